This design comes from an exercise in tuning for small area, a short achievable clock period and few clock cycles per item on the open sky130 flow, not from production work. In this exercise RTL edits were held to simulation tests only and were not proved equivalent to the original. Runs are listed by start time; runs that overlapped did not see each other's results, and the first one shown may already differ from the original design. The series may have gaps, and a smaller design here may also do less where the tests do not look. Power figures rest on the tool's default switching activity, not on a simulated workload.

`design/flow/config.mk`:
```
export PLATFORM = sky130hd
export DESIGN_NAME = fc_accum
export DESIGN_NICKNAME = fc_accum
export VERILOG_FILES = /design/flow/design.v
export SDC_FILE = /design/flow/constraint.sdc
export NUM_CORES = 4
export LEC_CHECK = 0
export CAP_MARGIN = 20
export CORE_MARGIN = 2
export CORE_UTILIZATION = 40
export PLACE_DENSITY = 0.6
export SLEW_MARGIN = 20
```
`design/flow/constraint.sdc`:
```
create_clock -name core_clock -period 12.5 [get_ports {i_clk}]
set_input_delay 2.5000 -clock core_clock [delete_from_list [all_inputs] [get_ports {i_clk}]]
set_output_delay 2.5000 -clock core_clock [all_outputs]
set_load 0.01 [all_outputs]
```
`design/flow/design.v`:
```
module fc_accum #(
  parameter int DATAW = 20,
  parameter int ADDRW = 12,
  parameter int FRAC  = 16,
  parameter int NUM   = 2048,
  parameter int RELU  = 1
) (
  input  logic             i_clk,
  input  logic             i_reset,
  input  logic             i_start,
  input  logic [DATAW-1:0] i_bias,
  output logic             o_busy,
  output logic             o_done,
  output logic             o_crd,
  output logic [ADDRW-1:0] o_caddr_rd,
  input  logic [DATAW-1:0] i_cdata_rd,
  output logic [ADDRW-1:0] o_waddr,
  input  logic [DATAW-1:0] i_wdata,
  output logic             o_cwr,
  output logic [2:0]       o_csel,
  output logic [ADDRW-1:0] o_caddr_wr,
  output logic [DATAW-1:0] o_cdata_wr
);
  localparam logic [2:0] S_IDLE  = 3'd0;
  localparam logic [2:0] S_READ  = 3'd1;
  localparam logic [2:0] S_DRAIN = 3'd2;
  localparam logic [2:0] S_WRITE = 3'd3;
  localparam logic [2:0] S_FIN   = 3'd4;
  localparam int AW = 2*DATAW + $clog2(NUM) + 1;
  localparam logic [ADDRW-1:0] LAST = ADDRW'(NUM-1);
  localparam logic signed [AW-1:0] HALF    = {{(AW-FRAC){1'b0}}, 1'b1, {(FRAC-1){1'b0}}};
  localparam logic signed [AW-1:0] SAT_MAX = {{(AW-DATAW+1){1'b0}}, {(DATAW-1){1'b1}}};
  localparam logic signed [AW-1:0] SAT_MIN = {{(AW-DATAW+1){1'b1}}, {(DATAW-1){1'b0}}};
  logic [2:0]              r_state;
  logic [ADDRW-1:0]        r_cnt;
  logic signed [AW-1:0]    r_acc;
  logic                    r_vld;
  logic                    r_busy;
  logic                    r_done;
  logic                    r_crd;
  logic                    r_cwr;
  logic [2:0]              r_csel;
  logic [DATAW-1:0]        r_cdata_wr;
  logic signed [2*DATAW-1:0] w_prod;
  logic signed [AW-1:0]      w_prod_ext;
  logic signed [AW-1:0]      w_acc_next;
  logic signed [AW-1:0]      w_shift;
  logic [DATAW-1:0]          w_sat;
  logic [DATAW-1:0]          w_final;
  logic signed [AW-1:0]      w_bias_ext;
  assign w_prod     = $signed(i_cdata_rd) * $signed(i_wdata);
  assign w_prod_ext = {{(AW-2*DATAW){w_prod[2*DATAW-1]}}, w_prod};
  assign w_acc_next = r_vld ? (r_acc + w_prod_ext) : r_acc;
  assign w_shift    = (w_acc_next + HALF) >>> FRAC;
  assign w_bias_ext = {{(AW-DATAW-FRAC){i_bias[DATAW-1]}}, i_bias, {FRAC{1'b0}}};
  always_comb begin
    w_sat = w_shift[DATAW-1:0];
    if (w_shift > SAT_MAX)      w_sat = {1'b0, {(DATAW-1){1'b1}}};
    else if (w_shift < SAT_MIN) w_sat = {1'b1, {(DATAW-1){1'b0}}};
    w_final = w_sat;
    if (RELU != 0 && w_sat[DATAW-1]) w_final = '0;
  end
  always_ff @(posedge i_clk) begin
    if (i_reset) begin
      r_state    <= S_IDLE;
      r_cnt      <= '0;
      r_acc      <= '0;
      r_vld      <= 1'b0;
      r_busy     <= 1'b0;
      r_done     <= 1'b0;
      r_crd      <= 1'b0;
      r_cwr      <= 1'b0;
      r_csel     <= 3'b000;
      r_cdata_wr <= '0;
    end else begin
      r_vld <= r_crd;
      case (r_state)
        S_IDLE: begin
          if (i_start) begin
            r_state    <= S_READ;
            r_cnt      <= '0;
            r_acc      <= w_bias_ext;
            r_busy     <= 1'b1;
            r_crd      <= 1'b1;
            r_csel     <= 3'b101;
            r_cdata_wr <= '0;
          end
        end
        S_READ: begin
          r_acc <= w_acc_next;
          if (r_cnt == LAST) begin
            r_state <= S_DRAIN;
            r_cnt   <= '0;
            r_crd   <= 1'b0;
            r_csel  <= 3'b000;
          end else begin
            r_cnt <= r_cnt + ADDRW'(1);
          end
        end
        S_DRAIN: begin
          r_acc      <= w_acc_next;
          r_cdata_wr <= w_final;
          r_cwr      <= 1'b1;
          r_csel     <= 3'b110;
          r_state    <= S_WRITE;
        end
        S_WRITE: begin
          r_cwr   <= 1'b0;
          r_csel  <= 3'b000;
          r_busy  <= 1'b0;
          r_done  <= 1'b1;
          r_state <= S_FIN;
        end
        S_FIN: begin
          r_done  <= 1'b0;
          r_state <= S_IDLE;
        end
        default: r_state <= S_IDLE;
      endcase
    end
  end
  assign o_busy     = r_busy;
  assign o_done     = r_done;
  assign o_crd      = r_crd;
  assign o_caddr_rd = r_cnt;
  assign o_waddr    = r_cnt;
  assign o_cwr      = r_cwr;
  assign o_csel     = r_csel;
  assign o_caddr_wr = '0;
  assign o_cdata_wr = r_cdata_wr;
endmodule
```
`design/flow/run.sh`:
```
#!/bin/bash
# synth_recipe.tcl (not shown) runs the flow's synth.tcl, then flattens the netlist and writes it again
# the make line also repeats each setting of config.mk as NAME=value (left out here)
make -C /OpenROAD-flow-scripts/flow DESIGN_CONFIG=/design/flow/config.mk WORK_HOME=/design/flow/orfs CLKGATE_MAP_FILE= SYNTH_SCRIPT=/design/flow/synth_recipe.tcl finish
```
==> results.tsv, run 1 <==
metric	value	unit
met1_length	31.90	mm
cp.arrival	12190	ps
htree_num_levels	3	
cp_data_required_time	12760	ps
grt_pass1_vias	21436	
worst-path-stages	27	
place_hpwl	60.12	mm
crit_type	primary input to register	
multi_input_area	20600	um^2
cts_root_buf	clkbuf_16	
crit_family	adder cells	
setup_viol_count_final	0	
avgViaCountPerCell	5.050	
dieWidth	260.6	um
remaining_drc_errors	0	
min_path_cells	2	
fmaxAchievable	0.08377	GHz
grt_overflow	0	
synth-seq-cells	94	
worst_pin_slew	1119	ps
dieArea	67940	um^2
ant_nets	0	
synthFlopType	dfxtp_1	
final_max_slew_viol_count	0	
endpoint_kind	register	
drt_iter0_drc	1451	
finClkSkew	13.96	ps
grtUsageTotal	21.75	%
met2_length	34.58	mm
hold_buffers	0	
area_growth	9.123	%
cpPeakStageDelay	840	ps
dp_cells	4035	
fin_tns_setup	0	ps
synth_top_area_share	41.49	%
dieHeight	260.6	um
initial_core_util	40.22	%
fin_crit_sh	95.50	%
hold_path_class	register to register	
drt_wl_total	69.88	mm
fin_cells	4052	
antenna_found_initial	1	
n_fill_cell	6566	
relSlewSlack	25.39	%
synthCells	3128	
wl_met3	2.272	mm
placed_area	28440	um^2
worstPathMaxFanout	20	
reg2reg_depth	25	
place_congestion	0.9136	
grt_pass1_wl	117.5	mm
cts.sinks	94	
avgSynthCellArea	8.423	um^2
synth_area_leaders	fa_1 (41%), inv_1 (12%), ha_1 (7.4%)	
final_cell_area	28750	um^2
highest_layer	met4	
io_buffer_count	112	
grt_max_degree	95	
core-area	65510	um^2
cts_tree	done	
syn-cell-area	26350	um^2
vias	20461	
ioPinCount	126	
crit_path_top_delay_cell	clkdlybuf4s50_1	
synth_top_area_cell	fa_1	
clockBufferDepth	2	
rrSetupSlack	3660	ps
worst_path_most_repeated_cell	fa_1	
fin_nets	3947	
yosysWarnings	1	
rsz0062_at_grt	false	
synth_edf_count	0	
crit_path_start_kind	primary input	
cts_made_buffers	9	
outcome	finished clean	
seq_area	1883	um^2
fin_crit	11940	ps
ys_async_sr_fraction	0	%
rows	94	
drt_first_pass_iters	6	
ys_seq_area_share	7.143	%
hold_viol_final	0	
wl_per_cell	17.25	um
crit_buf_inv	6	
maxCapViolCount	0	
clock_latency	370	ps
ys_types	90	
final_layout_size_suffix_gt1_share	4.581	%
clkTransAtPathRegs	70	ps
## path summary, 6_finish.rpt
check	start	endpoint
setup / recovery	i_wdata[8]	r_cdata_wr[18]
hold / removal	r_cwr	r_cwr
setup reg to reg	r_acc[18]	r_cdata_wr[18]
hold reg to reg	r_cwr	r_cwr
## cells in the mapped netlist (12+ instances only)
library cell,number
inv_1,822
fa_1,546
nand2_1,344
and2_1,192
ha_1,155
clkbuf_1,119
a21oi_1,115
nor2_1,103
dfxtp_1,94
o21ai_0,62
nand3_1,50
a211oi_1,37
nor3_1,34
xnor2_1,32
buf_4,30
nor2b_1,26
a21o_1,24
and3_1,24
nand2b_1,21
nand4_1,21
a221oi_1,17
o21a_1,17
mux2i_1,16
or3_1,15
xor2_1,13
a31oi_1,12
## routing by layer
layer,track usage (%),vias to the layer above
li1,-,9580
met1,30.68,10418
met2,37.25,408
met3,1.622,55
met4,3.492,0
met5,0,-
## state kept, by name, summed over array words and instances (netlist names)
signal,cells
r_vld,1
r_done,1
r_cnt,12
r_state,3
r_cwr,1
r_cdata_wr,19
r_crd,1
r_csel,3
r_acc,52
r_busy,1
## cell type report
class                      count  share of cell area (%)
multi-input combinational   2051                   71.65
inverter                     823                   10.75
sequential                    94                   6.550
timing repair buffer         204                   6.336
tap                          864                   3.760
clock buffer                  11                  0.8443
clock inverter                 4                  0.1088
antenna                        1                0.008704
## stage by stage
stage	setup slack, ps	hold slack (ps)	utilization [%]
after floorplan	486.9	443.5	-
after global placement	96.72	445.2	43.42
after detailed placement	158.3	450.0	43.42
after CTS	515.3	459.7	43.84
after global routing	94.81	487.9	43.89
final	562.4	456.5	43.89
## placed cells by master (no fill, tap or decap), types with 21 or more instances in the layout
cell,n
xnor2_1,32
and2_1,192
clkdlybuf4s50_1,105
ha_1,155
nand4_1,21
nor2_1,103
a21oi_1,115
buf_4,92
fa_1,545
nand3_1,50
o21ai_0,61
nand2_1,343
inv_1,822
nor3_1,33
and3_1,24
nand2b_1,21
nor2b_1,26
a21o_1,24
a211oi_1,37
dfxtp_1,93
## worst reg2reg max path, delay by kind of cell, from the launching register on
family / cells / cell delay [ps]
buffers and inverters: 5 / 510
DFF: 1 / 370
and+or+nand+nor: 7 / 2510
adders and majority gates: 8 / 4020
AOI/OAI and AO/OA: 5 / 1330
## what timing repair did
action | 4_1_cts | 5_1_grt
resized for setup | 0 | 8
setup buffers | 0 | 1
setup endpoints to repair | 0 | 14
## cells by family (layout without fill, tap and decap cells)
group                      after synthesis  after routing  share of synthesized area, %
AOI/OAI and AO/OA                      384            384                         9.807
DFF                                     94             94                         7.142
muxes                                   20             20                        0.8216
adders and majority gates              701            701                         48.85
xor gates and xnor gates                45             45                         1.496
other                                    1             14                       0.01423
and+or+nand+nor                        888            888                         16.94
buffers and inverters                  995           1042                         14.93
Testbench counts, summed over its fixed seeds: cycles 262,648, items 128.
Power of run 1 is left out: the tool's default activity adds up to more than one toggle a clock period on the data nets, which glitch-free logic cannot reach.
==> run 2, diff against run 1 <==
==> design/flow/design.v (replaced) <==
module fc_accum #(
  parameter int DATAW = 20,
  parameter int ADDRW = 12,
  parameter int FRAC  = 16,
  parameter int NUM   = 2048,
  parameter int RELU  = 1
) (
  input  logic             i_clk,
  input  logic             i_reset,
  input  logic             i_start,
  input  logic [DATAW-1:0] i_bias,
  output logic             o_busy,
  output logic             o_done,
  output logic             o_crd,
  output logic [ADDRW-1:0] o_caddr_rd,
  input  logic [DATAW-1:0] i_cdata_rd,
  output logic [ADDRW-1:0] o_waddr,
  input  logic [DATAW-1:0] i_wdata,
  output logic             o_cwr,
  output logic [2:0]       o_csel,
  output logic [ADDRW-1:0] o_caddr_wr,
  output logic [DATAW-1:0] o_cdata_wr
);
  localparam int AW = 51;
  localparam int NB = 12;
  logic              r_busy, r_done, r_crd, r_drain;
  logic [10:0]       r_cnt;
  logic              r_v1;       
  logic              v_q;        
  logic              w_start;
  logic [19:0]       d_q;
  logic [9:0]        one_q, two_q, neg_q;
  logic [AW-1:0]     acc_q;
  logic [NB-1:0]     cy_q;       
  logic [AW-1:0]     acc_d;
  logic [NB-1:0]     cy_d;
  assign w_start = i_start & ~r_busy & ~r_done;
  logic [20:0] wx;
  assign wx = {i_wdata, 1'b0};
  always_ff @(posedge i_clk) begin
    for (int i = 0; i < 10; i++) begin
      one_q[i] <= r_v1 & (wx[2*i+1] ^ wx[2*i]);
      two_q[i] <= r_v1 & ((wx[2*i+2] & ~wx[2*i+1] & ~wx[2*i]) | (~wx[2*i+2] & wx[2*i+1] & wx[2*i]));
      neg_q[i] <= r_v1 & wx[2*i+2] & ~(wx[2*i+1] & wx[2*i]);
    end
    d_q <= i_cdata_rd;
  end
  logic [20:0] dx;
  assign dx = {d_q[19], d_q};
  wire pp0_0 = (((one_q[0] & dx[0]) | (two_q[0] & 1'b0)) ^ neg_q[0]);
  wire pp0_1 = (((one_q[0] & dx[1]) | (two_q[0] & dx[0])) ^ neg_q[0]);
  wire pp0_2 = (((one_q[0] & dx[2]) | (two_q[0] & dx[1])) ^ neg_q[0]);
  wire pp0_3 = (((one_q[0] & dx[3]) | (two_q[0] & dx[2])) ^ neg_q[0]);
  wire pp0_4 = (((one_q[0] & dx[4]) | (two_q[0] & dx[3])) ^ neg_q[0]);
  wire pp0_5 = (((one_q[0] & dx[5]) | (two_q[0] & dx[4])) ^ neg_q[0]);
  wire pp0_6 = (((one_q[0] & dx[6]) | (two_q[0] & dx[5])) ^ neg_q[0]);
  wire pp0_7 = (((one_q[0] & dx[7]) | (two_q[0] & dx[6])) ^ neg_q[0]);
  wire pp0_8 = (((one_q[0] & dx[8]) | (two_q[0] & dx[7])) ^ neg_q[0]);
  wire pp0_9 = (((one_q[0] & dx[9]) | (two_q[0] & dx[8])) ^ neg_q[0]);
  wire pp0_10 = (((one_q[0] & dx[10]) | (two_q[0] & dx[9])) ^ neg_q[0]);
  wire pp0_11 = (((one_q[0] & dx[11]) | (two_q[0] & dx[10])) ^ neg_q[0]);
  wire pp0_12 = (((one_q[0] & dx[12]) | (two_q[0] & dx[11])) ^ neg_q[0]);
  wire pp0_13 = (((one_q[0] & dx[13]) | (two_q[0] & dx[12])) ^ neg_q[0]);
  wire pp0_14 = (((one_q[0] & dx[14]) | (two_q[0] & dx[13])) ^ neg_q[0]);
  wire pp0_15 = (((one_q[0] & dx[15]) | (two_q[0] & dx[14])) ^ neg_q[0]);
  wire pp0_16 = (((one_q[0] & dx[16]) | (two_q[0] & dx[15])) ^ neg_q[0]);
  wire pp0_17 = (((one_q[0] & dx[17]) | (two_q[0] & dx[16])) ^ neg_q[0]);
  wire pp0_18 = (((one_q[0] & dx[18]) | (two_q[0] & dx[17])) ^ neg_q[0]);
  wire pp0_19 = (((one_q[0] & dx[19]) | (two_q[0] & dx[18])) ^ neg_q[0]);
  wire pp0_20 = ~(((one_q[0] & dx[20]) | (two_q[0] & dx[19])) ^ neg_q[0]) & v_q;
  wire pp1_0 = (((one_q[1] & dx[0]) | (two_q[1] & 1'b0)) ^ neg_q[1]);
  wire pp1_1 = (((one_q[1] & dx[1]) | (two_q[1] & dx[0])) ^ neg_q[1]);
  wire pp1_2 = (((one_q[1] & dx[2]) | (two_q[1] & dx[1])) ^ neg_q[1]);
  wire pp1_3 = (((one_q[1] & dx[3]) | (two_q[1] & dx[2])) ^ neg_q[1]);
  wire pp1_4 = (((one_q[1] & dx[4]) | (two_q[1] & dx[3])) ^ neg_q[1]);
  wire pp1_5 = (((one_q[1] & dx[5]) | (two_q[1] & dx[4])) ^ neg_q[1]);
  wire pp1_6 = (((one_q[1] & dx[6]) | (two_q[1] & dx[5])) ^ neg_q[1]);
  wire pp1_7 = (((one_q[1] & dx[7]) | (two_q[1] & dx[6])) ^ neg_q[1]);
  wire pp1_8 = (((one_q[1] & dx[8]) | (two_q[1] & dx[7])) ^ neg_q[1]);
  wire pp1_9 = (((one_q[1] & dx[9]) | (two_q[1] & dx[8])) ^ neg_q[1]);
  wire pp1_10 = (((one_q[1] & dx[10]) | (two_q[1] & dx[9])) ^ neg_q[1]);
  wire pp1_11 = (((one_q[1] & dx[11]) | (two_q[1] & dx[10])) ^ neg_q[1]);
  wire pp1_12 = (((one_q[1] & dx[12]) | (two_q[1] & dx[11])) ^ neg_q[1]);
  wire pp1_13 = (((one_q[1] & dx[13]) | (two_q[1] & dx[12])) ^ neg_q[1]);
  wire pp1_14 = (((one_q[1] & dx[14]) | (two_q[1] & dx[13])) ^ neg_q[1]);
  wire pp1_15 = (((one_q[1] & dx[15]) | (two_q[1] & dx[14])) ^ neg_q[1]);
  wire pp1_16 = (((one_q[1] & dx[16]) | (two_q[1] & dx[15])) ^ neg_q[1]);
  wire pp1_17 = (((one_q[1] & dx[17]) | (two_q[1] & dx[16])) ^ neg_q[1]);
  wire pp1_18 = (((one_q[1] & dx[18]) | (two_q[1] & dx[17])) ^ neg_q[1]);
  wire pp1_19 = (((one_q[1] & dx[19]) | (two_q[1] & dx[18])) ^ neg_q[1]);
  wire pp1_20 = ~(((one_q[1] & dx[20]) | (two_q[1] & dx[19])) ^ neg_q[1]) & v_q;
  wire pp2_0 = (((one_q[2] & dx[0]) | (two_q[2] & 1'b0)) ^ neg_q[2]);
  wire pp2_1 = (((one_q[2] & dx[1]) | (two_q[2] & dx[0])) ^ neg_q[2]);
  wire pp2_2 = (((one_q[2] & dx[2]) | (two_q[2] & dx[1])) ^ neg_q[2]);
  wire pp2_3 = (((one_q[2] & dx[3]) | (two_q[2] & dx[2])) ^ neg_q[2]);
  wire pp2_4 = (((one_q[2] & dx[4]) | (two_q[2] & dx[3])) ^ neg_q[2]);
  wire pp2_5 = (((one_q[2] & dx[5]) | (two_q[2] & dx[4])) ^ neg_q[2]);
  wire pp2_6 = (((one_q[2] & dx[6]) | (two_q[2] & dx[5])) ^ neg_q[2]);
  wire pp2_7 = (((one_q[2] & dx[7]) | (two_q[2] & dx[6])) ^ neg_q[2]);
  wire pp2_8 = (((one_q[2] & dx[8]) | (two_q[2] & dx[7])) ^ neg_q[2]);
  wire pp2_9 = (((one_q[2] & dx[9]) | (two_q[2] & dx[8])) ^ neg_q[2]);
  wire pp2_10 = (((one_q[2] & dx[10]) | (two_q[2] & dx[9])) ^ neg_q[2]);
  wire pp2_11 = (((one_q[2] & dx[11]) | (two_q[2] & dx[10])) ^ neg_q[2]);
  wire pp2_12 = (((one_q[2] & dx[12]) | (two_q[2] & dx[11])) ^ neg_q[2]);
  wire pp2_13 = (((one_q[2] & dx[13]) | (two_q[2] & dx[12])) ^ neg_q[2]);
  wire pp2_14 = (((one_q[2] & dx[14]) | (two_q[2] & dx[13])) ^ neg_q[2]);
  wire pp2_15 = (((one_q[2] & dx[15]) | (two_q[2] & dx[14])) ^ neg_q[2]);
  wire pp2_16 = (((one_q[2] & dx[16]) | (two_q[2] & dx[15])) ^ neg_q[2]);
  wire pp2_17 = (((one_q[2] & dx[17]) | (two_q[2] & dx[16])) ^ neg_q[2]);
  wire pp2_18 = (((one_q[2] & dx[18]) | (two_q[2] & dx[17])) ^ neg_q[2]);
  wire pp2_19 = (((one_q[2] & dx[19]) | (two_q[2] & dx[18])) ^ neg_q[2]);
  wire pp2_20 = ~(((one_q[2] & dx[20]) | (two_q[2] & dx[19])) ^ neg_q[2]) & v_q;
  wire pp3_0 = (((one_q[3] & dx[0]) | (two_q[3] & 1'b0)) ^ neg_q[3]);
  wire pp3_1 = (((one_q[3] & dx[1]) | (two_q[3] & dx[0])) ^ neg_q[3]);
  wire pp3_2 = (((one_q[3] & dx[2]) | (two_q[3] & dx[1])) ^ neg_q[3]);
  wire pp3_3 = (((one_q[3] & dx[3]) | (two_q[3] & dx[2])) ^ neg_q[3]);
  wire pp3_4 = (((one_q[3] & dx[4]) | (two_q[3] & dx[3])) ^ neg_q[3]);
  wire pp3_5 = (((one_q[3] & dx[5]) | (two_q[3] & dx[4])) ^ neg_q[3]);
  wire pp3_6 = (((one_q[3] & dx[6]) | (two_q[3] & dx[5])) ^ neg_q[3]);
  wire pp3_7 = (((one_q[3] & dx[7]) | (two_q[3] & dx[6])) ^ neg_q[3]);
  wire pp3_8 = (((one_q[3] & dx[8]) | (two_q[3] & dx[7])) ^ neg_q[3]);
  wire pp3_9 = (((one_q[3] & dx[9]) | (two_q[3] & dx[8])) ^ neg_q[3]);
  wire pp3_10 = (((one_q[3] & dx[10]) | (two_q[3] & dx[9])) ^ neg_q[3]);
  wire pp3_11 = (((one_q[3] & dx[11]) | (two_q[3] & dx[10])) ^ neg_q[3]);
  wire pp3_12 = (((one_q[3] & dx[12]) | (two_q[3] & dx[11])) ^ neg_q[3]);
  wire pp3_13 = (((one_q[3] & dx[13]) | (two_q[3] & dx[12])) ^ neg_q[3]);
  wire pp3_14 = (((one_q[3] & dx[14]) | (two_q[3] & dx[13])) ^ neg_q[3]);
  wire pp3_15 = (((one_q[3] & dx[15]) | (two_q[3] & dx[14])) ^ neg_q[3]);
  wire pp3_16 = (((one_q[3] & dx[16]) | (two_q[3] & dx[15])) ^ neg_q[3]);
  wire pp3_17 = (((one_q[3] & dx[17]) | (two_q[3] & dx[16])) ^ neg_q[3]);
  wire pp3_18 = (((one_q[3] & dx[18]) | (two_q[3] & dx[17])) ^ neg_q[3]);
  wire pp3_19 = (((one_q[3] & dx[19]) | (two_q[3] & dx[18])) ^ neg_q[3]);
  wire pp3_20 = ~(((one_q[3] & dx[20]) | (two_q[3] & dx[19])) ^ neg_q[3]) & v_q;
  wire pp4_0 = (((one_q[4] & dx[0]) | (two_q[4] & 1'b0)) ^ neg_q[4]);
  wire pp4_1 = (((one_q[4] & dx[1]) | (two_q[4] & dx[0])) ^ neg_q[4]);
  wire pp4_2 = (((one_q[4] & dx[2]) | (two_q[4] & dx[1])) ^ neg_q[4]);
  wire pp4_3 = (((one_q[4] & dx[3]) | (two_q[4] & dx[2])) ^ neg_q[4]);
  wire pp4_4 = (((one_q[4] & dx[4]) | (two_q[4] & dx[3])) ^ neg_q[4]);
  wire pp4_5 = (((one_q[4] & dx[5]) | (two_q[4] & dx[4])) ^ neg_q[4]);
  wire pp4_6 = (((one_q[4] & dx[6]) | (two_q[4] & dx[5])) ^ neg_q[4]);
  wire pp4_7 = (((one_q[4] & dx[7]) | (two_q[4] & dx[6])) ^ neg_q[4]);
  wire pp4_8 = (((one_q[4] & dx[8]) | (two_q[4] & dx[7])) ^ neg_q[4]);
  wire pp4_9 = (((one_q[4] & dx[9]) | (two_q[4] & dx[8])) ^ neg_q[4]);
  wire pp4_10 = (((one_q[4] & dx[10]) | (two_q[4] & dx[9])) ^ neg_q[4]);
  wire pp4_11 = (((one_q[4] & dx[11]) | (two_q[4] & dx[10])) ^ neg_q[4]);
  wire pp4_12 = (((one_q[4] & dx[12]) | (two_q[4] & dx[11])) ^ neg_q[4]);
  wire pp4_13 = (((one_q[4] & dx[13]) | (two_q[4] & dx[12])) ^ neg_q[4]);
  wire pp4_14 = (((one_q[4] & dx[14]) | (two_q[4] & dx[13])) ^ neg_q[4]);
  wire pp4_15 = (((one_q[4] & dx[15]) | (two_q[4] & dx[14])) ^ neg_q[4]);
  wire pp4_16 = (((one_q[4] & dx[16]) | (two_q[4] & dx[15])) ^ neg_q[4]);
  wire pp4_17 = (((one_q[4] & dx[17]) | (two_q[4] & dx[16])) ^ neg_q[4]);
  wire pp4_18 = (((one_q[4] & dx[18]) | (two_q[4] & dx[17])) ^ neg_q[4]);
  wire pp4_19 = (((one_q[4] & dx[19]) | (two_q[4] & dx[18])) ^ neg_q[4]);
  wire pp4_20 = ~(((one_q[4] & dx[20]) | (two_q[4] & dx[19])) ^ neg_q[4]) & v_q;
  wire pp5_0 = (((one_q[5] & dx[0]) | (two_q[5] & 1'b0)) ^ neg_q[5]);
  wire pp5_1 = (((one_q[5] & dx[1]) | (two_q[5] & dx[0])) ^ neg_q[5]);
  wire pp5_2 = (((one_q[5] & dx[2]) | (two_q[5] & dx[1])) ^ neg_q[5]);
  wire pp5_3 = (((one_q[5] & dx[3]) | (two_q[5] & dx[2])) ^ neg_q[5]);
  wire pp5_4 = (((one_q[5] & dx[4]) | (two_q[5] & dx[3])) ^ neg_q[5]);
  wire pp5_5 = (((one_q[5] & dx[5]) | (two_q[5] & dx[4])) ^ neg_q[5]);
  wire pp5_6 = (((one_q[5] & dx[6]) | (two_q[5] & dx[5])) ^ neg_q[5]);
  wire pp5_7 = (((one_q[5] & dx[7]) | (two_q[5] & dx[6])) ^ neg_q[5]);
  wire pp5_8 = (((one_q[5] & dx[8]) | (two_q[5] & dx[7])) ^ neg_q[5]);
  wire pp5_9 = (((one_q[5] & dx[9]) | (two_q[5] & dx[8])) ^ neg_q[5]);
  wire pp5_10 = (((one_q[5] & dx[10]) | (two_q[5] & dx[9])) ^ neg_q[5]);
  wire pp5_11 = (((one_q[5] & dx[11]) | (two_q[5] & dx[10])) ^ neg_q[5]);
  wire pp5_12 = (((one_q[5] & dx[12]) | (two_q[5] & dx[11])) ^ neg_q[5]);
  wire pp5_13 = (((one_q[5] & dx[13]) | (two_q[5] & dx[12])) ^ neg_q[5]);
  wire pp5_14 = (((one_q[5] & dx[14]) | (two_q[5] & dx[13])) ^ neg_q[5]);
  wire pp5_15 = (((one_q[5] & dx[15]) | (two_q[5] & dx[14])) ^ neg_q[5]);
  wire pp5_16 = (((one_q[5] & dx[16]) | (two_q[5] & dx[15])) ^ neg_q[5]);
  wire pp5_17 = (((one_q[5] & dx[17]) | (two_q[5] & dx[16])) ^ neg_q[5]);
  wire pp5_18 = (((one_q[5] & dx[18]) | (two_q[5] & dx[17])) ^ neg_q[5]);
  wire pp5_19 = (((one_q[5] & dx[19]) | (two_q[5] & dx[18])) ^ neg_q[5]);
  wire pp5_20 = ~(((one_q[5] & dx[20]) | (two_q[5] & dx[19])) ^ neg_q[5]) & v_q;
  wire pp6_0 = (((one_q[6] & dx[0]) | (two_q[6] & 1'b0)) ^ neg_q[6]);
  wire pp6_1 = (((one_q[6] & dx[1]) | (two_q[6] & dx[0])) ^ neg_q[6]);
  wire pp6_2 = (((one_q[6] & dx[2]) | (two_q[6] & dx[1])) ^ neg_q[6]);
  wire pp6_3 = (((one_q[6] & dx[3]) | (two_q[6] & dx[2])) ^ neg_q[6]);
  wire pp6_4 = (((one_q[6] & dx[4]) | (two_q[6] & dx[3])) ^ neg_q[6]);
  wire pp6_5 = (((one_q[6] & dx[5]) | (two_q[6] & dx[4])) ^ neg_q[6]);
  wire pp6_6 = (((one_q[6] & dx[6]) | (two_q[6] & dx[5])) ^ neg_q[6]);
  wire pp6_7 = (((one_q[6] & dx[7]) | (two_q[6] & dx[6])) ^ neg_q[6]);
  wire pp6_8 = (((one_q[6] & dx[8]) | (two_q[6] & dx[7])) ^ neg_q[6]);
  wire pp6_9 = (((one_q[6] & dx[9]) | (two_q[6] & dx[8])) ^ neg_q[6]);
  wire pp6_10 = (((one_q[6] & dx[10]) | (two_q[6] & dx[9])) ^ neg_q[6]);
  wire pp6_11 = (((one_q[6] & dx[11]) | (two_q[6] & dx[10])) ^ neg_q[6]);
  wire pp6_12 = (((one_q[6] & dx[12]) | (two_q[6] & dx[11])) ^ neg_q[6]);
  wire pp6_13 = (((one_q[6] & dx[13]) | (two_q[6] & dx[12])) ^ neg_q[6]);
  wire pp6_14 = (((one_q[6] & dx[14]) | (two_q[6] & dx[13])) ^ neg_q[6]);
  wire pp6_15 = (((one_q[6] & dx[15]) | (two_q[6] & dx[14])) ^ neg_q[6]);
  wire pp6_16 = (((one_q[6] & dx[16]) | (two_q[6] & dx[15])) ^ neg_q[6]);
  wire pp6_17 = (((one_q[6] & dx[17]) | (two_q[6] & dx[16])) ^ neg_q[6]);
  wire pp6_18 = (((one_q[6] & dx[18]) | (two_q[6] & dx[17])) ^ neg_q[6]);
  wire pp6_19 = (((one_q[6] & dx[19]) | (two_q[6] & dx[18])) ^ neg_q[6]);
  wire pp6_20 = ~(((one_q[6] & dx[20]) | (two_q[6] & dx[19])) ^ neg_q[6]) & v_q;
  wire pp7_0 = (((one_q[7] & dx[0]) | (two_q[7] & 1'b0)) ^ neg_q[7]);
  wire pp7_1 = (((one_q[7] & dx[1]) | (two_q[7] & dx[0])) ^ neg_q[7]);
  wire pp7_2 = (((one_q[7] & dx[2]) | (two_q[7] & dx[1])) ^ neg_q[7]);
  wire pp7_3 = (((one_q[7] & dx[3]) | (two_q[7] & dx[2])) ^ neg_q[7]);
  wire pp7_4 = (((one_q[7] & dx[4]) | (two_q[7] & dx[3])) ^ neg_q[7]);
  wire pp7_5 = (((one_q[7] & dx[5]) | (two_q[7] & dx[4])) ^ neg_q[7]);
  wire pp7_6 = (((one_q[7] & dx[6]) | (two_q[7] & dx[5])) ^ neg_q[7]);
  wire pp7_7 = (((one_q[7] & dx[7]) | (two_q[7] & dx[6])) ^ neg_q[7]);
  wire pp7_8 = (((one_q[7] & dx[8]) | (two_q[7] & dx[7])) ^ neg_q[7]);
  wire pp7_9 = (((one_q[7] & dx[9]) | (two_q[7] & dx[8])) ^ neg_q[7]);
  wire pp7_10 = (((one_q[7] & dx[10]) | (two_q[7] & dx[9])) ^ neg_q[7]);
  wire pp7_11 = (((one_q[7] & dx[11]) | (two_q[7] & dx[10])) ^ neg_q[7]);
  wire pp7_12 = (((one_q[7] & dx[12]) | (two_q[7] & dx[11])) ^ neg_q[7]);
  wire pp7_13 = (((one_q[7] & dx[13]) | (two_q[7] & dx[12])) ^ neg_q[7]);
  wire pp7_14 = (((one_q[7] & dx[14]) | (two_q[7] & dx[13])) ^ neg_q[7]);
  wire pp7_15 = (((one_q[7] & dx[15]) | (two_q[7] & dx[14])) ^ neg_q[7]);
  wire pp7_16 = (((one_q[7] & dx[16]) | (two_q[7] & dx[15])) ^ neg_q[7]);
  wire pp7_17 = (((one_q[7] & dx[17]) | (two_q[7] & dx[16])) ^ neg_q[7]);
  wire pp7_18 = (((one_q[7] & dx[18]) | (two_q[7] & dx[17])) ^ neg_q[7]);
  wire pp7_19 = (((one_q[7] & dx[19]) | (two_q[7] & dx[18])) ^ neg_q[7]);
  wire pp7_20 = ~(((one_q[7] & dx[20]) | (two_q[7] & dx[19])) ^ neg_q[7]) & v_q;
  wire pp8_0 = (((one_q[8] & dx[0]) | (two_q[8] & 1'b0)) ^ neg_q[8]);
  wire pp8_1 = (((one_q[8] & dx[1]) | (two_q[8] & dx[0])) ^ neg_q[8]);
  wire pp8_2 = (((one_q[8] & dx[2]) | (two_q[8] & dx[1])) ^ neg_q[8]);
  wire pp8_3 = (((one_q[8] & dx[3]) | (two_q[8] & dx[2])) ^ neg_q[8]);
  wire pp8_4 = (((one_q[8] & dx[4]) | (two_q[8] & dx[3])) ^ neg_q[8]);
  wire pp8_5 = (((one_q[8] & dx[5]) | (two_q[8] & dx[4])) ^ neg_q[8]);
  wire pp8_6 = (((one_q[8] & dx[6]) | (two_q[8] & dx[5])) ^ neg_q[8]);
  wire pp8_7 = (((one_q[8] & dx[7]) | (two_q[8] & dx[6])) ^ neg_q[8]);
  wire pp8_8 = (((one_q[8] & dx[8]) | (two_q[8] & dx[7])) ^ neg_q[8]);
  wire pp8_9 = (((one_q[8] & dx[9]) | (two_q[8] & dx[8])) ^ neg_q[8]);
  wire pp8_10 = (((one_q[8] & dx[10]) | (two_q[8] & dx[9])) ^ neg_q[8]);
  wire pp8_11 = (((one_q[8] & dx[11]) | (two_q[8] & dx[10])) ^ neg_q[8]);
  wire pp8_12 = (((one_q[8] & dx[12]) | (two_q[8] & dx[11])) ^ neg_q[8]);
  wire pp8_13 = (((one_q[8] & dx[13]) | (two_q[8] & dx[12])) ^ neg_q[8]);
  wire pp8_14 = (((one_q[8] & dx[14]) | (two_q[8] & dx[13])) ^ neg_q[8]);
  wire pp8_15 = (((one_q[8] & dx[15]) | (two_q[8] & dx[14])) ^ neg_q[8]);
  wire pp8_16 = (((one_q[8] & dx[16]) | (two_q[8] & dx[15])) ^ neg_q[8]);
  wire pp8_17 = (((one_q[8] & dx[17]) | (two_q[8] & dx[16])) ^ neg_q[8]);
  wire pp8_18 = (((one_q[8] & dx[18]) | (two_q[8] & dx[17])) ^ neg_q[8]);
  wire pp8_19 = (((one_q[8] & dx[19]) | (two_q[8] & dx[18])) ^ neg_q[8]);
  wire pp8_20 = ~(((one_q[8] & dx[20]) | (two_q[8] & dx[19])) ^ neg_q[8]) & v_q;
  wire pp9_0 = (((one_q[9] & dx[0]) | (two_q[9] & 1'b0)) ^ neg_q[9]);
  wire pp9_1 = (((one_q[9] & dx[1]) | (two_q[9] & dx[0])) ^ neg_q[9]);
  wire pp9_2 = (((one_q[9] & dx[2]) | (two_q[9] & dx[1])) ^ neg_q[9]);
  wire pp9_3 = (((one_q[9] & dx[3]) | (two_q[9] & dx[2])) ^ neg_q[9]);
  wire pp9_4 = (((one_q[9] & dx[4]) | (two_q[9] & dx[3])) ^ neg_q[9]);
  wire pp9_5 = (((one_q[9] & dx[5]) | (two_q[9] & dx[4])) ^ neg_q[9]);
  wire pp9_6 = (((one_q[9] & dx[6]) | (two_q[9] & dx[5])) ^ neg_q[9]);
  wire pp9_7 = (((one_q[9] & dx[7]) | (two_q[9] & dx[6])) ^ neg_q[9]);
  wire pp9_8 = (((one_q[9] & dx[8]) | (two_q[9] & dx[7])) ^ neg_q[9]);
  wire pp9_9 = (((one_q[9] & dx[9]) | (two_q[9] & dx[8])) ^ neg_q[9]);
  wire pp9_10 = (((one_q[9] & dx[10]) | (two_q[9] & dx[9])) ^ neg_q[9]);
  wire pp9_11 = (((one_q[9] & dx[11]) | (two_q[9] & dx[10])) ^ neg_q[9]);
  wire pp9_12 = (((one_q[9] & dx[12]) | (two_q[9] & dx[11])) ^ neg_q[9]);
  wire pp9_13 = (((one_q[9] & dx[13]) | (two_q[9] & dx[12])) ^ neg_q[9]);
  wire pp9_14 = (((one_q[9] & dx[14]) | (two_q[9] & dx[13])) ^ neg_q[9]);
  wire pp9_15 = (((one_q[9] & dx[15]) | (two_q[9] & dx[14])) ^ neg_q[9]);
  wire pp9_16 = (((one_q[9] & dx[16]) | (two_q[9] & dx[15])) ^ neg_q[9]);
  wire pp9_17 = (((one_q[9] & dx[17]) | (two_q[9] & dx[16])) ^ neg_q[9]);
  wire pp9_18 = (((one_q[9] & dx[18]) | (two_q[9] & dx[17])) ^ neg_q[9]);
  wire pp9_19 = (((one_q[9] & dx[19]) | (two_q[9] & dx[18])) ^ neg_q[9]);
  wire pp9_20 = ~(((one_q[9] & dx[20]) | (two_q[9] & dx[19])) ^ neg_q[9]) & v_q;
  logic fs1, fc1;
  logic fs2, fc2;
  logic fs3, fc3;
  logic fs4, fc4;
  logic fs5, fc5;
  logic fs6, fc6;
  logic fs7, fc7;
  logic fs8, fc8;
  logic fs9, fc9;
  logic fs10, fc10;
  logic fs11, fc11;
  logic fs12, fc12;
  logic fs13, fc13;
  logic fs14, fc14;
  logic fs15, fc15;
  logic fs16, fc16;
  logic fs17, fc17;
  logic fs18, fc18;
  logic fs19, fc19;
  logic fs20, fc20;
  logic fs21, fc21;
  logic fs22, fc22;
  logic fs23, fc23;
  logic fs24, fc24;
  logic fs25, fc25;
  logic fs26, fc26;
  logic fs27, fc27;
  logic fs28, fc28;
  logic fs29, fc29;
  logic fs30, fc30;
  logic fs31, fc31;
  logic fs32, fc32;
  logic fs33, fc33;
  logic fs34, fc34;
  logic fs35, fc35;
  logic fs36, fc36;
  logic fs37, fc37;
  logic fs38, fc38;
  logic fs39, fc39;
  logic fs40, fc40;
  logic fs41, fc41;
  logic fs42, fc42;
  logic fs43, fc43;
  logic fs44, fc44;
  logic fs45, fc45;
  logic fs46, fc46;
  logic fs47, fc47;
  logic fs48, fc48;
  logic fs49, fc49;
  logic fs50, fc50;
  logic fs51, fc51;
  logic fs52, fc52;
  logic fs53, fc53;
  logic fs54, fc54;
  logic fs55, fc55;
  logic fs56, fc56;
  logic fs57, fc57;
  logic fs58, fc58;
  logic fs59, fc59;
  logic fs60, fc60;
  logic fs61, fc61;
  logic fs62, fc62;
  logic fs63, fc63;
  logic fs64, fc64;
  logic fs65, fc65;
  logic fs66, fc66;
  logic fs67, fc67;
  logic fs68, fc68;
  logic fs69, fc69;
  logic fs70, fc70;
  logic fs71, fc71;
  logic fs72, fc72;
  logic fs73, fc73;
  logic fs74, fc74;
  logic fs75, fc75;
  logic fs76, fc76;
  logic fs77, fc77;
  logic fs78, fc78;
  logic fs79, fc79;
  logic fs80, fc80;
  logic fs81, fc81;
  logic fs82, fc82;
  logic fs83, fc83;
  logic fs84, fc84;
  logic fs85, fc85;
  logic fs86, fc86;
  logic fs87, fc87;
  logic fs88, fc88;
  logic fs89, fc89;
  logic fs90, fc90;
  logic fs91, fc91;
  logic fs92, fc92;
  logic fs93, fc93;
  logic fs94, fc94;
  logic fs95, fc95;
  logic fs96, fc96;
  logic fs97, fc97;
  logic fs98, fc98;
  logic fs99, fc99;
  logic fs100, fc100;
  logic fs101, fc101;
  logic fs102, fc102;
  logic fs103, fc103;
  logic fs104, fc104;
  logic fs105, fc105;
  logic fs106, fc106;
  logic fs107, fc107;
  logic fs108, fc108;
  logic fs109, fc109;
  logic fs110, fc110;
  logic fs111, fc111;
  logic fs112, fc112;
  logic fs113, fc113;
  logic fs114, fc114;
  logic fs115, fc115;
  logic fs116, fc116;
  logic fs117, fc117;
  logic fs118, fc118;
  logic fs119, fc119;
  logic fs120, fc120;
  logic fs121, fc121;
  logic fs122, fc122;
  logic fs123, fc123;
  logic fs124, fc124;
  logic fs125, fc125;
  logic fs126, fc126;
  logic fs127, fc127;
  logic fs128, fc128;
  logic fs129, fc129;
  logic fs130, fc130;
  logic fs131, fc131;
  logic fs132, fc132;
  logic fs133, fc133;
  logic fs134, fc134;
  logic fs135, fc135;
  logic fs136, fc136;
  logic fs137, fc137;
  logic fs138, fc138;
  logic fs139, fc139;
  logic fs140, fc140;
  logic fs141, fc141;
  logic fs142, fc142;
  logic fs143, fc143;
  logic fs144, fc144;
  logic fs145, fc145;
  logic fs146, fc146;
  logic fs147, fc147;
  logic fs148, fc148;
  logic fs149, fc149;
  logic fs150, fc150;
  logic fs151, fc151;
  logic fs152, fc152;
  logic fs153, fc153;
  logic fs154, fc154;
  logic fs155, fc155;
  logic fs156, fc156;
  logic fs157, fc157;
  logic fs158, fc158;
  logic fs159, fc159;
  logic fs160, fc160;
  logic fs161, fc161;
  logic fs162, fc162;
  logic fs163, fc163;
  logic fs164, fc164;
  logic fs165, fc165;
  logic fs166, fc166;
  logic fs167, fc167;
  logic fs168, fc168;
  logic fs169, fc169;
  logic fs170, fc170;
  logic fs171, fc171;
  logic fs172, fc172;
  logic fs173, fc173;
  logic fs174, fc174;
  logic fs175, fc175;
  logic fs176, fc176;
  logic fs177, fc177;
  logic fs178, fc178;
  logic fs179, fc179;
  logic fs180, fc180;
  logic fs181, fc181;
  logic fs182, fc182;
  logic fs183, fc183;
  logic fs184, fc184;
  logic fs185, fc185;
  logic fs186, fc186;
  logic fs187, fc187;
  logic fs188, fc188;
  logic fs189, fc189;
  logic fs190, fc190;
  logic fs191, fc191;
  logic fs192, fc192;
  logic fs193, fc193;
  logic fs194, fc194;
  logic fs195, fc195;
  logic fs196, fc196;
  logic fs197, fc197;
  logic fs198, fc198;
  logic fs199, fc199;
  logic fs200, fc200;
  logic fs201, fc201;
  logic fs202, fc202;
  logic fs203, fc203;
  logic fs204, fc204;
  logic fs205, fc205;
  logic fs206, fc206;
  logic fs207, fc207;
  logic fs208, fc208;
  logic fs209, fc209;
  logic fs210, fc210;
  logic fs211, fc211;
  logic fs212, fc212;
  logic fs213, fc213;
  logic fs214, fc214;
  logic fs215, fc215;
  logic fs216, fc216;
  logic fs217, fc217;
  logic fs218, fc218;
  logic fs219, fc219;
  logic fs220, fc220;
  logic fs221, fc221;
  logic fs222, fc222;
  logic fs223, fc223;
  logic fs224, fc224;
  logic fs225, fc225;
  logic fs226, fc226;
  logic fs227, fc227;
  logic fs228, fc228;
  logic fs229, fc229;
  logic fs230, fc230;
  logic fs231, fc231;
  fc_ha u_ha1 (.a(acc_q[0]), .b(neg_q[0]), .s(fs1), .co(fc1));
  fc_ha u_ha2 (.a(acc_q[1]), .b(fc1), .s(fs2), .co(fc2));
  fc_fa u_fa3 (.a(acc_q[2]), .b(neg_q[1]), .c(fc2), .s(fs3), .co(fc3));
  fc_ha u_ha4 (.a(pp0_2), .b(pp1_0), .s(fs4), .co(fc4));
  fc_fa u_fa5 (.a(acc_q[3]), .b(pp0_3), .c(pp1_1), .s(fs5), .co(fc5));
  fc_ha u_ha6 (.a(fc4), .b(fc3), .s(fs6), .co(fc6));
  fc_fa u_fa7 (.a(acc_q[4]), .b(neg_q[2]), .c(pp0_4), .s(fs7), .co(fc7));
  fc_fa u_fa8 (.a(pp1_2), .b(pp2_0), .c(fc5), .s(fs8), .co(fc8));
  fc_ha u_ha9 (.a(fs7), .b(fc6), .s(fs9), .co(fc9));
  fc_fa u_fa10 (.a(acc_q[5]), .b(pp0_5), .c(pp1_3), .s(fs10), .co(fc10));
  fc_fa u_fa11 (.a(pp2_1), .b(fc7), .c(fs10), .s(fs11), .co(fc11));
  fc_ha u_ha12 (.a(fc9), .b(fc8), .s(fs12), .co(fc12));
  fc_fa u_fa13 (.a(acc_q[6]), .b(neg_q[3]), .c(pp0_6), .s(fs13), .co(fc13));
  fc_fa u_fa14 (.a(pp1_4), .b(pp2_2), .c(pp3_0), .s(fs14), .co(fc14));
  fc_fa u_fa15 (.a(fc10), .b(fs13), .c(fs14), .s(fs15), .co(fc15));
  fc_ha u_ha16 (.a(fc11), .b(fs15), .s(fs16), .co(fc16));
  fc_fa u_fa17 (.a(acc_q[7]), .b(pp0_7), .c(pp1_5), .s(fs17), .co(fc17));
  fc_fa u_fa18 (.a(pp2_3), .b(pp3_1), .c(fc13), .s(fs18), .co(fc18));
  fc_fa u_fa19 (.a(fc14), .b(fs17), .c(fs18), .s(fs19), .co(fc19));
  fc_ha u_ha20 (.a(fc15), .b(fc16), .s(fs20), .co(fc20));
  fc_fa u_fa21 (.a(acc_q[8]), .b(neg_q[4]), .c(pp0_8), .s(fs21), .co(fc21));
  fc_fa u_fa22 (.a(pp1_6), .b(pp2_4), .c(pp3_2), .s(fs22), .co(fc22));
  fc_fa u_fa23 (.a(pp4_0), .b(fc17), .c(fs21), .s(fs23), .co(fc23));
  fc_fa u_fa24 (.a(fs22), .b(fc18), .c(fs23), .s(fs24), .co(fc24));
  fc_ha u_ha25 (.a(fc19), .b(fc20), .s(fs25), .co(fc25));
  fc_fa u_fa26 (.a(acc_q[9]), .b(pp0_9), .c(pp1_7), .s(fs26), .co(fc26));
  fc_fa u_fa27 (.a(pp2_5), .b(pp3_3), .c(pp4_1), .s(fs27), .co(fc27));
  fc_fa u_fa28 (.a(fc21), .b(fc22), .c(fs26), .s(fs28), .co(fc28));
  fc_fa u_fa29 (.a(fs27), .b(fc23), .c(fs28), .s(fs29), .co(fc29));
  fc_ha u_ha30 (.a(fc24), .b(fs29), .s(fs30), .co(fc30));
  fc_fa u_fa31 (.a(acc_q[10]), .b(neg_q[5]), .c(pp0_10), .s(fs31), .co(fc31));
  fc_fa u_fa32 (.a(pp1_8), .b(pp2_6), .c(pp3_4), .s(fs32), .co(fc32));
  fc_fa u_fa33 (.a(pp4_2), .b(pp5_0), .c(fc26), .s(fs33), .co(fc33));
  fc_fa u_fa34 (.a(fc27), .b(fs31), .c(fs32), .s(fs34), .co(fc34));
  fc_fa u_fa35 (.a(fs33), .b(fc28), .c(fs34), .s(fs35), .co(fc35));
  fc_ha u_ha36 (.a(fc29), .b(fs35), .s(fs36), .co(fc36));
  fc_fa u_fa37 (.a(acc_q[11]), .b(pp0_11), .c(pp1_9), .s(fs37), .co(fc37));
  fc_fa u_fa38 (.a(pp2_7), .b(pp3_5), .c(pp4_3), .s(fs38), .co(fc38));
  fc_fa u_fa39 (.a(pp5_1), .b(fc31), .c(fc32), .s(fs39), .co(fc39));
  fc_fa u_fa40 (.a(fs37), .b(fs38), .c(fc33), .s(fs40), .co(fc40));
  fc_fa u_fa41 (.a(fs39), .b(fc34), .c(fs40), .s(fs41), .co(fc41));
  fc_ha u_ha42 (.a(fc35), .b(fc36), .s(fs42), .co(fc42));
  fc_fa u_fa43 (.a(acc_q[12]), .b(neg_q[6]), .c(pp0_12), .s(fs43), .co(fc43));
  fc_fa u_fa44 (.a(pp1_10), .b(pp2_8), .c(pp3_6), .s(fs44), .co(fc44));
  fc_fa u_fa45 (.a(pp4_4), .b(pp5_2), .c(pp6_0), .s(fs45), .co(fc45));
  fc_fa u_fa46 (.a(fc37), .b(fc38), .c(fs43), .s(fs46), .co(fc46));
  fc_fa u_fa47 (.a(fs44), .b(fs45), .c(fc39), .s(fs47), .co(fc47));
  fc_fa u_fa48 (.a(fs46), .b(fc40), .c(fs47), .s(fs48), .co(fc48));
  fc_ha u_ha49 (.a(fc41), .b(fs48), .s(fs49), .co(fc49));
  fc_fa u_fa50 (.a(acc_q[13]), .b(pp0_13), .c(pp1_11), .s(fs50), .co(fc50));
  fc_fa u_fa51 (.a(pp2_9), .b(pp3_7), .c(pp4_5), .s(fs51), .co(fc51));
  fc_fa u_fa52 (.a(pp5_3), .b(pp6_1), .c(fc43), .s(fs52), .co(fc52));
  fc_fa u_fa53 (.a(fc44), .b(fc45), .c(fs50), .s(fs53), .co(fc53));
  fc_fa u_fa54 (.a(fs51), .b(fs52), .c(fc46), .s(fs54), .co(fc54));
  fc_fa u_fa55 (.a(fs53), .b(fc47), .c(fs54), .s(fs55), .co(fc55));
  fc_ha u_ha56 (.a(fc48), .b(fs55), .s(fs56), .co(fc56));
  fc_fa u_fa57 (.a(acc_q[14]), .b(neg_q[7]), .c(pp0_14), .s(fs57), .co(fc57));
  fc_fa u_fa58 (.a(pp1_12), .b(pp2_10), .c(pp3_8), .s(fs58), .co(fc58));
  fc_fa u_fa59 (.a(pp4_6), .b(pp5_4), .c(pp6_2), .s(fs59), .co(fc59));
  fc_fa u_fa60 (.a(pp7_0), .b(fc50), .c(fc51), .s(fs60), .co(fc60));
  fc_fa u_fa61 (.a(fs57), .b(fs58), .c(fs59), .s(fs61), .co(fc61));
  fc_fa u_fa62 (.a(fc52), .b(fs60), .c(fc53), .s(fs62), .co(fc62));
  fc_fa u_fa63 (.a(fs61), .b(fc54), .c(fs62), .s(fs63), .co(fc63));
  fc_ha u_ha64 (.a(fc55), .b(fs63), .s(fs64), .co(fc64));
  fc_fa u_fa65 (.a(acc_q[15]), .b(pp0_15), .c(pp1_13), .s(fs65), .co(fc65));
  fc_fa u_fa66 (.a(pp2_11), .b(pp3_9), .c(pp4_7), .s(fs66), .co(fc66));
  fc_fa u_fa67 (.a(pp5_5), .b(pp6_3), .c(pp7_1), .s(fs67), .co(fc67));
  fc_fa u_fa68 (.a(fc57), .b(fc58), .c(fc59), .s(fs68), .co(fc68));
  fc_fa u_fa69 (.a(fs65), .b(fs66), .c(fs67), .s(fs69), .co(fc69));
  fc_fa u_fa70 (.a(fc60), .b(fs68), .c(fc61), .s(fs70), .co(fc70));
  fc_fa u_fa71 (.a(fs69), .b(fc62), .c(fs70), .s(fs71), .co(fc71));
  fc_ha u_ha72 (.a(fc63), .b(fs71), .s(fs72), .co(fc72));
  fc_fa u_fa73 (.a(acc_q[16]), .b(neg_q[8]), .c(pp0_16), .s(fs73), .co(fc73));
  fc_fa u_fa74 (.a(pp1_14), .b(pp2_12), .c(pp3_10), .s(fs74), .co(fc74));
  fc_fa u_fa75 (.a(pp4_8), .b(pp5_6), .c(pp6_4), .s(fs75), .co(fc75));
  fc_fa u_fa76 (.a(pp7_2), .b(pp8_0), .c(fc65), .s(fs76), .co(fc76));
  fc_fa u_fa77 (.a(fc66), .b(fc67), .c(fs73), .s(fs77), .co(fc77));
  fc_fa u_fa78 (.a(fs74), .b(fs75), .c(fc68), .s(fs78), .co(fc78));
  fc_fa u_fa79 (.a(fs76), .b(fc69), .c(fs77), .s(fs79), .co(fc79));
  fc_fa u_fa80 (.a(fs78), .b(fc70), .c(fs79), .s(fs80), .co(fc80));
  fc_ha u_ha81 (.a(fc71), .b(fs80), .s(fs81), .co(fc81));
  fc_fa u_fa82 (.a(acc_q[17]), .b(pp0_17), .c(pp1_15), .s(fs82), .co(fc82));
  fc_fa u_fa83 (.a(pp2_13), .b(pp3_11), .c(pp4_9), .s(fs83), .co(fc83));
  fc_fa u_fa84 (.a(pp5_7), .b(pp6_5), .c(pp7_3), .s(fs84), .co(fc84));
  fc_fa u_fa85 (.a(pp8_1), .b(fc73), .c(fc74), .s(fs85), .co(fc85));
  fc_fa u_fa86 (.a(fc75), .b(fs82), .c(fs83), .s(fs86), .co(fc86));
  fc_fa u_fa87 (.a(fs84), .b(fc76), .c(fs85), .s(fs87), .co(fc87));
  fc_fa u_fa88 (.a(fc77), .b(fs86), .c(fc78), .s(fs88), .co(fc88));
  fc_fa u_fa89 (.a(fs87), .b(fc79), .c(fs88), .s(fs89), .co(fc89));
  fc_ha u_ha90 (.a(fc80), .b(fc81), .s(fs90), .co(fc90));
  fc_fa u_fa91 (.a(acc_q[18]), .b(neg_q[9]), .c(pp0_18), .s(fs91), .co(fc91));
  fc_fa u_fa92 (.a(pp1_16), .b(pp2_14), .c(pp3_12), .s(fs92), .co(fc92));
  fc_fa u_fa93 (.a(pp4_10), .b(pp5_8), .c(pp6_6), .s(fs93), .co(fc93));
  fc_fa u_fa94 (.a(pp7_4), .b(pp8_2), .c(pp9_0), .s(fs94), .co(fc94));
  fc_fa u_fa95 (.a(fc82), .b(fc83), .c(fc84), .s(fs95), .co(fc95));
  fc_fa u_fa96 (.a(fs91), .b(fs92), .c(fs93), .s(fs96), .co(fc96));
  fc_fa u_fa97 (.a(fs94), .b(fc85), .c(fs95), .s(fs97), .co(fc97));
  fc_fa u_fa98 (.a(fc86), .b(fs96), .c(fc87), .s(fs98), .co(fc98));
  fc_fa u_fa99 (.a(fs97), .b(fc88), .c(fs98), .s(fs99), .co(fc99));
  fc_ha u_ha100 (.a(fc89), .b(fs99), .s(fs100), .co(fc100));
  fc_fa u_fa101 (.a(acc_q[19]), .b(pp0_19), .c(pp1_17), .s(fs101), .co(fc101));
  fc_fa u_fa102 (.a(pp2_15), .b(pp3_13), .c(pp4_11), .s(fs102), .co(fc102));
  fc_fa u_fa103 (.a(pp5_9), .b(pp6_7), .c(pp7_5), .s(fs103), .co(fc103));
  fc_fa u_fa104 (.a(pp8_3), .b(pp9_1), .c(fc91), .s(fs104), .co(fc104));
  fc_fa u_fa105 (.a(fc92), .b(fc93), .c(fc94), .s(fs105), .co(fc105));
  fc_fa u_fa106 (.a(fs101), .b(fs102), .c(fs103), .s(fs106), .co(fc106));
  fc_fa u_fa107 (.a(fc95), .b(fs104), .c(fs105), .s(fs107), .co(fc107));
  fc_fa u_fa108 (.a(fc96), .b(fs106), .c(fc97), .s(fs108), .co(fc108));
  fc_fa u_fa109 (.a(fs107), .b(fc98), .c(fs108), .s(fs109), .co(fc109));
  fc_ha u_ha110 (.a(fc99), .b(fs109), .s(fs110), .co(fc110));
  fc_fa u_fa111 (.a(acc_q[20]), .b(v_q), .c(pp0_20), .s(fs111), .co(fc111));
  fc_fa u_fa112 (.a(pp1_18), .b(pp2_16), .c(pp3_14), .s(fs112), .co(fc112));
  fc_fa u_fa113 (.a(pp4_12), .b(pp5_10), .c(pp6_8), .s(fs113), .co(fc113));
  fc_fa u_fa114 (.a(pp7_6), .b(pp8_4), .c(pp9_2), .s(fs114), .co(fc114));
  fc_fa u_fa115 (.a(fc101), .b(fc102), .c(fc103), .s(fs115), .co(fc115));
  fc_fa u_fa116 (.a(fs111), .b(fs112), .c(fs113), .s(fs116), .co(fc116));
  fc_fa u_fa117 (.a(fs114), .b(fc104), .c(fc105), .s(fs117), .co(fc117));
  fc_fa u_fa118 (.a(fs115), .b(fc106), .c(fs116), .s(fs118), .co(fc118));
  fc_fa u_fa119 (.a(fc107), .b(fs117), .c(fs118), .s(fs119), .co(fc119));
  fc_fa u_fa120 (.a(fc108), .b(fs119), .c(fc109), .s(fs120), .co(fc120));
  fc_fa u_fa121 (.a(acc_q[21]), .b(v_q), .c(pp1_19), .s(fs121), .co(fc121));
  fc_fa u_fa122 (.a(pp2_17), .b(pp3_15), .c(pp4_13), .s(fs122), .co(fc122));
  fc_fa u_fa123 (.a(pp5_11), .b(pp6_9), .c(pp7_7), .s(fs123), .co(fc123));
  fc_fa u_fa124 (.a(pp8_5), .b(pp9_3), .c(fc111), .s(fs124), .co(fc124));
  fc_fa u_fa125 (.a(fc112), .b(fc113), .c(fc114), .s(fs125), .co(fc125));
  fc_fa u_fa126 (.a(fs121), .b(fs122), .c(fs123), .s(fs126), .co(fc126));
  fc_fa u_fa127 (.a(fc115), .b(fs124), .c(fs125), .s(fs127), .co(fc127));
  fc_fa u_fa128 (.a(fc116), .b(fs126), .c(fc117), .s(fs128), .co(fc128));
  fc_fa u_fa129 (.a(fs127), .b(fc118), .c(fs128), .s(fs129), .co(fc129));
  fc_ha u_ha130 (.a(fc119), .b(fs129), .s(fs130), .co(fc130));
  fc_fa u_fa131 (.a(acc_q[22]), .b(pp1_20), .c(pp2_18), .s(fs131), .co(fc131));
  fc_fa u_fa132 (.a(pp3_16), .b(pp4_14), .c(pp5_12), .s(fs132), .co(fc132));
  fc_fa u_fa133 (.a(pp6_10), .b(pp7_8), .c(pp8_6), .s(fs133), .co(fc133));
  fc_fa u_fa134 (.a(pp9_4), .b(fc121), .c(fc122), .s(fs134), .co(fc134));
  fc_fa u_fa135 (.a(fc123), .b(fs131), .c(fs132), .s(fs135), .co(fc135));
  fc_fa u_fa136 (.a(fs133), .b(fc124), .c(fc125), .s(fs136), .co(fc136));
  fc_fa u_fa137 (.a(fs134), .b(fc126), .c(fs135), .s(fs137), .co(fc137));
  fc_fa u_fa138 (.a(fc127), .b(fs136), .c(fs137), .s(fs138), .co(fc138));
  fc_fa u_fa139 (.a(fc128), .b(fs138), .c(fc129), .s(fs139), .co(fc139));
  fc_fa u_fa140 (.a(acc_q[23]), .b(v_q), .c(pp2_19), .s(fs140), .co(fc140));
  fc_fa u_fa141 (.a(pp3_17), .b(pp4_15), .c(pp5_13), .s(fs141), .co(fc141));
  fc_fa u_fa142 (.a(pp6_11), .b(pp7_9), .c(pp8_7), .s(fs142), .co(fc142));
  fc_fa u_fa143 (.a(pp9_5), .b(fc131), .c(fc132), .s(fs143), .co(fc143));
  fc_fa u_fa144 (.a(fc133), .b(fs140), .c(fs141), .s(fs144), .co(fc144));
  fc_fa u_fa145 (.a(fs142), .b(fc134), .c(fs143), .s(fs145), .co(fc145));
  fc_fa u_fa146 (.a(fc135), .b(fs144), .c(fc136), .s(fs146), .co(fc146));
  fc_fa u_fa147 (.a(fs145), .b(fc137), .c(fs146), .s(fs147), .co(fc147));
  fc_ha u_ha148 (.a(fc138), .b(fs147), .s(fs148), .co(fc148));
  fc_fa u_fa149 (.a(acc_q[24]), .b(pp2_20), .c(pp3_18), .s(fs149), .co(fc149));
  fc_fa u_fa150 (.a(pp4_16), .b(pp5_14), .c(pp6_12), .s(fs150), .co(fc150));
  fc_fa u_fa151 (.a(pp7_10), .b(pp8_8), .c(pp9_6), .s(fs151), .co(fc151));
  fc_fa u_fa152 (.a(fc140), .b(fc141), .c(fc142), .s(fs152), .co(fc152));
  fc_fa u_fa153 (.a(fs149), .b(fs150), .c(fs151), .s(fs153), .co(fc153));
  fc_fa u_fa154 (.a(fc143), .b(fs152), .c(fc144), .s(fs154), .co(fc154));
  fc_fa u_fa155 (.a(fs153), .b(fc145), .c(fs154), .s(fs155), .co(fc155));
  fc_fa u_fa156 (.a(fc146), .b(fs155), .c(fc147), .s(fs156), .co(fc156));
  fc_fa u_fa157 (.a(acc_q[25]), .b(v_q), .c(pp3_19), .s(fs157), .co(fc157));
  fc_fa u_fa158 (.a(pp4_17), .b(pp5_15), .c(pp6_13), .s(fs158), .co(fc158));
  fc_fa u_fa159 (.a(pp7_11), .b(pp8_9), .c(pp9_7), .s(fs159), .co(fc159));
  fc_fa u_fa160 (.a(fc149), .b(fc150), .c(fc151), .s(fs160), .co(fc160));
  fc_fa u_fa161 (.a(fs157), .b(fs158), .c(fs159), .s(fs161), .co(fc161));
  fc_fa u_fa162 (.a(fc152), .b(fs160), .c(fc153), .s(fs162), .co(fc162));
  fc_fa u_fa163 (.a(fs161), .b(fc154), .c(fs162), .s(fs163), .co(fc163));
  fc_ha u_ha164 (.a(fc155), .b(fs163), .s(fs164), .co(fc164));
  fc_fa u_fa165 (.a(acc_q[26]), .b(pp3_20), .c(pp4_18), .s(fs165), .co(fc165));
  fc_fa u_fa166 (.a(pp5_16), .b(pp6_14), .c(pp7_12), .s(fs166), .co(fc166));
  fc_fa u_fa167 (.a(pp8_10), .b(pp9_8), .c(fc157), .s(fs167), .co(fc167));
  fc_fa u_fa168 (.a(fc158), .b(fc159), .c(fs165), .s(fs168), .co(fc168));
  fc_fa u_fa169 (.a(fs166), .b(fc160), .c(fs167), .s(fs169), .co(fc169));
  fc_fa u_fa170 (.a(fc161), .b(fs168), .c(fc162), .s(fs170), .co(fc170));
  fc_fa u_fa171 (.a(fs169), .b(fc163), .c(fs170), .s(fs171), .co(fc171));
  fc_fa u_fa172 (.a(acc_q[27]), .b(v_q), .c(pp4_19), .s(fs172), .co(fc172));
  fc_fa u_fa173 (.a(pp5_17), .b(pp6_15), .c(pp7_13), .s(fs173), .co(fc173));
  fc_fa u_fa174 (.a(pp8_11), .b(pp9_9), .c(fc165), .s(fs174), .co(fc174));
  fc_fa u_fa175 (.a(fc166), .b(fs172), .c(fs173), .s(fs175), .co(fc175));
  fc_fa u_fa176 (.a(fc167), .b(fs174), .c(fc168), .s(fs176), .co(fc176));
  fc_fa u_fa177 (.a(fs175), .b(fc169), .c(fs176), .s(fs177), .co(fc177));
  fc_ha u_ha178 (.a(fc170), .b(fs177), .s(fs178), .co(fc178));
  fc_fa u_fa179 (.a(acc_q[28]), .b(pp4_20), .c(pp5_18), .s(fs179), .co(fc179));
  fc_fa u_fa180 (.a(pp6_16), .b(pp7_14), .c(pp8_12), .s(fs180), .co(fc180));
  fc_fa u_fa181 (.a(pp9_10), .b(fc172), .c(fc173), .s(fs181), .co(fc181));
  fc_fa u_fa182 (.a(fs179), .b(fs180), .c(fc174), .s(fs182), .co(fc182));
  fc_fa u_fa183 (.a(fs181), .b(fc175), .c(fs182), .s(fs183), .co(fc183));
  fc_fa u_fa184 (.a(fc176), .b(fs183), .c(fc177), .s(fs184), .co(fc184));
  fc_fa u_fa185 (.a(acc_q[29]), .b(v_q), .c(pp5_19), .s(fs185), .co(fc185));
  fc_fa u_fa186 (.a(pp6_17), .b(pp7_15), .c(pp8_13), .s(fs186), .co(fc186));
  fc_fa u_fa187 (.a(pp9_11), .b(fc179), .c(fc180), .s(fs187), .co(fc187));
  fc_fa u_fa188 (.a(fs185), .b(fs186), .c(fc181), .s(fs188), .co(fc188));
  fc_fa u_fa189 (.a(fs187), .b(fc182), .c(fs188), .s(fs189), .co(fc189));
  fc_ha u_ha190 (.a(fc183), .b(fs189), .s(fs190), .co(fc190));
  fc_fa u_fa191 (.a(acc_q[30]), .b(pp5_20), .c(pp6_18), .s(fs191), .co(fc191));
  fc_fa u_fa192 (.a(pp7_16), .b(pp8_14), .c(pp9_12), .s(fs192), .co(fc192));
  fc_fa u_fa193 (.a(fc185), .b(fc186), .c(fs191), .s(fs193), .co(fc193));
  fc_fa u_fa194 (.a(fs192), .b(fc187), .c(fs193), .s(fs194), .co(fc194));
  fc_fa u_fa195 (.a(fc188), .b(fs194), .c(fc189), .s(fs195), .co(fc195));
  fc_fa u_fa196 (.a(acc_q[31]), .b(v_q), .c(pp6_19), .s(fs196), .co(fc196));
  fc_fa u_fa197 (.a(pp7_17), .b(pp8_15), .c(pp9_13), .s(fs197), .co(fc197));
  fc_fa u_fa198 (.a(fc191), .b(fc192), .c(fs196), .s(fs198), .co(fc198));
  fc_fa u_fa199 (.a(fs197), .b(fc193), .c(fs198), .s(fs199), .co(fc199));
  fc_ha u_ha200 (.a(fc194), .b(fs199), .s(fs200), .co(fc200));
  fc_fa u_fa201 (.a(acc_q[32]), .b(pp6_20), .c(pp7_18), .s(fs201), .co(fc201));
  fc_fa u_fa202 (.a(pp8_16), .b(pp9_14), .c(fc196), .s(fs202), .co(fc202));
  fc_fa u_fa203 (.a(fc197), .b(fs201), .c(fs202), .s(fs203), .co(fc203));
  fc_fa u_fa204 (.a(fc198), .b(fs203), .c(fc199), .s(fs204), .co(fc204));
  fc_fa u_fa205 (.a(acc_q[33]), .b(v_q), .c(pp7_19), .s(fs205), .co(fc205));
  fc_fa u_fa206 (.a(pp8_17), .b(pp9_15), .c(fc201), .s(fs206), .co(fc206));
  fc_fa u_fa207 (.a(fs205), .b(fc202), .c(fs206), .s(fs207), .co(fc207));
  fc_ha u_ha208 (.a(fc203), .b(fs207), .s(fs208), .co(fc208));
  fc_fa u_fa209 (.a(acc_q[34]), .b(pp7_20), .c(pp8_18), .s(fs209), .co(fc209));
  fc_fa u_fa210 (.a(pp9_16), .b(fc205), .c(fs209), .s(fs210), .co(fc210));
  fc_fa u_fa211 (.a(fc206), .b(fs210), .c(fc207), .s(fs211), .co(fc211));
  fc_fa u_fa212 (.a(acc_q[35]), .b(v_q), .c(pp8_19), .s(fs212), .co(fc212));
  fc_fa u_fa213 (.a(pp9_17), .b(fc209), .c(fs212), .s(fs213), .co(fc213));
  fc_ha u_ha214 (.a(fc210), .b(fs213), .s(fs214), .co(fc214));
  fc_fa u_fa215 (.a(acc_q[36]), .b(pp8_20), .c(pp9_18), .s(fs215), .co(fc215));
  fc_fa u_fa216 (.a(fc212), .b(fs215), .c(fc213), .s(fs216), .co(fc216));
  fc_fa u_fa217 (.a(acc_q[37]), .b(v_q), .c(pp9_19), .s(fs217), .co(fc217));
  fc_ha u_ha218 (.a(fc215), .b(fs217), .s(fs218), .co(fc218));
  fc_fa u_fa219 (.a(acc_q[38]), .b(pp9_20), .c(fc217), .s(fs219), .co(fc219));
  fc_ha u_ha220 (.a(acc_q[39]), .b(v_q), .s(fs220), .co(fc220));
  fc_ha u_ha221 (.a(acc_q[40]), .b(v_q), .s(fs221), .co(fc221));
  fc_ha u_ha222 (.a(acc_q[41]), .b(v_q), .s(fs222), .co(fc222));
  fc_ha u_ha223 (.a(acc_q[42]), .b(v_q), .s(fs223), .co(fc223));
  fc_ha u_ha224 (.a(acc_q[43]), .b(v_q), .s(fs224), .co(fc224));
  fc_ha u_ha225 (.a(acc_q[44]), .b(v_q), .s(fs225), .co(fc225));
  fc_ha u_ha226 (.a(acc_q[45]), .b(v_q), .s(fs226), .co(fc226));
  fc_ha u_ha227 (.a(acc_q[46]), .b(v_q), .s(fs227), .co(fc227));
  fc_ha u_ha228 (.a(acc_q[47]), .b(v_q), .s(fs228), .co(fc228));
  fc_ha u_ha229 (.a(acc_q[48]), .b(v_q), .s(fs229), .co(fc229));
  fc_ha u_ha230 (.a(acc_q[49]), .b(v_q), .s(fs230), .co(fc230));
  fc_ha u_ha231 (.a(acc_q[50]), .b(v_q), .s(fs231), .co(fc231));
  logic [AW-1:0] s_row, t_row;
  assign s_row = {fc230, fc229, fc228, fc227, fc226, fc225, fc224, fc223, fc222, fc221, fc220, fs220, fc218, fs218, fc214, fs214, fc208, fs208, fc200, fs200, fc190, fs190, fc178, fs178, fc164, fs164, fc148, fs148, fc130, fs130, fc110, fc100, fc90, fs89, fc72, fc64, fc56, fc49, fc42, fs41, fc30, fc25, fs24, fs19, fc12, fs11, fs9, fs5, fs4, fs2, fs1};
  assign t_row = {fs231, fs230, fs229, fs228, fs227, fs226, fs225, fs224, fs223, fs222, fs221, fc219, fs219, fc216, fs216, fc211, fs211, fc204, fs204, fc195, fs195, fc184, fs184, fc171, fs171, fc156, fs156, fc139, fs139, fc120, fs120, fs110, fs100, fs90, fs81, fs72, fs64, fs56, fs49, fs42, fs36, fs30, fs25, fs20, fs16, fs12, fs8, fs6, fs3, pp0_1, pp0_0};
  logic [4:0] blk0;
  assign blk0 = {1'b0, s_row[3:0]} + {1'b0, t_row[3:0]} + 5'(1'b0);
  assign acc_d[3:0] = blk0[3:0];
  assign cy_d[1] = blk0[4];
  logic [4:0] blk1;
  assign blk1 = {1'b0, s_row[7:4]} + {1'b0, t_row[7:4]} + 5'(cy_q[1]);
  assign acc_d[7:4] = blk1[3:0];
  assign cy_d[2] = blk1[4];
  logic [4:0] blk2;
  assign blk2 = {1'b0, s_row[11:8]} + {1'b0, t_row[11:8]} + 5'(cy_q[2]);
  assign acc_d[11:8] = blk2[3:0];
  assign cy_d[3] = blk2[4];
  logic [4:0] blk3;
  assign blk3 = {1'b0, s_row[15:12]} + {1'b0, t_row[15:12]} + 5'(cy_q[3]);
  assign acc_d[15:12] = blk3[3:0];
  assign cy_d[4] = blk3[4];
  logic [4:0] blk4;
  assign blk4 = {1'b0, s_row[19:16]} + {1'b0, t_row[19:16]} + 5'(cy_q[4]);
  assign acc_d[19:16] = blk4[3:0];
  assign cy_d[5] = blk4[4];
  logic [4:0] blk5;
  assign blk5 = {1'b0, s_row[23:20]} + {1'b0, t_row[23:20]} + 5'(cy_q[5]);
  assign acc_d[23:20] = blk5[3:0];
  assign cy_d[6] = blk5[4];
  logic [4:0] blk6;
  assign blk6 = {1'b0, s_row[27:24]} + {1'b0, t_row[27:24]} + 5'(cy_q[6]);
  assign acc_d[27:24] = blk6[3:0];
  assign cy_d[7] = blk6[4];
  logic [4:0] blk7;
  assign blk7 = {1'b0, s_row[31:28]} + {1'b0, t_row[31:28]} + 5'(cy_q[7]);
  assign acc_d[31:28] = blk7[3:0];
  assign cy_d[8] = blk7[4];
  logic [4:0] blk8;
  assign blk8 = {1'b0, s_row[35:32]} + {1'b0, t_row[35:32]} + 5'(cy_q[8]);
  assign acc_d[35:32] = blk8[3:0];
  assign cy_d[9] = blk8[4];
  logic [4:0] blk9;
  assign blk9 = {1'b0, s_row[39:36]} + {1'b0, t_row[39:36]} + 5'(cy_q[9]);
  assign acc_d[39:36] = blk9[3:0];
  assign cy_d[10] = blk9[4];
  logic [4:0] blk10;
  assign blk10 = {1'b0, s_row[43:40]} + {1'b0, t_row[43:40]} + 5'(cy_q[10]);
  assign acc_d[43:40] = blk10[3:0];
  assign cy_d[11] = blk10[4];
  logic [7:0] blk11;
  assign blk11 = {1'b0, s_row[50:44]} + {1'b0, t_row[50:44]} + 8'(cy_q[11]);
  assign acc_d[50:44] = blk11[6:0];
  assign cy_d[0] = 1'b0;
  always_ff @(posedge i_clk) begin
    if (w_start & ~i_reset) begin
      acc_q <= {{(AW-36){i_bias[19]}}, i_bias, 1'b1, 15'd0};
      cy_q  <= '0;
    end else begin
      acc_q <= acc_d;
      cy_q  <= cy_d;
    end
  end
  always_ff @(posedge i_clk) begin
    if (i_reset) begin
      r_busy  <= 1'b0;
      r_done  <= 1'b0;
      r_crd   <= 1'b0;
      r_drain <= 1'b0;
      r_v1    <= 1'b0;
      v_q     <= 1'b0;
      r_cnt   <= '0;
    end else begin
      r_v1 <= r_crd;
      v_q  <= r_v1;
      r_done <= 1'b0;
      if (w_start) begin
        r_busy <= 1'b1;
        r_crd  <= 1'b1;
        r_cnt  <= '0;
      end
      if (r_crd) begin
        r_cnt <= r_cnt + 11'd1;
        if (r_cnt == 11'd2047) begin
          r_crd   <= 1'b0;
          r_drain <= 1'b1;
        end
      end
      if (r_drain & ~r_v1 & ~v_q & (cy_q == '0)) begin
        r_drain <= 1'b0;
        r_busy  <= 1'b0;
        r_done  <= 1'b1;
      end
    end
  end
  logic [19:0] w_res;
  always_comb begin
    if (acc_q[AW-1])              w_res = '0;
    else if (|acc_q[AW-2:35])     w_res = 20'h7FFFF;
    else                          w_res = acc_q[35:16];
  end
  assign o_busy     = r_busy;
  assign o_done     = r_done;
  assign o_crd      = r_crd;
  assign o_caddr_rd = {1'b0, r_cnt};
  assign o_waddr    = {1'b0, r_cnt};
  assign o_cwr      = r_done;
  assign o_csel     = {r_crd | r_done, r_done, r_crd};
  assign o_caddr_wr = '0;
  assign o_cdata_wr = w_res;
endmodule
module fc_fa (
  input  logic a, b, c,
  output logic s, co
);
  assign s  = a ^ b ^ c;
  assign co = (a & b) | (a & c) | (b & c);
endmodule
module fc_ha (
  input  logic a, b,
  output logic s, co
);
  assign s  = a ^ b;
  assign co = a & b;
endmodule
--- a/design/flow/config.mk
+++ b/design/flow/config.mk
@@ -10,3 +10,5 @@
 export CORE_UTILIZATION = 40
 export PLACE_DENSITY = 0.6
 export SLEW_MARGIN = 20
+export SYNTH_HIERARCHICAL = 1
+export SYNTH_MINIMUM_KEEP_SIZE = 0
==> run 2 against run 1 <==
Still clean. Design area is 44% lower. Synthesized cell count shrank 54%. Register-to-register slack better by 3700 ps. Via count is 49% lower. Global-route usage fell by 0.98 points. Non-clock buffer count fell by 75. Clock skew shrank 2.3 ps. Synthesized area down 46%. Setup slack better by 6700 ps. Sequential cell count is 35 higher. Die area is 45% lower. Critical path depth down 22. Highest routed layer unchanged.
==> results.tsv, run 2 <==
metric	value	unit
drt_iter0_drc	862	
dieArea	37390	um^2
cts_resized	0	
initial_core_util	40.42	%
cts_made_buffers	17	
yosys-top-cells-count	fa_1 (213), xnor2_1 (203), a22oi_1 (191), dfxtp_1 (129), clkbuf_1 (100)	
cp_data_required_time	10000	ps
fin_crit	5261	ps
avgSynthCellArea	9.926	um^2
dieHeight	193.4	um
endpoint_kind	output port	
synthCells	1445	
final_max_slew_viol_count	0	
grt_overflow	0	
p_leak	6.401	nW
clock_latency	440	ps
syn-cell-area	14340	um^2
rsz0062_at_grt	false	
power_per_cell_area	181.7	nW/um^2
ys_seq_area_share	18.00	%
remaining_drc_errors	0	
io_buffer_count	110	
regMostFlops	acc_q	
worst_pin_slew	946.1	ps
outcome	finished clean	
cts_tree	done	
fin_crit_sh	42.09	%
final_layout_size_suffix_gt1_share	4.110	%
finClkSkew	11.63	ps
rrSetupSlack	7340	ps
cts.sinks	129	
ant_nets	0	
rows	69	
hold_viol_final	0	
fmaxAchievable	0.1901	GHz
place_congestion	0.8929	
reg2reg_depth	13	
ioPinCount	126	
cts_root_buf	clkbuf_16	
crit_path_start_kind	register	
layout_common_cells	fa_1 (213), xnor2_1 (203), a22oi_1 (191)	
synth_top_area_cell	fa_1	
relSlewSlack	36.84	%
ys_async_sr_fraction	0	%
wl_per_cell	19.64	um
synth_area_leaders	fa_1 (30%), dfxtp_1 (18%), xnor2_1 (12%)	
min_path_cells	1	
antenna_found_initial	0	
yosysWarnings	7	
synthFlopType	dfxtp_1	
core-area	35480	um^2
fin_hold_ws	500.7	ps
fin_tns_setup	0	ps
worstPathMaxFanout	19	
grt_max_degree	49	
maxCapViolCount	0	
dieWidth	193.4	um
synth_top_area_share	29.73	%
final_common_cell	fa_1	
hold_buffers	0	
grt_pass1_wl	61.64	mm
drt_wl_total	37.75	mm
grtUsageTotal	20.77	%
hold_path_class	register to register	
top_regs	acc_q: 51 flops, d_q: 20 flops	
yosysMostFrequentCell	fa_1	
drt_first_pass_iters	6	
htree_num_levels	4	
ir_drop	0.1079	mV
vias	10494	
post_cts.repair.setup_buffers	0	
setup_viol_count_final	0	
fin_nets	1813	
clkTransAtPathRegs	60	ps
avgViaCountPerCell	5.460	
crit_type	register to output port	
area_growth	11.89	%
cp.arrival	2760	ps
ys_types	47	
n_fill_cell	3353	
grt_pass1_vias	11276	
synth_edf_count	0	
clockBufferDepth	2	
place_hpwl	28.37	mm
largest_reg_flops	51	
synth-seq-cells	129	
-- run 2: critical path: stages (launching register included) --
cell             delay [ps]
dfxtp_1                 330
nor4_1                  320
nand4_1                 760
nor2_1                  330
nor2_1                   70
clkdlybuf4s50_1         510
-- run 2: path summary, 6_finish.rpt --
path,from,end
min reg2reg,r_drain,r_drain
max reg2reg,one_q[5],acc_q[23]
max,acc_q[36],o_cdata_wr[3]
min,r_drain,r_drain
-- run 2: routing by layer --
metal | vias to the layer above | global-route usage [%] | part of all wire [%]
met4 | 0 | 8.397 | 3.4
li1 | 4792 | - | -
met1 | 5241 | 27.36 | 44
met3 | 77 | 4.376 | 5.9
met2 | 384 | 33.36 | 47
met5 | - | 0 | 0
-- run 2: cells by family after synthesis --
| kind of cell | count (synthesis) | synth area share [%] |
|---|---|---|
| AND/OR/NAND/NOR | 254 | 8.749 |
| multiplexers | 2 | 0.1483 |
| XOR/XNOR | 230 | 14.04 |
| flip-flops | 129 | 18.00 |
| other | 1 | 0.02614 |
| AO/OA/AOI/OAI | 304 | 14.40 |
| adder cells (fa/ha/maj) | 303 | 37.58 |
| buffers and inverters | 222 | 7.048 |
-- run 2: area by class of cell --
type / count / area (um^2) / area share [%]
Clock inverter: 15 / 173.9 / 1.084
Clock buffer: 17 / 425.4 / 2.651
Timing Repair Buffer: 129 / 1244 / 7.749
Antenna cell: 1 / 2.502 / 0.01559
Tap cell: 461 / 576.8 / 3.594
Multi-Input combinational cell: 1108 / 10810 / 67.37
Inverter: 62 / 232.7 / 1.450
Sequential cell: 129 / 2582 / 16.09
-- run 2: Yosys stat by module (local to each module, per instance) --
module / area (um^2) / flops+latches / times used / cells inside
fc_ha: 12.51 / 0 / 41 / 1
fc_fa: 20.02 / 0 / 190 / 1
fc_accum: 10030 / 129 / 1 / 1214
-- run 2: where the power goes --
| group | internal [W] | switching (W) |
|---|---|---|
| sequential | 0.000538 | 0.000133 |
| combinational | 0.000856 | 0.000861 |
| clock | 0.000301 | 0.000227 |
| total | 0.00169 | 0.00122 |
-- run 2: per-stage QoR --
stage | utilization (%) | instances | cell area [um^2] | power, W | setup WS, ps
after CTS | 45.22 | 1921 | 16050 | 0.002968 | 7107
after floorplan | - | 1459 | 14400 | 0.001965 | 7794
after global routing | 45.22 | 1921 | 16050 | 0.003264 | 6828
after global placement | 43.53 | 1889 | 15450 | 0.002370 | 7437
after detailed placement | 43.53 | 1889 | 15450 | 0.002418 | 7315
final | 45.23 | 1922 | 16050 | 0.002916 | 7239
Testbench counts for the RTL of run 2, summed over its fixed seeds: cycles 263,075, items 128.
==> run 3, diff against run 2 <==
--- a/design/flow/design.v
+++ b/design/flow/design.v
@@ -22,14 +22,17 @@
   output logic [DATAW-1:0] o_cdata_wr
 );
   localparam int AW = 51;
-  localparam int NB = 12;
+  localparam int NB = 6;
   logic              r_busy, r_done, r_crd, r_drain;
   logic [10:0]       r_cnt;
   logic              r_v1;       
   logic              v_q;        
+  logic              v2_q;       
   logic              w_start;
   logic [19:0]       d_q;
   logic [9:0]        one_q, two_q, neg_q;
+  logic [72:0]  s1_q;
+  logic [72:0]  s1_d;
   logic [AW-1:0]     acc_q;
   logic [NB-1:0]     cy_q;       
   logic [AW-1:0]     acc_d;
@@ -39,9 +42,9 @@
   assign wx = {i_wdata, 1'b0};
   always_ff @(posedge i_clk) begin
     for (int i = 0; i < 10; i++) begin
-      one_q[i] <= r_v1 & (wx[2*i+1] ^ wx[2*i]);
-      two_q[i] <= r_v1 & ((wx[2*i+2] & ~wx[2*i+1] & ~wx[2*i]) | (~wx[2*i+2] & wx[2*i+1] & wx[2*i]));
-      neg_q[i] <= r_v1 & wx[2*i+2] & ~(wx[2*i+1] & wx[2*i]);
+      one_q[i] <= ~i_reset & r_v1 & (wx[2*i+1] ^ wx[2*i]);
+      two_q[i] <= ~i_reset & r_v1 & ((wx[2*i+2] & ~wx[2*i+1] & ~wx[2*i]) | (~wx[2*i+2] & wx[2*i+1] & wx[2*i]));
+      neg_q[i] <= ~i_reset & r_v1 & wx[2*i+2] & ~(wx[2*i+1] & wx[2*i]);
     end
     d_q <= i_cdata_rd;
   end
@@ -488,287 +491,355 @@
   logic fs229, fc229;
   logic fs230, fc230;
   logic fs231, fc231;
-  fc_ha u_ha1 (.a(acc_q[0]), .b(neg_q[0]), .s(fs1), .co(fc1));
-  fc_ha u_ha2 (.a(acc_q[1]), .b(fc1), .s(fs2), .co(fc2));
-  fc_fa u_fa3 (.a(acc_q[2]), .b(neg_q[1]), .c(fc2), .s(fs3), .co(fc3));
-  fc_ha u_ha4 (.a(pp0_2), .b(pp1_0), .s(fs4), .co(fc4));
-  fc_fa u_fa5 (.a(acc_q[3]), .b(pp0_3), .c(pp1_1), .s(fs5), .co(fc5));
-  fc_ha u_ha6 (.a(fc4), .b(fc3), .s(fs6), .co(fc6));
-  fc_fa u_fa7 (.a(acc_q[4]), .b(neg_q[2]), .c(pp0_4), .s(fs7), .co(fc7));
-  fc_fa u_fa8 (.a(pp1_2), .b(pp2_0), .c(fc5), .s(fs8), .co(fc8));
+  logic fs232, fc232;
+  logic fs233, fc233;
+  logic fs234, fc234;
+  logic fs235, fc235;
+  logic fs236, fc236;
+  logic fs237, fc237;
+  logic fs238, fc238;
+  logic fs239, fc239;
+  logic fs240, fc240;
+  fc_ha u_ha1 (.a(neg_q[1]), .b(pp0_2), .s(fs1), .co(fc1));
+  fc_ha u_ha2 (.a(pp0_3), .b(pp1_1), .s(fs2), .co(fc2));
+  fc_fa u_fa3 (.a(neg_q[2]), .b(pp0_4), .c(pp1_2), .s(fs3), .co(fc3));
+  fc_ha u_ha4 (.a(pp2_0), .b(fc2), .s(fs4), .co(fc4));
+  fc_fa u_fa5 (.a(pp0_5), .b(pp1_3), .c(pp2_1), .s(fs5), .co(fc5));
+  fc_ha u_ha6 (.a(fc3), .b(fs5), .s(fs6), .co(fc6));
+  fc_fa u_fa7 (.a(neg_q[3]), .b(pp0_6), .c(pp1_4), .s(fs7), .co(fc7));
+  fc_fa u_fa8 (.a(pp2_2), .b(pp3_0), .c(fc5), .s(fs8), .co(fc8));
   fc_ha u_ha9 (.a(fs7), .b(fc6), .s(fs9), .co(fc9));
-  fc_fa u_fa10 (.a(acc_q[5]), .b(pp0_5), .c(pp1_3), .s(fs10), .co(fc10));
-  fc_fa u_fa11 (.a(pp2_1), .b(fc7), .c(fs10), .s(fs11), .co(fc11));
-  fc_ha u_ha12 (.a(fc9), .b(fc8), .s(fs12), .co(fc12));
-  fc_fa u_fa13 (.a(acc_q[6]), .b(neg_q[3]), .c(pp0_6), .s(fs13), .co(fc13));
-  fc_fa u_fa14 (.a(pp1_4), .b(pp2_2), .c(pp3_0), .s(fs14), .co(fc14));
+  fc_fa u_fa10 (.a(pp0_7), .b(pp1_5), .c(pp2_3), .s(fs10), .co(fc10));
+  fc_fa u_fa11 (.a(pp3_1), .b(fc7), .c(fs10), .s(fs11), .co(fc11));
+  fc_ha u_ha12 (.a(fc8), .b(fs11), .s(fs12), .co(fc12));
+  fc_fa u_fa13 (.a(neg_q[4]), .b(pp0_8), .c(pp1_6), .s(fs13), .co(fc13));
+  fc_fa u_fa14 (.a(pp2_4), .b(pp3_2), .c(pp4_0), .s(fs14), .co(fc14));
   fc_fa u_fa15 (.a(fc10), .b(fs13), .c(fs14), .s(fs15), .co(fc15));
   fc_ha u_ha16 (.a(fc11), .b(fs15), .s(fs16), .co(fc16));
-  fc_fa u_fa17 (.a(acc_q[7]), .b(pp0_7), .c(pp1_5), .s(fs17), .co(fc17));
-  fc_fa u_fa18 (.a(pp2_3), .b(pp3_1), .c(fc13), .s(fs18), .co(fc18));
-  fc_fa u_fa19 (.a(fc14), .b(fs17), .c(fs18), .s(fs19), .co(fc19));
-  fc_ha u_ha20 (.a(fc15), .b(fc16), .s(fs20), .co(fc20));
-  fc_fa u_fa21 (.a(acc_q[8]), .b(neg_q[4]), .c(pp0_8), .s(fs21), .co(fc21));
-  fc_fa u_fa22 (.a(pp1_6), .b(pp2_4), .c(pp3_2), .s(fs22), .co(fc22));
-  fc_fa u_fa23 (.a(pp4_0), .b(fc17), .c(fs21), .s(fs23), .co(fc23));
+  fc_fa u_fa17 (.a(pp0_9), .b(pp1_7), .c(pp2_5), .s(fs17), .co(fc17));
+  fc_fa u_fa18 (.a(pp3_3), .b(pp4_1), .c(fc13), .s(fs18), .co(fc18));
+  fc_fa u_fa19 (.a(fc14), .b(fs17), .c(fc15), .s(fs19), .co(fc19));
+  fc_ha u_ha20 (.a(fs18), .b(fc16), .s(fs20), .co(fc20));
+  fc_fa u_fa21 (.a(neg_q[5]), .b(pp0_10), .c(pp1_8), .s(fs21), .co(fc21));
+  fc_fa u_fa22 (.a(pp2_6), .b(pp3_4), .c(pp4_2), .s(fs22), .co(fc22));
+  fc_fa u_fa23 (.a(pp5_0), .b(fc17), .c(fs21), .s(fs23), .co(fc23));
   fc_fa u_fa24 (.a(fs22), .b(fc18), .c(fs23), .s(fs24), .co(fc24));
-  fc_ha u_ha25 (.a(fc19), .b(fc20), .s(fs25), .co(fc25));
-  fc_fa u_fa26 (.a(acc_q[9]), .b(pp0_9), .c(pp1_7), .s(fs26), .co(fc26));
-  fc_fa u_fa27 (.a(pp2_5), .b(pp3_3), .c(pp4_1), .s(fs27), .co(fc27));
+  fc_ha u_ha25 (.a(fc19), .b(fs24), .s(fs25), .co(fc25));
+  fc_fa u_fa26 (.a(pp0_11), .b(pp1_9), .c(pp2_7), .s(fs26), .co(fc26));
+  fc_fa u_fa27 (.a(pp3_5), .b(pp4_3), .c(pp5_1), .s(fs27), .co(fc27));
   fc_fa u_fa28 (.a(fc21), .b(fc22), .c(fs26), .s(fs28), .co(fc28));
   fc_fa u_fa29 (.a(fs27), .b(fc23), .c(fs28), .s(fs29), .co(fc29));
   fc_ha u_ha30 (.a(fc24), .b(fs29), .s(fs30), .co(fc30));
-  fc_fa u_fa31 (.a(acc_q[10]), .b(neg_q[5]), .c(pp0_10), .s(fs31), .co(fc31));
-  fc_fa u_fa32 (.a(pp1_8), .b(pp2_6), .c(pp3_4), .s(fs32), .co(fc32));
-  fc_fa u_fa33 (.a(pp4_2), .b(pp5_0), .c(fc26), .s(fs33), .co(fc33));
+  fc_fa u_fa31 (.a(neg_q[6]), .b(pp0_12), .c(pp1_10), .s(fs31), .co(fc31));
+  fc_fa u_fa32 (.a(pp2_8), .b(pp3_6), .c(pp4_4), .s(fs32), .co(fc32));
+  fc_fa u_fa33 (.a(pp5_2), .b(pp6_0), .c(fc26), .s(fs33), .co(fc33));
   fc_fa u_fa34 (.a(fc27), .b(fs31), .c(fs32), .s(fs34), .co(fc34));
-  fc_fa u_fa35 (.a(fs33), .b(fc28), .c(fs34), .s(fs35), .co(fc35));
+  fc_fa u_fa35 (.a(fc28), .b(fs33), .c(fs34), .s(fs35), .co(fc35));
   fc_ha u_ha36 (.a(fc29), .b(fs35), .s(fs36), .co(fc36));
-  fc_fa u_fa37 (.a(acc_q[11]), .b(pp0_11), .c(pp1_9), .s(fs37), .co(fc37));
-  fc_fa u_fa38 (.a(pp2_7), .b(pp3_5), .c(pp4_3), .s(fs38), .co(fc38));
-  fc_fa u_fa39 (.a(pp5_1), .b(fc31), .c(fc32), .s(fs39), .co(fc39));
+  fc_fa u_fa37 (.a(pp0_13), .b(pp1_11), .c(pp2_9), .s(fs37), .co(fc37));
+  fc_fa u_fa38 (.a(pp3_7), .b(pp4_5), .c(pp5_3), .s(fs38), .co(fc38));
+  fc_fa u_fa39 (.a(pp6_1), .b(fc31), .c(fc32), .s(fs39), .co(fc39));
   fc_fa u_fa40 (.a(fs37), .b(fs38), .c(fc33), .s(fs40), .co(fc40));
-  fc_fa u_fa41 (.a(fs39), .b(fc34), .c(fs40), .s(fs41), .co(fc41));
+  fc_fa u_fa41 (.a(fc34), .b(fs39), .c(fs40), .s(fs41), .co(fc41));
   fc_ha u_ha42 (.a(fc35), .b(fc36), .s(fs42), .co(fc42));
-  fc_fa u_fa43 (.a(acc_q[12]), .b(neg_q[6]), .c(pp0_12), .s(fs43), .co(fc43));
-  fc_fa u_fa44 (.a(pp1_10), .b(pp2_8), .c(pp3_6), .s(fs44), .co(fc44));
-  fc_fa u_fa45 (.a(pp4_4), .b(pp5_2), .c(pp6_0), .s(fs45), .co(fc45));
+  fc_fa u_fa43 (.a(neg_q[7]), .b(pp0_14), .c(pp1_12), .s(fs43), .co(fc43));
+  fc_fa u_fa44 (.a(pp2_10), .b(pp3_8), .c(pp4_6), .s(fs44), .co(fc44));
+  fc_fa u_fa45 (.a(pp5_4), .b(pp6_2), .c(pp7_0), .s(fs45), .co(fc45));
   fc_fa u_fa46 (.a(fc37), .b(fc38), .c(fs43), .s(fs46), .co(fc46));
   fc_fa u_fa47 (.a(fs44), .b(fs45), .c(fc39), .s(fs47), .co(fc47));
   fc_fa u_fa48 (.a(fs46), .b(fc40), .c(fs47), .s(fs48), .co(fc48));
   fc_ha u_ha49 (.a(fc41), .b(fs48), .s(fs49), .co(fc49));
-  fc_fa u_fa50 (.a(acc_q[13]), .b(pp0_13), .c(pp1_11), .s(fs50), .co(fc50));
-  fc_fa u_fa51 (.a(pp2_9), .b(pp3_7), .c(pp4_5), .s(fs51), .co(fc51));
-  fc_fa u_fa52 (.a(pp5_3), .b(pp6_1), .c(fc43), .s(fs52), .co(fc52));
+  fc_fa u_fa50 (.a(pp0_15), .b(pp1_13), .c(pp2_11), .s(fs50), .co(fc50));
+  fc_fa u_fa51 (.a(pp3_9), .b(pp4_7), .c(pp5_5), .s(fs51), .co(fc51));
+  fc_fa u_fa52 (.a(pp6_3), .b(pp7_1), .c(fc43), .s(fs52), .co(fc52));
   fc_fa u_fa53 (.a(fc44), .b(fc45), .c(fs50), .s(fs53), .co(fc53));
-  fc_fa u_fa54 (.a(fs51), .b(fs52), .c(fc46), .s(fs54), .co(fc54));
+  fc_fa u_fa54 (.a(fs51), .b(fc46), .c(fs52), .s(fs54), .co(fc54));
   fc_fa u_fa55 (.a(fs53), .b(fc47), .c(fs54), .s(fs55), .co(fc55));
   fc_ha u_ha56 (.a(fc48), .b(fs55), .s(fs56), .co(fc56));
-  fc_fa u_fa57 (.a(acc_q[14]), .b(neg_q[7]), .c(pp0_14), .s(fs57), .co(fc57));
-  fc_fa u_fa58 (.a(pp1_12), .b(pp2_10), .c(pp3_8), .s(fs58), .co(fc58));
-  fc_fa u_fa59 (.a(pp4_6), .b(pp5_4), .c(pp6_2), .s(fs59), .co(fc59));
-  fc_fa u_fa60 (.a(pp7_0), .b(fc50), .c(fc51), .s(fs60), .co(fc60));
+  fc_fa u_fa57 (.a(neg_q[8]), .b(pp0_16), .c(pp1_14), .s(fs57), .co(fc57));
+  fc_fa u_fa58 (.a(pp2_12), .b(pp3_10), .c(pp4_8), .s(fs58), .co(fc58));
+  fc_fa u_fa59 (.a(pp5_6), .b(pp6_4), .c(pp7_2), .s(fs59), .co(fc59));
+  fc_fa u_fa60 (.a(pp8_0), .b(fc50), .c(fc51), .s(fs60), .co(fc60));
   fc_fa u_fa61 (.a(fs57), .b(fs58), .c(fs59), .s(fs61), .co(fc61));
-  fc_fa u_fa62 (.a(fc52), .b(fs60), .c(fc53), .s(fs62), .co(fc62));
+  fc_fa u_fa62 (.a(fc52), .b(fc53), .c(fs60), .s(fs62), .co(fc62));
   fc_fa u_fa63 (.a(fs61), .b(fc54), .c(fs62), .s(fs63), .co(fc63));
   fc_ha u_ha64 (.a(fc55), .b(fs63), .s(fs64), .co(fc64));
-  fc_fa u_fa65 (.a(acc_q[15]), .b(pp0_15), .c(pp1_13), .s(fs65), .co(fc65));
-  fc_fa u_fa66 (.a(pp2_11), .b(pp3_9), .c(pp4_7), .s(fs66), .co(fc66));
-  fc_fa u_fa67 (.a(pp5_5), .b(pp6_3), .c(pp7_1), .s(fs67), .co(fc67));
+  fc_fa u_fa65 (.a(pp0_17), .b(pp1_15), .c(pp2_13), .s(fs65), .co(fc65));
+  fc_fa u_fa66 (.a(pp3_11), .b(pp4_9), .c(pp5_7), .s(fs66), .co(fc66));
+  fc_fa u_fa67 (.a(pp6_5), .b(pp7_3), .c(pp8_1), .s(fs67), .co(fc67));
   fc_fa u_fa68 (.a(fc57), .b(fc58), .c(fc59), .s(fs68), .co(fc68));
   fc_fa u_fa69 (.a(fs65), .b(fs66), .c(fs67), .s(fs69), .co(fc69));
-  fc_fa u_fa70 (.a(fc60), .b(fs68), .c(fc61), .s(fs70), .co(fc70));
+  fc_fa u_fa70 (.a(fc60), .b(fc61), .c(fs68), .s(fs70), .co(fc70));
   fc_fa u_fa71 (.a(fs69), .b(fc62), .c(fs70), .s(fs71), .co(fc71));
   fc_ha u_ha72 (.a(fc63), .b(fs71), .s(fs72), .co(fc72));
-  fc_fa u_fa73 (.a(acc_q[16]), .b(neg_q[8]), .c(pp0_16), .s(fs73), .co(fc73));
-  fc_fa u_fa74 (.a(pp1_14), .b(pp2_12), .c(pp3_10), .s(fs74), .co(fc74));
-  fc_fa u_fa75 (.a(pp4_8), .b(pp5_6), .c(pp6_4), .s(fs75), .co(fc75));
-  fc_fa u_fa76 (.a(pp7_2), .b(pp8_0), .c(fc65), .s(fs76), .co(fc76));
+  fc_fa u_fa73 (.a(neg_q[9]), .b(pp0_18), .c(pp1_16), .s(fs73), .co(fc73));
+  fc_fa u_fa74 (.a(pp2_14), .b(pp3_12), .c(pp4_10), .s(fs74), .co(fc74));
+  fc_fa u_fa75 (.a(pp5_8), .b(pp6_6), .c(pp7_4), .s(fs75), .co(fc75));
+  fc_fa u_fa76 (.a(pp8_2), .b(pp9_0), .c(fc65), .s(fs76), .co(fc76));
   fc_fa u_fa77 (.a(fc66), .b(fc67), .c(fs73), .s(fs77), .co(fc77));
   fc_fa u_fa78 (.a(fs74), .b(fs75), .c(fc68), .s(fs78), .co(fc78));
-  fc_fa u_fa79 (.a(fs76), .b(fc69), .c(fs77), .s(fs79), .co(fc79));
-  fc_fa u_fa80 (.a(fs78), .b(fc70), .c(fs79), .s(fs80), .co(fc80));
+  fc_fa u_fa79 (.a(fc69), .b(fs76), .c(fs77), .s(fs79), .co(fc79));
+  fc_fa u_fa80 (.a(fc70), .b(fs78), .c(fs79), .s(fs80), .co(fc80));
   fc_ha u_ha81 (.a(fc71), .b(fs80), .s(fs81), .co(fc81));
-  fc_fa u_fa82 (.a(acc_q[17]), .b(pp0_17), .c(pp1_15), .s(fs82), .co(fc82));
-  fc_fa u_fa83 (.a(pp2_13), .b(pp3_11), .c(pp4_9), .s(fs83), .co(fc83));
-  fc_fa u_fa84 (.a(pp5_7), .b(pp6_5), .c(pp7_3), .s(fs84), .co(fc84));
-  fc_fa u_fa85 (.a(pp8_1), .b(fc73), .c(fc74), .s(fs85), .co(fc85));
+  fc_fa u_fa82 (.a(pp0_19), .b(pp1_17), .c(pp2_15), .s(fs82), .co(fc82));
+  fc_fa u_fa83 (.a(pp3_13), .b(pp4_11), .c(pp5_9), .s(fs83), .co(fc83));
+  fc_fa u_fa84 (.a(pp6_7), .b(pp7_5), .c(pp8_3), .s(fs84), .co(fc84));
+  fc_fa u_fa85 (.a(pp9_1), .b(fc73), .c(fc74), .s(fs85), .co(fc85));
   fc_fa u_fa86 (.a(fc75), .b(fs82), .c(fs83), .s(fs86), .co(fc86));
-  fc_fa u_fa87 (.a(fs84), .b(fc76), .c(fs85), .s(fs87), .co(fc87));
-  fc_fa u_fa88 (.a(fc77), .b(fs86), .c(fc78), .s(fs88), .co(fc88));
+  fc_fa u_fa87 (.a(fs84), .b(fc76), .c(fc77), .s(fs87), .co(fc87));
+  fc_fa u_fa88 (.a(fs85), .b(fs86), .c(fc78), .s(fs88), .co(fc88));
   fc_fa u_fa89 (.a(fs87), .b(fc79), .c(fs88), .s(fs89), .co(fc89));
   fc_ha u_ha90 (.a(fc80), .b(fc81), .s(fs90), .co(fc90));
-  fc_fa u_fa91 (.a(acc_q[18]), .b(neg_q[9]), .c(pp0_18), .s(fs91), .co(fc91));
-  fc_fa u_fa92 (.a(pp1_16), .b(pp2_14), .c(pp3_12), .s(fs92), .co(fc92));
-  fc_fa u_fa93 (.a(pp4_10), .b(pp5_8), .c(pp6_6), .s(fs93), .co(fc93));
-  fc_fa u_fa94 (.a(pp7_4), .b(pp8_2), .c(pp9_0), .s(fs94), .co(fc94));
-  fc_fa u_fa95 (.a(fc82), .b(fc83), .c(fc84), .s(fs95), .co(fc95));
-  fc_fa u_fa96 (.a(fs91), .b(fs92), .c(fs93), .s(fs96), .co(fc96));
-  fc_fa u_fa97 (.a(fs94), .b(fc85), .c(fs95), .s(fs97), .co(fc97));
-  fc_fa u_fa98 (.a(fc86), .b(fs96), .c(fc87), .s(fs98), .co(fc98));
-  fc_fa u_fa99 (.a(fs97), .b(fc88), .c(fs98), .s(fs99), .co(fc99));
-  fc_ha u_ha100 (.a(fc89), .b(fs99), .s(fs100), .co(fc100));
-  fc_fa u_fa101 (.a(acc_q[19]), .b(pp0_19), .c(pp1_17), .s(fs101), .co(fc101));
-  fc_fa u_fa102 (.a(pp2_15), .b(pp3_13), .c(pp4_11), .s(fs102), .co(fc102));
-  fc_fa u_fa103 (.a(pp5_9), .b(pp6_7), .c(pp7_5), .s(fs103), .co(fc103));
-  fc_fa u_fa104 (.a(pp8_3), .b(pp9_1), .c(fc91), .s(fs104), .co(fc104));
-  fc_fa u_fa105 (.a(fc92), .b(fc93), .c(fc94), .s(fs105), .co(fc105));
-  fc_fa u_fa106 (.a(fs101), .b(fs102), .c(fs103), .s(fs106), .co(fc106));
-  fc_fa u_fa107 (.a(fc95), .b(fs104), .c(fs105), .s(fs107), .co(fc107));
-  fc_fa u_fa108 (.a(fc96), .b(fs106), .c(fc97), .s(fs108), .co(fc108));
-  fc_fa u_fa109 (.a(fs107), .b(fc98), .c(fs108), .s(fs109), .co(fc109));
-  fc_ha u_ha110 (.a(fc99), .b(fs109), .s(fs110), .co(fc110));
-  fc_fa u_fa111 (.a(acc_q[20]), .b(v_q), .c(pp0_20), .s(fs111), .co(fc111));
-  fc_fa u_fa112 (.a(pp1_18), .b(pp2_16), .c(pp3_14), .s(fs112), .co(fc112));
-  fc_fa u_fa113 (.a(pp4_12), .b(pp5_10), .c(pp6_8), .s(fs113), .co(fc113));
-  fc_fa u_fa114 (.a(pp7_6), .b(pp8_4), .c(pp9_2), .s(fs114), .co(fc114));
-  fc_fa u_fa115 (.a(fc101), .b(fc102), .c(fc103), .s(fs115), .co(fc115));
-  fc_fa u_fa116 (.a(fs111), .b(fs112), .c(fs113), .s(fs116), .co(fc116));
-  fc_fa u_fa117 (.a(fs114), .b(fc104), .c(fc105), .s(fs117), .co(fc117));
-  fc_fa u_fa118 (.a(fs115), .b(fc106), .c(fs116), .s(fs118), .co(fc118));
-  fc_fa u_fa119 (.a(fc107), .b(fs117), .c(fs118), .s(fs119), .co(fc119));
-  fc_fa u_fa120 (.a(fc108), .b(fs119), .c(fc109), .s(fs120), .co(fc120));
-  fc_fa u_fa121 (.a(acc_q[21]), .b(v_q), .c(pp1_19), .s(fs121), .co(fc121));
-  fc_fa u_fa122 (.a(pp2_17), .b(pp3_15), .c(pp4_13), .s(fs122), .co(fc122));
-  fc_fa u_fa123 (.a(pp5_11), .b(pp6_9), .c(pp7_7), .s(fs123), .co(fc123));
-  fc_fa u_fa124 (.a(pp8_5), .b(pp9_3), .c(fc111), .s(fs124), .co(fc124));
-  fc_fa u_fa125 (.a(fc112), .b(fc113), .c(fc114), .s(fs125), .co(fc125));
-  fc_fa u_fa126 (.a(fs121), .b(fs122), .c(fs123), .s(fs126), .co(fc126));
-  fc_fa u_fa127 (.a(fc115), .b(fs124), .c(fs125), .s(fs127), .co(fc127));
-  fc_fa u_fa128 (.a(fc116), .b(fs126), .c(fc117), .s(fs128), .co(fc128));
-  fc_fa u_fa129 (.a(fs127), .b(fc118), .c(fs128), .s(fs129), .co(fc129));
-  fc_ha u_ha130 (.a(fc119), .b(fs129), .s(fs130), .co(fc130));
-  fc_fa u_fa131 (.a(acc_q[22]), .b(pp1_20), .c(pp2_18), .s(fs131), .co(fc131));
-  fc_fa u_fa132 (.a(pp3_16), .b(pp4_14), .c(pp5_12), .s(fs132), .co(fc132));
-  fc_fa u_fa133 (.a(pp6_10), .b(pp7_8), .c(pp8_6), .s(fs133), .co(fc133));
-  fc_fa u_fa134 (.a(pp9_4), .b(fc121), .c(fc122), .s(fs134), .co(fc134));
-  fc_fa u_fa135 (.a(fc123), .b(fs131), .c(fs132), .s(fs135), .co(fc135));
-  fc_fa u_fa136 (.a(fs133), .b(fc124), .c(fc125), .s(fs136), .co(fc136));
-  fc_fa u_fa137 (.a(fs134), .b(fc126), .c(fs135), .s(fs137), .co(fc137));
-  fc_fa u_fa138 (.a(fc127), .b(fs136), .c(fs137), .s(fs138), .co(fc138));
-  fc_fa u_fa139 (.a(fc128), .b(fs138), .c(fc129), .s(fs139), .co(fc139));
-  fc_fa u_fa140 (.a(acc_q[23]), .b(v_q), .c(pp2_19), .s(fs140), .co(fc140));
-  fc_fa u_fa141 (.a(pp3_17), .b(pp4_15), .c(pp5_13), .s(fs141), .co(fc141));
-  fc_fa u_fa142 (.a(pp6_11), .b(pp7_9), .c(pp8_7), .s(fs142), .co(fc142));
-  fc_fa u_fa143 (.a(pp9_5), .b(fc131), .c(fc132), .s(fs143), .co(fc143));
-  fc_fa u_fa144 (.a(fc133), .b(fs140), .c(fs141), .s(fs144), .co(fc144));
-  fc_fa u_fa145 (.a(fs142), .b(fc134), .c(fs143), .s(fs145), .co(fc145));
-  fc_fa u_fa146 (.a(fc135), .b(fs144), .c(fc136), .s(fs146), .co(fc146));
-  fc_fa u_fa147 (.a(fs145), .b(fc137), .c(fs146), .s(fs147), .co(fc147));
-  fc_ha u_ha148 (.a(fc138), .b(fs147), .s(fs148), .co(fc148));
-  fc_fa u_fa149 (.a(acc_q[24]), .b(pp2_20), .c(pp3_18), .s(fs149), .co(fc149));
-  fc_fa u_fa150 (.a(pp4_16), .b(pp5_14), .c(pp6_12), .s(fs150), .co(fc150));
-  fc_fa u_fa151 (.a(pp7_10), .b(pp8_8), .c(pp9_6), .s(fs151), .co(fc151));
-  fc_fa u_fa152 (.a(fc140), .b(fc141), .c(fc142), .s(fs152), .co(fc152));
-  fc_fa u_fa153 (.a(fs149), .b(fs150), .c(fs151), .s(fs153), .co(fc153));
-  fc_fa u_fa154 (.a(fc143), .b(fs152), .c(fc144), .s(fs154), .co(fc154));
-  fc_fa u_fa155 (.a(fs153), .b(fc145), .c(fs154), .s(fs155), .co(fc155));
-  fc_fa u_fa156 (.a(fc146), .b(fs155), .c(fc147), .s(fs156), .co(fc156));
-  fc_fa u_fa157 (.a(acc_q[25]), .b(v_q), .c(pp3_19), .s(fs157), .co(fc157));
-  fc_fa u_fa158 (.a(pp4_17), .b(pp5_15), .c(pp6_13), .s(fs158), .co(fc158));
-  fc_fa u_fa159 (.a(pp7_11), .b(pp8_9), .c(pp9_7), .s(fs159), .co(fc159));
-  fc_fa u_fa160 (.a(fc149), .b(fc150), .c(fc151), .s(fs160), .co(fc160));
-  fc_fa u_fa161 (.a(fs157), .b(fs158), .c(fs159), .s(fs161), .co(fc161));
-  fc_fa u_fa162 (.a(fc152), .b(fs160), .c(fc153), .s(fs162), .co(fc162));
-  fc_fa u_fa163 (.a(fs161), .b(fc154), .c(fs162), .s(fs163), .co(fc163));
-  fc_ha u_ha164 (.a(fc155), .b(fs163), .s(fs164), .co(fc164));
-  fc_fa u_fa165 (.a(acc_q[26]), .b(pp3_20), .c(pp4_18), .s(fs165), .co(fc165));
-  fc_fa u_fa166 (.a(pp5_16), .b(pp6_14), .c(pp7_12), .s(fs166), .co(fc166));
-  fc_fa u_fa167 (.a(pp8_10), .b(pp9_8), .c(fc157), .s(fs167), .co(fc167));
-  fc_fa u_fa168 (.a(fc158), .b(fc159), .c(fs165), .s(fs168), .co(fc168));
-  fc_fa u_fa169 (.a(fs166), .b(fc160), .c(fs167), .s(fs169), .co(fc169));
-  fc_fa u_fa170 (.a(fc161), .b(fs168), .c(fc162), .s(fs170), .co(fc170));
-  fc_fa u_fa171 (.a(fs169), .b(fc163), .c(fs170), .s(fs171), .co(fc171));
-  fc_fa u_fa172 (.a(acc_q[27]), .b(v_q), .c(pp4_19), .s(fs172), .co(fc172));
-  fc_fa u_fa173 (.a(pp5_17), .b(pp6_15), .c(pp7_13), .s(fs173), .co(fc173));
-  fc_fa u_fa174 (.a(pp8_11), .b(pp9_9), .c(fc165), .s(fs174), .co(fc174));
-  fc_fa u_fa175 (.a(fc166), .b(fs172), .c(fs173), .s(fs175), .co(fc175));
-  fc_fa u_fa176 (.a(fc167), .b(fs174), .c(fc168), .s(fs176), .co(fc176));
-  fc_fa u_fa177 (.a(fs175), .b(fc169), .c(fs176), .s(fs177), .co(fc177));
-  fc_ha u_ha178 (.a(fc170), .b(fs177), .s(fs178), .co(fc178));
-  fc_fa u_fa179 (.a(acc_q[28]), .b(pp4_20), .c(pp5_18), .s(fs179), .co(fc179));
-  fc_fa u_fa180 (.a(pp6_16), .b(pp7_14), .c(pp8_12), .s(fs180), .co(fc180));
-  fc_fa u_fa181 (.a(pp9_10), .b(fc172), .c(fc173), .s(fs181), .co(fc181));
-  fc_fa u_fa182 (.a(fs179), .b(fs180), .c(fc174), .s(fs182), .co(fc182));
-  fc_fa u_fa183 (.a(fs181), .b(fc175), .c(fs182), .s(fs183), .co(fc183));
-  fc_fa u_fa184 (.a(fc176), .b(fs183), .c(fc177), .s(fs184), .co(fc184));
-  fc_fa u_fa185 (.a(acc_q[29]), .b(v_q), .c(pp5_19), .s(fs185), .co(fc185));
-  fc_fa u_fa186 (.a(pp6_17), .b(pp7_15), .c(pp8_13), .s(fs186), .co(fc186));
-  fc_fa u_fa187 (.a(pp9_11), .b(fc179), .c(fc180), .s(fs187), .co(fc187));
-  fc_fa u_fa188 (.a(fs185), .b(fs186), .c(fc181), .s(fs188), .co(fc188));
-  fc_fa u_fa189 (.a(fs187), .b(fc182), .c(fs188), .s(fs189), .co(fc189));
-  fc_ha u_ha190 (.a(fc183), .b(fs189), .s(fs190), .co(fc190));
-  fc_fa u_fa191 (.a(acc_q[30]), .b(pp5_20), .c(pp6_18), .s(fs191), .co(fc191));
-  fc_fa u_fa192 (.a(pp7_16), .b(pp8_14), .c(pp9_12), .s(fs192), .co(fc192));
-  fc_fa u_fa193 (.a(fc185), .b(fc186), .c(fs191), .s(fs193), .co(fc193));
-  fc_fa u_fa194 (.a(fs192), .b(fc187), .c(fs193), .s(fs194), .co(fc194));
-  fc_fa u_fa195 (.a(fc188), .b(fs194), .c(fc189), .s(fs195), .co(fc195));
-  fc_fa u_fa196 (.a(acc_q[31]), .b(v_q), .c(pp6_19), .s(fs196), .co(fc196));
-  fc_fa u_fa197 (.a(pp7_17), .b(pp8_15), .c(pp9_13), .s(fs197), .co(fc197));
-  fc_fa u_fa198 (.a(fc191), .b(fc192), .c(fs196), .s(fs198), .co(fc198));
-  fc_fa u_fa199 (.a(fs197), .b(fc193), .c(fs198), .s(fs199), .co(fc199));
-  fc_ha u_ha200 (.a(fc194), .b(fs199), .s(fs200), .co(fc200));
-  fc_fa u_fa201 (.a(acc_q[32]), .b(pp6_20), .c(pp7_18), .s(fs201), .co(fc201));
-  fc_fa u_fa202 (.a(pp8_16), .b(pp9_14), .c(fc196), .s(fs202), .co(fc202));
-  fc_fa u_fa203 (.a(fc197), .b(fs201), .c(fs202), .s(fs203), .co(fc203));
-  fc_fa u_fa204 (.a(fc198), .b(fs203), .c(fc199), .s(fs204), .co(fc204));
-  fc_fa u_fa205 (.a(acc_q[33]), .b(v_q), .c(pp7_19), .s(fs205), .co(fc205));
-  fc_fa u_fa206 (.a(pp8_17), .b(pp9_15), .c(fc201), .s(fs206), .co(fc206));
-  fc_fa u_fa207 (.a(fs205), .b(fc202), .c(fs206), .s(fs207), .co(fc207));
-  fc_ha u_ha208 (.a(fc203), .b(fs207), .s(fs208), .co(fc208));
-  fc_fa u_fa209 (.a(acc_q[34]), .b(pp7_20), .c(pp8_18), .s(fs209), .co(fc209));
-  fc_fa u_fa210 (.a(pp9_16), .b(fc205), .c(fs209), .s(fs210), .co(fc210));
-  fc_fa u_fa211 (.a(fc206), .b(fs210), .c(fc207), .s(fs211), .co(fc211));
-  fc_fa u_fa212 (.a(acc_q[35]), .b(v_q), .c(pp8_19), .s(fs212), .co(fc212));
-  fc_fa u_fa213 (.a(pp9_17), .b(fc209), .c(fs212), .s(fs213), .co(fc213));
-  fc_ha u_ha214 (.a(fc210), .b(fs213), .s(fs214), .co(fc214));
-  fc_fa u_fa215 (.a(acc_q[36]), .b(pp8_20), .c(pp9_18), .s(fs215), .co(fc215));
-  fc_fa u_fa216 (.a(fc212), .b(fs215), .c(fc213), .s(fs216), .co(fc216));
-  fc_fa u_fa217 (.a(acc_q[37]), .b(v_q), .c(pp9_19), .s(fs217), .co(fc217));
-  fc_ha u_ha218 (.a(fc215), .b(fs217), .s(fs218), .co(fc218));
-  fc_fa u_fa219 (.a(acc_q[38]), .b(pp9_20), .c(fc217), .s(fs219), .co(fc219));
-  fc_ha u_ha220 (.a(acc_q[39]), .b(v_q), .s(fs220), .co(fc220));
-  fc_ha u_ha221 (.a(acc_q[40]), .b(v_q), .s(fs221), .co(fc221));
-  fc_ha u_ha222 (.a(acc_q[41]), .b(v_q), .s(fs222), .co(fc222));
-  fc_ha u_ha223 (.a(acc_q[42]), .b(v_q), .s(fs223), .co(fc223));
-  fc_ha u_ha224 (.a(acc_q[43]), .b(v_q), .s(fs224), .co(fc224));
-  fc_ha u_ha225 (.a(acc_q[44]), .b(v_q), .s(fs225), .co(fc225));
-  fc_ha u_ha226 (.a(acc_q[45]), .b(v_q), .s(fs226), .co(fc226));
-  fc_ha u_ha227 (.a(acc_q[46]), .b(v_q), .s(fs227), .co(fc227));
-  fc_ha u_ha228 (.a(acc_q[47]), .b(v_q), .s(fs228), .co(fc228));
-  fc_ha u_ha229 (.a(acc_q[48]), .b(v_q), .s(fs229), .co(fc229));
-  fc_ha u_ha230 (.a(acc_q[49]), .b(v_q), .s(fs230), .co(fc230));
-  fc_ha u_ha231 (.a(acc_q[50]), .b(v_q), .s(fs231), .co(fc231));
+  fc_fa u_fa91 (.a(pp0_20), .b(pp1_18), .c(pp2_16), .s(fs91), .co(fc91));
+  fc_fa u_fa92 (.a(pp3_14), .b(pp4_12), .c(pp5_10), .s(fs92), .co(fc92));
+  fc_fa u_fa93 (.a(pp6_8), .b(pp7_6), .c(pp8_4), .s(fs93), .co(fc93));
+  fc_fa u_fa94 (.a(pp9_2), .b(fc82), .c(fc83), .s(fs94), .co(fc94));
+  fc_fa u_fa95 (.a(fc84), .b(fs91), .c(fs92), .s(fs95), .co(fc95));
+  fc_fa u_fa96 (.a(fs93), .b(fc85), .c(fc86), .s(fs96), .co(fc96));
+  fc_fa u_fa97 (.a(fs94), .b(fs95), .c(fc87), .s(fs97), .co(fc97));
+  fc_fa u_fa98 (.a(fs96), .b(fc88), .c(fs97), .s(fs98), .co(fc98));
+  fc_ha u_ha99 (.a(fc89), .b(fs98), .s(fs99), .co(fc99));
+  fc_fa u_fa100 (.a(pp1_19), .b(pp2_17), .c(pp3_15), .s(fs100), .co(fc100));
+  fc_fa u_fa101 (.a(pp4_13), .b(pp5_11), .c(pp6_9), .s(fs101), .co(fc101));
+  fc_fa u_fa102 (.a(pp7_7), .b(pp8_5), .c(pp9_3), .s(fs102), .co(fc102));
+  fc_fa u_fa103 (.a(fc91), .b(fc92), .c(fc93), .s(fs103), .co(fc103));
+  fc_fa u_fa104 (.a(fs100), .b(fs101), .c(fs102), .s(fs104), .co(fc104));
+  fc_fa u_fa105 (.a(fc94), .b(fc95), .c(fs103), .s(fs105), .co(fc105));
+  fc_fa u_fa106 (.a(fs104), .b(fc96), .c(fs105), .s(fs106), .co(fc106));
+  fc_fa u_fa107 (.a(fc97), .b(fs106), .c(fc98), .s(fs107), .co(fc107));
+  fc_fa u_fa108 (.a(pp1_20), .b(pp2_18), .c(pp3_16), .s(fs108), .co(fc108));
+  fc_fa u_fa109 (.a(pp4_14), .b(pp5_12), .c(pp6_10), .s(fs109), .co(fc109));
+  fc_fa u_fa110 (.a(pp7_8), .b(pp8_6), .c(pp9_4), .s(fs110), .co(fc110));
+  fc_fa u_fa111 (.a(fc100), .b(fc101), .c(fc102), .s(fs111), .co(fc111));
+  fc_fa u_fa112 (.a(fs108), .b(fs109), .c(fs110), .s(fs112), .co(fc112));
+  fc_fa u_fa113 (.a(fc103), .b(fc104), .c(fs111), .s(fs113), .co(fc113));
+  fc_fa u_fa114 (.a(fs112), .b(fc105), .c(fs113), .s(fs114), .co(fc114));
+  fc_ha u_ha115 (.a(fc106), .b(fs114), .s(fs115), .co(fc115));
+  fc_fa u_fa116 (.a(pp2_19), .b(pp3_17), .c(pp4_15), .s(fs116), .co(fc116));
+  fc_fa u_fa117 (.a(pp5_13), .b(pp6_11), .c(pp7_9), .s(fs117), .co(fc117));
+  fc_fa u_fa118 (.a(pp8_7), .b(pp9_5), .c(fc108), .s(fs118), .co(fc118));
+  fc_fa u_fa119 (.a(fc109), .b(fc110), .c(fs116), .s(fs119), .co(fc119));
+  fc_fa u_fa120 (.a(fs117), .b(fc111), .c(fc112), .s(fs120), .co(fc120));
+  fc_fa u_fa121 (.a(fs118), .b(fs119), .c(fc113), .s(fs121), .co(fc121));
+  fc_fa u_fa122 (.a(fs120), .b(fc114), .c(fs121), .s(fs122), .co(fc122));
+  fc_fa u_fa123 (.a(pp2_20), .b(pp3_18), .c(pp4_16), .s(fs123), .co(fc123));
+  fc_fa u_fa124 (.a(pp5_14), .b(pp6_12), .c(pp7_10), .s(fs124), .co(fc124));
+  fc_fa u_fa125 (.a(pp8_8), .b(pp9_6), .c(fc116), .s(fs125), .co(fc125));
+  fc_fa u_fa126 (.a(fc117), .b(fs123), .c(fs124), .s(fs126), .co(fc126));
+  fc_fa u_fa127 (.a(fc118), .b(fc119), .c(fs125), .s(fs127), .co(fc127));
+  fc_fa u_fa128 (.a(fs126), .b(fc120), .c(fs127), .s(fs128), .co(fc128));
+  fc_ha u_ha129 (.a(fc121), .b(fs128), .s(fs129), .co(fc129));
+  fc_fa u_fa130 (.a(pp3_19), .b(pp4_17), .c(pp5_15), .s(fs130), .co(fc130));
+  fc_fa u_fa131 (.a(pp6_13), .b(pp7_11), .c(pp8_9), .s(fs131), .co(fc131));
+  fc_fa u_fa132 (.a(pp9_7), .b(fc123), .c(fc124), .s(fs132), .co(fc132));
+  fc_fa u_fa133 (.a(fs130), .b(fs131), .c(fc125), .s(fs133), .co(fc133));
+  fc_fa u_fa134 (.a(fc126), .b(fs132), .c(fc127), .s(fs134), .co(fc134));
+  fc_fa u_fa135 (.a(fs133), .b(fc128), .c(fs134), .s(fs135), .co(fc135));
+  fc_fa u_fa136 (.a(pp3_20), .b(pp4_18), .c(pp5_16), .s(fs136), .co(fc136));
+  fc_fa u_fa137 (.a(pp6_14), .b(pp7_12), .c(pp8_10), .s(fs137), .co(fc137));
+  fc_fa u_fa138 (.a(pp9_8), .b(fc130), .c(fc131), .s(fs138), .co(fc138));
+  fc_fa u_fa139 (.a(fs136), .b(fs137), .c(fc132), .s(fs139), .co(fc139));
+  fc_fa u_fa140 (.a(fs138), .b(fc133), .c(fs139), .s(fs140), .co(fc140));
+  fc_ha u_ha141 (.a(fc134), .b(fs140), .s(fs141), .co(fc141));
+  fc_fa u_fa142 (.a(pp4_19), .b(pp5_17), .c(pp6_15), .s(fs142), .co(fc142));
+  fc_fa u_fa143 (.a(pp7_13), .b(pp8_11), .c(pp9_9), .s(fs143), .co(fc143));
+  fc_fa u_fa144 (.a(fc136), .b(fc137), .c(fs142), .s(fs144), .co(fc144));
+  fc_fa u_fa145 (.a(fs143), .b(fc138), .c(fs144), .s(fs145), .co(fc145));
+  fc_fa u_fa146 (.a(fc139), .b(fs145), .c(fc140), .s(fs146), .co(fc146));
+  fc_fa u_fa147 (.a(pp4_20), .b(pp5_18), .c(pp6_16), .s(fs147), .co(fc147));
+  fc_fa u_fa148 (.a(pp7_14), .b(pp8_12), .c(pp9_10), .s(fs148), .co(fc148));
+  fc_fa u_fa149 (.a(fc142), .b(fc143), .c(fs147), .s(fs149), .co(fc149));
+  fc_fa u_fa150 (.a(fs148), .b(fc144), .c(fs149), .s(fs150), .co(fc150));
+  fc_ha u_ha151 (.a(fc145), .b(fs150), .s(fs151), .co(fc151));
+  fc_fa u_fa152 (.a(pp5_19), .b(pp6_17), .c(pp7_15), .s(fs152), .co(fc152));
+  fc_fa u_fa153 (.a(pp8_13), .b(pp9_11), .c(fc147), .s(fs153), .co(fc153));
+  fc_fa u_fa154 (.a(fc148), .b(fs152), .c(fc149), .s(fs154), .co(fc154));
+  fc_fa u_fa155 (.a(fs153), .b(fs154), .c(fc150), .s(fs155), .co(fc155));
+  fc_fa u_fa156 (.a(pp5_20), .b(pp6_18), .c(pp7_16), .s(fs156), .co(fc156));
+  fc_fa u_fa157 (.a(pp8_14), .b(pp9_12), .c(fc152), .s(fs157), .co(fc157));
+  fc_fa u_fa158 (.a(fs156), .b(fc153), .c(fs157), .s(fs158), .co(fc158));
+  fc_ha u_ha159 (.a(fc154), .b(fs158), .s(fs159), .co(fc159));
+  fc_fa u_fa160 (.a(pp6_19), .b(pp7_17), .c(pp8_15), .s(fs160), .co(fc160));
+  fc_fa u_fa161 (.a(pp9_13), .b(fc156), .c(fs160), .s(fs161), .co(fc161));
+  fc_fa u_fa162 (.a(fc157), .b(fs161), .c(fc158), .s(fs162), .co(fc162));
+  fc_fa u_fa163 (.a(pp6_20), .b(pp7_18), .c(pp8_16), .s(fs163), .co(fc163));
+  fc_fa u_fa164 (.a(pp9_14), .b(fc160), .c(fs163), .s(fs164), .co(fc164));
+  fc_ha u_ha165 (.a(fc161), .b(fs164), .s(fs165), .co(fc165));
+  fc_fa u_fa166 (.a(pp7_19), .b(pp8_17), .c(pp9_15), .s(fs166), .co(fc166));
+  fc_fa u_fa167 (.a(fc163), .b(fs166), .c(fc164), .s(fs167), .co(fc167));
+  fc_fa u_fa168 (.a(pp7_20), .b(pp8_18), .c(pp9_16), .s(fs168), .co(fc168));
+  fc_ha u_ha169 (.a(fc166), .b(fs168), .s(fs169), .co(fc169));
+  fc_fa u_fa170 (.a(pp8_19), .b(pp9_17), .c(fc168), .s(fs170), .co(fc170));
+  fc_ha u_ha171 (.a(pp8_20), .b(pp9_18), .s(fs171), .co(fc171));
+  fc_ha u_ha172 (.a(neg_q[0]), .b(pp0_0), .s(fs172), .co(fc172));
+  fc_ha u_ha173 (.a(pp0_1), .b(fc172), .s(fs173), .co(fc173));
+  fc_fa u_fa174 (.a(pp1_0), .b(fs1), .c(fc173), .s(fs174), .co(fc174));
+  fc_fa u_fa175 (.a(fc1), .b(fs2), .c(fc174), .s(fs175), .co(fc175));
+  fc_fa u_fa176 (.a(fs3), .b(fs4), .c(fc175), .s(fs176), .co(fc176));
+  fc_fa u_fa177 (.a(acc_q[5]), .b(s1_q[5]), .c(s1_q[6]), .s(fs177), .co(fc177));
+  fc_fa u_fa178 (.a(acc_q[6]), .b(s1_q[8]), .c(s1_q[9]), .s(fs178), .co(fc178));
+  fc_fa u_fa179 (.a(acc_q[7]), .b(s1_q[10]), .c(s1_q[11]), .s(fs179), .co(fc179));
+  fc_fa u_fa180 (.a(acc_q[8]), .b(s1_q[12]), .c(s1_q[13]), .s(fs180), .co(fc180));
+  fc_fa u_fa181 (.a(acc_q[9]), .b(s1_q[14]), .c(s1_q[15]), .s(fs181), .co(fc181));
+  fc_fa u_fa182 (.a(acc_q[10]), .b(s1_q[16]), .c(s1_q[17]), .s(fs182), .co(fc182));
+  fc_fa u_fa183 (.a(acc_q[11]), .b(s1_q[18]), .c(s1_q[19]), .s(fs183), .co(fc183));
+  fc_fa u_fa184 (.a(acc_q[12]), .b(s1_q[20]), .c(s1_q[21]), .s(fs184), .co(fc184));
+  fc_fa u_fa185 (.a(acc_q[13]), .b(s1_q[22]), .c(s1_q[23]), .s(fs185), .co(fc185));
+  fc_fa u_fa186 (.a(acc_q[14]), .b(s1_q[24]), .c(s1_q[25]), .s(fs186), .co(fc186));
+  fc_fa u_fa187 (.a(acc_q[15]), .b(s1_q[26]), .c(s1_q[27]), .s(fs187), .co(fc187));
+  fc_fa u_fa188 (.a(acc_q[16]), .b(s1_q[28]), .c(s1_q[29]), .s(fs188), .co(fc188));
+  fc_fa u_fa189 (.a(acc_q[17]), .b(s1_q[30]), .c(s1_q[31]), .s(fs189), .co(fc189));
+  fc_fa u_fa190 (.a(acc_q[18]), .b(s1_q[32]), .c(s1_q[33]), .s(fs190), .co(fc190));
+  fc_fa u_fa191 (.a(acc_q[19]), .b(s1_q[34]), .c(s1_q[35]), .s(fs191), .co(fc191));
+  fc_fa u_fa192 (.a(acc_q[20]), .b(s1_q[36]), .c(s1_q[37]), .s(fs192), .co(fc192));
+  fc_ha u_ha193 (.a(v2_q), .b(fc191), .s(fs193), .co(fc193));
+  fc_fa u_fa194 (.a(acc_q[21]), .b(s1_q[38]), .c(s1_q[39]), .s(fs194), .co(fc194));
+  fc_fa u_fa195 (.a(v2_q), .b(fc192), .c(fs194), .s(fs195), .co(fc195));
+  fc_fa u_fa196 (.a(acc_q[22]), .b(s1_q[40]), .c(s1_q[41]), .s(fs196), .co(fc196));
+  fc_ha u_ha197 (.a(fc194), .b(fs196), .s(fs197), .co(fc197));
+  fc_fa u_fa198 (.a(acc_q[23]), .b(s1_q[42]), .c(s1_q[43]), .s(fs198), .co(fc198));
+  fc_fa u_fa199 (.a(v2_q), .b(fc196), .c(fs198), .s(fs199), .co(fc199));
+  fc_fa u_fa200 (.a(acc_q[24]), .b(s1_q[44]), .c(s1_q[45]), .s(fs200), .co(fc200));
+  fc_ha u_ha201 (.a(fc198), .b(fs200), .s(fs201), .co(fc201));
+  fc_fa u_fa202 (.a(acc_q[25]), .b(s1_q[46]), .c(s1_q[47]), .s(fs202), .co(fc202));
+  fc_fa u_fa203 (.a(v2_q), .b(fc200), .c(fs202), .s(fs203), .co(fc203));
+  fc_fa u_fa204 (.a(acc_q[26]), .b(s1_q[48]), .c(s1_q[49]), .s(fs204), .co(fc204));
+  fc_ha u_ha205 (.a(fc202), .b(fs204), .s(fs205), .co(fc205));
+  fc_fa u_fa206 (.a(acc_q[27]), .b(s1_q[50]), .c(s1_q[51]), .s(fs206), .co(fc206));
+  fc_fa u_fa207 (.a(v2_q), .b(fc204), .c(fs206), .s(fs207), .co(fc207));
+  fc_fa u_fa208 (.a(acc_q[28]), .b(s1_q[52]), .c(s1_q[53]), .s(fs208), .co(fc208));
+  fc_ha u_ha209 (.a(fc206), .b(fs208), .s(fs209), .co(fc209));
+  fc_fa u_fa210 (.a(acc_q[29]), .b(s1_q[54]), .c(s1_q[55]), .s(fs210), .co(fc210));
+  fc_fa u_fa211 (.a(v2_q), .b(fc208), .c(fs210), .s(fs211), .co(fc211));
+  fc_fa u_fa212 (.a(acc_q[30]), .b(s1_q[56]), .c(s1_q[57]), .s(fs212), .co(fc212));
+  fc_ha u_ha213 (.a(fc210), .b(fs212), .s(fs213), .co(fc213));
+  fc_fa u_fa214 (.a(acc_q[31]), .b(s1_q[58]), .c(s1_q[59]), .s(fs214), .co(fc214));
+  fc_fa u_fa215 (.a(v2_q), .b(fc212), .c(fs214), .s(fs215), .co(fc215));
+  fc_fa u_fa216 (.a(acc_q[32]), .b(s1_q[60]), .c(s1_q[61]), .s(fs216), .co(fc216));
+  fc_ha u_ha217 (.a(fc214), .b(fs216), .s(fs217), .co(fc217));
+  fc_fa u_fa218 (.a(acc_q[33]), .b(s1_q[62]), .c(s1_q[63]), .s(fs218), .co(fc218));
+  fc_fa u_fa219 (.a(v2_q), .b(fc216), .c(fs218), .s(fs219), .co(fc219));
+  fc_fa u_fa220 (.a(acc_q[34]), .b(s1_q[64]), .c(s1_q[65]), .s(fs220), .co(fc220));
+  fc_ha u_ha221 (.a(fc218), .b(fs220), .s(fs221), .co(fc221));
+  fc_fa u_fa222 (.a(acc_q[35]), .b(s1_q[66]), .c(s1_q[67]), .s(fs222), .co(fc222));
+  fc_fa u_fa223 (.a(v2_q), .b(fc220), .c(fs222), .s(fs223), .co(fc223));
+  fc_fa u_fa224 (.a(acc_q[36]), .b(s1_q[68]), .c(s1_q[69]), .s(fs224), .co(fc224));
+  fc_ha u_ha225 (.a(fc222), .b(fs224), .s(fs225), .co(fc225));
+  fc_fa u_fa226 (.a(acc_q[37]), .b(s1_q[70]), .c(s1_q[71]), .s(fs226), .co(fc226));
+  fc_fa u_fa227 (.a(v2_q), .b(fc224), .c(fs226), .s(fs227), .co(fc227));
+  fc_fa u_fa228 (.a(acc_q[38]), .b(s1_q[72]), .c(fc226), .s(fs228), .co(fc228));
+  fc_ha u_ha229 (.a(acc_q[39]), .b(v2_q), .s(fs229), .co(fc229));
+  fc_ha u_ha230 (.a(acc_q[40]), .b(v2_q), .s(fs230), .co(fc230));
+  fc_ha u_ha231 (.a(acc_q[41]), .b(v2_q), .s(fs231), .co(fc231));
+  fc_ha u_ha232 (.a(acc_q[42]), .b(v2_q), .s(fs232), .co(fc232));
+  fc_ha u_ha233 (.a(acc_q[43]), .b(v2_q), .s(fs233), .co(fc233));
+  fc_ha u_ha234 (.a(acc_q[44]), .b(v2_q), .s(fs234), .co(fc234));
+  fc_ha u_ha235 (.a(acc_q[45]), .b(v2_q), .s(fs235), .co(fc235));
+  fc_ha u_ha236 (.a(acc_q[46]), .b(v2_q), .s(fs236), .co(fc236));
+  fc_ha u_ha237 (.a(acc_q[47]), .b(v2_q), .s(fs237), .co(fc237));
+  fc_ha u_ha238 (.a(acc_q[48]), .b(v2_q), .s(fs238), .co(fc238));
+  fc_ha u_ha239 (.a(acc_q[49]), .b(v2_q), .s(fs239), .co(fc239));
+  fc_ha u_ha240 (.a(acc_q[50]), .b(v2_q), .s(fs240), .co(fc240));
+  assign s1_d[0] = fs172;    
+  assign s1_d[1] = fs173;    
+  assign s1_d[2] = fs174;    
+  assign s1_d[3] = fs175;    
+  assign s1_d[4] = fs176;    
+  assign s1_d[5] = fc176;    
+  assign s1_d[6] = fc4;    
+  assign s1_d[7] = fs6;    
+  assign s1_d[8] = fs8;    
+  assign s1_d[9] = fs9;    
+  assign s1_d[10] = fc9;    
+  assign s1_d[11] = fs12;    
+  assign s1_d[12] = fc12;    
+  assign s1_d[13] = fs16;    
+  assign s1_d[14] = fs19;    
+  assign s1_d[15] = fs20;    
+  assign s1_d[16] = fc20;    
+  assign s1_d[17] = fs25;    
+  assign s1_d[18] = fc25;    
+  assign s1_d[19] = fs30;    
+  assign s1_d[20] = fc30;    
+  assign s1_d[21] = fs36;    
+  assign s1_d[22] = fs41;    
+  assign s1_d[23] = fs42;    
+  assign s1_d[24] = fc42;    
+  assign s1_d[25] = fs49;    
+  assign s1_d[26] = fc49;    
+  assign s1_d[27] = fs56;    
+  assign s1_d[28] = fc56;    
+  assign s1_d[29] = fs64;    
+  assign s1_d[30] = fc64;    
+  assign s1_d[31] = fs72;    
+  assign s1_d[32] = fc72;    
+  assign s1_d[33] = fs81;    
+  assign s1_d[34] = fs89;    
+  assign s1_d[35] = fs90;    
+  assign s1_d[36] = fc90;    
+  assign s1_d[37] = fs99;    
+  assign s1_d[38] = fc99;    
+  assign s1_d[39] = fs107;    
+  assign s1_d[40] = fs115;    
+  assign s1_d[41] = fc107;    
+  assign s1_d[42] = fc115;    
+  assign s1_d[43] = fs122;    
+  assign s1_d[44] = fs129;    
+  assign s1_d[45] = fc122;    
+  assign s1_d[46] = fc129;    
+  assign s1_d[47] = fs135;    
+  assign s1_d[48] = fs141;    
+  assign s1_d[49] = fc135;    
+  assign s1_d[50] = fc141;    
+  assign s1_d[51] = fs146;    
+  assign s1_d[52] = fs151;    
+  assign s1_d[53] = fc146;    
+  assign s1_d[54] = fc151;    
+  assign s1_d[55] = fs155;    
+  assign s1_d[56] = fs159;    
+  assign s1_d[57] = fc155;    
+  assign s1_d[58] = fc159;    
+  assign s1_d[59] = fs162;    
+  assign s1_d[60] = fs165;    
+  assign s1_d[61] = fc162;    
+  assign s1_d[62] = fc165;    
+  assign s1_d[63] = fs167;    
+  assign s1_d[64] = fs169;    
+  assign s1_d[65] = fc167;    
+  assign s1_d[66] = fc169;    
+  assign s1_d[67] = fs170;    
+  assign s1_d[68] = fs171;    
+  assign s1_d[69] = fc170;    
+  assign s1_d[70] = pp9_19;    
+  assign s1_d[71] = fc171;    
+  assign s1_d[72] = pp9_20;    
+  always_ff @(posedge i_clk) s1_q <= s1_d;
   logic [AW-1:0] s_row, t_row;
-  assign s_row = {fc230, fc229, fc228, fc227, fc226, fc225, fc224, fc223, fc222, fc221, fc220, fs220, fc218, fs218, fc214, fs214, fc208, fs208, fc200, fs200, fc190, fs190, fc178, fs178, fc164, fs164, fc148, fs148, fc130, fs130, fc110, fc100, fc90, fs89, fc72, fc64, fc56, fc49, fc42, fs41, fc30, fc25, fs24, fs19, fc12, fs11, fs9, fs5, fs4, fs2, fs1};
-  assign t_row = {fs231, fs230, fs229, fs228, fs227, fs226, fs225, fs224, fs223, fs222, fs221, fc219, fs219, fc216, fs216, fc211, fs211, fc204, fs204, fc195, fs195, fc184, fs184, fc171, fs171, fc156, fs156, fc139, fs139, fc120, fs120, fs110, fs100, fs90, fs81, fs72, fs64, fs56, fs49, fs42, fs36, fs30, fs25, fs20, fs16, fs12, fs8, fs6, fs3, pp0_1, pp0_0};
-  logic [4:0] blk0;
-  assign blk0 = {1'b0, s_row[3:0]} + {1'b0, t_row[3:0]} + 5'(1'b0);
-  assign acc_d[3:0] = blk0[3:0];
-  assign cy_d[1] = blk0[4];
-  logic [4:0] blk1;
-  assign blk1 = {1'b0, s_row[7:4]} + {1'b0, t_row[7:4]} + 5'(cy_q[1]);
-  assign acc_d[7:4] = blk1[3:0];
-  assign cy_d[2] = blk1[4];
-  logic [4:0] blk2;
-  assign blk2 = {1'b0, s_row[11:8]} + {1'b0, t_row[11:8]} + 5'(cy_q[2]);
-  assign acc_d[11:8] = blk2[3:0];
-  assign cy_d[3] = blk2[4];
-  logic [4:0] blk3;
-  assign blk3 = {1'b0, s_row[15:12]} + {1'b0, t_row[15:12]} + 5'(cy_q[3]);
-  assign acc_d[15:12] = blk3[3:0];
-  assign cy_d[4] = blk3[4];
-  logic [4:0] blk4;
-  assign blk4 = {1'b0, s_row[19:16]} + {1'b0, t_row[19:16]} + 5'(cy_q[4]);
-  assign acc_d[19:16] = blk4[3:0];
-  assign cy_d[5] = blk4[4];
-  logic [4:0] blk5;
-  assign blk5 = {1'b0, s_row[23:20]} + {1'b0, t_row[23:20]} + 5'(cy_q[5]);
-  assign acc_d[23:20] = blk5[3:0];
-  assign cy_d[6] = blk5[4];
-  logic [4:0] blk6;
-  assign blk6 = {1'b0, s_row[27:24]} + {1'b0, t_row[27:24]} + 5'(cy_q[6]);
-  assign acc_d[27:24] = blk6[3:0];
-  assign cy_d[7] = blk6[4];
-  logic [4:0] blk7;
-  assign blk7 = {1'b0, s_row[31:28]} + {1'b0, t_row[31:28]} + 5'(cy_q[7]);
-  assign acc_d[31:28] = blk7[3:0];
-  assign cy_d[8] = blk7[4];
-  logic [4:0] blk8;
-  assign blk8 = {1'b0, s_row[35:32]} + {1'b0, t_row[35:32]} + 5'(cy_q[8]);
-  assign acc_d[35:32] = blk8[3:0];
-  assign cy_d[9] = blk8[4];
-  logic [4:0] blk9;
-  assign blk9 = {1'b0, s_row[39:36]} + {1'b0, t_row[39:36]} + 5'(cy_q[9]);
-  assign acc_d[39:36] = blk9[3:0];
-  assign cy_d[10] = blk9[4];
-  logic [4:0] blk10;
-  assign blk10 = {1'b0, s_row[43:40]} + {1'b0, t_row[43:40]} + 5'(cy_q[10]);
-  assign acc_d[43:40] = blk10[3:0];
-  assign cy_d[11] = blk10[4];
-  logic [7:0] blk11;
-  assign blk11 = {1'b0, s_row[50:44]} + {1'b0, t_row[50:44]} + 8'(cy_q[11]);
-  assign acc_d[50:44] = blk11[6:0];
+  assign s_row = {fc239, fc238, fc237, fc236, fc235, fc234, fc233, fc232, fc231, fc230, fc229, fs229, fc227, fc225, fs225, fc221, fs221, fc217, fs217, fc213, fs213, fc209, fs209, fc205, fs205, fc201, fs201, fc197, fs197, fc193, fs192, fc190, fc189, fc188, fc187, fc186, fc185, fc184, fc183, fc182, fc181, fc180, fc179, fc178, fc177, s1_q[7], acc_q[4], acc_q[3], acc_q[2], acc_q[1], acc_q[0]};
+  assign t_row = {fs240, fs239, fs238, fs237, fs236, fs235, fs234, fs233, fs232, fs231, fs230, fc228, fs228, fs227, fc223, fs223, fc219, fs219, fc215, fs215, fc211, fs211, fc207, fs207, fc203, fs203, fc199, fs199, fc195, fs195, fs193, fs191, fs190, fs189, fs188, fs187, fs186, fs185, fs184, fs183, fs182, fs181, fs180, fs179, fs178, fs177, s1_q[4], s1_q[3], s1_q[2], s1_q[1], s1_q[0]};
+  logic [8:0] blk0;
+  assign blk0 = {1'b0, s_row[7:0]} + {1'b0, t_row[7:0]} + 9'(1'b0);
+  assign acc_d[7:0] = blk0[7:0];
+  assign cy_d[1] = blk0[8];
+  logic [8:0] blk1;
+  assign blk1 = {1'b0, s_row[15:8]} + {1'b0, t_row[15:8]} + 9'(cy_q[1]);
+  assign acc_d[15:8] = blk1[7:0];
+  assign cy_d[2] = blk1[8];
+  logic [8:0] blk2;
+  assign blk2 = {1'b0, s_row[23:16]} + {1'b0, t_row[23:16]} + 9'(cy_q[2]);
+  assign acc_d[23:16] = blk2[7:0];
+  assign cy_d[3] = blk2[8];
+  logic [8:0] blk3;
+  assign blk3 = {1'b0, s_row[31:24]} + {1'b0, t_row[31:24]} + 9'(cy_q[3]);
+  assign acc_d[31:24] = blk3[7:0];
+  assign cy_d[4] = blk3[8];
+  logic [8:0] blk4;
+  assign blk4 = {1'b0, s_row[39:32]} + {1'b0, t_row[39:32]} + 9'(cy_q[4]);
+  assign acc_d[39:32] = blk4[7:0];
+  assign cy_d[5] = blk4[8];
+  logic [11:0] blk5;
+  assign blk5 = {1'b0, s_row[50:40]} + {1'b0, t_row[50:40]} + 12'(cy_q[5]);
+  assign acc_d[50:40] = blk5[10:0];
   assign cy_d[0] = 1'b0;
   always_ff @(posedge i_clk) begin
     if (w_start & ~i_reset) begin
@@ -779,43 +850,61 @@
       cy_q  <= cy_d;
     end
   end
+  logic n_busy, n_done, n_crd, n_drain;
+  logic [10:0] n_cnt;
+  always_comb begin
+    n_busy  = r_busy;
+    n_done  = 1'b0;
+    n_crd   = r_crd;
+    n_drain = r_drain;
+    n_cnt   = r_cnt;
+    if (w_start) begin
+      n_busy = 1'b1;
+      n_crd  = 1'b1;
+      n_cnt  = '0;
+    end
+    if (r_crd) begin
+      n_cnt = r_cnt + 11'd1;
+      if (r_cnt == 11'd2047) begin
+        n_crd   = 1'b0;
+        n_drain = 1'b1;
+      end
+    end
+    if (r_drain & ~r_v1 & ~v_q & ~v2_q & (cy_q == '0)) begin
+      n_drain = 1'b0;
+      n_busy  = 1'b0;
+      n_done  = 1'b1;
+    end
+  end
+  logic r_csel2;    
   always_ff @(posedge i_clk) begin
     if (i_reset) begin
       r_busy  <= 1'b0;
       r_done  <= 1'b0;
       r_crd   <= 1'b0;
       r_drain <= 1'b0;
+      r_csel2 <= 1'b0;
       r_v1    <= 1'b0;
       v_q     <= 1'b0;
+      v2_q    <= 1'b0;
       r_cnt   <= '0;
     end else begin
-      r_v1 <= r_crd;
-      v_q  <= r_v1;
-      r_done <= 1'b0;
-      if (w_start) begin
-        r_busy <= 1'b1;
-        r_crd  <= 1'b1;
-        r_cnt  <= '0;
-      end
-      if (r_crd) begin
-        r_cnt <= r_cnt + 11'd1;
-        if (r_cnt == 11'd2047) begin
-          r_crd   <= 1'b0;
-          r_drain <= 1'b1;
-        end
-      end
-      if (r_drain & ~r_v1 & ~v_q & (cy_q == '0)) begin
-        r_drain <= 1'b0;
-        r_busy  <= 1'b0;
-        r_done  <= 1'b1;
-      end
+      r_v1    <= r_crd;
+      v_q     <= r_v1;
+      v2_q    <= v_q;
+      r_busy  <= n_busy;
+      r_done  <= n_done;
+      r_crd   <= n_crd;
+      r_drain <= n_drain;
+      r_csel2 <= n_crd | n_done;
+      r_cnt   <= n_cnt;
     end
   end
-  logic [19:0] w_res;
-  always_comb begin
-    if (acc_q[AW-1])              w_res = '0;
-    else if (|acc_q[AW-2:35])     w_res = 20'h7FFFF;
-    else                          w_res = acc_q[35:16];
+  logic [19:0] r_res;
+  always_ff @(posedge i_clk) begin
+    if (acc_q[AW-1])              r_res <= '0;
+    else if (|acc_q[AW-2:35])     r_res <= 20'h7FFFF;
+    else                          r_res <= {1'b0, acc_q[34:16]};
   end
   assign o_busy     = r_busy;
   assign o_done     = r_done;
@@ -823,9 +912,9 @@
   assign o_caddr_rd = {1'b0, r_cnt};
   assign o_waddr    = {1'b0, r_cnt};
   assign o_cwr      = r_done;
-  assign o_csel     = {r_crd | r_done, r_done, r_crd};
+  assign o_csel     = {r_csel2, r_done, r_crd};
   assign o_caddr_wr = '0;
-  assign o_cdata_wr = w_res;
+  assign o_cdata_wr = r_res;
 endmodule
 module fc_fa (
   input  logic a, b, c,
--- a/design/flow/config.mk
+++ b/design/flow/config.mk
@@ -5,10 +5,10 @@
 export SDC_FILE = /design/flow/constraint.sdc
 export NUM_CORES = 4
 export LEC_CHECK = 0
-export CAP_MARGIN = 20
+export CAP_MARGIN = 60
 export CORE_MARGIN = 2
 export CORE_UTILIZATION = 40
 export PLACE_DENSITY = 0.6
-export SLEW_MARGIN = 20
+export SLEW_MARGIN = 60
 export SYNTH_HIERARCHICAL = 1
 export SYNTH_MINIMUM_KEEP_SIZE = 0
==> run 3 against run 2 <==
Combinational power decreased by 35%. Setup slack improved by 1100 ps. Core utilization increased by 0.75 points. Sequential power increased by 46%. Largest cell class unchanged. Critical endpoint is now o_crd. Sequential share of layout area increased by 7.3 points. First-iteration DRC count increased by 17%. Clock power increased by 56%.
==> results.tsv, run 3 <==
metric	value	unit
dieArea	42630	um^2
top_regs	s1_q: 73 flops, acc_q: 51 flops, d_q: 20 flops	
ys_async_sr_fraction	0	%
outcome	finished clean	
io_buffer_count	110	
cts_made_buffers	25	
yosysMostFrequentCell	dfxtp_1	
worst_slack	8361	ps
fin_crit	4139	ps
ant_nets	0	
grt_max_degree	61	
place_hpwl	28.62	mm
ys_types	51	
drt_iter0_drc	1010	
clockBufferDepth	3	
crit_buf_inv	1	
crit_path_top_delay_cell	clkdlybuf4s50_1	
layout_common_cells	xnor2_1 (208), fa_1 (201), dfxtp_1 (193)	
avgViaCountPerCell	5.466	
worstReg2RegStart	d_q[8]	
largest_reg_flops	73	
remaining_drc_errors	0	
endpoint_kind	output port	
use_met1	27.75	%
fin_nets	1964	
cpPeakStageDelay	600	ps
dp_cells	2100	
fin_cells	2145	
ir_drop	0.08706	mV
worst_pin_slew	605.3	ps
synth_top_area_cell	dfxtp_1	
grtUsageTotal	19.90	%
dieWidth	206.5	um
p_sw_share	34.19	%
regMostFlops	s1_q	
switching_power	0.0009980	W
p_clk_share	28.1	%
grt_pass1_vias	12093	
syn-cell-area	16400	um^2
fin_hold_ws	499.7	ps
hold_path_class	register to register	
rrSetupSlack	8610	ps
dieHeight	206.5	um
avgSynthCellArea	10.44	um^2
final_max_slew_viol_count	0	
fin_crit_sh	33.11	%
p_int	0.001921	W
cp_cell_sequence	clkdlybuf4s50_1	
ioPinCount	126	
ys_seq_area_share	26.49	%
rows	74	
reg2reg_to	s1_q[39]	
maxCapViolCount	0	
crit_family	buffers and inverters	
met3_usage	4.257	%
crit_path_start	r_crd	
rsz0062_at_grt	false	
finClkSkew	8.490	ps
area_growth	13.98	%
power_per_cell_area	156.2	nW/um^2
core-area	40650	um^2
antenna_found_initial	0	
yosysWarnings	7	
grt_overflow	0	
post_cts.repair.setup_buffers	0	
n_antenna_cell	0	
clkTransAtPathRegs	60	ps
wl_per_cell	19.33	um
cp_data_required_time	10000	ps
final_common_cell	xnor2_1	
fmaxAchievable	0.2416	GHz
htree_num_levels	1	
clock_latency	540	ps
setup_viol_count_final	0	
yosys-top-cells-count	dfxtp_1 (217), xnor2_1 (208), fa_1 (201), a22oi_1 (191), ha_1 (105)	
hold_viol_final	0	
synth-seq-cells	217	
p_leak	7.701	nW
cts_tree	done	
n_fill_cell	3780	
cts_resized	0	
power	0.002919	W
power_frac_seq	33.7	%
synthCells	1571	
drt_first_pass_iters	7	
fin_tns_setup	0	ps
reg2reg_depth	8	
worstPathMaxFanout	17	
crit_end	o_crd	
grt_pass1_wl	66.61	mm
vias	11725	
crit_path_start_kind	register	
worst-path-stages	1	
synth_top_area_share	26.49	%
final_layout_size_suffix_gt1_share	6.820	%
place_congestion	0.8270	
synth_area_leaders	dfxtp_1 (26%), fa_1 (25%), xnor2_1 (11%)	
synth_edf_count	0	
cts.sinks	217	
relSlewSlack	59.65	%
p_comb_share	38.2	%
hold_buffers	0	
pre_cts_ws	7944	ps
synthFlopType	dfxtp_1	
grtUsageMet2	31.22	%
initial_core_util	40.34	%
crit_type	register to output port	
drt_wl_total	41.46	mm
cts_root_buf	clkbuf_16	
cp.arrival	1640	ps
busiest_layer	met2	
==> run 3: changes by cell type after synthesis, moves of 12 or more <==
cell / change
dfxtp_1: +88
inv_1: -47
nor2_1: +18
a211oi_1: +16
ha_1: +15
and2_1: -13
nand2b_1: +13
fa_1: -12
==> run 3: cell families after synthesis <==
kind of cell             share of synthesized area (%)
other                                          0.02287
XOR/XNOR                                         12.45
multiplexers                                    0.2518
buffers and inverters                            4.937
flip-flops                                       26.49
AO/OA/AOI/OAI                                    14.83
AND/OR/NAND/NOR                                  8.470
adder cells (fa/ha/maj)                          32.55
==> run 3: worst min-delay path by stage <==
stage	start	endpoint	slack, ps	depth (start not counted)
final	r_drain	r_done	500	2
after global routing	r_drain	r_done	550	2
after CTS	r_drain	r_done	510	2
after detailed placement	r_drain	r_drain	490	2
after global placement	r_drain	r_drain	490	2
after floorplan	neg_q[0]	s1_q[0]	450	1
==> run 3: routing by layer <==
layer	vias to the layer above	wire length (um)	share of wire (%)
met5	-	0	0
met4	0	818	2.0
met3	78	3865	9.3
met2	507	18270	44
met1	5724	18510	45
li1	5416	-	-
==> run 3: layout make-up <==
cell class / count / area [um^2] / share of cell area (%)
clock buffer: 31 / 678.2 / 3.629
clock inverter: 14 / 259.0 / 1.386
inverter: 15 / 56.30 / 0.3013
multi-input combinational: 1192 / 11300 / 60.48
sequential: 217 / 4377 / 23.42
tap: 532 / 665.6 / 3.562
timing repair buffer: 144 / 1350 / 7.224
==> run 3: power by group through the flow <==
stage / combinational (W) / clock (W) / sequential, W
floorplan: 0.000835 / 0 / 0.000955
global placement: 0.00108 / 0 / 0.000999
detailed placement: 0.00111 / 0 / 0.00100
CTS: 0.00112 / 0.000845 / 0.000987
global route: 0.00128 / 0.000872 / 0.00101
finish: 0.00111 / 0.000822 / 0.000983
==> run 3: per-module statistics from Yosys, one instance, submodules excluded <==
module	flops+latches	times used
fc_accum	217	1
fc_fa	0	190
fc_ha	0	50
==> run 3: stage by stage <==
stage / cell area [um^2] / util [%]
2_1_floorplan: 16450 / -
4_1_cts: 18680 / 45.96
6_report: 18690 / 45.98
3_5_place_dp: 17750 / 43.66
5_1_grt: 18690 / 45.98
3_3_place_gp: 17700 / 43.56
Testbench counts for the RTL of run 3, summed over its fixed seeds: cycles 263,062, items 128.
==> run 4, diff against run 3 <==
==> design/flow/flow/run.sh (new file) <==
#!/bin/bash
# The standard layout, with two changes:
#  - the port buffers are sky130_fd_sc_hd__buf_2 instead of the buffer that
#    buffer_ports picks by default (a delay cell, clkdlybuf4s50_1);
#  - repair_timing aims for 9 ns of setup slack.
# The clock period, the constraints and every other step are the standard ones.
set -euo pipefail
bash standard.sh "BUFFER_PORTS_ARGS=-buffer_cell sky130_fd_sc_hd__buf_2" SETUP_SLACK_MARGIN=9 finish > standard.log 2>&1
==> design/flow/standard.sh (new file) <==
#!/bin/bash
# synth_recipe.tcl (not shown) runs the flow's synth.tcl, then flattens the netlist and writes it again
# the make line also repeats each setting of config.mk as NAME=value (left out here)
make -C /OpenROAD-flow-scripts/flow DESIGN_CONFIG=/design/flow/config.mk WORK_HOME=/design/flow/orfs CLKGATE_MAP_FILE= SYNTH_SCRIPT=/design/flow/synth_recipe.tcl "${@:-finish}"
removed: design/flow/run.sh
==> run 4 against run 3 <==
Combinational power barely moved. Sequential share of layout area barely moved. Non-clock buffer count rose by 36. Largest cell class unchanged. Largest power group unchanged. Synthesized area did not move. Via count rose by 2.3%. Routed wire length rose by 5.1%. Design area rose by 2.5%. Clock power fell by 2%.
==> results.tsv, run 4 <==
metric	value	unit
outcome	finished clean	
ys_seq_area_share	26.49	%
worstPathMaxFanout	4	
hold_viol_final	0	
seq_area	4481	um^2
crit_family	flip-flops	
power_per_cell_area	151.0	nW/um^2
final_layout_size_suffix_gt1_share	17.81	%
cp_cell_sequence	buf_6	
vias	11994	
area_growth	16.78	%
synth_area_leaders	dfxtp_1 (26%), fa_1 (25%), xnor2_1 (11%)	
crit_path_top_delay_cell	dfxtp_4	
worst_pin_slew	505.8	ps
multi_input_area	11390	um^2
synth-seq-cells	217	
remaining_drc_errors	0	
cts_root_buf	clkbuf_16	
initial_core_util	40.34	%
grt_pass1_wl	68.78	mm
avgSynthCellArea	10.44	um^2
wl_per_cell	19.97	um
synth_edf_count	0	
fin_hold_ws	509.7	ps
layout_common_cells	xnor2_1 (206), fa_1 (193), a22oi_1 (184)	
grtUsageTotal	20.69	%
fin_crit	3520	ps
fin_crit_sh	28.16	%
antenna_found_initial	0	
core-area	40650	um^2
drt_wl_total	43.59	mm
cts_made_buffers	26	
grt_pass1_vias	12371	
yosysMostFrequentCell	dfxtp_1	
setup_viol_count_final	0	
rows	74	
cpPeakStageDelay	360	ps
hold_buffers	0	
final_common_cell	xnor2_1	
n_fill_cell	3780	
synthFlopType	dfxtp_1	
regMostFlops	s1_q	
maxCapViolCount	0	
dieArea	42630	um^2
ioPinCount	126	
cp.arrival	1020	ps
ys_async_sr_fraction	0	%
dieHeight	206.5	um
crit_buf_inv	1	
n_antenna_cell	0	
hold_path_class	register to register	
io_buffer_count	110	
fin_nets	2001	
ys_types	51	
avgViaCountPerCell	5.494	
cts.sinks	217	
largest_reg_flops	73	
clockBufferDepth	3	
synth_top_area_share	26.49	%
final_max_slew_viol_count	0	
grt_overflow	0	
clock_latency	550	ps
crit_type	register to output port	
relSlewSlack	65.85	%
endpoint_kind	output port	
fmaxAchievable	0.2841	GHz
synthCells	1571	
final_cell_area	19150	um^2
p_leak	8.151	nW
cts_tree	done	
placed_area	17200	um^2
rsz0062_at_grt	true	
top_regs	s1_q: 73 flops, acc_q: 51 flops, d_q: 20 flops	
yosysWarnings	7	
crit_path_start_kind	register	
grt_max_degree	31	
synth_top_area_cell	dfxtp_1	
place_hpwl	28.18	mm
drt_iter0_drc	1041	
drt_first_pass_iters	6	
htree_num_levels	1	
fin_tns_setup	0	ps
clkTransAtPathRegs	60	ps
finClkSkew	14.67	ps
ir_drop	0.1008	mV
yosys-top-cells-count	dfxtp_1 (217), xnor2_1 (208), fa_1 (201), a22oi_1 (191), ha_1 (105)	
ant_nets	0	
fin_util	47.11	%
cp_data_required_time	10000	ps
syn-cell-area	16400	um^2
place_congestion	0.8603	
dieWidth	206.5	um
==> run 4: final timing paths <==
check,from,end,slack (ps),cells after the start
max reg2reg,one_q[0],s1_q[39],9010,9
max,r_done,o_done,8980,1
min reg2reg,r_drain,r_drain,510,2
min,r_drain,r_drain,510,2
==> run 4: metal layers <==
metal / track usage, % / up-vias / routed length [um]
li1: - / 5498 / -
met1: 28.67 / 5886 / 19270
met2: 32.12 / 525 / 19280
met3: 4.494 / 85 / 3932
met4: 6.633 / 0 / 1105
met5: 0 / - / 0
==> run 4: logic make-up (layout without fill, tap and decap cells) <==
| group | count (synthesis) | count (layout) | share of synthesized area (%) |
|---|---|---|---|
| AO/OA/AOI/OAI | 350 | 350 | 14.83 |
| XOR/XNOR | 233 | 233 | 12.45 |
| adder cells (fa/ha/maj) | 306 | 306 | 32.55 |
| buffers and inverters | 176 | 242 | 4.937 |
| flip-flops | 217 | 217 | 26.49 |
| multiplexers | 4 | 4 | 0.2518 |
| other | 1 | 15 | 0.02287 |
| AND/OR/NAND/NOR | 284 | 284 | 8.470 |
==> run 4: repair_timing <==
| action | CTS | global route |
|---|---|---|
| gates resized for setup | 125 | 39 |
| setup buffers | 26 | 5 |
| pin swaps | 4 | 2 |
| cloned | 4 | 2 |
| endpoints found under the setup margin | 41 | 58 |
==> run 4: cell type report <==
class	instances	share of cell area (%)
clock buffer	36	3.914
clock inverter	11	0.8691
inverter	15	0.2940
multi-input combinational	1192	59.49
sequential	217	23.40
tap	532	3.476
timing repair buffer	180	8.553
==> run 4: Yosys stat by module (local to each module, per instance) <==
| module | flip-flops and latches | times used | cell area, um^2 | cells |
|---|---|---|---|---|
| fc_accum | 217 | 1 | 11970 | 1331 |
| fc_ha | 0 | 50 | 12.51 | 1 |
| fc_fa | 0 | 190 | 20.02 | 1 |
==> run 4: where the power goes <==
group	internal [W]	leakage (nW)	switching [W]
Sequential	0.000853	1.82	0.000123
Clock	0.000501	0.446	0.000302
Combinational	0.000522	5.89	0.000590
Total	0.00188	8.15	0.00101
==> run 4: through the flow <==
| step | total power [W] | cells | setup slack [ps] |
|---|---|---|---|
| 3_3_place_gp | 0.002047 | 2097 | 8014 |
| 4_1_cts | 0.002907 | 2176 | 8946 |
| 2_1_floorplan | 0.001790 | 1585 | 8989 |
| 3_5_place_dp | 0.002068 | 2099 | 8143 |
| 5_1_grt | 0.003136 | 2183 | 8940 |
| 6_report | 0.002891 | 2183 | 8980 |
==> run 5, diff against run 4 <==
--- a/design/flow/design.v
+++ b/design/flow/design.v
@@ -38,15 +38,38 @@
   logic [AW-1:0]     acc_d;
   logic [NB-1:0]     cy_d;
   assign w_start = i_start & ~r_busy & ~r_done;
+  logic        r_idle;      
+  logic        v_n;
+  logic [19:0] d_n;
+  logic [9:0]  one_n, two_n, neg_n, e_n;
   logic [20:0] wx;
-  assign wx = {i_wdata, 1'b0};
-  always_ff @(posedge i_clk) begin
+  logic [9:0]  e_q;
+  assign wx  = {i_wdata, 1'b0};
+  assign v_n = r_v1 | r_idle;
+  assign d_n = r_idle ? i_bias : i_cdata_rd;
+  always_comb begin
     for (int i = 0; i < 10; i++) begin
-      one_q[i] <= ~i_reset & r_v1 & (wx[2*i+1] ^ wx[2*i]);
-      two_q[i] <= ~i_reset & r_v1 & ((wx[2*i+2] & ~wx[2*i+1] & ~wx[2*i]) | (~wx[2*i+2] & wx[2*i+1] & wx[2*i]));
-      neg_q[i] <= ~i_reset & r_v1 & wx[2*i+2] & ~(wx[2*i+1] & wx[2*i]);
+      one_n[i] = r_v1 & (wx[2*i+1] ^ wx[2*i]);
+      two_n[i] = r_v1 & ((wx[2*i+2] & ~wx[2*i+1] & ~wx[2*i]) | (~wx[2*i+2] & wx[2*i+1] & wx[2*i]));
+      neg_n[i] = r_v1 & wx[2*i+2] & ~(wx[2*i+1] & wx[2*i]);
     end
-    d_q <= i_cdata_rd;
+    one_n[8] = one_n[8] | r_idle;
+    for (int i = 0; i < 10; i++)
+      e_n[i] = v_n & ~(((one_n[i] | two_n[i]) & d_n[19]) ^ neg_n[i]);
+  end
+  always_ff @(posedge i_clk) begin
+    if (i_reset) begin
+      one_q <= '0;
+      two_q <= '0;
+      neg_q <= '0;
+      e_q   <= '0;
+    end else begin
+      one_q <= one_n;
+      two_q <= two_n;
+      neg_q <= neg_n;
+      e_q   <= e_n;
+    end
+    d_q <= d_n;
   end
   logic [20:0] dx;
   assign dx = {d_q[19], d_q};
@@ -70,7 +93,6 @@
   wire pp0_17 = (((one_q[0] & dx[17]) | (two_q[0] & dx[16])) ^ neg_q[0]);
   wire pp0_18 = (((one_q[0] & dx[18]) | (two_q[0] & dx[17])) ^ neg_q[0]);
   wire pp0_19 = (((one_q[0] & dx[19]) | (two_q[0] & dx[18])) ^ neg_q[0]);
-  wire pp0_20 = ~(((one_q[0] & dx[20]) | (two_q[0] & dx[19])) ^ neg_q[0]) & v_q;
   wire pp1_0 = (((one_q[1] & dx[0]) | (two_q[1] & 1'b0)) ^ neg_q[1]);
   wire pp1_1 = (((one_q[1] & dx[1]) | (two_q[1] & dx[0])) ^ neg_q[1]);
   wire pp1_2 = (((one_q[1] & dx[2]) | (two_q[1] & dx[1])) ^ neg_q[1]);
@@ -91,7 +113,6 @@
   wire pp1_17 = (((one_q[1] & dx[17]) | (two_q[1] & dx[16])) ^ neg_q[1]);
   wire pp1_18 = (((one_q[1] & dx[18]) | (two_q[1] & dx[17])) ^ neg_q[1]);
   wire pp1_19 = (((one_q[1] & dx[19]) | (two_q[1] & dx[18])) ^ neg_q[1]);
-  wire pp1_20 = ~(((one_q[1] & dx[20]) | (two_q[1] & dx[19])) ^ neg_q[1]) & v_q;
   wire pp2_0 = (((one_q[2] & dx[0]) | (two_q[2] & 1'b0)) ^ neg_q[2]);
   wire pp2_1 = (((one_q[2] & dx[1]) | (two_q[2] & dx[0])) ^ neg_q[2]);
   wire pp2_2 = (((one_q[2] & dx[2]) | (two_q[2] & dx[1])) ^ neg_q[2]);
@@ -112,7 +133,6 @@
   wire pp2_17 = (((one_q[2] & dx[17]) | (two_q[2] & dx[16])) ^ neg_q[2]);
   wire pp2_18 = (((one_q[2] & dx[18]) | (two_q[2] & dx[17])) ^ neg_q[2]);
   wire pp2_19 = (((one_q[2] & dx[19]) | (two_q[2] & dx[18])) ^ neg_q[2]);
-  wire pp2_20 = ~(((one_q[2] & dx[20]) | (two_q[2] & dx[19])) ^ neg_q[2]) & v_q;
   wire pp3_0 = (((one_q[3] & dx[0]) | (two_q[3] & 1'b0)) ^ neg_q[3]);
   wire pp3_1 = (((one_q[3] & dx[1]) | (two_q[3] & dx[0])) ^ neg_q[3]);
   wire pp3_2 = (((one_q[3] & dx[2]) | (two_q[3] & dx[1])) ^ neg_q[3]);
@@ -133,7 +153,6 @@
   wire pp3_17 = (((one_q[3] & dx[17]) | (two_q[3] & dx[16])) ^ neg_q[3]);
   wire pp3_18 = (((one_q[3] & dx[18]) | (two_q[3] & dx[17])) ^ neg_q[3]);
   wire pp3_19 = (((one_q[3] & dx[19]) | (two_q[3] & dx[18])) ^ neg_q[3]);
-  wire pp3_20 = ~(((one_q[3] & dx[20]) | (two_q[3] & dx[19])) ^ neg_q[3]) & v_q;
   wire pp4_0 = (((one_q[4] & dx[0]) | (two_q[4] & 1'b0)) ^ neg_q[4]);
   wire pp4_1 = (((one_q[4] & dx[1]) | (two_q[4] & dx[0])) ^ neg_q[4]);
   wire pp4_2 = (((one_q[4] & dx[2]) | (two_q[4] & dx[1])) ^ neg_q[4]);
@@ -154,7 +173,6 @@
   wire pp4_17 = (((one_q[4] & dx[17]) | (two_q[4] & dx[16])) ^ neg_q[4]);
   wire pp4_18 = (((one_q[4] & dx[18]) | (two_q[4] & dx[17])) ^ neg_q[4]);
   wire pp4_19 = (((one_q[4] & dx[19]) | (two_q[4] & dx[18])) ^ neg_q[4]);
-  wire pp4_20 = ~(((one_q[4] & dx[20]) | (two_q[4] & dx[19])) ^ neg_q[4]) & v_q;
   wire pp5_0 = (((one_q[5] & dx[0]) | (two_q[5] & 1'b0)) ^ neg_q[5]);
   wire pp5_1 = (((one_q[5] & dx[1]) | (two_q[5] & dx[0])) ^ neg_q[5]);
   wire pp5_2 = (((one_q[5] & dx[2]) | (two_q[5] & dx[1])) ^ neg_q[5]);
@@ -175,7 +193,6 @@
   wire pp5_17 = (((one_q[5] & dx[17]) | (two_q[5] & dx[16])) ^ neg_q[5]);
   wire pp5_18 = (((one_q[5] & dx[18]) | (two_q[5] & dx[17])) ^ neg_q[5]);
   wire pp5_19 = (((one_q[5] & dx[19]) | (two_q[5] & dx[18])) ^ neg_q[5]);
-  wire pp5_20 = ~(((one_q[5] & dx[20]) | (two_q[5] & dx[19])) ^ neg_q[5]) & v_q;
   wire pp6_0 = (((one_q[6] & dx[0]) | (two_q[6] & 1'b0)) ^ neg_q[6]);
   wire pp6_1 = (((one_q[6] & dx[1]) | (two_q[6] & dx[0])) ^ neg_q[6]);
   wire pp6_2 = (((one_q[6] & dx[2]) | (two_q[6] & dx[1])) ^ neg_q[6]);
@@ -196,7 +213,6 @@
   wire pp6_17 = (((one_q[6] & dx[17]) | (two_q[6] & dx[16])) ^ neg_q[6]);
   wire pp6_18 = (((one_q[6] & dx[18]) | (two_q[6] & dx[17])) ^ neg_q[6]);
   wire pp6_19 = (((one_q[6] & dx[19]) | (two_q[6] & dx[18])) ^ neg_q[6]);
-  wire pp6_20 = ~(((one_q[6] & dx[20]) | (two_q[6] & dx[19])) ^ neg_q[6]) & v_q;
   wire pp7_0 = (((one_q[7] & dx[0]) | (two_q[7] & 1'b0)) ^ neg_q[7]);
   wire pp7_1 = (((one_q[7] & dx[1]) | (two_q[7] & dx[0])) ^ neg_q[7]);
   wire pp7_2 = (((one_q[7] & dx[2]) | (two_q[7] & dx[1])) ^ neg_q[7]);
@@ -217,7 +233,6 @@
   wire pp7_17 = (((one_q[7] & dx[17]) | (two_q[7] & dx[16])) ^ neg_q[7]);
   wire pp7_18 = (((one_q[7] & dx[18]) | (two_q[7] & dx[17])) ^ neg_q[7]);
   wire pp7_19 = (((one_q[7] & dx[19]) | (two_q[7] & dx[18])) ^ neg_q[7]);
-  wire pp7_20 = ~(((one_q[7] & dx[20]) | (two_q[7] & dx[19])) ^ neg_q[7]) & v_q;
   wire pp8_0 = (((one_q[8] & dx[0]) | (two_q[8] & 1'b0)) ^ neg_q[8]);
   wire pp8_1 = (((one_q[8] & dx[1]) | (two_q[8] & dx[0])) ^ neg_q[8]);
   wire pp8_2 = (((one_q[8] & dx[2]) | (two_q[8] & dx[1])) ^ neg_q[8]);
@@ -238,7 +253,6 @@
   wire pp8_17 = (((one_q[8] & dx[17]) | (two_q[8] & dx[16])) ^ neg_q[8]);
   wire pp8_18 = (((one_q[8] & dx[18]) | (two_q[8] & dx[17])) ^ neg_q[8]);
   wire pp8_19 = (((one_q[8] & dx[19]) | (two_q[8] & dx[18])) ^ neg_q[8]);
-  wire pp8_20 = ~(((one_q[8] & dx[20]) | (two_q[8] & dx[19])) ^ neg_q[8]) & v_q;
   wire pp9_0 = (((one_q[9] & dx[0]) | (two_q[9] & 1'b0)) ^ neg_q[9]);
   wire pp9_1 = (((one_q[9] & dx[1]) | (two_q[9] & dx[0])) ^ neg_q[9]);
   wire pp9_2 = (((one_q[9] & dx[2]) | (two_q[9] & dx[1])) ^ neg_q[9]);
@@ -259,7 +273,6 @@
   wire pp9_17 = (((one_q[9] & dx[17]) | (two_q[9] & dx[16])) ^ neg_q[9]);
   wire pp9_18 = (((one_q[9] & dx[18]) | (two_q[9] & dx[17])) ^ neg_q[9]);
   wire pp9_19 = (((one_q[9] & dx[19]) | (two_q[9] & dx[18])) ^ neg_q[9]);
-  wire pp9_20 = ~(((one_q[9] & dx[20]) | (two_q[9] & dx[19])) ^ neg_q[9]) & v_q;
   logic fs1, fc1;
   logic fs2, fc2;
   logic fs3, fc3;
@@ -500,6 +513,11 @@
   logic fs238, fc238;
   logic fs239, fc239;
   logic fs240, fc240;
+  logic fs241, fc241;
+  logic fs242, fc242;
+  logic fs243, fc243;
+  logic fs244, fc244;
+  logic fs245, fc245;
   fc_ha u_ha1 (.a(neg_q[1]), .b(pp0_2), .s(fs1), .co(fc1));
   fc_ha u_ha2 (.a(pp0_3), .b(pp1_1), .s(fs2), .co(fc2));
   fc_fa u_fa3 (.a(neg_q[2]), .b(pp0_4), .c(pp1_2), .s(fs3), .co(fc3));
@@ -590,7 +608,7 @@
   fc_fa u_fa88 (.a(fs85), .b(fs86), .c(fc78), .s(fs88), .co(fc88));
   fc_fa u_fa89 (.a(fs87), .b(fc79), .c(fs88), .s(fs89), .co(fc89));
   fc_ha u_ha90 (.a(fc80), .b(fc81), .s(fs90), .co(fc90));
-  fc_fa u_fa91 (.a(pp0_20), .b(pp1_18), .c(pp2_16), .s(fs91), .co(fc91));
+  fc_fa u_fa91 (.a(e_q[0]), .b(pp1_18), .c(pp2_16), .s(fs91), .co(fc91));
   fc_fa u_fa92 (.a(pp3_14), .b(pp4_12), .c(pp5_10), .s(fs92), .co(fc92));
   fc_fa u_fa93 (.a(pp6_8), .b(pp7_6), .c(pp8_4), .s(fs93), .co(fc93));
   fc_fa u_fa94 (.a(pp9_2), .b(fc82), .c(fc83), .s(fs94), .co(fc94));
@@ -607,7 +625,7 @@
   fc_fa u_fa105 (.a(fc94), .b(fc95), .c(fs103), .s(fs105), .co(fc105));
   fc_fa u_fa106 (.a(fs104), .b(fc96), .c(fs105), .s(fs106), .co(fc106));
   fc_fa u_fa107 (.a(fc97), .b(fs106), .c(fc98), .s(fs107), .co(fc107));
-  fc_fa u_fa108 (.a(pp1_20), .b(pp2_18), .c(pp3_16), .s(fs108), .co(fc108));
+  fc_fa u_fa108 (.a(e_q[1]), .b(pp2_18), .c(pp3_16), .s(fs108), .co(fc108));
   fc_fa u_fa109 (.a(pp4_14), .b(pp5_12), .c(pp6_10), .s(fs109), .co(fc109));
   fc_fa u_fa110 (.a(pp7_8), .b(pp8_6), .c(pp9_4), .s(fs110), .co(fc110));
   fc_fa u_fa111 (.a(fc100), .b(fc101), .c(fc102), .s(fs111), .co(fc111));
@@ -622,7 +640,7 @@
   fc_fa u_fa120 (.a(fs117), .b(fc111), .c(fc112), .s(fs120), .co(fc120));
   fc_fa u_fa121 (.a(fs118), .b(fs119), .c(fc113), .s(fs121), .co(fc121));
   fc_fa u_fa122 (.a(fs120), .b(fc114), .c(fs121), .s(fs122), .co(fc122));
-  fc_fa u_fa123 (.a(pp2_20), .b(pp3_18), .c(pp4_16), .s(fs123), .co(fc123));
+  fc_fa u_fa123 (.a(e_q[2]), .b(pp3_18), .c(pp4_16), .s(fs123), .co(fc123));
   fc_fa u_fa124 (.a(pp5_14), .b(pp6_12), .c(pp7_10), .s(fs124), .co(fc124));
   fc_fa u_fa125 (.a(pp8_8), .b(pp9_6), .c(fc116), .s(fs125), .co(fc125));
   fc_fa u_fa126 (.a(fc117), .b(fs123), .c(fs124), .s(fs126), .co(fc126));
@@ -635,7 +653,7 @@
   fc_fa u_fa133 (.a(fs130), .b(fs131), .c(fc125), .s(fs133), .co(fc133));
   fc_fa u_fa134 (.a(fc126), .b(fs132), .c(fc127), .s(fs134), .co(fc134));
   fc_fa u_fa135 (.a(fs133), .b(fc128), .c(fs134), .s(fs135), .co(fc135));
-  fc_fa u_fa136 (.a(pp3_20), .b(pp4_18), .c(pp5_16), .s(fs136), .co(fc136));
+  fc_fa u_fa136 (.a(e_q[3]), .b(pp4_18), .c(pp5_16), .s(fs136), .co(fc136));
   fc_fa u_fa137 (.a(pp6_14), .b(pp7_12), .c(pp8_10), .s(fs137), .co(fc137));
   fc_fa u_fa138 (.a(pp9_8), .b(fc130), .c(fc131), .s(fs138), .co(fc138));
   fc_fa u_fa139 (.a(fs136), .b(fs137), .c(fc132), .s(fs139), .co(fc139));
@@ -646,7 +664,7 @@
   fc_fa u_fa144 (.a(fc136), .b(fc137), .c(fs142), .s(fs144), .co(fc144));
   fc_fa u_fa145 (.a(fs143), .b(fc138), .c(fs144), .s(fs145), .co(fc145));
   fc_fa u_fa146 (.a(fc139), .b(fs145), .c(fc140), .s(fs146), .co(fc146));
-  fc_fa u_fa147 (.a(pp4_20), .b(pp5_18), .c(pp6_16), .s(fs147), .co(fc147));
+  fc_fa u_fa147 (.a(e_q[4]), .b(pp5_18), .c(pp6_16), .s(fs147), .co(fc147));
   fc_fa u_fa148 (.a(pp7_14), .b(pp8_12), .c(pp9_10), .s(fs148), .co(fc148));
   fc_fa u_fa149 (.a(fc142), .b(fc143), .c(fs147), .s(fs149), .co(fc149));
   fc_fa u_fa150 (.a(fs148), .b(fc144), .c(fs149), .s(fs150), .co(fc150));
@@ -655,91 +673,96 @@
   fc_fa u_fa153 (.a(pp8_13), .b(pp9_11), .c(fc147), .s(fs153), .co(fc153));
   fc_fa u_fa154 (.a(fc148), .b(fs152), .c(fc149), .s(fs154), .co(fc154));
   fc_fa u_fa155 (.a(fs153), .b(fs154), .c(fc150), .s(fs155), .co(fc155));
-  fc_fa u_fa156 (.a(pp5_20), .b(pp6_18), .c(pp7_16), .s(fs156), .co(fc156));
+  fc_fa u_fa156 (.a(e_q[5]), .b(pp6_18), .c(pp7_16), .s(fs156), .co(fc156));
   fc_fa u_fa157 (.a(pp8_14), .b(pp9_12), .c(fc152), .s(fs157), .co(fc157));
   fc_fa u_fa158 (.a(fs156), .b(fc153), .c(fs157), .s(fs158), .co(fc158));
   fc_ha u_ha159 (.a(fc154), .b(fs158), .s(fs159), .co(fc159));
   fc_fa u_fa160 (.a(pp6_19), .b(pp7_17), .c(pp8_15), .s(fs160), .co(fc160));
   fc_fa u_fa161 (.a(pp9_13), .b(fc156), .c(fs160), .s(fs161), .co(fc161));
   fc_fa u_fa162 (.a(fc157), .b(fs161), .c(fc158), .s(fs162), .co(fc162));
-  fc_fa u_fa163 (.a(pp6_20), .b(pp7_18), .c(pp8_16), .s(fs163), .co(fc163));
+  fc_fa u_fa163 (.a(e_q[6]), .b(pp7_18), .c(pp8_16), .s(fs163), .co(fc163));
   fc_fa u_fa164 (.a(pp9_14), .b(fc160), .c(fs163), .s(fs164), .co(fc164));
   fc_ha u_ha165 (.a(fc161), .b(fs164), .s(fs165), .co(fc165));
   fc_fa u_fa166 (.a(pp7_19), .b(pp8_17), .c(pp9_15), .s(fs166), .co(fc166));
   fc_fa u_fa167 (.a(fc163), .b(fs166), .c(fc164), .s(fs167), .co(fc167));
-  fc_fa u_fa168 (.a(pp7_20), .b(pp8_18), .c(pp9_16), .s(fs168), .co(fc168));
+  fc_fa u_fa168 (.a(e_q[7]), .b(pp8_18), .c(pp9_16), .s(fs168), .co(fc168));
   fc_ha u_ha169 (.a(fc166), .b(fs168), .s(fs169), .co(fc169));
   fc_fa u_fa170 (.a(pp8_19), .b(pp9_17), .c(fc168), .s(fs170), .co(fc170));
-  fc_ha u_ha171 (.a(pp8_20), .b(pp9_18), .s(fs171), .co(fc171));
+  fc_ha u_ha171 (.a(e_q[8]), .b(pp9_18), .s(fs171), .co(fc171));
   fc_ha u_ha172 (.a(neg_q[0]), .b(pp0_0), .s(fs172), .co(fc172));
   fc_ha u_ha173 (.a(pp0_1), .b(fc172), .s(fs173), .co(fc173));
   fc_fa u_fa174 (.a(pp1_0), .b(fs1), .c(fc173), .s(fs174), .co(fc174));
   fc_fa u_fa175 (.a(fc1), .b(fs2), .c(fc174), .s(fs175), .co(fc175));
   fc_fa u_fa176 (.a(fs3), .b(fs4), .c(fc175), .s(fs176), .co(fc176));
-  fc_fa u_fa177 (.a(acc_q[5]), .b(s1_q[5]), .c(s1_q[6]), .s(fs177), .co(fc177));
-  fc_fa u_fa178 (.a(acc_q[6]), .b(s1_q[8]), .c(s1_q[9]), .s(fs178), .co(fc178));
-  fc_fa u_fa179 (.a(acc_q[7]), .b(s1_q[10]), .c(s1_q[11]), .s(fs179), .co(fc179));
-  fc_fa u_fa180 (.a(acc_q[8]), .b(s1_q[12]), .c(s1_q[13]), .s(fs180), .co(fc180));
-  fc_fa u_fa181 (.a(acc_q[9]), .b(s1_q[14]), .c(s1_q[15]), .s(fs181), .co(fc181));
-  fc_fa u_fa182 (.a(acc_q[10]), .b(s1_q[16]), .c(s1_q[17]), .s(fs182), .co(fc182));
-  fc_fa u_fa183 (.a(acc_q[11]), .b(s1_q[18]), .c(s1_q[19]), .s(fs183), .co(fc183));
-  fc_fa u_fa184 (.a(acc_q[12]), .b(s1_q[20]), .c(s1_q[21]), .s(fs184), .co(fc184));
-  fc_fa u_fa185 (.a(acc_q[13]), .b(s1_q[22]), .c(s1_q[23]), .s(fs185), .co(fc185));
-  fc_fa u_fa186 (.a(acc_q[14]), .b(s1_q[24]), .c(s1_q[25]), .s(fs186), .co(fc186));
-  fc_fa u_fa187 (.a(acc_q[15]), .b(s1_q[26]), .c(s1_q[27]), .s(fs187), .co(fc187));
-  fc_fa u_fa188 (.a(acc_q[16]), .b(s1_q[28]), .c(s1_q[29]), .s(fs188), .co(fc188));
-  fc_fa u_fa189 (.a(acc_q[17]), .b(s1_q[30]), .c(s1_q[31]), .s(fs189), .co(fc189));
-  fc_fa u_fa190 (.a(acc_q[18]), .b(s1_q[32]), .c(s1_q[33]), .s(fs190), .co(fc190));
-  fc_fa u_fa191 (.a(acc_q[19]), .b(s1_q[34]), .c(s1_q[35]), .s(fs191), .co(fc191));
-  fc_fa u_fa192 (.a(acc_q[20]), .b(s1_q[36]), .c(s1_q[37]), .s(fs192), .co(fc192));
-  fc_ha u_ha193 (.a(v2_q), .b(fc191), .s(fs193), .co(fc193));
-  fc_fa u_fa194 (.a(acc_q[21]), .b(s1_q[38]), .c(s1_q[39]), .s(fs194), .co(fc194));
-  fc_fa u_fa195 (.a(v2_q), .b(fc192), .c(fs194), .s(fs195), .co(fc195));
-  fc_fa u_fa196 (.a(acc_q[22]), .b(s1_q[40]), .c(s1_q[41]), .s(fs196), .co(fc196));
-  fc_ha u_ha197 (.a(fc194), .b(fs196), .s(fs197), .co(fc197));
-  fc_fa u_fa198 (.a(acc_q[23]), .b(s1_q[42]), .c(s1_q[43]), .s(fs198), .co(fc198));
-  fc_fa u_fa199 (.a(v2_q), .b(fc196), .c(fs198), .s(fs199), .co(fc199));
-  fc_fa u_fa200 (.a(acc_q[24]), .b(s1_q[44]), .c(s1_q[45]), .s(fs200), .co(fc200));
-  fc_ha u_ha201 (.a(fc198), .b(fs200), .s(fs201), .co(fc201));
-  fc_fa u_fa202 (.a(acc_q[25]), .b(s1_q[46]), .c(s1_q[47]), .s(fs202), .co(fc202));
-  fc_fa u_fa203 (.a(v2_q), .b(fc200), .c(fs202), .s(fs203), .co(fc203));
-  fc_fa u_fa204 (.a(acc_q[26]), .b(s1_q[48]), .c(s1_q[49]), .s(fs204), .co(fc204));
-  fc_ha u_ha205 (.a(fc202), .b(fs204), .s(fs205), .co(fc205));
-  fc_fa u_fa206 (.a(acc_q[27]), .b(s1_q[50]), .c(s1_q[51]), .s(fs206), .co(fc206));
-  fc_fa u_fa207 (.a(v2_q), .b(fc204), .c(fs206), .s(fs207), .co(fc207));
-  fc_fa u_fa208 (.a(acc_q[28]), .b(s1_q[52]), .c(s1_q[53]), .s(fs208), .co(fc208));
-  fc_ha u_ha209 (.a(fc206), .b(fs208), .s(fs209), .co(fc209));
-  fc_fa u_fa210 (.a(acc_q[29]), .b(s1_q[54]), .c(s1_q[55]), .s(fs210), .co(fc210));
-  fc_fa u_fa211 (.a(v2_q), .b(fc208), .c(fs210), .s(fs211), .co(fc211));
-  fc_fa u_fa212 (.a(acc_q[30]), .b(s1_q[56]), .c(s1_q[57]), .s(fs212), .co(fc212));
-  fc_ha u_ha213 (.a(fc210), .b(fs212), .s(fs213), .co(fc213));
-  fc_fa u_fa214 (.a(acc_q[31]), .b(s1_q[58]), .c(s1_q[59]), .s(fs214), .co(fc214));
-  fc_fa u_fa215 (.a(v2_q), .b(fc212), .c(fs214), .s(fs215), .co(fc215));
-  fc_fa u_fa216 (.a(acc_q[32]), .b(s1_q[60]), .c(s1_q[61]), .s(fs216), .co(fc216));
-  fc_ha u_ha217 (.a(fc214), .b(fs216), .s(fs217), .co(fc217));
-  fc_fa u_fa218 (.a(acc_q[33]), .b(s1_q[62]), .c(s1_q[63]), .s(fs218), .co(fc218));
-  fc_fa u_fa219 (.a(v2_q), .b(fc216), .c(fs218), .s(fs219), .co(fc219));
-  fc_fa u_fa220 (.a(acc_q[34]), .b(s1_q[64]), .c(s1_q[65]), .s(fs220), .co(fc220));
-  fc_ha u_ha221 (.a(fc218), .b(fs220), .s(fs221), .co(fc221));
-  fc_fa u_fa222 (.a(acc_q[35]), .b(s1_q[66]), .c(s1_q[67]), .s(fs222), .co(fc222));
-  fc_fa u_fa223 (.a(v2_q), .b(fc220), .c(fs222), .s(fs223), .co(fc223));
-  fc_fa u_fa224 (.a(acc_q[36]), .b(s1_q[68]), .c(s1_q[69]), .s(fs224), .co(fc224));
-  fc_ha u_ha225 (.a(fc222), .b(fs224), .s(fs225), .co(fc225));
-  fc_fa u_fa226 (.a(acc_q[37]), .b(s1_q[70]), .c(s1_q[71]), .s(fs226), .co(fc226));
-  fc_fa u_fa227 (.a(v2_q), .b(fc224), .c(fs226), .s(fs227), .co(fc227));
-  fc_fa u_fa228 (.a(acc_q[38]), .b(s1_q[72]), .c(fc226), .s(fs228), .co(fc228));
-  fc_ha u_ha229 (.a(acc_q[39]), .b(v2_q), .s(fs229), .co(fc229));
-  fc_ha u_ha230 (.a(acc_q[40]), .b(v2_q), .s(fs230), .co(fc230));
-  fc_ha u_ha231 (.a(acc_q[41]), .b(v2_q), .s(fs231), .co(fc231));
-  fc_ha u_ha232 (.a(acc_q[42]), .b(v2_q), .s(fs232), .co(fc232));
-  fc_ha u_ha233 (.a(acc_q[43]), .b(v2_q), .s(fs233), .co(fc233));
-  fc_ha u_ha234 (.a(acc_q[44]), .b(v2_q), .s(fs234), .co(fc234));
-  fc_ha u_ha235 (.a(acc_q[45]), .b(v2_q), .s(fs235), .co(fc235));
-  fc_ha u_ha236 (.a(acc_q[46]), .b(v2_q), .s(fs236), .co(fc236));
-  fc_ha u_ha237 (.a(acc_q[47]), .b(v2_q), .s(fs237), .co(fc237));
-  fc_ha u_ha238 (.a(acc_q[48]), .b(v2_q), .s(fs238), .co(fc238));
-  fc_ha u_ha239 (.a(acc_q[49]), .b(v2_q), .s(fs239), .co(fc239));
-  fc_ha u_ha240 (.a(acc_q[50]), .b(v2_q), .s(fs240), .co(fc240));
+  fc_fa u_fa177 (.a(s1_q[5]), .b(s1_q[6]), .c(s1_q[7]), .s(fs177), .co(fc177));
+  fc_fa u_fa178 (.a(s1_q[8]), .b(s1_q[9]), .c(acc_f[6]), .s(fs178), .co(fc178));
+  fc_fa u_fa179 (.a(s1_q[10]), .b(s1_q[11]), .c(acc_f[7]), .s(fs179), .co(fc179));
+  fc_fa u_fa180 (.a(s1_q[12]), .b(s1_q[13]), .c(acc_f[8]), .s(fs180), .co(fc180));
+  fc_fa u_fa181 (.a(s1_q[14]), .b(s1_q[15]), .c(acc_f[9]), .s(fs181), .co(fc181));
+  fc_fa u_fa182 (.a(s1_q[16]), .b(s1_q[17]), .c(acc_f[10]), .s(fs182), .co(fc182));
+  fc_fa u_fa183 (.a(s1_q[18]), .b(s1_q[19]), .c(acc_f[11]), .s(fs183), .co(fc183));
+  fc_fa u_fa184 (.a(s1_q[20]), .b(s1_q[21]), .c(acc_f[12]), .s(fs184), .co(fc184));
+  fc_fa u_fa185 (.a(s1_q[22]), .b(s1_q[23]), .c(acc_f[13]), .s(fs185), .co(fc185));
+  fc_fa u_fa186 (.a(s1_q[24]), .b(s1_q[25]), .c(acc_f[14]), .s(fs186), .co(fc186));
+  fc_fa u_fa187 (.a(s1_q[26]), .b(s1_q[27]), .c(clr2_q), .s(fs187), .co(fc187));
+  fc_ha u_ha188 (.a(acc_f[15]), .b(fc186), .s(fs188), .co(fc188));
+  fc_fa u_fa189 (.a(s1_q[28]), .b(s1_q[29]), .c(acc_f[16]), .s(fs189), .co(fc189));
+  fc_ha u_ha190 (.a(fc187), .b(fs189), .s(fs190), .co(fc190));
+  fc_fa u_fa191 (.a(s1_q[30]), .b(s1_q[31]), .c(acc_f[17]), .s(fs191), .co(fc191));
+  fc_ha u_ha192 (.a(fc189), .b(fs191), .s(fs192), .co(fc192));
+  fc_fa u_fa193 (.a(s1_q[32]), .b(s1_q[33]), .c(acc_f[18]), .s(fs193), .co(fc193));
+  fc_ha u_ha194 (.a(fc191), .b(fs193), .s(fs194), .co(fc194));
+  fc_fa u_fa195 (.a(s1_q[34]), .b(s1_q[35]), .c(acc_f[19]), .s(fs195), .co(fc195));
+  fc_ha u_ha196 (.a(fc193), .b(fs195), .s(fs196), .co(fc196));
+  fc_fa u_fa197 (.a(s1_q[36]), .b(s1_q[37]), .c(v2_q), .s(fs197), .co(fc197));
+  fc_fa u_fa198 (.a(acc_f[20]), .b(fc195), .c(fs197), .s(fs198), .co(fc198));
+  fc_fa u_fa199 (.a(s1_q[38]), .b(s1_q[39]), .c(v2_q), .s(fs199), .co(fc199));
+  fc_fa u_fa200 (.a(acc_f[21]), .b(fc197), .c(fs199), .s(fs200), .co(fc200));
+  fc_fa u_fa201 (.a(s1_q[40]), .b(s1_q[41]), .c(acc_f[22]), .s(fs201), .co(fc201));
+  fc_ha u_ha202 (.a(fc199), .b(fs201), .s(fs202), .co(fc202));
+  fc_fa u_fa203 (.a(s1_q[42]), .b(s1_q[43]), .c(v2_q), .s(fs203), .co(fc203));
+  fc_fa u_fa204 (.a(acc_f[23]), .b(fc201), .c(fs203), .s(fs204), .co(fc204));
+  fc_fa u_fa205 (.a(s1_q[44]), .b(s1_q[45]), .c(acc_f[24]), .s(fs205), .co(fc205));
+  fc_ha u_ha206 (.a(fc203), .b(fs205), .s(fs206), .co(fc206));
+  fc_fa u_fa207 (.a(s1_q[46]), .b(s1_q[47]), .c(v2_q), .s(fs207), .co(fc207));
+  fc_fa u_fa208 (.a(acc_f[25]), .b(fc205), .c(fs207), .s(fs208), .co(fc208));
+  fc_fa u_fa209 (.a(s1_q[48]), .b(s1_q[49]), .c(acc_f[26]), .s(fs209), .co(fc209));
+  fc_ha u_ha210 (.a(fc207), .b(fs209), .s(fs210), .co(fc210));
+  fc_fa u_fa211 (.a(s1_q[50]), .b(s1_q[51]), .c(v2_q), .s(fs211), .co(fc211));
+  fc_fa u_fa212 (.a(acc_f[27]), .b(fc209), .c(fs211), .s(fs212), .co(fc212));
+  fc_fa u_fa213 (.a(s1_q[52]), .b(s1_q[53]), .c(acc_f[28]), .s(fs213), .co(fc213));
+  fc_ha u_ha214 (.a(fc211), .b(fs213), .s(fs214), .co(fc214));
+  fc_fa u_fa215 (.a(s1_q[54]), .b(s1_q[55]), .c(v2_q), .s(fs215), .co(fc215));
+  fc_fa u_fa216 (.a(acc_f[29]), .b(fc213), .c(fs215), .s(fs216), .co(fc216));
+  fc_fa u_fa217 (.a(s1_q[56]), .b(s1_q[57]), .c(acc_f[30]), .s(fs217), .co(fc217));
+  fc_ha u_ha218 (.a(fc215), .b(fs217), .s(fs218), .co(fc218));
+  fc_fa u_fa219 (.a(s1_q[58]), .b(s1_q[59]), .c(v2_q), .s(fs219), .co(fc219));
+  fc_fa u_fa220 (.a(acc_f[31]), .b(fc217), .c(fs219), .s(fs220), .co(fc220));
+  fc_fa u_fa221 (.a(s1_q[60]), .b(s1_q[61]), .c(acc_f[32]), .s(fs221), .co(fc221));
+  fc_ha u_ha222 (.a(fc219), .b(fs221), .s(fs222), .co(fc222));
+  fc_fa u_fa223 (.a(s1_q[62]), .b(s1_q[63]), .c(v2_q), .s(fs223), .co(fc223));
+  fc_fa u_fa224 (.a(acc_f[33]), .b(fc221), .c(fs223), .s(fs224), .co(fc224));
+  fc_fa u_fa225 (.a(s1_q[64]), .b(s1_q[65]), .c(acc_f[34]), .s(fs225), .co(fc225));
+  fc_ha u_ha226 (.a(fc223), .b(fs225), .s(fs226), .co(fc226));
+  fc_fa u_fa227 (.a(s1_q[66]), .b(s1_q[67]), .c(v2_q), .s(fs227), .co(fc227));
+  fc_fa u_fa228 (.a(acc_f[35]), .b(fc225), .c(fs227), .s(fs228), .co(fc228));
+  fc_fa u_fa229 (.a(s1_q[68]), .b(s1_q[69]), .c(acc_f[36]), .s(fs229), .co(fc229));
+  fc_ha u_ha230 (.a(fc227), .b(fs229), .s(fs230), .co(fc230));
+  fc_fa u_fa231 (.a(s1_q[70]), .b(s1_q[71]), .c(v2_q), .s(fs231), .co(fc231));
+  fc_fa u_fa232 (.a(acc_f[37]), .b(fc229), .c(fs231), .s(fs232), .co(fc232));
+  fc_fa u_fa233 (.a(s1_q[72]), .b(acc_f[38]), .c(fc231), .s(fs233), .co(fc233));
+  fc_ha u_ha234 (.a(v2_q), .b(acc_f[39]), .s(fs234), .co(fc234));
+  fc_ha u_ha235 (.a(v2_q), .b(acc_f[40]), .s(fs235), .co(fc235));
+  fc_ha u_ha236 (.a(v2_q), .b(acc_f[41]), .s(fs236), .co(fc236));
+  fc_ha u_ha237 (.a(v2_q), .b(acc_f[42]), .s(fs237), .co(fc237));
+  fc_ha u_ha238 (.a(v2_q), .b(acc_f[43]), .s(fs238), .co(fc238));
+  fc_ha u_ha239 (.a(v2_q), .b(acc_f[44]), .s(fs239), .co(fc239));
+  fc_ha u_ha240 (.a(v2_q), .b(acc_f[45]), .s(fs240), .co(fc240));
+  fc_ha u_ha241 (.a(v2_q), .b(acc_f[46]), .s(fs241), .co(fc241));
+  fc_ha u_ha242 (.a(v2_q), .b(acc_f[47]), .s(fs242), .co(fc242));
+  fc_ha u_ha243 (.a(v2_q), .b(acc_f[48]), .s(fs243), .co(fc243));
+  fc_ha u_ha244 (.a(v2_q), .b(acc_f[49]), .s(fs244), .co(fc244));
+  fc_ha u_ha245 (.a(v2_q), .b(acc_f[50]), .s(fs245), .co(fc245));
   assign s1_d[0] = fs172;    
   assign s1_d[1] = fs173;    
   assign s1_d[2] = fs174;    
@@ -812,43 +835,43 @@
   assign s1_d[69] = fc170;    
   assign s1_d[70] = pp9_19;    
   assign s1_d[71] = fc171;    
-  assign s1_d[72] = pp9_20;    
+  assign s1_d[72] = e_q[9];    
   always_ff @(posedge i_clk) s1_q <= s1_d;
   logic [AW-1:0] s_row, t_row;
-  assign s_row = {fc239, fc238, fc237, fc236, fc235, fc234, fc233, fc232, fc231, fc230, fc229, fs229, fc227, fc225, fs225, fc221, fs221, fc217, fs217, fc213, fs213, fc209, fs209, fc205, fs205, fc201, fs201, fc197, fs197, fc193, fs192, fc190, fc189, fc188, fc187, fc186, fc185, fc184, fc183, fc182, fc181, fc180, fc179, fc178, fc177, s1_q[7], acc_q[4], acc_q[3], acc_q[2], acc_q[1], acc_q[0]};
-  assign t_row = {fs240, fs239, fs238, fs237, fs236, fs235, fs234, fs233, fs232, fs231, fs230, fc228, fs228, fs227, fc223, fs223, fc219, fs219, fc215, fs215, fc211, fs211, fc207, fs207, fc203, fs203, fc199, fs199, fc195, fs195, fs193, fs191, fs190, fs189, fs188, fs187, fs186, fs185, fs184, fs183, fs182, fs181, fs180, fs179, fs178, fs177, s1_q[4], s1_q[3], s1_q[2], s1_q[1], s1_q[0]};
+  assign s_row = {fc244, fc243, fc242, fc241, fc240, fc239, fc238, fc237, fc236, fc235, fc234, fs234, fc232, fc230, fs230, fc226, fs226, fc222, fs222, fc218, fs218, fc214, fs214, fc210, fs210, fc206, fs206, fc202, fs202, fc198, fc196, fc194, fc192, fc190, fc188, fs187, fc185, fc184, fc183, fc182, fc181, fc180, fc179, fc178, fc177, acc_f[5], s1_q[4], s1_q[3], s1_q[2], s1_q[1], s1_q[0]};
+  assign t_row = {fs245, fs244, fs243, fs242, fs241, fs240, fs239, fs238, fs237, fs236, fs235, fc233, fs233, fs232, fc228, fs228, fc224, fs224, fc220, fs220, fc216, fs216, fc212, fs212, fc208, fs208, fc204, fs204, fc200, fs200, fs198, fs196, fs194, fs192, fs190, fs188, fs186, fs185, fs184, fs183, fs182, fs181, fs180, fs179, fs178, fs177, acc_f[4], acc_f[3], acc_f[2], acc_f[1], acc_f[0]};
   logic [8:0] blk0;
   assign blk0 = {1'b0, s_row[7:0]} + {1'b0, t_row[7:0]} + 9'(1'b0);
   assign acc_d[7:0] = blk0[7:0];
   assign cy_d[1] = blk0[8];
   logic [8:0] blk1;
-  assign blk1 = {1'b0, s_row[15:8]} + {1'b0, t_row[15:8]} + 9'(cy_q[1]);
+  assign blk1 = {1'b0, s_row[15:8]} + {1'b0, t_row[15:8]} + 9'(cy_f[1]);
   assign acc_d[15:8] = blk1[7:0];
   assign cy_d[2] = blk1[8];
   logic [8:0] blk2;
-  assign blk2 = {1'b0, s_row[23:16]} + {1'b0, t_row[23:16]} + 9'(cy_q[2]);
+  assign blk2 = {1'b0, s_row[23:16]} + {1'b0, t_row[23:16]} + 9'(cy_f[2]);
   assign acc_d[23:16] = blk2[7:0];
   assign cy_d[3] = blk2[8];
   logic [8:0] blk3;
-  assign blk3 = {1'b0, s_row[31:24]} + {1'b0, t_row[31:24]} + 9'(cy_q[3]);
+  assign blk3 = {1'b0, s_row[31:24]} + {1'b0, t_row[31:24]} + 9'(cy_f[3]);
   assign acc_d[31:24] = blk3[7:0];
   assign cy_d[4] = blk3[8];
   logic [8:0] blk4;
-  assign blk4 = {1'b0, s_row[39:32]} + {1'b0, t_row[39:32]} + 9'(cy_q[4]);
+  assign blk4 = {1'b0, s_row[39:32]} + {1'b0, t_row[39:32]} + 9'(cy_f[4]);
   assign acc_d[39:32] = blk4[7:0];
   assign cy_d[5] = blk4[8];
   logic [11:0] blk5;
-  assign blk5 = {1'b0, s_row[50:40]} + {1'b0, t_row[50:40]} + 12'(cy_q[5]);
+  assign blk5 = {1'b0, s_row[50:40]} + {1'b0, t_row[50:40]} + 12'(cy_f[5]);
   assign acc_d[50:40] = blk5[10:0];
   assign cy_d[0] = 1'b0;
+  logic clr1_q, clr2_q;
+  logic [AW-1:0] acc_f;
+  logic [NB-1:0] cy_f;
+  assign acc_f = acc_q & ~{AW{clr2_q}};
+  assign cy_f  = cy_q & ~{NB{clr2_q}};
   always_ff @(posedge i_clk) begin
-    if (w_start & ~i_reset) begin
-      acc_q <= {{(AW-36){i_bias[19]}}, i_bias, 1'b1, 15'd0};
-      cy_q  <= '0;
-    end else begin
-      acc_q <= acc_d;
-      cy_q  <= cy_d;
-    end
+    acc_q <= acc_d;
+    cy_q  <= cy_d;
   end
   logic n_busy, n_done, n_crd, n_drain;
   logic [10:0] n_cnt;
@@ -877,6 +900,7 @@
     end
   end
   logic r_csel2;    
+  logic r_crd_o;    
   always_ff @(posedge i_clk) begin
     if (i_reset) begin
       r_busy  <= 1'b0;
@@ -884,14 +908,22 @@
       r_crd   <= 1'b0;
       r_drain <= 1'b0;
       r_csel2 <= 1'b0;
+      r_crd_o <= 1'b0;
+      r_idle  <= 1'b1;
+      clr1_q  <= 1'b1;
+      clr2_q  <= 1'b1;
       r_v1    <= 1'b0;
       v_q     <= 1'b0;
       v2_q    <= 1'b0;
       r_cnt   <= '0;
     end else begin
       r_v1    <= r_crd;
-      v_q     <= r_v1;
+      v_q     <= v_n;
       v2_q    <= v_q;
+      clr1_q  <= r_idle;
+      clr2_q  <= clr1_q;
+      r_idle  <= ~n_busy;
+      r_crd_o <= w_start | (r_crd_o & (r_cnt != 11'd2047));
       r_busy  <= n_busy;
       r_done  <= n_done;
       r_crd   <= n_crd;
@@ -908,11 +940,11 @@
   end
   assign o_busy     = r_busy;
   assign o_done     = r_done;
-  assign o_crd      = r_crd;
+  assign o_crd      = r_crd_o;
   assign o_caddr_rd = {1'b0, r_cnt};
   assign o_waddr    = {1'b0, r_cnt};
   assign o_cwr      = r_done;
-  assign o_csel     = {r_csel2, r_done, r_crd};
+  assign o_csel     = {r_csel2, r_done, r_crd_o};
   assign o_caddr_wr = '0;
   assign o_cdata_wr = r_res;
 endmodule
==> run 5 against run 4 <==
Still clean on timing, DRC and antenna. Via count is 0.58% higher. Synthesized cell count grew 3.4%. Clock-buffer cell count grew 3. Clock skew up 1.1 ps. Sequential cell count increased by 14. Design area up 2.8%. Clock power grew 5.1%. Combinational power is 44% lower. Total power down 17%. Maximum frequency down 1.1%. Critical endpoint is now o_caddr_rd[4].
==> results.tsv, run 5 <==
metric	value	unit
outcome	finished clean	
synth_top_area_share	27.14	%
regMostFlops	s1_q	
ant_nets	0	
hold_viol_final	0	
synth_edf_count	0	
crit_path_start_kind	register	
hold_path_class	register to register	
final_common_cell	xnor2_1	
final_layout_size_suffix_gt1_share	18.78	%
synth-seq-cells	231	
ir_drop	0.1093	mV
fin_hold_ws	341.2	ps
cp_cell_sequence	buf_6	
area_growth	15.51	%
crit_end	o_caddr_rd[4]	
worstReg2RegStart	two_q[1]	
fin_crit_sh	28.48	%
synthCells	1625	
grt_max_degree	33	
wl_per_cell	18.59	um
maxCapViolCount	0	
grt_pass1_wl	65.90	mm
p_clk_share	35.0	%
crit_path_start	r_cnt[4]	
clock_latency	570	ps
synth_top_area_cell	dfxtp_1	
place_hpwl	30.42	mm
endpoint_kind	output port	
rrSetupSlack	9010	ps
drt_first_pass_iters	8	
ys_types	52	
yosysMostFrequentCell	dfxtp_1	
place_congestion	0.8915	
finClkSkew	15.81	ps
dieArea	44270	um^2
p_leak	8.349	nW
top_regs	s1_q: 73 flops, acc_q: 51 flops, d_q: 20 flops	
vias	12063	
cp_data_required_time	10000	ps
dieHeight	210.4	um
initial_core_util	40.54	%
cts_root_buf	clkbuf_16	
drt_wl_total	42.00	mm
crit_buf_inv	1	
n_fill_cell	3890	
largest_reg_flops	73	
ys_async_sr_fraction	0	%
worstPathMaxFanout	6	
n_antenna_cell	0	
yosysWarnings	7	
remaining_drc_errors	0	
core-area	42040	um^2
layout_common_cells	xnor2_1 (227), fa_1 (199), a22oi_1 (189)	
syn-cell-area	17040	um^2
grt_pass1_vias	12072	
cts.sinks	231	
switching_power	0.0007457	W
dieWidth	210.4	um
crit_family	flip-flops	
rows	75	
synthFlopType	dfxtp_1	
clkTransAtPathRegs	60	ps
yosys-top-cells-count	dfxtp_1 (231), xnor2_1 (227), fa_1 (202), a22oi_1 (191), nor2_1 (132)	
grtUsageTotal	18.80	%
worst-path-stages	1	
fin_nets	2073	
synth_area_leaders	dfxtp_1 (27%), fa_1 (24%), xnor2_1 (12%)	
p_int	0.001664	W
htree_num_levels	1	
p_comb_share	25.7	%
reg2reg_to	s1_q[39]	
crit_type	register to output port	
power_per_cell_area	122.4	nW/um^2
avgSynthCellArea	10.49	um^2
cts_tree	done	
rsz0062_at_grt	true	
cpPeakStageDelay	380	ps
antenna_found_initial	0	
ioPinCount	126	
fin_tns_setup	0	ps
clockBufferDepth	3	
fin_crit	3560	ps
grt_overflow	0	
p_sw_share	30.94	%
fmaxAchievable	0.2809	GHz
drt_iter0_drc	988	
cts_made_buffers	29	
reg2reg_depth	8	
io_buffer_count	110	
avgViaCountPerCell	5.340	
setup_viol_count_final	0	
final_max_slew_viol_count	0	
power_frac_seq	39.3	%
ys_seq_area_share	27.14	%
crit_path_top_delay_cell	dfxtp_4	
cp.arrival	1060	ps
-- run 5: cell types whose count changed after synthesis, sizes merged, moves of 11 or more --
cell,previous run,this run
a211oi,17,4
buf,60,48
dfxtp,217,231
inv,15,37
mux2,1,22
nand2,64,44
nor2,101,132
nor2b,16,65
nor3b,13,2
o21ai,51,14
xnor2,208,227
-- run 5: kinds of logic (layout without fill, tap and decap cells) --
kind of cell / Yosys count / after routing / share of synthesized area (%)
AOI/OAI and AO/OA: 297 / 297 / 12.65
DFF: 231 / 231 / 27.14
and+or+nand+nor: 332 / 332 / 9.427
adders and majority gates: 311 / 311 / 31.73
muxes: 24 / 24 / 1.645
buffers and inverters: 185 / 266 / 4.846
other: 1 / 15 / 0.02201
xor gates and xnor gates: 244 / 244 / 12.54
-- run 5: routing by layer --
layer	vias up	track usage, %	routed length, um
li1	5628	-	-
met1	5898	25.79	18500
met2	467	29.90	19150
met3	70	3.948	3307
met4	0	5.707	1044
met5	-	0	0
-- run 5: stage by stage --
step	cells	area [um^2]	util [%]	power [W]	setup WS, ps
finish	2259	19690	46.82	0.002410	8940
global placement	2161	17810	42.37	0.001548	8489
global route	2259	19690	46.82	0.002578	8900
floorplan	1639	17160	-	0.001408	9000
detailed placement	2164	17890	42.55	0.001572	8698
CTS	2234	19370	46.09	0.002437	8906
-- run 5: cell type report --
cell class / instances / area [um^2] / share of cell area [%]
clock buffer: 39 / 833.3 / 4.233
multi-input combinational: 1223 / 11700 / 59.42
sequential: 231 / 4810 / 24.43
inverter: 37 / 138.9 / 0.7055
clock inverter: 13 / 157.7 / 0.8009
tap: 539 / 674.4 / 3.426
timing repair buffer: 177 / 1375 / 6.985
-- run 5: per-module statistics from Yosys (local to each module, per instance) --
| module | cells | cell area [um^2] | flip-flops and latches |
|---|---|---|---|
| fc_accum | 1380 | 12540 | 231 |
| fc_fa | 1 | 20.02 | 0 |
| fc_ha | 1 | 12.51 | 0 |
-- run 5: timing repair --
| item | 4_1_cts | 5_1_grt |
|---|---|---|
| endpoints found under the setup margin | 59 | 61 |
| gates resized for setup | 103 | 29 |
| pin swaps | 1 | 4 |
| endpoints found under the hold margin | 0 | 0 |
| setup buffers | 18 | 24 |
| hold buffers | 0 | 0 |
-- run 5: worst min-delay path by stage --
stage / start / end / slack (ps) / depth (start not counted)
after CTS: e_q[9] / s1_q[72] / 350 / 0
final: e_q[9] / s1_q[72] / 340 / 0
after detailed placement: e_q[9] / s1_q[72] / 350 / 0
after global routing: e_q[9] / s1_q[72] / 360 / 0
after global placement: e_q[9] / s1_q[72] / 350 / 0
after floorplan: e_q[9] / s1_q[72] / 310 / 0
-- run 5: power by group through the flow --
| stage | logic (W) | clock network, W | registers (W) |
|---|---|---|---|
| floorplan | 0.000483 | 0 | 0.000925 |
| global placement | 0.000576 | 0 | 0.000972 |
| detailed placement | 0.000596 | 0 | 0.000976 |
| CTS | 0.000610 | 0.000872 | 0.000955 |
| global route | 0.000711 | 0.000904 | 0.000963 |
| finish | 0.000619 | 0.000844 | 0.000947 |
-- run 5: worst register-to-register path, stage by stage, from the launching register on --
cell and delay (ps):
dfxtp_4 460, a22oi_1 130, xnor2_1 230, fa_1 480, fa_1 400, fa_2 380, fa_1 470, fa_1 390
fa_1 430
Testbench counts for the RTL of run 5, summed over its fixed seeds: cycles 263,065, items 128.
==> run 6, diff against run 5 <==
==> design/flow/design.v: back to that of run 3 <==
==> design/flow/flow/run.sh (replaced) <==
#!/bin/bash
# The standard layout, with two changes:
#  - the port buffers are sky130_fd_sc_hd__buf_1 instead of the buffer that
#    buffer_ports picks by default (a delay cell, clkdlybuf4s50_1); the
#    resizer may upsize them as usual;
#  - repair_timing aims for 9 ns of setup slack.
# The clock period, the constraints and every other step are the standard ones.
set -euo pipefail
bash standard.sh "BUFFER_PORTS_ARGS=-buffer_cell sky130_fd_sc_hd__buf_1" SETUP_SLACK_MARGIN=9 finish > standard.log 2>&1
--- a/design/flow/config.mk
+++ b/design/flow/config.mk
@@ -8,6 +8,8 @@
 export CAP_MARGIN = 60
 export CORE_MARGIN = 2
 export CORE_UTILIZATION = 40
+export CTS_CLUSTER_DIAMETER = 80
+export CTS_CLUSTER_SIZE = 30
 export PLACE_DENSITY = 0.6
 export SLEW_MARGIN = 60
 export SYNTH_HIERARCHICAL = 1
==> run 6 against run 5 <==
Routed wire length is 1.5% higher. Clock-buffer cell count is 21 lower. Non-clock buffer count is 1 higher. Global-route usage is 1.6 points higher. Combinational power is 78% higher. First-iteration DRC count is 2.2% lower. Register-to-register slack hardly changed. Critical path type unchanged. Highest routed layer unchanged.
==> results.tsv, run 6 <==
metric	value	unit
outcome	finished clean	
ioPinCount	126	
yosys-top-cells-count	dfxtp_1 (217), xnor2_1 (208), fa_1 (201), a22oi_1 (191), ha_1 (105)	
wl_per_cell	19.72	um
avgViaCountPerCell	5.492	
crit_buf_inv	1	
final_max_slew_viol_count	0	
grt_max_degree	31	
finClkSkew	24.39	ps
yosysMostFrequentCell	dfxtp_1	
dp_cells	2097	
place_congestion	0.8358	
p_leak	7.770	nW
largest_reg_flops	73	
initial_core_util	40.34	%
synthMuxAreaShare	0.2518	%
final_layout_size_suffix_gt1_share	13.01	%
rsz0062_at_grt	true	
crit_path_top_delay_cell	dfxtp_4	
final_common_cell	xnor2_1	
crit_family	flip-flops	
cts_tree	done	
ir_drop	0.09761	mV
drt_first_pass_iters	6	
area_growth	13.67	%
synthCells	1571	
syn-cell-area	16400	um^2
cts.sinks	217	
crit_type	register to output port	
fin_crit_sh	28.19	%
cts_made_buffers	16	
hold_viol_final	0	
regMostFlops	s1_q	
synthFlopType	dfxtp_1	
ant_nets	0	
drt_wl_total	42.64	mm
cp_data_required_time	10000	ps
grt_pass1_wl	67.74	mm
vias	11874	
yosysWarnings	7	
htree_num_levels	1	
dieWidth	206.5	um
synth_top_area_share	26.49	%
rows	74	
clockBufferDepth	3	
core-area	40650	um^2
fin_tns_setup	0	ps
cp.arrival	1020	ps
cts_root_buf	clkbuf_16	
setup_viol_count_final	0	
dieHeight	206.5	um
grt_pass1_vias	12282	
fin_nets	1989	
clkTransAtPathRegs	100	ps
synth-seq-cells	217	
synth_area_leaders	dfxtp_1 (26%), fa_1 (25%), xnor2_1 (11%)	
cpPeakStageDelay	380	ps
synth-simple-area-share	8.470	%
grtUsageTotal	20.36	%
top_regs	s1_q: 73 flops, acc_q: 51 flops, d_q: 20 flops	
endpoint_kind	output port	
drt_iter0_drc	966	
fmaxAchievable	0.2838	GHz
ys_async_sr_fraction	0	%
ys_types	51	
power_per_cell_area	142.3	nW/um^2
antenna_found_initial	0	
grt_overflow	0	
maxCapViolCount	0	
synth_xor_area_share	12.45	%
seq_area	4497	um^2
remaining_drc_errors	0	
hold_path_class	register to register	
place_hpwl	28.26	mm
synth_edf_count	0	
cp_cell_sequence	buf_6	
ys_seq_area_share	26.49	%
fin_crit	3524	ps
n_fill_cell	3795	
avgSynthCellArea	10.44	um^2
n_antenna_cell	0	
worstPathMaxFanout	4	
synth_compound_area_share	14.83	%
synth_adder_area_share	32.55	%
dieArea	42630	um^2
multi_input_area	11370	um^2
layout_common_cells	xnor2_1 (206), fa_1 (193), a22oi_1 (186)	
synth_comb_area_leader	adder cells	
fin_hold_ws	521.8	ps
clock_latency	530	ps
io_buffer_count	110	
synth_top_area_cell	dfxtp_1	
crit_path_start_kind	register	
fin_cells	2162	
==> run 6: timing repair <==
action	4_1_cts	5_1_grt
hold buffers	0	0
gates resized for setup	160	30
gates cloned	5	0
pin swaps	4	5
setup buffers	28	4
setup endpoints to repair	53	52
==> run 6: final cells by class <==
cell class / instances / share of cell area, %
sequential: 217 / 24.13
clock inverter: 10 / 0.8458
tap: 532 / 3.571
clock buffer: 18 / 2.356
inverter: 15 / 0.3021
multi-input combinational: 1192 / 60.98
timing repair buffer: 178 / 7.820
==> run 6: per-stage QoR <==
step | instance area [um^2] | setup slack, ps | utilization [%] | power [W]
after floorplan | 16460 | 8989 | - | 0.001790
after global placement | 17000 | 7774 | 41.82 | 0.002032
after detailed placement | 17050 | 8139 | 41.94 | 0.002061
after CTS | 18490 | 8948 | 45.49 | 0.002674
after global routing | 18640 | 8923 | 45.86 | 0.002881
final | 18640 | 8976 | 45.86 | 0.002652
==> run 6: path summary, 6_finish.rpt <==
path,endpoint,start,slack (ps),cells after the start
worst max register to register,s1_q[39],one_q[0],9000,9
worst min register to register,r_done,r_drain,520,2
worst min-delay path,r_done,r_drain,520,2
worst max-delay path,o_done,r_done,8980,1
==> run 6: kinds of logic (layout without fill, tap and decap cells) <==
family,count (synthesis),count (layout)
adder cells (fa/ha/maj),306,306
AND/OR/NAND/NOR,284,284
buffers and inverters,176,221
AO/OA/AOI/OAI,350,350
XOR/XNOR,233,233
multiplexers,4,4
other,1,15
flip-flops,217,217
==> run 6: Yosys stat by module, one instance, submodules excluded <==
module	times used	area, um^2	flops+latches	cells
fc_fa	190	20.02	0	1
fc_ha	50	12.51	0	1
fc_accum	1	11970	217	1331
==> run 6: worst register-to-register path, stage by stage (launching register included) <==
cell,delay (ps)
dfxtp_4,380
buf_12,150
a22oi_2,210
xnor2_2,160
fa_1,470
fa_2,370
fa_1,400
fa_1,470
fa_2,350
fa_1,430
==> run 6: power by group <==
part / leakage (nW) / internal [W] / switching (W)
Clock: 0.288 / 0.000279 / 0.000296
Sequential: 1.82 / 0.000849 / 0.000125
Combinational: 5.66 / 0.000515 / 0.000589
Total: 7.77 / 0.00164 / 0.00101
==> run 6: metal layers <==
metal  wire length (um)  global-route usage (%)  share of wire, %  up-vias
met1              19510                   28.44                46     5862
li1                   -                       -                 -     5458
met2              18570                   31.75                44      468
met5                  0                       0                 0        -
met4               1259                   6.786               3.0        0
met3               3305                   3.690               7.8       86
Testbench counts for the RTL of run 6, summed over its fixed seeds: cycles 263,062, items 128.
==> run 7, diff against run 6 <==
--- a/design/flow/config.mk
+++ b/design/flow/config.mk
@@ -7,10 +7,10 @@
 export LEC_CHECK = 0
 export CAP_MARGIN = 60
 export CORE_MARGIN = 2
-export CORE_UTILIZATION = 40
+export CORE_UTILIZATION = 70
 export CTS_CLUSTER_DIAMETER = 80
 export CTS_CLUSTER_SIZE = 30
-export PLACE_DENSITY = 0.6
+export PLACE_DENSITY = 0.85
 export SLEW_MARGIN = 60
 export SYNTH_HIERARCHICAL = 1
 export SYNTH_MINIMUM_KEEP_SIZE = 0
==> run 7 against run 6 <==
Sequential power grew 0.5%. Setup slack improved by 10 ps. Synthesized cell count stayed put. First-iteration DRC count is 58% higher. Synthesized area unchanged. Clock-buffer cell count decreased by 3. Register-to-register slack barely moved. Sequential share of layout area is 0.66 points higher. Critical path depth did not move. Largest cell class unchanged. Design area down 2.3%. Still clean on timing, DRC and antenna. Worst hold slack gained 10 ps. Clock skew decreased by 1.9 ps.
==> results.tsv, run 7 <==
metric	value	unit
whs_endpoint	r_res[17]	
synthFlopType	dfxtp_1	
avgViaCountPerCell	6.441	
synth_top_area_cell	dfxtp_1	
drt_first_pass_iters	6	
fin_crit_sh	28.11	%
multi_input_area	11430	um^2
relSlewSlack	65.63	%
syn-cell-area	16400	um^2
fmaxAchievable	0.2846	GHz
largest_reg_flops	73	
fin_nets	1995	
cts_root_buf	clkbuf_16	
use_met1	45.50	%
ys_async_sr_fraction	0	%
clkTransAtPathRegs	110	ps
fin_tns_setup	0	ps
ant_nets	0	
crit_family	flip-flops	
crit_path_top_delay_cell	dfxtp_4	
synth_area_leaders	dfxtp_1 (26%), fa_1 (25%), xnor2_1 (11%)	
busiest_layer	met2	
worst-path-stages	1	
regMostFlops	s1_q	
hold_buffers	0	
seq_area	4516	um^2
antenna_found_initial	0	
cts_tree	done	
cts_made_buffers	13	
clock_latency	500	ps
synth_edf_count	0	
crit_path_start_kind	register	
initial_core_util	70.49	%
fin_crit	3514	ps
clockBufferDepth	3	
yosysWarnings	7	
rows	56	
n_fill_cell	1481	
grtUsageMet2	54.85	%
crit_buf_inv	1	
hold_path_class	register to register	
crit_path_start	r_done	
synth-seq-cells	217	
ys_types	51	
worstPathMaxFanout	5	
cp_cell_sequence	buf_2	
grtUsageTotal	33.58	%
avgSynthCellArea	10.44	um^2
finClkSkew	22.45	ps
worst_slack	8986	ps
endpoint_kind	output port	
place_hpwl	26.74	mm
cp_data_required_time	10000	ps
grt_pass1_vias	12327	
ys_seq_area_share	26.49	%
grt_max_degree	31	
top_regs	s1_q: 73 flops, acc_q: 51 flops, d_q: 20 flops	
rrSetupSlack	8990	ps
wl_per_cell	22.07	um
pre_cts_ws	8045	ps
cp.arrival	1010	ps
rsz0062_at_grt	true	
drt_iter0_drc	1527	
yosysMostFrequentCell	dfxtp_1	
final_max_slew_viol_count	0	
power_per_cell_area	141.5	nW/um^2
io_buffer_count	110	
met3_usage	6.718	%
ir_drop	0.1116	mV
drt_wl_total	43.06	mm
reg2reg_depth	8	
dieHeight	157.1	um
htree_num_levels	1	
dieWidth	157.1	um
maxCapViolCount	0	
fin_hold_ws	531.9	ps
reg2reg_to	s1_q[35]	
final_layout_size_suffix_gt1_share	13.43	%
worst_pin_slew	502.5	ps
synthCells	1571	
p_leak	7.695	nW
cpPeakStageDelay	390	ps
grt_overflow	0	
core-area	23260	um^2
cts.sinks	217	
outcome	finished clean	
grt_pass1_wl	65.09	mm
synth_top_area_share	26.49	%
yosys-top-cells-count	dfxtp_1 (217), xnor2_1 (208), fa_1 (201), a22oi_1 (191), ha_1 (105)	
ioPinCount	126	
setup_viol_count_final	0	
worstReg2RegStart	one_q[7]	
vias	12566	
remaining_drc_errors	0	
place_congestion	0.9361	
min_from	acc_q[33]	
hold_viol_final	0	
area_growth	11.09	%
min_path_cells	2	
layout_common_cells	xnor2_1 (206), fa_1 (194), a22oi_1 (179)	
final_common_cell	xnor2_1	
crit_type	register to output port	
dieArea	24660	um^2
-- run 7: cell counts after synthesis --
No cell type changed its count.
-- run 7: repair_timing --
| item | CTS | global route |
|---|---|---|
| resized for setup | 106 | 88 |
| setup buffers | 27 | 24 |
| setup endpoints to repair | 60 | 61 |
| gates cloned | 2 | 1 |
| pin swaps | 1 | 5 |
-- run 7: cell families (layout without fill, tap and decap cells) --
| logic type | count (synthesis) | count (layout) | share of synthesized area [%] |
|---|---|---|---|
| buf+inv | 176 | 222 | 4.937 |
| xor+xnor | 233 | 233 | 12.45 |
| fa+ha+maj | 306 | 306 | 32.55 |
| flops | 217 | 217 | 26.49 |
| simple gates | 284 | 284 | 8.470 |
| other cells | 1 | 16 | 0.02287 |
| compound gates | 350 | 350 | 14.83 |
| mux | 4 | 4 | 0.2518 |
-- run 7: worst max path at each step --
stage	endpoint
after floorplan	s1_q[39]
after global placement	two_q[0]
after detailed placement	acc_q[48]
after CTS	acc_q[48]
after global routing	s1_q[35]
final	o_csel[1]
-- run 7: per-layer routing --
metal,wire length [um],vias to the layer above
li1,-,5472
met2,19910,813
met4,1749,0
met3,4765,165
met1,16640,6116
met5,0,-
-- run 7: stage by stage --
step / instances / total power [W] / instance area [um^2] / util [%]
floorplan: 1585 / 0.001790 / 16460 / -
global placement: 1874 / 0.001999 / 16670 / 71.67
detailed placement: 1876 / 0.002066 / 16730 / 71.91
CTS: 1925 / 0.002546 / 17670 / 75.94
global route: 1950 / 0.002784 / 18210 / 78.30
finish: 1951 / 0.002578 / 18220 / 78.31
-- run 7: area by class of cell --
cell class | count | area share (%)
timing repair buffer | 187 | 7.672
clock inverter | 5 | 0.4602
antenna | 1 | 0.01374
sequential | 217 | 24.79
multi-input combinational | 1192 | 62.74
inverter | 15 | 0.3091
clock buffer | 15 | 1.827
tap | 319 | 2.191
-- run 7: power breakdown --
group	leakage [nW]	switching, W	internal, W
logic	5.67	0.000614	0.000519
clock network	0.203	0.000257	0.000209
registers	1.82	0.000130	0.000849
total	7.69	0.00100	0.00158
-- run 7: modules after synthesis, one instance, submodules excluded --
module | cell area [um^2] | copies in the design | flops+latches
fc_accum | 11970 | 1 | 217
fc_fa | 20.02 | 190 | 0
fc_ha | 12.51 | 50 | 0
==> run 8, diff against run 7 <==
--- a/design/flow/design.v
+++ b/design/flow/design.v
@@ -841,8 +841,9 @@
   assign blk5 = {1'b0, s_row[50:40]} + {1'b0, t_row[50:40]} + 12'(cy_q[5]);
   assign acc_d[50:40] = blk5[10:0];
   assign cy_d[0] = 1'b0;
+  logic r_idle;    
   always_ff @(posedge i_clk) begin
-    if (w_start & ~i_reset) begin
+    if (r_idle) begin
       acc_q <= {{(AW-36){i_bias[19]}}, i_bias, 1'b1, 15'd0};
       cy_q  <= '0;
     end else begin
@@ -884,6 +885,7 @@
       r_crd   <= 1'b0;
       r_drain <= 1'b0;
       r_csel2 <= 1'b0;
+      r_idle  <= 1'b1;
       r_v1    <= 1'b0;
       v_q     <= 1'b0;
       v2_q    <= 1'b0;
@@ -897,6 +899,7 @@
       r_crd   <= n_crd;
       r_drain <= n_drain;
       r_csel2 <= n_crd | n_done;
+      r_idle  <= ~n_busy;
       r_cnt   <= n_cnt;
     end
   end
==> run 8 against run 7 <==
Still clean. Worst hold slack got worse by 2.7 ps. Die area down 0.41%. Non-clock buffer count fell by 17. Core utilization about the same. Clock power is 2% lower.
==> results.tsv, run 8 <==
metric	value	unit
regMostFlops	s1_q	
dieHeight	156.7	um
grtUsageTotal	33.40	%
worst_path_most_repeated_cell	fa_1	
top_regs	s1_q: 73 flops, acc_q: 51 flops, d_q: 20 flops	
outcome	finished clean	
fin_nets	1958	
n_fill_cell	1384	
antenna_found_initial	1	
power_per_cell_area	121.8	nW/um^2
area_growth	9.187	%
remaining_drc_errors	0	
wl_per_cell	21.71	um
dieWidth	156.7	um
synth_area_leaders	dfxtp_1 (27%), fa_1 (25%), xnor2_1 (11%)	
grt_pass1_vias	12462	
yosysMostFrequentCell	dfxtp_1	
cts.sinks	218	
worstPathMaxFanout	21	
cp_data_required_time	12880	ps
place_hpwl	26.96	mm
htree_num_levels	1	
cp_cell_sequence	a22oi_1, xnor2_1, fa_1, fa_1, fa_2, fa_1, fa_2, fa_1	
reg2reg_depth	8	
p_leak	7.535	nW
crit_family	adder cells	
endpoint_kind	register	
finClkSkew	20.00	ps
grt_max_degree	69	
fin_hold_ws	529.2	ps
largest_reg_flops	73	
final_max_slew_viol_count	0	
layout_common_cells	xnor2_1 (211), fa_1 (195), a22oi_1 (183)	
synthCells	1549	
clkTransAtPathRegs	100	ps
reg2reg_to	s1_q[39]	
hold_viol_final	0	
crit_end	s1_q[39]	
cts_tree	done	
grt_overflow	0	
maxCapViolCount	0	
dieArea	24560	um^2
rrSetupSlack	8960	ps
initial_core_util	71.68	%
clockBufferDepth	3	
setup_viol_count_final	0	
cp.arrival	3920	ps
rsz0062_at_grt	true	
clock_latency	500	ps
ys_types	53	
final_common_cell	xnor2_1	
grt_pass1_wl	64.56	mm
worst_pin_slew	512.1	ps
drt_iter0_drc	1485	
ir_drop	0.1463	mV
ys_seq_area_share	26.73	%
yosys-top-cells-count	dfxtp_1 (218), xnor2_1 (212), fa_1 (201), a22oi_1 (191), nor2_1 (108)	
cpPeakStageDelay	540	ps
synthFlopType	dfxtp_1	
syn-cell-area	16330	um^2
final_layout_size_suffix_gt1_share	13.17	%
cts_root_buf	clkbuf_16	
crit_path_top_delay_cell	dfxtp_4	
avgSynthCellArea	10.54	um^2
crit_type	register to register	
crit_path_start	one_q[2]	
rows	55	
hold_path_class	register to register	
io_buffer_count	110	
synth_edf_count	0	
relSlewSlack	65.86	%
crit_path_start_kind	register	
crit_buf_inv	0	
fin_crit_sh	28.32	%
ioPinCount	126	
fin_tns_setup	0	ps
n_antenna_cell	0	
fmaxAchievable	0.2825	GHz
core-area	22780	um^2
yosysWarnings	7	
drt_first_pass_iters	9	
avgViaCountPerCell	6.507	
cts_made_buffers	12	
ant_nets	0	
vias	12415	
place_congestion	0.8889	
worstReg2RegStart	one_q[2]	
fin_crit	3540	ps
ys_async_sr_fraction	0	%
drt_wl_total	41.42	mm
synth_top_area_share	26.73	%
synth-seq-cells	218	
worst-path-stages	8	
synth_top_area_cell	dfxtp_1	
-- run 8: cell types whose count changed after synthesis, sizes merged, moves of 5 or more --
cell / delta
a21o: -6
mux2: +6
nand2: -14
a31oi: +6
nor2: +7
o21ai: -7
nand2b: -5
inv: +6
o21bai: -5
a211oi: -9
o21a: +5
-- run 8: area by class of cell --
cell class	count	area, um^2	area share [%]
Sequential cell	218	4528	25.40
Inverter	21	78.83	0.4421
Clock inverter	4	55.05	0.3088
Timing Repair Buffer	170	1145	6.422
Clock buffer	16	356.6	2.000
Tap cell	313	391.6	2.197
Multi-Input combinational cell	1166	11270	63.23
-- run 8: per-stage QoR --
stage / instances / power (W) / cell area, um^2 / util, % / setup slack, ps
CTS: 1895 / 0.002164 / 17530 / 76.98 / 9000
finish: 1908 / 0.002172 / 17830 / 78.27 / 8960
detailed placement: 1851 / 0.001703 / 16670 / 73.18 / 8327
floorplan: 1563 / 0.001495 / 16390 / - / 9007
global placement: 1849 / 0.001647 / 16610 / 72.92 / 7988
global route: 1908 / 0.002323 / 17830 / 78.27 / 8926
-- run 8: worst min-delay path by stage --
stage / to / slack [ps] / cells after the start / start
after floorplan: s1_q[0] / 450 / 1 / neg_q[0]
final: r_res[4] / 530 / 2 / acc_q[20]
after detailed placement: r_drain / 490 / 2 / r_drain
after global placement: r_cnt[5] / 480 / 2 / r_cnt[5]
after global routing: r_res[1] / 560 / 2 / acc_q[17]
after CTS: r_busy / 520 / 1 / r_busy
-- run 8: kinds of logic (layout without fill, tap and decap cells) --
group,count (synthesis),in the layout,synth area share (%)
AOI/OAI and AO/OA,341,341,14.69
xor gates and xnor gates,236,236,12.66
adders and majority gates,306,306,32.69
buffers and inverters,179,211,4.981
DFF,218,218,26.73
muxes,8,8,0.5441
other,1,15,0.02297
and+or+nand+nor,260,260,7.686
-- run 8: routing by layer --
metal,GRT usage (%),vias to the layer above,part of all wire [%]
li1,-,5357,-
met1,44.21,5899,37
met2,54.72,913,46
met3,6.840,246,12
met4,12.15,0,5.2
met5,0,-,0
-- run 8: tightest hold or removal path: cells and delay by family, from the launching register on --
family	cells	cell delay [ps]
DFF	1	350
and+or+nand+nor	2	150
-- run 8: Yosys stat by module, one instance, submodules excluded --
module,cells,flip-flops and latches,copies in the design,area [um^2]
fc_fa,1,0,190,20.02
fc_accum,1309,218,1,11900
fc_ha,1,0,50,12.51
-- run 8: what timing repair did --
item	in CTS	in global routing
setup buffers	24	13
resized for setup	111	57
pin swaps	0	2
endpoints found under the setup margin	51	49
hold buffers	0	0
-- run 8: power breakdown --
group,switching [W],internal [W]
sequential,0.0000953,0.000790
clock,0.000247,0.000213
combinational,0.000444,0.000383
Testbench counts for the RTL of run 8, summed over its fixed seeds: cycles 263,062, items 128.
==> run 9, diff against run 8 <==
--- a/design/flow/design.v
+++ b/design/flow/design.v
@@ -22,7 +22,7 @@
   output logic [DATAW-1:0] o_cdata_wr
 );
   localparam int AW = 51;
-  localparam int NB = 6;
+  localparam int NB = 12;
   logic              r_busy, r_done, r_crd, r_drain;
   logic [10:0]       r_cnt;
   logic              r_v1;       
@@ -817,29 +817,170 @@
   logic [AW-1:0] s_row, t_row;
   assign s_row = {fc239, fc238, fc237, fc236, fc235, fc234, fc233, fc232, fc231, fc230, fc229, fs229, fc227, fc225, fs225, fc221, fs221, fc217, fs217, fc213, fs213, fc209, fs209, fc205, fs205, fc201, fs201, fc197, fs197, fc193, fs192, fc190, fc189, fc188, fc187, fc186, fc185, fc184, fc183, fc182, fc181, fc180, fc179, fc178, fc177, s1_q[7], acc_q[4], acc_q[3], acc_q[2], acc_q[1], acc_q[0]};
   assign t_row = {fs240, fs239, fs238, fs237, fs236, fs235, fs234, fs233, fs232, fs231, fs230, fc228, fs228, fs227, fc223, fs223, fc219, fs219, fc215, fs215, fc211, fs211, fc207, fs207, fc203, fs203, fc199, fs199, fc195, fs195, fs193, fs191, fs190, fs189, fs188, fs187, fs186, fs185, fs184, fs183, fs182, fs181, fs180, fs179, fs178, fs177, s1_q[4], s1_q[3], s1_q[2], s1_q[1], s1_q[0]};
-  logic [8:0] blk0;
-  assign blk0 = {1'b0, s_row[7:0]} + {1'b0, t_row[7:0]} + 9'(1'b0);
-  assign acc_d[7:0] = blk0[7:0];
-  assign cy_d[1] = blk0[8];
-  logic [8:0] blk1;
-  assign blk1 = {1'b0, s_row[15:8]} + {1'b0, t_row[15:8]} + 9'(cy_q[1]);
-  assign acc_d[15:8] = blk1[7:0];
-  assign cy_d[2] = blk1[8];
-  logic [8:0] blk2;
-  assign blk2 = {1'b0, s_row[23:16]} + {1'b0, t_row[23:16]} + 9'(cy_q[2]);
-  assign acc_d[23:16] = blk2[7:0];
-  assign cy_d[3] = blk2[8];
-  logic [8:0] blk3;
-  assign blk3 = {1'b0, s_row[31:24]} + {1'b0, t_row[31:24]} + 9'(cy_q[3]);
-  assign acc_d[31:24] = blk3[7:0];
-  assign cy_d[4] = blk3[8];
-  logic [8:0] blk4;
-  assign blk4 = {1'b0, s_row[39:32]} + {1'b0, t_row[39:32]} + 9'(cy_q[4]);
-  assign acc_d[39:32] = blk4[7:0];
-  assign cy_d[5] = blk4[8];
-  logic [11:0] blk5;
-  assign blk5 = {1'b0, s_row[50:40]} + {1'b0, t_row[50:40]} + 12'(cy_q[5]);
-  assign acc_d[50:40] = blk5[10:0];
+  logic rs1, rc1;
+  fc_ha u_rha1 (.a(acc_q[0]), .b(s1_q[0]), .s(rs1), .co(rc1));
+  assign acc_d[0] = rs1;
+  logic rs2, rc2;
+  fc_fa u_rfa2 (.a(acc_q[1]), .b(s1_q[1]), .c(rc1), .s(rs2), .co(rc2));
+  assign acc_d[1] = rs2;
+  logic rs3, rc3;
+  fc_fa u_rfa3 (.a(acc_q[2]), .b(s1_q[2]), .c(rc2), .s(rs3), .co(rc3));
+  assign acc_d[2] = rs3;
+  logic rs4, rc4;
+  fc_fa u_rfa4 (.a(acc_q[3]), .b(s1_q[3]), .c(rc3), .s(rs4), .co(rc4));
+  assign acc_d[3] = rs4;
+  logic rs5, rc5;
+  fc_fa u_rfa5 (.a(acc_q[4]), .b(s1_q[4]), .c(rc4), .s(rs5), .co(rc5));
+  assign acc_d[4] = rs5;
+  logic rs6, rc6;
+  fc_fa u_rfa6 (.a(s1_q[7]), .b(fs177), .c(rc5), .s(rs6), .co(rc6));
+  assign acc_d[5] = rs6;
+  assign cy_d[1] = rc6;
+  logic rs7, rc7;
+  fc_fa u_rfa7 (.a(fc177), .b(fs178), .c(cy_q[1]), .s(rs7), .co(rc7));
+  assign acc_d[6] = rs7;
+  logic rs8, rc8;
+  fc_fa u_rfa8 (.a(fc178), .b(fs179), .c(rc7), .s(rs8), .co(rc8));
+  assign acc_d[7] = rs8;
+  logic rs9, rc9;
+  fc_fa u_rfa9 (.a(fc179), .b(fs180), .c(rc8), .s(rs9), .co(rc9));
+  assign acc_d[8] = rs9;
+  logic rs10, rc10;
+  fc_fa u_rfa10 (.a(fc180), .b(fs181), .c(rc9), .s(rs10), .co(rc10));
+  assign acc_d[9] = rs10;
+  logic rs11, rc11;
+  fc_fa u_rfa11 (.a(fc181), .b(fs182), .c(rc10), .s(rs11), .co(rc11));
+  assign acc_d[10] = rs11;
+  assign cy_d[2] = rc11;
+  logic rs12, rc12;
+  fc_fa u_rfa12 (.a(fc182), .b(fs183), .c(cy_q[2]), .s(rs12), .co(rc12));
+  assign acc_d[11] = rs12;
+  logic rs13, rc13;
+  fc_fa u_rfa13 (.a(fc183), .b(fs184), .c(rc12), .s(rs13), .co(rc13));
+  assign acc_d[12] = rs13;
+  logic rs14, rc14;
+  fc_fa u_rfa14 (.a(fc184), .b(fs185), .c(rc13), .s(rs14), .co(rc14));
+  assign acc_d[13] = rs14;
+  logic rs15, rc15;
+  fc_fa u_rfa15 (.a(fc185), .b(fs186), .c(rc14), .s(rs15), .co(rc15));
+  assign acc_d[14] = rs15;
+  logic rs16, rc16;
+  fc_fa u_rfa16 (.a(fc186), .b(fs187), .c(rc15), .s(rs16), .co(rc16));
+  assign acc_d[15] = rs16;
+  assign cy_d[3] = rc16;
+  logic rs17, rc17;
+  fc_fa u_rfa17 (.a(fc187), .b(fs188), .c(cy_q[3]), .s(rs17), .co(rc17));
+  assign acc_d[16] = rs17;
+  logic rs18, rc18;
+  fc_fa u_rfa18 (.a(fc188), .b(fs189), .c(rc17), .s(rs18), .co(rc18));
+  assign acc_d[17] = rs18;
+  logic rs19, rc19;
+  fc_fa u_rfa19 (.a(fc189), .b(fs190), .c(rc18), .s(rs19), .co(rc19));
+  assign acc_d[18] = rs19;
+  logic rs20, rc20;
+  fc_fa u_rfa20 (.a(fc190), .b(fs191), .c(rc19), .s(rs20), .co(rc20));
+  assign acc_d[19] = rs20;
+  logic rs21, rc21;
+  fc_fa u_rfa21 (.a(fs192), .b(fs193), .c(rc20), .s(rs21), .co(rc21));
+  assign acc_d[20] = rs21;
+  assign cy_d[4] = rc21;
+  logic rs22, rc22;
+  fc_fa u_rfa22 (.a(fc193), .b(fs195), .c(cy_q[4]), .s(rs22), .co(rc22));
+  assign acc_d[21] = rs22;
+  logic rs23, rc23;
+  fc_fa u_rfa23 (.a(fs197), .b(fc195), .c(rc22), .s(rs23), .co(rc23));
+  assign acc_d[22] = rs23;
+  logic rs24, rc24;
+  fc_fa u_rfa24 (.a(fc197), .b(fs199), .c(rc23), .s(rs24), .co(rc24));
+  assign acc_d[23] = rs24;
+  assign cy_d[5] = rc24;
+  logic rs25, rc25;
+  fc_fa u_rfa25 (.a(fs201), .b(fc199), .c(cy_q[5]), .s(rs25), .co(rc25));
+  assign acc_d[24] = rs25;
+  logic rs26, rc26;
+  fc_fa u_rfa26 (.a(fc201), .b(fs203), .c(rc25), .s(rs26), .co(rc26));
+  assign acc_d[25] = rs26;
+  logic rs27, rc27;
+  fc_fa u_rfa27 (.a(fs205), .b(fc203), .c(rc26), .s(rs27), .co(rc27));
+  assign acc_d[26] = rs27;
+  logic rs28, rc28;
+  fc_fa u_rfa28 (.a(fc205), .b(fs207), .c(rc27), .s(rs28), .co(rc28));
+  assign acc_d[27] = rs28;
+  assign cy_d[6] = rc28;
+  logic rs29, rc29;
+  fc_fa u_rfa29 (.a(fs209), .b(fc207), .c(cy_q[6]), .s(rs29), .co(rc29));
+  assign acc_d[28] = rs29;
+  logic rs30, rc30;
+  fc_fa u_rfa30 (.a(fc209), .b(fs211), .c(rc29), .s(rs30), .co(rc30));
+  assign acc_d[29] = rs30;
+  logic rs31, rc31;
+  fc_fa u_rfa31 (.a(fs213), .b(fc211), .c(rc30), .s(rs31), .co(rc31));
+  assign acc_d[30] = rs31;
+  logic rs32, rc32;
+  fc_fa u_rfa32 (.a(fc213), .b(fs215), .c(rc31), .s(rs32), .co(rc32));
+  assign acc_d[31] = rs32;
+  assign cy_d[7] = rc32;
+  logic rs33, rc33;
+  fc_fa u_rfa33 (.a(fs217), .b(fc215), .c(cy_q[7]), .s(rs33), .co(rc33));
+  assign acc_d[32] = rs33;
+  logic rs34, rc34;
+  fc_fa u_rfa34 (.a(fc217), .b(fs219), .c(rc33), .s(rs34), .co(rc34));
+  assign acc_d[33] = rs34;
+  logic rs35, rc35;
+  fc_fa u_rfa35 (.a(fs221), .b(fc219), .c(rc34), .s(rs35), .co(rc35));
+  assign acc_d[34] = rs35;
+  logic rs36, rc36;
+  fc_fa u_rfa36 (.a(fc221), .b(fs223), .c(rc35), .s(rs36), .co(rc36));
+  assign acc_d[35] = rs36;
+  assign cy_d[8] = rc36;
+  logic rs37, rc37;
+  fc_fa u_rfa37 (.a(fs225), .b(fc223), .c(cy_q[8]), .s(rs37), .co(rc37));
+  assign acc_d[36] = rs37;
+  logic rs38, rc38;
+  fc_fa u_rfa38 (.a(fc225), .b(fs227), .c(rc37), .s(rs38), .co(rc38));
+  assign acc_d[37] = rs38;
+  logic rs39, rc39;
+  fc_fa u_rfa39 (.a(fc227), .b(fs228), .c(rc38), .s(rs39), .co(rc39));
+  assign acc_d[38] = rs39;
+  logic rs40, rc40;
+  fc_fa u_rfa40 (.a(fs229), .b(fc228), .c(rc39), .s(rs40), .co(rc40));
+  assign acc_d[39] = rs40;
+  assign cy_d[9] = rc40;
+  logic rs41, rc41;
+  fc_fa u_rfa41 (.a(fc229), .b(fs230), .c(cy_q[9]), .s(rs41), .co(rc41));
+  assign acc_d[40] = rs41;
+  logic rs42, rc42;
+  fc_fa u_rfa42 (.a(fc230), .b(fs231), .c(rc41), .s(rs42), .co(rc42));
+  assign acc_d[41] = rs42;
+  logic rs43, rc43;
+  fc_fa u_rfa43 (.a(fc231), .b(fs232), .c(rc42), .s(rs43), .co(rc43));
+  assign acc_d[42] = rs43;
+  logic rs44, rc44;
+  fc_fa u_rfa44 (.a(fc232), .b(fs233), .c(rc43), .s(rs44), .co(rc44));
+  assign acc_d[43] = rs44;
+  logic rs45, rc45;
+  fc_fa u_rfa45 (.a(fc233), .b(fs234), .c(rc44), .s(rs45), .co(rc45));
+  assign acc_d[44] = rs45;
+  assign cy_d[10] = rc45;
+  logic rs46, rc46;
+  fc_fa u_rfa46 (.a(fc234), .b(fs235), .c(cy_q[10]), .s(rs46), .co(rc46));
+  assign acc_d[45] = rs46;
+  logic rs47, rc47;
+  fc_fa u_rfa47 (.a(fc235), .b(fs236), .c(rc46), .s(rs47), .co(rc47));
+  assign acc_d[46] = rs47;
+  logic rs48, rc48;
+  fc_fa u_rfa48 (.a(fc236), .b(fs237), .c(rc47), .s(rs48), .co(rc48));
+  assign acc_d[47] = rs48;
+  logic rs49, rc49;
+  fc_fa u_rfa49 (.a(fc237), .b(fs238), .c(rc48), .s(rs49), .co(rc49));
+  assign acc_d[48] = rs49;
+  logic rs50, rc50;
+  fc_fa u_rfa50 (.a(fc238), .b(fs239), .c(rc49), .s(rs50), .co(rc50));
+  assign acc_d[49] = rs50;
+  assign cy_d[11] = rc50;
+  logic rs51, rc51;
+  fc_fa u_rfa51 (.a(fc239), .b(fs240), .c(cy_q[11]), .s(rs51), .co(rc51));
+  assign acc_d[50] = rs51;
   assign cy_d[0] = 1'b0;
   logic r_idle;    
   always_ff @(posedge i_clk) begin
==> run 9 against run 8 <==
Via count shrank 14%. First-iteration DRC count shrank 5.1%. Critical path depth shrank 7. Routed wire length shrank 8.3%. Synthesized cell count shrank 12%. Non-clock buffer count shrank 3. Setup slack gained 39 ps. Critical path type is now register to output port. Largest power group unchanged.
==> results.tsv, run 9 <==
metric	value	unit
hold_viol_final	0	
cpPeakStageDelay	400	ps
grt_overflow	0	
fin_tns_setup	0	ps
fin_crit	3500	ps
cp_data_required_time	10000	ps
initial_core_util	71.67	%
antenna_found_initial	0	
clock_latency	490	ps
synthCells	1358	
synth_top_area_share	30.62	%
busiest_layer	met2	
ys_seq_area_share	28.58	%
drt_first_pass_iters	7	
worstPathMaxFanout	4	
grtUsageMet2	50.90	%
remaining_drc_errors	0	
worst_pin_slew	570.9	ps
drt_iter0_drc	1410	
cp_cell_sequence	buf_6	
p_leak	7.145	nW
pre_cts_ws	8541	ps
layout_common_cells	fa_1 (235), xnor2_1 (200), a22oi_1 (187)	
avgViaCountPerCell	6.388	
crit_buf_inv	1	
yosysWarnings	7	
fin_util	78.01	%
endpoint_kind	output port	
area_growth	8.844	%
clockBufferDepth	3	
rows	54	
yosysMostFrequentCell	fa_1	
rsz0062_at_grt	true	
crit_path_start	r_done	
ioPinCount	126	
fin_cells	1680	
fin_nets	1759	
htree_num_levels	1	
place_hpwl	24.90	mm
ys_types	45	
met3_usage	5.750	%
synth-seq-cells	224	
yosys-top-cells-count	fa_1 (240), dfxtp_1 (224), xnor2_1 (200), a22oi_1 (190), clkbuf_1 (100)	
setup_viol_count_final	0	
dieHeight	153.7	um
clkTransAtPathRegs	110	ps
outcome	finished clean	
power_per_cell_area	114.5	nW/um^2
final_common_cell	fa_1	
final_max_slew_viol_count	0	
n_fill_cell	1325	
worstReg2RegStart	two_q[0]	
cts_root_buf	clkbuf_16	
dieWidth	153.7	um
drt_wl_total	37.98	mm
hold_buffers	0	
core-area	21890	um^2
wl_per_cell	22.61	um
min_from	r_drain	
largest_reg_flops	73	
top_regs	s1_q: 73 flops, acc_q: 51 flops, d_q: 20 flops	
vias	10732	
worst_slack	9000	ps
avgSynthCellArea	11.55	um^2
cts.sinks	224	
grtUsageTotal	31.33	%
crit_type	register to output port	
dp_cells	1623	
final_layout_size_suffix_gt1_share	14.43	%
ant_nets	0	
crit_family	flip-flops	
synth_edf_count	0	
crit_path_start_kind	register	
use_met1	43.44	%
synthFlopType	dfxtp_1	
grt_pass1_wl	58.93	mm
cp.arrival	1000	ps
fin_crit_sh	28.00	%
hold_path_class	register to register	
synth_top_area_cell	fa_1	
ys_async_sr_fraction	0	%
maxCapViolCount	0	
relSlewSlack	61.65	%
cts_made_buffers	12	
n_antenna_cell	0	
dieArea	23630	um^2
io_buffer_count	110	
regMostFlops	s1_q	
crit_path_top_delay_cell	dfxtp_4	
cts_tree	done	
ir_drop	0.1071	mV
power	0.001955	W
grt_pass1_vias	11100	
place_congestion	0.9530	
fmaxAchievable	0.2857	GHz
synth_area_leaders	fa_1 (31%), dfxtp_1 (29%), xnor2_1 (11%)	
syn-cell-area	15690	um^2
grt_max_degree	64	
finClkSkew	15.66	ps
-- run 9: changes by cell type after synthesis, sizes merged, moves of 16 or more --
cell and delta:
nand2 -25, ha -44, inv +16, nor2 -94, fa +39, o21ai -16
-- run 9: area by class of cell --
| type | count | area [um^2] | share of cell area, % |
|---|---|---|---|
| Inverter | 37 | 138.9 | 0.8132 |
| Clock buffer | 15 | 332.8 | 1.949 |
| Tap cell | 280 | 350.3 | 2.051 |
| Multi-Input combinational cell | 953 | 10420 | 61.04 |
| Timing Repair Buffer | 167 | 1137 | 6.660 |
| Sequential cell | 224 | 4658 | 27.28 |
| Clock inverter | 4 | 36.28 | 0.2125 |
-- run 9: worst paths after layout --
kind,end,slack (ps),cells past startpoint
max,o_csel[1],9000,1
min,r_drain,480,1
min reg2reg,r_drain,480,1
max reg2reg,s1_q[39],9000,8
-- run 9: report_power, final --
group | total (W) | switching [W] | internal (W) | leakage, nW
clock network | 0.000435 | 0.000238 | 0.000197 | 0.183
registers | 0.000910 | 0.0000987 | 0.000811 | 1.88
logic | 0.000611 | 0.000312 | 0.000298 | 5.09
total | 0.00196 | 0.000649 | 0.00131 | 7.15
-- run 9: modules after synthesis, one instance, submodules excluded --
module    cell area, um^2  flops+latches  copies in the design  cells inside
fc_fa               20.02              0                   240             1
fc_accum            10250            224                     1          1067
fc_ha               12.51              0                    51             1
-- run 9: metrics by stage --
stage | hold WS [ps] | instance area, um^2
floorplan | 432.7 | 15750
global placement | 441.6 | 15910
detailed placement | 459.8 | 15970
CTS | 483.9 | 16800
global route | 519.2 | 17080
finish | 481.0 | 17080
-- run 9: logic make-up after synthesis --
logic type / share of synthesized area [%]
adders and majority gates: 35.49
AOI/OAI and AO/OA: 11.67
DFF: 28.58
xor gates and xnor gates: 11.83
buffers and inverters: 5.630
and+or+nand+nor: 5.407
muxes: 1.364
other: 0.02390
-- run 9: metal layers --
metal	wire (um)	up-vias
met2	17680	758
met5	0	-
met1	14560	5264
met4	1536	0
li1	-	4569
met3	4198	141
-- run 9: timing repair --
| action | in CTS | in global routing |
|---|---|---|
| pin swaps | 2 | 2 |
| setup buffers | 25 | 13 |
| endpoints found under the setup margin | 39 | 40 |
| cloned | 0 | 0 |
| gates resized for setup | 112 | 39 |
Testbench counts for the RTL of run 9, summed over its fixed seeds: cycles 263,285, items 128.
==> run 10, diff against run 9 <==
--- a/design/flow/design.v
+++ b/design/flow/design.v
@@ -500,182 +500,182 @@
   logic fs238, fc238;
   logic fs239, fc239;
   logic fs240, fc240;
-  fc_ha u_ha1 (.a(neg_q[1]), .b(pp0_2), .s(fs1), .co(fc1));
-  fc_ha u_ha2 (.a(pp0_3), .b(pp1_1), .s(fs2), .co(fc2));
-  fc_fa u_fa3 (.a(neg_q[2]), .b(pp0_4), .c(pp1_2), .s(fs3), .co(fc3));
-  fc_ha u_ha4 (.a(pp2_0), .b(fc2), .s(fs4), .co(fc4));
-  fc_fa u_fa5 (.a(pp0_5), .b(pp1_3), .c(pp2_1), .s(fs5), .co(fc5));
-  fc_ha u_ha6 (.a(fc3), .b(fs5), .s(fs6), .co(fc6));
-  fc_fa u_fa7 (.a(neg_q[3]), .b(pp0_6), .c(pp1_4), .s(fs7), .co(fc7));
-  fc_fa u_fa8 (.a(pp2_2), .b(pp3_0), .c(fc5), .s(fs8), .co(fc8));
-  fc_ha u_ha9 (.a(fs7), .b(fc6), .s(fs9), .co(fc9));
-  fc_fa u_fa10 (.a(pp0_7), .b(pp1_5), .c(pp2_3), .s(fs10), .co(fc10));
-  fc_fa u_fa11 (.a(pp3_1), .b(fc7), .c(fs10), .s(fs11), .co(fc11));
-  fc_ha u_ha12 (.a(fc8), .b(fs11), .s(fs12), .co(fc12));
-  fc_fa u_fa13 (.a(neg_q[4]), .b(pp0_8), .c(pp1_6), .s(fs13), .co(fc13));
-  fc_fa u_fa14 (.a(pp2_4), .b(pp3_2), .c(pp4_0), .s(fs14), .co(fc14));
-  fc_fa u_fa15 (.a(fc10), .b(fs13), .c(fs14), .s(fs15), .co(fc15));
-  fc_ha u_ha16 (.a(fc11), .b(fs15), .s(fs16), .co(fc16));
-  fc_fa u_fa17 (.a(pp0_9), .b(pp1_7), .c(pp2_5), .s(fs17), .co(fc17));
-  fc_fa u_fa18 (.a(pp3_3), .b(pp4_1), .c(fc13), .s(fs18), .co(fc18));
-  fc_fa u_fa19 (.a(fc14), .b(fs17), .c(fc15), .s(fs19), .co(fc19));
-  fc_ha u_ha20 (.a(fs18), .b(fc16), .s(fs20), .co(fc20));
-  fc_fa u_fa21 (.a(neg_q[5]), .b(pp0_10), .c(pp1_8), .s(fs21), .co(fc21));
-  fc_fa u_fa22 (.a(pp2_6), .b(pp3_4), .c(pp4_2), .s(fs22), .co(fc22));
-  fc_fa u_fa23 (.a(pp5_0), .b(fc17), .c(fs21), .s(fs23), .co(fc23));
-  fc_fa u_fa24 (.a(fs22), .b(fc18), .c(fs23), .s(fs24), .co(fc24));
-  fc_ha u_ha25 (.a(fc19), .b(fs24), .s(fs25), .co(fc25));
-  fc_fa u_fa26 (.a(pp0_11), .b(pp1_9), .c(pp2_7), .s(fs26), .co(fc26));
-  fc_fa u_fa27 (.a(pp3_5), .b(pp4_3), .c(pp5_1), .s(fs27), .co(fc27));
-  fc_fa u_fa28 (.a(fc21), .b(fc22), .c(fs26), .s(fs28), .co(fc28));
-  fc_fa u_fa29 (.a(fs27), .b(fc23), .c(fs28), .s(fs29), .co(fc29));
-  fc_ha u_ha30 (.a(fc24), .b(fs29), .s(fs30), .co(fc30));
-  fc_fa u_fa31 (.a(neg_q[6]), .b(pp0_12), .c(pp1_10), .s(fs31), .co(fc31));
-  fc_fa u_fa32 (.a(pp2_8), .b(pp3_6), .c(pp4_4), .s(fs32), .co(fc32));
-  fc_fa u_fa33 (.a(pp5_2), .b(pp6_0), .c(fc26), .s(fs33), .co(fc33));
-  fc_fa u_fa34 (.a(fc27), .b(fs31), .c(fs32), .s(fs34), .co(fc34));
-  fc_fa u_fa35 (.a(fc28), .b(fs33), .c(fs34), .s(fs35), .co(fc35));
-  fc_ha u_ha36 (.a(fc29), .b(fs35), .s(fs36), .co(fc36));
-  fc_fa u_fa37 (.a(pp0_13), .b(pp1_11), .c(pp2_9), .s(fs37), .co(fc37));
-  fc_fa u_fa38 (.a(pp3_7), .b(pp4_5), .c(pp5_3), .s(fs38), .co(fc38));
-  fc_fa u_fa39 (.a(pp6_1), .b(fc31), .c(fc32), .s(fs39), .co(fc39));
-  fc_fa u_fa40 (.a(fs37), .b(fs38), .c(fc33), .s(fs40), .co(fc40));
-  fc_fa u_fa41 (.a(fc34), .b(fs39), .c(fs40), .s(fs41), .co(fc41));
-  fc_ha u_ha42 (.a(fc35), .b(fc36), .s(fs42), .co(fc42));
-  fc_fa u_fa43 (.a(neg_q[7]), .b(pp0_14), .c(pp1_12), .s(fs43), .co(fc43));
-  fc_fa u_fa44 (.a(pp2_10), .b(pp3_8), .c(pp4_6), .s(fs44), .co(fc44));
-  fc_fa u_fa45 (.a(pp5_4), .b(pp6_2), .c(pp7_0), .s(fs45), .co(fc45));
-  fc_fa u_fa46 (.a(fc37), .b(fc38), .c(fs43), .s(fs46), .co(fc46));
-  fc_fa u_fa47 (.a(fs44), .b(fs45), .c(fc39), .s(fs47), .co(fc47));
-  fc_fa u_fa48 (.a(fs46), .b(fc40), .c(fs47), .s(fs48), .co(fc48));
-  fc_ha u_ha49 (.a(fc41), .b(fs48), .s(fs49), .co(fc49));
-  fc_fa u_fa50 (.a(pp0_15), .b(pp1_13), .c(pp2_11), .s(fs50), .co(fc50));
-  fc_fa u_fa51 (.a(pp3_9), .b(pp4_7), .c(pp5_5), .s(fs51), .co(fc51));
-  fc_fa u_fa52 (.a(pp6_3), .b(pp7_1), .c(fc43), .s(fs52), .co(fc52));
-  fc_fa u_fa53 (.a(fc44), .b(fc45), .c(fs50), .s(fs53), .co(fc53));
-  fc_fa u_fa54 (.a(fs51), .b(fc46), .c(fs52), .s(fs54), .co(fc54));
-  fc_fa u_fa55 (.a(fs53), .b(fc47), .c(fs54), .s(fs55), .co(fc55));
-  fc_ha u_ha56 (.a(fc48), .b(fs55), .s(fs56), .co(fc56));
-  fc_fa u_fa57 (.a(neg_q[8]), .b(pp0_16), .c(pp1_14), .s(fs57), .co(fc57));
-  fc_fa u_fa58 (.a(pp2_12), .b(pp3_10), .c(pp4_8), .s(fs58), .co(fc58));
-  fc_fa u_fa59 (.a(pp5_6), .b(pp6_4), .c(pp7_2), .s(fs59), .co(fc59));
-  fc_fa u_fa60 (.a(pp8_0), .b(fc50), .c(fc51), .s(fs60), .co(fc60));
-  fc_fa u_fa61 (.a(fs57), .b(fs58), .c(fs59), .s(fs61), .co(fc61));
-  fc_fa u_fa62 (.a(fc52), .b(fc53), .c(fs60), .s(fs62), .co(fc62));
-  fc_fa u_fa63 (.a(fs61), .b(fc54), .c(fs62), .s(fs63), .co(fc63));
-  fc_ha u_ha64 (.a(fc55), .b(fs63), .s(fs64), .co(fc64));
-  fc_fa u_fa65 (.a(pp0_17), .b(pp1_15), .c(pp2_13), .s(fs65), .co(fc65));
-  fc_fa u_fa66 (.a(pp3_11), .b(pp4_9), .c(pp5_7), .s(fs66), .co(fc66));
-  fc_fa u_fa67 (.a(pp6_5), .b(pp7_3), .c(pp8_1), .s(fs67), .co(fc67));
-  fc_fa u_fa68 (.a(fc57), .b(fc58), .c(fc59), .s(fs68), .co(fc68));
-  fc_fa u_fa69 (.a(fs65), .b(fs66), .c(fs67), .s(fs69), .co(fc69));
-  fc_fa u_fa70 (.a(fc60), .b(fc61), .c(fs68), .s(fs70), .co(fc70));
-  fc_fa u_fa71 (.a(fs69), .b(fc62), .c(fs70), .s(fs71), .co(fc71));
-  fc_ha u_ha72 (.a(fc63), .b(fs71), .s(fs72), .co(fc72));
-  fc_fa u_fa73 (.a(neg_q[9]), .b(pp0_18), .c(pp1_16), .s(fs73), .co(fc73));
-  fc_fa u_fa74 (.a(pp2_14), .b(pp3_12), .c(pp4_10), .s(fs74), .co(fc74));
-  fc_fa u_fa75 (.a(pp5_8), .b(pp6_6), .c(pp7_4), .s(fs75), .co(fc75));
-  fc_fa u_fa76 (.a(pp8_2), .b(pp9_0), .c(fc65), .s(fs76), .co(fc76));
-  fc_fa u_fa77 (.a(fc66), .b(fc67), .c(fs73), .s(fs77), .co(fc77));
-  fc_fa u_fa78 (.a(fs74), .b(fs75), .c(fc68), .s(fs78), .co(fc78));
-  fc_fa u_fa79 (.a(fc69), .b(fs76), .c(fs77), .s(fs79), .co(fc79));
-  fc_fa u_fa80 (.a(fc70), .b(fs78), .c(fs79), .s(fs80), .co(fc80));
-  fc_ha u_ha81 (.a(fc71), .b(fs80), .s(fs81), .co(fc81));
-  fc_fa u_fa82 (.a(pp0_19), .b(pp1_17), .c(pp2_15), .s(fs82), .co(fc82));
-  fc_fa u_fa83 (.a(pp3_13), .b(pp4_11), .c(pp5_9), .s(fs83), .co(fc83));
-  fc_fa u_fa84 (.a(pp6_7), .b(pp7_5), .c(pp8_3), .s(fs84), .co(fc84));
-  fc_fa u_fa85 (.a(pp9_1), .b(fc73), .c(fc74), .s(fs85), .co(fc85));
-  fc_fa u_fa86 (.a(fc75), .b(fs82), .c(fs83), .s(fs86), .co(fc86));
-  fc_fa u_fa87 (.a(fs84), .b(fc76), .c(fc77), .s(fs87), .co(fc87));
-  fc_fa u_fa88 (.a(fs85), .b(fs86), .c(fc78), .s(fs88), .co(fc88));
-  fc_fa u_fa89 (.a(fs87), .b(fc79), .c(fs88), .s(fs89), .co(fc89));
-  fc_ha u_ha90 (.a(fc80), .b(fc81), .s(fs90), .co(fc90));
-  fc_fa u_fa91 (.a(pp0_20), .b(pp1_18), .c(pp2_16), .s(fs91), .co(fc91));
-  fc_fa u_fa92 (.a(pp3_14), .b(pp4_12), .c(pp5_10), .s(fs92), .co(fc92));
-  fc_fa u_fa93 (.a(pp6_8), .b(pp7_6), .c(pp8_4), .s(fs93), .co(fc93));
-  fc_fa u_fa94 (.a(pp9_2), .b(fc82), .c(fc83), .s(fs94), .co(fc94));
-  fc_fa u_fa95 (.a(fc84), .b(fs91), .c(fs92), .s(fs95), .co(fc95));
-  fc_fa u_fa96 (.a(fs93), .b(fc85), .c(fc86), .s(fs96), .co(fc96));
-  fc_fa u_fa97 (.a(fs94), .b(fs95), .c(fc87), .s(fs97), .co(fc97));
-  fc_fa u_fa98 (.a(fs96), .b(fc88), .c(fs97), .s(fs98), .co(fc98));
-  fc_ha u_ha99 (.a(fc89), .b(fs98), .s(fs99), .co(fc99));
-  fc_fa u_fa100 (.a(pp1_19), .b(pp2_17), .c(pp3_15), .s(fs100), .co(fc100));
-  fc_fa u_fa101 (.a(pp4_13), .b(pp5_11), .c(pp6_9), .s(fs101), .co(fc101));
-  fc_fa u_fa102 (.a(pp7_7), .b(pp8_5), .c(pp9_3), .s(fs102), .co(fc102));
-  fc_fa u_fa103 (.a(fc91), .b(fc92), .c(fc93), .s(fs103), .co(fc103));
-  fc_fa u_fa104 (.a(fs100), .b(fs101), .c(fs102), .s(fs104), .co(fc104));
-  fc_fa u_fa105 (.a(fc94), .b(fc95), .c(fs103), .s(fs105), .co(fc105));
-  fc_fa u_fa106 (.a(fs104), .b(fc96), .c(fs105), .s(fs106), .co(fc106));
-  fc_fa u_fa107 (.a(fc97), .b(fs106), .c(fc98), .s(fs107), .co(fc107));
-  fc_fa u_fa108 (.a(pp1_20), .b(pp2_18), .c(pp3_16), .s(fs108), .co(fc108));
-  fc_fa u_fa109 (.a(pp4_14), .b(pp5_12), .c(pp6_10), .s(fs109), .co(fc109));
-  fc_fa u_fa110 (.a(pp7_8), .b(pp8_6), .c(pp9_4), .s(fs110), .co(fc110));
-  fc_fa u_fa111 (.a(fc100), .b(fc101), .c(fc102), .s(fs111), .co(fc111));
-  fc_fa u_fa112 (.a(fs108), .b(fs109), .c(fs110), .s(fs112), .co(fc112));
-  fc_fa u_fa113 (.a(fc103), .b(fc104), .c(fs111), .s(fs113), .co(fc113));
-  fc_fa u_fa114 (.a(fs112), .b(fc105), .c(fs113), .s(fs114), .co(fc114));
-  fc_ha u_ha115 (.a(fc106), .b(fs114), .s(fs115), .co(fc115));
-  fc_fa u_fa116 (.a(pp2_19), .b(pp3_17), .c(pp4_15), .s(fs116), .co(fc116));
-  fc_fa u_fa117 (.a(pp5_13), .b(pp6_11), .c(pp7_9), .s(fs117), .co(fc117));
-  fc_fa u_fa118 (.a(pp8_7), .b(pp9_5), .c(fc108), .s(fs118), .co(fc118));
-  fc_fa u_fa119 (.a(fc109), .b(fc110), .c(fs116), .s(fs119), .co(fc119));
-  fc_fa u_fa120 (.a(fs117), .b(fc111), .c(fc112), .s(fs120), .co(fc120));
-  fc_fa u_fa121 (.a(fs118), .b(fs119), .c(fc113), .s(fs121), .co(fc121));
-  fc_fa u_fa122 (.a(fs120), .b(fc114), .c(fs121), .s(fs122), .co(fc122));
-  fc_fa u_fa123 (.a(pp2_20), .b(pp3_18), .c(pp4_16), .s(fs123), .co(fc123));
-  fc_fa u_fa124 (.a(pp5_14), .b(pp6_12), .c(pp7_10), .s(fs124), .co(fc124));
-  fc_fa u_fa125 (.a(pp8_8), .b(pp9_6), .c(fc116), .s(fs125), .co(fc125));
-  fc_fa u_fa126 (.a(fc117), .b(fs123), .c(fs124), .s(fs126), .co(fc126));
-  fc_fa u_fa127 (.a(fc118), .b(fc119), .c(fs125), .s(fs127), .co(fc127));
-  fc_fa u_fa128 (.a(fs126), .b(fc120), .c(fs127), .s(fs128), .co(fc128));
-  fc_ha u_ha129 (.a(fc121), .b(fs128), .s(fs129), .co(fc129));
-  fc_fa u_fa130 (.a(pp3_19), .b(pp4_17), .c(pp5_15), .s(fs130), .co(fc130));
-  fc_fa u_fa131 (.a(pp6_13), .b(pp7_11), .c(pp8_9), .s(fs131), .co(fc131));
-  fc_fa u_fa132 (.a(pp9_7), .b(fc123), .c(fc124), .s(fs132), .co(fc132));
-  fc_fa u_fa133 (.a(fs130), .b(fs131), .c(fc125), .s(fs133), .co(fc133));
-  fc_fa u_fa134 (.a(fc126), .b(fs132), .c(fc127), .s(fs134), .co(fc134));
-  fc_fa u_fa135 (.a(fs133), .b(fc128), .c(fs134), .s(fs135), .co(fc135));
-  fc_fa u_fa136 (.a(pp3_20), .b(pp4_18), .c(pp5_16), .s(fs136), .co(fc136));
-  fc_fa u_fa137 (.a(pp6_14), .b(pp7_12), .c(pp8_10), .s(fs137), .co(fc137));
-  fc_fa u_fa138 (.a(pp9_8), .b(fc130), .c(fc131), .s(fs138), .co(fc138));
-  fc_fa u_fa139 (.a(fs136), .b(fs137), .c(fc132), .s(fs139), .co(fc139));
-  fc_fa u_fa140 (.a(fs138), .b(fc133), .c(fs139), .s(fs140), .co(fc140));
-  fc_ha u_ha141 (.a(fc134), .b(fs140), .s(fs141), .co(fc141));
-  fc_fa u_fa142 (.a(pp4_19), .b(pp5_17), .c(pp6_15), .s(fs142), .co(fc142));
-  fc_fa u_fa143 (.a(pp7_13), .b(pp8_11), .c(pp9_9), .s(fs143), .co(fc143));
-  fc_fa u_fa144 (.a(fc136), .b(fc137), .c(fs142), .s(fs144), .co(fc144));
-  fc_fa u_fa145 (.a(fs143), .b(fc138), .c(fs144), .s(fs145), .co(fc145));
-  fc_fa u_fa146 (.a(fc139), .b(fs145), .c(fc140), .s(fs146), .co(fc146));
-  fc_fa u_fa147 (.a(pp4_20), .b(pp5_18), .c(pp6_16), .s(fs147), .co(fc147));
-  fc_fa u_fa148 (.a(pp7_14), .b(pp8_12), .c(pp9_10), .s(fs148), .co(fc148));
-  fc_fa u_fa149 (.a(fc142), .b(fc143), .c(fs147), .s(fs149), .co(fc149));
-  fc_fa u_fa150 (.a(fs148), .b(fc144), .c(fs149), .s(fs150), .co(fc150));
-  fc_ha u_ha151 (.a(fc145), .b(fs150), .s(fs151), .co(fc151));
-  fc_fa u_fa152 (.a(pp5_19), .b(pp6_17), .c(pp7_15), .s(fs152), .co(fc152));
-  fc_fa u_fa153 (.a(pp8_13), .b(pp9_11), .c(fc147), .s(fs153), .co(fc153));
-  fc_fa u_fa154 (.a(fc148), .b(fs152), .c(fc149), .s(fs154), .co(fc154));
-  fc_fa u_fa155 (.a(fs153), .b(fs154), .c(fc150), .s(fs155), .co(fc155));
-  fc_fa u_fa156 (.a(pp5_20), .b(pp6_18), .c(pp7_16), .s(fs156), .co(fc156));
-  fc_fa u_fa157 (.a(pp8_14), .b(pp9_12), .c(fc152), .s(fs157), .co(fc157));
-  fc_fa u_fa158 (.a(fs156), .b(fc153), .c(fs157), .s(fs158), .co(fc158));
-  fc_ha u_ha159 (.a(fc154), .b(fs158), .s(fs159), .co(fc159));
-  fc_fa u_fa160 (.a(pp6_19), .b(pp7_17), .c(pp8_15), .s(fs160), .co(fc160));
-  fc_fa u_fa161 (.a(pp9_13), .b(fc156), .c(fs160), .s(fs161), .co(fc161));
-  fc_fa u_fa162 (.a(fc157), .b(fs161), .c(fc158), .s(fs162), .co(fc162));
-  fc_fa u_fa163 (.a(pp6_20), .b(pp7_18), .c(pp8_16), .s(fs163), .co(fc163));
-  fc_fa u_fa164 (.a(pp9_14), .b(fc160), .c(fs163), .s(fs164), .co(fc164));
-  fc_ha u_ha165 (.a(fc161), .b(fs164), .s(fs165), .co(fc165));
-  fc_fa u_fa166 (.a(pp7_19), .b(pp8_17), .c(pp9_15), .s(fs166), .co(fc166));
-  fc_fa u_fa167 (.a(fc163), .b(fs166), .c(fc164), .s(fs167), .co(fc167));
-  fc_fa u_fa168 (.a(pp7_20), .b(pp8_18), .c(pp9_16), .s(fs168), .co(fc168));
-  fc_ha u_ha169 (.a(fc166), .b(fs168), .s(fs169), .co(fc169));
-  fc_fa u_fa170 (.a(pp8_19), .b(pp9_17), .c(fc168), .s(fs170), .co(fc170));
+  fc_ha u_ha1 (.a(neg_q[8]), .b(pp0_16), .s(fs1), .co(fc1));
+  fc_ha u_ha2 (.a(pp0_17), .b(pp1_15), .s(fs2), .co(fc2));
+  fc_fa u_fa3 (.a(neg_q[9]), .b(pp0_18), .c(pp1_16), .s(fs3), .co(fc3));
+  fc_ha u_ha4 (.a(pp2_14), .b(pp3_12), .s(fs4), .co(fc4));
+  fc_fa u_fa5 (.a(pp0_19), .b(pp1_17), .c(pp2_15), .s(fs5), .co(fc5));
+  fc_ha u_ha6 (.a(pp3_13), .b(pp4_11), .s(fs6), .co(fc6));
+  fc_fa u_fa7 (.a(pp0_20), .b(pp1_18), .c(pp2_16), .s(fs7), .co(fc7));
+  fc_ha u_ha8 (.a(pp3_14), .b(pp4_12), .s(fs8), .co(fc8));
+  fc_fa u_fa9 (.a(pp1_19), .b(pp2_17), .c(pp3_15), .s(fs9), .co(fc9));
+  fc_ha u_ha10 (.a(pp1_20), .b(pp2_18), .s(fs10), .co(fc10));
+  fc_ha u_ha11 (.a(neg_q[5]), .b(pp0_10), .s(fs11), .co(fc11));
+  fc_ha u_ha12 (.a(pp0_11), .b(pp1_9), .s(fs12), .co(fc12));
+  fc_fa u_fa13 (.a(neg_q[6]), .b(pp0_12), .c(pp1_10), .s(fs13), .co(fc13));
+  fc_ha u_ha14 (.a(pp2_8), .b(pp3_6), .s(fs14), .co(fc14));
+  fc_fa u_fa15 (.a(pp0_13), .b(pp1_11), .c(pp2_9), .s(fs15), .co(fc15));
+  fc_ha u_ha16 (.a(pp3_7), .b(pp4_5), .s(fs16), .co(fc16));
+  fc_fa u_fa17 (.a(neg_q[7]), .b(pp0_14), .c(pp1_12), .s(fs17), .co(fc17));
+  fc_fa u_fa18 (.a(pp2_10), .b(pp3_8), .c(pp4_6), .s(fs18), .co(fc18));
+  fc_ha u_ha19 (.a(pp5_4), .b(pp6_2), .s(fs19), .co(fc19));
+  fc_fa u_fa20 (.a(pp0_15), .b(pp1_13), .c(pp2_11), .s(fs20), .co(fc20));
+  fc_fa u_fa21 (.a(pp3_9), .b(pp4_7), .c(pp5_5), .s(fs21), .co(fc21));
+  fc_ha u_ha22 (.a(pp6_3), .b(pp7_1), .s(fs22), .co(fc22));
+  fc_fa u_fa23 (.a(pp1_14), .b(pp2_12), .c(pp3_10), .s(fs23), .co(fc23));
+  fc_fa u_fa24 (.a(pp4_8), .b(pp5_6), .c(pp6_4), .s(fs24), .co(fc24));
+  fc_fa u_fa25 (.a(pp7_2), .b(pp8_0), .c(fs1), .s(fs25), .co(fc25));
+  fc_fa u_fa26 (.a(pp2_13), .b(pp3_11), .c(pp4_9), .s(fs26), .co(fc26));
+  fc_fa u_fa27 (.a(pp5_7), .b(pp6_5), .c(pp7_3), .s(fs27), .co(fc27));
+  fc_fa u_fa28 (.a(pp8_1), .b(fc1), .c(fs2), .s(fs28), .co(fc28));
+  fc_fa u_fa29 (.a(pp4_10), .b(pp5_8), .c(pp6_6), .s(fs29), .co(fc29));
+  fc_fa u_fa30 (.a(pp7_4), .b(pp8_2), .c(pp9_0), .s(fs30), .co(fc30));
+  fc_fa u_fa31 (.a(fc2), .b(fs4), .c(fs3), .s(fs31), .co(fc31));
+  fc_fa u_fa32 (.a(pp5_9), .b(pp6_7), .c(pp7_5), .s(fs32), .co(fc32));
+  fc_fa u_fa33 (.a(pp8_3), .b(pp9_1), .c(fc4), .s(fs33), .co(fc33));
+  fc_fa u_fa34 (.a(fs6), .b(fc3), .c(fs5), .s(fs34), .co(fc34));
+  fc_fa u_fa35 (.a(pp5_10), .b(pp6_8), .c(pp7_6), .s(fs35), .co(fc35));
+  fc_fa u_fa36 (.a(pp8_4), .b(pp9_2), .c(fc6), .s(fs36), .co(fc36));
+  fc_fa u_fa37 (.a(fs8), .b(fc5), .c(fs7), .s(fs37), .co(fc37));
+  fc_fa u_fa38 (.a(pp4_13), .b(pp5_11), .c(pp6_9), .s(fs38), .co(fc38));
+  fc_fa u_fa39 (.a(pp7_7), .b(pp8_5), .c(pp9_3), .s(fs39), .co(fc39));
+  fc_fa u_fa40 (.a(fc8), .b(fc7), .c(fs9), .s(fs40), .co(fc40));
+  fc_fa u_fa41 (.a(pp3_16), .b(pp4_14), .c(pp5_12), .s(fs41), .co(fc41));
+  fc_fa u_fa42 (.a(pp6_10), .b(pp7_8), .c(pp8_6), .s(fs42), .co(fc42));
+  fc_fa u_fa43 (.a(pp9_4), .b(fs10), .c(fc9), .s(fs43), .co(fc43));
+  fc_fa u_fa44 (.a(pp2_19), .b(pp3_17), .c(pp4_15), .s(fs44), .co(fc44));
+  fc_fa u_fa45 (.a(pp5_13), .b(pp6_11), .c(pp7_9), .s(fs45), .co(fc45));
+  fc_fa u_fa46 (.a(pp8_7), .b(pp9_5), .c(fc10), .s(fs46), .co(fc46));
+  fc_fa u_fa47 (.a(pp2_20), .b(pp3_18), .c(pp4_16), .s(fs47), .co(fc47));
+  fc_fa u_fa48 (.a(pp5_14), .b(pp6_12), .c(pp7_10), .s(fs48), .co(fc48));
+  fc_ha u_ha49 (.a(pp8_8), .b(pp9_6), .s(fs49), .co(fc49));
+  fc_fa u_fa50 (.a(pp3_19), .b(pp4_17), .c(pp5_15), .s(fs50), .co(fc50));
+  fc_fa u_fa51 (.a(pp6_13), .b(pp7_11), .c(pp8_9), .s(fs51), .co(fc51));
+  fc_fa u_fa52 (.a(pp3_20), .b(pp4_18), .c(pp5_16), .s(fs52), .co(fc52));
+  fc_ha u_ha53 (.a(pp6_14), .b(pp7_12), .s(fs53), .co(fc53));
+  fc_fa u_fa54 (.a(pp4_19), .b(pp5_17), .c(pp6_15), .s(fs54), .co(fc54));
+  fc_ha u_ha55 (.a(pp4_20), .b(pp5_18), .s(fs55), .co(fc55));
+  fc_ha u_ha56 (.a(neg_q[3]), .b(pp0_6), .s(fs56), .co(fc56));
+  fc_ha u_ha57 (.a(pp0_7), .b(pp1_5), .s(fs57), .co(fc57));
+  fc_fa u_fa58 (.a(neg_q[4]), .b(pp0_8), .c(pp1_6), .s(fs58), .co(fc58));
+  fc_ha u_ha59 (.a(pp2_4), .b(pp3_2), .s(fs59), .co(fc59));
+  fc_fa u_fa60 (.a(pp0_9), .b(pp1_7), .c(pp2_5), .s(fs60), .co(fc60));
+  fc_ha u_ha61 (.a(pp3_3), .b(pp4_1), .s(fs61), .co(fc61));
+  fc_fa u_fa62 (.a(pp1_8), .b(pp2_6), .c(pp3_4), .s(fs62), .co(fc62));
+  fc_fa u_fa63 (.a(pp4_2), .b(pp5_0), .c(fs11), .s(fs63), .co(fc63));
+  fc_fa u_fa64 (.a(pp2_7), .b(pp3_5), .c(pp4_3), .s(fs64), .co(fc64));
+  fc_fa u_fa65 (.a(pp5_1), .b(fc11), .c(fs12), .s(fs65), .co(fc65));
+  fc_fa u_fa66 (.a(pp4_4), .b(pp5_2), .c(pp6_0), .s(fs66), .co(fc66));
+  fc_fa u_fa67 (.a(fc12), .b(fs14), .c(fs13), .s(fs67), .co(fc67));
+  fc_fa u_fa68 (.a(pp5_3), .b(pp6_1), .c(fc14), .s(fs68), .co(fc68));
+  fc_fa u_fa69 (.a(fs16), .b(fc13), .c(fs15), .s(fs69), .co(fc69));
+  fc_fa u_fa70 (.a(pp7_0), .b(fc16), .c(fs19), .s(fs70), .co(fc70));
+  fc_fa u_fa71 (.a(fc15), .b(fs17), .c(fs18), .s(fs71), .co(fc71));
+  fc_fa u_fa72 (.a(fc19), .b(fs22), .c(fc17), .s(fs72), .co(fc72));
+  fc_fa u_fa73 (.a(fc18), .b(fs20), .c(fs21), .s(fs73), .co(fc73));
+  fc_fa u_fa74 (.a(fc22), .b(fc20), .c(fc21), .s(fs74), .co(fc74));
+  fc_fa u_fa75 (.a(fs23), .b(fs24), .c(fs25), .s(fs75), .co(fc75));
+  fc_fa u_fa76 (.a(fc23), .b(fc24), .c(fs26), .s(fs76), .co(fc76));
+  fc_fa u_fa77 (.a(fs27), .b(fc25), .c(fs28), .s(fs77), .co(fc77));
+  fc_fa u_fa78 (.a(fc26), .b(fc27), .c(fs29), .s(fs78), .co(fc78));
+  fc_fa u_fa79 (.a(fs30), .b(fc28), .c(fs31), .s(fs79), .co(fc79));
+  fc_fa u_fa80 (.a(fc29), .b(fc30), .c(fs32), .s(fs80), .co(fc80));
+  fc_fa u_fa81 (.a(fs33), .b(fc31), .c(fs34), .s(fs81), .co(fc81));
+  fc_fa u_fa82 (.a(fc32), .b(fs35), .c(fc33), .s(fs82), .co(fc82));
+  fc_fa u_fa83 (.a(fs36), .b(fc34), .c(fs37), .s(fs83), .co(fc83));
+  fc_fa u_fa84 (.a(fc35), .b(fs38), .c(fs39), .s(fs84), .co(fc84));
+  fc_fa u_fa85 (.a(fc36), .b(fc37), .c(fs40), .s(fs85), .co(fc85));
+  fc_fa u_fa86 (.a(fc38), .b(fc39), .c(fs41), .s(fs86), .co(fc86));
+  fc_fa u_fa87 (.a(fs42), .b(fc40), .c(fs43), .s(fs87), .co(fc87));
+  fc_fa u_fa88 (.a(fc41), .b(fc42), .c(fs44), .s(fs88), .co(fc88));
+  fc_fa u_fa89 (.a(fs45), .b(fs46), .c(fc43), .s(fs89), .co(fc89));
+  fc_fa u_fa90 (.a(fs49), .b(fc44), .c(fc45), .s(fs90), .co(fc90));
+  fc_fa u_fa91 (.a(fs47), .b(fs48), .c(fc46), .s(fs91), .co(fc91));
+  fc_fa u_fa92 (.a(pp9_7), .b(fc49), .c(fc47), .s(fs92), .co(fc92));
+  fc_fa u_fa93 (.a(fc48), .b(fs50), .c(fs51), .s(fs93), .co(fc93));
+  fc_fa u_fa94 (.a(pp8_10), .b(pp9_8), .c(fs53), .s(fs94), .co(fc94));
+  fc_fa u_fa95 (.a(fc50), .b(fc51), .c(fs52), .s(fs95), .co(fc95));
+  fc_fa u_fa96 (.a(pp7_13), .b(pp8_11), .c(pp9_9), .s(fs96), .co(fc96));
+  fc_fa u_fa97 (.a(fc53), .b(fc52), .c(fs54), .s(fs97), .co(fc97));
+  fc_fa u_fa98 (.a(pp6_16), .b(pp7_14), .c(pp8_12), .s(fs98), .co(fc98));
+  fc_fa u_fa99 (.a(pp9_10), .b(fs55), .c(fc54), .s(fs99), .co(fc99));
+  fc_fa u_fa100 (.a(pp5_19), .b(pp6_17), .c(pp7_15), .s(fs100), .co(fc100));
+  fc_fa u_fa101 (.a(pp8_13), .b(pp9_11), .c(fc55), .s(fs101), .co(fc101));
+  fc_fa u_fa102 (.a(pp5_20), .b(pp6_18), .c(pp7_16), .s(fs102), .co(fc102));
+  fc_ha u_ha103 (.a(pp8_14), .b(pp9_12), .s(fs103), .co(fc103));
+  fc_fa u_fa104 (.a(pp6_19), .b(pp7_17), .c(pp8_15), .s(fs104), .co(fc104));
+  fc_ha u_ha105 (.a(pp6_20), .b(pp7_18), .s(fs105), .co(fc105));
+  fc_ha u_ha106 (.a(neg_q[2]), .b(pp0_4), .s(fs106), .co(fc106));
+  fc_ha u_ha107 (.a(pp0_5), .b(pp1_3), .s(fs107), .co(fc107));
+  fc_fa u_fa108 (.a(pp1_4), .b(pp2_2), .c(pp3_0), .s(fs108), .co(fc108));
+  fc_fa u_fa109 (.a(pp2_3), .b(pp3_1), .c(fc56), .s(fs109), .co(fc109));
+  fc_fa u_fa110 (.a(pp4_0), .b(fc57), .c(fs59), .s(fs110), .co(fc110));
+  fc_fa u_fa111 (.a(fc59), .b(fs61), .c(fc58), .s(fs111), .co(fc111));
+  fc_fa u_fa112 (.a(fc61), .b(fc60), .c(fs62), .s(fs112), .co(fc112));
+  fc_fa u_fa113 (.a(fc62), .b(fs64), .c(fc63), .s(fs113), .co(fc113));
+  fc_fa u_fa114 (.a(fc64), .b(fs66), .c(fc65), .s(fs114), .co(fc114));
+  fc_fa u_fa115 (.a(fc66), .b(fs68), .c(fc67), .s(fs115), .co(fc115));
+  fc_fa u_fa116 (.a(fc68), .b(fs70), .c(fc69), .s(fs116), .co(fc116));
+  fc_fa u_fa117 (.a(fc70), .b(fc71), .c(fs72), .s(fs117), .co(fc117));
+  fc_fa u_fa118 (.a(fc72), .b(fc73), .c(fs74), .s(fs118), .co(fc118));
+  fc_fa u_fa119 (.a(fc74), .b(fs76), .c(fc75), .s(fs119), .co(fc119));
+  fc_fa u_fa120 (.a(fc76), .b(fs78), .c(fc77), .s(fs120), .co(fc120));
+  fc_fa u_fa121 (.a(fc78), .b(fs80), .c(fc79), .s(fs121), .co(fc121));
+  fc_fa u_fa122 (.a(fc80), .b(fs82), .c(fc81), .s(fs122), .co(fc122));
+  fc_fa u_fa123 (.a(fs84), .b(fc82), .c(fc83), .s(fs123), .co(fc123));
+  fc_fa u_fa124 (.a(fc84), .b(fs86), .c(fs87), .s(fs124), .co(fc124));
+  fc_fa u_fa125 (.a(fc86), .b(fs88), .c(fc87), .s(fs125), .co(fc125));
+  fc_fa u_fa126 (.a(fc88), .b(fs90), .c(fs91), .s(fs126), .co(fc126));
+  fc_fa u_fa127 (.a(fc90), .b(fs92), .c(fs93), .s(fs127), .co(fc127));
+  fc_fa u_fa128 (.a(fs94), .b(fc92), .c(fc93), .s(fs128), .co(fc128));
+  fc_fa u_fa129 (.a(fs96), .b(fc94), .c(fc95), .s(fs129), .co(fc129));
+  fc_fa u_fa130 (.a(fc96), .b(fs98), .c(fc97), .s(fs130), .co(fc130));
+  fc_fa u_fa131 (.a(fc98), .b(fs100), .c(fs101), .s(fs131), .co(fc131));
+  fc_fa u_fa132 (.a(fs103), .b(fc100), .c(fs102), .s(fs132), .co(fc132));
+  fc_fa u_fa133 (.a(pp9_13), .b(fc103), .c(fc102), .s(fs133), .co(fc133));
+  fc_fa u_fa134 (.a(pp8_16), .b(pp9_14), .c(fs105), .s(fs134), .co(fc134));
+  fc_fa u_fa135 (.a(pp7_19), .b(pp8_17), .c(pp9_15), .s(fs135), .co(fc135));
+  fc_ha u_ha136 (.a(pp7_20), .b(pp8_18), .s(fs136), .co(fc136));
+  fc_ha u_ha137 (.a(neg_q[1]), .b(pp0_2), .s(fs137), .co(fc137));
+  fc_ha u_ha138 (.a(pp0_3), .b(pp1_1), .s(fs138), .co(fc138));
+  fc_fa u_fa139 (.a(pp1_2), .b(pp2_0), .c(fs106), .s(fs139), .co(fc139));
+  fc_fa u_fa140 (.a(pp2_1), .b(fc106), .c(fs107), .s(fs140), .co(fc140));
+  fc_fa u_fa141 (.a(fc107), .b(fs56), .c(fs108), .s(fs141), .co(fc141));
+  fc_fa u_fa142 (.a(fs57), .b(fc108), .c(fs109), .s(fs142), .co(fc142));
+  fc_fa u_fa143 (.a(fs58), .b(fc109), .c(fs110), .s(fs143), .co(fc143));
+  fc_fa u_fa144 (.a(fs60), .b(fc110), .c(fs111), .s(fs144), .co(fc144));
+  fc_fa u_fa145 (.a(fs63), .b(fc111), .c(fs112), .s(fs145), .co(fc145));
+  fc_fa u_fa146 (.a(fs65), .b(fc112), .c(fs113), .s(fs146), .co(fc146));
+  fc_fa u_fa147 (.a(fs67), .b(fc113), .c(fs114), .s(fs147), .co(fc147));
+  fc_fa u_fa148 (.a(fs69), .b(fc114), .c(fs115), .s(fs148), .co(fc148));
+  fc_fa u_fa149 (.a(fs71), .b(fc115), .c(fs116), .s(fs149), .co(fc149));
+  fc_fa u_fa150 (.a(fs73), .b(fc116), .c(fs117), .s(fs150), .co(fc150));
+  fc_fa u_fa151 (.a(fs75), .b(fc117), .c(fs118), .s(fs151), .co(fc151));
+  fc_fa u_fa152 (.a(fs77), .b(fc118), .c(fs119), .s(fs152), .co(fc152));
+  fc_fa u_fa153 (.a(fs79), .b(fc119), .c(fs120), .s(fs153), .co(fc153));
+  fc_fa u_fa154 (.a(fs81), .b(fc120), .c(fs121), .s(fs154), .co(fc154));
+  fc_fa u_fa155 (.a(fs83), .b(fc121), .c(fs122), .s(fs155), .co(fc155));
+  fc_fa u_fa156 (.a(fs85), .b(fc122), .c(fs123), .s(fs156), .co(fc156));
+  fc_fa u_fa157 (.a(fc85), .b(fc123), .c(fs124), .s(fs157), .co(fc157));
+  fc_fa u_fa158 (.a(fs89), .b(fc124), .c(fs125), .s(fs158), .co(fc158));
+  fc_fa u_fa159 (.a(fc89), .b(fs126), .c(fc125), .s(fs159), .co(fc159));
+  fc_fa u_fa160 (.a(fc91), .b(fs127), .c(fc126), .s(fs160), .co(fc160));
+  fc_fa u_fa161 (.a(fs95), .b(fs128), .c(fc127), .s(fs161), .co(fc161));
+  fc_fa u_fa162 (.a(fs97), .b(fc128), .c(fs129), .s(fs162), .co(fc162));
+  fc_fa u_fa163 (.a(fs99), .b(fc129), .c(fs130), .s(fs163), .co(fc163));
+  fc_fa u_fa164 (.a(fc99), .b(fs131), .c(fc130), .s(fs164), .co(fc164));
+  fc_fa u_fa165 (.a(fc101), .b(fs132), .c(fc131), .s(fs165), .co(fc165));
+  fc_fa u_fa166 (.a(fs104), .b(fc132), .c(fs133), .s(fs166), .co(fc166));
+  fc_fa u_fa167 (.a(fc104), .b(fs134), .c(fc133), .s(fs167), .co(fc167));
+  fc_fa u_fa168 (.a(fc105), .b(fs135), .c(fc134), .s(fs168), .co(fc168));
+  fc_fa u_fa169 (.a(pp9_16), .b(fs136), .c(fc135), .s(fs169), .co(fc169));
+  fc_fa u_fa170 (.a(pp8_19), .b(pp9_17), .c(fc136), .s(fs170), .co(fc170));
   fc_ha u_ha171 (.a(pp8_20), .b(pp9_18), .s(fs171), .co(fc171));
   fc_ha u_ha172 (.a(neg_q[0]), .b(pp0_0), .s(fs172), .co(fc172));
   fc_ha u_ha173 (.a(pp0_1), .b(fc172), .s(fs173), .co(fc173));
-  fc_fa u_fa174 (.a(pp1_0), .b(fs1), .c(fc173), .s(fs174), .co(fc174));
-  fc_fa u_fa175 (.a(fc1), .b(fs2), .c(fc174), .s(fs175), .co(fc175));
-  fc_fa u_fa176 (.a(fs3), .b(fs4), .c(fc175), .s(fs176), .co(fc176));
+  fc_fa u_fa174 (.a(pp1_0), .b(fs137), .c(fc173), .s(fs174), .co(fc174));
+  fc_fa u_fa175 (.a(fc137), .b(fs138), .c(fc174), .s(fs175), .co(fc175));
+  fc_fa u_fa176 (.a(fc138), .b(fs139), .c(fc175), .s(fs176), .co(fc176));
   fc_fa u_fa177 (.a(acc_q[5]), .b(s1_q[5]), .c(s1_q[6]), .s(fs177), .co(fc177));
   fc_fa u_fa178 (.a(acc_q[6]), .b(s1_q[8]), .c(s1_q[9]), .s(fs178), .co(fc178));
   fc_fa u_fa179 (.a(acc_q[7]), .b(s1_q[10]), .c(s1_q[11]), .s(fs179), .co(fc179));
@@ -746,72 +746,72 @@
   assign s1_d[3] = fs175;    
   assign s1_d[4] = fs176;    
   assign s1_d[5] = fc176;    
-  assign s1_d[6] = fc4;    
-  assign s1_d[7] = fs6;    
-  assign s1_d[8] = fs8;    
-  assign s1_d[9] = fs9;    
-  assign s1_d[10] = fc9;    
-  assign s1_d[11] = fs12;    
-  assign s1_d[12] = fc12;    
-  assign s1_d[13] = fs16;    
-  assign s1_d[14] = fs19;    
-  assign s1_d[15] = fs20;    
-  assign s1_d[16] = fc20;    
-  assign s1_d[17] = fs25;    
-  assign s1_d[18] = fc25;    
-  assign s1_d[19] = fs30;    
-  assign s1_d[20] = fc30;    
-  assign s1_d[21] = fs36;    
-  assign s1_d[22] = fs41;    
-  assign s1_d[23] = fs42;    
-  assign s1_d[24] = fc42;    
-  assign s1_d[25] = fs49;    
-  assign s1_d[26] = fc49;    
-  assign s1_d[27] = fs56;    
-  assign s1_d[28] = fc56;    
-  assign s1_d[29] = fs64;    
-  assign s1_d[30] = fc64;    
-  assign s1_d[31] = fs72;    
-  assign s1_d[32] = fc72;    
-  assign s1_d[33] = fs81;    
-  assign s1_d[34] = fs89;    
-  assign s1_d[35] = fs90;    
-  assign s1_d[36] = fc90;    
-  assign s1_d[37] = fs99;    
-  assign s1_d[38] = fc99;    
-  assign s1_d[39] = fs107;    
-  assign s1_d[40] = fs115;    
-  assign s1_d[41] = fc107;    
-  assign s1_d[42] = fc115;    
-  assign s1_d[43] = fs122;    
-  assign s1_d[44] = fs129;    
-  assign s1_d[45] = fc122;    
-  assign s1_d[46] = fc129;    
-  assign s1_d[47] = fs135;    
-  assign s1_d[48] = fs141;    
-  assign s1_d[49] = fc135;    
-  assign s1_d[50] = fc141;    
-  assign s1_d[51] = fs146;    
-  assign s1_d[52] = fs151;    
-  assign s1_d[53] = fc146;    
-  assign s1_d[54] = fc151;    
-  assign s1_d[55] = fs155;    
-  assign s1_d[56] = fs159;    
-  assign s1_d[57] = fc155;    
-  assign s1_d[58] = fc159;    
-  assign s1_d[59] = fs162;    
-  assign s1_d[60] = fs165;    
-  assign s1_d[61] = fc162;    
-  assign s1_d[62] = fc165;    
-  assign s1_d[63] = fs167;    
-  assign s1_d[64] = fs169;    
-  assign s1_d[65] = fc167;    
+  assign s1_d[6] = fc139;    
+  assign s1_d[7] = fs140;    
+  assign s1_d[8] = fc140;    
+  assign s1_d[9] = fs141;    
+  assign s1_d[10] = fc141;    
+  assign s1_d[11] = fs142;    
+  assign s1_d[12] = fc142;    
+  assign s1_d[13] = fs143;    
+  assign s1_d[14] = fc143;    
+  assign s1_d[15] = fs144;    
+  assign s1_d[16] = fc144;    
+  assign s1_d[17] = fs145;    
+  assign s1_d[18] = fc145;    
+  assign s1_d[19] = fs146;    
+  assign s1_d[20] = fc146;    
+  assign s1_d[21] = fs147;    
+  assign s1_d[22] = fc147;    
+  assign s1_d[23] = fs148;    
+  assign s1_d[24] = fc148;    
+  assign s1_d[25] = fs149;    
+  assign s1_d[26] = fc149;    
+  assign s1_d[27] = fs150;    
+  assign s1_d[28] = fc150;    
+  assign s1_d[29] = fs151;    
+  assign s1_d[30] = fc151;    
+  assign s1_d[31] = fs152;    
+  assign s1_d[32] = fc152;    
+  assign s1_d[33] = fs153;    
+  assign s1_d[34] = fc153;    
+  assign s1_d[35] = fs154;    
+  assign s1_d[36] = fc154;    
+  assign s1_d[37] = fs155;    
+  assign s1_d[38] = fc155;    
+  assign s1_d[39] = fs156;    
+  assign s1_d[40] = fc156;    
+  assign s1_d[41] = fs157;    
+  assign s1_d[42] = fc157;    
+  assign s1_d[43] = fs158;    
+  assign s1_d[44] = fc158;    
+  assign s1_d[45] = fs159;    
+  assign s1_d[46] = fc159;    
+  assign s1_d[47] = fs160;    
+  assign s1_d[48] = fc160;    
+  assign s1_d[49] = fs161;    
+  assign s1_d[50] = fc161;    
+  assign s1_d[51] = fs162;    
+  assign s1_d[52] = fc162;    
+  assign s1_d[53] = fs163;    
+  assign s1_d[54] = fc163;    
+  assign s1_d[55] = fs164;    
+  assign s1_d[56] = fc164;    
+  assign s1_d[57] = fs165;    
+  assign s1_d[58] = fc165;    
+  assign s1_d[59] = fs166;    
+  assign s1_d[60] = fc166;    
+  assign s1_d[61] = fs167;    
+  assign s1_d[62] = fc167;    
+  assign s1_d[63] = fs168;    
+  assign s1_d[64] = fc168;    
+  assign s1_d[65] = fs169;    
   assign s1_d[66] = fc169;    
   assign s1_d[67] = fs170;    
-  assign s1_d[68] = fs171;    
-  assign s1_d[69] = fc170;    
-  assign s1_d[70] = pp9_19;    
-  assign s1_d[71] = fc171;    
+  assign s1_d[68] = fc170;    
+  assign s1_d[69] = fs171;    
+  assign s1_d[70] = fc171;    
+  assign s1_d[71] = pp9_19;    
   assign s1_d[72] = pp9_20;    
   always_ff @(posedge i_clk) s1_q <= s1_d;
   logic [AW-1:0] s_row, t_row;
==> run 10 against run 9 <==
Combinational power shrank 4.3%. Maximum frequency shrank 0.80%. Non-clock buffer count shrank 24. Setup slack lost 28 ps. Register-to-register slack gained 70 ps. Sequential power grew 2%. Die area is the same. Routed wire length shrank 1.1%. Highest routed layer unchanged.
==> results.tsv, run 10 <==
metric	value	unit
fin_tns_setup	0	ps
maxCapViolCount	0	
fmaxAchievable	0.2834	GHz
synth_top_area_share	30.62	%
clockBufferDepth	3	
power_per_cell_area	119.7	nW/um^2
cpPeakStageDelay	390	ps
cts.sinks	224	
reg2reg_depth	7	
dieWidth	153.7	um
ys_seq_area_share	28.58	%
dp_cells	1616	
cp.arrival	1030	ps
relSlewSlack	61.63	%
rrSetupSlack	9070	ps
final_layout_size_suffix_gt1_share	13.77	%
grt_pass1_wl	59.76	mm
worst_pin_slew	575.6	ps
synthCells	1358	
synth_edf_count	0	
yosys-top-cells-count	fa_1 (240), dfxtp_1 (224), xnor2_1 (200), a22oi_1 (190), clkbuf_1 (100)	
top_regs	s1_q: 73 flops, acc_q: 51 flops, d_q: 20 flops	
dieArea	23630	um^2
synth-seq-cells	224	
grt_overflow	0	
regMostFlops	s1_q	
whs_endpoint	r_res[2]	
clock_latency	510	ps
finClkSkew	25.32	ps
hold_path_class	register to register	
vias	10674	
ioPinCount	126	
largest_reg_flops	73	
synth_comb_area_leader	adder cells	
area_growth	7.440	%
initial_core_util	71.67	%
ant_nets	0	
min_path_cells	2	
placed_area	15920	um^2
ys_types	45	
outcome	finished clean	
synth_adder_area_share	35.49	%
drt_first_pass_iters	12	
rsz0062_at_grt	true	
crit_type	register to output port	
reg2reg_to	s1_q[41]	
layout_common_cells	fa_1 (238), xnor2_1 (200), a22oi_1 (190)	
cts_root_buf	clkbuf_16	
ir_drop	0.1040	mV
synthFlopType	dfxtp_1	
fin_cells	1660	
crit_family	flip-flops	
htree_num_levels	1	
min_from	acc_q[18]	
fin_nets	1737	
hold_viol_final	0	
worstReg2RegStart	two_q[3]	
fin_hold_ws	478.2	ps
final_max_slew_viol_count	0	
avgViaCountPerCell	6.430	
synth-simple-area-share	5.407	%
yosysMostFrequentCell	fa_1	
grt_max_degree	64	
yosysWarnings	7	
grt_pass1_vias	11267	
synth_xor_area_share	11.83	%
n_antenna_cell	0	
endpoint_kind	output port	
grtUsageTotal	31.96	%
final_common_cell	fa_1	
crit_path_start_kind	register	
syn-cell-area	15690	um^2
rows	54	
remaining_drc_errors	0	
antenna_found_initial	0	
synth_compound_area_share	11.67	%
crit_buf_inv	1	
drt_iter0_drc	1591	
avgSynthCellArea	11.55	um^2
drt_wl_total	37.56	mm
final_cell_area	16860	um^2
hold_buffers	0	
fin_crit_sh	28.23	%
fin_crit	3528	ps
crit_path_top_delay_cell	dfxtp_4	
place_hpwl	24.95	mm
p_leak	7.077	nW
synthMuxAreaShare	1.364	%
cp_cell_sequence	buf_2	
cp_data_required_time	10000	ps
io_buffer_count	110	
place_congestion	0.9243	
clkTransAtPathRegs	120	ps
dieHeight	153.7	um
synth_top_area_cell	fa_1	
core-area	21890	um^2
wl_per_cell	22.63	um
cts_made_buffers	14	
synth_area_leaders	fa_1 (31%), dfxtp_1 (29%), xnor2_1 (11%)	
worstPathMaxFanout	6	
setup_viol_count_final	0	
cts_tree	done	
ys_async_sr_fraction	0	%
-- run 10: cell types whose count changed in the layout (fill, tap and decap cells not counted), sizes merged --
cell,previous run,this run
clkinv,1,3
clkinvlp,0,1
buf,159,131
clkbuf,23,28
-- run 10: worst max-delay path by stage --
stage | start | end | slack [ps] | cells past startpoint
final | r_done | o_cwr | 8970 | 1
after floorplan | two_q[0] | s1_q[39] | 9130 | 9
after CTS | r_cnt[5] | o_caddr_rd[5] | 8970 | 1
after detailed placement | i_reset | two_q[0] | 8510 | 5
after global placement | i_reset | two_q[0] | 7930 | 5
after global routing | r_done | o_done | 8930 | 1
-- run 10: kinds of logic after synthesis --
logic type | after synthesis
AO/OA/AOI/OAI | 265
XOR/XNOR | 212
adder cells (fa/ha/maj) | 301
buffers and inverters | 195
flip-flops | 224
multiplexers | 19
other | 1
AND/OR/NAND/NOR | 141
-- run 10: layer usage --
metal	GRT usage, %	wire length (um)	up-vias
li1	-	-	4526
met1	42.33	13820	5312
met2	53.27	18580	712
met3	6.172	3745	124
met4	11.27	1418	0
met5	0	0	-
-- run 10: cell type report --
class                      count  area (um^2)
clock inverter                 7        106.4
clock buffer                  16        379.1
inverter                      37        138.9
fill                        1359         5034
timing repair buffer         143        858.3
tap                          280        350.3
multi-input combinational    953        10400
sequential                   224         4623
-- run 10: stage by stage --
stage	power [W]	setup slack (ps)	util, %
floorplan	0.001332	9129	-
global placement	0.001449	7926	72.42
finish	0.002018	8972	77.01
global route	0.002156	8931	77.01
detailed placement	0.001505	8507	72.73
CTS	0.002026	8971	76.39
-- run 10: power by group --
part	leakage [nW]	total, W	switching (W)	internal, W
Clock	0.229	0.000510	0.000274	0.000236
Combinational	4.98	0.000585	0.000293	0.000291
Sequential	1.87	0.000924	0.000110	0.000813
-- run 10: repair_timing --
item	in CTS	in global routing
gates cloned	0	0
setup buffers	17	4
resized for setup	74	35
endpoints found under the setup margin	41	60
-- run 10: modules after synthesis, one instance, submodules excluded --
module / flops+latches / area, um^2 / cells inside / copies in the design
fc_accum: 224 / 10250 / 1067 / 1
fc_fa: 0 / 20.02 / 1 / 240
fc_ha: 0 / 12.51 / 1 / 51
Testbench counts for the RTL of run 10, summed over its fixed seeds: cycles 263,288, items 128.
==> run 11, diff against run 10 <==
--- a/design/flow/design.v
+++ b/design/flow/design.v
@@ -22,7 +22,7 @@
   output logic [DATAW-1:0] o_cdata_wr
 );
   localparam int AW = 51;
-  localparam int NB = 12;
+  localparam int NB = 14;
   logic              r_busy, r_done, r_crd, r_drain;
   logic [10:0]       r_cnt;
   logic              r_v1;       
@@ -832,12 +832,12 @@
   logic rs5, rc5;
   fc_fa u_rfa5 (.a(acc_q[4]), .b(s1_q[4]), .c(rc4), .s(rs5), .co(rc5));
   assign acc_d[4] = rs5;
+  assign cy_d[1] = rc5;
   logic rs6, rc6;
-  fc_fa u_rfa6 (.a(s1_q[7]), .b(fs177), .c(rc5), .s(rs6), .co(rc6));
+  fc_fa u_rfa6 (.a(s1_q[7]), .b(fs177), .c(cy_q[1]), .s(rs6), .co(rc6));
   assign acc_d[5] = rs6;
-  assign cy_d[1] = rc6;
   logic rs7, rc7;
-  fc_fa u_rfa7 (.a(fc177), .b(fs178), .c(cy_q[1]), .s(rs7), .co(rc7));
+  fc_fa u_rfa7 (.a(fc177), .b(fs178), .c(rc6), .s(rs7), .co(rc7));
   assign acc_d[6] = rs7;
   logic rs8, rc8;
   fc_fa u_rfa8 (.a(fc178), .b(fs179), .c(rc7), .s(rs8), .co(rc8));
@@ -845,21 +845,22 @@
   logic rs9, rc9;
   fc_fa u_rfa9 (.a(fc179), .b(fs180), .c(rc8), .s(rs9), .co(rc9));
   assign acc_d[8] = rs9;
+  assign cy_d[2] = rc9;
   logic rs10, rc10;
-  fc_fa u_rfa10 (.a(fc180), .b(fs181), .c(rc9), .s(rs10), .co(rc10));
+  fc_fa u_rfa10 (.a(fc180), .b(fs181), .c(cy_q[2]), .s(rs10), .co(rc10));
   assign acc_d[9] = rs10;
   logic rs11, rc11;
   fc_fa u_rfa11 (.a(fc181), .b(fs182), .c(rc10), .s(rs11), .co(rc11));
   assign acc_d[10] = rs11;
-  assign cy_d[2] = rc11;
   logic rs12, rc12;
-  fc_fa u_rfa12 (.a(fc182), .b(fs183), .c(cy_q[2]), .s(rs12), .co(rc12));
+  fc_fa u_rfa12 (.a(fc182), .b(fs183), .c(rc11), .s(rs12), .co(rc12));
   assign acc_d[11] = rs12;
   logic rs13, rc13;
   fc_fa u_rfa13 (.a(fc183), .b(fs184), .c(rc12), .s(rs13), .co(rc13));
   assign acc_d[12] = rs13;
+  assign cy_d[3] = rc13;
   logic rs14, rc14;
-  fc_fa u_rfa14 (.a(fc184), .b(fs185), .c(rc13), .s(rs14), .co(rc14));
+  fc_fa u_rfa14 (.a(fc184), .b(fs185), .c(cy_q[3]), .s(rs14), .co(rc14));
   assign acc_d[13] = rs14;
   logic rs15, rc15;
   fc_fa u_rfa15 (.a(fc185), .b(fs186), .c(rc14), .s(rs15), .co(rc15));
@@ -867,12 +868,12 @@
   logic rs16, rc16;
   fc_fa u_rfa16 (.a(fc186), .b(fs187), .c(rc15), .s(rs16), .co(rc16));
   assign acc_d[15] = rs16;
-  assign cy_d[3] = rc16;
   logic rs17, rc17;
-  fc_fa u_rfa17 (.a(fc187), .b(fs188), .c(cy_q[3]), .s(rs17), .co(rc17));
+  fc_fa u_rfa17 (.a(fc187), .b(fs188), .c(rc16), .s(rs17), .co(rc17));
   assign acc_d[16] = rs17;
+  assign cy_d[4] = rc17;
   logic rs18, rc18;
-  fc_fa u_rfa18 (.a(fc188), .b(fs189), .c(rc17), .s(rs18), .co(rc18));
+  fc_fa u_rfa18 (.a(fc188), .b(fs189), .c(cy_q[4]), .s(rs18), .co(rc18));
   assign acc_d[17] = rs18;
   logic rs19, rc19;
   fc_fa u_rfa19 (.a(fc189), .b(fs190), .c(rc18), .s(rs19), .co(rc19));
@@ -883,9 +884,9 @@
   logic rs21, rc21;
   fc_fa u_rfa21 (.a(fs192), .b(fs193), .c(rc20), .s(rs21), .co(rc21));
   assign acc_d[20] = rs21;
-  assign cy_d[4] = rc21;
+  assign cy_d[5] = rc21;
   logic rs22, rc22;
-  fc_fa u_rfa22 (.a(fc193), .b(fs195), .c(cy_q[4]), .s(rs22), .co(rc22));
+  fc_fa u_rfa22 (.a(fc193), .b(fs195), .c(cy_q[5]), .s(rs22), .co(rc22));
   assign acc_d[21] = rs22;
   logic rs23, rc23;
   fc_fa u_rfa23 (.a(fs197), .b(fc195), .c(rc22), .s(rs23), .co(rc23));
@@ -893,9 +894,9 @@
   logic rs24, rc24;
   fc_fa u_rfa24 (.a(fc197), .b(fs199), .c(rc23), .s(rs24), .co(rc24));
   assign acc_d[23] = rs24;
-  assign cy_d[5] = rc24;
+  assign cy_d[6] = rc24;
   logic rs25, rc25;
-  fc_fa u_rfa25 (.a(fs201), .b(fc199), .c(cy_q[5]), .s(rs25), .co(rc25));
+  fc_fa u_rfa25 (.a(fs201), .b(fc199), .c(cy_q[6]), .s(rs25), .co(rc25));
   assign acc_d[24] = rs25;
   logic rs26, rc26;
   fc_fa u_rfa26 (.a(fc201), .b(fs203), .c(rc25), .s(rs26), .co(rc26));
@@ -903,28 +904,29 @@
   logic rs27, rc27;
   fc_fa u_rfa27 (.a(fs205), .b(fc203), .c(rc26), .s(rs27), .co(rc27));
   assign acc_d[26] = rs27;
+  assign cy_d[7] = rc27;
   logic rs28, rc28;
-  fc_fa u_rfa28 (.a(fc205), .b(fs207), .c(rc27), .s(rs28), .co(rc28));
+  fc_fa u_rfa28 (.a(fc205), .b(fs207), .c(cy_q[7]), .s(rs28), .co(rc28));
   assign acc_d[27] = rs28;
-  assign cy_d[6] = rc28;
   logic rs29, rc29;
-  fc_fa u_rfa29 (.a(fs209), .b(fc207), .c(cy_q[6]), .s(rs29), .co(rc29));
+  fc_fa u_rfa29 (.a(fs209), .b(fc207), .c(rc28), .s(rs29), .co(rc29));
   assign acc_d[28] = rs29;
   logic rs30, rc30;
   fc_fa u_rfa30 (.a(fc209), .b(fs211), .c(rc29), .s(rs30), .co(rc30));
   assign acc_d[29] = rs30;
+  assign cy_d[8] = rc30;
   logic rs31, rc31;
-  fc_fa u_rfa31 (.a(fs213), .b(fc211), .c(rc30), .s(rs31), .co(rc31));
+  fc_fa u_rfa31 (.a(fs213), .b(fc211), .c(cy_q[8]), .s(rs31), .co(rc31));
   assign acc_d[30] = rs31;
   logic rs32, rc32;
   fc_fa u_rfa32 (.a(fc213), .b(fs215), .c(rc31), .s(rs32), .co(rc32));
   assign acc_d[31] = rs32;
-  assign cy_d[7] = rc32;
   logic rs33, rc33;
-  fc_fa u_rfa33 (.a(fs217), .b(fc215), .c(cy_q[7]), .s(rs33), .co(rc33));
+  fc_fa u_rfa33 (.a(fs217), .b(fc215), .c(rc32), .s(rs33), .co(rc33));
   assign acc_d[32] = rs33;
+  assign cy_d[9] = rc33;
   logic rs34, rc34;
-  fc_fa u_rfa34 (.a(fc217), .b(fs219), .c(rc33), .s(rs34), .co(rc34));
+  fc_fa u_rfa34 (.a(fc217), .b(fs219), .c(cy_q[9]), .s(rs34), .co(rc34));
   assign acc_d[33] = rs34;
   logic rs35, rc35;
   fc_fa u_rfa35 (.a(fs221), .b(fc219), .c(rc34), .s(rs35), .co(rc35));
@@ -932,9 +934,9 @@
   logic rs36, rc36;
   fc_fa u_rfa36 (.a(fc221), .b(fs223), .c(rc35), .s(rs36), .co(rc36));
   assign acc_d[35] = rs36;
-  assign cy_d[8] = rc36;
+  assign cy_d[10] = rc36;
   logic rs37, rc37;
-  fc_fa u_rfa37 (.a(fs225), .b(fc223), .c(cy_q[8]), .s(rs37), .co(rc37));
+  fc_fa u_rfa37 (.a(fs225), .b(fc223), .c(cy_q[10]), .s(rs37), .co(rc37));
   assign acc_d[36] = rs37;
   logic rs38, rc38;
   fc_fa u_rfa38 (.a(fc225), .b(fs227), .c(rc37), .s(rs38), .co(rc38));
@@ -942,18 +944,19 @@
   logic rs39, rc39;
   fc_fa u_rfa39 (.a(fc227), .b(fs228), .c(rc38), .s(rs39), .co(rc39));
   assign acc_d[38] = rs39;
+  assign cy_d[11] = rc39;
   logic rs40, rc40;
-  fc_fa u_rfa40 (.a(fs229), .b(fc228), .c(rc39), .s(rs40), .co(rc40));
+  fc_fa u_rfa40 (.a(fs229), .b(fc228), .c(cy_q[11]), .s(rs40), .co(rc40));
   assign acc_d[39] = rs40;
-  assign cy_d[9] = rc40;
   logic rs41, rc41;
-  fc_fa u_rfa41 (.a(fc229), .b(fs230), .c(cy_q[9]), .s(rs41), .co(rc41));
+  fc_fa u_rfa41 (.a(fc229), .b(fs230), .c(rc40), .s(rs41), .co(rc41));
   assign acc_d[40] = rs41;
   logic rs42, rc42;
   fc_fa u_rfa42 (.a(fc230), .b(fs231), .c(rc41), .s(rs42), .co(rc42));
   assign acc_d[41] = rs42;
+  assign cy_d[12] = rc42;
   logic rs43, rc43;
-  fc_fa u_rfa43 (.a(fc231), .b(fs232), .c(rc42), .s(rs43), .co(rc43));
+  fc_fa u_rfa43 (.a(fc231), .b(fs232), .c(cy_q[12]), .s(rs43), .co(rc43));
   assign acc_d[42] = rs43;
   logic rs44, rc44;
   fc_fa u_rfa44 (.a(fc232), .b(fs233), .c(rc43), .s(rs44), .co(rc44));
@@ -961,15 +964,15 @@
   logic rs45, rc45;
   fc_fa u_rfa45 (.a(fc233), .b(fs234), .c(rc44), .s(rs45), .co(rc45));
   assign acc_d[44] = rs45;
-  assign cy_d[10] = rc45;
   logic rs46, rc46;
-  fc_fa u_rfa46 (.a(fc234), .b(fs235), .c(cy_q[10]), .s(rs46), .co(rc46));
+  fc_fa u_rfa46 (.a(fc234), .b(fs235), .c(rc45), .s(rs46), .co(rc46));
   assign acc_d[45] = rs46;
   logic rs47, rc47;
   fc_fa u_rfa47 (.a(fc235), .b(fs236), .c(rc46), .s(rs47), .co(rc47));
   assign acc_d[46] = rs47;
+  assign cy_d[13] = rc47;
   logic rs48, rc48;
-  fc_fa u_rfa48 (.a(fc236), .b(fs237), .c(rc47), .s(rs48), .co(rc48));
+  fc_fa u_rfa48 (.a(fc236), .b(fs237), .c(cy_q[13]), .s(rs48), .co(rc48));
   assign acc_d[47] = rs48;
   logic rs49, rc49;
   fc_fa u_rfa49 (.a(fc237), .b(fs238), .c(rc48), .s(rs49), .co(rc49));
@@ -977,18 +980,21 @@
   logic rs50, rc50;
   fc_fa u_rfa50 (.a(fc238), .b(fs239), .c(rc49), .s(rs50), .co(rc50));
   assign acc_d[49] = rs50;
-  assign cy_d[11] = rc50;
   logic rs51, rc51;
-  fc_fa u_rfa51 (.a(fc239), .b(fs240), .c(cy_q[11]), .s(rs51), .co(rc51));
+  fc_fa u_rfa51 (.a(fc239), .b(fs240), .c(rc50), .s(rs51), .co(rc51));
   assign acc_d[50] = rs51;
   assign cy_d[0] = 1'b0;
   logic r_idle;    
+  logic w_neg, w_ovf;
+  assign w_neg = acc_q[AW-1];
+  assign w_ovf = ~acc_q[AW-1] & (|acc_q[AW-2:35]);
   always_ff @(posedge i_clk) begin
     if (r_idle) begin
       acc_q <= {{(AW-36){i_bias[19]}}, i_bias, 1'b1, 15'd0};
       cy_q  <= '0;
     end else begin
       acc_q <= acc_d;
+      acc_q[34:16] <= (acc_d[34:16] | {19{n_done & w_ovf}}) & ~{19{n_done & w_neg}};
       cy_q  <= cy_d;
     end
   end
@@ -1044,12 +1050,6 @@
       r_cnt   <= n_cnt;
     end
   end
-  logic [19:0] r_res;
-  always_ff @(posedge i_clk) begin
-    if (acc_q[AW-1])              r_res <= '0;
-    else if (|acc_q[AW-2:35])     r_res <= 20'h7FFFF;
-    else                          r_res <= {1'b0, acc_q[34:16]};
-  end
   assign o_busy     = r_busy;
   assign o_done     = r_done;
   assign o_crd      = r_crd;
@@ -1058,7 +1058,7 @@
   assign o_cwr      = r_done;
   assign o_csel     = {r_csel2, r_done, r_crd};
   assign o_caddr_wr = '0;
-  assign o_cdata_wr = r_res;
+  assign o_cdata_wr = {1'b0, acc_q[34:16]};
 endmodule
 module fc_fa (
   input  logic a, b, c,
==> run 11 against run 10 <==
Still clean on timing, DRC and antenna. Clock skew down 12 ps. Final cell count up 1.4%. Global-route usage down 0.76 points. Worst hold slack better by 15 ps. Via count up 1.6%. Largest cell class unchanged.
==> results.tsv, run 11 <==
metric	value	unit
min_from	r_drain	
yosysMostFrequentCell	fa_1	
power_frac_seq	42.8	%
fin_tns_setup	0	ps
outcome	finished clean	
grt_pass1_wl	58.70	mm
dieHeight	153.4	um
power_per_cell_area	118.2	nW/um^2
place_congestion	0.8937	
top_regs	s1_q: 73 flops, acc_q: 51 flops, d_q: 20 flops	
crit_path_top_delay_cell	dfxtp_2	
cts_made_buffers	12	
syn-cell-area	15620	um^2
final_common_cell	fa_1	
reg2reg_depth	8	
ys_seq_area_share	26.53	%
cpPeakStageDelay	380	ps
ant_nets	0	
worstReg2RegStart	two_q[0]	
crit_type	register to output port	
regMostFlops	s1_q	
synth_top_area_share	30.75	%
n_fill_cell	1338	
setup_viol_count_final	0	
final_layout_size_suffix_gt1_share	15.74	%
n_antenna_cell	0	
cp_cell_sequence	buf_2	
cp_data_required_time	10000	ps
yosys-top-cells-count	fa_1 (240), dfxtp_1 (207), xnor2_1 (201), a22oi_1 (191), clkbuf_1 (99)	
cts_root_buf	clkbuf_16	
hold_buffers	0	
cp.arrival	1020	ps
finClkSkew	12.96	ps
ys_async_sr_fraction	0	%
layout_common_cells	fa_1 (240), xnor2_1 (201), a22oi_1 (191)	
avgViaCountPerCell	6.443	
reg2reg_to	s1_q[39]	
synthFlopType	dfxtp_1	
core-area	21890	um^2
fin_nets	1762	
switching_power	0.0006743	W
worstPathMaxFanout	4	
ir_drop	0.1343	mV
fmaxAchievable	0.2843	GHz
worst_slack	8982	ps
cts.sinks	207	
place_hpwl	24.87	mm
cts_tree	done	
pre_cts_ws	8477	ps
rrSetupSlack	9080	ps
drt_iter0_drc	1315	
endpoint_kind	output port	
rows	54	
remaining_drc_errors	0	
grtUsageTotal	31.20	%
area_growth	6.848	%
grt_pass1_vias	10907	
synth_area_leaders	fa_1 (31%), dfxtp_1 (27%), xnor2_1 (11%)	
final_max_slew_viol_count	0	
synth_edf_count	0	
p_int	0.001299	W
synthCells	1383	
yosysWarnings	7	
ys_types	49	
fin_crit	3518	ps
p_sw_share	34.17	%
ioPinCount	126	
io_buffer_count	110	
avgSynthCellArea	11.30	um^2
crit_buf_inv	1	
drt_wl_total	37.12	mm
clkTransAtPathRegs	110	ps
hold_path_class	register to register	
p_clk_share	22.4	%
crit_path_start_kind	register	
maxCapViolCount	0	
hold_viol_final	0	
rsz0062_at_grt	true	
largest_reg_flops	73	
antenna_found_initial	1	
dieArea	23530	um^2
grt_overflow	0	
min_path_cells	2	
wl_per_cell	22.04	um
htree_num_levels	1	
p_comb_share	34.8	%
synth_top_area_cell	fa_1	
synth-seq-cells	207	
worst_pin_slew	619.1	ps
grt_max_degree	86	
dieWidth	153.4	um
clockBufferDepth	3	
initial_core_util	71.36	%
clock_latency	490	ps
p_leak	7.035	nW
vias	10850	
whs_endpoint	r_drain	
fin_crit_sh	28.14	%
crit_family	flip-flops	
relSlewSlack	58.67	%
drt_first_pass_iters	6	
[run 11: cell types whose count changed after synthesis, moves of 4 or more]
cell	delta
a21oi_1	-20
a221oi_1	+9
a221oi_2	+10
buf_4	+19
buf_6	+4
dfxtp_1	-17
mux2_2	-17
nand3b_1	-9
nor2_1	+40
nor3_1	+6
[run 11: worst max path at each step]
stage                         from          to  cells after the start
after floorplan           two_q[0]    s1_q[39]                      9
after global placement     i_reset    two_q[0]                      5
after detailed placement   i_reset    two_q[0]                      5
after CTS                    r_crd       o_crd                      1
after global routing      r_cnt[8]  o_waddr[8]                      1
final                     r_cnt[8]  o_waddr[8]                      1
[run 11: cells by family after synthesis]
group                    count (synthesis)  share of synthesized area, %
buffers and inverters                  218                         6.920
AND/OR/NAND/NOR                        179                         6.359
AO/OA/AOI/OAI                          263                         12.50
XOR/XNOR                               212                         11.89
other                                    1                       0.02400
adder cells (fa/ha/maj)                301                         35.64
multiplexers                             2                        0.1442
flip-flops                             207                         26.53
[run 11: modules after synthesis (local to each module, per instance)]
| module | cells | times used | area, um^2 |
|---|---|---|---|
| fc_accum | 1092 | 1 | 10180 |
| fc_ha | 1 | 51 | 12.51 |
| fc_fa | 1 | 240 | 20.02 |
[run 11: timing repair]
item	CTS	global route
setup buffers	25	14
endpoints found under the setup margin	50	46
cloned	0	0
resized for setup	90	44
[run 11: worst min-delay path: stages, from the launching register on]
cell	delay, ps
dfxtp_1	330
inv_1	60
a211oi_1	60
[run 11: power groups by stage]
stage                     sequential (W)  combinational [W]  clock [W]
final                           0.000845           0.000687   0.000441
after detailed placement        0.000869           0.000601          0
after global routing            0.000854           0.000783   0.000473
after floorplan                 0.000818           0.000509          0
after CTS                       0.000847           0.000654   0.000449
after global placement          0.000865           0.000552          0
[run 11: metrics by stage]
step / utilization [%] / cells / instance area, um^2 / power (W) / hold WS (ps)
after global placement: 71.35 / 1623 / 15620 / 0.001417 / 449.9
final: 76.25 / 1684 / 16690 / 0.001973 / 493.5
after global routing: 76.25 / 1684 / 16690 / 0.002110 / 509.6
after detailed placement: 71.69 / 1625 / 15690 / 0.001470 / 460.9
after floorplan: - / 1397 / 15680 / 0.001327 / 430.8
after CTS: 75.07 / 1670 / 16430 / 0.001950 / 478.6
[run 11: per-layer routing]
layer,global-route usage (%),share of wire [%],vias to the layer above
li1,-,-,4584
met1,44.38,39,5381
met2,50.30,48,761
met3,4.962,10,124
met4,9.087,3.4,0
met5,0,0,-
[run 11: cell type report]
class | count | area (um^2) | share of cell area, %
Clock buffer | 13 | 325.3 | 1.949
Clock inverter | 7 | 80.08 | 0.4797
Inverter | 40 | 150.1 | 0.8995
Multi-Input combinational cell | 972 | 10460 | 62.67
Sequential cell | 207 | 4297 | 25.74
Tap cell | 280 | 350.3 | 2.099
Timing Repair Buffer | 165 | 1028 | 6.161
Testbench counts for the RTL of run 11, summed over its fixed seeds: cycles 263,332, items 128.

## separate check: timing with driven ports
No port has a modelled driver above. Below, the same layouts with a new extraction and two added sets of constraints.
Step 1 (the two cells are an assumption about what drives the block):
set clk [get_ports {i_clk}]
set_driving_cell -lib_cell sky130_fd_sc_hd__clkbuf_16 $clk
set_driving_cell -lib_cell sky130_fd_sc_hd__buf_2 [delete_from_list [all_inputs] $clk]
Step 2, shift: input delay + t, output delay - t, t = (earliest + latest rising clock arrival at the registers) / 2. This alone moves slack from input paths to output paths.
Slacks: no drivers / after step 1 / after step 2; pairs: no drivers / after step 1.
run	shift t [ns]	setup slack, ns	worst hold slack (ns)
run 1	0.407	0.562 / 0.586 / 0.179	0.457 / 0.457 / 0.457
run 2	0.485	7.239 / 7.186 / 7.345	0.501 / 0.501 / 0.501
run 3	0.589	8.361 / 8.306 / 7.904	0.500 / 0.500 / 0.500
run 4	0.599	8.980 / 8.926 / 8.527	0.510 / 0.510 / 0.510
run 5	0.615	8.940 / 8.885 / 8.707	0.341 / 0.341 / 0.341
run 6	0.571	8.976 / 8.918 / 8.586	0.522 / 0.522 / 0.522
run 7	0.532	8.986 / 8.937 / 8.546	0.532 / 0.532 / 0.532
run 8	0.536	8.960 / 8.954 / 8.720	0.529 / 0.529 / 0.529
run 9	0.532	9.000 / 8.951 / 8.726	0.481 / 0.481 / 0.481
run 10	0.542	8.972 / 8.922 / 8.688	0.478 / 0.478 / 0.478
run 11	0.527	8.982 / 8.939 / 8.619	0.494 / 0.494 / 0.494
After both steps setup and hold are still met in every run listed. The setup slack of run 3, which loses most, moves by -0.055 ns with the drivers and by -0.457 ns with both steps.
